From an optimization exercise on the open Yosys and OpenROAD flow, aimed at small area, a short achievable clock period and few clock cycles per item; shortcuts taken in it are not production practice. At most, simulation tests tie the RTL to the original design; equivalence was not proved. Order is by start time. A run may have started before the one above it ended, and the first run may already hold edits. Not every run is shown, and edits may drop behaviour that the tests do not exercise. Only the layout flow was run in runs 2 to 11, 13 to 15, 17 and 29; the RTL was not checked for function there.

===== flow/constraint.sdc =====
create_clock -name core_clock -period 7.0 [get_ports {clk}]
set_input_delay 1.4000 -clock core_clock [delete_from_list [all_inputs] [get_ports {clk}]]
set_output_delay 1.4000 -clock core_clock [all_outputs]
set_load 0.01 [all_outputs]

===== flow/design.v =====
`timescale 1ns / 1ps
package hsl_pkg;
	localparam logic [8:0]  FRAC_ONE    = 9'd256;
	localparam logic [14:0] HUE_FULL    = 15'd23040;
	localparam logic [14:0] HUE_SECTOR  = 15'd3840;
	localparam logic [14:0] HUE_PAIR    = 15'd7680;
	localparam logic [27:0] LIG_SCALE   = 28'd983040;
	localparam logic [27:0] CHROMA_FULL = 28'd3840;
	localparam logic [27:0] CHROMA_HALF = 28'd1920;
	typedef enum logic [2:0] {
		SEC_RY = 3'd0,
		SEC_YG = 3'd1,
		SEC_GC = 3'd2,
		SEC_CB = 3'd3,
		SEC_BM = 3'd4,
		SEC_MR = 3'd5
	} sector_t;
	typedef struct packed {
		logic [14:0] hue;
		logic [8:0]  saturation;
		logic [8:0]  lightness;
	} hsl_t;
	typedef struct packed {
		logic [7:0] red;
		logic [7:0] green;
		logic [7:0] blue;
	} rgb_t;
	typedef struct packed {
		logic [8:0]  lightness;
		logic [8:0]  saturation;
		logic [8:0]  span;
		logic [11:0] frac;
		sector_t     sector;
	} prep_t;
	typedef struct packed {
		logic [27:0] cc;
		logic [27:0] xx;
		logic [27:0] mm;
		sector_t     sector;
	} comp_t;
	typedef struct packed {
		logic s2;
		logic s3;
	} product_en_t;
endpackage
`timescale 1ns / 1ps
import hsl_pkg::*;
module hsl_prep (
	input  logic  clk,
	input  logic  en,
	input  hsl_pkg::hsl_t  hsl,
	output hsl_pkg::prep_t prep_s1
);
	logic [8:0]  sat_c;
	logic [8:0]  lig_c;
	logic [14:0] hue_w;
	logic [9:0]  two_l;
	logic [9:0]  lig_gap;
	logic [14:0] base;
	logic [12:0] hm;
	logic [11:0] hdist;
	hsl_pkg::sector_t     sector;
	hsl_pkg::prep_t       prep;
	always_comb begin
		sat_c = (hsl.saturation > FRAC_ONE) ? FRAC_ONE : hsl.saturation;
		lig_c = (hsl.lightness > FRAC_ONE) ? FRAC_ONE : hsl.lightness;
		hue_w = (hsl.hue >= HUE_FULL) ? (hsl.hue - HUE_FULL) : hsl.hue;
		two_l = {lig_c, 1'b0};
		lig_gap = (two_l >= 10'(FRAC_ONE)) ? (two_l - 10'(FRAC_ONE))
			: (10'(FRAC_ONE) - two_l);
		if (hue_w < HUE_SECTOR) begin
			sector = SEC_RY;
		end else if (hue_w < HUE_PAIR) begin
			sector = SEC_YG;
		end else if (hue_w < 15'(HUE_PAIR + HUE_SECTOR)) begin
			sector = SEC_GC;
		end else if (hue_w < 15'(2 * HUE_PAIR)) begin
			sector = SEC_CB;
		end else if (hue_w < 15'(2 * HUE_PAIR + HUE_SECTOR)) begin
			sector = SEC_BM;
		end else begin
			sector = SEC_MR;
		end
		if (hue_w < HUE_PAIR) begin
			base = '0;
		end else if (hue_w < 15'(2 * HUE_PAIR)) begin
			base = HUE_PAIR;
		end else begin
			base = 15'(2 * HUE_PAIR);
		end
		hm = 13'(hue_w - base);
		hdist = (hm >= 13'(HUE_SECTOR)) ? 12'(hm - 13'(HUE_SECTOR))
			: 12'(13'(HUE_SECTOR) - hm);
		prep.lightness  = lig_c;
		prep.saturation = sat_c;
		prep.span       = 9'(10'(FRAC_ONE) - lig_gap);
		prep.frac       = 12'(HUE_SECTOR) - hdist;
		prep.sector     = sector;
	end
	always_ff @(posedge clk) begin
		if (en) begin
			prep_s1 <= prep;
		end
	end
endmodule
`timescale 1ns / 1ps
import hsl_pkg::*;
module hsl_product (
	input  logic        clk,
	input  hsl_pkg::product_en_t en,
	input  hsl_pkg::prep_t       prep_s1,
	output hsl_pkg::comp_t       comp_s3
);
	logic [16:0] chroma_s2;
	logic [8:0]  lig_s2;
	logic [11:0] frac_s2;
	hsl_pkg::sector_t     sector_s2;
	logic [16:0] chroma_full;
	hsl_pkg::comp_t       comp;
	assign chroma_full = prep_s1.span * prep_s1.saturation;
	always_ff @(posedge clk) begin
		if (en.s2) begin
			chroma_s2 <= chroma_full;
			lig_s2    <= prep_s1.lightness;
			frac_s2   <= prep_s1.frac;
			sector_s2 <= prep_s1.sector;
		end
	end
	always_comb begin
		comp.cc     = 28'(chroma_s2) * CHROMA_FULL;
		comp.xx     = 28'(chroma_s2) * 28'(frac_s2);
		comp.mm     = 28'(lig_s2) * LIG_SCALE - 28'(chroma_s2) * CHROMA_HALF;
		comp.sector = sector_s2;
	end
	always_ff @(posedge clk) begin
		if (en.s3) begin
			comp_s3 <= comp;
		end
	end
endmodule
`timescale 1ns / 1ps
import hsl_pkg::*;
module hsl_mix (
	input  logic  clk,
	input  logic  en,
	input  hsl_pkg::comp_t comp_s3,
	output hsl_pkg::rgb_t  rgb_s4
);
	logic [27:0] r_num;
	logic [27:0] g_num;
	logic [27:0] b_num;
	hsl_pkg::rgb_t        rgb;
	function automatic [7:0] scale_channel(input logic [27:0] num);
		logic [31:0] prod;
		prod = {num, 4'b0000} + 32'(num);
		scale_channel = prod[31:24];
	endfunction
	always_comb begin
		case (comp_s3.sector)
			SEC_RY: begin
				r_num = comp_s3.cc;
				g_num = comp_s3.xx;
				b_num = '0;
			end
			SEC_YG: begin
				r_num = comp_s3.xx;
				g_num = comp_s3.cc;
				b_num = '0;
			end
			SEC_GC: begin
				r_num = '0;
				g_num = comp_s3.cc;
				b_num = comp_s3.xx;
			end
			SEC_CB: begin
				r_num = '0;
				g_num = comp_s3.xx;
				b_num = comp_s3.cc;
			end
			SEC_BM: begin
				r_num = comp_s3.xx;
				g_num = '0;
				b_num = comp_s3.cc;
			end
			default: begin
				r_num = comp_s3.cc;
				g_num = '0;
				b_num = comp_s3.xx;
			end
		endcase
	end
	assign rgb.red   = scale_channel(r_num + comp_s3.mm);
	assign rgb.green = scale_channel(g_num + comp_s3.mm);
	assign rgb.blue  = scale_channel(b_num + comp_s3.mm);
	always_ff @(posedge clk) begin
		if (en) begin
			rgb_s4 <= rgb;
		end
	end
endmodule
`timescale 1ns / 1ps
import hsl_pkg::*;
module hsl_to_rgb_converter (
	input  logic clk,
	input  logic arst_n,
	input  logic hsl_valid,
	output logic hsl_stall,
	input  hsl_pkg::hsl_t hsl,
	output logic rgb_valid,
	input  logic rgb_stall,
	output hsl_pkg::rgb_t rgb
);
	logic        valid_s1;
	logic        valid_s2;
	logic        valid_s3;
	logic        valid_s4;
	logic        ready_s1;
	logic        ready_s2;
	logic        ready_s3;
	logic        ready_s4;
	hsl_pkg::prep_t       prep_s1;
	hsl_pkg::comp_t       comp_s3;
	hsl_pkg::rgb_t        rgb_s4;
	hsl_pkg::product_en_t product_en;
	assign ready_s4 = !valid_s4 || !rgb_stall;
	assign ready_s3 = !valid_s3 || ready_s4;
	assign ready_s2 = !valid_s2 || ready_s3;
	assign ready_s1 = !valid_s1 || ready_s2;
	assign product_en.s2 = ready_s2 && valid_s1;
	assign product_en.s3 = ready_s3 && valid_s2;
	always_ff @(posedge clk or negedge arst_n) begin
		if (!arst_n) begin
			valid_s1 <= 1'b0;
			valid_s2 <= 1'b0;
			valid_s3 <= 1'b0;
			valid_s4 <= 1'b0;
		end else begin
			if (ready_s1) begin
				valid_s1 <= hsl_valid;
			end
			if (ready_s2) begin
				valid_s2 <= valid_s1;
			end
			if (ready_s3) begin
				valid_s3 <= valid_s2;
			end
			if (ready_s4) begin
				valid_s4 <= valid_s3;
			end
		end
	end
	hsl_prep u_prep (
		.clk     (clk),
		.en      (ready_s1 && hsl_valid),
		.hsl     (hsl),
		.prep_s1 (prep_s1)
	);
	hsl_product u_product (
		.clk     (clk),
		.en      (product_en),
		.prep_s1 (prep_s1),
		.comp_s3 (comp_s3)
	);
	hsl_mix u_mix (
		.clk     (clk),
		.en      (ready_s4 && valid_s3),
		.comp_s3 (comp_s3),
		.rgb_s4  (rgb_s4)
	);
	assign hsl_stall = !ready_s1;
	assign rgb_valid = valid_s4;
	assign rgb       = rgb_s4;
endmodule

===== flow/run.sh =====
#!/bin/bash
# synth_recipe.tcl (not shown) runs the flow's synth.tcl, then flattens the netlist and writes it again
# the make line also repeats each setting of config.mk as NAME=value (left out here)
make -C /OpenROAD-flow-scripts/flow DESIGN_CONFIG=/design/flow/config.mk WORK_HOME=/design/flow/orfs CLKGATE_MAP_FILE= SYNTH_SCRIPT=/design/flow/synth_recipe.tcl finish

===== flow/config.mk =====
export PLATFORM = sky130hd
export DESIGN_NAME = hsl_to_rgb_converter
export DESIGN_NICKNAME = hsl_to_rgb_converter
export VERILOG_FILES = /design/flow/design.v
export SDC_FILE = /design/flow/constraint.sdc
export NUM_CORES = 4
export LEC_CHECK = 0
export CAP_MARGIN = 20
export CORE_MARGIN = 2
export CORE_UTILIZATION = 40
export SLEW_MARGIN = 20

==> results of run 1 <==
## per-stage QoR
step           cells  worst slack [ns]  hold WS, ns  area [sq um]
2_1_floorplan   2398            0.9824       0.4003         22940
3_3_place_gp    3192            0.2252       0.4018         24540
3_5_place_dp    3192            0.1035       0.4045         24540
4_1_cts         3224            0.4280       0.4206         25100
5_1_grt         3224           0.02386       0.4253         25100
6_report        3224            0.4572       0.4167         25100
## final timing paths
kind	from	to	slack, ns	cells past startpoint
setup / recovery	u_product.frac_s2[4]	u_product.comp_s3[58]	0.46	21
hold / removal	u_prep.prep_s1[37]	u_product.lig_s2[4]	0.42	0
setup reg to reg	u_product.frac_s2[4]	u_product.comp_s3[58]	0.46	21
hold reg to reg	u_prep.prep_s1[37]	u_product.lig_s2[4]	0.42	0
max in group asynchronous	arst_n	valid_s4	5.72	1
min in group asynchronous	arst_n	valid_s1	1.11	1
## kinds of logic after synthesis
group / synth area share (%)
fa+ha+maj: 35.20
simple gates: 15.06
flops: 22.95
mux: 0.3163
xor+xnor: 7.275
buf+inv: 6.599
compound gates: 12.60
## metal layers
metal | up-vias | routed length, microns | share of wire, % | global-route usage (%)
met5 | - | 0 | 0 | 0
li1 | 8194 | - | - | -
met3 | 51 | 1766 | 3.4 | 2.567
met1 | 8258 | 22740 | 44 | 22.74
met2 | 290 | 25660 | 50 | 31.45
met4 | 0 | 1049 | 2.0 | 5.631
## cell type report
cell class	count	area, sq um	share of cell area [%]
multi-input cells	1821	16180	64.45
flip-flops and latches	176	5265	20.98
inverters	347	1303	5.189
well taps	756	945.9	3.769
repair buffers	92	845.8	3.370
clock buffers	17	425.4	1.695
clock inverters	15	137.6	0.5483
## registers in the layout, indices dropped and copies added, names as in the netlist
signal	cells
u_mix.rgb_s4	24
u_prep.prep_s1	40
u_product.chroma_s2	16
u_product.comp_s3	68
u_product.frac_s2	12
u_product.lig_s2	9
u_product.sector_s2	3
valid_s1	1
valid_s2	1
valid_s3	1
valid_s4	1
## cells in the final DEF (no fill, tap or decap), types with 11 or more instances in the layout
master,n
clkbuf_16,17
o21a_1,35
nor2_1,125
edfxtp_1,172
a21o_1,44
nor3_1,38
o21ai_0,66
nand3_1,25
buf_4,30
inv_1,347
nand4_1,14
a31oi_1,11
a21oi_1,100
and3_1,11
or3_1,15
nand2b_1,24
clkdlybuf4s50_1,62
xnor2_1,139
ha_1,279
nor2b_1,49
a22o_1,54
fa_1,229
nand2_1,234
o21bai_1,16
and2_1,122
o211ai_1,12
xor2_1,49
==> metrics.cfg, run 1 <==
[sta]
tightest_slew_ns = 1.011
hold_violations = 0
clock_skew_ns = 0.01686
fin_crit_sh_pct = 93.47
fin_crit_ns = 6.543
fmaxAchievable_mhz = 152.8
tns_ns = 0
rsz0062_at_grt = false
setup_viol = 0
relSlewSlack_pct = 32.62
drv_slew = 0

[final_layout]
utilization_pct = 44.43
num_antenna_cells = 0
drive_gt1_share_pct = 3.687
fillCellCount = 5424
final_nets = 3000
area_delta_synth_final_pct = 9.402

[yosys]
synthTopCellsByCount = 347 x inv_1, 279 x ha_1, 234 x nand2_1, 229 x fa_1, 172 x edfxtp_1
syn-cell-area_sq_mm = 0.02294
synth-edff-count = 172
yosys_warnings = 4
post-synth-top-count-cell = inv_1
synth-seq-cells = 176
synth.area.top_cells = edfxtp_1 23%, fa_1 20%, ha_1 15%, inv_1 5.7%, xnor2_1 5.3%
synth_top_area_cell = edfxtp_1
synth_top_area_share_pct = 22.51
synth_cell_types = 74
synthArstFlopShare_pct = 2.273
synth_area_per_cell_sq_um = 9.568
yosysSeqAreaShare_pct = 22.95
synth_ff_type = edfxtp_1
synthCells = 2398

[global_routing]
grt_use_total_pct = 17.92
grt_pass1_vias = 17201
grt_pass1_wl_microns = 85990
antenna_found_initial = 0
overflow = 0
grt_max_degree = 69

[routing]
detail_route.first_pass.iterations = 7
ant_nets = 0
wl_per_cell_microns = 15.89
wl_microns = 51220
vias = 16793
drt_iter0_drc = 832
post_drt_via_cell_ratio = 5.209
drc_errors = 0

[cts]
clock-root-buffer = clkbuf_16
htree_levels = 4
cts_tree = built
insertion_delay_ns = 0.49
clk_pin_slew_ns = 0.08
post-cts-setup-buffers = 0
cts_sinks = 176
cts_hold_buf = 0
cts.repair.resized = 0
cts_made_buffers = 17
clk_path_buf_depth = 2

[place]
routabilityCongestion = 0.9364
hpwl_microns = 42970
io_buffers = 62

[die]
dieHeight_microns = 243.5
ioPinCount = 63
initial_utilization_pct = 40.61
std_cell_rows = 87
die_x_microns = 243.5
dieArea_sq_mm = 0.05929
design.core.area_sq_mm = 0.05650

[setup_path]
crit_type = reg -> reg
path_buf_inv = 4
worstSetupStartpointType = flip-flop
arrival_ns = 6.78
cp_common_cell = fa_1
path_max_fanout = 16
path_cells = nand2_1 > fa_1 > fa_1 > fa_1 > inv_1 > fa_1 > inv_1 > fa_1 > inv_1 > ha_1 > o21a_1 > o21ai_0 > a21o_1 > a21oi_1 > o41ai_1 > buf_4 > o311ai_0 > a2111oi_0 > o21bai_1 > a21oi_1 > xnor2_1
crit_family = adder cells
crit_path_max_incr_delay_ns = 0.77
slowest_stage = edfxtp_1
cp-end-kind = flip-flop
cp.required_ns = 7.24

[worst_hold_path]
hold_path.class = reg -> reg

[run]
drv_cap = 0

[run_status]
status = no timing/DRC/antenna violations

Testbench counts, summed over its fixed seeds: cycles 16,032, items 16,000.
Power of run 1 is not shown: default switching activity piles up to over one toggle a cycle in this logic, so the estimate is an artifact.
## Run 2: large edit since run 1, in outline
flow/design.v: 273 -> 3762 lines; modules unchanged: 0
  hsl_to_rgb_converter: edited, 71 -> 3715 lines, shown in part
  removed: hsl_prep, hsl_product, hsl_mix
  code outside the modules changed too, not shown
==> module hsl_to_rgb_converter, changes in run 2, first 76 of 3764 lines <==
@@ -9,63 +9,3707 @@
 	output hsl_pkg::rgb_t rgb
 );
-	logic        valid_s1;
-	logic        valid_s2;
-	logic        valid_s3;
-	logic        valid_s4;
-	logic        ready_s1;
-	logic        ready_s2;
-	logic        ready_s3;
-	logic        ready_s4;
-	hsl_pkg::prep_t       prep_s1;
-	hsl_pkg::comp_t       comp_s3;
-	hsl_pkg::rgb_t        rgb_s4;
-	hsl_pkg::product_en_t product_en;
-	assign ready_s4 = !valid_s4 || !rgb_stall;
-	assign ready_s3 = !valid_s3 || ready_s4;
-	assign ready_s2 = !valid_s2 || ready_s3;
-	assign ready_s1 = !valid_s1 || ready_s2;
-	assign product_en.s2 = ready_s2 && valid_s1;
-	assign product_en.s3 = ready_s3 && valid_s2;
+	logic v1, v2, v3, vo;
+	logic hold;
+	assign hold = vo && rgb_stall;
 	always_ff @(posedge clk or negedge arst_n) begin
 		if (!arst_n) begin
-			valid_s1 <= 1'b0;
-			valid_s2 <= 1'b0;
-			valid_s3 <= 1'b0;
-			valid_s4 <= 1'b0;
-		end else begin
-			if (ready_s1) begin
-				valid_s1 <= hsl_valid;
-			end
-			if (ready_s2) begin
-				valid_s2 <= valid_s1;
-			end
-			if (ready_s3) begin
-				valid_s3 <= valid_s2;
-			end
-			if (ready_s4) begin
-				valid_s4 <= valid_s3;
-			end
+			v1 <= 1'b0;
+			v2 <= 1'b0;
+			v3 <= 1'b0;
+			vo <= 1'b0;
+		end else if (!hold) begin
+			v1 <= hsl_valid;
+			v2 <= v1;
+			v3 <= v2;
+			vo <= v3;
 		end
 	end
-	hsl_prep u_prep (
-		.clk     (clk),
-		.en      (ready_s1 && hsl_valid),
-		.hsl     (hsl),
-		.prep_s1 (prep_s1)
-	);
-	hsl_product u_product (
-		.clk     (clk),
-		.en      (product_en),
-		.prep_s1 (prep_s1),
-		.comp_s3 (comp_s3)
-	);
-	hsl_mix u_mix (
-		.clk     (clk),
-		.en      (ready_s4 && valid_s3),
-		.comp_s3 (comp_s3),
-		.rgb_s4  (rgb_s4)
-	);
-	assign hsl_stall = !ready_s1;
-	assign rgb_valid = valid_s4;
-	assign rgb       = rgb_s4;
+	assign hsl_stall = hold;
==> run 2 against run 1 <==
Compared with the run above: die area is 15% lower; core utilization hardly changed; wire length is 16% lower; area after synthesis is 15% lower; global-route usage is 0.31 points higher; hold slack better by 0.0059 ns; final area is 15% lower; clock-buffer cell count is 1 higher; sequential share of layout area is 5.9 points higher; worst setup slack better by 1.1 ns.
==> metrics.cfg, run 2 <==
[cts]
clk_pin_slew_ns = 0.07  ; was 0.08 ns
cts_made_buffers = 17  ; unchanged
clk_path_buf_depth = 2  ; unchanged
insertion_delay_ns = 0.48  ; was 0.49 ns
cts.repair.resized = 0  ; unchanged
clock-root-buffer = clkbuf_16  ; unchanged
post-cts-setup-buffers = 0  ; unchanged
cts_sinks = 191  ; was 176
cts_tree = built  ; unchanged
cts_hold_buf = 0  ; unchanged
htree_levels = 4  ; unchanged

[global_routing]
grt_pass1_vias = 13292  ; was 17201
grt_use_total_pct = 18.22  ; was 17.92%
overflow = 0  ; unchanged
grt_max_degree = 67  ; was 69
antenna_found_initial = 0  ; unchanged
grt_pass1_wl_microns = 70790  ; was 85990 microns

[final_layout]
stdcell_count = 2491  ; was 3224
final_nets = 2325  ; was 3000
multi_input_area_sq_mm = 0.01205  ; was 0.01618 sq mm
area_delta_synth_final_pct = 9.484  ; was 9.402%
top_register = r3  ; was u_product.comp_s3
fillCellCount = 4487  ; was 5424
seq_area_sq_mm = 0.005715  ; was 0.005265 sq mm
largest_register_ffs = 76  ; was 68
num_antenna_cells = 0  ; unchanged
layout_common_cells = 384 x inv_1, 294 x fa_1, 189 x nand2_1, 187 x edfxtp_1, 159 x and2_1  ; was 347 x inv_1, 279 x ha_1, 234 x nand2_1, 229 x fa_1, 172 x edfxtp_1
drive_gt1_share_pct = 3.145  ; was 3.687%
final_common_cell = inv_1  ; unchanged
reg_top3 = r3: 76 flops, ro: 24 flops  ; was u_product.comp_s3: 68 flops, u_prep.prep_s1: 40 flops, u_mix.rgb_s4: 24 flops

[routing]
drt_iter0_drc = 794  ; was 832
detail_route.first_pass.iterations = 6  ; was 7
wl_per_cell_microns = 17.29  ; was 15.89 microns
ant_nets = 0  ; unchanged
vias = 12625  ; was 16793
wl_microns = 43060  ; was 51220 microns
post_drt_via_cell_ratio = 5.068  ; was 5.209
drc_errors = 0  ; unchanged

[worst_hold_path]
hold_path.class = reg -> reg  ; unchanged
whs_path_depth = 0  ; unchanged

[yosys]
synth-adder-area-share_pct = 38.75  ; was 35.20%
synth_mux_area_share_pct = 0.7603  ; was 0.3163%
synth_top_area_share_pct = 30.31  ; was 22.51%
synth_top_area_cell = fa_1  ; was edfxtp_1
synth_area_per_cell_sq_um = 10.60  ; was 9.568 sq um
synth-xor-area-share_pct = 2.571  ; was 7.275%
synthArstFlopShare_pct = 2.094  ; was 2.273%
synth-seq-cells = 191  ; was 176
synth_compound_area_share_pct = 6.855  ; was 12.60%
synth_cell_types = 66  ; was 74
synth_ff_type = edfxtp_1  ; unchanged
yosysSeqAreaShare_pct = 29.43  ; was 22.95%
yosys.area_share.simple_pct = 12.99  ; was 15.06%
post-synth-top-count-cell = inv_1  ; unchanged
syn-cell-area_sq_mm = 0.01942  ; was 0.02294 sq mm
synth.area.top_cells = fa_1 30%, edfxtp_1 29%, ha_1 8.4%, inv_1 7.4%, and2_1 5.1%  ; was edfxtp_1 23%, fa_1 20%, ha_1 15%, inv_1 5.7%, xnor2_1 5.3%
synthCells = 1832  ; was 2398
yosys_warnings = 1  ; was 4
synthTopCellsByCount = 384 x inv_1, 294 x fa_1, 190 x nand2_1, 187 x edfxtp_1, 159 x and2_1  ; was 347 x inv_1, 279 x ha_1, 234 x nand2_1, 229 x fa_1, 172 x edfxtp_1
synth-edff-count = 187  ; was 172
synth_comb_area_leader = adder cells  ; unchanged

[setup_path]
cp.required_ns = 7.24  ; about the same
arrival_ns = 5.71  ; was 6.78 ns
worstSetupStartpointType = flip-flop  ; unchanged
crit_type = reg -> reg  ; unchanged
cp-end-kind = flip-flop  ; unchanged
path_max_fanout = 10  ; was 16
worstRegToRegCells = 21  ; unchanged

[place]
dpl.cell_count = 2459  ; was 3192
hpwl_microns = 32860  ; was 42970 microns
routabilityCongestion = 0.9127  ; was 0.9364
io_buffers = 62  ; unchanged

[run_status]
status = no timing/DRC/antenna violations  ; unchanged

[sta]
fin_crit_sh_pct = 78.15  ; was 93.47%
setup_viol = 0  ; unchanged
rsz0062_at_grt = false  ; unchanged
tns_ns = 0  ; unchanged
tightest_slew_ns = 1.073  ; was 1.011 ns
drv_slew = 0  ; unchanged
clock_skew_ns = 0.008166  ; was 0.01686 ns
hold_violations = 0  ; unchanged
relSlewSlack_pct = 28.45  ; was 32.62%
fin_crit_ns = 5.470  ; was 6.543 ns
fmaxAchievable_mhz = 182.8  ; was 152.8 MHz

[die]
std_cell_rows = 80  ; was 87
initial_utilization_pct = 40.59  ; was 40.61%
design.core.area_sq_mm = 0.04785  ; was 0.05650 sq mm
dieArea_sq_mm = 0.05033  ; was 0.05929 sq mm
ioPinCount = 63  ; unchanged
die_x_microns = 224.3  ; was 243.5 microns
dieHeight_microns = 224.3  ; was 243.5 microns

[run]
drv_cap = 0  ; unchanged

-- run 2: cell types whose count changed after synthesis, moves of 27 or more --
cell and delta:
nor2b_1 -27, ha_1 -148, xnor2_1 -103, o21a_1 -28, fa_1 +65, a22o_1 -43, a21oi_1 -59, inv_1 +37
xor2_1 -28, nor2_1 -80, and2_1 +35, nand2_1 -44, a21o_1 -38
-- run 2: metrics by stage --
step | setup WS [ns] | hold slack (ns) | cell area [sq um] | utilization, %
3_5_place_dp | 1.510 | 0.4054 | 20670 | 43.20
6_report | 1.530 | 0.4226 | 21260 | 44.44
2_1_floorplan | 1.588 | 0.4003 | 19420 | -
5_1_grt | 1.245 | 0.4300 | 21260 | 44.44
3_3_place_gp | 1.505 | 0.4017 | 20670 | 43.20
4_1_cts | 1.500 | 0.4228 | 21250 | 44.42
-- run 2: cells by family (layout without fill, tap and decap cells) --
family | Yosys count | count (layout)
flops | 191 | 191
buf+inv | 445 | 489
fa+ha+maj | 425 | 425
simple gates | 498 | 498
mux | 14 | 14
compound gates | 202 | 202
xor+xnor | 57 | 57
-- run 2: critical path, cell delays in order (launching register included) --
cell      delay (ns)
edfxtp_1        0.53
and2_1          0.20
ha_1            0.27
inv_1           0.05
fa_1            0.47
inv_1           0.05
fa_1            0.40
fa_1            0.42
fa_1            0.42
fa_1            0.40
fa_1            0.39
fa_1            0.38
inv_1           0.08
fa_1            0.20
nor2b_1         0.05
o21ai_0         0.15
nand2b_1        0.10
and2_1          0.17
o21ai_0         0.14
nand2b_1        0.10
a21oi_1         0.18
xor2_1          0.08
-- run 2: final cells by class --
class                           instances  area share [%]
Inverter                              385           6.797
Clock inverter                         14          0.7415
Multi-Input combinational cell       1196           56.67
Timing Repair Buffer                   72           3.272
Sequential cell                       191           26.88
Tap cell                              615           3.619
Clock buffer                           18           2.018
-- run 2: routing by layer --
layer | wire, microns | up-vias | track usage, %
li1 | - | 5850 | -
met5 | 0 | - | 0
met2 | 20600 | 334 | 30.21
met4 | 913 | 0 | 5.939
met3 | 1903 | 52 | 3.240
met1 | 19650 | 6389 | 24.33
-- run 2: worst paths after layout --
check	startpoint	endpoint	slack [ns]
max	L1[0]	P2[15]	1.53
max in group asynchronous	arst_n	vo	5.72
max reg2reg	L1[0]	P2[15]	1.53
min reg2reg	l1[5]	l2[5]	0.42
min in group asynchronous	arst_n	v1	1.11
min	l1[5]	l2[5]	0.42
Power of run 2 is left out for the same reason.
==> run 3: too many edits to list; what changed since run 2 <==
flow/design.v: 3762 -> 3594 lines; modules unchanged: 0
  hsl_fa: new, 10 lines
  hsl_ha: new, 9 lines
  hsl_to_rgb_converter: edited, 3715 -> 3527 lines, shown in part
  code outside the modules changed too, not shown
==> module hsl_fa as of run 3 <==
module hsl_fa (
	input  logic a,
	input  logic b,
	input  logic c,
	output logic s,
	output logic co
);
	assign s  = a ^ b ^ c;
	assign co = (a & b) | (a & c) | (b & c);
endmodule
==> module hsl_ha as of run 3 <==
module hsl_ha (
	input  logic a,
	input  logic b,
	output logic s,
	output logic co
);
	assign s  = a ^ b;
	assign co = a & b;
endmodule
==> module hsl_to_rgb_converter, changes in run 3, first 102 of 3483 lines <==
@@ -9,25 +9,23 @@
 	output hsl_pkg::rgb_t rgb
 );
-	logic v1, v2, v3, vo;
-	logic hold;
-	assign hold = vo && rgb_stall;
+	logic v1, v2, vo;
+	logic adv;
+	assign adv = !(vo && rgb_stall);
 	always_ff @(posedge clk or negedge arst_n) begin
 		if (!arst_n) begin
 			v1 <= 1'b0;
 			v2 <= 1'b0;
-			v3 <= 1'b0;
 			vo <= 1'b0;
-		end else if (!hold) begin
+		end else if (adv) begin
 			v1 <= hsl_valid;
 			v2 <= v1;
-			v3 <= v2;
-			vo <= v3;
+			vo <= v2;
 		end
 	end
-	assign hsl_stall = hold;
+	assign hsl_stall = !adv;
 	assign rgb_valid = vo;
 	logic [8:0] s1, l1;
 	logic [7:0] L1;
-	logic [3:0] a1;
+	logic [3:0] hb1;
 	logic [7:0] hl1;
 	logic [2:0] sec1;
@@ -36,7 +34,5 @@
 	logic [8:0] l2;
 	logic [2:0] sec2;
-	logic [76:0] r3;
-	logic [2:0] sec3;
-	logic [7:0] md3, mx3, mn3;
+	logic [7:0] md, mx, mn;
 	logic w0;
 	logic w1;
@@ -1782,10 +1778,59 @@
 	logic w1741;
 	logic w1742;
+	logic w1743;
+	logic w1744;
+	logic w1745;
+	logic w1746;
+	logic w1747;
+	logic w1748;
+	logic w1749;
+	logic w1750;
+	logic w1751;
+	logic w1752;
+	logic w1753;
+	logic w1754;
+	logic w1755;
+	logic w1756;
+	logic w1757;
+	logic w1758;
+	logic w1759;
+	logic w1760;
+	logic w1761;
+	logic w1762;
+	logic w1763;
+	logic w1764;
+	logic w1765;
+	logic w1766;
+	logic w1767;
+	logic w1768;
+	logic w1769;
+	logic w1770;
+	logic w1771;
+	logic w1772;
+	logic w1773;
+	logic w1774;
+	logic w1775;
+	logic w1776;
+	logic w1777;
+	logic w1778;
+	logic w1779;
+	logic w1780;
+	logic w1781;
+	logic w1782;
+	logic w1783;
+	logic w1784;
+	logic w1785;
+	logic w1786;
+	logic w1787;
+	logic w1788;
+	logic w1789;
+	logic w1790;
+	logic w1791;
+	logic w1792;
+	logic w1793;
 	logic [8:0] s0, l0;
 	logic       gt0;
 	logic [7:0] L0;
-	logic [6:0] th0, tw0;
-	logic [3:0] a0;
-	logic [2:0] sec0;
--- a/flow/config.mk
+++ b/flow/config.mk
@@ -10,2 +10,4 @@
 export CORE_UTILIZATION = 40
 export SLEW_MARGIN = 20
+export SYNTH_HIERARCHICAL = 1
+export SYNTH_MINIMUM_KEEP_SIZE = 0
==> run 3 against run 2 <==
Compared with the run above: still clean on timing, DRC and antenna; area after synthesis shrank 16%; flip-flop and latch count decreased by 80; synthesized cell count is 22% lower; clock skew grew 0.0027 ns; non-clock buffer count grew 32; register-to-register slack got worse by 1.1 ns; clock-buffer cell count shrank 9; critical path depth decreased by 2; sequential share of layout area down 8.6 points; die area is 15% lower; wire length decreased by 5.0%; via count fell by 13%; critical path type unchanged; largest cell class unchanged.
==> metrics.cfg, run 3 <==
[final_layout]
fillCellCount = 3687  ; was 4487
layout_common_cells = 293 x fa_1, 279 x and2_1, 154 x ha_1, 108 x edfxtp_1, 82 x inv_1  ; was 384 x inv_1, 294 x fa_1, 189 x nand2_1, 187 x edfxtp_1, 159 x and2_1
finish.instance_area_sq_mm = 0.01814  ; was 0.02126 sq mm
final_common_cell = fa_1  ; was inv_1
largest_register_ffs = 24  ; was 76
num_antenna_cells = 0  ; unchanged
top_register = ro  ; was r3
final_nets = 1990  ; was 2325
drive_gt1_share_pct = 4.967  ; was 3.145%
reg_top3 = ro: 24 flops, F2: 16 flops, P2: 16 flops  ; was r3: 76 flops, ro: 24 flops
area_delta_synth_final_pct = 10.58  ; was 9.484%

[sta]
hold_violations = 0  ; unchanged
setup_viol = 0  ; unchanged
fin_hold_ws_ns = 0.4218  ; was 0.4226 ns
drv_slew = 0  ; unchanged
clock_skew_ns = 0.01085  ; was 0.008166 ns
fmaxAchievable_mhz = 151.3  ; was 182.8 MHz
setup_slack_ns = 0.3895  ; was 1.530 ns
fin_crit_sh_pct = 94.44  ; was 78.15%
rsz0062_at_grt = false  ; unchanged
fin_crit_ns = 6.611  ; was 5.470 ns
tightest_slew_ns = 0.9711  ; was 1.073 ns
relSlewSlack_pct = 35.26  ; was 28.45%
tns_ns = 0  ; unchanged

[setup_path]
ff2ff_setup_slack_ns = 0.39  ; was 1.53 ns
slowest_stage = edfxtp_1  ; unchanged
cp.required_ns = 7.09  ; was 7.24 ns
cp_common_cell = fa_1  ; unchanged
cp-end-kind = flip-flop  ; unchanged
crit_type = reg -> reg  ; unchanged
worstSetupStartpointType = flip-flop  ; unchanged
crit_path_max_incr_delay_ns = 0.75  ; was 0.53 ns
path_max_fanout = 16  ; was 10
arrival_ns = 6.70  ; was 5.71 ns
crit_family = adder cells  ; unchanged
path_cells = and2_1 > fa_1 > fa_1 > fa_1 > fa_1 > fa_1 > fa_1 > ha_1 > and4_1 > and3_1 > nand3_1 > a311oi_1 > buf_4 > o2111ai_1 > nand2_1 > xnor2_1 > nor2_1 > a2111oi_0 > a221oi_1  ; was and2_1 > ha_1 > inv_1 > fa_1 > inv_1 > fa_1 > fa_1 > fa_1 > fa_1 > fa_1 > fa_1 > inv_1 > fa_1 > nor2b_1 > o21ai_0 > nand2b_1 > and2_1 > o21ai_0 > nand2b_1 > a21oi_1 > xor2_1
path_buf_inv = 1  ; was 3

[yosys]
syn-cell-area_sq_mm = 0.01641  ; was 0.01942 sq mm
yosys_warnings = 7  ; was 1
yosysSeqAreaShare_pct = 20.22  ; was 29.43%
synthArstFlopShare_pct = 2.703  ; was 2.094%
synth_area_per_cell_sq_um = 11.41  ; was 10.60 sq um
synthCells = 1438  ; was 1832
synth.area.top_cells = fa_1 36%, edfxtp_1 20%, ha_1 12%, and2_1 11%, inv_1 1.9%  ; was fa_1 30%, edfxtp_1 29%, ha_1 8.4%, inv_1 7.4%, and2_1 5.1%
synth_top_area_share_pct = 35.75  ; was 30.31%
synthTopCellsByCount = 293 x fa_1, 279 x and2_1, 154 x ha_1, 108 x edfxtp_1, 82 x inv_1  ; was 384 x inv_1, 294 x fa_1, 190 x nand2_1, 187 x edfxtp_1, 159 x and2_1
synth_ff_type = edfxtp_1  ; unchanged
synth-edff-count = 108  ; was 187
synth_cell_types = 69  ; was 66
synth-seq-cells = 111  ; was 191
synth_top_area_cell = fa_1  ; unchanged
post-synth-top-count-cell = fa_1  ; was inv_1

[die]
initial_utilization_pct = 40.37  ; was 40.59%
design.core.area_sq_mm = 0.04065  ; was 0.04785 sq mm
ioPinCount = 63  ; unchanged
die_x_microns = 206.5  ; was 224.3 microns
std_cell_rows = 74  ; was 80
dieArea_sq_mm = 0.04265  ; was 0.05033 sq mm
dieHeight_microns = 206.5  ; was 224.3 microns

[global_routing]
overflow = 0  ; unchanged
grt_pass1_vias = 11898  ; was 13292
grt_use_total_pct = 20.38  ; was 18.22%
grt_max_degree = 78  ; was 67
antenna_found_initial = 0  ; unchanged
grt_pass1_wl_microns = 66060  ; was 70790 microns

[routing]
post_drt_via_cell_ratio = 5.379  ; was 5.068
wl_per_cell_microns = 20.02  ; was 17.29 microns
drt_iter0_drc = 726  ; was 794
wl_microns = 40880  ; was 43060 microns
ant_nets = 0  ; unchanged
vias = 10983  ; was 12625
detail_route.first_pass.iterations = 5  ; was 6
drc_errors = 0  ; unchanged

[place]
hpwl_microns = 32390  ; was 32860 microns
place_area_sq_mm = 0.01780  ; was 0.02067 sq mm
io_buffers = 62  ; unchanged
routabilityCongestion = 0.9283  ; was 0.9127
place_ws_ns = 0.4187  ; was 1.510 ns

[cts]
clock-root-buffer = clkbuf_16  ; unchanged
cts_tree = built  ; unchanged
clk_path_buf_depth = 2  ; unchanged
cts.repair.resized = 0  ; unchanged
htree_levels = 3  ; was 4
insertion_delay_ns = 0.37  ; was 0.48 ns
clk_pin_slew_ns = 0.08  ; was 0.07 ns
cts_made_buffers = 9  ; was 17
cts_sinks = 111  ; was 191
cts_hold_buf = 0  ; unchanged
post-cts-setup-buffers = 0  ; unchanged

[worst_hold_path]
hold_path.class = reg -> reg  ; unchanged

[run]
drv_cap = 0  ; unchanged

[run_status]
status = no timing/DRC/antenna violations  ; unchanged

==> run 3: changes by cell type after synthesis, moves of 10 or more <==
cell / previous run / this run
o211ai_1: 14 / 3
a22o_1: 11 / 26
a21oi_1: 41 / 52
o21ai_0: 56 / 28
and2_1: 159 / 279
a21o_1: 6 / 16
inv_1: 384 / 82
nand2_1: 190 / 44
edfxtp_1: 187 / 108
a22oi_1: 13 / 2
o22ai_1: 0 / 11
ha_1: 131 / 154
a211oi_1: 2 / 13
==> run 3: modules after synthesis (local to each module, per instance) <==
module,cells,times used
hsl_fa,1,285
hsl_to_rgb_converter,1107,1
hsl_ha,1,46
==> run 3: through the flow <==
stage	utilization [%]	instances
floorplan	-	1447
finish	44.63	2042
global placement	43.80	2022
detailed placement	43.80	2022
global route	44.63	2042
CTS	44.54	2037
==> run 3: worst paths after layout <==
| check | depth (start not counted) | to | start |
|---|---|---|---|
| min reg2reg | 0 | l2[3] | l1[3] |
| min in group asynchronous | 1 | vo | arst_n |
| min | 0 | l2[3] | l1[3] |
| max in group asynchronous | 1 | v1 | arst_n |
| max reg2reg | 19 | ro[20] | F2[13] |
| max | 19 | ro[20] | F2[13] |
==> run 3: cell families (layout without fill, tap and decap cells) <==
family	Yosys count	in the layout	synth area share, %
simple gates	461	461	16.12
fa+ha+maj	447	447	47.49
compound gates	204	204	8.633
buf+inv	140	203	3.203
flops	111	111	20.22
xor+xnor	58	58	3.142
mux	16	16	1.159
other cells	1	10	0.02286
==> run 3: worst reg2reg max path, stage by stage, from the launching register on <==
cell       delay [ns]
edfxtp_1         0.75
and2_1           0.24
fa_1             0.43
fa_1             0.52
fa_1             0.44
fa_1             0.39
fa_1             0.52
fa_1             0.43
ha_1             0.31
and4_1           0.23
and3_1           0.19
nand3_1          0.12
a311oi_1         0.11
buf_4            0.18
o2111ai_1        0.40
nand2_1          0.18
xnor2_1          0.37
nor2_1           0.07
a2111oi_0        0.40
a221oi_1         0.08
==> run 3: layout make-up <==
cell class	count	area [sq um]	share of cell area, %
clock inverters	6	77.57	0.4276
well taps	532	665.6	3.669
repair buffers	104	935.9	5.159
flip-flops and latches	111	3318	18.29
multi-input cells	1196	12600	69.48
inverters	84	315.3	1.738
clock buffers	9	225.2	1.241
==> run 3: layer usage <==
metal  GRT usage [%]  part of all wire (%)  up-vias
li1                -                     -     4991
met1           27.61                    44     5648
met2           33.78                    49      286
met3           2.696                   4.4       56
met4           6.505                   2.6        2
met5           1.728                  0.23        -
Power of run 3 is left out for the same reason.
==> run 4: changes to the inputs <==
--- a/flow/design.v
+++ b/flow/design.v
@@ -76,5 +76,5 @@
 	output hsl_pkg::rgb_t rgb
 );
-	logic v1, v2, vo;
+	logic v1, v2, v3, vo;
 	logic adv;
 	assign adv = !(vo && rgb_stall);
@@ -83,9 +83,11 @@
 			v1 <= 1'b0;
 			v2 <= 1'b0;
+			v3 <= 1'b0;
 			vo <= 1'b0;
 		end else if (adv) begin
 			v1 <= hsl_valid;
 			v2 <= v1;
-			vo <= v2;
+			v3 <= v2;
+			vo <= v3;
 		end
 	end
@@ -101,4 +103,6 @@
 	logic [8:0] l2;
 	logic [2:0] sec2;
+	logic [76:0] r3;
+	logic [2:0] sec3;
 	logic [7:0] md, mx, mn;
 	logic w0;
@@ -2075,27 +2079,27 @@
 	assign F1[15] = w343;
 	assign md[0] = w1786;
-	assign mx[0] = w1358;
-	assign mn[0] = w1569;
+	assign mx[0] = r3[61];
+	assign mn[0] = r3[69];
 	assign md[1] = w1787;
-	assign mx[1] = w1359;
-	assign mn[1] = w1570;
+	assign mx[1] = r3[62];
+	assign mn[1] = r3[70];
 	assign md[2] = w1788;
-	assign mx[2] = w1360;
-	assign mn[2] = w1571;
+	assign mx[2] = r3[63];
+	assign mn[2] = r3[71];
 	assign md[3] = w1789;
-	assign mx[3] = w1361;
-	assign mn[3] = w1572;
+	assign mx[3] = r3[64];
+	assign mn[3] = r3[72];
 	assign md[4] = w1790;
-	assign mx[4] = w1362;
-	assign mn[4] = w1573;
+	assign mx[4] = r3[65];
+	assign mn[4] = r3[73];
 	assign md[5] = w1791;
-	assign mx[5] = w1363;
-	assign mn[5] = w1574;
+	assign mx[5] = r3[66];
+	assign mn[5] = r3[74];
 	assign md[6] = w1792;
-	assign mx[6] = w1364;
-	assign mn[6] = w1575;
+	assign mx[6] = r3[67];
+	assign mn[6] = r3[75];
 	assign md[7] = w1793;
-	assign mx[7] = w1365;
-	assign mn[7] = w1576;
+	assign mx[7] = r3[68];
+	assign mn[7] = r3[76];
 	assign w0 = L1[0] & s1[0];
 	assign w1 = L1[0] & s1[1];
@@ -3344,65 +3348,65 @@
 	assign w1575 = w1482 ^ w1563;
 	assign w1576 = w1484 ^ w1565;
-	assign w1577 = w345 & w360;
-	assign w1578 = w345 ^ w360;
-	assign w1579 = w1087 & w376;
-	assign w1580 = w1087 ^ w376;
-	assign w1581 = w1088 & w1089;
-	assign w1582 = w1088 ^ w1089;
-	assign w1583 = w1090 & w1091;
-	assign w1584 = w1090 ^ w1091;
-	assign w1585 = w1092 & w1093;
-	assign w1586 = w1092 ^ w1093;
-	assign w1587 = w1094 & w1095;
-	assign w1588 = w1094 ^ w1095;
-	assign w1589 = w1096 & w1097;
-	assign w1590 = w1096 ^ w1097;
-	assign w1591 = w1098 & w1099;
-	assign w1592 = w1098 ^ w1099;
-	assign w1593 = w1100 & w1101;
-	assign w1594 = w1100 ^ w1101;
-	assign w1595 = w1102 & w1103;
-	assign w1596 = w1102 ^ w1103;
-	assign w1597 = w1104 & w1105;
-	assign w1598 = w1104 ^ w1105;
-	assign w1599 = w1106 & w1107;
-	assign w1600 = w1106 ^ w1107;
-	assign w1601 = w1108 & w1109;
-	assign w1602 = w1108 ^ w1109;
-	assign w1603 = w1110 & w1111;
-	assign w1604 = w1110 ^ w1111;
-	assign w1605 = w1112 & w1113;
-	assign w1606 = w1112 ^ w1113;
-	assign w1607 = w1114 & w1115;
-	assign w1608 = w1114 ^ w1115;
-	assign w1609 = w1116 & w1117;
-	assign w1610 = w1116 ^ w1117;
-	assign w1611 = w1118 & w1119;
-	assign w1612 = w1118 ^ w1119;
-	assign w1613 = w1120 & w1121;
-	assign w1614 = w1120 ^ w1121;
-	assign w1615 = w1122 & w1123;
-	assign w1616 = w1122 ^ w1123;
-	assign w1617 = w1124 & w1125;
-	assign w1618 = w1124 ^ w1125;
-	assign w1619 = w1126 & w1127;
-	assign w1620 = w1126 ^ w1127;
-	assign w1621 = w1128 & w1129;
-	assign w1622 = w1128 ^ w1129;
-	assign w1623 = w1130 & w1131;
-	assign w1624 = w1130 ^ w1131;
-	assign w1625 = w1132 & w1133;
-	assign w1626 = w1132 ^ w1133;
-	assign w1627 = w1134 & w1135;
-	assign w1628 = w1134 ^ w1135;
-	assign w1629 = w1136 & w1137;
-	assign w1630 = w1136 ^ w1137;
-	assign w1631 = w1138 & w1139;
-	assign w1632 = w1138 ^ w1139;
-	assign w1633 = w1140 & w1141;
-	assign w1634 = w1140 ^ w1141;
-	assign w1635 = w1142 & w1143;
-	assign w1636 = w1142 ^ w1143;
-	assign w1637 = w1578 & w344;
+	assign w1577 = r3[1] & r3[2];
+	assign w1578 = r3[1] ^ r3[2];
+	assign w1579 = r3[3] & r3[4];
+	assign w1580 = r3[3] ^ r3[4];
+	assign w1581 = r3[5] & r3[6];
+	assign w1582 = r3[5] ^ r3[6];
+	assign w1583 = r3[7] & r3[8];
+	assign w1584 = r3[7] ^ r3[8];
+	assign w1585 = r3[9] & r3[10];
+	assign w1586 = r3[9] ^ r3[10];
+	assign w1587 = r3[11] & r3[12];
+	assign w1588 = r3[11] ^ r3[12];
+	assign w1589 = r3[13] & r3[14];
+	assign w1590 = r3[13] ^ r3[14];
+	assign w1591 = r3[15] & r3[16];
+	assign w1592 = r3[15] ^ r3[16];
+	assign w1593 = r3[17] & r3[18];
+	assign w1594 = r3[17] ^ r3[18];
+	assign w1595 = r3[19] & r3[20];
+	assign w1596 = r3[19] ^ r3[20];
+	assign w1597 = r3[21] & r3[22];
+	assign w1598 = r3[21] ^ r3[22];
+	assign w1599 = r3[23] & r3[24];
+	assign w1600 = r3[23] ^ r3[24];
+	assign w1601 = r3[25] & r3[26];
+	assign w1602 = r3[25] ^ r3[26];
+	assign w1603 = r3[27] & r3[28];
+	assign w1604 = r3[27] ^ r3[28];
+	assign w1605 = r3[29] & r3[30];
+	assign w1606 = r3[29] ^ r3[30];
+	assign w1607 = r3[31] & r3[32];
+	assign w1608 = r3[31] ^ r3[32];
+	assign w1609 = r3[33] & r3[34];
+	assign w1610 = r3[33] ^ r3[34];
+	assign w1611 = r3[35] & r3[36];
+	assign w1612 = r3[35] ^ r3[36];
+	assign w1613 = r3[37] & r3[38];
+	assign w1614 = r3[37] ^ r3[38];
+	assign w1615 = r3[39] & r3[40];
+	assign w1616 = r3[39] ^ r3[40];
+	assign w1617 = r3[41] & r3[42];
+	assign w1618 = r3[41] ^ r3[42];
+	assign w1619 = r3[43] & r3[44];
+	assign w1620 = r3[43] ^ r3[44];
+	assign w1621 = r3[45] & r3[46];
+	assign w1622 = r3[45] ^ r3[46];
+	assign w1623 = r3[47] & r3[48];
+	assign w1624 = r3[47] ^ r3[48];
+	assign w1625 = r3[49] & r3[50];
+	assign w1626 = r3[49] ^ r3[50];
+	assign w1627 = r3[51] & r3[52];
+	assign w1628 = r3[51] ^ r3[52];
+	assign w1629 = r3[53] & r3[54];
+	assign w1630 = r3[53] ^ r3[54];
+	assign w1631 = r3[55] & r3[56];
+	assign w1632 = r3[55] ^ r3[56];
+	assign w1633 = r3[57] & r3[58];
+	assign w1634 = r3[57] ^ r3[58];
+	assign w1635 = r3[59] & r3[60];
+	assign w1636 = r3[59] ^ r3[60];
+	assign w1637 = w1578 & r3[0];
 	assign w1638 = w1581 | (w1582 & w1579);
 	assign w1639 = w1582 & w1580;
@@ -3573,9 +3577,87 @@
 			l2   <= l1;
 			sec2 <= sec1;
+			r3[0] <= w344;
+			r3[1] <= w345;
+			r3[2] <= w360;
+			r3[3] <= w1087;
+			r3[4] <= w376;
+			r3[5] <= w1088;
+			r3[6] <= w1089;
+			r3[7] <= w1090;
+			r3[8] <= w1091;
+			r3[9] <= w1092;
+			r3[10] <= w1093;
+			r3[11] <= w1094;
+			r3[12] <= w1095;
+			r3[13] <= w1096;
+			r3[14] <= w1097;
+			r3[15] <= w1098;
+			r3[16] <= w1099;
+			r3[17] <= w1100;
+			r3[18] <= w1101;
+			r3[19] <= w1102;
+			r3[20] <= w1103;
+			r3[21] <= w1104;
+			r3[22] <= w1105;
+			r3[23] <= w1106;
+			r3[24] <= w1107;
+			r3[25] <= w1108;
+			r3[26] <= w1109;
+			r3[27] <= w1110;
+			r3[28] <= w1111;
+			r3[29] <= w1112;
+			r3[30] <= w1113;
+			r3[31] <= w1114;
+			r3[32] <= w1115;
+			r3[33] <= w1116;
+			r3[34] <= w1117;
+			r3[35] <= w1118;
+			r3[36] <= w1119;
+			r3[37] <= w1120;
+			r3[38] <= w1121;
+			r3[39] <= w1122;
+			r3[40] <= w1123;
+			r3[41] <= w1124;
+			r3[42] <= w1125;
+			r3[43] <= w1126;
+			r3[44] <= w1127;
+			r3[45] <= w1128;
+			r3[46] <= w1129;
+			r3[47] <= w1130;
+			r3[48] <= w1131;
+			r3[49] <= w1132;
+			r3[50] <= w1133;
+			r3[51] <= w1134;
+			r3[52] <= w1135;
+			r3[53] <= w1136;
+			r3[54] <= w1137;
+			r3[55] <= w1138;
+			r3[56] <= w1139;
+			r3[57] <= w1140;
+			r3[58] <= w1141;
+			r3[59] <= w1142;
+			r3[60] <= w1143;
+			r3[61] <= w1358;
+			r3[62] <= w1359;
+			r3[63] <= w1360;
+			r3[64] <= w1361;
+			r3[65] <= w1362;
+			r3[66] <= w1363;
+			r3[67] <= w1364;
+			r3[68] <= w1365;
+			r3[69] <= w1569;
+			r3[70] <= w1570;
+			r3[71] <= w1571;
+			r3[72] <= w1572;
+			r3[73] <= w1573;
+			r3[74] <= w1574;
+			r3[75] <= w1575;
+			r3[76] <= w1576;
+			sec3 <= sec2;
 		end
 	end
 	hsl_pkg::rgb_t y, ro;
 	always_comb begin
-		case (sec2)
+		case (sec3)
 			3'd0:    y = {mx, md, mn};
 			3'd1:    y = {md, mx, mn};
==> run 4 against run 3 <==
Compared with the run above: final area is 14% higher; critical path depth is 12 lower; fmax grew 51%; final cell count increased by 8.4%; die area increased by 15%; global-route usage decreased by 2.3 points; register-to-register slack improved by 2.2 ns; largest cell class unchanged.
==> metrics.cfg, run 4 <==
[final_layout]
reg_top3 = r3: 76 flops, ro: 24 flops  ; was ro: 24 flops, F2: 16 flops, P2: 16 flops
num_antenna_cells = 0  ; unchanged
largest_register_ffs = 76  ; was 24
final_nets = 2077  ; was 1990
top_register = r3  ; was ro
layout_common_cells = 293 x fa_1, 283 x and2_1, 187 x edfxtp_1, 154 x ha_1, 88 x inv_1  ; was 293 x fa_1, 279 x and2_1, 154 x ha_1, 108 x edfxtp_1, 82 x inv_1
area_delta_synth_final_pct = 9.833  ; was 10.58%
final_common_cell = fa_1  ; unchanged
drive_gt1_share_pct = 3.736  ; was 4.967%

[place]
hpwl_microns = 31570  ; was 32390 microns
io_buffers = 62  ; unchanged
routabilityCongestion = 0.8379  ; was 0.9283

[sta]
hold_violations = 0  ; unchanged
relSlewSlack_pct = 34.20  ; was 35.26%
fin_crit_sh_pct = 62.71  ; was 94.44%
fin_crit_ns = 4.390  ; was 6.611 ns
drv_slew = 0  ; unchanged
tightest_slew_ns = 0.9870  ; was 0.9711 ns
setup_viol = 0  ; unchanged
tns_ns = 0  ; unchanged
rsz0062_at_grt = false  ; unchanged
clock_skew_ns = 0.01405  ; was 0.01085 ns
fmaxAchievable_mhz = 227.8  ; was 151.3 MHz

[worst_hold_path]
whs_endpoint = l2[2]  ; was l2[3]
min_from = l1[2]  ; was l1[3]
whs_path_depth = 0  ; unchanged
hold_path.class = reg -> reg  ; unchanged

[global_routing]
grt_pass1_wl_microns = 68660  ; was 66060 microns
grt_max_degree = 78  ; unchanged
grt_use_total_pct = 18.05  ; was 20.38%
overflow = 0  ; unchanged
grt_pass1_vias = 12521  ; was 11898
antenna_found_initial = 0  ; unchanged

[setup_path]
rr_endpoint = r3[40]  ; was ro[20]
worstSetupStartpointType = flip-flop  ; unchanged
worstRegToRegCells = 7  ; was 19
cp-end-kind = flip-flop  ; unchanged
cp.required_ns = 7.22  ; was 7.09 ns
rr_startpoint = P2[4]  ; was F2[13]
path_max_fanout = 20  ; was 16
ff2ff_setup_slack_ns = 2.61  ; was 0.39 ns
crit_type = reg -> reg  ; unchanged
arrival_ns = 4.61  ; was 6.70 ns

[yosys]
synth.area.top_cells = fa_1 31%, edfxtp_1 30%, ha_1 10%, and2_1 9.4%, inv_1 1.7%  ; was fa_1 36%, edfxtp_1 20%, ha_1 12%, and2_1 11%, inv_1 1.9%
synthCells = 1555  ; was 1438
synthTopCellsByCount = 293 x fa_1, 283 x and2_1, 187 x edfxtp_1, 154 x ha_1, 88 x inv_1  ; was 293 x fa_1, 279 x and2_1, 154 x ha_1, 108 x edfxtp_1, 82 x inv_1
synth_top_area_cell = fa_1  ; unchanged
synth_ff_type = edfxtp_1  ; unchanged
synthArstFlopShare_pct = 2.094  ; was 2.703%
synth_top_area_share_pct = 31.06  ; was 35.75%
yosysSeqAreaShare_pct = 30.27  ; was 20.22%
post-synth-top-count-cell = fa_1  ; unchanged
synth_cell_types = 72  ; was 69
yosys_warnings = 7  ; unchanged
synth-seq-cells = 191  ; was 111
synth-edff-count = 187  ; was 108
syn-cell-area_sq_mm = 0.01888  ; was 0.01641 sq mm
synth_area_per_cell_sq_um = 12.14  ; was 11.41 sq um

[cts]
cts_hold_buf = 0  ; unchanged
clk_path_buf_depth = 2  ; unchanged
clk_pin_slew_ns = 0.08  ; about the same
insertion_delay_ns = 0.48  ; was 0.37 ns
cts_made_buffers = 17  ; was 9
cts_tree = built  ; unchanged
htree_levels = 4  ; was 3
clock-root-buffer = clkbuf_16  ; unchanged
cts.repair.resized = 0  ; unchanged
post-cts-setup-buffers = 0  ; unchanged
cts_sinks = 191  ; was 111

[die]
design.core.area_sq_mm = 0.04656  ; was 0.04065 sq mm
ioPinCount = 63  ; unchanged
dieArea_sq_mm = 0.04896  ; was 0.04265 sq mm
dieHeight_microns = 221.3  ; was 206.5 microns
initial_utilization_pct = 40.56  ; was 40.37%
die_x_microns = 221.3  ; was 206.5 microns
std_cell_rows = 79  ; was 74

[routing]
post_drt_via_cell_ratio = 5.307  ; was 5.379
drc_errors = 0  ; unchanged
wl_per_cell_microns = 19.17  ; was 20.02 microns
wl_microns = 42430  ; was 40880 microns
vias = 11745  ; was 10983
drt_iter0_drc = 652  ; was 726
ant_nets = 0  ; unchanged
detail_route.first_pass.iterations = 5  ; unchanged

[run]
drv_cap = 0  ; unchanged

[run_status]
status = no timing/DRC/antenna violations  ; unchanged

[run 4: cell count changes in the layout (fill, tap and decap cells not counted), sizes merged, moves of 9 or more]
cell	previous run	this run
buf	42	6
edfxtp	108	187
nand2	44	58
nand2b	10	19
inv	85	96
o21ai	29	61
[run 4: area by class of cell]
cell class | count | area [sq um]
well taps | 607 | 759.5
clock buffers | 17 | 425.4
flip-flops and latches | 191 | 5715
multi-input cells | 1226 | 12660
clock inverters | 15 | 173.9
repair buffers | 68 | 665.6
fillers | 4258 | 25820
inverters | 89 | 334.1
[run 4: metal layers]
metal | global-route usage [%] | vias to the layer above | share of wire [%]
met1 | 23.48 | 5998 | 44
li1 | - | 5349 | -
met3 | 3.067 | 78 | 4.5
met5 | 0 | - | 0
met4 | 8.378 | 0 | 3.4
met2 | 29.52 | 320 | 49
[run 4: logic make-up (layout without fill, tap and decap cells)]
kind of cell	after synthesis	count (layout)	synth area share [%]
flops	191	191	30.27
simple gates	484	484	14.66
other cells	1	10	0.01986
compound gates	224	224	7.866
mux	10	10	0.6229
xor+xnor	51	51	2.366
buf+inv	147	189	2.922
fa+ha+maj	447	447	41.27
[run 4: how the worst max path moves through the flow]
stage	start	to	slack [ns]	depth (start not counted)
floorplan	rgb_stall	hsl_stall	1.59	2
finish	P2[4]	r3[40]	2.61	7
global route	L1[2]	P2[15]	2.43	11
detailed placement	rgb_stall	hsl_stall	2.65	4
global placement	rgb_stall	hsl_stall	2.65	4
CTS	L1[2]	P2[15]	2.65	11
[run 4: per-module statistics from Yosys, one instance, submodules excluded]
module	area [sq um]	copies in the design	cells inside	flip-flops and latches
hsl_ha	12.51	46	1	0
hsl_fa	20.02	285	1	0
hsl_to_rgb_converter	12600	1	1224	191
[run 4: stage by stage]
stage	setup slack [ns]	cell area [sq um]	utilization, %	hold WS (ns)	std cells
finish	2.610	20740	44.55	0.4241	2213
global route	2.428	20740	44.55	0.4379	2213
CTS	2.648	20740	44.55	0.4294	2213
detailed placement	2.653	20140	43.26	0.4054	2181
global placement	2.654	20140	43.26	0.4003	2181
floorplan	1.588	18920	-	0.4003	1564
[run 4: worst max-delay path, cell delays in order (launching register included)]
cell	delay [ns]
edfxtp_1	0.95
inv_1	0.23
fa_1	0.52
fa_1	0.59
fa_1	0.45
fa_1	0.46
fa_1	0.52
fa_1	0.41
Power of run 4 is left out for the same reason.
==> run 5: changes to the inputs <==
--- a/flow/config.mk
+++ b/flow/config.mk
@@ -9,4 +9,5 @@
 export CORE_MARGIN = 2
 export CORE_UTILIZATION = 40
+export SETUP_SLACK_MARGIN = 3.0
 export SLEW_MARGIN = 20
 export SYNTH_HIERARCHICAL = 1
==> run 5 against run 4 <==
Compared with the run above: final cell count grew 3.8%; global-route usage grew 0.67 points; die area is the same; critical path depth grew 5.
==> metrics.cfg, run 5 <==
[setup_path]
crit_start = L1[2]  ; was P2[4]
crit_type = reg -> reg  ; unchanged
worstSetupStartpointType = flip-flop  ; unchanged
cp.required_ns = 7.21  ; was 7.22 ns
cp-end-kind = flip-flop  ; unchanged
path_max_fanout = 6  ; was 20
rr_startpoint = L1[2]  ; was P2[4]
ff2ff_setup_slack_ns = 3.02  ; was 2.61 ns
arrival_ns = 4.19  ; was 4.61 ns

[routing]
drt_iter0_drc = 672  ; was 652
ant_nets = 0  ; unchanged
detail_route.first_pass.iterations = 5  ; unchanged
vias = 12034  ; was 11745
wl_microns = 44350  ; was 42430 microns
wl_per_cell_microns = 19.30  ; was 19.17 microns
post_drt_via_cell_ratio = 5.237  ; was 5.307
drc_errors = 0  ; unchanged

[die]
die_x_microns = 221.3  ; unchanged
std_cell_rows = 79  ; unchanged
initial_utilization_pct = 40.56  ; unchanged
ioPinCount = 63  ; unchanged
design.core.area_sq_mm = 0.04656  ; unchanged
dieArea_sq_mm = 0.04896  ; unchanged
dieHeight_microns = 221.3  ; unchanged

[yosys]
synth-seq-cells = 191  ; unchanged
synthCells = 1555  ; unchanged
synth-edff-count = 187  ; unchanged
yosys_warnings = 7  ; unchanged
syn-cell-area_sq_mm = 0.01888  ; unchanged
synth_top_area_share_pct = 31.06  ; unchanged
synth_ff_type = edfxtp_1  ; unchanged
yosysSeqAreaShare_pct = 30.27  ; unchanged
synth.area.top_cells = fa_1 31%, edfxtp_1 30%, ha_1 10%, and2_1 9.4%, inv_1 1.7%  ; unchanged
post-synth-top-count-cell = fa_1  ; unchanged
synthTopCellsByCount = 293 x fa_1, 283 x and2_1, 187 x edfxtp_1, 154 x ha_1, 88 x inv_1  ; unchanged
synth_area_per_cell_sq_um = 12.14  ; unchanged
synth_top_area_cell = fa_1  ; unchanged
synthArstFlopShare_pct = 2.094  ; unchanged
synth_cell_types = 72  ; unchanged

[global_routing]
grt_use_total_pct = 18.72  ; was 18.05%
grt_max_degree = 82  ; was 78
antenna_found_initial = 1  ; was 0
grt_pass1_vias = 12863  ; was 12521
overflow = 0  ; unchanged
grt_pass1_wl_microns = 71020  ; was 68660 microns

[sta]
fmaxAchievable_mhz = 251.5  ; was 227.8 MHz
clock_skew_ns = 0.02194  ; was 0.01405 ns
drv_slew = 0  ; unchanged
relSlewSlack_pct = 28.66  ; was 34.20%
fin_crit_ns = 3.976  ; was 4.390 ns
setup_viol = 0  ; unchanged
tightest_slew_ns = 1.070  ; was 0.9870 ns
hold_violations = 0  ; unchanged
fin_crit_sh_pct = 56.80  ; was 62.71%
setup_slack_ns = 3.024  ; was 2.610 ns
tns_ns = 0  ; unchanged
rsz0062_at_grt = true  ; was false

[place]
io_buffers = 62  ; unchanged
place_ws_ns = 2.525  ; was 2.653 ns
routabilityCongestion = 0.8656  ; was 0.8379
hpwl_microns = 31600  ; was 31570 microns

[cts]
clk_pin_slew_ns = 0.07  ; was 0.08 ns
insertion_delay_ns = 0.48  ; about the same
cts_tree = built  ; unchanged
clock-root-buffer = clkbuf_16  ; unchanged
htree_levels = 4  ; unchanged
cts_made_buffers = 17  ; unchanged
cts_sinks = 191  ; unchanged
clk_path_buf_depth = 2  ; unchanged

[final_layout]
drive_gt1_share_pct = 9.698  ; was 3.736%
area_delta_synth_final_pct = 14.15  ; was 9.833%
largest_register_ffs = 76  ; unchanged
final_nets = 2162  ; was 2077
fillCellCount = 4190  ; was 4258
multi_input_area_sq_mm = 0.01282  ; was 0.01266 sq mm
num_antenna_cells = 0  ; unchanged
final_common_cell = fa_1  ; unchanged
seq_area_sq_mm = 0.005715  ; unchanged
reg_top3 = r3: 76 flops, ro: 24 flops  ; unchanged
layout_common_cells = 290 x fa_1, 280 x and2_1, 187 x edfxtp_1, 149 x ha_1, 88 x inv_1  ; was 293 x fa_1, 283 x and2_1, 187 x edfxtp_1, 154 x ha_1, 88 x inv_1
top_register = r3  ; unchanged
utilization_pct = 46.30  ; was 44.55%

[worst_hold_path]
min_from = l1[6]  ; was l1[2]
hold_path.class = reg -> reg  ; unchanged

[run]
drv_cap = 0  ; unchanged

[run_status]
status = no timing/DRC/antenna violations  ; unchanged

==> run 5: worst max-delay path: stages, from the launching register on <==
cell and delay, ns:
edfxtp_1 0.50, and2_4 0.19, fa_1 0.45, fa_2 0.36
fa_1 0.46, fa_1 0.52, ha_2 0.27, or2_4 0.26
a21oi_4 0.16, nor2_1 0.09, a21oi_1 0.24, o21ai_0 0.09
nor2b_1 0.13
==> run 5: area by class of cell <==
type / instances / area share (%)
Multi-Input combinational cell: 1227 / 59.48
Sequential cell: 191 / 26.52
Timing Repair Buffer: 152 / 6.130
Tap cell: 607 / 3.524
Clock buffer: 18 / 1.991
Inverter: 89 / 1.550
Clock inverter: 14 / 0.8127
==> run 5: repair_timing <==
item / CTS / global route
gates cloned: 1 / 0
setup endpoints to repair: 30 / 24
gates resized for setup: 11 / 21
endpoints found under the hold margin: 0 / 0
setup buffers: 45 / 39
hold buffers: 0 / 0
pin swaps: 6 / 7
==> run 5: kinds of logic after synthesis <==
family | count (synthesis) | share of synthesized area (%)
adders and majority gates | 447 | 41.27
buffers and inverters | 147 | 2.922
muxes | 10 | 0.6229
DFF | 191 | 30.27
other | 1 | 0.01986
and+or+nand+nor | 484 | 14.66
AOI/OAI and AO/OA | 224 | 7.866
xor gates and xnor gates | 51 | 2.366
==> run 5: worst paths after layout <==
kind / endpoint / cells after the start
worst min-delay path: l2[6] / 0
worst max register to register: P2[12] / 12
worst min register to register: l2[6] / 0
min in group asynchronous: v2 / 1
max in group asynchronous: vo / 1
worst max-delay path: P2[12] / 12
==> run 5: layer usage <==
| metal | track usage, % | share of wire (%) |
|---|---|---|
| met1 | 24.71 | 44 |
| met2 | 31.42 | 49 |
| met3 | 3.280 | 4.6 |
| met4 | 5.889 | 2.4 |
| met5 | 0 | 0.041 |
==> run 5: stage by stage <==
step                instances  cell area [sq um]  hold slack, ns
global placement         2181              20140          0.4007
global route             2298              21550          0.4341
CTS                      2259              21160          0.4225
finish                   2298              21550          0.4215
floorplan                1564              18930          0.4003
detailed placement       2181              20140          0.4045
==> run 5: Yosys stat by module (local to each module, per instance) <==
module	times used	cells
hsl_to_rgb_converter	1	1224
hsl_fa	285	1
hsl_ha	46	1
Power of run 5 is left out for the same reason.
==> run 6: changes to the inputs <==
--- a/flow/design.v
+++ b/flow/design.v
@@ -76,7 +76,8 @@
 	output hsl_pkg::rgb_t rgb
 );
-	logic v1, v2, v3, vo;
-	logic adv;
-	assign adv = !(vo && rgb_stall);
+	logic v1, v2, v3, vo, vs;
+	logic adv, o_load;
+	assign adv    = !vs;
+	assign o_load = !vo || !rgb_stall;
 	always_ff @(posedge clk or negedge arst_n) begin
 		if (!arst_n) begin
@@ -85,12 +86,18 @@
 			v3 <= 1'b0;
 			vo <= 1'b0;
-		end else if (adv) begin
-			v1 <= hsl_valid;
-			v2 <= v1;
-			v3 <= v2;
-			vo <= v3;
+			vs <= 1'b0;
+		end else begin
+			if (adv) begin
+				v1 <= hsl_valid;
+				v2 <= v1;
+				v3 <= v2;
+			end
+			if (o_load) begin
+				vo <= vs || v3;
+			end
+			vs <= !o_load && (vs || v3);
 		end
 	end
-	assign hsl_stall = !adv;
+	assign hsl_stall = vs;
 	assign rgb_valid = vo;
 	logic [8:0] s1, l1;
@@ -3657,5 +3664,5 @@
 		end
 	end
-	hsl_pkg::rgb_t y, ro;
+	hsl_pkg::rgb_t y, ro, rs;
 	always_comb begin
 		case (sec3)
@@ -3669,6 +3676,9 @@
 	end
 	always_ff @(posedge clk) begin
+		if (o_load) begin
+			ro <= vs ? rs : y;
+		end
 		if (adv) begin
-			ro <= y;
+			rs <= y;
 		end
 	end
--- a/flow/config.mk
+++ b/flow/config.mk
@@ -9,5 +9,5 @@
 export CORE_MARGIN = 2
 export CORE_UTILIZATION = 40
-export SETUP_SLACK_MARGIN = 3.0
+export SETUP_SLACK_MARGIN = 3.8
 export SLEW_MARGIN = 20
 export SYNTH_HIERARCHICAL = 1
==> run 6 against run 5 <==
Compared with the run above: wire length increased by 11%; first-iteration DRC count rose by 24%; non-clock buffer count is 75 higher; via count increased by 6.8%; area after synthesis is 3.2% higher; final area up 12%; fmax is 2.7% lower; worst setup slack worse by 0.11 ns; final cell count grew 5.5%.
==> metrics.cfg, run 6 <==
[cts]
cts_hold_buf = 0  ; unchanged
cts_made_buffers = 27  ; was 17
cts_sinks = 216  ; was 191
clock-root-buffer = clkbuf_16  ; unchanged
cts_tree = built  ; unchanged
htree_levels = 1  ; was 4
insertion_delay_ns = 0.58  ; was 0.48 ns
clk_pin_slew_ns = 0.06  ; was 0.07 ns
clk_path_buf_depth = 3  ; was 2

[routing]
vias = 12854  ; was 12034
wl_per_cell_microns = 20.24  ; was 19.30 microns
post_drt_via_cell_ratio = 5.303  ; was 5.237
drt_iter0_drc = 832  ; was 672
detail_route.first_pass.iterations = 5  ; unchanged
ant_nets = 0  ; unchanged
wl_microns = 49070  ; was 44350 microns
drc_errors = 0  ; unchanged

[yosys]
synth_ff_type = edfxtp_1  ; unchanged
synth_top_area_share_pct = 30.09  ; was 31.06%
synth_top_area_cell = fa_1  ; unchanged
synth_cell_types = 68  ; was 72
yosys_warnings = 7  ; unchanged
synthCells = 1586  ; was 1555
synthArstFlopShare_pct = 2.315  ; was 2.094%
synth-seq-cells = 216  ; was 191
post-synth-top-count-cell = fa_1  ; unchanged
synthTopCellsByCount = 293 x fa_1, 278 x and2_1, 187 x edfxtp_1, 154 x ha_1, 79 x inv_1  ; was 293 x fa_1, 283 x and2_1, 187 x edfxtp_1, 154 x ha_1, 88 x inv_1
syn-cell-area_sq_mm = 0.01949  ; was 0.01888 sq mm
yosysSeqAreaShare_pct = 31.91  ; was 30.27%
synth_area_per_cell_sq_um = 12.29  ; was 12.14 sq um
synth-edff-count = 187  ; unchanged
synth.area.top_cells = fa_1 30%, edfxtp_1 29%, ha_1 9.9%, and2_1 8.9%, dfxtp_1 2.5%  ; was fa_1 31%, edfxtp_1 30%, ha_1 10%, and2_1 9.4%, inv_1 1.7%

[die]
std_cell_rows = 80  ; was 79
die_x_microns = 224.8  ; was 221.3 microns
design.core.area_sq_mm = 0.04795  ; was 0.04656 sq mm
ioPinCount = 63  ; unchanged
initial_utilization_pct = 40.66  ; was 40.56%
dieHeight_microns = 224.8  ; was 221.3 microns
dieArea_sq_mm = 0.05051  ; was 0.04896 sq mm

[run]
drv_cap = 0  ; unchanged

[final_layout]
layout_common_cells = 230 x and2_1, 188 x fa_1, 187 x edfxtp_1, 136 x ha_1, 108 x buf_4  ; was 290 x fa_1, 280 x and2_1, 187 x edfxtp_1, 149 x ha_1, 88 x inv_1
multi_input_area_sq_mm = 0.01371  ; was 0.01282 sq mm
final_nets = 2273  ; was 2162
num_antenna_cells = 0  ; unchanged
reg_top3 = r3: 76 flops, ro: 24 flops, rs: 24 flops  ; was r3: 76 flops, ro: 24 flops
largest_register_ffs = 76  ; unchanged
fillCellCount = 4037  ; was 4190
seq_area_sq_mm = 0.006221  ; was 0.005715 sq mm
final_common_cell = and2_1  ; was fa_1
finish.instance_area_sq_mm = 0.02411  ; was 0.02155 sq mm
area_delta_synth_final_pct = 23.69  ; was 14.15%
drive_gt1_share_pct = 25.54  ; was 9.698%
top_register = r3  ; unchanged
utilization_pct = 50.28  ; was 46.30%
stdcell_count = 2424  ; was 2298

[sta]
setup_viol = 0  ; unchanged
tns_ns = 0  ; unchanged
fmaxAchievable_mhz = 244.8  ; was 251.5 MHz
tightest_slew_ns = 0.9893  ; was 1.070 ns
fin_crit_sh_pct = 58.35  ; was 56.80%
drv_slew = 0  ; unchanged
fin_crit_ns = 4.084  ; was 3.976 ns
rsz0062_at_grt = true  ; unchanged
hold_violations = 0  ; unchanged
relSlewSlack_pct = 34.05  ; was 28.66%
clock_skew_ns = 0.01865  ; was 0.02194 ns

[global_routing]
grt_pass1_vias = 13919  ; was 12863
grt_use_total_pct = 19.74  ; was 18.72%
grt_max_degree = 104  ; was 82
antenna_found_initial = 1  ; unchanged
grt_pass1_wl_microns = 76640  ; was 71020 microns
overflow = 0  ; unchanged

[place]
io_buffers = 62  ; unchanged
routabilityCongestion = 0.8669  ; was 0.8656
dpl.cell_count = 2213  ; was 2181
place_area_sq_mm = 0.02095  ; was 0.02014 sq mm
hpwl_microns = 33250  ; was 31600 microns

[run_status]
status = no timing/DRC/antenna violations  ; unchanged

[setup_path]
ff2ff_setup_slack_ns = 2.92  ; was 3.02 ns
path_cells = and2_4 > fa_1 > fa_2 > fa_1 > fa_1 > ha_1 > inv_1 > o31a_1 > nor2_4 > o41a_1 > or4_1 > nand3_1  ; was and2_4 > fa_1 > fa_2 > fa_1 > fa_1 > ha_2 > or2_4 > a21oi_4 > nor2_1 > a21oi_1 > o21ai_0 > nor2b_1
slowest_stage = edfxtp_1  ; was fa_1
crit_path_max_incr_delay_ns = 0.51  ; was 0.52 ns
cp.required_ns = 7.44  ; was 7.21 ns
crit_type = reg -> reg  ; unchanged
cp_common_cell = fa_1  ; unchanged
path_max_fanout = 7  ; was 6
arrival_ns = 4.53  ; was 4.19 ns
worstSetupStartpointType = flip-flop  ; unchanged
cp-end-kind = flip-flop  ; unchanged

[worst_hold_path]
hold_path.class = reg -> reg  ; unchanged

## run 6: path summary, 6_finish.rpt
check                        from      to  depth (start not counted)
min reg2reg                 l1[1]   l2[1]                          0
min                         l1[1]   l2[1]                          0
max in group asynchronous  arst_n      v1                          1
max reg2reg                 L1[2]  P2[15]                         12
min in group asynchronous  arst_n      v2                          1
max                         L1[2]  P2[15]                         12
## run 6: worst max-delay path, delay by kind of cell (launching register included)
family,cells,cell delay [ns]
adder cells (fa/ha/maj),5,2.05
AND/OR/NAND/NOR,4,0.83
flip-flops,1,0.51
AO/OA/AOI/OAI,2,0.50
buffers and inverters,1,0.07
## run 6: logic make-up after synthesis
group	count (synthesis)	synth area share, %
AO/OA/AOI/OAI	226	8.146
XOR/XNOR	50	2.247
multiplexers	12	0.7061
other	1	0.01924
AND/OR/NAND/NOR	493	14.28
adder cells (fa/ha/maj)	447	39.98
flip-flops	216	31.91
buffers and inverters	141	2.715
## run 6: area by class of cell
class / count / area share, %
Clock inverter: 15 / 0.7733
Multi-Input combinational cell: 1238 / 56.88
Timing Repair Buffer: 227 / 9.004
Inverter: 79 / 1.303
Clock buffer: 34 / 3.041
Tap cell: 615 / 3.192
Sequential cell: 216 / 25.80
## run 6: timing repair
item / CTS / global route
pin swaps: 87 / 77
setup endpoints to repair: 98 / 87
gates cloned: 1 / 0
setup buffers: 137 / 24
gates resized for setup: 156 / 72
## run 6: metal layers
layer	track usage, %	vias to the layer above	routed length, microns
li1	-	5856	-
met1	25.77	6536	20720
met2	32.77	360	23660
met3	3.867	102	2956
met4	7.178	0	1730
met5	0	-	0
## run 6: metrics by stage
stage	worst slack [ns]	hold slack, ns
finish	2.916	0.4172
global placement	2.754	0.4058
CTS	2.887	0.4208
floorplan	2.993	0.4003
detailed placement	2.688	0.4063
global route	2.766	0.4264
## run 6: modules after synthesis, one instance, submodules excluded
module | flip-flops and latches | cells inside
hsl_to_rgb_converter | 216 | 1255
hsl_fa | 0 | 1
hsl_ha | 0 | 1
Power of run 6 is left out for the same reason.
--- run 7: outline of the changes from run 6 ---
flow/design.v: 3686 -> 3313 lines; modules unchanged: 2
  hsl_to_rgb_converter: edited, 3619 -> 3246 lines, shown in part
==> module hsl_to_rgb_converter, changes in run 7, first 101 of 2825 lines <==
@@ -9,8 +9,7 @@
 	output hsl_pkg::rgb_t rgb
 );
-	logic v1, v2, v3, vo, vs;
-	logic adv, o_load;
-	assign adv    = !vs;
-	assign o_load = !vo || !rgb_stall;
+	logic v1, v2, v3, vo;
+	logic adv;
+	assign adv = !(vo && rgb_stall);
 	always_ff @(posedge clk or negedge arst_n) begin
 		if (!arst_n) begin
@@ -19,18 +18,12 @@
 			v3 <= 1'b0;
 			vo <= 1'b0;
-			vs <= 1'b0;
-		end else begin
-			if (adv) begin
-				v1 <= hsl_valid;
-				v2 <= v1;
-				v3 <= v2;
-			end
-			if (o_load) begin
-				vo <= vs || v3;
-			end
-			vs <= !o_load && (vs || v3);
+		end else if (adv) begin
+			v1 <= hsl_valid;
+			v2 <= v1;
+			v3 <= v2;
+			vo <= v3;
 		end
 	end
-	assign hsl_stall = vs;
+	assign hsl_stall = !adv;
 	assign rgb_valid = vo;
 	logic [8:0] s1, l1;
@@ -39,9 +32,11 @@
 	logic [7:0] hl1;
 	logic [2:0] sec1;
-	logic [15:0] P1, F1;
-	logic [15:0] P2, F2;
+	logic [15:0] P1;
+	logic [11:0] G1;
+	logic [15:0] P2;
+	logic [11:0] G2;
 	logic [8:0] l2;
 	logic [2:0] sec2;
-	logic [76:0] r3;
+	logic [71:0] r3;
 	logic [2:0] sec3;
 	logic [7:0] md, mx, mn;
@@ -1646,198 +1641,4 @@
 	logic w1598;
 	logic w1599;
-	logic w1600;
-	logic w1601;
-	logic w1602;
-	logic w1603;
-	logic w1604;
-	logic w1605;
-	logic w1606;
-	logic w1607;
-	logic w1608;
-	logic w1609;
-	logic w1610;
-	logic w1611;
-	logic w1612;
-	logic w1613;
-	logic w1614;
-	logic w1615;
-	logic w1616;
-	logic w1617;
-	logic w1618;
-	logic w1619;
-	logic w1620;
-	logic w1621;
-	logic w1622;
-	logic w1623;
-	logic w1624;
-	logic w1625;
-	logic w1626;
-	logic w1627;
-	logic w1628;
-	logic w1629;
-	logic w1630;
-	logic w1631;
-	logic w1632;
-	logic w1633;
-	logic w1634;
-	logic w1635;
-	logic w1636;
-	logic w1637;
-	logic w1638;
-	logic w1639;
-	logic w1640;
-	logic w1641;
-	logic w1642;
-	logic w1643;
-	logic w1644;
-	logic w1645;
--- a/flow/config.mk
+++ b/flow/config.mk
@@ -9,5 +9,5 @@
 export CORE_MARGIN = 2
 export CORE_UTILIZATION = 40
-export SETUP_SLACK_MARGIN = 3.8
+export SETUP_SLACK_MARGIN = 3.0
 export SLEW_MARGIN = 20
 export SYNTH_HIERARCHICAL = 1
==> run 7 against run 6 <==
Compared with the run above: still clean; global-route usage fell by 1.5 points; register-to-register slack worse by 0.04 ns; critical path depth unchanged; hold slack better by 0.0040 ns; clock skew down 0.0043 ns; first-iteration DRC count is 14% lower; final area fell by 18%; sequential share of layout area increased by 1.9 points; die area decreased by 11%; clock-buffer cell count decreased by 17; flip-flop and latch count fell by 33; area after synthesis decreased by 11%; critical path type unchanged; critical endpoint unchanged.
==> metrics.cfg, run 7 <==
[place]
routabilityCongestion = 0.8326  ; was 0.8669
place_area_sq_mm = 0.01862  ; was 0.02095 sq mm
hpwl_microns = 28630  ; was 33250 microns
place_ws_ns = 2.468  ; was 2.688 ns
io_buffers = 62  ; unchanged

[cts]
cts_sinks = 183  ; was 216
clk_pin_slew_ns = 0.07  ; was 0.06 ns
htree_levels = 4  ; was 1
clock-root-buffer = clkbuf_16  ; unchanged
cts_tree = built  ; unchanged
insertion_delay_ns = 0.47  ; was 0.58 ns
cts_made_buffers = 17  ; was 27
cts_hold_buf = 0  ; unchanged
clk_path_buf_depth = 2  ; was 3

[die]
die_x_microns = 212.5  ; was 224.8 microns
dieArea_sq_mm = 0.04516  ; was 0.05051 sq mm
design.core.area_sq_mm = 0.04298  ; was 0.04795 sq mm
dieHeight_microns = 212.5  ; was 224.8 microns
initial_utilization_pct = 40.46  ; was 40.66%
std_cell_rows = 76  ; was 80
ioPinCount = 63  ; unchanged

[sta]
clock_skew_ns = 0.01436  ; was 0.01865 ns
rsz0062_at_grt = true  ; unchanged
fmaxAchievable_mhz = 242.7  ; was 244.8 MHz
hold_violations = 0  ; unchanged
relSlewSlack_pct = 25.11  ; was 34.05%
fin_crit_sh_pct = 58.85  ; was 58.35%
tns_ns = 0  ; unchanged
drv_slew = 0  ; unchanged
tightest_slew_ns = 1.123  ; was 0.9893 ns
setup_viol = 0  ; unchanged
setup_slack_ns = 2.880  ; was 2.916 ns
fin_crit_ns = 4.120  ; was 4.084 ns

[final_layout]
seq_area_sq_mm = 0.005475  ; was 0.006221 sq mm
multi_input_area_sq_mm = 0.01168  ; was 0.01371 sq mm
largest_register_ffs = 72  ; was 76
utilization_pct = 45.91  ; was 50.28%
area_delta_synth_final_pct = 13.47  ; was 23.69%
drive_gt1_share_pct = 7.490  ; was 25.54%
fillCellCount = 3944  ; was 4037
finish.instance_area_sq_mm = 0.01973  ; was 0.02411 sq mm
reg_top3 = r3: 72 flops, ro: 24 flops, P2: 16 flops  ; was r3: 76 flops, ro: 24 flops, rs: 24 flops
top_register = r3  ; unchanged
num_antenna_cells = 0  ; unchanged
final_nets = 1951  ; was 2273
layout_common_cells = 254 x fa_1, 206 x and2_1, 179 x edfxtp_1, 144 x ha_1, 86 x inv_1  ; was 230 x and2_1, 188 x fa_1, 187 x edfxtp_1, 136 x ha_1, 108 x buf_4
final_common_cell = fa_1  ; was and2_1

[yosys]
yosysSeqAreaShare_pct = 31.48  ; was 31.91%
synth_cell_types = 64  ; was 68
synth_mux_area_share_pct = 0.8634  ; was 0.7061%
yosys.area_share.simple_pct = 13.46  ; was 14.28%
synth-adder-area-share_pct = 40.19  ; was 39.98%
synth_compound_area_share_pct = 8.447  ; was 8.146%
synthArstFlopShare_pct = 2.186  ; was 2.315%
synthTopCellsByCount = 256 x fa_1, 209 x and2_1, 179 x edfxtp_1, 149 x ha_1, 86 x inv_1  ; was 293 x fa_1, 278 x and2_1, 187 x edfxtp_1, 154 x ha_1, 79 x inv_1
synth-xor-area-share_pct = 2.468  ; was 2.247%
synth-edff-count = 179  ; was 187
post-synth-top-count-cell = fa_1  ; unchanged
synth_top_area_share_pct = 30.91  ; was 30.09%
synthCells = 1437  ; was 1586
synth.area.top_cells = edfxtp_1 31%, fa_1 29%, ha_1 11%, and2_1 7.5%, inv_1 1.9%  ; was fa_1 30%, edfxtp_1 29%, ha_1 9.9%, and2_1 8.9%, dfxtp_1 2.5%
synth-seq-cells = 183  ; was 216
synth_ff_type = edfxtp_1  ; unchanged
syn-cell-area_sq_mm = 0.01739  ; was 0.01949 sq mm
synth_comb_area_leader = adder cells  ; unchanged
synth_top_area_cell = edfxtp_1  ; was fa_1
yosys_warnings = 7  ; unchanged
synth_area_per_cell_sq_um = 12.10  ; was 12.29 sq um

[worst_hold_path]
hold_path.class = reg -> reg  ; unchanged
min_from = sec2[0]  ; was l1[1]
whs_endpoint = sec3[0]  ; was l2[1]
whs_path_depth = 0  ; unchanged

[setup_path]
rr_startpoint = L1[2]  ; unchanged
cp.required_ns = 7.33  ; was 7.44 ns
path_cells = and2_4 > fa_1 > fa_1 > fa_1 > ha_4 > or2_4 > a2111oi_4 > o31a_1 > nor2_2 > o41a_1 > or4_1 > nand3_1  ; was and2_4 > fa_1 > fa_2 > fa_1 > fa_1 > ha_1 > inv_1 > o31a_1 > nor2_4 > o41a_1 > or4_1 > nand3_1
crit_type = reg -> reg  ; unchanged
crit_family = adder cells  ; unchanged
path_max_fanout = 6  ; was 7
ff2ff_setup_slack_ns = 2.88  ; was 2.92 ns
path_buf_inv = 0  ; was 1
cp_common_cell = fa_1  ; unchanged
worstSetupStartpointType = flip-flop  ; unchanged
cp-end-kind = flip-flop  ; unchanged
crit_path_max_incr_delay_ns = 0.53  ; was 0.51 ns
worstRegToRegCells = 12  ; unchanged
slowest_stage = fa_1  ; was edfxtp_1
rr_endpoint = P2[15]  ; unchanged
arrival_ns = 4.45  ; was 4.53 ns

[routing]
drt_iter0_drc = 717  ; was 832
detail_route.first_pass.iterations = 5  ; unchanged
wl_microns = 39050  ; was 49070 microns
post_drt_via_cell_ratio = 5.182  ; was 5.303
ant_nets = 0  ; unchanged
wl_per_cell_microns = 18.53  ; was 20.24 microns
vias = 10918  ; was 12854
drc_errors = 0  ; unchanged

[run]
drv_cap = 0  ; unchanged

[global_routing]
grt_pass1_wl_microns = 63030  ; was 76640 microns
grt_use_total_pct = 18.27  ; was 19.74%
antenna_found_initial = 0  ; was 1
grt_pass1_vias = 11636  ; was 13919
overflow = 0  ; unchanged
grt_max_degree = 81  ; was 104

[run_status]
status = no timing/DRC/antenna violations  ; unchanged

-- run 7: cell types whose count changed in the layout (fill, tap and decap cells not counted), sizes merged, moves of 8 or more --
cell     delta
buf       -131
dfxtp      -24
nor2       -11
o21ai      +14
fa         -37
a21o        -8
clkbuf     -18
o211ai      +8
nand2      +23
and2       -71
edfxtp      -8
inv        +11
a2bb2oi    -10
-- run 7: per-layer routing --
metal / global-route usage (%) / up-vias / share of wire (%)
met1: 25.21 / 5559 / 46
li1: - / 5078 / -
met3: 2.718 / 50 / 3.9
met5: 0 / - / 0
met2: 29.58 / 231 / 48
met4: 6.173 / 0 / 2.1
-- run 7: logic make-up after synthesis --
kind of cell | count (synthesis)
buffers and inverters | 142
multiplexers | 13
flip-flops | 183
XOR/XNOR | 49
AND/OR/NAND/NOR | 428
other | 1
adder cells (fa/ha/maj) | 405
AO/OA/AOI/OAI | 216
-- run 7: timing repair --
action	CTS	global route
pin swaps	5	13
gates cloned	1	1
setup buffers	23	7
setup endpoints to repair	14	26
gates resized for setup	17	25
-- run 7: area by class of cell --
cell class                 instances  share of cell area (%)
inverter                          87                   1.655
clock inverter                    15                   1.135
clock buffer                      17                   2.156
tap                              585                   3.709
multi-input combinational       1125                   59.20
timing repair buffer              95                   4.394
sequential                       183                   27.75
-- run 7: worst max path at each step --
stage                          from   endpoint  cells after the start
after CTS                     L1[2]     P2[15]                     13
after detailed placement  rgb_stall  hsl_stall                      4
after floorplan               s1[8]     P2[15]                     11
after global placement    rgb_stall  hsl_stall                      4
final                         L1[2]     P2[15]                     12
after global routing          L1[3]     P2[15]                     13
-- run 7: through the flow --
step | instances | hold WS [ns]
3_3_place_gp | 2043 | 0.4039
4_1_cts | 2099 | 0.4234
3_5_place_dp | 2043 | 0.4045
5_1_grt | 2107 | 0.4283
6_report | 2107 | 0.4212
2_1_floorplan | 1448 | 0.4003
-- run 7: per-module statistics from Yosys (local to each module, per instance) --
module,times used,cell area [sq um],flops+latches
hsl_fa,251,20.02,0
hsl_ha,48,12.51,0
hsl_to_rgb_converter,1,11770,183
Power of run 7 is left out for the same reason.
==> run 8: changes to the inputs <==
--- a/flow/design.v
+++ b/flow/design.v
@@ -105,5 +105,5 @@
 	logic [8:0] l2;
 	logic [2:0] sec2;
-	logic [71:0] r3;
+	logic [50:0] r3;
 	logic [2:0] sec3;
 	logic [7:0] md, mx, mn;
@@ -1691,21 +1691,4 @@
 	logic w1581;
 	logic w1582;
-	logic w1583;
-	logic w1584;
-	logic w1585;
-	logic w1586;
-	logic w1587;
-	logic w1588;
-	logic w1589;
-	logic w1590;
-	logic w1591;
-	logic w1592;
-	logic w1593;
-	logic w1594;
-	logic w1595;
-	logic w1596;
-	logic w1597;
-	logic w1598;
-	logic w1599;
 	logic [8:0] s0, l0;
 	logic       gt0;
@@ -1882,28 +1865,28 @@
 	assign G1[10] = w287;
 	assign G1[11] = w288;
-	assign md[0] = w1592;
-	assign mx[0] = r3[56];
-	assign mn[0] = r3[64];
-	assign md[1] = w1593;
-	assign mx[1] = r3[57];
-	assign mn[1] = r3[65];
-	assign md[2] = w1594;
-	assign mx[2] = r3[58];
-	assign mn[2] = r3[66];
-	assign md[3] = w1595;
-	assign mx[3] = r3[59];
-	assign mn[3] = r3[67];
-	assign md[4] = w1596;
-	assign mx[4] = r3[60];
-	assign mn[4] = r3[68];
-	assign md[5] = w1597;
-	assign mx[5] = r3[61];
-	assign mn[5] = r3[69];
-	assign md[6] = w1598;
-	assign mx[6] = r3[62];
-	assign mn[6] = r3[70];
-	assign md[7] = w1599;
-	assign mx[7] = r3[63];
-	assign mn[7] = r3[71];
+	assign md[0] = w1575;
+	assign mx[0] = r3[35];
+	assign mn[0] = r3[43];
+	assign md[1] = w1576;
+	assign mx[1] = r3[36];
+	assign mn[1] = r3[44];
+	assign md[2] = w1577;
+	assign mx[2] = r3[37];
+	assign mn[2] = r3[45];
+	assign md[3] = w1578;
+	assign mx[3] = r3[38];
+	assign mn[3] = r3[46];
+	assign md[4] = w1579;
+	assign mx[4] = r3[39];
+	assign mn[4] = r3[47];
+	assign md[5] = w1580;
+	assign mx[5] = r3[40];
+	assign mn[5] = r3[48];
+	assign md[6] = w1581;
+	assign mx[6] = r3[41];
+	assign mn[6] = r3[49];
+	assign md[7] = w1582;
+	assign mx[7] = r3[42];
+	assign mn[7] = r3[50];
 	assign w0 = L1[0] & s1[0];
 	assign w1 = L1[0] & s1[1];
@@ -2935,67 +2918,67 @@
 	assign w1274 = w1181 ^ w1262;
 	assign w1275 = w1183 ^ w1264;
-	hsl_ha u_w1276 (.a(r3[1]), .b(r3[2]), .s(w1276), .co(w1277));
-	hsl_fa u_w1278 (.a(r3[3]), .b(r3[4]), .c(r3[11]), .s(w1278), .co(w1279));
-	hsl_fa u_w1280 (.a(r3[5]), .b(r3[6]), .c(r3[13]), .s(w1280), .co(w1281));
-	hsl_fa u_w1282 (.a(r3[7]), .b(r3[8]), .c(r3[15]), .s(w1282), .co(w1283));
-	hsl_fa u_w1284 (.a(r3[9]), .b(r3[10]), .c(r3[17]), .s(w1284), .co(w1285));
-	hsl_fa u_w1286 (.a(r3[11]), .b(r3[12]), .c(r3[19]), .s(w1286), .co(w1287));
-	hsl_fa u_w1288 (.a(r3[13]), .b(r3[14]), .c(r3[21]), .s(w1288), .co(w1289));
-	hsl_fa u_w1290 (.a(r3[15]), .b(r3[16]), .c(r3[23]), .s(w1290), .co(w1291));
-	hsl_fa u_w1292 (.a(r3[17]), .b(r3[18]), .c(r3[25]), .s(w1292), .co(w1293));
-	hsl_fa u_w1294 (.a(r3[19]), .b(r3[20]), .c(r3[27]), .s(w1294), .co(w1295));
-	hsl_fa u_w1296 (.a(r3[21]), .b(r3[22]), .c(r3[29]), .s(w1296), .co(w1297));
-	hsl_fa u_w1298 (.a(r3[23]), .b(r3[24]), .c(r3[31]), .s(w1298), .co(w1299));
-	hsl_fa u_w1300 (.a(r3[25]), .b(r3[26]), .c(r3[33]), .s(w1300), .co(w1301));
-	hsl_fa u_w1302 (.a(r3[27]), .b(r3[28]), .c(r3[35]), .s(w1302), .co(w1303));
-	hsl_fa u_w1304 (.a(r3[29]), .b(r3[30]), .c(r3[37]), .s(w1304), .co(w1305));
-	hsl_fa u_w1306 (.a(r3[31]), .b(r3[32]), .c(r3[39]), .s(w1306), .co(w1307));
-	hsl_fa u_w1308 (.a(r3[33]), .b(r3[34]), .c(r3[41]), .s(w1308), .co(w1309));
-	hsl_fa u_w1310 (.a(r3[35]), .b(r3[36]), .c(r3[43]), .s(w1310), .co(w1311));
-	hsl_fa u_w1312 (.a(r3[37]), .b(r3[38]), .c(r3[45]), .s(w1312), .co(w1313));
-	hsl_fa u_w1314 (.a(r3[39]), .b(r3[40]), .c(r3[47]), .s(w1314), .co(w1315));
-	hsl_fa u_w1316 (.a(r3[41]), .b(r3[42]), .c(r3[49]), .s(w1316), .co(w1317));
-	hsl_fa u_w1318 (.a(r3[43]), .b(r3[44]), .c(r3[51]), .s(w1318), .co(w1319));
-	hsl_fa u_w1320 (.a(r3[45]), .b(r3[46]), .c(r3[53]), .s(w1320), .co(w1321));
-	assign w1322 = r3[47] ^ r3[48];
+	hsl_ha u_w1276 (.a(w290), .b(w300), .s(w1276), .co(w1277));
+	hsl_fa u_w1278 (.a(w311), .b(w792), .c(w799), .s(w1278), .co(w1279));
+	hsl_fa u_w1280 (.a(w793), .b(w794), .c(w801), .s(w1280), .co(w1281));
+	hsl_fa u_w1282 (.a(w795), .b(w796), .c(w803), .s(w1282), .co(w1283));
+	hsl_fa u_w1284 (.a(w797), .b(w798), .c(w805), .s(w1284), .co(w1285));
+	hsl_fa u_w1286 (.a(w799), .b(w800), .c(w807), .s(w1286), .co(w1287));
+	hsl_fa u_w1288 (.a(w801), .b(w802), .c(w809), .s(w1288), .co(w1289));
+	hsl_fa u_w1290 (.a(w803), .b(w804), .c(w811), .s(w1290), .co(w1291));
+	hsl_fa u_w1292 (.a(w805), .b(w806), .c(w813), .s(w1292), .co(w1293));
+	hsl_fa u_w1294 (.a(w807), .b(w808), .c(w815), .s(w1294), .co(w1295));
+	hsl_fa u_w1296 (.a(w809), .b(w817), .c(w810), .s(w1296), .co(w1297));
+	hsl_fa u_w1298 (.a(w811), .b(w819), .c(w812), .s(w1298), .co(w1299));
+	hsl_fa u_w1300 (.a(w813), .b(w821), .c(w814), .s(w1300), .co(w1301));
+	hsl_fa u_w1302 (.a(w815), .b(w823), .c(w816), .s(w1302), .co(w1303));
+	hsl_fa u_w1304 (.a(w817), .b(w825), .c(w818), .s(w1304), .co(w1305));
+	hsl_fa u_w1306 (.a(w819), .b(w827), .c(w828), .s(w1306), .co(w1307));
+	hsl_fa u_w1308 (.a(w829), .b(w830), .c(w821), .s(w1308), .co(w1309));
+	hsl_fa u_w1310 (.a(w832), .b(w831), .c(w823), .s(w1310), .co(w1311));
+	hsl_fa u_w1312 (.a(w834), .b(w833), .c(w825), .s(w1312), .co(w1313));
+	hsl_fa u_w1314 (.a(w835), .b(w836), .c(w827), .s(w1314), .co(w1315));
+	hsl_fa u_w1316 (.a(w838), .b(w837), .c(w829), .s(w1316), .co(w1317));
+	hsl_fa u_w1318 (.a(w840), .b(w839), .c(w832), .s(w1318), .co(w1319));
+	hsl_fa u_w1320 (.a(w842), .b(w841), .c(w834), .s(w1320), .co(w1321));
+	assign w1322 = w843 ^ w835;
 	assign w1323 = ~w1322;
-	assign w1324 = r3[47] | r3[48];
-	hsl_ha u_w1325 (.a(1'b1), .b(r3[49]), .s(w1325), .co(w1326));
-	hsl_ha u_w1327 (.a(1'b1), .b(r3[51]), .s(w1327), .co(w1328));
-	hsl_ha u_w1329 (.a(r3[0]), .b(r3[7]), .s(w1329), .co(w1330));
-	hsl_fa u_w1331 (.a(r3[9]), .b(r3[10]), .c(w1276), .s(w1331), .co(w1332));
-	hsl_fa u_w1333 (.a(r3[12]), .b(w1277), .c(w1278), .s(w1333), .co(w1334));
-	hsl_fa u_w1335 (.a(r3[14]), .b(w1279), .c(w1280), .s(w1335), .co(w1336));
-	hsl_fa u_w1337 (.a(r3[16]), .b(w1281), .c(w1282), .s(w1337), .co(w1338));
-	hsl_fa u_w1339 (.a(r3[18]), .b(w1283), .c(w1284), .s(w1339), .co(w1340));
-	hsl_fa u_w1341 (.a(r3[20]), .b(w1285), .c(w1286), .s(w1341), .co(w1342));
-	hsl_fa u_w1343 (.a(r3[22]), .b(w1287), .c(w1288), .s(w1343), .co(w1344));
-	hsl_fa u_w1345 (.a(r3[24]), .b(w1289), .c(w1290), .s(w1345), .co(w1346));
-	hsl_fa u_w1347 (.a(r3[26]), .b(w1291), .c(w1292), .s(w1347), .co(w1348));
-	hsl_fa u_w1349 (.a(r3[28]), .b(w1293), .c(w1294), .s(w1349), .co(w1350));
-	hsl_fa u_w1351 (.a(r3[30]), .b(w1295), .c(w1296), .s(w1351), .co(w1352));
-	hsl_fa u_w1353 (.a(r3[32]), .b(w1297), .c(w1298), .s(w1353), .co(w1354));
-	hsl_fa u_w1355 (.a(r3[34]), .b(w1299), .c(w1300), .s(w1355), .co(w1356));
-	hsl_fa u_w1357 (.a(r3[36]), .b(w1301), .c(w1302), .s(w1357), .co(w1358));
-	hsl_fa u_w1359 (.a(r3[38]), .b(w1303), .c(w1304), .s(w1359), .co(w1360));
-	hsl_fa u_w1361 (.a(r3[40]), .b(w1305), .c(w1306), .s(w1361), .co(w1362));
-	hsl_fa u_w1363 (.a(r3[42]), .b(w1307), .c(w1308), .s(w1363), .co(w1364));
-	hsl_fa u_w1365 (.a(r3[44]), .b(w1309), .c(w1310), .s(w1365), .co(w1366));
-	hsl_fa u_w1367 (.a(r3[46]), .b(w1311), .c(w1312), .s(w1367), .co(w1368));
-	hsl_fa u_w1369 (.a(r3[48]), .b(w1313), .c(w1314), .s(w1369), .co(w1370));
-	hsl_fa u_w1371 (.a(r3[50]), .b(w1315), .c(w1316), .s(w1371), .co(w1372));
-	hsl_fa u_w1373 (.a(r3[52]), .b(w1317), .c(w1318), .s(w1373), .co(w1374));
-	hsl_fa u_w1375 (.a(r3[54]), .b(w1319), .c(w1320), .s(w1375), .co(w1376));
-	hsl_fa u_w1377 (.a(r3[55]), .b(w1323), .c(w1321), .s(w1377), .co(w1378));
-	hsl_fa u_w1379 (.a(r3[50]), .b(w1324), .c(w1325), .s(w1379), .co(w1380));
-	hsl_fa u_w1381 (.a(r3[52]), .b(w1326), .c(w1327), .s(w1381), .co(w1382));
-	assign w1383 = r3[1] & r3[2];
-	assign w1384 = r3[1] ^ r3[2];
-	assign w1385 = r3[3] & r3[4];
-	assign w1386 = r3[3] ^ r3[4];
-	assign w1387 = r3[5] & r3[6];
-	assign w1388 = r3[5] ^ r3[6];
-	assign w1389 = w1329 & r3[8];
-	assign w1390 = w1329 ^ r3[8];
+	assign w1324 = w843 | w835;
+	hsl_ha u_w1325 (.a(1'b1), .b(w838), .s(w1325), .co(w1326));
+	hsl_ha u_w1327 (.a(1'b1), .b(w840), .s(w1327), .co(w1328));
+	hsl_ha u_w1329 (.a(w289), .b(w795), .s(w1329), .co(w1330));
+	hsl_fa u_w1331 (.a(w1276), .b(w797), .c(w798), .s(w1331), .co(w1332));
+	hsl_fa u_w1333 (.a(w1277), .b(w800), .c(w1278), .s(w1333), .co(w1334));
+	hsl_fa u_w1335 (.a(w1279), .b(w802), .c(w1280), .s(w1335), .co(w1336));
+	hsl_fa u_w1337 (.a(w1281), .b(w804), .c(w1282), .s(w1337), .co(w1338));
+	hsl_fa u_w1339 (.a(w806), .b(w1283), .c(w1284), .s(w1339), .co(w1340));
+	hsl_fa u_w1341 (.a(w808), .b(w1285), .c(w1286), .s(w1341), .co(w1342));
+	hsl_fa u_w1343 (.a(w1287), .b(w810), .c(w1288), .s(w1343), .co(w1344));
+	hsl_fa u_w1345 (.a(w812), .b(w1289), .c(w1290), .s(w1345), .co(w1346));
+	hsl_fa u_w1347 (.a(w814), .b(w1291), .c(w1292), .s(w1347), .co(w1348));
+	hsl_fa u_w1349 (.a(w816), .b(w1293), .c(w1294), .s(w1349), .co(w1350));
+	hsl_fa u_w1351 (.a(w818), .b(w1295), .c(w1296), .s(w1351), .co(w1352));
+	hsl_fa u_w1353 (.a(w820), .b(w1297), .c(w1298), .s(w1353), .co(w1354));
+	hsl_fa u_w1355 (.a(w822), .b(w1299), .c(w1300), .s(w1355), .co(w1356));
+	hsl_fa u_w1357 (.a(w824), .b(w1301), .c(w1302), .s(w1357), .co(w1358));
+	hsl_fa u_w1359 (.a(w826), .b(w1303), .c(w1304), .s(w1359), .co(w1360));
+	hsl_fa u_w1361 (.a(w820), .b(w1305), .c(w1306), .s(w1361), .co(w1362));
+	hsl_fa u_w1363 (.a(w822), .b(w1307), .c(w1308), .s(w1363), .co(w1364));
+	hsl_fa u_w1365 (.a(w824), .b(w1309), .c(w1310), .s(w1365), .co(w1366));
+	hsl_fa u_w1367 (.a(w826), .b(w1311), .c(w1312), .s(w1367), .co(w1368));
+	hsl_fa u_w1369 (.a(w828), .b(w1313), .c(w1314), .s(w1369), .co(w1370));
+	hsl_fa u_w1371 (.a(w830), .b(w1315), .c(w1316), .s(w1371), .co(w1372));
+	hsl_fa u_w1373 (.a(w831), .b(w1318), .c(w1317), .s(w1373), .co(w1374));
+	hsl_fa u_w1375 (.a(w833), .b(w1320), .c(w1319), .s(w1375), .co(w1376));
+	hsl_fa u_w1377 (.a(w836), .b(w1323), .c(w1321), .s(w1377), .co(w1378));
+	hsl_fa u_w1379 (.a(w1325), .b(w837), .c(w1324), .s(w1379), .co(w1380));
+	hsl_fa u_w1381 (.a(w839), .b(w1327), .c(w1326), .s(w1381), .co(w1382));
+	assign w1383 = w290 & w300;
+	assign w1384 = w290 ^ w300;
+	assign w1385 = w311 & w792;
+	assign w1386 = w311 ^ w792;
+	assign w1387 = w793 & w794;
+	assign w1388 = w793 ^ w794;
+	assign w1389 = w1329 & w796;
+	assign w1390 = w1329 ^ w796;
 	assign w1391 = w1330 & w1331;
 	assign w1392 = w1330 ^ w1331;
@@ -3016,195 +2999,178 @@
 	assign w1407 = w1346 & w1347;
 	assign w1408 = w1346 ^ w1347;
-	assign w1409 = w1348 & w1349;
-	assign w1410 = w1348 ^ w1349;
-	assign w1411 = w1350 & w1351;
-	assign w1412 = w1350 ^ w1351;
-	assign w1413 = w1352 & w1353;
-	assign w1414 = w1352 ^ w1353;
-	assign w1415 = w1354 & w1355;
-	assign w1416 = w1354 ^ w1355;
-	assign w1417 = w1356 & w1357;
-	assign w1418 = w1356 ^ w1357;
-	assign w1419 = w1358 & w1359;
-	assign w1420 = w1358 ^ w1359;
-	assign w1421 = w1360 & w1361;
-	assign w1422 = w1360 ^ w1361;
-	assign w1423 = w1362 & w1363;
-	assign w1424 = w1362 ^ w1363;
-	assign w1425 = w1364 & w1365;
-	assign w1426 = w1364 ^ w1365;
-	assign w1427 = w1366 & w1367;
-	assign w1428 = w1366 ^ w1367;
-	assign w1429 = w1368 & w1369;
-	assign w1430 = w1368 ^ w1369;
-	assign w1431 = w1370 & w1371;
-	assign w1432 = w1370 ^ w1371;
-	assign w1433 = w1372 & w1373;
-	assign w1434 = w1372 ^ w1373;
-	assign w1435 = w1374 & w1375;
-	assign w1436 = w1374 ^ w1375;
-	assign w1437 = w1376 & w1377;
-	assign w1438 = w1376 ^ w1377;
-	assign w1439 = w1378 & w1379;
-	assign w1440 = w1378 ^ w1379;
-	assign w1441 = w1380 & w1381;
-	assign w1442 = w1380 ^ w1381;
-	assign w1443 = w1384 & r3[0];
-	assign w1444 = w1387 | (w1388 & w1385);
-	assign w1445 = w1388 & w1386;
-	assign w1446 = w1391 | (w1392 & w1389);
-	assign w1447 = w1392 & w1390;
-	assign w1448 = w1395 | (w1396 & w1393);
-	assign w1449 = w1396 & w1394;
-	assign w1450 = w1399 | (w1400 & w1397);
-	assign w1451 = w1400 & w1398;
-	assign w1452 = w1403 | (w1404 & w1401);
-	assign w1453 = w1404 & w1402;
-	assign w1454 = w1407 | (w1408 & w1405);
-	assign w1455 = w1408 & w1406;
-	assign w1456 = w1411 | (w1412 & w1409);
-	assign w1457 = w1412 & w1410;
-	assign w1458 = w1415 | (w1416 & w1413);
-	assign w1459 = w1416 & w1414;
-	assign w1460 = w1419 | (w1420 & w1417);
-	assign w1461 = w1420 & w1418;
-	assign w1462 = w1423 | (w1424 & w1421);
-	assign w1463 = w1424 & w1422;
-	assign w1464 = w1427 | (w1428 & w1425);
-	assign w1465 = w1428 & w1426;
-	assign w1466 = w1431 | (w1432 & w1429);
-	assign w1467 = w1432 & w1430;
-	assign w1468 = w1435 | (w1436 & w1433);
-	assign w1469 = w1436 & w1434;
-	assign w1470 = w1439 | (w1440 & w1437);
-	assign w1471 = w1440 & w1438;
-	assign w1472 = w1385 | (w1386 & w1383);
-	assign w1473 = w1386 & w1443;
-	assign w1474 = w1444 | (w1445 & w1383);
-	assign w1475 = w1445 & w1443;
-	assign w1476 = w1393 | (w1394 & w1446);
-	assign w1477 = w1394 & w1447;
-	assign w1478 = w1448 | (w1449 & w1446);
-	assign w1479 = w1449 & w1447;
-	assign w1480 = w1401 | (w1402 & w1450);
-	assign w1481 = w1402 & w1451;
-	assign w1482 = w1452 | (w1453 & w1450);
-	assign w1483 = w1453 & w1451;
-	assign w1484 = w1409 | (w1410 & w1454);
-	assign w1485 = w1410 & w1455;
-	assign w1486 = w1456 | (w1457 & w1454);
-	assign w1487 = w1457 & w1455;
-	assign w1488 = w1417 | (w1418 & w1458);
-	assign w1489 = w1418 & w1459;
-	assign w1490 = w1460 | (w1461 & w1458);
-	assign w1491 = w1461 & w1459;
-	assign w1492 = w1425 | (w1426 & w1462);
-	assign w1493 = w1426 & w1463;
+	assign w1409 = w1384 & w289;
+	assign w1410 = w1387 | (w1388 & w1385);
+	assign w1411 = w1388 & w1386;
+	assign w1412 = w1391 | (w1392 & w1389);
+	assign w1413 = w1392 & w1390;
+	assign w1414 = w1395 | (w1396 & w1393);
+	assign w1415 = w1396 & w1394;
+	assign w1416 = w1399 | (w1400 & w1397);
+	assign w1417 = w1400 & w1398;
+	assign w1418 = w1403 | (w1404 & w1401);
+	assign w1419 = w1404 & w1402;
+	assign w1420 = w1407 | (w1408 & w1405);
+	assign w1421 = w1408 & w1406;
+	assign w1422 = w1385 | (w1386 & w1383);
+	assign w1423 = w1386 & w1409;
+	assign w1424 = w1410 | (w1411 & w1383);
+	assign w1425 = w1411 & w1409;
+	assign w1426 = w1393 | (w1394 & w1412);
+	assign w1427 = w1394 & w1413;
+	assign w1428 = w1414 | (w1415 & w1412);
+	assign w1429 = w1415 & w1413;
+	assign w1430 = w1401 | (w1402 & w1416);
+	assign w1431 = w1402 & w1417;
+	assign w1432 = w1418 | (w1419 & w1416);
+	assign w1433 = w1419 & w1417;
+	assign w1434 = w1389 | (w1390 & w1424);
+	assign w1435 = w1390 & w1425;
+	assign w1436 = w1412 | (w1413 & w1424);
+	assign w1437 = w1413 & w1425;
+	assign w1438 = w1426 | (w1427 & w1424);
+	assign w1439 = w1427 & w1425;
+	assign w1440 = w1428 | (w1429 & w1424);
+	assign w1441 = w1429 & w1425;
+	assign w1442 = w1405 | (w1406 & w1432);
+	assign w1443 = w1406 & w1433;
+	assign w1444 = w1420 | (w1421 & w1432);
+	assign w1445 = w1421 & w1433;
+	assign w1446 = w1397 | (w1398 & w1440);
+	assign w1447 = w1398 & w1441;
+	assign w1448 = w1416 | (w1417 & w1440);
+	assign w1449 = w1417 & w1441;
+	assign w1450 = w1430 | (w1431 & w1440);
+	assign w1451 = w1431 & w1441;
+	assign w1452 = w1432 | (w1433 & w1440);
+	assign w1453 = w1433 & w1441;
+	assign w1454 = w1442 | (w1443 & w1440);
+	assign w1455 = w1443 & w1441;
+	assign w1456 = w1444 | (w1445 & w1440);
+	assign w1457 = w1445 & w1441;
+	assign w1458 = r3[0] & r3[1];
+	assign w1459 = r3[0] ^ r3[1];
+	assign w1460 = r3[2] & r3[3];
+	assign w1461 = r3[2] ^ r3[3];
+	assign w1462 = r3[4] & r3[5];
+	assign w1463 = r3[4] ^ r3[5];
+	assign w1464 = r3[6] & r3[7];
+	assign w1465 = r3[6] ^ r3[7];
+	assign w1466 = r3[8] & r3[9];
+	assign w1467 = r3[8] ^ r3[9];
+	assign w1468 = r3[10] & r3[11];
+	assign w1469 = r3[10] ^ r3[11];
+	assign w1470 = r3[12] & r3[13];
+	assign w1471 = r3[12] ^ r3[13];
+	assign w1472 = r3[14] & r3[15];
+	assign w1473 = r3[14] ^ r3[15];
+	assign w1474 = r3[16] & r3[17];
+	assign w1475 = r3[16] ^ r3[17];
+	assign w1476 = r3[18] & r3[19];
+	assign w1477 = r3[18] ^ r3[19];
+	assign w1478 = r3[20] & r3[21];
+	assign w1479 = r3[20] ^ r3[21];
+	assign w1480 = r3[22] & r3[23];
+	assign w1481 = r3[22] ^ r3[23];
+	assign w1482 = r3[24] & r3[25];
+	assign w1483 = r3[24] ^ r3[25];
+	assign w1484 = r3[26] & r3[27];
+	assign w1485 = r3[26] ^ r3[27];
+	assign w1486 = r3[28] & r3[29];
+	assign w1487 = r3[28] ^ r3[29];
+	assign w1488 = r3[30] & r3[31];
+	assign w1489 = r3[30] ^ r3[31];
+	assign w1490 = r3[32] & r3[33];
+	assign w1491 = r3[32] ^ r3[33];
+	assign w1492 = w1460 | (w1461 & w1458);
+	assign w1493 = w1461 & w1459;
 	assign w1494 = w1464 | (w1465 & w1462);
 	assign w1495 = w1465 & w1463;
-	assign w1496 = w1433 | (w1434 & w1466);
-	assign w1497 = w1434 & w1467;
-	assign w1498 = w1468 | (w1469 & w1466);
-	assign w1499 = w1469 & w1467;
-	assign w1500 = w1441 | (w1442 & w1470);
-	assign w1501 = w1442 & w1471;
-	assign w1502 = w1389 | (w1390 & w1474);
-	assign w1503 = w1390 & w1475;
-	assign w1504 = w1446 | (w1447 & w1474);
-	assign w1505 = w1447 & w1475;
-	assign w1506 = w1476 | (w1477 & w1474);
-	assign w1507 = w1477 & w1475;
-	assign w1508 = w1478 | (w1479 & w1474);
-	assign w1509 = w1479 & w1475;
-	assign w1510 = w1405 | (w1406 & w1482);
-	assign w1511 = w1406 & w1483;
-	assign w1512 = w1454 | (w1455 & w1482);
-	assign w1513 = w1455 & w1483;
-	assign w1514 = w1484 | (w1485 & w1482);
-	assign w1515 = w1485 & w1483;
-	assign w1516 = w1486 | (w1487 & w1482);
-	assign w1517 = w1487 & w1483;
-	assign w1518 = w1421 | (w1422 & w1490);
-	assign w1519 = w1422 & w1491;
-	assign w1520 = w1462 | (w1463 & w1490);
-	assign w1521 = w1463 & w1491;
-	assign w1522 = w1492 | (w1493 & w1490);
-	assign w1523 = w1493 & w1491;
-	assign w1524 = w1494 | (w1495 & w1490);
-	assign w1525 = w1495 & w1491;
-	assign w1526 = w1437 | (w1438 & w1498);
-	assign w1527 = w1438 & w1499;
-	assign w1528 = w1470 | (w1471 & w1498);
-	assign w1529 = w1471 & w1499;
-	assign w1530 = w1500 | (w1501 & w1498);
-	assign w1531 = w1501 & w1499;
-	assign w1532 = w1397 | (w1398 & w1508);
-	assign w1533 = w1398 & w1509;
-	assign w1534 = w1450 | (w1451 & w1508);
-	assign w1535 = w1451 & w1509;
-	assign w1536 = w1480 | (w1481 & w1508);
-	assign w1537 = w1481 & w1509;
-	assign w1538 = w1482 | (w1483 & w1508);
-	assign w1539 = w1483 & w1509;
-	assign w1540 = w1510 | (w1511 & w1508);
-	assign w1541 = w1511 & w1509;
-	assign w1542 = w1512 | (w1513 & w1508);
-	assign w1543 = w1513 & w1509;
-	assign w1544 = w1514 | (w1515 & w1508);
-	assign w1545 = w1515 & w1509;
-	assign w1546 = w1516 | (w1517 & w1508);
-	assign w1547 = w1517 & w1509;
-	assign w1548 = w1429 | (w1430 & w1524);
-	assign w1549 = w1430 & w1525;
-	assign w1550 = w1466 | (w1467 & w1524);
-	assign w1551 = w1467 & w1525;
-	assign w1552 = w1496 | (w1497 & w1524);
-	assign w1553 = w1497 & w1525;
-	assign w1554 = w1498 | (w1499 & w1524);
-	assign w1555 = w1499 & w1525;
-	assign w1556 = w1526 | (w1527 & w1524);
-	assign w1557 = w1527 & w1525;
-	assign w1558 = w1528 | (w1529 & w1524);
-	assign w1559 = w1529 & w1525;
-	assign w1560 = w1530 | (w1531 & w1524);
-	assign w1561 = w1531 & w1525;
-	assign w1562 = w1413 | (w1414 & w1546);
-	assign w1563 = w1414 & w1547;
-	assign w1564 = w1458 | (w1459 & w1546);
-	assign w1565 = w1459 & w1547;
-	assign w1566 = w1488 | (w1489 & w1546);
-	assign w1567 = w1489 & w1547;
-	assign w1568 = w1490 | (w1491 & w1546);
-	assign w1569 = w1491 & w1547;
-	assign w1570 = w1518 | (w1519 & w1546);
-	assign w1571 = w1519 & w1547;
-	assign w1572 = w1520 | (w1521 & w1546);
-	assign w1573 = w1521 & w1547;
-	assign w1574 = w1522 | (w1523 & w1546);
-	assign w1575 = w1523 & w1547;
-	assign w1576 = w1524 | (w1525 & w1546);
-	assign w1577 = w1525 & w1547;
-	assign w1578 = w1548 | (w1549 & w1546);
-	assign w1579 = w1549 & w1547;
-	assign w1580 = w1550 | (w1551 & w1546);
-	assign w1581 = w1551 & w1547;
-	assign w1582 = w1552 | (w1553 & w1546);
-	assign w1583 = w1553 & w1547;
-	assign w1584 = w1554 | (w1555 & w1546);
-	assign w1585 = w1555 & w1547;
-	assign w1586 = w1556 | (w1557 & w1546);
-	assign w1587 = w1557 & w1547;
-	assign w1588 = w1558 | (w1559 & w1546);
-	assign w1589 = w1559 & w1547;
-	assign w1590 = w1560 | (w1561 & w1546);
-	assign w1591 = w1561 & w1547;
-	assign w1592 = w1428 ^ w1574;
-	assign w1593 = w1430 ^ w1576;
-	assign w1594 = w1432 ^ w1578;
-	assign w1595 = w1434 ^ w1580;
-	assign w1596 = w1436 ^ w1582;
-	assign w1597 = w1438 ^ w1584;
-	assign w1598 = w1440 ^ w1586;
-	assign w1599 = w1442 ^ w1588;
+	assign w1496 = w1468 | (w1469 & w1466);
+	assign w1497 = w1469 & w1467;
+	assign w1498 = w1472 | (w1473 & w1470);
+	assign w1499 = w1473 & w1471;
+	assign w1500 = w1476 | (w1477 & w1474);
+	assign w1501 = w1477 & w1475;
+	assign w1502 = w1480 | (w1481 & w1478);
+	assign w1503 = w1481 & w1479;
+	assign w1504 = w1484 | (w1485 & w1482);
+	assign w1505 = w1485 & w1483;
+	assign w1506 = w1488 | (w1489 & w1486);
+	assign w1507 = w1489 & w1487;
+	assign w1508 = w1462 | (w1463 & w1492);
+	assign w1509 = w1463 & w1493;
+	assign w1510 = w1494 | (w1495 & w1492);
+	assign w1511 = w1495 & w1493;
+	assign w1512 = w1470 | (w1471 & w1496);
+	assign w1513 = w1471 & w1497;
+	assign w1514 = w1498 | (w1499 & w1496);
+	assign w1515 = w1499 & w1497;
+	assign w1516 = w1478 | (w1479 & w1500);
+	assign w1517 = w1479 & w1501;
+	assign w1518 = w1502 | (w1503 & w1500);
+	assign w1519 = w1503 & w1501;
+	assign w1520 = w1486 | (w1487 & w1504);
+	assign w1521 = w1487 & w1505;
+	assign w1522 = w1506 | (w1507 & w1504);
+	assign w1523 = w1507 & w1505;
+	assign w1524 = w1466 | (w1467 & w1510);
+	assign w1525 = w1467 & w1511;
+	assign w1526 = w1496 | (w1497 & w1510);
+	assign w1527 = w1497 & w1511;
+	assign w1528 = w1512 | (w1513 & w1510);
+	assign w1529 = w1513 & w1511;
+	assign w1530 = w1514 | (w1515 & w1510);
+	assign w1531 = w1515 & w1511;
+	assign w1532 = w1482 | (w1483 & w1518);
+	assign w1533 = w1483 & w1519;
+	assign w1534 = w1504 | (w1505 & w1518);
+	assign w1535 = w1505 & w1519;
+	assign w1536 = w1520 | (w1521 & w1518);
+	assign w1537 = w1521 & w1519;
+	assign w1538 = w1522 | (w1523 & w1518);
+	assign w1539 = w1523 & w1519;
+	assign w1540 = w1474 | (w1475 & w1530);
+	assign w1541 = w1475 & w1531;
+	assign w1542 = w1500 | (w1501 & w1530);
+	assign w1543 = w1501 & w1531;
+	assign w1544 = w1516 | (w1517 & w1530);
+	assign w1545 = w1517 & w1531;
+	assign w1546 = w1518 | (w1519 & w1530);
+	assign w1547 = w1519 & w1531;
+	assign w1548 = w1532 | (w1533 & w1530);
+	assign w1549 = w1533 & w1531;
+	assign w1550 = w1534 | (w1535 & w1530);
+	assign w1551 = w1535 & w1531;
+	assign w1552 = w1536 | (w1537 & w1530);
+	assign w1553 = w1537 & w1531;
+	assign w1554 = w1538 | (w1539 & w1530);
+	assign w1555 = w1539 & w1531;
+	assign w1556 = w1490 | (w1491 & w1554);
+	assign w1557 = w1491 & w1555;
+	assign w1558 = w1458 | (w1459 & r3[34]);
+	assign w1559 = w1492 | (w1493 & r3[34]);
+	assign w1560 = w1508 | (w1509 & r3[34]);
+	assign w1561 = w1510 | (w1511 & r3[34]);
+	assign w1562 = w1524 | (w1525 & r3[34]);
+	assign w1563 = w1526 | (w1527 & r3[34]);
+	assign w1564 = w1528 | (w1529 & r3[34]);
+	assign w1565 = w1530 | (w1531 & r3[34]);
+	assign w1566 = w1540 | (w1541 & r3[34]);
+	assign w1567 = w1542 | (w1543 & r3[34]);
+	assign w1568 = w1544 | (w1545 & r3[34]);
+	assign w1569 = w1546 | (w1547 & r3[34]);
+	assign w1570 = w1548 | (w1549 & r3[34]);
+	assign w1571 = w1550 | (w1551 & r3[34]);
+	assign w1572 = w1552 | (w1553 & r3[34]);
+	assign w1573 = w1554 | (w1555 & r3[34]);
+	assign w1574 = w1556 | (w1557 & r3[34]);
+	assign w1575 = w1477 ^ w1566;
+	assign w1576 = w1479 ^ w1567;
+	assign w1577 = w1481 ^ w1568;
+	assign w1578 = w1483 ^ w1569;
+	assign w1579 = w1485 ^ w1570;
+	assign w1580 = w1487 ^ w1571;
+	assign w1581 = w1489 ^ w1572;
+	assign w1582 = w1491 ^ w1573;
 	always_ff @(posedge clk) begin
 		if (adv) begin
@@ -3219,76 +3185,55 @@
 			l2   <= l1;
 			sec2 <= sec1;
-			r3[0] <= w289;
-			r3[1] <= w290;
-			r3[2] <= w300;
-			r3[3] <= w792;
-			r3[4] <= w311;
-			r3[5] <= w793;
-			r3[6] <= w794;
-			r3[7] <= w795;
-			r3[8] <= w796;
-			r3[9] <= w797;
-			r3[10] <= w798;
-			r3[11] <= w799;
-			r3[12] <= w800;
-			r3[13] <= w801;
-			r3[14] <= w802;
-			r3[15] <= w803;
-			r3[16] <= w804;
-			r3[17] <= w805;
-			r3[18] <= w806;
-			r3[19] <= w807;
-			r3[20] <= w808;
-			r3[21] <= w809;
-			r3[22] <= w810;
-			r3[23] <= w811;
-			r3[24] <= w812;
-			r3[25] <= w813;
-			r3[26] <= w814;
-			r3[27] <= w815;
-			r3[28] <= w816;
-			r3[29] <= w817;
-			r3[30] <= w818;
-			r3[31] <= w819;
-			r3[32] <= w820;
-			r3[33] <= w821;
-			r3[34] <= w822;
-			r3[35] <= w823;
-			r3[36] <= w824;
-			r3[37] <= w825;
-			r3[38] <= w826;
-			r3[39] <= w827;
-			r3[40] <= w828;
-			r3[41] <= w829;
-			r3[42] <= w830;
-			r3[43] <= w831;
-			r3[44] <= w832;
-			r3[45] <= w833;
-			r3[46] <= w834;
-			r3[47] <= w835;
-			r3[48] <= w836;
-			r3[49] <= w837;
-			r3[50] <= w838;
-			r3[51] <= w839;
-			r3[52] <= w840;
-			r3[53] <= w841;
-			r3[54] <= w842;
-			r3[55] <= w843;
-			r3[56] <= w1057;
-			r3[57] <= w1058;
-			r3[58] <= w1059;
-			r3[59] <= w1060;
-			r3[60] <= w1061;
-			r3[61] <= w1062;
-			r3[62] <= w1063;
-			r3[63] <= w1064;
-			r3[64] <= w1268;
-			r3[65] <= w1269;
-			r3[66] <= w1270;
-			r3[67] <= w1271;
-			r3[68] <= w1272;
-			r3[69] <= w1273;
-			r3[70] <= w1274;
-			r3[71] <= w1275;
+			r3[0] <= w1348;
+			r3[1] <= w1349;
+			r3[2] <= w1350;
+			r3[3] <= w1351;
+			r3[4] <= w1352;
+			r3[5] <= w1353;
+			r3[6] <= w1354;
+			r3[7] <= w1355;
+			r3[8] <= w1356;
+			r3[9] <= w1357;
+			r3[10] <= w1358;
+			r3[11] <= w1359;
+			r3[12] <= w1360;
+			r3[13] <= w1361;
+			r3[14] <= w1362;
+			r3[15] <= w1363;
+			r3[16] <= w1364;
+			r3[17] <= w1365;
+			r3[18] <= w1366;
+			r3[19] <= w1367;
+			r3[20] <= w1368;
+			r3[21] <= w1369;
+			r3[22] <= w1370;
+			r3[23] <= w1371;
+			r3[24] <= w1372;
+			r3[25] <= w1373;
+			r3[26] <= w1374;
+			r3[27] <= w1375;
+			r3[28] <= w1376;
+			r3[29] <= w1377;
+			r3[30] <= w1378;
+			r3[31] <= w1379;
+			r3[32] <= w1380;
+			r3[33] <= w1381;
+			r3[34] <= w1456;
+			r3[35] <= w1057;
+			r3[36] <= w1058;
+			r3[37] <= w1059;
+			r3[38] <= w1060;
+			r3[39] <= w1061;
+			r3[40] <= w1062;
+			r3[41] <= w1063;
+			r3[42] <= w1064;
+			r3[43] <= w1268;
+			r3[44] <= w1269;
+			r3[45] <= w1270;
+			r3[46] <= w1271;
+			r3[47] <= w1272;
+			r3[48] <= w1273;
+			r3[49] <= w1274;
+			r3[50] <= w1275;
 			sec3 <= sec2;
 		end
==> run 8 against run 7 <==
Compared with the run above: wire length shrank 0.82%; core utilization up 1.4 points; clock skew fell by 0.0046 ns; flip-flop and latch count decreased by 21; register-to-register slack got worse by 0.69 ns; hold slack got worse by 0.0021 ns; critical path depth up 1; area after synthesis is 4.0% lower; critical endpoint is now r3[34]; largest cell class unchanged.
==> metrics.cfg, run 8 <==
[yosys]
synthTopCellsByCount = 256 x fa_1, 209 x and2_1, 158 x edfxtp_1, 149 x ha_1, 81 x inv_1  ; was 256 x fa_1, 209 x and2_1, 179 x edfxtp_1, 149 x ha_1, 86 x inv_1
synth-edff-count = 158  ; was 179
synth-seq-cells = 162  ; was 183
synth_ff_type = edfxtp_1  ; unchanged
synth.area.top_cells = fa_1 31%, edfxtp_1 28%, ha_1 11%, and2_1 7.8%, inv_1 1.8%  ; was edfxtp_1 31%, fa_1 29%, ha_1 11%, and2_1 7.5%, inv_1 1.9%
synthArstFlopShare_pct = 2.469  ; was 2.186%
synth_cell_types = 61  ; was 64
syn-cell-area_sq_mm = 0.01669  ; was 0.01739 sq mm
synth_top_area_share_pct = 30.70  ; was 30.91%
synthCells = 1397  ; was 1437
synth_top_area_cell = fa_1  ; was edfxtp_1
yosysSeqAreaShare_pct = 29.03  ; was 31.48%
synth_area_per_cell_sq_um = 11.95  ; was 12.10 sq um
yosys_warnings = 7  ; unchanged
post-synth-top-count-cell = fa_1  ; unchanged

[final_layout]
drive_gt1_share_pct = 14.62  ; was 7.490%
utilization_pct = 47.36  ; was 45.91%
layout_common_cells = 197 x fa_1, 192 x and2_1, 158 x edfxtp_1, 144 x ha_1, 81 x inv_1  ; was 254 x fa_1, 206 x and2_1, 179 x edfxtp_1, 144 x ha_1, 86 x inv_1
final_common_cell = fa_1  ; unchanged
final_nets = 1961  ; was 1951
top_register = r3  ; unchanged
stdcell_count = 2064  ; was 2107
fillCellCount = 3575  ; was 3944
largest_register_ffs = 51  ; was 72
num_antenna_cells = 0  ; unchanged
area_delta_synth_final_pct = 16.38  ; was 13.47%
reg_top3 = r3: 51 flops, ro: 24 flops, P2: 16 flops  ; was r3: 72 flops, ro: 24 flops, P2: 16 flops

[setup_path]
worstRegToRegCells = 13  ; was 12
rr_startpoint = G2[8]  ; was L1[2]
cp_num_cells = 13  ; was 12
path_cells = and2_4 > fa_1 > fa_1 > fa_2 > fa_1 > fa_2 > fa_1 > fa_1 > ha_1 > o21ai_2 > nor2_2 > a21oi_2 > nand3b_1  ; was and2_4 > fa_1 > fa_1 > fa_1 > ha_4 > or2_4 > a2111oi_4 > o31a_1 > nor2_2 > o41a_1 > or4_1 > nand3_1
cp-end-kind = flip-flop  ; unchanged
slowest_stage = fa_1  ; unchanged
cp-endpoint = r3[34]  ; was P2[15]
crit_start = G2[8]  ; was L1[2]
path_buf_inv = 0  ; unchanged
cp.required_ns = 7.19  ; was 7.33 ns
arrival_ns = 5.01  ; was 4.45 ns
cp_common_cell = fa_1  ; unchanged
ff2ff_setup_slack_ns = 2.19  ; was 2.88 ns
rr_endpoint = r3[34]  ; was P2[15]
crit_path_max_incr_delay_ns = 0.57  ; was 0.53 ns
path_max_fanout = 5  ; was 6
worstSetupStartpointType = flip-flop  ; unchanged
crit_type = reg -> reg  ; unchanged
crit_family = adder cells  ; unchanged

[cts]
clock-root-buffer = clkbuf_16  ; unchanged
cts_made_buffers = 17  ; unchanged
clk_pin_slew_ns = 0.07  ; about the same
cts_hold_buf = 0  ; unchanged
htree_levels = 4  ; unchanged
insertion_delay_ns = 0.45  ; was 0.47 ns
cts_sinks = 162  ; was 183
cts_tree = built  ; unchanged
clk_path_buf_depth = 2  ; unchanged

[sta]
relSlewSlack_pct = 33.01  ; was 25.11%
tns_ns = 0  ; unchanged
hold_violations = 0  ; unchanged
setup_slack_ns = 2.186  ; was 2.880 ns
clock_skew_ns = 0.009764  ; was 0.01436 ns
setup_viol = 0  ; unchanged
tightest_slew_ns = 1.005  ; was 1.123 ns
drv_slew = 0  ; unchanged
fmaxAchievable_mhz = 207.7  ; was 242.7 MHz
fin_crit_ns = 4.814  ; was 4.120 ns
rsz0062_at_grt = true  ; unchanged
fin_crit_sh_pct = 68.77  ; was 58.85%

[routing]
drc_errors = 0  ; unchanged
ant_nets = 0  ; unchanged
vias = 10690  ; was 10918
drt_iter0_drc = 763  ; was 717
wl_per_cell_microns = 18.76  ; was 18.53 microns
wl_microns = 38730  ; was 39050 microns
detail_route.first_pass.iterations = 6  ; was 5
post_drt_via_cell_ratio = 5.179  ; was 5.182

[die]
initial_utilization_pct = 40.69  ; was 40.46%
design.core.area_sq_mm = 0.04102  ; was 0.04298 sq mm
dieHeight_microns = 208.3  ; was 212.5 microns
die_x_microns = 208.3  ; was 212.5 microns
dieArea_sq_mm = 0.04338  ; was 0.04516 sq mm
std_cell_rows = 74  ; was 76
ioPinCount = 63  ; unchanged

[place]
place_ws_ns = 1.968  ; was 2.468 ns
routabilityCongestion = 0.8501  ; was 0.8326
hpwl_microns = 29120  ; was 28630 microns
dpl.cell_count = 1952  ; was 2043
io_buffers = 62  ; unchanged

[global_routing]
grt_pass1_vias = 11350  ; was 11636
overflow = 0  ; unchanged
antenna_found_initial = 1  ; was 0
grt_max_degree = 74  ; was 81
grt_pass1_wl_microns = 62630  ; was 63030 microns
grt_use_total_pct = 18.54  ; was 18.27%

[worst_hold_path]
hold_path.class = reg -> reg  ; unchanged

[run]
drv_cap = 0  ; unchanged

[run_status]
status = no timing/DRC/antenna violations  ; unchanged

[run 8: cell count changes in the layout (fill, tap and decap cells not counted), sizes merged, moves of 10 or more]
cell | previous run | this run
inv | 94 | 84
nand3 | 24 | 7
buf | 34 | 81
nor2 | 43 | 53
edfxtp | 179 | 158
nand2 | 82 | 67
[run 8: routing by layer]
metal  routed length, microns  track usage (%)  share of wire (%)  up-vias
li1                         -                -                  -     5033
met1                    18390            26.30                 47     5391
met2                    18070            29.70                 47      231
met3                     1617            3.094                4.2       33
met4                      631            4.614                1.6        2
met5                       13                0              0.034        -
[run 8: cells by family (layout without fill, tap and decap cells)]
family	count (synthesis)	after routing	synth area share, %
AOI/OAI and AO/OA	208	208	8.284
xor gates and xnor gates	46	46	2.414
adders and majority gates	405	405	41.87
buffers and inverters	134	256	3.013
DFF	162	162	29.03
muxes	24	24	1.574
other	1	12	0.02247
and+or+nand+nor	417	419	13.79
[run 8: worst min path at each step]
stage | start | end | slack (ns) | depth (start not counted)
6_report | l1[6] | l2[6] | 0.42 | 0
2_1_floorplan | l1[1] | l2[1] | 0.40 | 0
5_1_grt | l1[6] | l2[6] | 0.42 | 0
3_3_place_gp | sec2[1] | sec3[1] | 0.40 | 0
4_1_cts | l1[8] | l2[8] | 0.42 | 0
3_5_place_dp | l1[6] | l2[6] | 0.40 | 0
[run 8: modules after synthesis, one instance, submodules excluded]
module	area, sq um	cells inside	times used
hsl_to_rgb_converter	11070	1098	1
hsl_fa	20.02	1	251
hsl_ha	12.51	1	48
[run 8: through the flow]
stage | hold WS, ns | area (sq um)
2_1_floorplan | 0.4003 | 16890
3_3_place_gp | 0.4030 | 17960
3_5_place_dp | 0.4045 | 17960
4_1_cts | 0.4210 | 19230
5_1_grt | 0.4245 | 19420
6_report | 0.4192 | 19420
[run 8: worst reg2reg max path, stage by stage (launching register included)]
cell and delay (ns):
edfxtp_1 0.51, and2_4 0.20, fa_1 0.57, fa_1 0.45, fa_2 0.36, fa_1 0.49, fa_2 0.42, fa_1 0.51
fa_1 0.41, ha_1 0.30, o21ai_2 0.09, nor2_2 0.07, a21oi_2 0.11, nand3b_1 0.07
[run 8: what timing repair did]
action | 4_1_cts | 5_1_grt
endpoints found under the setup margin | 35 | 37
gates cloned | 2 | 0
gates resized for setup | 48 | 24
setup buffers | 64 | 14
pin swaps | 22 | 7
[run 8: cell type report]
class / instances / area [sq um] / share of cell area (%)
multi-input combinational: 1114 / 11720 / 60.32
sequential: 162 / 4845 / 24.94
timing repair buffer: 143 / 1275 / 6.564
tap: 532 / 665.6 / 3.427
clock buffer: 21 / 440.4 / 2.267
inverter: 81 / 304.0 / 1.565
clock inverter: 11 / 178.9 / 0.9211
Power of run 8 is left out for the same reason.
==> run 9: changes to the inputs <==
==> flow/design.v: back to that of run 7 <==
--- a/flow/config.mk
+++ b/flow/config.mk
@@ -6,4 +6,5 @@
 export NUM_CORES = 4
 export LEC_CHECK = 0
+export ABC_CLOCK_PERIOD_IN_PS = 2500
 export CAP_MARGIN = 20
 export CORE_MARGIN = 2
==> run 9 against run 8 <==
Compared with the run above: non-clock buffer count decreased by 48; still clean on timing, DRC and antenna; critical path depth decreased by 1; flip-flop and latch count grew 21; area after synthesis up 4.2%; sequential share of layout area rose by 2.8 points; global-route usage fell by 0.27 points; critical endpoint is now P2[15]; die area grew 4.1%; hold slack improved by 0.0021 ns.
==> metrics.cfg, run 9 <==
[worst_hold_path]
whs_path_depth = 0  ; unchanged
whs_endpoint = sec3[0]  ; was l2[6]
min_from = sec2[0]  ; was l1[6]
hold_path.class = reg -> reg  ; unchanged

[global_routing]
grt_pass1_wl_microns = 63030  ; was 62630 microns
grt_pass1_vias = 11636  ; was 11350
grt_use_total_pct = 18.27  ; was 18.54%
overflow = 0  ; unchanged
antenna_found_initial = 0  ; was 1
grt_max_degree = 81  ; was 74

[yosys]
syn-cell-area_sq_mm = 0.01739  ; was 0.01669 sq mm
synth_cell_types = 64  ; was 61
synth-seq-cells = 183  ; was 162
synth_ff_type = edfxtp_1  ; unchanged
synth-adder-area-share_pct = 40.19  ; was 41.87%
synthArstFlopShare_pct = 2.186  ; was 2.469%
synth_comb_area_leader = adder cells  ; unchanged
synthCells = 1437  ; was 1397
yosys.area_share.simple_pct = 13.46  ; was 13.79%
synth_top_area_cell = edfxtp_1  ; was fa_1
synthTopCellsByCount = 256 x fa_1, 209 x and2_1, 179 x edfxtp_1, 149 x ha_1, 86 x inv_1  ; was 256 x fa_1, 209 x and2_1, 158 x edfxtp_1, 149 x ha_1, 81 x inv_1
synth_area_per_cell_sq_um = 12.10  ; was 11.95 sq um
synth_top_area_share_pct = 30.91  ; was 30.70%
synth_mux_area_share_pct = 0.8634  ; was 1.574%
synth_compound_area_share_pct = 8.447  ; was 8.283%
synth.area.top_cells = edfxtp_1 31%, fa_1 29%, ha_1 11%, and2_1 7.5%, inv_1 1.9%  ; was fa_1 31%, edfxtp_1 28%, ha_1 11%, and2_1 7.8%, inv_1 1.8%
yosys_warnings = 7  ; unchanged
synth-edff-count = 179  ; was 158
yosysSeqAreaShare_pct = 31.48  ; was 29.03%
synth-xor-area-share_pct = 2.468  ; was 2.414%
post-synth-top-count-cell = fa_1  ; unchanged

[routing]
drc_errors = 0  ; unchanged
ant_nets = 0  ; unchanged
wl_per_cell_microns = 18.53  ; was 18.76 microns
vias = 10918  ; was 10690
drt_iter0_drc = 717  ; was 763
detail_route.first_pass.iterations = 5  ; was 6
post_drt_via_cell_ratio = 5.182  ; was 5.179
wl_microns = 39050  ; was 38730 microns

[place]
io_buffers = 62  ; unchanged
dpl.cell_count = 2043  ; was 1952
routabilityCongestion = 0.8326  ; was 0.8501
hpwl_microns = 28630  ; was 29120 microns
place_area_sq_mm = 0.01862  ; was 0.01796 sq mm

[final_layout]
reg_top3 = r3: 72 flops, ro: 24 flops, P2: 16 flops  ; was r3: 51 flops, ro: 24 flops, P2: 16 flops
num_antenna_cells = 0  ; unchanged
final_nets = 1951  ; was 1961
drive_gt1_share_pct = 7.490  ; was 14.62%
finish.instance_area_sq_mm = 0.01973  ; was 0.01942 sq mm
final_common_cell = fa_1  ; unchanged
layout_common_cells = 254 x fa_1, 206 x and2_1, 179 x edfxtp_1, 144 x ha_1, 86 x inv_1  ; was 197 x fa_1, 192 x and2_1, 158 x edfxtp_1, 144 x ha_1, 81 x inv_1
top_register = r3  ; unchanged
area_delta_synth_final_pct = 13.47  ; was 16.38%
stdcell_count = 2107  ; was 2064
largest_register_ffs = 72  ; was 51

[cts]
insertion_delay_ns = 0.47  ; was 0.45 ns
cts_sinks = 183  ; was 162
clk_pin_slew_ns = 0.07  ; about the same
clock-root-buffer = clkbuf_16  ; unchanged
cts_tree = built  ; unchanged
htree_levels = 4  ; unchanged
cts_made_buffers = 17  ; unchanged
clk_path_buf_depth = 2  ; unchanged

[sta]
tns_ns = 0  ; unchanged
rsz0062_at_grt = true  ; unchanged
drv_slew = 0  ; unchanged
setup_viol = 0  ; unchanged
hold_violations = 0  ; unchanged
fmaxAchievable_mhz = 242.7  ; was 207.7 MHz
relSlewSlack_pct = 25.11  ; was 33.01%
fin_crit_sh_pct = 58.85  ; was 68.77%
clock_skew_ns = 0.01436  ; was 0.009764 ns
fin_crit_ns = 4.120  ; was 4.814 ns
tightest_slew_ns = 1.123  ; was 1.005 ns

[die]
design.core.area_sq_mm = 0.04298  ; was 0.04102 sq mm
std_cell_rows = 76  ; was 74
dieArea_sq_mm = 0.04516  ; was 0.04338 sq mm
initial_utilization_pct = 40.46  ; was 40.69%
die_x_microns = 212.5  ; was 208.3 microns
dieHeight_microns = 212.5  ; was 208.3 microns
ioPinCount = 63  ; unchanged

[setup_path]
path_cells = and2_4 > fa_1 > fa_1 > fa_1 > ha_4 > or2_4 > a2111oi_4 > o31a_1 > nor2_2 > o41a_1 > or4_1 > nand3_1  ; was and2_4 > fa_1 > fa_1 > fa_2 > fa_1 > fa_2 > fa_1 > fa_1 > ha_1 > o21ai_2 > nor2_2 > a21oi_2 > nand3b_1
slowest_stage = fa_1  ; unchanged
cp-end-kind = flip-flop  ; unchanged
worstSetupStartpointType = flip-flop  ; unchanged
cp_common_cell = fa_1  ; unchanged
rr_startpoint = L1[2]  ; was G2[8]
arrival_ns = 4.45  ; was 5.01 ns
crit_path_max_incr_delay_ns = 0.53  ; was 0.57 ns
crit_type = reg -> reg  ; unchanged
path_max_fanout = 6  ; was 5
cp.required_ns = 7.33  ; was 7.19 ns
ff2ff_setup_slack_ns = 2.88  ; was 2.19 ns
rr_endpoint = P2[15]  ; was r3[34]
worstRegToRegCells = 12  ; was 13

[run_status]
status = no timing/DRC/antenna violations  ; unchanged

[run]
drv_cap = 0  ; unchanged

[run 9: cell types whose count changed after synthesis, moves of 4 or more]
cell / previous run / this run
nand2b_1: 17 / 10
o22a_1: 1 / 5
o21ai_1: 0 / 12
edfxtp_1: 158 / 179
nor2_1: 53 / 43
mux2i_1: 15 / 6
o21ai_0: 58 / 38
nand2_1: 65 / 80
o21a_1: 2 / 10
nand3_1: 7 / 24
inv_1: 81 / 86
clkbuf_1: 47 / 52
o22ai_1: 9 / 4
o211ai_1: 5 / 11
[run 9: area by class of cell]
class	count	area (sq um)
Inverter	87	326.6
Clock buffer	17	425.4
Fill cell	3944	23250
Tap cell	585	732.0
Multi-Input combinational cell	1125	11680
Clock inverter	15	224.0
Timing Repair Buffer	95	867.1
Sequential cell	183	5475
[run 9: metrics by stage]
stage	hold slack, ns	util (%)	setup WS, ns
finish	0.4212	45.91	2.880
global route	0.4283	45.91	2.730
CTS	0.4234	45.42	2.850
detailed placement	0.4045	43.31	2.468
global placement	0.4039	43.31	2.419
floorplan	0.4003	-	3.003
[run 9: worst max-delay path by stage]
stage | from | end | slack, ns | cells after the start
2_1_floorplan | s1[8] | P2[15] | 3.00 | 11
3_3_place_gp | rgb_stall | hsl_stall | 2.42 | 4
3_5_place_dp | rgb_stall | hsl_stall | 2.47 | 4
6_report | L1[2] | P2[15] | 2.88 | 12
4_1_cts | L1[2] | P2[15] | 2.85 | 13
5_1_grt | L1[3] | P2[15] | 2.73 | 13
[run 9: what timing repair did]
action,4_1_cts,5_1_grt
pin swaps,5,13
gates cloned,1,1
setup buffers,23,7
setup endpoints to repair,14,26
hold buffers,0,0
gates resized for setup,17,25
[run 9: cells by family after synthesis]
group                      count (synthesis)
and+or+nand+nor                          428
other                                      1
DFF                                      183
AOI/OAI and AO/OA                        216
adders and majority gates                405
buffers and inverters                    142
muxes                                     13
xor gates and xnor gates                  49
[run 9: layer usage]
| layer | up-vias | part of all wire (%) | track usage, % |
|---|---|---|---|
| li1 | 5078 | - | - |
| met1 | 5559 | 46 | 25.21 |
| met2 | 231 | 48 | 29.58 |
| met3 | 50 | 3.9 | 2.718 |
| met4 | 0 | 2.1 | 6.173 |
| met5 | - | 0 | 0 |
[run 9: per-module statistics from Yosys (local to each module, per instance)]
module                cells inside  times used  flops+latches
hsl_fa                           1         251              0
hsl_ha                           1          48              0
hsl_to_rgb_converter          1138           1            183
[run 9: critical path, delay by kind of cell (launching register included)]
family	cells	cell delay, ns
AO/OA/AOI/OAI	3	0.71
flip-flops	1	0.50
AND/OR/NAND/NOR	5	1.08
adder cells (fa/ha/maj)	4	1.69
Power of run 9 is left out for the same reason.
## Run 10: large edit since run 9, in outline
flow/design.v: 3313 -> 3082 lines; modules unchanged: 2
  hsl_to_rgb_converter: edited, 3246 -> 3015 lines, shown in part
==> module hsl_to_rgb_converter, changes in run 10, first 117 of 1465 lines <==
@@ -28,4 +28,5 @@
 	assign rgb_valid = vo;
 	logic [8:0] s1, l1;
+	logic gt1;
 	logic [7:0] L1;
 	logic [3:0] hb1;
@@ -1500,145 +1501,4 @@
 	logic w1457;
 	logic w1458;
-	logic w1459;
-	logic w1460;
-	logic w1461;
-	logic w1462;
-	logic w1463;
-	logic w1464;
-	logic w1465;
-	logic w1466;
-	logic w1467;
-	logic w1468;
-	logic w1469;
-	logic w1470;
-	logic w1471;
-	logic w1472;
-	logic w1473;
-	logic w1474;
-	logic w1475;
-	logic w1476;
-	logic w1477;
-	logic w1478;
-	logic w1479;
-	logic w1480;
-	logic w1481;
-	logic w1482;
-	logic w1483;
-	logic w1484;
-	logic w1485;
-	logic w1486;
-	logic w1487;
-	logic w1488;
-	logic w1489;
-	logic w1490;
-	logic w1491;
-	logic w1492;
-	logic w1493;
-	logic w1494;
-	logic w1495;
-	logic w1496;
-	logic w1497;
-	logic w1498;
-	logic w1499;
-	logic w1500;
-	logic w1501;
-	logic w1502;
-	logic w1503;
-	logic w1504;
-	logic w1505;
-	logic w1506;
-	logic w1507;
-	logic w1508;
-	logic w1509;
-	logic w1510;
-	logic w1511;
-	logic w1512;
-	logic w1513;
-	logic w1514;
-	logic w1515;
-	logic w1516;
-	logic w1517;
-	logic w1518;
-	logic w1519;
-	logic w1520;
-	logic w1521;
-	logic w1522;
-	logic w1523;
-	logic w1524;
-	logic w1525;
-	logic w1526;
-	logic w1527;
-	logic w1528;
-	logic w1529;
-	logic w1530;
-	logic w1531;
-	logic w1532;
-	logic w1533;
-	logic w1534;
-	logic w1535;
-	logic w1536;
-	logic w1537;
-	logic w1538;
-	logic w1539;
-	logic w1540;
-	logic w1541;
-	logic w1542;
-	logic w1543;
-	logic w1544;
-	logic w1545;
-	logic w1546;
-	logic w1547;
-	logic w1548;
-	logic w1549;
-	logic w1550;
-	logic w1551;
-	logic w1552;
-	logic w1553;
-	logic w1554;
-	logic w1555;
-	logic w1556;
-	logic w1557;
-	logic w1558;
-	logic w1559;
-	logic w1560;
-	logic w1561;
-	logic w1562;
-	logic w1563;
-	logic w1564;
-	logic w1565;
-	logic w1566;
--- a/flow/config.mk
+++ b/flow/config.mk
@@ -6,9 +6,8 @@
 export NUM_CORES = 4
 export LEC_CHECK = 0
-export ABC_CLOCK_PERIOD_IN_PS = 2500
 export CAP_MARGIN = 20
 export CORE_MARGIN = 2
 export CORE_UTILIZATION = 40
-export SETUP_SLACK_MARGIN = 3.0
+export SETUP_SLACK_MARGIN = 2.0
 export SLEW_MARGIN = 20
 export SYNTH_HIERARCHICAL = 1
==> run 10 against run 9 <==
Compared with the run above: critical path type unchanged; non-clock buffer count is 10 lower; final cell count is 7.5% lower; via count is 8.1% lower; sequential share of layout area is 1.0 points higher; critical path depth is 9 higher; global-route usage is 0.19 points lower; final area is 7.3% lower.
==> metrics.cfg, run 10 <==
[sta]
tightest_slew_ns = 1.058  ; was 1.123 ns
tns_ns = 0  ; unchanged
fin_crit_sh_pct = 69.13  ; was 58.85%
fmaxAchievable_mhz = 206.7  ; was 242.7 MHz
clock_skew_ns = 0.01556  ; was 0.01436 ns
setup_viol = 0  ; unchanged
relSlewSlack_pct = 29.47  ; was 25.11%
rsz0062_at_grt = true  ; unchanged
drv_slew = 0  ; unchanged
hold_violations = 0  ; unchanged
fin_crit_ns = 4.839  ; was 4.120 ns

[final_layout]
layout_common_cells = 233 x fa_1, 209 x and2_1, 172 x edfxtp_1, 133 x ha_1, 100 x inv_1  ; was 254 x fa_1, 206 x and2_1, 179 x edfxtp_1, 144 x ha_1, 86 x inv_1
utilization_pct = 45.00  ; was 45.91%
reg_top3 = r3: 72 flops, ro: 24 flops, P2: 16 flops  ; unchanged
largest_register_ffs = 72  ; unchanged
final_nets = 1809  ; was 1951
finish.instance_area_sq_mm = 0.01829  ; was 0.01973 sq mm
num_antenna_cells = 0  ; unchanged
top_register = r3  ; unchanged
drive_gt1_share_pct = 6.493  ; was 7.490%
final_common_cell = fa_1  ; unchanged
area_delta_synth_final_pct = 11.49  ; was 13.47%

[place]
routabilityCongestion = 0.8738  ; was 0.8326
hpwl_microns = 28060  ; was 28630 microns
place_area_sq_mm = 0.01752  ; was 0.01862 sq mm
io_buffers = 62  ; unchanged

[routing]
wl_microns = 36010  ; was 39050 microns
post_drt_via_cell_ratio = 5.148  ; was 5.182
drt_iter0_drc = 586  ; was 717
wl_per_cell_microns = 18.48  ; was 18.53 microns
detail_route.first_pass.iterations = 5  ; unchanged
vias = 10034  ; was 10918
ant_nets = 0  ; unchanged
drc_errors = 0  ; unchanged

[die]
initial_utilization_pct = 40.36  ; was 40.46%
ioPinCount = 63  ; unchanged
dieArea_sq_mm = 0.04265  ; was 0.04516 sq mm
dieHeight_microns = 206.5  ; was 212.5 microns
die_x_microns = 206.5  ; was 212.5 microns
design.core.area_sq_mm = 0.04065  ; was 0.04298 sq mm
std_cell_rows = 74  ; was 76

[yosys]
synth_ff_type = edfxtp_1  ; unchanged
synth_compound_area_share_pct = 7.916  ; was 8.447%
synth_top_area_cell = edfxtp_1  ; unchanged
synth-xor-area-share_pct = 3.142  ; was 2.468%
yosys.area_share.simple_pct = 13.29  ; was 13.46%
synth.area.top_cells = edfxtp_1 31%, fa_1 29%, ha_1 10%, and2_1 8.0%, inv_1 2.3%  ; was edfxtp_1 31%, fa_1 29%, ha_1 11%, and2_1 7.5%, inv_1 1.9%
synth_area_per_cell_sq_um = 12.12  ; was 12.10 sq um
syn-cell-area_sq_mm = 0.01641  ; was 0.01739 sq mm
synth_comb_area_leader = adder cells  ; unchanged
synth_mux_area_share_pct = 1.174  ; was 0.8634%
synth-adder-area-share_pct = 38.77  ; was 40.19%
yosysSeqAreaShare_pct = 32.09  ; was 31.48%
synthCells = 1354  ; was 1437
synth-seq-cells = 176  ; was 183
yosys_warnings = 7  ; unchanged
synth_top_area_share_pct = 31.48  ; was 30.91%
synth_cell_types = 70  ; was 64
post-synth-top-count-cell = fa_1  ; unchanged
synthArstFlopShare_pct = 2.273  ; was 2.186%
synth-edff-count = 172  ; was 179
synthTopCellsByCount = 234 x fa_1, 209 x and2_1, 172 x edfxtp_1, 134 x ha_1, 101 x inv_1  ; was 256 x fa_1, 209 x and2_1, 179 x edfxtp_1, 149 x ha_1, 86 x inv_1

[setup_path]
path_max_fanout = 4  ; was 6
cp-end-kind = flip-flop  ; unchanged
arrival_ns = 5.04  ; was 4.45 ns
cp.required_ns = 7.20  ; was 7.33 ns
cp_common_cell = ha_1  ; was fa_1
path_buf_inv = 2  ; was 0
crit_path_max_incr_delay_ns = 0.48  ; was 0.53 ns
worstSetupStartpointType = flip-flop  ; unchanged
slowest_stage = edfxtp_1  ; was fa_1
ff2ff_setup_slack_ns = 2.16  ; was 2.88 ns
crit_family = adder cells  ; unchanged
crit_type = reg -> reg  ; unchanged
path_cells = ha_4 > a21o_1 > a21o_1 > a41o_1 > or3_4 > a31oi_4 > inv_1 > a21oi_2 > xnor2_2 > ha_1 > buf_4 > a2111oi_2 > o21ai_1 > ha_1 > ha_1 > ha_1 > ha_1 > ha_1 > ha_1 > ha_1 > xor2_1  ; was and2_4 > fa_1 > fa_1 > fa_1 > ha_4 > or2_4 > a2111oi_4 > o31a_1 > nor2_2 > o41a_1 > or4_1 > nand3_1

[cts]
clk_path_buf_depth = 2  ; unchanged
cts_sinks = 176  ; was 183
cts_tree = built  ; unchanged
cts_made_buffers = 17  ; unchanged
cts_hold_buf = 0  ; unchanged
clock-root-buffer = clkbuf_16  ; unchanged
htree_levels = 4  ; unchanged
clk_pin_slew_ns = 0.06  ; was 0.07 ns
insertion_delay_ns = 0.45  ; was 0.47 ns

[global_routing]
grt_max_degree = 64  ; was 81
grt_pass1_wl_microns = 58770  ; was 63030 microns
overflow = 0  ; unchanged
antenna_found_initial = 0  ; unchanged
grt_pass1_vias = 10795  ; was 11636
grt_use_total_pct = 18.08  ; was 18.27%

[worst_hold_path]
hold_path.class = reg -> reg  ; unchanged

[run_status]
status = no timing/DRC/antenna violations  ; unchanged

[run]
drv_cap = 0  ; unchanged

==> run 10: cell types whose count changed after synthesis, sizes merged, moves of 8 or more <==
| cell | change |
|---|---|
| nand2 | -13 |
| ha | -15 |
| a21oi | +8 |
| fa | -22 |
| o211ai | -8 |
| nor2 | -9 |
| nand3 | -12 |
| o22ai | +8 |
| inv | +14 |
==> run 10: cell type report <==
class	count	area (sq um)
tap	532	665.6
sequential	176	5265
multi-input combinational	1023	10600
clock inverter	15	158.9
clock buffer	17	425.4
inverter	101	379.1
fill	3666	22360
timing repair buffer	85	793.3
==> run 10: path summary, 6_finish.rpt <==
check,start,to,cells past startpoint
setup reg to reg,l2[1],r3[71],21
min in group asynchronous,arst_n,v1,1
hold / removal,sec1[2],sec2[2],0
setup / recovery,l2[1],r3[71],21
max in group asynchronous,arst_n,vo,1
hold reg to reg,sec1[2],sec2[2],0
==> run 10: logic make-up after synthesis <==
logic type / count (synthesis)
other: 1
adder cells (fa/ha/maj): 368
AND/OR/NAND/NOR: 386
XOR/XNOR: 58
AO/OA/AOI/OAI: 191
flip-flops: 176
multiplexers: 17
buffers and inverters: 157
==> run 10: layer usage <==
| metal | routed length, microns | vias to the layer above | global-route usage (%) |
|---|---|---|---|
| li1 | - | 4682 | - |
| met1 | 16880 | 5124 | 24.92 |
| met2 | 16850 | 190 | 28.75 |
| met3 | 1308 | 38 | 3.122 |
| met4 | 981 | 0 | 6.582 |
| met5 | 0 | - | 0 |
==> run 10: per-stage QoR <==
stage / cells / setup WS, ns / hold slack, ns
after floorplan: 1356 / 2.032 / 0.4003
after global placement: 1896 / 1.647 / 0.4091
after detailed placement: 1896 / 1.571 / 0.4059
after CTS: 1945 / 2.026 / 0.4250
after global routing: 1949 / 1.994 / 0.4302
final: 1949 / 2.161 / 0.4225
==> run 10: what timing repair did <==
action,4_1_cts,5_1_grt
setup endpoints to repair,4,3
pin swaps,4,5
hold endpoints to repair,0,0
resized for setup,6,1
setup buffers,17,4
==> run 10: per-module statistics from Yosys, one instance, submodules excluded <==
module	area [sq um]	cells inside	flip-flops and latches	times used
hsl_fa	20.02	1	0	227
hsl_to_rgb_converter	11570	1104	176	1
hsl_ha	12.51	1	0	23
Power of run 10 is left out for the same reason.
==> run 11: changes to the inputs <==
--- a/flow/config.mk
+++ b/flow/config.mk
@@ -9,5 +9,5 @@
 export CORE_MARGIN = 2
 export CORE_UTILIZATION = 40
-export SETUP_SLACK_MARGIN = 2.0
+export SETUP_SLACK_MARGIN = 3.0
 export SLEW_MARGIN = 20
 export SYNTH_HIERARCHICAL = 1
==> run 11 against run 10 <==
Compared with the run above: critical path type unchanged; wire length up 7.0%; non-clock buffer count is 40 higher; final cell count grew 2.2%; first-iteration DRC count rose by 3.8%; still clean on timing, DRC and antenna.
==> metrics.cfg, run 11 <==
[run_status]
status = no timing/DRC/antenna violations  ; unchanged

[setup_path]
path_max_fanout = 4  ; unchanged
cp-end-kind = flip-flop  ; unchanged
path_cells = clkinv_4 > ha_4 > a21o_1 > a21o_1 > a41o_1 > or3_4 > a31oi_4 > inv_2 > a21oi_4 > xnor2_2 > ha_1 > o211ai_1 > nor2_1 > a2111oi_2 > o21ai_1 > ha_2 > ha_4 > ha_4 > ha_4 > ha_4 > ha_4 > ha_4 > xor2_1  ; was ha_4 > a21o_1 > a21o_1 > a41o_1 > or3_4 > a31oi_4 > inv_1 > a21oi_2 > xnor2_2 > ha_1 > buf_4 > a2111oi_2 > o21ai_1 > ha_1 > ha_1 > ha_1 > ha_1 > ha_1 > ha_1 > ha_1 > xor2_1
arrival_ns = 4.72  ; was 5.04 ns
crit_type = reg -> reg  ; unchanged
worstSetupStartpointType = flip-flop  ; unchanged
slowest_stage = edfxtp_1  ; unchanged
cp.required_ns = 7.20  ; about the same
rr_startpoint = P2[9]  ; was l2[1]
cp_common_cell = ha_4  ; was ha_1
crit_path_max_incr_delay_ns = 0.44  ; was 0.48 ns
crit_start = P2[9]  ; was l2[1]

[global_routing]
grt_pass1_wl_microns = 60660  ; was 58770 microns
antenna_found_initial = 0  ; unchanged
overflow = 0  ; unchanged
grt_max_degree = 74  ; was 64
grt_pass1_vias = 10927  ; was 10795
grt_use_total_pct = 18.86  ; was 18.08%

[worst_hold_path]
min_from = sec2[1]  ; was sec1[2]
hold_path.class = reg -> reg  ; unchanged

[cts]
clk_path_buf_depth = 2  ; unchanged
cts_made_buffers = 17  ; unchanged
insertion_delay_ns = 0.46  ; was 0.45 ns
clk_pin_slew_ns = 0.07  ; was 0.06 ns
htree_levels = 4  ; unchanged
cts_sinks = 176  ; unchanged
cts_tree = built  ; unchanged
cts_hold_buf = 0  ; unchanged
clock-root-buffer = clkbuf_16  ; unchanged

[sta]
relSlewSlack_pct = 41.75  ; was 29.47%
fin_hold_ws_ns = 0.4278  ; was 0.4225 ns
tightest_slew_ns = 0.8737  ; was 1.058 ns
fin_crit_sh_pct = 64.50  ; was 69.13%
clock_skew_ns = 0.01413  ; was 0.01556 ns
fmaxAchievable_mhz = 221.5  ; was 206.7 MHz
drv_slew = 0  ; unchanged
hold_violations = 0  ; unchanged
setup_viol = 0  ; unchanged
fin_crit_ns = 4.515  ; was 4.839 ns
rsz0062_at_grt = true  ; unchanged
tns_ns = 0  ; unchanged

[yosys]
synth-seq-cells = 176  ; unchanged
synth_ff_type = edfxtp_1  ; unchanged
synthCells = 1354  ; unchanged
synth_cell_types = 70  ; unchanged
synth_top_area_share_pct = 31.48  ; unchanged
yosysSeqAreaShare_pct = 32.09  ; unchanged
synthTopCellsByCount = 234 x fa_1, 209 x and2_1, 172 x edfxtp_1, 134 x ha_1, 101 x inv_1  ; unchanged
syn-cell-area_sq_mm = 0.01641  ; unchanged
synthArstFlopShare_pct = 2.273  ; unchanged
synth.area.top_cells = edfxtp_1 31%, fa_1 29%, ha_1 10%, and2_1 8.0%, inv_1 2.3%  ; unchanged
synth_area_per_cell_sq_um = 12.12  ; unchanged
synth_top_area_cell = edfxtp_1  ; unchanged
synth-edff-count = 172  ; unchanged
post-synth-top-count-cell = fa_1  ; unchanged
yosys_warnings = 7  ; unchanged

[final_layout]
largest_register_ffs = 72  ; unchanged
final_nets = 1851  ; was 1809
drive_gt1_share_pct = 13.37  ; was 6.493%
num_antenna_cells = 0  ; unchanged
seq_area_sq_mm = 0.005265  ; unchanged
top_register = r3  ; unchanged
area_delta_synth_final_pct = 16.80  ; was 11.49%
utilization_pct = 47.14  ; was 45.00%
final_common_cell = fa_1  ; unchanged
layout_common_cells = 228 x fa_1, 207 x and2_1, 172 x edfxtp_1, 112 x ha_1, 91 x inv_1  ; was 233 x fa_1, 209 x and2_1, 172 x edfxtp_1, 133 x ha_1, 100 x inv_1
multi_input_area_sq_mm = 0.01114  ; was 0.01060 sq mm
reg_top3 = r3: 72 flops, ro: 24 flops, P2: 16 flops  ; unchanged
fillCellCount = 3624  ; was 3666

[die]
std_cell_rows = 74  ; unchanged
die_x_microns = 206.5  ; unchanged
initial_utilization_pct = 40.36  ; unchanged
design.core.area_sq_mm = 0.04065  ; unchanged
dieArea_sq_mm = 0.04265  ; unchanged
ioPinCount = 63  ; unchanged
dieHeight_microns = 206.5  ; unchanged

[place]
io_buffers = 62  ; unchanged
routabilityCongestion = 0.9053  ; was 0.8738
hpwl_microns = 28050  ; was 28060 microns

[routing]
wl_per_cell_microns = 19.35  ; was 18.48 microns
post_drt_via_cell_ratio = 5.210  ; was 5.148
vias = 10374  ; was 10034
ant_nets = 0  ; unchanged
detail_route.first_pass.iterations = 7  ; was 5
wl_microns = 38530  ; was 36010 microns
drt_iter0_drc = 608  ; was 586
drc_errors = 0  ; unchanged

[run]
drv_cap = 0  ; unchanged

[run 11: final timing paths]
check,end,depth (start not counted),slack [ns]
max in group asynchronous,v3,1,5.69
min in group asynchronous,vo,1,1.15
worst min register to register,sec3[1],0,0.43
worst max-delay path,r3[71],23,2.48
worst min-delay path,sec3[1],0,0.43
worst max register to register,r3[71],23,2.48
[run 11: repair_timing]
item	4_1_cts	5_1_grt
gates resized for setup	40	31
pin swaps	45	28
setup buffers	49	12
cloned	2	0
endpoints found under the setup margin	35	33
[run 11: cells by family after synthesis]
family | share of synthesized area, %
XOR/XNOR | 3.142
AND/OR/NAND/NOR | 13.29
multiplexers | 1.175
adder cells (fa/ha/maj) | 38.77
buffers and inverters | 3.592
flip-flops | 32.09
AO/OA/AOI/OAI | 7.917
other | 0.02286
[run 11: layout make-up]
| class | count | share of cell area, % |
|---|---|---|
| timing repair buffer | 125 | 5.733 |
| clock buffer | 19 | 2.259 |
| clock inverter | 13 | 0.9207 |
| inverter | 101 | 2.005 |
| multi-input combinational | 1025 | 58.13 |
| sequential | 176 | 27.48 |
| tap | 532 | 3.474 |
[run 11: critical path, delay by kind of cell (launching register included)]
| family | cells | cell delay, ns |
|---|---|---|
| flip-flops | 1 | 0.44 |
| AND/OR/NAND/NOR | 2 | 0.43 |
| AO/OA/AOI/OAI | 8 | 1.30 |
| XOR/XNOR | 2 | 0.22 |
| adder cells (fa/ha/maj) | 9 | 1.71 |
| buffers and inverters | 2 | 0.15 |
[run 11: metrics by stage]
step                std cells  setup slack, ns  instance area [sq um]
global placement         1896            1.892                  17740
CTS                      1979            2.380                  18920
floorplan                1356            2.366                  16670
global route             1991            2.274                  19160
detailed placement       1896            1.853                  17740
finish                   1991            2.485                  19160
[run 11: metal layers]
metal | vias to the layer above | track usage, % | wire, microns
met5 | - | 0 | 0
met4 | 0 | 6.607 | 1117
met3 | 56 | 3.248 | 2056
met2 | 304 | 29.03 | 17380
met1 | 5250 | 26.95 | 17980
li1 | 4764 | - | -
[run 11: Yosys stat by module, one instance, submodules excluded]
module,flops+latches,area (sq um),cells inside
hsl_to_rgb_converter,176,11570,1104
hsl_ha,0,12.51,1
hsl_fa,0,20.02,1
Power of run 11 is left out for the same reason.
## Run 12: large edit since run 11, in outline
flow/design.v: 3082 -> 3315 lines; modules unchanged: 2
  hsl_to_rgb_converter: edited, 3015 -> 3248 lines, shown in part
==> module hsl_to_rgb_converter, changes in run 12, first 119 of 1441 lines <==
@@ -1501,4 +1501,145 @@
 	logic w1457;
 	logic w1458;
+	logic w1459;
+	logic w1460;
+	logic w1461;
+	logic w1462;
+	logic w1463;
+	logic w1464;
+	logic w1465;
+	logic w1466;
+	logic w1467;
+	logic w1468;
+	logic w1469;
+	logic w1470;
+	logic w1471;
+	logic w1472;
+	logic w1473;
+	logic w1474;
+	logic w1475;
+	logic w1476;
+	logic w1477;
+	logic w1478;
+	logic w1479;
+	logic w1480;
+	logic w1481;
+	logic w1482;
+	logic w1483;
+	logic w1484;
+	logic w1485;
+	logic w1486;
+	logic w1487;
+	logic w1488;
+	logic w1489;
+	logic w1490;
+	logic w1491;
+	logic w1492;
+	logic w1493;
+	logic w1494;
+	logic w1495;
+	logic w1496;
+	logic w1497;
+	logic w1498;
+	logic w1499;
+	logic w1500;
+	logic w1501;
+	logic w1502;
+	logic w1503;
+	logic w1504;
+	logic w1505;
+	logic w1506;
+	logic w1507;
+	logic w1508;
+	logic w1509;
+	logic w1510;
+	logic w1511;
+	logic w1512;
+	logic w1513;
+	logic w1514;
+	logic w1515;
+	logic w1516;
+	logic w1517;
+	logic w1518;
+	logic w1519;
+	logic w1520;
+	logic w1521;
+	logic w1522;
+	logic w1523;
+	logic w1524;
+	logic w1525;
+	logic w1526;
+	logic w1527;
+	logic w1528;
+	logic w1529;
+	logic w1530;
+	logic w1531;
+	logic w1532;
+	logic w1533;
+	logic w1534;
+	logic w1535;
+	logic w1536;
+	logic w1537;
+	logic w1538;
+	logic w1539;
+	logic w1540;
+	logic w1541;
+	logic w1542;
+	logic w1543;
+	logic w1544;
+	logic w1545;
+	logic w1546;
+	logic w1547;
+	logic w1548;
+	logic w1549;
+	logic w1550;
+	logic w1551;
+	logic w1552;
+	logic w1553;
+	logic w1554;
+	logic w1555;
+	logic w1556;
+	logic w1557;
+	logic w1558;
+	logic w1559;
+	logic w1560;
+	logic w1561;
+	logic w1562;
+	logic w1563;
+	logic w1564;
+	logic w1565;
+	logic w1566;
+	logic w1567;
+	logic w1568;
+	logic w1569;
+	logic w1570;
+	logic w1571;
+	logic w1572;
+	logic w1573;
+	logic w1574;
--- a/flow/config.mk
+++ b/flow/config.mk
@@ -6,4 +6,5 @@
 export NUM_CORES = 4
 export LEC_CHECK = 0
+export ABC_CLOCK_PERIOD_IN_PS = 2500
 export CAP_MARGIN = 20
 export CORE_MARGIN = 2
==> run 12 against run 11 <==
Compared with the run above: still clean on timing, DRC and antenna; core utilization down 1.5 points; flip-flop and latch count unchanged; global-route usage down 0.64 points; non-clock buffer count down 17; worst setup slack better by 0.47 ns; die area up 5.1%; critical path depth down 11; first-iteration DRC count up 7.6%; sequential share of layout area down 0.50 points.
==> metrics.cfg, run 12 <==
[routing]
post_drt_via_cell_ratio = 5.187  ; was 5.210
wl_microns = 38870  ; was 38530 microns
drt_iter0_drc = 654  ; was 608
vias = 10752  ; was 10374
ant_nets = 0  ; unchanged
wl_per_cell_microns = 18.75  ; was 19.35 microns
detail_route.first_pass.iterations = 5  ; was 7
drc_errors = 0  ; unchanged

[yosys]
synth_cell_types = 65  ; was 70
synth_mux_area_share_pct = 1.109  ; was 1.174%
synth_ff_type = edfxtp_1  ; unchanged
synthArstFlopShare_pct = 2.273  ; unchanged
synth_area_per_cell_sq_um = 12.02  ; was 12.12 sq um
yosys_warnings = 7  ; unchanged
synth-xor-area-share_pct = 2.886  ; was 3.142%
yosysSeqAreaShare_pct = 30.51  ; was 32.09%
yosys.area_share.simple_pct = 13.57  ; was 13.29%
synth-edff-count = 172  ; unchanged
synth_top_area_cell = edfxtp_1  ; unchanged
synth_top_area_share_pct = 29.93  ; was 31.48%
synth.area.top_cells = edfxtp_1 30%, fa_1 30%, ha_1 11%, and2_1 7.7%, xnor2_1 2.0%  ; was edfxtp_1 31%, fa_1 29%, ha_1 10%, and2_1 8.0%, inv_1 2.3%
post-synth-top-count-cell = fa_1  ; unchanged
syn-cell-area_sq_mm = 0.01725  ; was 0.01641 sq mm
synth-seq-cells = 176  ; unchanged
synth_compound_area_share_pct = 8.202  ; was 7.916%
synthCells = 1435  ; was 1354
synthTopCellsByCount = 256 x fa_1, 213 x and2_1, 172 x edfxtp_1, 150 x ha_1, 83 x inv_1  ; was 234 x fa_1, 209 x and2_1, 172 x edfxtp_1, 134 x ha_1, 101 x inv_1
synth_comb_area_leader = adder cells  ; unchanged
synth-adder-area-share_pct = 40.58  ; was 38.77%

[sta]
fmaxAchievable_mhz = 247.4  ; was 221.5 MHz
tightest_slew_ns = 0.9437  ; was 0.8737 ns
setup_viol = 0  ; unchanged
hold_violations = 0  ; unchanged
fin_crit_ns = 4.042  ; was 4.515 ns
clock_skew_ns = 0.01491  ; was 0.01413 ns
relSlewSlack_pct = 37.09  ; was 41.75%
rsz0062_at_grt = true  ; unchanged
tns_ns = 0  ; unchanged
drv_slew = 0  ; unchanged
fin_crit_sh_pct = 57.75  ; was 64.50%

[run]
drv_cap = 0  ; unchanged

[die]
dieHeight_microns = 211.7  ; was 206.5 microns
design.core.area_sq_mm = 0.04279  ; was 0.04065 sq mm
ioPinCount = 63  ; unchanged
dieArea_sq_mm = 0.04481  ; was 0.04265 sq mm
initial_utilization_pct = 40.32  ; was 40.36%
die_x_microns = 211.7  ; was 206.5 microns
std_cell_rows = 76  ; was 74

[worst_hold_path]
whs_path_depth = 0  ; unchanged
min_from = sec1[1]  ; was sec2[1]
hold_path.class = reg -> reg  ; unchanged

[global_routing]
grt_pass1_vias = 11426  ; was 10927
grt_pass1_wl_microns = 62240  ; was 60660 microns
grt_max_degree = 75  ; was 74
grt_use_total_pct = 18.21  ; was 18.86%
antenna_found_initial = 0  ; unchanged
overflow = 0  ; unchanged

[final_layout]
drive_gt1_share_pct = 8.186  ; was 13.37%
fillCellCount = 3917  ; was 3624
top_register = r3  ; unchanged
finish.instance_area_sq_mm = 0.01952  ; was 0.01916 sq mm
final_nets = 1957  ; was 1851
reg_top3 = r3: 72 flops, ro: 24 flops, P2: 16 flops  ; unchanged
final_common_cell = fa_1  ; unchanged
stdcell_count = 2073  ; was 1991
largest_register_ffs = 72  ; unchanged
num_antenna_cells = 0  ; unchanged
utilization_pct = 45.61  ; was 47.14%
layout_common_cells = 254 x fa_1, 209 x and2_1, 172 x edfxtp_1, 146 x ha_1, 82 x inv_1  ; was 228 x fa_1, 207 x and2_1, 172 x edfxtp_1, 112 x ha_1, 91 x inv_1
area_delta_synth_final_pct = 13.12  ; was 16.80%

[place]
routabilityCongestion = 0.8478  ; was 0.9053
hpwl_microns = 29130  ; was 28050 microns
place_area_sq_mm = 0.01843  ; was 0.01774 sq mm
io_buffers = 62  ; unchanged
dpl.cell_count = 1999  ; was 1896

[setup_path]
worstRegToRegCells = 12  ; was 23
path_max_fanout = 5  ; was 4
crit_type = reg -> reg  ; unchanged
rr_startpoint = s1[6]  ; was P2[9]
crit_start = s1[6]  ; was P2[9]
cp-end-kind = flip-flop  ; unchanged
arrival_ns = 4.26  ; was 4.72 ns
cp.required_ns = 7.22  ; was 7.20 ns
worstSetupStartpointType = flip-flop  ; unchanged

[cts]
cts_made_buffers = 17  ; unchanged
htree_levels = 4  ; unchanged
insertion_delay_ns = 0.46  ; about the same
cts_tree = built  ; unchanged
clock-root-buffer = clkbuf_16  ; unchanged
clk_pin_slew_ns = 0.08  ; was 0.07 ns
clk_path_buf_depth = 2  ; unchanged
cts_hold_buf = 0  ; unchanged
cts_sinks = 176  ; unchanged

[run_status]
status = no timing/DRC/antenna violations  ; unchanged

## run 12: cell types whose count changed in the layout (fill, tap and decap cells not counted), sizes merged, moves of 7 or more
| cell | change |
|---|---|
| conb | +9 |
| fa | +22 |
| buf | -17 |
| inv | -16 |
| a31oi | +7 |
| ha | +16 |
| nor2 | +12 |
| nand2 | +12 |
| o21ai | +12 |
## run 12: final cells by class
cell class                 instances  area, sq um  share of cell area, %
clock buffer                      17        425.4                  2.180
clock inverter                    15        190.2                 0.9744
inverter                          83        311.5                  1.596
multi-input combinational       1128        11680                  59.83
sequential                       176         5265                  26.98
tap                              546        683.2                  3.500
timing repair buffer             108        964.7                  4.943
## run 12: worst max-delay path: stages, from the launching register on
cell,delay (ns)
edfxtp_1,0.46
and2_4,0.20
fa_1,0.47
fa_2,0.35
fa_1,0.50
fa_1,0.45
ha_1,0.29
or3_1,0.39
o221ai_2,0.10
o2111a_1,0.24
o21bai_2,0.08
buf_4,0.14
xor2_1,0.13
## run 12: metal layers
| layer | wire length (microns) | up-vias | share of wire, % | GRT usage, % |
|---|---|---|---|---|
| li1 | - | 5053 | - | - |
| met1 | 17620 | 5422 | 45 | 24.57 |
| met2 | 19000 | 229 | 49 | 30.27 |
| met3 | 1413 | 48 | 3.6 | 2.463 |
| met4 | 837 | 0 | 2.2 | 6.362 |
| met5 | 0 | - | 0 | 0 |
## run 12: final timing paths
path                            endpoint  slack [ns]
min in group asynchronous             v3        1.12
max in group asynchronous             v2        5.72
worst max register to register    P2[14]        2.96
worst min-delay path             sec2[1]        0.42
worst max-delay path              P2[14]        2.96
worst min register to register   sec2[1]        0.42
## run 12: Yosys stat by module, one instance, submodules excluded
module / copies in the design / flops+latches / cells / cell area, sq um
hsl_to_rgb_converter: 1 / 176 / 1136 / 11630
hsl_fa: 251 / 0 / 1 / 20.02
hsl_ha: 48 / 0 / 1 / 12.51
## run 12: stage by stage
stage | hold WS (ns) | setup slack (ns)
floorplan | 0.4003 | 3.006
global placement | 0.4065 | 2.749
detailed placement | 0.4045 | 2.753
CTS | 0.4217 | 2.918
global route | 0.4222 | 2.837
finish | 0.4234 | 2.958
## run 12: kinds of logic after synthesis
logic type,count (synthesis)
buffers and inverters,143
adders and majority gates,406
DFF,176
xor gates and xnor gates,56
and+or+nand+nor,425
AOI/OAI and AO/OA,211
muxes,17
other,1
## run 12: what timing repair did
item / CTS / global route
pin swaps: 6 / 16
setup buffers: 23 / 18
setup endpoints to repair: 4 / 30
gates resized for setup: 6 / 28
gates cloned: 1 / 0
Testbench counts for the RTL of run 12, summed over its fixed seeds: cycles 16,032, items 16,000.
Power of run 12 is left out for the same reason.
--- run 13: outline of the changes from run 12 ---
flow/design.v: 3315 -> 3344 lines; modules unchanged: 2
  hsl_to_rgb_converter: edited, 3248 -> 3277 lines, shown in part
==> module hsl_to_rgb_converter, changes in run 13, first 70 of 1326 lines <==
@@ -1642,4 +1642,6 @@
 	logic w1598;
 	logic w1599;
+	logic w1600;
+	logic w1601;
 	logic [8:0] s0, l0;
 	logic       gt0;
@@ -1817,26 +1819,26 @@
 	assign G1[10] = w287;
 	assign G1[11] = w288;
-	assign md[0] = w1592;
+	assign md[0] = w1594;
 	assign mx[0] = r3[56];
 	assign mn[0] = r3[64];
-	assign md[1] = w1593;
+	assign md[1] = w1595;
 	assign mx[1] = r3[57];
 	assign mn[1] = r3[65];
-	assign md[2] = w1594;
+	assign md[2] = w1596;
 	assign mx[2] = r3[58];
 	assign mn[2] = r3[66];
-	assign md[3] = w1595;
+	assign md[3] = w1597;
 	assign mx[3] = r3[59];
 	assign mn[3] = r3[67];
-	assign md[4] = w1596;
+	assign md[4] = w1598;
 	assign mx[4] = r3[60];
 	assign mn[4] = r3[68];
-	assign md[5] = w1597;
+	assign md[5] = w1599;
 	assign mx[5] = r3[61];
 	assign mn[5] = r3[69];
-	assign md[6] = w1598;
+	assign md[6] = w1600;
 	assign mx[6] = r3[62];
 	assign mn[6] = r3[70];
-	assign md[7] = w1599;
+	assign md[7] = w1601;
 	assign mx[7] = r3[63];
 	assign mn[7] = r3[71];
@@ -2487,452 +2489,477 @@
 	hsl_fa u_w840 (.a(w506), .b(w790), .c(w788), .s(w840), .co(w841));
 	hsl_ha u_w842 (.a(l2[8]), .b(w791), .s(w842), .co(w843));
-	assign w844 = ~l2[0];
-	assign w845 = ~l2[1];
-	assign w846 = ~l2[2];
-	assign w847 = ~l2[3];
-	assign w848 = ~l2[4];
-	assign w849 = ~l2[5];
-	assign w850 = ~l2[6];
-	assign w851 = ~l2[7];
-	assign w852 = ~l2[8];
-	assign w853 = ~P2[0];
-	assign w854 = ~P2[1];
-	assign w855 = ~P2[2];
-	assign w856 = ~P2[3];
-	assign w857 = ~P2[4];
-	assign w858 = ~P2[5];
-	assign w859 = ~P2[6];
-	assign w860 = ~P2[7];
-	assign w861 = ~P2[8];
-	assign w862 = ~P2[9];
-	assign w863 = ~P2[10];
-	assign w864 = ~P2[11];
-	assign w865 = ~P2[12];
-	assign w866 = ~P2[13];
-	assign w867 = ~P2[14];
-	assign w868 = ~P2[15];
--- a/flow/config.mk
+++ b/flow/config.mk
@@ -6,5 +6,4 @@
 export NUM_CORES = 4
 export LEC_CHECK = 0
-export ABC_CLOCK_PERIOD_IN_PS = 2500
 export CAP_MARGIN = 20
 export CORE_MARGIN = 2
==> run 13 against run 12 <==
Compared with the run above: still clean on timing, DRC and antenna; fmax rose by 0.61%; worst setup slack improved by 0.025 ns; flip-flop and latch count did not move; final cell count rose by 3.7%; clock-buffer cell count did not move; critical path type unchanged; critical endpoint is now P2[15].
==> metrics.cfg, run 13 <==
[sta]
tightest_slew_ns = 0.9778  ; was 0.9437 ns
drv_slew = 0  ; unchanged
setup_viol = 0  ; unchanged
fin_crit_sh_pct = 57.40  ; was 57.75%
hold_violations = 0  ; unchanged
relSlewSlack_pct = 34.82  ; was 37.09%
setup_slack_ns = 2.982  ; was 2.958 ns
rsz0062_at_grt = true  ; unchanged
clock_skew_ns = 0.01148  ; was 0.01491 ns
fin_hold_ws_ns = 0.4207  ; was 0.4234 ns
fmaxAchievable_mhz = 248.9  ; was 247.4 MHz
fin_crit_ns = 4.018  ; was 4.042 ns
tns_ns = 0  ; unchanged

[final_layout]
final_common_cell = fa_1  ; unchanged
area_delta_synth_final_pct = 14.06  ; was 13.12%
stdcell_count = 2150  ; was 2073
final_nets = 1971  ; was 1957
largest_register_ffs = 72  ; unchanged
top_register = r3  ; unchanged
num_antenna_cells = 0  ; unchanged
layout_common_cells = 245 x fa_1, 204 x and2_1, 172 x edfxtp_1, 125 x ha_1, 84 x nand2_1  ; was 254 x fa_1, 209 x and2_1, 172 x edfxtp_1, 146 x ha_1, 82 x inv_1
drive_gt1_share_pct = 10.54  ; was 8.186%
reg_top3 = r3: 72 flops, ro: 24 flops, P2: 16 flops  ; unchanged
fillCellCount = 3879  ; was 3917

[yosys]
synth-seq-cells = 176  ; unchanged
synth_cell_types = 76  ; was 65
synth_top_area_cell = edfxtp_1  ; unchanged
synthCells = 1466  ; was 1435
yosys_warnings = 7  ; unchanged
synth_top_area_share_pct = 29.89  ; was 29.93%
synth-edff-count = 172  ; unchanged
synthArstFlopShare_pct = 2.273  ; unchanged
synth_area_per_cell_sq_um = 11.79  ; was 12.02 sq um
syn-cell-area_sq_mm = 0.01728  ; was 0.01725 sq mm
yosysSeqAreaShare_pct = 30.47  ; was 30.51%
post-synth-top-count-cell = fa_1  ; unchanged
synth.area.top_cells = edfxtp_1 30%, fa_1 29%, ha_1 9.6%, and2_1 7.6%, xnor2_1 2.0%  ; was edfxtp_1 30%, fa_1 30%, ha_1 11%, and2_1 7.7%, xnor2_1 2.0%
synthTopCellsByCount = 248 x fa_1, 210 x and2_1, 172 x edfxtp_1, 133 x ha_1, 85 x nand2_1  ; was 256 x fa_1, 213 x and2_1, 172 x edfxtp_1, 150 x ha_1, 83 x inv_1
synth_ff_type = edfxtp_1  ; unchanged

[cts]
cts_made_buffers = 17  ; unchanged
htree_levels = 4  ; unchanged
cts_tree = built  ; unchanged
clk_pin_slew_ns = 0.07  ; was 0.08 ns
clock-root-buffer = clkbuf_16  ; unchanged
insertion_delay_ns = 0.46  ; about the same
cts_sinks = 176  ; unchanged
clk_path_buf_depth = 2  ; unchanged

[routing]
drc_errors = 0  ; unchanged
vias = 11193  ; was 10752
wl_per_cell_microns = 18.06  ; was 18.75 microns
drt_iter0_drc = 575  ; was 654
ant_nets = 0  ; unchanged
wl_microns = 38820  ; was 38870 microns
detail_route.first_pass.iterations = 5  ; unchanged
post_drt_via_cell_ratio = 5.206  ; was 5.187

[global_routing]
grt_max_degree = 83  ; was 75
grt_pass1_wl_microns = 63590  ; was 62240 microns
overflow = 0  ; unchanged
grt_use_total_pct = 18.45  ; was 18.21%
grt_pass1_vias = 11963  ; was 11426
antenna_found_initial = 0  ; unchanged

[die]
dieArea_sq_mm = 0.04488  ; was 0.04481 sq mm
die_x_microns = 211.8  ; was 211.7 microns
dieHeight_microns = 211.8  ; was 211.7 microns
std_cell_rows = 76  ; unchanged
design.core.area_sq_mm = 0.04289  ; was 0.04279 sq mm
initial_utilization_pct = 40.29  ; was 40.32%
ioPinCount = 63  ; unchanged

[setup_path]
arrival_ns = 4.22  ; was 4.26 ns
path_max_fanout = 3  ; was 5
path_buf_inv = 0  ; was 1
worstSetupStartpointType = flip-flop  ; unchanged
cp_common_cell = fa_1  ; unchanged
path_cells = and2_4 > fa_2 > fa_1 > fa_1 > fa_1 > ha_4 > and2_4 > o21ai_2 > o21ai_2 > o41ai_2 > o21bai_1 > a21oi_1 > xor2_1  ; was and2_4 > fa_1 > fa_2 > fa_1 > fa_1 > ha_1 > or3_1 > o221ai_2 > o2111a_1 > o21bai_2 > buf_4 > xor2_1
crit_path_max_incr_delay_ns = 0.55  ; was 0.50 ns
cp-end-kind = flip-flop  ; unchanged
slowest_stage = fa_1  ; unchanged
crit_family = adder cells  ; unchanged
cp.required_ns = 7.20  ; was 7.22 ns
crit_type = reg -> reg  ; unchanged

[place]
hpwl_microns = 27860  ; was 29130 microns
io_buffers = 62  ; unchanged
place_ws_ns = 2.463  ; was 2.753 ns
dpl.cell_count = 2055  ; was 1999
routabilityCongestion = 0.8319  ; was 0.8478

[run]
drv_cap = 0  ; unchanged

[run_status]
status = no timing/DRC/antenna violations  ; unchanged

[worst_hold_path]
hold_path.class = reg -> reg  ; unchanged

-- run 13: changes by cell type after synthesis, sizes merged, moves of 4 or more --
| cell | before | now |
|---|---|---|
| nor2b | 21 | 17 |
| nor4 | 2 | 11 |
| a221oi | 1 | 5 |
| nand3 | 11 | 17 |
| o211ai | 2 | 6 |
| or4 | 0 | 4 |
| ha | 150 | 133 |
| a21oi | 51 | 60 |
| nand2 | 80 | 85 |
| and3 | 2 | 6 |
| fa | 256 | 248 |
| nor3 | 8 | 14 |
-- run 13: modules after synthesis (local to each module, per instance) --
module	cells	flip-flops and latches
hsl_to_rgb_converter	1192	176
hsl_ha	1	0
hsl_fa	1	0
-- run 13: cell type report --
class                           count  area (sq um)  share of cell area [%]
Tap cell                          585         732.0                   3.714
Sequential cell                   176          5265                   26.72
Clock buffer                       17         425.4                   2.159
Multi-Input combinational cell   1151         11710                   59.41
Timing Repair Buffer              127          1121                   5.689
Inverter                           80         300.3                   1.524
Clock inverter                     14         155.1                  0.7873
-- run 13: worst reg2reg max path, cell delays in order (launching register included) --
cell      delay [ns]
edfxtp_1        0.46
and2_4          0.21
fa_2            0.38
fa_1            0.50
fa_1            0.45
fa_1            0.55
ha_4            0.21
and2_4          0.15
o21ai_2         0.13
o21ai_2         0.08
o41ai_2         0.24
o21bai_1        0.13
a21oi_1         0.19
xor2_1          0.09
-- run 13: path summary, 6_finish.rpt --
kind / endpoint / cells past startpoint / start / slack (ns)
worst min register to register: sec2[1] / 0 / sec1[1] / 0.42
min in group asynchronous: v1 / 1 / arst_n / 1.15
worst min-delay path: sec2[1] / 0 / sec1[1] / 0.42
worst max register to register: P2[15] / 13 / L1[0] / 2.98
worst max-delay path: P2[15] / 13 / L1[0] / 2.98
max in group asynchronous: vo / 1 / arst_n / 5.68
-- run 13: stage by stage --
step / instance area, sq um / utilization (%)
floorplan: 17310 / -
global placement: 18410 / 42.92
detailed placement: 18410 / 42.92
CTS: 19340 / 45.10
global route: 19710 / 45.95
finish: 19710 / 45.95
-- run 13: what timing repair did --
| item | CTS | global route |
|---|---|---|
| setup buffers | 32 | 30 |
| gates resized for setup | 23 | 27 |
| cloned | 2 | 0 |
| hold buffers | 0 | 0 |
| endpoints found under the setup margin | 30 | 25 |
| pin swaps | 15 | 27 |
-- run 13: logic make-up after synthesis --
| logic type | Yosys count | share of synthesized area [%] |
|---|---|---|
| adder cells (fa/ha/maj) | 381 | 38.36 |
| flip-flops | 176 | 30.47 |
| buffers and inverters | 144 | 3.324 |
| other | 1 | 0.02170 |
| AO/OA/AOI/OAI | 226 | 8.726 |
| XOR/XNOR | 58 | 2.940 |
| multiplexers | 19 | 1.318 |
| AND/OR/NAND/NOR | 461 | 14.84 |
-- run 13: per-layer routing --
| layer | share of wire (%) | GRT usage (%) | wire [microns] |
|---|---|---|---|
| met3 | 3.9 | 2.685 | 1519 |
| met5 | 0 | 0 | 0 |
| met1 | 45 | 24.54 | 17410 |
| met2 | 48 | 30.35 | 18790 |
| met4 | 2.8 | 7.601 | 1105 |
Power of run 13 is left out for the same reason.
--- run 14: outline of the changes from run 13 ---
flow/design.v: 3344 -> 3527 lines; modules unchanged: 2
  hsl_to_rgb_converter: edited, 3277 -> 3460 lines, shown in part
==> module hsl_to_rgb_converter, changes in run 14, first 94 of 2543 lines <==
@@ -36,7 +36,7 @@
 	logic [11:0] G1;
 	logic [15:0] P2;
-	logic [11:0] G2;
 	logic [8:0] l2;
 	logic [2:0] sec2;
+	logic [5:0] bo2, bt2, bn2;
 	logic [71:0] r3;
 	logic [2:0] sec3;
@@ -1644,4 +1644,61 @@
 	logic w1600;
 	logic w1601;
+	logic w1602;
+	logic w1603;
+	logic w1604;
+	logic w1605;
+	logic w1606;
+	logic w1607;
+	logic w1608;
+	logic w1609;
+	logic w1610;
+	logic w1611;
+	logic w1612;
+	logic w1613;
+	logic w1614;
+	logic w1615;
+	logic w1616;
+	logic w1617;
+	logic w1618;
+	logic w1619;
+	logic w1620;
+	logic w1621;
+	logic w1622;
+	logic w1623;
+	logic w1624;
+	logic w1625;
+	logic w1626;
+	logic w1627;
+	logic w1628;
+	logic w1629;
+	logic w1630;
+	logic w1631;
+	logic w1632;
+	logic w1633;
+	logic w1634;
+	logic w1635;
+	logic w1636;
+	logic w1637;
+	logic w1638;
+	logic w1639;
+	logic w1640;
+	logic w1641;
+	logic w1642;
+	logic w1643;
+	logic w1644;
+	logic w1645;
+	logic w1646;
+	logic w1647;
+	logic w1648;
+	logic w1649;
+	logic w1650;
+	logic w1651;
+	logic w1652;
+	logic w1653;
+	logic w1654;
+	logic w1655;
+	logic w1656;
+	logic w1657;
+	logic w1658;
 	logic [8:0] s0, l0;
 	logic       gt0;
@@ -1819,26 +1876,35 @@
 	assign G1[10] = w287;
 	assign G1[11] = w288;
-	assign md[0] = w1594;
+	logic [5:0] bo1, bt1, bn1;
+	always_comb begin
+		for (int k = 0; k < 6; k++) begin
+			bo1[k] = G1[2*k] ^ ((k == 0) ? 1'b0 : G1[2*k-1]);
+			bt1[k] = (G1[2*k+1] & !G1[2*k] & !((k == 0) ? 1'b0 : G1[2*k-1]))
+			       | (!G1[2*k+1] & G1[2*k] & ((k == 0) ? 1'b0 : G1[2*k-1]));
+			bn1[k] = G1[2*k+1];
+		end
+	end
+	assign md[0] = w1651;
 	assign mx[0] = r3[56];
 	assign mn[0] = r3[64];
-	assign md[1] = w1595;
+	assign md[1] = w1652;
 	assign mx[1] = r3[57];
 	assign mn[1] = r3[65];
-	assign md[2] = w1596;
+	assign md[2] = w1653;
 	assign mx[2] = r3[58];
==> run 14 against run 13 <==
Compared with the run above: worst setup slack improved by 0.11 ns; critical path type unchanged; non-clock buffer count rose by 3; wire length rose by 0.95%; final area fell by 2.3%; flip-flop and latch count rose by 6; critical endpoint is now P2[14]; hold slack got worse by 0.0015 ns.
==> metrics.cfg, run 14 <==
[run_status]
status = no timing/DRC/antenna violations  ; unchanged

[yosys]
synth.area.top_cells = edfxtp_1 31%, fa_1 21%, ha_1 10%, xnor2_1 7.1%, a22oi_1 4.1%  ; was edfxtp_1 30%, fa_1 29%, ha_1 9.6%, and2_1 7.6%, xnor2_1 2.0%
yosysSeqAreaShare_pct = 32.05  ; was 30.47%
synth_ff_type = edfxtp_1  ; unchanged
yosys_warnings = 7  ; unchanged
synth_cell_types = 82  ; was 76
synth-edff-count = 178  ; was 172
syn-cell-area_sq_mm = 0.01699  ; was 0.01728 sq mm
synthArstFlopShare_pct = 2.198  ; was 2.273%
post-synth-top-count-cell = fa_1  ; unchanged
synth-seq-cells = 182  ; was 176
synthTopCellsByCount = 181 x fa_1, 178 x edfxtp_1, 142 x ha_1, 138 x xnor2_1, 105 x nand2_1  ; was 248 x fa_1, 210 x and2_1, 172 x edfxtp_1, 133 x ha_1, 85 x nand2_1
synth_top_area_cell = edfxtp_1  ; unchanged
synth_area_per_cell_sq_um = 11.34  ; was 11.79 sq um
synth_top_area_share_pct = 31.46  ; was 29.89%
synthCells = 1498  ; was 1466

[global_routing]
antenna_found_initial = 0  ; unchanged
grt_max_degree = 86  ; was 83
grt_use_total_pct = 18.24  ; was 18.45%
grt_pass1_wl_microns = 63110  ; was 63590 microns
overflow = 0  ; unchanged
grt_pass1_vias = 11563  ; was 11963

[routing]
detail_route.first_pass.iterations = 8  ; was 5
drt_iter0_drc = 882  ; was 575
ant_nets = 0  ; unchanged
post_drt_via_cell_ratio = 5.448  ; was 5.206
drc_errors = 0  ; unchanged
vias = 11512  ; was 11193
wl_per_cell_microns = 18.55  ; was 18.06 microns
wl_microns = 39190  ; was 38820 microns

[run]
drv_cap = 0  ; unchanged

[final_layout]
largest_register_ffs = 72  ; unchanged
layout_common_cells = 179 x fa_1, 178 x edfxtp_1, 138 x ha_1, 137 x xnor2_1, 103 x nand2_1  ; was 245 x fa_1, 204 x and2_1, 172 x edfxtp_1, 125 x ha_1, 84 x nand2_1
num_antenna_cells = 0  ; unchanged
final_nets = 1922  ; was 1971
area_delta_synth_final_pct = 13.29  ; was 14.06%
drive_gt1_share_pct = 10.17  ; was 10.54%
reg_top3 = r3: 72 flops, ro: 24 flops, P2: 16 flops  ; unchanged
final_common_cell = fa_1  ; unchanged
top_register = r3  ; unchanged

[cts]
clock-root-buffer = clkbuf_16  ; unchanged
cts_made_buffers = 17  ; unchanged
clk_pin_slew_ns = 0.07  ; about the same
cts_tree = built  ; unchanged
clk_path_buf_depth = 2  ; unchanged
htree_levels = 4  ; unchanged
cts_sinks = 182  ; was 176
insertion_delay_ns = 0.46  ; about the same

[setup_path]
rr_startpoint = L1[0]  ; unchanged
ff2ff_setup_slack_ns = 3.09  ; was 2.98 ns
cp.required_ns = 7.20  ; about the same
worstRegToRegCells = 14  ; was 13
arrival_ns = 4.11  ; was 4.22 ns
worstSetupStartpointType = flip-flop  ; unchanged
crit_start = L1[0]  ; unchanged
path_max_fanout = 5  ; was 3
crit_type = reg -> reg  ; unchanged
rr_endpoint = P2[14]  ; was P2[15]
cp-end-kind = flip-flop  ; unchanged

[sta]
fin_crit_sh_pct = 55.80  ; was 57.40%
fin_crit_ns = 3.906  ; was 4.018 ns
tightest_slew_ns = 1.103  ; was 0.9778 ns
clock_skew_ns = 0.01137  ; was 0.01148 ns
setup_viol = 0  ; unchanged
fmaxAchievable_mhz = 256.0  ; was 248.9 MHz
rsz0062_at_grt = true  ; unchanged
setup_slack_ns = 3.094  ; was 2.982 ns
tns_ns = 0  ; unchanged
relSlewSlack_pct = 26.47  ; was 34.82%
hold_violations = 0  ; unchanged
drv_slew = 0  ; unchanged

[die]
dieHeight_microns = 210.1  ; was 211.8 microns
ioPinCount = 63  ; unchanged
std_cell_rows = 75  ; was 76
dieArea_sq_mm = 0.04414  ; was 0.04488 sq mm
die_x_microns = 210.1  ; was 211.8 microns
initial_utilization_pct = 40.50  ; was 40.29%
design.core.area_sq_mm = 0.04195  ; was 0.04289 sq mm

[worst_hold_path]
whs_path_depth = 0  ; unchanged
min_from = sec2[2]  ; was sec1[1]
whs_endpoint = sec3[2]  ; was sec2[1]
hold_path.class = reg -> reg  ; unchanged

[place]
io_buffers = 62  ; unchanged
hpwl_microns = 27820  ; was 27860 microns
routabilityCongestion = 0.8079  ; was 0.8319
place_ws_ns = 2.440  ; was 2.463 ns

## run 14: layout make-up
type	count	area, sq um
fillers	3764	22700
multi-input cells	1148	11100
flip-flops and latches	182	5445
repair buffers	130	1140
well taps	539	674.4
clock buffers	19	432.9
inverters	83	311.5
clock inverters	12	143.9
## run 14: worst max-delay path by stage
stage | depth (start not counted) | end | slack, ns
floorplan | 13 | P2[14] | 3.06
global placement | 4 | hsl_stall | 2.43
detailed placement | 4 | hsl_stall | 2.44
CTS | 4 | hsl_stall | 2.90
global route | 15 | P2[14] | 2.95
finish | 14 | P2[14] | 3.09
## run 14: metal layers
metal  GRT usage (%)  vias up  wire length [microns]
met4           6.848        0                    849
met1           23.94     5756                  17480
met5               0        -                      0
li1                -     5421                      -
met3           2.428       49                   1532
met2           30.85      286                  19330
## run 14: critical path, stage by stage, from the launching register on
cell	delay (ns)
edfxtp_1	0.50
buf_4	0.19
and2_1	0.16
fa_2	0.40
fa_1	0.46
fa_1	0.53
ha_2	0.28
o21ai_0	0.08
nand2b_1	0.09
a31o_2	0.26
nand2_2	0.09
a21oi_4	0.08
o41ai_4	0.27
o21bai_1	0.12
xor2_1	0.15
## run 14: kinds of logic (layout without fill, tap and decap cells)
kind of cell | after synthesis | in the layout | synth area share, %
flops | 182 | 182 | 32.05
fa+ha+maj | 323 | 323 | 31.79
other cells | 1 | 5 | 0.02207
xor+xnor | 160 | 160 | 8.249
mux | 14 | 14 | 0.9280
buf+inv | 174 | 244 | 3.859
compound gates | 311 | 311 | 13.06
simple gates | 333 | 335 | 10.05
## run 14: timing repair
action / CTS / global route
pin swaps: 10 / 7
setup endpoints to repair: 17 / 17
gates cloned: 2 / 0
resized for setup: 18 / 21
hold buffers: 0 / 0
setup buffers: 25 / 24
## run 14: Yosys stat by module, one instance, submodules excluded
| module | copies in the design | flip-flops and latches | cells |
|---|---|---|---|
| hsl_ha | 42 | 0 | 1 |
| hsl_to_rgb_converter | 1 | 182 | 1282 |
| hsl_fa | 174 | 0 | 1 |
## run 14: stage by stage
stage	utilization, %	std cells	area (sq um)	hold WS, ns
floorplan	-	1502	17020	0.4003
global placement	43.16	2030	18110	0.4029
detailed placement	43.16	2030	18110	0.4045
CTS	45.18	2088	18950	0.4199
global route	45.89	2113	19250	0.4255
finish	45.89	2113	19250	0.4192
Power of run 14 is left out for the same reason.
==> run 15: changes to the inputs <==
--- a/flow/config.mk
+++ b/flow/config.mk
@@ -9,5 +9,5 @@
 export CORE_MARGIN = 2
 export CORE_UTILIZATION = 40
-export SETUP_SLACK_MARGIN = 3.0
+export SETUP_SLACK_MARGIN = 3.4
 export SLEW_MARGIN = 20
 export SYNTH_HIERARCHICAL = 1
==> run 15 against run 14 <==
Compared with the run above: fmax is 1.3% higher; global-route usage rose by 0.49 points; final cell count rose by 1.7%; sequential share of layout area down 0.96 points; worst setup slack gained 0.051 ns; via count increased by 1.5%; die area unchanged; final area grew 3.5%; area after synthesis stayed put; clock skew shrank 0.0018 ns; clock-buffer cell count down 2; register-to-register slack improved by 0.05 ns; largest cell class unchanged.
==> metrics.cfg, run 15 <==
[run_status]
status = no timing/DRC/antenna violations  ; unchanged

[sta]
rsz0062_at_grt = true  ; unchanged
hold_violations = 0  ; unchanged
fin_crit_ns = 3.855  ; was 3.906 ns
clock_skew_ns = 0.009528  ; was 0.01137 ns
setup_viol = 0  ; unchanged
tns_ns = 0  ; unchanged
fin_crit_sh_pct = 55.07  ; was 55.80%
relSlewSlack_pct = 25.53  ; was 26.47%
setup_slack_ns = 3.145  ; was 3.094 ns
fmaxAchievable_mhz = 259.4  ; was 256.0 MHz
tightest_slew_ns = 1.117  ; was 1.103 ns
drv_slew = 0  ; unchanged

[yosys]
synth_cell_types = 82  ; unchanged
yosysSeqAreaShare_pct = 32.05  ; unchanged
synth_area_per_cell_sq_um = 11.34  ; unchanged
syn-cell-area_sq_mm = 0.01699  ; unchanged
synth.area.top_cells = edfxtp_1 31%, fa_1 21%, ha_1 10%, xnor2_1 7.1%, a22oi_1 4.1%  ; unchanged
synth-seq-cells = 182  ; unchanged
synthCells = 1498  ; unchanged
yosys_warnings = 7  ; unchanged
synth_ff_type = edfxtp_1  ; unchanged
synth_top_area_share_pct = 31.46  ; unchanged
synth-edff-count = 178  ; unchanged
synthTopCellsByCount = 181 x fa_1, 178 x edfxtp_1, 142 x ha_1, 138 x xnor2_1, 105 x nand2_1  ; unchanged
synthArstFlopShare_pct = 2.198  ; unchanged
post-synth-top-count-cell = fa_1  ; unchanged
synth_top_area_cell = edfxtp_1  ; unchanged

[die]
dieHeight_microns = 210.1  ; unchanged
dieArea_sq_mm = 0.04414  ; unchanged
std_cell_rows = 75  ; unchanged
initial_utilization_pct = 40.50  ; unchanged
die_x_microns = 210.1  ; unchanged
ioPinCount = 63  ; unchanged
design.core.area_sq_mm = 0.04195  ; unchanged

[setup_path]
crit_start = r3[21]  ; was L1[0]
path_cells = fa_1 > fa_1 > ha_4 > nand4_1 > buf_4 > buf_4 > a2bb2oi_4 > a21oi_4 > buf_4 > o21ba_4 > o31ai_4 > o21ai_1 > a211o_1  ; was buf_4 > and2_1 > fa_2 > fa_1 > fa_1 > ha_2 > o21ai_0 > nand2b_1 > a31o_2 > nand2_2 > a21oi_4 > o41ai_4 > o21bai_1 > xor2_1
crit_family = compound AO/OA/AOI/OAI gates  ; was adder cells
worstRegToRegCells = 13  ; was 14
rr_endpoint = ro[20]  ; was P2[14]
cp.required_ns = 7.22  ; was 7.20 ns
crit_type = reg -> reg  ; unchanged
path_buf_inv = 3  ; was 1
path_max_fanout = 5  ; unchanged
slowest_stage = fa_1  ; unchanged
crit_path_max_incr_delay_ns = 0.56  ; was 0.53 ns
rr_startpoint = r3[21]  ; was L1[0]
cp_common_cell = buf_4  ; was fa_1
arrival_ns = 4.07  ; was 4.11 ns
ff2ff_setup_slack_ns = 3.14  ; was 3.09 ns
worstSetupStartpointType = flip-flop  ; unchanged
cp-end-kind = flip-flop  ; unchanged

[run]
drv_cap = 0  ; unchanged

[place]
dpl.cell_count = 2028  ; was 2030
io_buffers = 62  ; unchanged
place_ws_ns = 2.429  ; was 2.440 ns
hpwl_microns = 27950  ; was 27820 microns
routabilityCongestion = 0.8124  ; was 0.8079

[routing]
detail_route.first_pass.iterations = 6  ; was 8
vias = 11688  ; was 11512
drc_errors = 0  ; unchanged
wl_microns = 40440  ; was 39190 microns
post_drt_via_cell_ratio = 5.439  ; was 5.448
ant_nets = 0  ; unchanged
wl_per_cell_microns = 18.82  ; was 18.55 microns
drt_iter0_drc = 903  ; was 882

[cts]
clk_path_buf_depth = 2  ; unchanged
cts_made_buffers = 17  ; unchanged
cts_tree = built  ; unchanged
clk_pin_slew_ns = 0.07  ; about the same
clock-root-buffer = clkbuf_16  ; unchanged
cts_sinks = 182  ; unchanged
htree_levels = 4  ; unchanged
insertion_delay_ns = 0.47  ; was 0.46 ns

[final_layout]
reg_top3 = r3: 72 flops, ro: 24 flops, P2: 16 flops  ; unchanged
multi_input_area_sq_mm = 0.01144  ; was 0.01110 sq mm
utilization_pct = 47.49  ; was 45.89%
layout_common_cells = 178 x edfxtp_1, 177 x fa_1, 137 x xnor2_1, 129 x ha_1, 100 x nand2_1  ; was 179 x fa_1, 178 x edfxtp_1, 138 x ha_1, 137 x xnor2_1, 103 x nand2_1
final_nets = 1957  ; was 1922
num_antenna_cells = 0  ; unchanged
top_register = r3  ; unchanged
area_delta_synth_final_pct = 17.26  ; was 13.29%
largest_register_ffs = 72  ; unchanged
fillCellCount = 3784  ; was 3764
drive_gt1_share_pct = 14.91  ; was 10.17%
stdcell_count = 2149  ; was 2113
seq_area_sq_mm = 0.005445  ; unchanged
final_common_cell = edfxtp_1  ; was fa_1

[worst_hold_path]
min_from = sec1[1]  ; was sec2[2]
hold_path.class = reg -> reg  ; unchanged
whs_path_depth = 0  ; unchanged
whs_endpoint = sec2[1]  ; was sec3[2]

[global_routing]
grt_max_degree = 86  ; unchanged
antenna_found_initial = 0  ; unchanged
grt_use_total_pct = 18.72  ; was 18.24%
grt_pass1_wl_microns = 64620  ; was 63110 microns
grt_pass1_vias = 12130  ; was 11563
overflow = 0  ; unchanged

==> run 15: cell counts after synthesis <==
No cell type changed its count.
==> run 15: how the worst max path moves through the flow <==
| stage | slack (ns) | to | cells after the start |
|---|---|---|---|
| 4_1_cts | 3.09 | P2[15] | 11 |
| 5_1_grt | 3.01 | ro[19] | 14 |
| 2_1_floorplan | 3.11 | P2[14] | 13 |
| 6_report | 3.14 | ro[20] | 13 |
| 3_3_place_gp | 2.44 | hsl_stall | 4 |
| 3_5_place_dp | 2.43 | hsl_stall | 4 |
==> run 15: per-stage QoR <==
stage | instance area [sq um] | hold WS, ns
global placement | 18140 | 0.4031
global route | 19920 | 0.4388
CTS | 19410 | 0.4267
floorplan | 17090 | 0.4003
finish | 19920 | 0.4172
detailed placement | 18140 | 0.4150
==> run 15: timing repair <==
action | in CTS | in global routing
cloned | 2 | 1
setup buffers | 55 | 29
gates resized for setup | 56 | 56
endpoints found under the setup margin | 43 | 49
pin swaps | 38 | 36
hold buffers | 0 | 0
==> run 15: routing by layer <==
metal	part of all wire [%]	global-route usage, %
met4	3.2	7.850
met5	0	0
met1	44	24.20
met2	49	31.63
met3	3.9	2.652
==> run 15: Yosys stat by module, one instance, submodules excluded <==
module,cells,times used
hsl_to_rgb_converter,1282,1
hsl_fa,1,174
hsl_ha,1,42
==> run 15: layout make-up <==
cell class	count	share of cell area [%]
clock buffers	17	2.136
clock inverters	15	0.8291
inverters	83	1.564
multi-input cells	1149	57.45
flip-flops and latches	182	27.33
well taps	539	3.385
repair buffers	164	7.305
==> run 15: cell families (layout without fill, tap and decap cells) <==
kind of cell | Yosys count | in the layout | synth area share, %
and+or+nand+nor | 333 | 336 | 10.05
xor gates and xnor gates | 160 | 160 | 8.249
buffers and inverters | 174 | 279 | 3.859
other | 1 | 5 | 0.02207
AOI/OAI and AO/OA | 311 | 311 | 13.06
muxes | 14 | 14 | 0.9280
DFF | 182 | 182 | 32.05
adders and majority gates | 323 | 323 | 31.79
Power of run 15 is left out for the same reason.
==> run 16: too many edits to list; what changed since run 15 <==
flow/design.v: 3527 -> 3657 lines; modules unchanged: 2
  hsl_to_rgb_converter: edited, 3460 -> 3590 lines, shown in part
==> module hsl_to_rgb_converter, changes in run 16, first 88 of 3265 lines <==
@@ -27,5 +27,7 @@
 	assign hsl_stall = !adv;
 	assign rgb_valid = vo;
-	logic [8:0] s1, l1;
+	logic [3:0] so1, st1, sn1;
+	logic s41;
+	logic [8:0] l1;
 	logic gt1;
 	logic [7:0] L1;
@@ -1701,8 +1703,64 @@
 	logic w1657;
 	logic w1658;
+	logic w1659;
+	logic w1660;
+	logic w1661;
+	logic w1662;
+	logic w1663;
+	logic w1664;
+	logic w1665;
+	logic w1666;
+	logic w1667;
+	logic w1668;
+	logic w1669;
+	logic w1670;
+	logic w1671;
+	logic w1672;
+	logic w1673;
+	logic w1674;
+	logic w1675;
+	logic w1676;
+	logic w1677;
+	logic w1678;
+	logic w1679;
+	logic w1680;
+	logic w1681;
+	logic w1682;
+	logic w1683;
+	logic w1684;
+	logic w1685;
+	logic w1686;
+	logic w1687;
+	logic w1688;
+	logic w1689;
+	logic w1690;
+	logic w1691;
+	logic w1692;
+	logic w1693;
+	logic w1694;
+	logic w1695;
+	logic w1696;
+	logic w1697;
+	logic w1698;
+	logic w1699;
+	logic w1700;
+	logic w1701;
+	logic w1702;
+	logic w1703;
+	logic w1704;
+	logic w1705;
+	logic w1706;
+	logic w1707;
+	logic w1708;
+	logic w1709;
+	logic w1710;
+	logic w1711;
+	logic w1712;
 	logic [8:0] s0, l0;
 	logic       gt0;
 	logic [7:0] L0;
 	logic [6:0] hr0;
+	logic [3:0] so0, st0, sn0;
+	logic       s40;
 	always_comb begin
 		s0  = {hsl.saturation[8], hsl.saturation[7:0] & {8{!hsl.saturation[8]}}};
@@ -1710,4 +1768,11 @@
 		gt0 = l0[8] || (l0[7] && (|l0[6:0]));
 		L0  = gt0 ? 8'(9'd256 - l0) : l0[7:0];
+		for (int k = 0; k < 4; k++) begin
+			so0[k] = s0[2*k] ^ ((k == 0) ? 1'b0 : s0[2*k-1]);
+			st0[k] = (s0[2*k+1] & !s0[2*k] & !((k == 0) ? 1'b0 : s0[2*k-1]))
+			       | (!s0[2*k+1] & s0[2*k] & ((k == 0) ? 1'b0 : s0[2*k-1]));
+			sn0[k] = s0[2*k+1];
+		end
+		s40 = s0[8] | s0[7];
 		case (hsl.hue[14:8])
 			7'd0: hr0 = 7'h00;
@@ -1848,20 +1913,20 @@
 	assign f1[7:0]  = sec1[0] ? 8'(9'd256 - {1'b0, hl1}) : hl1;
==> run 16 against run 15 <==
Compared with the run above: still clean; wire length is 2.3% higher; non-clock buffer count grew 15; critical path depth increased by 2; die area increased by 1.3%; synthesized cell count grew 2.5%; via count grew 3.4%; sequential share of layout area about the same; first-iteration DRC count is 16% higher; hold slack improved by 0.0020 ns; critical path type unchanged; critical endpoint is now ro[16].
==> metrics.cfg, run 16 <==
[final_layout]
num_antenna_cells = 0  ; unchanged
final_common_cell = edfxtp_1  ; unchanged
reg_top3 = r3: 72 flops, ro: 24 flops, P2: 16 flops  ; unchanged
layout_common_cells = 182 x edfxtp_1, 171 x xnor2_1, 167 x fa_1, 133 x ha_1, 111 x a22oi_1  ; was 178 x edfxtp_1, 177 x fa_1, 137 x xnor2_1, 129 x ha_1, 100 x nand2_1
drive_gt1_share_pct = 15.95  ; was 14.91%
utilization_pct = 48.20  ; was 47.49%
final_nets = 1996  ; was 1957
fillCellCount = 3778  ; was 3784
finish.instance_area_sq_mm = 0.02035  ; was 0.01992 sq mm
top_register = r3  ; unchanged
largest_register_ffs = 72  ; unchanged
area_delta_synth_final_pct = 18.29  ; was 17.26%

[sta]
setup_slack_ns = 3.324  ; was 3.145 ns
tightest_slew_ns = 1.102  ; was 1.117 ns
drv_slew = 0  ; unchanged
fin_crit_ns = 3.676  ; was 3.855 ns
rsz0062_at_grt = true  ; unchanged
setup_viol = 0  ; unchanged
tns_ns = 0  ; unchanged
clock_skew_ns = 0.01539  ; was 0.009528 ns
fmaxAchievable_mhz = 272.0  ; was 259.4 MHz
fin_crit_sh_pct = 52.52  ; was 55.07%
hold_violations = 0  ; unchanged
relSlewSlack_pct = 26.51  ; was 25.53%

[yosys]
synth-seq-cells = 186  ; was 182
synth-xor-area-share_pct = 10.28  ; was 8.249%
yosysSeqAreaShare_pct = 32.34  ; was 32.05%
synth_top_area_share_pct = 31.76  ; was 31.46%
synthTopCellsByCount = 182 x edfxtp_1, 177 x xnor2_1, 169 x fa_1, 148 x ha_1, 120 x a22oi_1  ; was 181 x fa_1, 178 x edfxtp_1, 142 x ha_1, 138 x xnor2_1, 105 x nand2_1
synthCells = 1536  ; was 1498
synth_comb_area_leader = adder cells  ; unchanged
yosys.area_share.simple_pct = 7.919  ; was 10.05%
synth_cell_types = 73  ; was 82
synth-edff-count = 182  ; was 178
post-synth-top-count-cell = edfxtp_1  ; was fa_1
yosys_warnings = 7  ; unchanged
synth.area.top_cells = edfxtp_1 32%, fa_1 20%, ha_1 11%, xnor2_1 9.0%, a22oi_1 5.2%  ; was edfxtp_1 31%, fa_1 21%, ha_1 10%, xnor2_1 7.1%, a22oi_1 4.1%
synth_top_area_cell = edfxtp_1  ; unchanged
synth_compound_area_share_pct = 13.48  ; was 13.06%
synthArstFlopShare_pct = 2.151  ; was 2.198%
synth_mux_area_share_pct = 1.200  ; was 0.9280%
synth_ff_type = edfxtp_1  ; unchanged
synth-adder-area-share_pct = 30.42  ; was 31.79%
synth_area_per_cell_sq_um = 11.20  ; was 11.34 sq um
syn-cell-area_sq_mm = 0.01721  ; was 0.01699 sq mm

[die]
dieArea_sq_mm = 0.04469  ; was 0.04414 sq mm
dieHeight_microns = 211.4  ; was 210.1 microns
ioPinCount = 63  ; unchanged
die_x_microns = 211.4  ; was 210.1 microns
initial_utilization_pct = 40.75  ; was 40.50%
std_cell_rows = 75  ; unchanged
design.core.area_sq_mm = 0.04223  ; was 0.04195 sq mm

[worst_hold_path]
hold_path.class = reg -> reg  ; unchanged

[place]
io_buffers = 62  ; unchanged
routabilityCongestion = 0.8354  ; was 0.8124
place_ws_ns = 2.741  ; was 2.429 ns
place_area_sq_mm = 0.01828  ; was 0.01814 sq mm
hpwl_microns = 28590  ; was 27950 microns

[cts]
clock-root-buffer = clkbuf_16  ; unchanged
cts_sinks = 186  ; was 182
cts_hold_buf = 0  ; unchanged
clk_path_buf_depth = 2  ; unchanged
cts_tree = built  ; unchanged
insertion_delay_ns = 0.47  ; about the same
cts_made_buffers = 17  ; unchanged
clk_pin_slew_ns = 0.08  ; was 0.07 ns
htree_levels = 4  ; unchanged

[global_routing]
grt_use_total_pct = 18.82  ; was 18.72%
grt_pass1_wl_microns = 65160  ; was 64620 microns
grt_max_degree = 80  ; was 86
antenna_found_initial = 0  ; unchanged
overflow = 0  ; unchanged
grt_pass1_vias = 12061  ; was 12130

[setup_path]
arrival_ns = 3.90  ; was 4.07 ns
cp.required_ns = 7.23  ; was 7.22 ns
path_max_fanout = 5  ; unchanged
crit_type = reg -> reg  ; unchanged
worstSetupStartpointType = flip-flop  ; unchanged
cp-end-kind = flip-flop  ; unchanged

[routing]
wl_microns = 41370  ; was 40440 microns
ant_nets = 0  ; unchanged
drc_errors = 0  ; unchanged
post_drt_via_cell_ratio = 5.509  ; was 5.439
wl_per_cell_microns = 18.86  ; was 18.82 microns
drt_iter0_drc = 1049  ; was 903
vias = 12086  ; was 11688
detail_route.first_pass.iterations = 5  ; was 6

[run_status]
status = no timing/DRC/antenna violations  ; unchanged

[run]
drv_cap = 0  ; unchanged

run 16: changes by cell type after synthesis, sizes merged, moves of 6 or more:
cell and change:
a22oi +28, ha +6, nor2b -6, nor2 +13, o22ai +12, o21a -7, fa -12, and2 -45
clkbuf +10, a21oi +13, xnor2 +39, nand2 -9, a22o -9, inv +16
run 16: per-module statistics from Yosys (local to each module, per instance):
module / flip-flops and latches / times used
hsl_fa: 0 / 162
hsl_ha: 0 / 46
hsl_to_rgb_converter: 186 / 1
run 16: through the flow:
step / std cells / hold slack, ns
floorplan: 1542 / 0.4003
finish: 2194 / 0.4192
global placement: 2054 / 0.4035
global route: 2194 / 0.4233
CTS: 2170 / 0.4206
detailed placement: 2055 / 0.4045
run 16: cell type report:
cell class,instances,area [sq um],share of cell area [%]
repair buffers,179,1572,7.721
multi-input cells,1160,11580,56.91
well taps,539,674.4,3.313
flip-flops and latches,186,5565,27.34
clock buffers,18,429.2,2.109
clock inverters,14,158.9,0.7807
inverters,98,370.4,1.820
run 16: critical path, cell delays in order (launching register included):
cell      delay [ns]
edfxtp_1        0.42
buf_6           0.14
fa_1            0.46
fa_1            0.54
ha_4            0.22
a21oi_2         0.11
nand2_1         0.08
a221oi_2        0.26
buf_4           0.17
a21boi_2        0.07
buf_4           0.13
or3_4           0.36
nand2_8         0.12
a21oi_2         0.07
a22oi_2         0.22
nand2_1         0.08
run 16: path summary, 6_finish.rpt:
path | startpoint | end | slack [ns] | cells after the start
worst max-delay path | r3[19] | ro[16] | 3.32 | 15
worst min register to register | sec2[1] | sec3[1] | 0.42 | 0
min in group asynchronous | arst_n | vo | 1.13 | 1
worst max register to register | r3[19] | ro[16] | 3.32 | 15
worst min-delay path | sec2[1] | sec3[1] | 0.42 | 0
max in group asynchronous | arst_n | v2 | 5.71 | 1
run 16: cells by family after synthesis:
kind of cell | count (synthesis)
xor gates and xnor gates | 202
other | 1
muxes | 17
adders and majority gates | 317
DFF | 186
and+or+nand+nor | 277
AOI/OAI and AO/OA | 338
buffers and inverters | 198
run 16: timing repair:
item,in CTS,in global routing
pin swaps,45,45
endpoints found under the setup margin,36,37
gates cloned,2,0
setup buffers,81,24
resized for setup,71,61
run 16: routing by layer:
layer	vias up	share of wire, %	track usage (%)
met2	334	50	31.76
met4	0	3.3	8.499
met3	67	4.3	2.641
li1	5647	-	-
met1	6038	43	24.06
met5	-	0	0
Testbench counts for the RTL of run 16, summed over its fixed seeds: cycles 16,032, items 16,000.
Power of run 16 is left out for the same reason.
==> run 17: changes to the inputs <==
--- a/flow/design.v
+++ b/flow/design.v
@@ -108,5 +108,5 @@
 	logic [2:0] sec2;
 	logic [5:0] bo2, bt2, bn2;
-	logic [71:0] r3;
+	logic [65:0] r3;
 	logic [2:0] sec3;
 	logic [7:0] md, mx, mn;
@@ -1824,4 +1824,53 @@
 	logic w1711;
 	logic w1712;
+	logic w1713;
+	logic w1714;
+	logic w1715;
+	logic w1716;
+	logic w1717;
+	logic w1718;
+	logic w1719;
+	logic w1720;
+	logic w1721;
+	logic w1722;
+	logic w1723;
+	logic w1724;
+	logic w1725;
+	logic w1726;
+	logic w1727;
+	logic w1728;
+	logic w1729;
+	logic w1730;
+	logic w1731;
+	logic w1732;
+	logic w1733;
+	logic w1734;
+	logic w1735;
+	logic w1736;
+	logic w1737;
+	logic w1738;
+	logic w1739;
+	logic w1740;
+	logic w1741;
+	logic w1742;
+	logic w1743;
+	logic w1744;
+	logic w1745;
+	logic w1746;
+	logic w1747;
+	logic w1748;
+	logic w1749;
+	logic w1750;
+	logic w1751;
+	logic w1752;
+	logic w1753;
+	logic w1754;
+	logic w1755;
+	logic w1756;
+	logic w1757;
+	logic w1758;
+	logic w1759;
+	logic w1760;
+	logic w1761;
 	logic [8:0] s0, l0;
 	logic       gt0;
@@ -2017,28 +2066,28 @@
 		end
 	end
-	assign md[0] = w1705;
-	assign mx[0] = r3[56];
-	assign mn[0] = r3[64];
-	assign md[1] = w1706;
-	assign mx[1] = r3[57];
-	assign mn[1] = r3[65];
-	assign md[2] = w1707;
-	assign mx[2] = r3[58];
-	assign mn[2] = r3[66];
-	assign md[3] = w1708;
-	assign mx[3] = r3[59];
-	assign mn[3] = r3[67];
-	assign md[4] = w1709;
-	assign mx[4] = r3[60];
-	assign mn[4] = r3[68];
-	assign md[5] = w1710;
-	assign mx[5] = r3[61];
-	assign mn[5] = r3[69];
-	assign md[6] = w1711;
-	assign mx[6] = r3[62];
-	assign mn[6] = r3[70];
-	assign md[7] = w1712;
-	assign mx[7] = r3[63];
-	assign mn[7] = r3[71];
+	assign md[0] = w1754;
+	assign mx[0] = r3[50];
+	assign mn[0] = r3[58];
+	assign md[1] = w1755;
+	assign mx[1] = r3[51];
+	assign mn[1] = r3[59];
+	assign md[2] = w1756;
+	assign mx[2] = r3[52];
+	assign mn[2] = r3[60];
+	assign md[3] = w1757;
+	assign mx[3] = r3[53];
+	assign mn[3] = r3[61];
+	assign md[4] = w1758;
+	assign mx[4] = r3[54];
+	assign mn[4] = r3[62];
+	assign md[5] = w1759;
+	assign mx[5] = r3[55];
+	assign mn[5] = r3[63];
+	assign md[6] = w1760;
+	assign mx[6] = r3[56];
+	assign mn[6] = r3[64];
+	assign md[7] = w1761;
+	assign mx[7] = r3[57];
+	assign mn[7] = r3[65];
 	assign w0 = so1[0] & L1[0];
 	assign w1 = w0 ^ sn1[0];
@@ -3272,278 +3321,318 @@
 	assign w1384 = w1341 & w1383;
 	assign w1385 = w1230 ^ w1384;
-	hsl_ha u_w1386 (.a(r3[0]), .b(r3[1]), .s(w1386), .co(w1387));
-	hsl_ha u_w1388 (.a(r3[2]), .b(r3[9]), .s(w1388), .co(w1389));
-	hsl_fa u_w1390 (.a(r3[3]), .b(r3[4]), .c(r3[11]), .s(w1390), .co(w1391));
-	hsl_fa u_w1392 (.a(r3[5]), .b(r3[6]), .c(r3[13]), .s(w1392), .co(w1393));
-	hsl_fa u_w1394 (.a(r3[7]), .b(r3[8]), .c(r3[15]), .s(w1394), .co(w1395));
-	hsl_fa u_w1396 (.a(r3[9]), .b(r3[10]), .c(r3[17]), .s(w1396), .co(w1397));
-	hsl_fa u_w1398 (.a(r3[11]), .b(r3[12]), .c(r3[19]), .s(w1398), .co(w1399));
-	hsl_fa u_w1400 (.a(r3[13]), .b(r3[14]), .c(r3[21]), .s(w1400), .co(w1401));
-	hsl_fa u_w1402 (.a(r3[15]), .b(r3[16]), .c(r3[23]), .s(w1402), .co(w1403));
-	hsl_fa u_w1404 (.a(r3[17]), .b(r3[18]), .c(r3[25]), .s(w1404), .co(w1405));
-	hsl_fa u_w1406 (.a(r3[19]), .b(r3[20]), .c(r3[27]), .s(w1406), .co(w1407));
-	hsl_fa u_w1408 (.a(r3[21]), .b(r3[22]), .c(r3[29]), .s(w1408), .co(w1409));
-	hsl_fa u_w1410 (.a(r3[23]), .b(r3[24]), .c(r3[31]), .s(w1410), .co(w1411));
-	hsl_fa u_w1412 (.a(r3[25]), .b(r3[26]), .c(r3[33]), .s(w1412), .co(w1413));
-	hsl_fa u_w1414 (.a(r3[27]), .b(r3[28]), .c(r3[35]), .s(w1414), .co(w1415));
-	hsl_fa u_w1416 (.a(r3[29]), .b(r3[30]), .c(r3[37]), .s(w1416), .co(w1417));
-	hsl_fa u_w1418 (.a(r3[31]), .b(r3[32]), .c(r3[39]), .s(w1418), .co(w1419));
-	hsl_fa u_w1420 (.a(r3[33]), .b(r3[34]), .c(r3[41]), .s(w1420), .co(w1421));
-	hsl_fa u_w1422 (.a(r3[35]), .b(r3[36]), .c(r3[43]), .s(w1422), .co(w1423));
-	hsl_fa u_w1424 (.a(r3[37]), .b(r3[38]), .c(r3[45]), .s(w1424), .co(w1425));
-	hsl_fa u_w1426 (.a(r3[39]), .b(r3[40]), .c(r3[47]), .s(w1426), .co(w1427));
-	hsl_fa u_w1428 (.a(r3[41]), .b(r3[42]), .c(r3[49]), .s(w1428), .co(w1429));
-	hsl_fa u_w1430 (.a(r3[43]), .b(r3[44]), .c(r3[51]), .s(w1430), .co(w1431));
-	hsl_fa u_w1432 (.a(r3[45]), .b(r3[46]), .c(r3[53]), .s(w1432), .co(w1433));
-	assign w1434 = r3[47] ^ r3[48];
-	assign w1435 = ~w1434;
-	assign w1436 = r3[47] | r3[48];
-	hsl_ha u_w1437 (.a(1'b1), .b(r3[49]), .s(w1437), .co(w1438));
-	hsl_ha u_w1439 (.a(1'b1), .b(r3[51]), .s(w1439), .co(w1440));
-	hsl_ha u_w1441 (.a(r3[7]), .b(r3[8]), .s(w1441), .co(w1442));
-	hsl_fa u_w1443 (.a(r3[10]), .b(w1387), .c(w1388), .s(w1443), .co(w1444));
-	hsl_fa u_w1445 (.a(r3[12]), .b(w1389), .c(w1390), .s(w1445), .co(w1446));
-	hsl_fa u_w1447 (.a(r3[14]), .b(w1391), .c(w1392), .s(w1447), .co(w1448));
-	hsl_fa u_w1449 (.a(r3[16]), .b(w1393), .c(w1394), .s(w1449), .co(w1450));
-	hsl_fa u_w1451 (.a(r3[18]), .b(w1395), .c(w1396), .s(w1451), .co(w1452));
-	hsl_fa u_w1453 (.a(r3[20]), .b(w1397), .c(w1398), .s(w1453), .co(w1454));
-	hsl_fa u_w1455 (.a(r3[22]), .b(w1399), .c(w1400), .s(w1455), .co(w1456));
-	hsl_fa u_w1457 (.a(r3[24]), .b(w1401), .c(w1402), .s(w1457), .co(w1458));
-	hsl_fa u_w1459 (.a(r3[26]), .b(w1403), .c(w1404), .s(w1459), .co(w1460));
-	hsl_fa u_w1461 (.a(r3[28]), .b(w1405), .c(w1406), .s(w1461), .co(w1462));
-	hsl_fa u_w1463 (.a(r3[30]), .b(w1407), .c(w1408), .s(w1463), .co(w1464));
-	hsl_fa u_w1465 (.a(r3[32]), .b(w1409), .c(w1410), .s(w1465), .co(w1466));
-	hsl_fa u_w1467 (.a(r3[34]), .b(w1411), .c(w1412), .s(w1467), .co(w1468));
-	hsl_fa u_w1469 (.a(r3[36]), .b(w1413), .c(w1414), .s(w1469), .co(w1470));
-	hsl_fa u_w1471 (.a(r3[38]), .b(w1415), .c(w1416), .s(w1471), .co(w1472));
-	hsl_fa u_w1473 (.a(r3[40]), .b(w1417), .c(w1418), .s(w1473), .co(w1474));
-	hsl_fa u_w1475 (.a(r3[42]), .b(w1419), .c(w1420), .s(w1475), .co(w1476));
-	hsl_fa u_w1477 (.a(r3[44]), .b(w1421), .c(w1422), .s(w1477), .co(w1478));
-	hsl_fa u_w1479 (.a(r3[46]), .b(w1423), .c(w1424), .s(w1479), .co(w1480));
-	hsl_fa u_w1481 (.a(r3[48]), .b(w1425), .c(w1426), .s(w1481), .co(w1482));
-	hsl_fa u_w1483 (.a(r3[50]), .b(w1427), .c(w1428), .s(w1483), .co(w1484));
-	hsl_fa u_w1485 (.a(r3[52]), .b(w1429), .c(w1430), .s(w1485), .co(w1486));
-	hsl_fa u_w1487 (.a(r3[54]), .b(w1431), .c(w1432), .s(w1487), .co(w1488));
-	hsl_fa u_w1489 (.a(r3[55]), .b(w1435), .c(w1433), .s(w1489), .co(w1490));
-	hsl_fa u_w1491 (.a(r3[50]), .b(w1436), .c(w1437), .s(w1491), .co(w1492));
-	hsl_fa u_w1493 (.a(r3[52]), .b(w1438), .c(w1439), .s(w1493), .co(w1494));
-	assign w1495 = r3[0] & r3[1];
-	assign w1496 = r3[0] ^ r3[1];
-	assign w1497 = r3[3] & r3[4];
-	assign w1498 = r3[3] ^ r3[4];
-	assign w1499 = r3[5] & r3[6];
-	assign w1500 = r3[5] ^ r3[6];
-	assign w1501 = w1441 & w1386;
-	assign w1502 = w1441 ^ w1386;
-	assign w1503 = w1442 & w1443;
-	assign w1504 = w1442 ^ w1443;
-	assign w1505 = w1444 & w1445;
-	assign w1506 = w1444 ^ w1445;
-	assign w1507 = w1446 & w1447;
-	assign w1508 = w1446 ^ w1447;
-	assign w1509 = w1448 & w1449;
-	assign w1510 = w1448 ^ w1449;
-	assign w1511 = w1450 & w1451;
-	assign w1512 = w1450 ^ w1451;
-	assign w1513 = w1452 & w1453;
-	assign w1514 = w1452 ^ w1453;
-	assign w1515 = w1454 & w1455;
-	assign w1516 = w1454 ^ w1455;
-	assign w1517 = w1456 & w1457;
-	assign w1518 = w1456 ^ w1457;
-	assign w1519 = w1458 & w1459;
-	assign w1520 = w1458 ^ w1459;
-	assign w1521 = w1460 & w1461;
-	assign w1522 = w1460 ^ w1461;
-	assign w1523 = w1462 & w1463;
-	assign w1524 = w1462 ^ w1463;
-	assign w1525 = w1464 & w1465;
-	assign w1526 = w1464 ^ w1465;
-	assign w1527 = w1466 & w1467;
-	assign w1528 = w1466 ^ w1467;
-	assign w1529 = w1468 & w1469;
-	assign w1530 = w1468 ^ w1469;
-	assign w1531 = w1470 & w1471;
-	assign w1532 = w1470 ^ w1471;
-	assign w1533 = w1472 & w1473;
-	assign w1534 = w1472 ^ w1473;
-	assign w1535 = w1474 & w1475;
-	assign w1536 = w1474 ^ w1475;
-	assign w1537 = w1476 & w1477;
-	assign w1538 = w1476 ^ w1477;
-	assign w1539 = w1478 & w1479;
-	assign w1540 = w1478 ^ w1479;
-	assign w1541 = w1480 & w1481;
-	assign w1542 = w1480 ^ w1481;
-	assign w1543 = w1482 & w1483;
-	assign w1544 = w1482 ^ w1483;
-	assign w1545 = w1484 & w1485;
-	assign w1546 = w1484 ^ w1485;
-	assign w1547 = w1486 & w1487;
-	assign w1548 = w1486 ^ w1487;
-	assign w1549 = w1488 & w1489;
-	assign w1550 = w1488 ^ w1489;
-	assign w1551 = w1490 & w1491;
-	assign w1552 = w1490 ^ w1491;
-	assign w1553 = w1492 & w1493;
-	assign w1554 = w1492 ^ w1493;
-	assign w1555 = r3[2] & w1495;
-	assign w1556 = r3[2] & w1496;
-	assign w1557 = w1499 | (w1500 & w1497);
-	assign w1558 = w1500 & w1498;
-	assign w1559 = w1503 | (w1504 & w1501);
-	assign w1560 = w1504 & w1502;
-	assign w1561 = w1507 | (w1508 & w1505);
-	assign w1562 = w1508 & w1506;
-	assign w1563 = w1511 | (w1512 & w1509);
-	assign w1564 = w1512 & w1510;
-	assign w1565 = w1515 | (w1516 & w1513);
-	assign w1566 = w1516 & w1514;
-	assign w1567 = w1519 | (w1520 & w1517);
-	assign w1568 = w1520 & w1518;
-	assign w1569 = w1523 | (w1524 & w1521);
-	assign w1570 = w1524 & w1522;
-	assign w1571 = w1527 | (w1528 & w1525);
-	assign w1572 = w1528 & w1526;
-	assign w1573 = w1531 | (w1532 & w1529);
-	assign w1574 = w1532 & w1530;
-	assign w1575 = w1535 | (w1536 & w1533);
-	assign w1576 = w1536 & w1534;
-	assign w1577 = w1539 | (w1540 & w1537);
-	assign w1578 = w1540 & w1538;
-	assign w1579 = w1543 | (w1544 & w1541);
-	assign w1580 = w1544 & w1542;
-	assign w1581 = w1547 | (w1548 & w1545);
-	assign w1582 = w1548 & w1546;
-	assign w1583 = w1551 | (w1552 & w1549);
-	assign w1584 = w1552 & w1550;
-	assign w1585 = w1497 | (w1498 & w1555);
-	assign w1586 = w1498 & w1556;
-	assign w1587 = w1557 | (w1558 & w1555);
-	assign w1588 = w1558 & w1556;
-	assign w1589 = w1505 | (w1506 & w1559);
-	assign w1590 = w1506 & w1560;
-	assign w1591 = w1561 | (w1562 & w1559);
-	assign w1592 = w1562 & w1560;
-	assign w1593 = w1513 | (w1514 & w1563);
-	assign w1594 = w1514 & w1564;
-	assign w1595 = w1565 | (w1566 & w1563);
-	assign w1596 = w1566 & w1564;
-	assign w1597 = w1521 | (w1522 & w1567);
-	assign w1598 = w1522 & w1568;
-	assign w1599 = w1569 | (w1570 & w1567);
-	assign w1600 = w1570 & w1568;
-	assign w1601 = w1529 | (w1530 & w1571);
-	assign w1602 = w1530 & w1572;
-	assign w1603 = w1573 | (w1574 & w1571);
-	assign w1604 = w1574 & w1572;
-	assign w1605 = w1537 | (w1538 & w1575);
-	assign w1606 = w1538 & w1576;
-	assign w1607 = w1577 | (w1578 & w1575);
-	assign w1608 = w1578 & w1576;
-	assign w1609 = w1545 | (w1546 & w1579);
-	assign w1610 = w1546 & w1580;
-	assign w1611 = w1581 | (w1582 & w1579);
-	assign w1612 = w1582 & w1580;
-	assign w1613 = w1553 | (w1554 & w1583);
-	assign w1614 = w1554 & w1584;
-	assign w1615 = w1501 | (w1502 & w1587);
-	assign w1616 = w1502 & w1588;
-	assign w1617 = w1559 | (w1560 & w1587);
-	assign w1618 = w1560 & w1588;
-	assign w1619 = w1589 | (w1590 & w1587);
-	assign w1620 = w1590 & w1588;
-	assign w1621 = w1591 | (w1592 & w1587);
-	assign w1622 = w1592 & w1588;
-	assign w1623 = w1517 | (w1518 & w1595);
-	assign w1624 = w1518 & w1596;
-	assign w1625 = w1567 | (w1568 & w1595);
-	assign w1626 = w1568 & w1596;
-	assign w1627 = w1597 | (w1598 & w1595);
-	assign w1628 = w1598 & w1596;
-	assign w1629 = w1599 | (w1600 & w1595);
-	assign w1630 = w1600 & w1596;
-	assign w1631 = w1533 | (w1534 & w1603);
-	assign w1632 = w1534 & w1604;
-	assign w1633 = w1575 | (w1576 & w1603);
-	assign w1634 = w1576 & w1604;
-	assign w1635 = w1605 | (w1606 & w1603);
-	assign w1636 = w1606 & w1604;
-	assign w1637 = w1607 | (w1608 & w1603);
-	assign w1638 = w1608 & w1604;
-	assign w1639 = w1549 | (w1550 & w1611);
-	assign w1640 = w1550 & w1612;
-	assign w1641 = w1583 | (w1584 & w1611);
-	assign w1642 = w1584 & w1612;
-	assign w1643 = w1613 | (w1614 & w1611);
-	assign w1644 = w1614 & w1612;
-	assign w1645 = w1509 | (w1510 & w1621);
-	assign w1646 = w1510 & w1622;
-	assign w1647 = w1563 | (w1564 & w1621);
-	assign w1648 = w1564 & w1622;
-	assign w1649 = w1593 | (w1594 & w1621);
-	assign w1650 = w1594 & w1622;
-	assign w1651 = w1595 | (w1596 & w1621);
-	assign w1652 = w1596 & w1622;
-	assign w1653 = w1623 | (w1624 & w1621);
-	assign w1654 = w1624 & w1622;
-	assign w1655 = w1625 | (w1626 & w1621);
-	assign w1656 = w1626 & w1622;
-	assign w1657 = w1627 | (w1628 & w1621);
-	assign w1658 = w1628 & w1622;
-	assign w1659 = w1629 | (w1630 & w1621);
-	assign w1660 = w1630 & w1622;
-	assign w1661 = w1541 | (w1542 & w1637);
-	assign w1662 = w1542 & w1638;
-	assign w1663 = w1579 | (w1580 & w1637);
-	assign w1664 = w1580 & w1638;
-	assign w1665 = w1609 | (w1610 & w1637);
-	assign w1666 = w1610 & w1638;
-	assign w1667 = w1611 | (w1612 & w1637);
-	assign w1668 = w1612 & w1638;
-	assign w1669 = w1639 | (w1640 & w1637);
-	assign w1670 = w1640 & w1638;
-	assign w1671 = w1641 | (w1642 & w1637);
-	assign w1672 = w1642 & w1638;
-	assign w1673 = w1643 | (w1644 & w1637);
-	assign w1674 = w1644 & w1638;
-	assign w1675 = w1525 | (w1526 & w1659);
-	assign w1676 = w1526 & w1660;
-	assign w1677 = w1571 | (w1572 & w1659);
-	assign w1678 = w1572 & w1660;
-	assign w1679 = w1601 | (w1602 & w1659);
-	assign w1680 = w1602 & w1660;
-	assign w1681 = w1603 | (w1604 & w1659);
-	assign w1682 = w1604 & w1660;
-	assign w1683 = w1631 | (w1632 & w1659);
-	assign w1684 = w1632 & w1660;
-	assign w1685 = w1633 | (w1634 & w1659);
-	assign w1686 = w1634 & w1660;
-	assign w1687 = w1635 | (w1636 & w1659);
-	assign w1688 = w1636 & w1660;
-	assign w1689 = w1637 | (w1638 & w1659);
-	assign w1690 = w1638 & w1660;
-	assign w1691 = w1661 | (w1662 & w1659);
-	assign w1692 = w1662 & w1660;
-	assign w1693 = w1663 | (w1664 & w1659);
-	assign w1694 = w1664 & w1660;
-	assign w1695 = w1665 | (w1666 & w1659);
-	assign w1696 = w1666 & w1660;
-	assign w1697 = w1667 | (w1668 & w1659);
-	assign w1698 = w1668 & w1660;
-	assign w1699 = w1669 | (w1670 & w1659);
-	assign w1700 = w1670 & w1660;
-	assign w1701 = w1671 | (w1672 & w1659);
-	assign w1702 = w1672 & w1660;
-	assign w1703 = w1673 | (w1674 & w1659);
-	assign w1704 = w1674 & w1660;
-	assign w1705 = w1540 ^ w1687;
-	assign w1706 = w1542 ^ w1689;
-	assign w1707 = w1544 ^ w1691;
-	assign w1708 = w1546 ^ w1693;
-	assign w1709 = w1548 ^ w1695;
-	assign w1710 = w1550 ^ w1697;
-	assign w1711 = w1552 ^ w1699;
-	assign w1712 = w1554 ^ w1701;
+	assign w1386 = bn2[0] & w344;
+	assign w1387 = bn2[0] ^ w344;
+	assign w1388 = w900 & w352;
+	assign w1389 = w900 ^ w352;
+	assign w1390 = w901 & w902;
+	assign w1391 = w901 ^ w902;
+	assign w1392 = w903 & w904;
+	assign w1393 = w903 ^ w904;
+	assign w1394 = w905 & w906;
+	assign w1395 = w905 ^ w906;
+	assign w1396 = w907 & w908;
+	assign w1397 = w907 ^ w908;
+	assign w1398 = w909 & w910;
+	assign w1399 = w909 ^ w910;
+	assign w1400 = w348 & w1386;
+	assign w1401 = w348 & w1387;
+	assign w1402 = w1390 | (w1391 & w1388);
+	assign w1403 = w1391 & w1389;
+	assign w1404 = w1394 | (w1395 & w1392);
+	assign w1405 = w1395 & w1393;
+	assign w1406 = w1398 | (w1399 & w1396);
+	assign w1407 = w1399 & w1397;
+	assign w1408 = w1388 | (w1389 & w1400);
+	assign w1409 = w1389 & w1401;
+	assign w1410 = w1402 | (w1403 & w1400);
+	assign w1411 = w1403 & w1401;
+	assign w1412 = w1396 | (w1397 & w1404);
+	assign w1413 = w1397 & w1405;
+	assign w1414 = w1406 | (w1407 & w1404);
+	assign w1415 = w1407 & w1405;
+	assign w1416 = w1392 | (w1393 & w1410);
+	assign w1417 = w1393 & w1411;
+	assign w1418 = w1404 | (w1405 & w1410);
+	assign w1419 = w1405 & w1411;
+	assign w1420 = w1412 | (w1413 & w1410);
+	assign w1421 = w1413 & w1411;
+	assign w1422 = w1414 | (w1415 & w1410);
+	assign w1423 = w1415 & w1411;
+	assign w1424 = w348 ^ w1386;
+	assign w1425 = w1389 ^ w1400;
+	assign w1426 = w1391 ^ w1408;
+	assign w1427 = w1393 ^ w1410;
+	assign w1428 = w1395 ^ w1416;
+	assign w1429 = w1397 ^ w1418;
+	assign w1430 = w1399 ^ w1420;
+	hsl_ha u_w1431 (.a(r3[8]), .b(r3[9]), .s(w1431), .co(w1432));
+	hsl_ha u_w1433 (.a(r3[11]), .b(r3[12]), .s(w1433), .co(w1434));
+	hsl_ha u_w1435 (.a(r3[13]), .b(r3[14]), .s(w1435), .co(w1436));
+	hsl_ha u_w1437 (.a(r3[15]), .b(r3[16]), .s(w1437), .co(w1438));
+	hsl_ha u_w1439 (.a(r3[17]), .b(r3[18]), .s(w1439), .co(w1440));
+	hsl_ha u_w1441 (.a(r3[19]), .b(r3[20]), .s(w1441), .co(w1442));
+	hsl_ha u_w1443 (.a(r3[21]), .b(r3[22]), .s(w1443), .co(w1444));
+	hsl_ha u_w1445 (.a(r3[23]), .b(r3[24]), .s(w1445), .co(w1446));
+	hsl_ha u_w1447 (.a(r3[25]), .b(r3[26]), .s(w1447), .co(w1448));
+	hsl_ha u_w1449 (.a(r3[27]), .b(r3[28]), .s(w1449), .co(w1450));
+	hsl_ha u_w1451 (.a(r3[29]), .b(r3[30]), .s(w1451), .co(w1452));
+	hsl_ha u_w1453 (.a(r3[31]), .b(r3[32]), .s(w1453), .co(w1454));
+	hsl_ha u_w1455 (.a(r3[33]), .b(r3[34]), .s(w1455), .co(w1456));
+	hsl_ha u_w1457 (.a(r3[35]), .b(r3[36]), .s(w1457), .co(w1458));
+	hsl_ha u_w1459 (.a(r3[37]), .b(r3[38]), .s(w1459), .co(w1460));
+	hsl_ha u_w1461 (.a(r3[39]), .b(r3[40]), .s(w1461), .co(w1462));
+	hsl_ha u_w1463 (.a(1'b1), .b(r3[41]), .s(w1463), .co(w1464));
+	hsl_ha u_w1465 (.a(r3[4]), .b(r3[8]), .s(w1465), .co(w1466));
+	hsl_ha u_w1467 (.a(r3[5]), .b(r3[11]), .s(w1467), .co(w1468));
+	hsl_ha u_w1469 (.a(r3[6]), .b(r3[13]), .s(w1469), .co(w1470));
+	hsl_ha u_w1471 (.a(r3[7]), .b(r3[15]), .s(w1471), .co(w1472));
+	hsl_fa u_w1473 (.a(r3[10]), .b(r3[17]), .c(r3[18]), .s(w1473), .co(w1474));
+	hsl_fa u_w1475 (.a(r3[19]), .b(r3[20]), .c(w1432), .s(w1475), .co(w1476));
+	hsl_fa u_w1477 (.a(r3[21]), .b(r3[22]), .c(w1434), .s(w1477), .co(w1478));
+	hsl_fa u_w1479 (.a(r3[23]), .b(r3[24]), .c(w1436), .s(w1479), .co(w1480));
+	hsl_fa u_w1481 (.a(r3[25]), .b(r3[26]), .c(w1438), .s(w1481), .co(w1482));
+	hsl_fa u_w1483 (.a(r3[27]), .b(r3[28]), .c(w1440), .s(w1483), .co(w1484));
+	hsl_fa u_w1485 (.a(r3[29]), .b(r3[30]), .c(w1442), .s(w1485), .co(w1486));
+	hsl_fa u_w1487 (.a(r3[31]), .b(r3[32]), .c(w1444), .s(w1487), .co(w1488));
+	hsl_fa u_w1489 (.a(r3[33]), .b(r3[34]), .c(w1446), .s(w1489), .co(w1490));
+	hsl_fa u_w1491 (.a(r3[35]), .b(r3[36]), .c(w1448), .s(w1491), .co(w1492));
+	hsl_fa u_w1493 (.a(r3[37]), .b(r3[38]), .c(w1450), .s(w1493), .co(w1494));
+	hsl_fa u_w1495 (.a(r3[39]), .b(r3[40]), .c(w1452), .s(w1495), .co(w1496));
+	hsl_fa u_w1497 (.a(r3[41]), .b(r3[42]), .c(w1454), .s(w1497), .co(w1498));
+	hsl_fa u_w1499 (.a(r3[43]), .b(r3[44]), .c(w1456), .s(w1499), .co(w1500));
+	hsl_fa u_w1501 (.a(r3[45]), .b(r3[46]), .c(w1458), .s(w1501), .co(w1502));
+	hsl_fa u_w1503 (.a(r3[47]), .b(r3[48]), .c(w1460), .s(w1503), .co(w1504));
+	hsl_fa u_w1505 (.a(r3[42]), .b(r3[49]), .c(w1462), .s(w1505), .co(w1506));
+	assign w1507 = r3[43] ^ r3[44];
+	assign w1508 = ~w1507;
+	assign w1509 = r3[43] | r3[44];
+	hsl_ha u_w1510 (.a(1'b1), .b(r3[45]), .s(w1510), .co(w1511));
+	hsl_ha u_w1512 (.a(r3[9]), .b(r3[10]), .s(w1512), .co(w1513));
+	hsl_fa u_w1514 (.a(r3[12]), .b(w1466), .c(w1467), .s(w1514), .co(w1515));
+	hsl_fa u_w1516 (.a(r3[14]), .b(w1468), .c(w1469), .s(w1516), .co(w1517));
+	hsl_fa u_w1518 (.a(r3[16]), .b(w1470), .c(w1471), .s(w1518), .co(w1519));
+	hsl_fa u_w1520 (.a(w1472), .b(w1431), .c(w1473), .s(w1520), .co(w1521));
+	hsl_fa u_w1522 (.a(w1433), .b(w1474), .c(w1475), .s(w1522), .co(w1523));
+	hsl_fa u_w1524 (.a(w1435), .b(w1476), .c(w1477), .s(w1524), .co(w1525));
+	hsl_fa u_w1526 (.a(w1437), .b(w1478), .c(w1479), .s(w1526), .co(w1527));
+	hsl_fa u_w1528 (.a(w1439), .b(w1480), .c(w1481), .s(w1528), .co(w1529));
+	hsl_fa u_w1530 (.a(w1441), .b(w1482), .c(w1483), .s(w1530), .co(w1531));
+	hsl_fa u_w1532 (.a(w1443), .b(w1484), .c(w1485), .s(w1532), .co(w1533));
+	hsl_fa u_w1534 (.a(w1445), .b(w1486), .c(w1487), .s(w1534), .co(w1535));
+	hsl_fa u_w1536 (.a(w1447), .b(w1488), .c(w1489), .s(w1536), .co(w1537));
+	hsl_fa u_w1538 (.a(w1449), .b(w1490), .c(w1491), .s(w1538), .co(w1539));
+	hsl_fa u_w1540 (.a(w1451), .b(w1492), .c(w1493), .s(w1540), .co(w1541));
+	hsl_fa u_w1542 (.a(w1453), .b(w1494), .c(w1495), .s(w1542), .co(w1543));
+	hsl_fa u_w1544 (.a(w1455), .b(w1496), .c(w1497), .s(w1544), .co(w1545));
+	hsl_fa u_w1546 (.a(w1457), .b(w1498), .c(w1499), .s(w1546), .co(w1547));
+	hsl_fa u_w1548 (.a(w1459), .b(w1500), .c(w1501), .s(w1548), .co(w1549));
+	hsl_fa u_w1550 (.a(w1461), .b(w1502), .c(w1503), .s(w1550), .co(w1551));
+	hsl_fa u_w1552 (.a(w1463), .b(w1504), .c(w1505), .s(w1552), .co(w1553));
+	hsl_fa u_w1554 (.a(w1464), .b(w1508), .c(w1506), .s(w1554), .co(w1555));
+	hsl_fa u_w1556 (.a(r3[46]), .b(w1509), .c(w1510), .s(w1556), .co(w1557));
+	assign w1558 = r3[0] & r3[4];
+	assign w1559 = r3[0] ^ r3[4];
+	assign w1560 = r3[1] & r3[5];
+	assign w1561 = r3[1] ^ r3[5];
+	assign w1562 = r3[2] & r3[6];
+	assign w1563 = r3[2] ^ r3[6];
+	assign w1564 = r3[3] & r3[7];
+	assign w1565 = r3[3] ^ r3[7];
+	assign w1566 = w1512 & w1465;
+	assign w1567 = w1512 ^ w1465;
+	assign w1568 = w1513 & w1514;
+	assign w1569 = w1513 ^ w1514;
+	assign w1570 = w1515 & w1516;
+	assign w1571 = w1515 ^ w1516;
+	assign w1572 = w1517 & w1518;
+	assign w1573 = w1517 ^ w1518;
+	assign w1574 = w1519 & w1520;
+	assign w1575 = w1519 ^ w1520;
+	assign w1576 = w1521 & w1522;
+	assign w1577 = w1521 ^ w1522;
+	assign w1578 = w1523 & w1524;
+	assign w1579 = w1523 ^ w1524;
+	assign w1580 = w1525 & w1526;
+	assign w1581 = w1525 ^ w1526;
+	assign w1582 = w1527 & w1528;
+	assign w1583 = w1527 ^ w1528;
+	assign w1584 = w1529 & w1530;
+	assign w1585 = w1529 ^ w1530;
+	assign w1586 = w1531 & w1532;
+	assign w1587 = w1531 ^ w1532;
+	assign w1588 = w1533 & w1534;
+	assign w1589 = w1533 ^ w1534;
+	assign w1590 = w1535 & w1536;
+	assign w1591 = w1535 ^ w1536;
+	assign w1592 = w1537 & w1538;
+	assign w1593 = w1537 ^ w1538;
+	assign w1594 = w1539 & w1540;
+	assign w1595 = w1539 ^ w1540;
+	assign w1596 = w1541 & w1542;
+	assign w1597 = w1541 ^ w1542;
+	assign w1598 = w1543 & w1544;
+	assign w1599 = w1543 ^ w1544;
+	assign w1600 = w1545 & w1546;
+	assign w1601 = w1545 ^ w1546;
+	assign w1602 = w1547 & w1548;
+	assign w1603 = w1547 ^ w1548;
+	assign w1604 = w1549 & w1550;
+	assign w1605 = w1549 ^ w1550;
+	assign w1606 = w1551 & w1552;
+	assign w1607 = w1551 ^ w1552;
+	assign w1608 = w1553 & w1554;
+	assign w1609 = w1553 ^ w1554;
+	assign w1610 = w1555 & w1556;
+	assign w1611 = w1555 ^ w1556;
+	assign w1612 = r3[1] & r3[0];
+	assign w1613 = r3[3] & r3[2];
+	assign w1614 = w1560 | (w1561 & w1558);
+	assign w1615 = w1561 & w1559;
+	assign w1616 = w1564 | (w1565 & w1562);
+	assign w1617 = w1565 & w1563;
+	assign w1618 = w1568 | (w1569 & w1566);
+	assign w1619 = w1569 & w1567;
+	assign w1620 = w1572 | (w1573 & w1570);
+	assign w1621 = w1573 & w1571;
+	assign w1622 = w1576 | (w1577 & w1574);
+	assign w1623 = w1577 & w1575;
+	assign w1624 = w1580 | (w1581 & w1578);
+	assign w1625 = w1581 & w1579;
+	assign w1626 = w1584 | (w1585 & w1582);
+	assign w1627 = w1585 & w1583;
+	assign w1628 = w1588 | (w1589 & w1586);
+	assign w1629 = w1589 & w1587;
+	assign w1630 = w1592 | (w1593 & w1590);
+	assign w1631 = w1593 & w1591;
+	assign w1632 = w1596 | (w1597 & w1594);
+	assign w1633 = w1597 & w1595;
+	assign w1634 = w1600 | (w1601 & w1598);
+	assign w1635 = w1601 & w1599;
+	assign w1636 = w1604 | (w1605 & w1602);
+	assign w1637 = w1605 & w1603;
+	assign w1638 = w1608 | (w1609 & w1606);
+	assign w1639 = w1609 & w1607;
+	assign w1640 = r3[2] & w1612;
+	assign w1641 = w1613 & w1612;
+	assign w1642 = w1562 | (w1563 & w1614);
+	assign w1643 = w1563 & w1615;
+	assign w1644 = w1616 | (w1617 & w1614);
+	assign w1645 = w1617 & w1615;
+	assign w1646 = w1570 | (w1571 & w1618);
+	assign w1647 = w1571 & w1619;
+	assign w1648 = w1620 | (w1621 & w1618);
+	assign w1649 = w1621 & w1619;
+	assign w1650 = w1578 | (w1579 & w1622);
+	assign w1651 = w1579 & w1623;
+	assign w1652 = w1624 | (w1625 & w1622);
+	assign w1653 = w1625 & w1623;
+	assign w1654 = w1586 | (w1587 & w1626);
+	assign w1655 = w1587 & w1627;
+	assign w1656 = w1628 | (w1629 & w1626);
+	assign w1657 = w1629 & w1627;
+	assign w1658 = w1594 | (w1595 & w1630);
+	assign w1659 = w1595 & w1631;
+	assign w1660 = w1632 | (w1633 & w1630);
+	assign w1661 = w1633 & w1631;
+	assign w1662 = w1602 | (w1603 & w1634);
+	assign w1663 = w1603 & w1635;
+	assign w1664 = w1636 | (w1637 & w1634);
+	assign w1665 = w1637 & w1635;
+	assign w1666 = w1610 | (w1611 & w1638);
+	assign w1667 = w1611 & w1639;
+	assign w1668 = w1559 & w1641;
+	assign w1669 = w1615 & w1641;
+	assign w1670 = w1643 & w1641;
+	assign w1671 = w1645 & w1641;
+	assign w1672 = w1574 | (w1575 & w1648);
+	assign w1673 = w1575 & w1649;
+	assign w1674 = w1622 | (w1623 & w1648);
+	assign w1675 = w1623 & w1649;
+	assign w1676 = w1650 | (w1651 & w1648);
+	assign w1677 = w1651 & w1649;
+	assign w1678 = w1652 | (w1653 & w1648);
+	assign w1679 = w1653 & w1649;
+	assign w1680 = w1590 | (w1591 & w1656);
+	assign w1681 = w1591 & w1657;
+	assign w1682 = w1630 | (w1631 & w1656);
+	assign w1683 = w1631 & w1657;
+	assign w1684 = w1658 | (w1659 & w1656);
+	assign w1685 = w1659 & w1657;
+	assign w1686 = w1660 | (w1661 & w1656);
+	assign w1687 = w1661 & w1657;
+	assign w1688 = w1606 | (w1607 & w1664);
+	assign w1689 = w1607 & w1665;
+	assign w1690 = w1638 | (w1639 & w1664);
+	assign w1691 = w1639 & w1665;
+	assign w1692 = w1666 | (w1667 & w1664);
+	assign w1693 = w1667 & w1665;
+	assign w1694 = w1566 | (w1567 & w1644);
+	assign w1695 = w1567 & w1671;
+	assign w1696 = w1618 | (w1619 & w1644);
+	assign w1697 = w1619 & w1671;
+	assign w1698 = w1646 | (w1647 & w1644);
+	assign w1699 = w1647 & w1671;
+	assign w1700 = w1648 | (w1649 & w1644);
+	assign w1701 = w1649 & w1671;
+	assign w1702 = w1672 | (w1673 & w1644);
+	assign w1703 = w1673 & w1671;
+	assign w1704 = w1674 | (w1675 & w1644);
+	assign w1705 = w1675 & w1671;
+	assign w1706 = w1676 | (w1677 & w1644);
+	assign w1707 = w1677 & w1671;
+	assign w1708 = w1678 | (w1679 & w1644);
+	assign w1709 = w1679 & w1671;
+	assign w1710 = w1598 | (w1599 & w1686);
+	assign w1711 = w1599 & w1687;
+	assign w1712 = w1634 | (w1635 & w1686);
+	assign w1713 = w1635 & w1687;
+	assign w1714 = w1662 | (w1663 & w1686);
+	assign w1715 = w1663 & w1687;
+	assign w1716 = w1664 | (w1665 & w1686);
+	assign w1717 = w1665 & w1687;
+	assign w1718 = w1688 | (w1689 & w1686);
+	assign w1719 = w1689 & w1687;
+	assign w1720 = w1690 | (w1691 & w1686);
+	assign w1721 = w1691 & w1687;
+	assign w1722 = w1692 | (w1693 & w1686);
+	assign w1723 = w1693 & w1687;
+	assign w1724 = w1582 | (w1583 & w1708);
+	assign w1725 = w1583 & w1709;
+	assign w1726 = w1626 | (w1627 & w1708);
+	assign w1727 = w1627 & w1709;
+	assign w1728 = w1654 | (w1655 & w1708);
+	assign w1729 = w1655 & w1709;
+	assign w1730 = w1656 | (w1657 & w1708);
+	assign w1731 = w1657 & w1709;
+	assign w1732 = w1680 | (w1681 & w1708);
+	assign w1733 = w1681 & w1709;
+	assign w1734 = w1682 | (w1683 & w1708);
+	assign w1735 = w1683 & w1709;
+	assign w1736 = w1684 | (w1685 & w1708);
+	assign w1737 = w1685 & w1709;
+	assign w1738 = w1686 | (w1687 & w1708);
+	assign w1739 = w1687 & w1709;
+	assign w1740 = w1710 | (w1711 & w1708);
+	assign w1741 = w1711 & w1709;
+	assign w1742 = w1712 | (w1713 & w1708);
+	assign w1743 = w1713 & w1709;
+	assign w1744 = w1714 | (w1715 & w1708);
+	assign w1745 = w1715 & w1709;
+	assign w1746 = w1716 | (w1717 & w1708);
+	assign w1747 = w1717 & w1709;
+	assign w1748 = w1718 | (w1719 & w1708);
+	assign w1749 = w1719 & w1709;
+	assign w1750 = w1720 | (w1721 & w1708);
+	assign w1751 = w1721 & w1709;
+	assign w1752 = w1722 | (w1723 & w1708);
+	assign w1753 = w1723 & w1709;
+	assign w1754 = w1597 ^ w1736;
+	assign w1755 = w1599 ^ w1738;
+	assign w1756 = w1601 ^ w1740;
+	assign w1757 = w1603 ^ w1742;
+	assign w1758 = w1605 ^ w1744;
+	assign w1759 = w1607 ^ w1746;
+	assign w1760 = w1609 ^ w1748;
+	assign w1761 = w1611 ^ w1750;
 	always_ff @(posedge clk) begin
 		if (adv) begin
@@ -3563,76 +3652,70 @@
 			l2   <= l1;
 			sec2 <= sec1;
-			r3[0] <= bn2[0];
-			r3[1] <= w344;
-			r3[2] <= w348;
-			r3[3] <= w900;
-			r3[4] <= w352;
-			r3[5] <= w901;
-			r3[6] <= w902;
-			r3[7] <= w903;
-			r3[8] <= w904;
-			r3[9] <= w905;
-			r3[10] <= w906;
-			r3[11] <= w907;
-			r3[12] <= w908;
-			r3[13] <= w909;
-			r3[14] <= w910;
-			r3[15] <= w911;
-			r3[16] <= w912;
-			r3[17] <= w913;
-			r3[18] <= w914;
-			r3[19] <= w915;
-			r3[20] <= w916;
-			r3[21] <= w917;
-			r3[22] <= w918;
-			r3[23] <= w919;
-			r3[24] <= w920;
-			r3[25] <= w921;
-			r3[26] <= w922;
-			r3[27] <= w923;
-			r3[28] <= w924;
-			r3[29] <= w925;
-			r3[30] <= w926;
-			r3[31] <= w927;
-			r3[32] <= w928;
-			r3[33] <= w929;
-			r3[34] <= w930;
-			r3[35] <= w931;
-			r3[36] <= w932;
-			r3[37] <= w933;
-			r3[38] <= w934;
-			r3[39] <= w935;
-			r3[40] <= w936;
-			r3[41] <= w937;
-			r3[42] <= w938;
-			r3[43] <= w939;
-			r3[44] <= w940;
-			r3[45] <= w941;
-			r3[46] <= w942;
-			r3[47] <= w943;
-			r3[48] <= w944;
-			r3[49] <= w945;
-			r3[50] <= w946;
-			r3[51] <= w947;
-			r3[52] <= w948;
-			r3[53] <= w949;
-			r3[54] <= w950;
-			r3[55] <= w951;
-			r3[56] <= w1128;
-			r3[57] <= w1130;
-			r3[58] <= w1133;
-			r3[59] <= w1137;
-			r3[60] <= w1142;
-			r3[61] <= w1148;
-			r3[62] <= w1155;
-			r3[63] <= w1163;
-			r3[64] <= w1350;
-			r3[65] <= w1352;
-			r3[66] <= w1355;
-			r3[67] <= w1359;
-			r3[68] <= w1364;
-			r3[69] <= w1370;
-			r3[70] <= w1377;
-			r3[71] <= w1385;
+			r3[0] <= w1387;
+			r3[1] <= w1424;
+			r3[2] <= w1425;
+			r3[3] <= w1426;
+			r3[4] <= w1427;
+			r3[5] <= w1428;
+			r3[6] <= w1429;
+			r3[7] <= w1430;
+			r3[8] <= w911;
+			r3[9] <= w912;
+			r3[10] <= w1422;
+			r3[11] <= w913;
+			r3[12] <= w914;
+			r3[13] <= w915;
+			r3[14] <= w916;
+			r3[15] <= w917;
+			r3[16] <= w918;
+			r3[17] <= w919;
+			r3[18] <= w920;
+			r3[19] <= w921;
+			r3[20] <= w922;
+			r3[21] <= w923;
+			r3[22] <= w924;
+			r3[23] <= w925;
+			r3[24] <= w926;
+			r3[25] <= w927;
+			r3[26] <= w928;
+			r3[27] <= w929;
+			r3[28] <= w930;
+			r3[29] <= w931;
+			r3[30] <= w932;
+			r3[31] <= w933;
+			r3[32] <= w934;
+			r3[33] <= w935;
+			r3[34] <= w936;
+			r3[35] <= w937;
+			r3[36] <= w938;
+			r3[37] <= w939;
+			r3[38] <= w940;
+			r3[39] <= w941;
+			r3[40] <= w942;
+			r3[41] <= w943;
+			r3[42] <= w944;
+			r3[43] <= w945;
+			r3[44] <= w946;
+			r3[45] <= w947;
+			r3[46] <= w948;
+			r3[47] <= w949;
+			r3[48] <= w950;
+			r3[49] <= w951;
+			r3[50] <= w1128;
+			r3[51] <= w1130;
+			r3[52] <= w1133;
+			r3[53] <= w1137;
+			r3[54] <= w1142;
+			r3[55] <= w1148;
+			r3[56] <= w1155;
+			r3[57] <= w1163;
+			r3[58] <= w1350;
+			r3[59] <= w1352;
+			r3[60] <= w1355;
+			r3[61] <= w1359;
+			r3[62] <= w1364;
+			r3[63] <= w1370;
+			r3[64] <= w1377;
+			r3[65] <= w1385;
 			sec3 <= sec2;
 		end
--- a/flow/config.mk
+++ b/flow/config.mk
@@ -9,5 +9,7 @@
 export CORE_MARGIN = 2
 export CORE_UTILIZATION = 40
-export SETUP_SLACK_MARGIN = 3.4
+export CTS_BUF_LIST = sky130_fd_sc_hd__clkbuf_8
+export CTS_CLUSTER_SIZE = 40
+export SETUP_SLACK_MARGIN = 3.0
 export SLEW_MARGIN = 20
 export SYNTH_HIERARCHICAL = 1
==> run 17 against run 16 <==
Compared with the run above: sequential share of layout area is 0.24 points higher; clock-buffer cell count shrank 1; core utilization is 1.9 points lower; via count down 3.1%; wire length decreased by 4.1%; die area shrank 0.38%; register-to-register slack got worse by 0.26 ns; final cell count fell by 1.5%; critical path depth fell by 3; critical endpoint is now ro[22].
==> metrics.cfg, run 17 <==
[run_status]
status = no timing/DRC/antenna violations  ; unchanged

[cts]
htree_levels = 4  ; unchanged
clk_pin_slew_ns = 0.11  ; was 0.08 ns
clock-root-buffer = clkbuf_8  ; was clkbuf_16
insertion_delay_ns = 0.52  ; was 0.47 ns
cts_tree = built  ; unchanged
cts_made_buffers = 17  ; unchanged
cts_sinks = 180  ; was 186
clk_path_buf_depth = 2  ; unchanged

[routing]
ant_nets = 0  ; unchanged
wl_microns = 39650  ; was 41370 microns
vias = 11708  ; was 12086
drt_iter0_drc = 860  ; was 1049
detail_route.first_pass.iterations = 5  ; unchanged
post_drt_via_cell_ratio = 5.418  ; was 5.509
wl_per_cell_microns = 18.35  ; was 18.86 microns
drc_errors = 0  ; unchanged

[global_routing]
grt_pass1_vias = 11933  ; was 12061
grt_max_degree = 80  ; unchanged
grt_pass1_wl_microns = 63800  ; was 65160 microns
antenna_found_initial = 0  ; unchanged
grt_use_total_pct = 18.31  ; was 18.82%
overflow = 0  ; unchanged

[sta]
drv_slew = 0  ; unchanged
hold_violations = 0  ; unchanged
tns_ns = 0  ; unchanged
relSlewSlack_pct = 28.11  ; was 26.51%
setup_viol = 0  ; unchanged
fmaxAchievable_mhz = 253.7  ; was 272.0 MHz
tightest_slew_ns = 1.078  ; was 1.102 ns
clock_skew_ns = 0.01867  ; was 0.01539 ns
fin_crit_ns = 3.941  ; was 3.676 ns
fin_crit_sh_pct = 56.30  ; was 52.52%
rsz0062_at_grt = true  ; unchanged

[yosys]
synth_area_per_cell_sq_um = 11.15  ; was 11.20 sq um
synth_mux_area_share_pct = 0.9271  ; was 1.200%
synth-xor-area-share_pct = 10.83  ; was 10.28%
yosys_warnings = 7  ; unchanged
synthTopCellsByCount = 185 x xnor2_1, 176 x edfxtp_1, 170 x ha_1, 162 x fa_1, 118 x a22oi_1  ; was 182 x edfxtp_1, 177 x xnor2_1, 169 x fa_1, 148 x ha_1, 120 x a22oi_1
syn-cell-area_sq_mm = 0.01714  ; was 0.01721 sq mm
yosysSeqAreaShare_pct = 31.42  ; was 32.34%
synth_comb_area_leader = adder cells  ; unchanged
synth_compound_area_share_pct = 13.07  ; was 13.48%
synthCells = 1537  ; was 1536
synth-adder-area-share_pct = 31.33  ; was 30.42%
synth_ff_type = edfxtp_1  ; unchanged
synth_top_area_cell = edfxtp_1  ; unchanged
synth_top_area_share_pct = 30.83  ; was 31.76%
synth-seq-cells = 180  ; was 186
synth.area.top_cells = edfxtp_1 31%, fa_1 19%, ha_1 12%, xnor2_1 9.5%, a22oi_1 5.2%  ; was edfxtp_1 32%, fa_1 20%, ha_1 11%, xnor2_1 9.0%, a22oi_1 5.2%
synthArstFlopShare_pct = 2.222  ; was 2.151%
synth-edff-count = 176  ; was 182
synth_cell_types = 72  ; was 73
yosys.area_share.simple_pct = 8.234  ; was 7.919%
post-synth-top-count-cell = xnor2_1  ; was edfxtp_1

[worst_hold_path]
hold_path.class = reg -> reg  ; unchanged
min_from = sec1[1]  ; was sec2[1]

[final_layout]
final_nets = 1979  ; was 1996
reg_top3 = r3: 66 flops, ro: 24 flops, P2: 16 flops  ; was r3: 72 flops, ro: 24 flops, P2: 16 flops
multi_input_area_sq_mm = 0.01144  ; was 0.01158 sq mm
num_antenna_cells = 0  ; unchanged
layout_common_cells = 183 x xnor2_1, 176 x edfxtp_1, 162 x fa_1, 160 x ha_1, 114 x a22oi_1  ; was 182 x edfxtp_1, 171 x xnor2_1, 167 x fa_1, 133 x ha_1, 111 x a22oi_1
largest_register_ffs = 66  ; was 72
area_delta_synth_final_pct = 13.89  ; was 18.29%
top_register = r3  ; unchanged
final_common_cell = xnor2_1  ; was edfxtp_1
drive_gt1_share_pct = 11.71  ; was 15.95%
fillCellCount = 3786  ; was 3778
seq_area_sq_mm = 0.005385  ; was 0.005565 sq mm

[place]
io_buffers = 62  ; unchanged
hpwl_microns = 28210  ; was 28590 microns
routabilityCongestion = 0.8590  ; was 0.8354

[setup_path]
cp-end-kind = flip-flop  ; unchanged
crit_type = reg -> reg  ; unchanged
crit_start = r3[18]  ; was r3[19]
worstSetupStartpointType = flip-flop  ; unchanged
rr_startpoint = r3[18]  ; was r3[19]
cp.required_ns = 7.27  ; was 7.23 ns
path_max_fanout = 4  ; was 5
arrival_ns = 4.21  ; was 3.90 ns

[die]
std_cell_rows = 75  ; unchanged
die_x_microns = 211.0  ; was 211.4 microns
ioPinCount = 63  ; unchanged
dieHeight_microns = 211.0  ; was 211.4 microns
dieArea_sq_mm = 0.04452  ; was 0.04469 sq mm
design.core.area_sq_mm = 0.04213  ; was 0.04223 sq mm
initial_utilization_pct = 40.68  ; was 40.75%

[run]
drv_cap = 0  ; unchanged

==> run 17: final cells by class <==
cell class / instances / share of cell area, %
clock buffers: 17 / 1.199
clock inverters: 14 / 0.8653
inverters: 90 / 1.731
multi-input cells: 1174 / 58.60
flip-flops and latches: 180 / 27.59
well taps: 539 / 3.455
repair buffers: 147 / 6.570
==> run 17: worst paths after layout <==
check	to	slack [ns]	cells past startpoint
setup / recovery	ro[22]	3.06	12
hold / removal	sec2[1]	0.42	0
setup reg to reg	ro[22]	3.06	12
hold reg to reg	sec2[1]	0.42	0
max in group asynchronous	v3	5.76	1
min in group asynchronous	vo	1.07	1
==> run 17: logic make-up after synthesis <==
| group | Yosys count |
|---|---|
| fa+ha+maj | 332 |
| flops | 180 |
| mux | 14 |
| xor+xnor | 212 |
| buf+inv | 190 |
| other cells | 1 |
| compound gates | 322 |
| simple gates | 286 |
==> run 17: Yosys stat by module, one instance, submodules excluded <==
module | cell area, sq um | copies in the design
hsl_fa | 20.02 | 153
hsl_to_rgb_converter | 13280 | 1
hsl_ha | 12.51 | 64
==> run 17: per-layer routing <==
| layer | vias to the layer above | wire (microns) | share of wire [%] | track usage (%) |
|---|---|---|---|---|
| met1 | 5821 | 17680 | 45 | 24.23 |
| met2 | 265 | 19400 | 49 | 30.17 |
| met5 | - | 0 | 0 | 0 |
| li1 | 5559 | - | - | - |
| met4 | 0 | 1130 | 2.8 | 7.528 |
| met3 | 63 | 1436 | 3.6 | 2.721 |
==> run 17: timing repair <==
action / 4_1_cts / 5_1_grt
hold buffers: 0 / 0
cloned: 1 / 0
gates resized for setup: 23 / 41
pin swaps: 14 / 26
setup buffers: 11 / 56
endpoints found under the setup margin: 23 / 28
==> run 17: critical path, cell delays in order (launching register included) <==
cell,delay [ns]
edfxtp_1,0.43
ha_2,0.20
fa_1,0.49
fa_1,0.43
ha_1,0.31
nand4_1,0.11
or4_4,0.55
o211ai_4,0.28
nand3_2,0.14
a31oi_4,0.20
buf_6,0.14
xor2_4,0.08
a221o_1,0.32
==> run 17: through the flow <==
step                worst slack, ns  std cells  hold WS [ns]  util [%]  cell area (sq um)
detailed placement            2.703       2061        0.4093     43.26              18230
finish                        3.059       2161        0.4200     46.33              19520
floorplan                     3.144       1543        0.4003         -              17180
CTS                           2.934       2104        0.4282     44.78              18870
global placement              2.704       2061        0.4050     43.26              18230
global route                  2.903       2161        0.4322     46.33              19520
Power of run 17 is left out for the same reason.
==> run 18: changes to the inputs <==
==> flow/design.v: back to that of run 16 <==
--- a/flow/config.mk
+++ b/flow/config.mk
@@ -9,6 +9,4 @@
 export CORE_MARGIN = 2
 export CORE_UTILIZATION = 40
-export CTS_BUF_LIST = sky130_fd_sc_hd__clkbuf_8
-export CTS_CLUSTER_SIZE = 40
 export SETUP_SLACK_MARGIN = 3.0
 export SLEW_MARGIN = 20
==> run 18 against run 17 <==
Compared with the run above: worst setup slack better by 0.059 ns; first-iteration DRC count grew 6.9%; register-to-register slack improved by 0.08 ns; final cell count is 1.4% lower; critical path depth shrank 8; global-route usage grew 0.053 points; flip-flop and latch count increased by 6; final area fell by 1.2%; area after synthesis rose by 0.39%.
==> metrics.cfg, run 18 <==
[setup_path]
crit_path_max_incr_delay_ns = 0.53  ; was 0.55 ns
arrival_ns = 2.48  ; was 4.21 ns
path_buf_inv = 3  ; was 1
path_cells = clkbuf_4 > nand2_8 > inv_1 > clkdlybuf4s50_1  ; was ha_2 > fa_1 > fa_1 > ha_1 > nand4_1 > or4_4 > o211ai_4 > nand3_2 > a31oi_4 > buf_6 > xor2_4 > a221o_1
cp-end-kind = primary output  ; was flip-flop
cp.required_ns = 5.60  ; was 7.27 ns
path_max_fanout = 26  ; was 4
crit_type = in -> out  ; was reg -> reg
slowest_stage = clkdlybuf4s50_1  ; was or4_4
worstSetupStartpointType = input pin  ; was flip-flop
crit_family = buffers and inverters  ; was adder cells
ff2ff_setup_slack_ns = 3.14  ; was 3.06 ns

[yosys]
synth_top_area_cell = edfxtp_1  ; unchanged
yosysSeqAreaShare_pct = 32.34  ; was 31.42%
yosys_warnings = 7  ; unchanged
synth_top_area_share_pct = 31.76  ; was 30.83%
synth_area_per_cell_sq_um = 11.20  ; was 11.15 sq um
synthCells = 1536  ; was 1537
synthArstFlopShare_pct = 2.151  ; was 2.222%
synthTopCellsByCount = 182 x edfxtp_1, 177 x xnor2_1, 169 x fa_1, 148 x ha_1, 120 x a22oi_1  ; was 185 x xnor2_1, 176 x edfxtp_1, 170 x ha_1, 162 x fa_1, 118 x a22oi_1
synth_cell_types = 73  ; was 72
synth-edff-count = 182  ; was 176
synth_ff_type = edfxtp_1  ; unchanged
synth.area.top_cells = edfxtp_1 32%, fa_1 20%, ha_1 11%, xnor2_1 9.0%, a22oi_1 5.2%  ; was edfxtp_1 31%, fa_1 19%, ha_1 12%, xnor2_1 9.5%, a22oi_1 5.2%
synth-seq-cells = 186  ; was 180
syn-cell-area_sq_mm = 0.01721  ; was 0.01714 sq mm
post-synth-top-count-cell = edfxtp_1  ; was xnor2_1

[routing]
ant_nets = 0  ; unchanged
detail_route.first_pass.iterations = 6  ; was 5
wl_met3_microns = 1889  ; was 1436 microns
post_drt_via_cell_ratio = 5.539  ; was 5.418
drc_errors = 0  ; unchanged
wl_met2_microns = 19460  ; was 19400 microns
vias = 11798  ; was 11708
wl_met1_microns = 18000  ; was 17680 microns
wl_microns = 40290  ; was 39650 microns
drt_iter0_drc = 919  ; was 860
highest_layer = met4  ; unchanged
wl_per_cell_microns = 18.91  ; was 18.35 microns

[global_routing]
grt_pass1_wl_microns = 63400  ; was 63800 microns
antenna_found_initial = 0  ; unchanged
grt_pass1_vias = 11422  ; was 11933
grt_max_degree = 85  ; was 80
grt_use_total_pct = 18.36  ; was 18.31%
overflow = 0  ; unchanged

[cts]
clock-root-buffer = clkbuf_16  ; was clkbuf_8
insertion_delay_ns = 0.47  ; was 0.52 ns
cts_made_buffers = 17  ; unchanged
htree_levels = 4  ; unchanged
cts_sinks = 186  ; was 180
clk_pin_slew_ns = 0.06  ; was 0.11 ns
cts_tree = built  ; unchanged
cts_hold_buf = 0  ; unchanged
clk_path_buf_depth = 2  ; unchanged

[die]
ioPinCount = 63  ; unchanged
std_cell_rows = 75  ; unchanged
initial_utilization_pct = 40.75  ; was 40.68%
dieArea_sq_mm = 0.04469  ; was 0.04452 sq mm
die_x_microns = 211.4  ; was 211.0 microns
design.core.area_sq_mm = 0.04223  ; was 0.04213 sq mm
dieHeight_microns = 211.4  ; was 211.0 microns

[final_layout]
drive_gt1_share_pct = 8.171  ; was 11.71%
final_nets = 1932  ; was 1979
finish.instance_area_sq_mm = 0.01928  ; was 0.01952 sq mm
final_common_cell = edfxtp_1  ; was xnor2_1
area_delta_synth_final_pct = 12.08  ; was 13.89%
largest_register_ffs = 72  ; was 66
layout_common_cells = 182 x edfxtp_1, 176 x xnor2_1, 169 x fa_1, 148 x ha_1, 120 x a22oi_1  ; was 183 x xnor2_1, 176 x edfxtp_1, 162 x fa_1, 160 x ha_1, 114 x a22oi_1
num_antenna_cells = 0  ; unchanged
reg_top3 = r3: 72 flops, ro: 24 flops, P2: 16 flops  ; was r3: 66 flops, ro: 24 flops, P2: 16 flops
top_register = r3  ; unchanged
stdcell_count = 2130  ; was 2161
seq_area_sq_mm = 0.005565  ; was 0.005385 sq mm
multi_input_area_sq_mm = 0.01106  ; was 0.01144 sq mm
fillCellCount = 3924  ; was 3786

[sta]
fmaxAchievable_mhz = 257.6  ; was 253.7 MHz
drv_slew = 0  ; unchanged
rsz0062_at_grt = true  ; unchanged
relSlewSlack_pct = 22.97  ; was 28.11%
setup_slack_ns = 3.118  ; was 3.059 ns
tightest_slew_ns = 1.155  ; was 1.078 ns
tns_ns = 0  ; unchanged
fin_crit_ns = 3.882  ; was 3.941 ns
setup_viol = 0  ; unchanged
hold_violations = 0  ; unchanged
clock_skew_ns = 0.01150  ; was 0.01867 ns
fin_crit_sh_pct = 55.46  ; was 56.30%

[place]
io_buffers = 62  ; unchanged
dpl.cell_count = 2052  ; was 2061
place_area_sq_mm = 0.01824  ; was 0.01823 sq mm
place_ws_ns = 2.414  ; was 2.703 ns
hpwl_microns = 28400  ; was 28210 microns
routabilityCongestion = 0.8293  ; was 0.8590

[run_status]
status = no timing/DRC/antenna violations  ; unchanged

[run]
drv_cap = 0  ; unchanged

[worst_hold_path]
hold_path.class = reg -> reg  ; unchanged

==> run 18: cell types whose count changed in the layout (fill, tap and decap cells not counted), moves of 7 or more <==
| cell | before | now |
|---|---|---|
| nor3b_1 | 2 | 9 |
| nor2_1 | 55 | 67 |
| clkbuf_8 | 17 | 0 |
| a21oi_1 | 47 | 61 |
| o22ai_1 | 8 | 18 |
| ha_1 | 160 | 148 |
| o211ai_1 | 2 | 9 |
| buf_4 | 81 | 51 |
| inv_1 | 90 | 97 |
| xnor2_1 | 183 | 176 |
| fa_1 | 162 | 169 |
| clkbuf_16 | 0 | 17 |
==> run 18: path summary, 6_finish.rpt <==
path                           start   endpoint  cells past startpoint
min in group asynchronous     arst_n         vo                      1
min                          sec2[0]    sec3[0]                      0
max reg2reg                   r3[17]     ro[17]                     12
max                        rgb_stall  hsl_stall                      4
max in group asynchronous     arst_n         v1                      1
min reg2reg                  sec2[0]    sec3[0]                      0
==> run 18: modules after synthesis (local to each module, per instance) <==
module | times used | cells inside
hsl_to_rgb_converter | 1 | 1328
hsl_fa | 162 | 1
hsl_ha | 46 | 1
==> run 18: final cells by class <==
| type | count | area share (%) |
|---|---|---|
| Clock buffer | 18 | 2.225 |
| Clock inverter | 14 | 0.8499 |
| Inverter | 98 | 1.907 |
| Multi-Input combinational cell | 1160 | 57.37 |
| Sequential cell | 186 | 28.86 |
| Tap cell | 539 | 3.497 |
| Timing Repair Buffer | 115 | 5.294 |
==> run 18: cells by family (layout without fill, tap and decap cells) <==
kind of cell	after synthesis	count (layout)	share of synthesized area, %
adders and majority gates	317	317	30.42
other	1	7	0.02179
xor gates and xnor gates	202	202	10.28
buffers and inverters	198	245	4.327
DFF	186	186	32.34
muxes	17	17	1.200
AOI/OAI and AO/OA	338	338	13.48
and+or+nand+nor	277	279	7.919
==> run 18: stage by stage <==
stage / util (%) / hold slack, ns
after floorplan: - / 0.4003
after global placement: 43.16 / 0.4047
after detailed placement: 43.19 / 0.4080
after CTS: 44.97 / 0.4228
after global routing: 45.67 / 0.4252
final: 45.67 / 0.4235
==> run 18: metal layers <==
metal,global-route usage [%],up-vias
met4,5.804,0
met1,24.86,5859
met5,0,-
li1,-,5522
met2,30.46,358
met3,2.670,59
==> run 18: repair_timing <==
action	CTS	global route
cloned	2	0
pin swaps	1	2
endpoints found under the setup margin	15	23
gates resized for setup	9	15
setup buffers	13	31
endpoints found under the hold margin	0	0
Testbench counts for the RTL of run 18, summed over its fixed seeds: cycles 16,032, items 16,000.
Power of run 18 is left out for the same reason.
==> run 19: changes to the inputs <==
==> flow/flow/run.sh (new file) <==
#!/bin/bash
# Layout flow: the standard flow (standard.sh) unchanged, except that the
# port buffers that global placement inserts are buf_2 cells rather than the
# default choice. Its full output goes to standard.log in this folder.
cp standard.sh standard_sh.txt.log
export BUFFER_PORTS_ARGS="-buffer_cell sky130_fd_sc_hd__buf_2"
bash standard.sh > standard.log 2>&1
==> flow/standard.sh (new file) <==
#!/bin/bash
# synth_recipe.tcl (not shown) runs the flow's synth.tcl, then flattens the netlist and writes it again
# the make line also repeats each setting of config.mk as NAME=value (left out here)
make -C /OpenROAD-flow-scripts/flow DESIGN_CONFIG=/design/flow/config.mk WORK_HOME=/design/flow/orfs CLKGATE_MAP_FILE= SYNTH_SCRIPT=/design/flow/synth_recipe.tcl "${@:-finish}"
removed: flow/run.sh
==> run 19 against run 18 <==
Compared with the run above: worst setup slack better by 0.021 ns; die area stayed put; critical path depth is 8 higher; hold slack worse by 0.0027 ns; wire length is 4.0% lower; final area is 1.7% lower; first-iteration DRC count is 15% lower; synthesized cell count stayed put; via count is 1.3% lower; largest cell class unchanged.
==> metrics.cfg, run 19 <==
[cts]
clock-root-buffer = clkbuf_16  ; unchanged
cts_sinks = 186  ; unchanged
clk_pin_slew_ns = 0.08  ; was 0.06 ns
cts_tree = built  ; unchanged
cts_hold_buf = 0  ; unchanged
clk_path_buf_depth = 2  ; unchanged
htree_levels = 4  ; unchanged
cts_made_buffers = 17  ; unchanged
insertion_delay_ns = 0.45  ; was 0.47 ns

[yosys]
synth.area.top_cells = edfxtp_1 32%, fa_1 20%, ha_1 11%, xnor2_1 9.0%, a22oi_1 5.2%  ; unchanged
synth_cell_types = 73  ; unchanged
syn-cell-area_sq_mm = 0.01721  ; unchanged
synth-adder-area-share_pct = 30.42  ; unchanged
synthCells = 1536  ; unchanged
yosysSeqAreaShare_pct = 32.34  ; unchanged
synth_ff_type = edfxtp_1  ; unchanged
post-synth-top-count-cell = edfxtp_1  ; unchanged
synthArstFlopShare_pct = 2.151  ; unchanged
synth-edff-count = 182  ; unchanged
synth_top_area_cell = edfxtp_1  ; unchanged
yosys.area_share.simple_pct = 7.919  ; unchanged
synth-xor-area-share_pct = 10.28  ; unchanged
synth_area_per_cell_sq_um = 11.20  ; unchanged
synth_comb_area_leader = adder cells  ; unchanged
synth-seq-cells = 186  ; unchanged
synth_top_area_share_pct = 31.76  ; unchanged
synthTopCellsByCount = 182 x edfxtp_1, 177 x xnor2_1, 169 x fa_1, 148 x ha_1, 120 x a22oi_1  ; unchanged
yosys_warnings = 7  ; unchanged
synth_mux_area_share_pct = 1.200  ; unchanged
synth_compound_area_share_pct = 13.48  ; unchanged

[setup_path]
crit_type = reg -> reg  ; was in -> out
slowest_stage = fa_1  ; was clkdlybuf4s50_1
cp_common_cell = fa_1
arrival_ns = 4.13  ; was 2.48 ns
worstSetupStartpointType = flip-flop  ; was input pin
path_cells = fa_1 > fa_1 > ha_1 > nand4_1 > nor3_1 > a2bb2oi_2 > a21boi_0 > o21ai_1 > a211oi_2 > a2111oi_1 > a21o_1 > a21oi_1  ; was clkbuf_4 > nand2_8 > inv_1 > clkdlybuf4s50_1
cp.required_ns = 7.27  ; was 5.60 ns
crit_family = compound AO/OA/AOI/OAI gates  ; was buffers and inverters
cp-end-kind = flip-flop  ; was primary output
crit_path_max_incr_delay_ns = 0.57  ; was 0.53 ns
path_max_fanout = 5  ; was 26
path_buf_inv = 0  ; was 3

[place]
hpwl_microns = 29100  ; was 28400 microns
routabilityCongestion = 0.8435  ; was 0.8293
io_buffers = 62  ; unchanged

[final_layout]
num_antenna_cells = 0  ; unchanged
final_common_cell = edfxtp_1  ; unchanged
final_nets = 1929  ; was 1932
area_delta_synth_final_pct = 10.14  ; was 12.08%
top_register = r3  ; unchanged
layout_common_cells = 182 x edfxtp_1, 176 x xnor2_1, 169 x fa_1, 148 x ha_1, 120 x a22oi_1  ; unchanged
reg_top3 = r3: 72 flops, ro: 24 flops, P2: 16 flops  ; unchanged
fillCellCount = 3925  ; was 3924
drive_gt1_share_pct = 11.71  ; was 8.171%
largest_register_ffs = 72  ; unchanged

[worst_hold_path]
hold_path.class = reg -> reg  ; unchanged

[sta]
rsz0062_at_grt = true  ; unchanged
relSlewSlack_pct = 39.68  ; was 22.97%
tns_ns = 0  ; unchanged
drv_slew = 0  ; unchanged
fin_crit_sh_pct = 55.16  ; was 55.46%
fmaxAchievable_mhz = 259.0  ; was 257.6 MHz
tightest_slew_ns = 0.9047  ; was 1.155 ns
fin_crit_ns = 3.861  ; was 3.882 ns
hold_violations = 0  ; unchanged
setup_viol = 0  ; unchanged
clock_skew_ns = 0.01329  ; was 0.01150 ns

[die]
dieArea_sq_mm = 0.04469  ; unchanged
die_x_microns = 211.4  ; unchanged
ioPinCount = 63  ; unchanged
dieHeight_microns = 211.4  ; unchanged
std_cell_rows = 75  ; unchanged
initial_utilization_pct = 40.75  ; unchanged
design.core.area_sq_mm = 0.04223  ; unchanged

[routing]
ant_nets = 0  ; unchanged
drc_errors = 0  ; unchanged
vias = 11640  ; was 11798
drt_iter0_drc = 785  ; was 919
wl_per_cell_microns = 18.18  ; was 18.91 microns
wl_microns = 38670  ; was 40290 microns
detail_route.first_pass.iterations = 7  ; was 6
post_drt_via_cell_ratio = 5.472  ; was 5.539

[global_routing]
grt_pass1_vias = 11651  ; was 11422
overflow = 0  ; unchanged
grt_pass1_wl_microns = 61880  ; was 63400 microns
antenna_found_initial = 1  ; was 0
grt_use_total_pct = 17.73  ; was 18.36%
grt_max_degree = 117  ; was 85

[run]
drv_cap = 0  ; unchanged

[run_status]
status = no timing/DRC/antenna violations  ; unchanged

-- run 19: modules after synthesis, one instance, submodules excluded --
module	cell area (sq um)	flip-flops and latches	times used
hsl_to_rgb_converter	13390	186	1
hsl_ha	12.51	0	46
hsl_fa	20.02	0	162
-- run 19: logic make-up (layout without fill, tap and decap cells) --
| kind of cell | count (synthesis) | in the layout |
|---|---|---|
| mux | 17 | 17 |
| other cells | 1 | 7 |
| xor+xnor | 202 | 202 |
| simple gates | 277 | 277 |
| fa+ha+maj | 317 | 317 |
| flops | 186 | 186 |
| compound gates | 338 | 338 |
| buf+inv | 198 | 244 |
-- run 19: worst paths after layout --
kind,cells after the start,slack [ns],startpoint,endpoint
max,12,3.14,r3[13],ro[17]
min,0,0.42,sec2[1],sec3[1]
max reg2reg,12,3.14,r3[13],ro[17]
min reg2reg,0,0.42,sec2[1],sec3[1]
max in group asynchronous,1,6.15,arst_n,v3
min in group asynchronous,1,0.74,arst_n,v1
-- run 19: worst register-to-register path, cell delays in order, from the launching register on --
cell and delay [ns]:
edfxtp_1 0.44, fa_1 0.57, fa_1 0.41, ha_1 0.34
nand4_1 0.14, nor3_1 0.26, a2bb2oi_2 0.13, a21boi_0 0.24
o21ai_1 0.14, a211oi_2 0.43, a2111oi_1 0.17, a21o_1 0.19
a21oi_1 0.22
-- run 19: layout make-up --
type / instances / area [sq um] / area share (%)
Multi-Input combinational cell: 1158 / 11020 / 58.13
Sequential cell: 186 / 5565 / 29.37
Timing Repair Buffer: 114 / 700.7 / 3.697
Tap cell: 539 / 674.4 / 3.559
Clock buffer: 17 / 425.4 / 2.245
Inverter: 98 / 367.9 / 1.941
Clock inverter: 15 / 200.2 / 1.056
-- run 19: routing by layer --
layer	share of wire [%]	global-route usage (%)
met2	48	28.86
met1	45	24.28
met3	4.5	2.774
met5	0.034	0
met4	2.0	5.828
-- run 19: per-stage QoR --
step                      std cells  cell area, sq um  worst slack [ns]  hold WS, ns  util [%]
after global placement         2057             17960             2.872       0.4010     42.53
after detailed placement       2057             17970             2.782       0.4045     42.55
after global routing           2127             18950             2.935       0.4291     44.88
final                          2127             18950             3.139       0.4208     44.88
after CTS                      2092             18640             2.860       0.4230     44.14
after floorplan                1542             17250             3.168       0.4003         -
-- run 19: repair_timing --
| action | 4_1_cts | 5_1_grt |
|---|---|---|
| setup buffers | 3 | 35 |
| setup endpoints to repair | 8 | 19 |
| resized for setup | 4 | 10 |
| endpoints found under the hold margin | 0 | 0 |
Power of run 19 is left out for the same reason.
==> run 20: too many edits to list; what changed since run 19 <==
flow/design.v: 3657 -> 3577 lines; modules unchanged: 2
  hsl_to_rgb_converter: edited, 3590 -> 3510 lines, shown in part
==> module hsl_to_rgb_converter, changes in run 20, first 94 of 1472 lines <==
@@ -1705,56 +1705,4 @@
 	logic w1659;
 	logic w1660;
-	logic w1661;
-	logic w1662;
-	logic w1663;
-	logic w1664;
-	logic w1665;
-	logic w1666;
-	logic w1667;
-	logic w1668;
-	logic w1669;
-	logic w1670;
-	logic w1671;
-	logic w1672;
-	logic w1673;
-	logic w1674;
-	logic w1675;
-	logic w1676;
-	logic w1677;
-	logic w1678;
-	logic w1679;
-	logic w1680;
-	logic w1681;
-	logic w1682;
-	logic w1683;
-	logic w1684;
-	logic w1685;
-	logic w1686;
-	logic w1687;
-	logic w1688;
-	logic w1689;
-	logic w1690;
-	logic w1691;
-	logic w1692;
-	logic w1693;
-	logic w1694;
-	logic w1695;
-	logic w1696;
-	logic w1697;
-	logic w1698;
-	logic w1699;
-	logic w1700;
-	logic w1701;
-	logic w1702;
-	logic w1703;
-	logic w1704;
-	logic w1705;
-	logic w1706;
-	logic w1707;
-	logic w1708;
-	logic w1709;
-	logic w1710;
-	logic w1711;
-	logic w1712;
 	logic [8:0] s0, l0;
 	logic       gt0;
@@ -1950,26 +1898,26 @@
 		end
 	end
-	assign md[0] = w1705;
+	assign md[0] = w1653;
 	assign mx[0] = r3[56];
 	assign mn[0] = r3[64];
-	assign md[1] = w1706;
+	assign md[1] = w1654;
 	assign mx[1] = r3[57];
 	assign mn[1] = r3[65];
-	assign md[2] = w1707;
+	assign md[2] = w1655;
 	assign mx[2] = r3[58];
 	assign mn[2] = r3[66];
-	assign md[3] = w1708;
+	assign md[3] = w1656;
 	assign mx[3] = r3[59];
 	assign mn[3] = r3[67];
-	assign md[4] = w1709;
+	assign md[4] = w1657;
 	assign mx[4] = r3[60];
 	assign mn[4] = r3[68];
-	assign md[5] = w1710;
+	assign md[5] = w1658;
 	assign mx[5] = r3[61];
 	assign mn[5] = r3[69];
-	assign md[6] = w1711;
+	assign md[6] = w1659;
 	assign mx[6] = r3[62];
 	assign mn[6] = r3[70];
-	assign md[7] = w1712;
+	assign md[7] = w1660;
 	assign mx[7] = r3[63];
 	assign mn[7] = r3[71];
@@ -2795,688 +2743,660 @@
 	hsl_fa u_w948 (.a(w898), .b(w731), .c(w897), .s(w948), .co(w949));
removed: flow/flow/run.sh
removed: flow/standard.sh
==> flow/run.sh (new file) <==
#!/bin/bash
# synth_recipe.tcl (not shown) runs the flow's synth.tcl, then flattens the netlist and writes it again
# the make line also repeats each setting of config.mk as NAME=value (left out here)
make -C /OpenROAD-flow-scripts/flow DESIGN_CONFIG=/design/flow/config.mk WORK_HOME=/design/flow/orfs CLKGATE_MAP_FILE= SYNTH_SCRIPT=/design/flow/synth_recipe.tcl finish
==> run 20 against run 19 <==
Compared with the run above: final cell count down 3.2%; wire length down 1.2%; sequential share of layout area about the same; non-clock buffer count up 6; flip-flop and latch count unchanged; hold slack worse by 0.00050 ns; via count down 4.8%; register-to-register slack about the same; clock skew up 0.0026 ns; fmax down 0.40%; critical path type is now in -> out.
==> metrics.cfg, run 20 <==
[worst_hold_path]
hold_path.class = reg -> reg  ; unchanged

[routing]
wl_per_cell_microns = 18.57  ; was 18.18 microns
post_drt_via_cell_ratio = 5.386  ; was 5.472
drt_iter0_drc = 929  ; was 785
detail_route.first_pass.iterations = 5  ; was 7
ant_nets = 0  ; unchanged
drc_errors = 0  ; unchanged
vias = 11084  ; was 11640
wl_microns = 38210  ; was 38670 microns

[sta]
rsz0062_at_grt = false  ; was true
hold_violations = 0  ; unchanged
tightest_slew_ns = 1.121  ; was 0.9047 ns
fmaxAchievable_mhz = 257.9  ; was 259.0 MHz
setup_viol = 0  ; unchanged
fin_crit_sh_pct = 55.39  ; was 55.16%
relSlewSlack_pct = 25.28  ; was 39.68%
fin_crit_ns = 3.877  ; was 3.861 ns
clock_skew_ns = 0.01589  ; was 0.01329 ns
tns_ns = 0  ; unchanged
drv_slew = 0  ; unchanged

[yosys]
synthArstFlopShare_pct = 2.151  ; unchanged
synth_cell_types = 68  ; was 73
synth-edff-count = 182  ; unchanged
synth_top_area_share_pct = 32.99  ; was 31.76%
syn-cell-area_sq_mm = 0.01657  ; was 0.01721 sq mm
synth_top_area_cell = edfxtp_1  ; unchanged
yosys_warnings = 7  ; unchanged
synth_area_per_cell_sq_um = 11.35  ; was 11.20 sq um
synthCells = 1460  ; was 1536
synth-seq-cells = 186  ; unchanged
post-synth-top-count-cell = xnor2_1  ; was edfxtp_1
synth_ff_type = edfxtp_1  ; unchanged
synth.area.top_cells = edfxtp_1 33%, fa_1 19%, ha_1 11%, xnor2_1 10%, a22oi_1 5.4%  ; was edfxtp_1 32%, fa_1 20%, ha_1 11%, xnor2_1 9.0%, a22oi_1 5.2%
synthTopCellsByCount = 191 x xnor2_1, 182 x edfxtp_1, 155 x fa_1, 141 x ha_1, 119 x a22oi_1  ; was 182 x edfxtp_1, 177 x xnor2_1, 169 x fa_1, 148 x ha_1, 120 x a22oi_1
yosysSeqAreaShare_pct = 33.60  ; was 32.34%

[final_layout]
final_common_cell = xnor2_1  ; was edfxtp_1
layout_common_cells = 184 x xnor2_1, 182 x edfxtp_1, 153 x fa_1, 136 x ha_1, 119 x a22oi_1  ; was 182 x edfxtp_1, 176 x xnor2_1, 169 x fa_1, 148 x ha_1, 120 x a22oi_1
final_nets = 1846  ; was 1929
drive_gt1_share_pct = 10.55  ; was 11.71%
area_delta_synth_final_pct = 14.30  ; was 10.14%
utilization_pct = 46.37  ; was 44.88%
num_antenna_cells = 0  ; unchanged
largest_register_ffs = 72  ; unchanged
top_register = r3  ; unchanged
reg_top3 = r3: 72 flops, ro: 24 flops, P2: 16 flops  ; unchanged
finish.instance_area_sq_mm = 0.01893  ; was 0.01895 sq mm

[setup_path]
crit_type = in -> out  ; was reg -> reg
cp.required_ns = 5.60  ; was 7.27 ns
arrival_ns = 2.48  ; was 4.13 ns
cp-end-kind = primary output  ; was flip-flop
path_max_fanout = 27  ; was 5
worstSetupStartpointType = input pin  ; was flip-flop

[global_routing]
grt_pass1_wl_microns = 60830  ; was 61880 microns
antenna_found_initial = 0  ; was 1
grt_use_total_pct = 17.82  ; was 17.73%
grt_pass1_vias = 10875  ; was 11651
overflow = 0  ; unchanged
grt_max_degree = 82  ; was 117

[place]
routabilityCongestion = 0.8441  ; was 0.8435
hpwl_microns = 27380  ; was 29100 microns
io_buffers = 62  ; unchanged
place_area_sq_mm = 0.01758  ; was 0.01797 sq mm

[die]
die_x_microns = 207.5  ; was 211.4 microns
ioPinCount = 63  ; unchanged
dieArea_sq_mm = 0.04306  ; was 0.04469 sq mm
initial_utilization_pct = 40.57  ; was 40.75%
std_cell_rows = 74  ; was 75
design.core.area_sq_mm = 0.04083  ; was 0.04223 sq mm
dieHeight_microns = 207.5  ; was 211.4 microns

[cts]
htree_levels = 4  ; unchanged
cts_hold_buf = 0  ; unchanged
insertion_delay_ns = 0.45  ; about the same
clock-root-buffer = clkbuf_16  ; unchanged
cts_sinks = 186  ; unchanged
cts_tree = built  ; unchanged
clk_pin_slew_ns = 0.08  ; about the same
cts_made_buffers = 17  ; unchanged
clk_path_buf_depth = 2  ; unchanged

[run_status]
status = no timing/DRC/antenna violations  ; unchanged

[run]
drv_cap = 0  ; unchanged

## run 20: path summary, 6_finish.rpt
| check | start | slack (ns) | depth (start not counted) | endpoint |
|---|---|---|---|---|
| min in group asynchronous | arst_n | 1.16 | 1 | v1 |
| min | sec1[2] | 0.42 | 0 | sec2[2] |
| max | rgb_stall | 3.12 | 4 | hsl_stall |
| max reg2reg | r3[25] | 3.14 | 12 | ro[12] |
| min reg2reg | sec1[2] | 0.42 | 0 | sec2[2] |
| max in group asynchronous | arst_n | 5.65 | 1 | v2 |
## run 20: layout make-up
cell class	instances	area (sq um)
Multi-Input combinational cell	1087	10600
Clock inverter	15	222.7
Clock buffer	17	425.4
Inverter	101	379.1
Timing Repair Buffer	120	1072
Fill cell	3673	21900
Sequential cell	186	5565
Tap cell	532	665.6
## run 20: per-stage QoR
| stage | instances | setup slack, ns | hold slack [ns] |
|---|---|---|---|
| 3_3_place_gp | 1971 | 2.472 | 0.4065 |
| 3_5_place_dp | 1971 | 2.455 | 0.4080 |
| 4_1_cts | 2039 | 3.015 | 0.4218 |
| 5_1_grt | 2058 | 2.962 | 0.4369 |
| 2_1_floorplan | 1465 | 3.076 | 0.4003 |
| 6_report | 2058 | 3.123 | 0.4203 |
## run 20: worst max-delay path, stage by stage
cell and delay, ns:
clkbuf_4 0.24, nand2_8 0.18, inv_1 0.11, clkdlybuf4s50_1 0.54
## run 20: per-module statistics from Yosys (local to each module, per instance)
module	flip-flops and latches	cells
hsl_ha	0	1
hsl_fa	0	1
hsl_to_rgb_converter	186	1276
## run 20: kinds of logic (layout without fill, tap and decap cells)
logic type / Yosys count / in the layout / share of synthesized area (%)
multiplexers: 19 / 19 / 1.359
flip-flops: 186 / 186 / 33.60
other: 1 / 6 / 0.02264
adder cells (fa/ha/maj): 296 / 296 / 29.38
XOR/XNOR: 214 / 214 / 11.31
buffers and inverters: 194 / 253 / 4.449
AND/OR/NAND/NOR: 247 / 249 / 7.485
AO/OA/AOI/OAI: 303 / 303 / 12.39
## run 20: metal layers
| metal | up-vias | wire length, microns | GRT usage [%] |
|---|---|---|---|
| met5 | - | 0 | 0 |
| met3 | 41 | 1370 | 1.740 |
| met1 | 5535 | 17380 | 24.65 |
| met4 | 0 | 918 | 6.355 |
| li1 | 5225 | - | - |
| met2 | 283 | 18540 | 29.26 |
## run 20: repair_timing
item / in CTS / in global routing
hold endpoints to repair: 0 / 0
setup buffers: 34 / 17
gates resized for setup: 31 / 28
setup endpoints to repair: 37 / 28
gates cloned: 2 / 0
pin swaps: 9 / 17
Testbench counts for the RTL of run 20, summed over its fixed seeds: cycles 16,032, items 16,000.
Power of run 20 is left out for the same reason.
==> run 21: changes to the inputs <==
==> flow/flow/run.sh (new file) <==
#!/bin/bash
# Layout flow: the standard flow (standard.sh) unchanged, except that the
# port buffers that global placement inserts are buf_2 cells rather than the
# default choice. Its full output goes to standard.log in this folder.
cp standard.sh standard_sh.txt.log
export BUFFER_PORTS_ARGS="-buffer_cell sky130_fd_sc_hd__buf_2"
bash standard.sh > standard.log 2>&1
==> flow/standard.sh (new file) <==
#!/bin/bash
# synth_recipe.tcl (not shown) runs the flow's synth.tcl, then flattens the netlist and writes it again
# the make line also repeats each setting of config.mk as NAME=value (left out here)
make -C /OpenROAD-flow-scripts/flow DESIGN_CONFIG=/design/flow/config.mk WORK_HOME=/design/flow/orfs CLKGATE_MAP_FILE= SYNTH_SCRIPT=/design/flow/synth_recipe.tcl "${@:-finish}"
--- a/flow/config.mk
+++ b/flow/config.mk
@@ -9,5 +9,5 @@
 export CORE_MARGIN = 2
 export CORE_UTILIZATION = 40
-export SETUP_SLACK_MARGIN = 3.0
+export SETUP_SLACK_MARGIN = 3.4
 export SLEW_MARGIN = 20
 export SYNTH_HIERARCHICAL = 1
removed: flow/run.sh
==> run 21 against run 20 <==
Compared with the run above: first-iteration DRC count is 8.2% higher; clock-buffer cell count is 1 higher; flip-flop and latch count stayed put; critical path depth is 13 higher; core utilization is 1.4 points higher.
==> metrics.cfg, run 21 <==
[global_routing]
antenna_found_initial = 0  ; unchanged
overflow = 0  ; unchanged
grt_pass1_vias = 11662  ; was 10875
grt_max_degree = 71  ; was 82
grt_pass1_wl_microns = 63110  ; was 60830 microns
grt_use_total_pct = 18.52  ; was 17.82%

[routing]
vias = 11416  ; was 11084
ant_nets = 0  ; unchanged
drt_iter0_drc = 1005  ; was 929
wl_microns = 40890  ; was 38210 microns
post_drt_via_cell_ratio = 5.395  ; was 5.386
drc_errors = 0  ; unchanged
detail_route.first_pass.iterations = 5  ; unchanged
wl_per_cell_microns = 19.32  ; was 18.57 microns

[cts]
clock-root-buffer = clkbuf_16  ; unchanged
insertion_delay_ns = 0.47  ; was 0.45 ns
cts_made_buffers = 17  ; unchanged
clk_path_buf_depth = 2  ; unchanged
clk_pin_slew_ns = 0.07  ; was 0.08 ns
cts_sinks = 186  ; unchanged
cts_tree = built  ; unchanged
htree_levels = 4  ; unchanged

[final_layout]
final_common_cell = edfxtp_1  ; was xnor2_1
reg_top3 = r3: 72 flops, ro: 24 flops, P2: 16 flops  ; unchanged
top_register = r3  ; unchanged
num_antenna_cells = 0  ; unchanged
layout_common_cells = 182 x edfxtp_1, 172 x xnor2_1, 150 x fa_1, 122 x ha_1, 110 x a22oi_1  ; was 184 x xnor2_1, 182 x edfxtp_1, 153 x fa_1, 136 x ha_1, 119 x a22oi_1
final_nets = 1904  ; was 1846
largest_register_ffs = 72  ; unchanged
finish.instance_area_sq_mm = 0.01950  ; was 0.01893 sq mm
drive_gt1_share_pct = 22.16  ; was 10.55%
area_delta_synth_final_pct = 17.73  ; was 14.30%
stdcell_count = 2116  ; was 2058

[sta]
clock_skew_ns = 0.02016  ; was 0.01589 ns
relSlewSlack_pct = 22.92  ; was 25.28%
fmaxAchievable_mhz = 259.2  ; was 257.9 MHz
drv_slew = 0  ; unchanged
tightest_slew_ns = 1.156  ; was 1.121 ns
setup_viol = 0  ; unchanged
fin_hold_ws_ns = 0.4332  ; was 0.4203 ns
fin_crit_ns = 3.857  ; was 3.877 ns
rsz0062_at_grt = true  ; was false
tns_ns = 0  ; unchanged
hold_violations = 0  ; unchanged
fin_crit_sh_pct = 55.11  ; was 55.39%

[setup_path]
slowest_stage = edfxtp_1  ; was clkdlybuf4s50_1
path_max_fanout = 5  ; was 27
cp-end-kind = flip-flop  ; was primary output
crit_type = reg -> reg  ; was in -> out
crit_path_max_incr_delay_ns = 0.50  ; was 0.54 ns
cp.required_ns = 7.20  ; was 5.60 ns
arrival_ns = 4.06  ; was 2.48 ns
worstSetupStartpointType = flip-flop  ; was input pin
path_cells = ha_4 > nor4b_4 > a31oi_1 > o21bai_2 > and2_4 > o21a_4 > nor2_4 > xnor2_2 > ha_1 > nor3_1 > nor2_1 > o41ai_2 > buf_4 > o31ai_4 > nand4_4 > nor4_4 > xor2_1  ; was clkbuf_4 > nand2_8 > inv_1 > clkdlybuf4s50_1
ff2ff_setup_slack_ns = 3.14  ; about the same

[yosys]
synth_top_area_cell = edfxtp_1  ; unchanged
synth_area_per_cell_sq_um = 11.35  ; unchanged
synth_cell_types = 68  ; unchanged
syn-cell-area_sq_mm = 0.01657  ; unchanged
synthArstFlopShare_pct = 2.151  ; unchanged
synth_ff_type = edfxtp_1  ; unchanged
post-synth-top-count-cell = xnor2_1  ; unchanged
synthCells = 1460  ; unchanged
synth-seq-cells = 186  ; unchanged
synthTopCellsByCount = 191 x xnor2_1, 182 x edfxtp_1, 155 x fa_1, 141 x ha_1, 119 x a22oi_1  ; unchanged
synth.area.top_cells = edfxtp_1 33%, fa_1 19%, ha_1 11%, xnor2_1 10%, a22oi_1 5.4%  ; unchanged
synth_top_area_share_pct = 32.99  ; unchanged
yosys_warnings = 7  ; unchanged
synth-edff-count = 182  ; unchanged
yosysSeqAreaShare_pct = 33.60  ; unchanged

[place]
hpwl_microns = 27680  ; was 27380 microns
routabilityCongestion = 0.8627  ; was 0.8441
dpl.cell_count = 1971  ; unchanged
io_buffers = 62  ; unchanged
place_area_sq_mm = 0.01735  ; was 0.01758 sq mm

[worst_hold_path]
hold_path.class = reg -> reg  ; unchanged

[die]
std_cell_rows = 74  ; unchanged
design.core.area_sq_mm = 0.04083  ; unchanged
dieHeight_microns = 207.5  ; unchanged
dieArea_sq_mm = 0.04306  ; unchanged
initial_utilization_pct = 40.57  ; unchanged
die_x_microns = 207.5  ; unchanged
ioPinCount = 63  ; unchanged

[run]
drv_cap = 0  ; unchanged

[run_status]
status = no timing/DRC/antenna violations  ; unchanged

==> run 21: path summary, 6_finish.rpt <==
kind	start	end	depth (start not counted)
setup / recovery	l2[0]	r3[71]	17
hold / removal	sec1[2]	sec2[2]	0
setup reg to reg	l2[0]	r3[71]	17
hold reg to reg	sec1[2]	sec2[2]	0
max in group asynchronous	arst_n	vo	1
min in group asynchronous	arst_n	v3	1
==> run 21: Yosys stat by module (local to each module, per instance) <==
module	times used	cells
hsl_to_rgb_converter	1	1276
hsl_fa	148	1
hsl_ha	36	1
==> run 21: cell type report <==
cell class              count  area, sq um
clock buffers              18        429.2
clock inverters            14        167.7
fillers                  3577        21330
inverters                 101        384.1
multi-input cells        1087        11050
flip-flops and latches    186         5565
well taps                 532        665.6
repair buffers            178         1236
==> run 21: logic make-up (layout without fill, tap and decap cells) <==
kind of cell               count (synthesis)  after routing  synth area share [%]
AOI/OAI and AO/OA                        303            303                 12.39
adders and majority gates                296            296                 29.38
and+or+nand+nor                          247            249                 7.485
xor gates and xnor gates                 214            214                 11.31
buffers and inverters                    194            311                 4.449
DFF                                      186            186                 33.60
muxes                                     19             19                 1.359
other                                      1              6               0.02264
==> run 21: per-layer routing <==
| metal | track usage, % | vias up | wire (microns) |
|---|---|---|---|
| li1 | - | 5348 | - |
| met1 | 24.65 | 5664 | 17820 |
| met2 | 30.46 | 357 | 20070 |
| met3 | 2.920 | 47 | 2071 |
| met4 | 7.143 | 0 | 931 |
| met5 | 0 | - | 0 |
==> run 21: worst max-delay path, delay by kind of cell (launching register included) <==
kind | cells | cell delay, ns
buf+inv | 1 | 0.16
simple gates | 7 | 1.13
flops | 1 | 0.50
fa+ha+maj | 2 | 0.60
xor+xnor | 2 | 0.25
compound gates | 5 | 0.95
==> run 21: timing repair <==
item | CTS | global route
hold buffers | 0 | 0
setup buffers | 78 | 32
resized for setup | 64 | 72
setup endpoints to repair | 45 | 48
cloned | 1 | 1
pin swaps | 39 | 39
==> run 21: through the flow <==
stage                     setup WS [ns]  util, %
after floorplan                   3.281        -
final                             3.143    47.76
after global placement            2.885    42.50
after CTS                         3.183    46.22
after global routing              2.981    47.76
after detailed placement          2.808    42.50
Power of run 21 is left out for the same reason.
==> run 22: changes to the inputs <==
--- a/flow/config.mk
+++ b/flow/config.mk
@@ -9,5 +9,5 @@
 export CORE_MARGIN = 2
 export CORE_UTILIZATION = 40
-export SETUP_SLACK_MARGIN = 3.4
+export SETUP_SLACK_MARGIN = 3.0
 export SLEW_MARGIN = 20
 export SYNTH_HIERARCHICAL = 1
==> run 22 against run 21 <==
Compared with the run above: core utilization down 2.6 points; final area decreased by 5.4%; synthesized cell count unchanged; critical path depth rose by 1; register-to-register slack about the same; global-route usage is 1.3 points lower; wire length is 9.9% lower; area after synthesis unchanged; via count is 4.7% lower; critical path type unchanged; fmax is 0.28% higher.
==> metrics.cfg, run 22 <==
[run_status]
status = no timing/DRC/antenna violations  ; unchanged

[yosys]
synth-adder-area-share_pct = 29.38  ; unchanged
syn-cell-area_sq_mm = 0.01657  ; unchanged
synth_area_per_cell_sq_um = 11.35  ; unchanged
post-synth-top-count-cell = xnor2_1  ; unchanged
yosysSeqAreaShare_pct = 33.60  ; unchanged
synth_ff_type = edfxtp_1  ; unchanged
synth_compound_area_share_pct = 12.39  ; unchanged
synth-edff-count = 182  ; unchanged
yosys_warnings = 7  ; unchanged
synth-seq-cells = 186  ; unchanged
synth-xor-area-share_pct = 11.31  ; unchanged
synth_mux_area_share_pct = 1.360  ; unchanged
synth_top_area_share_pct = 32.99  ; unchanged
synthCells = 1460  ; unchanged
synthArstFlopShare_pct = 2.151  ; unchanged
synthTopCellsByCount = 191 x xnor2_1, 182 x edfxtp_1, 155 x fa_1, 141 x ha_1, 119 x a22oi_1  ; unchanged
yosys.area_share.simple_pct = 7.485  ; unchanged
synth_top_area_cell = edfxtp_1  ; unchanged
synth.area.top_cells = edfxtp_1 33%, fa_1 19%, ha_1 11%, xnor2_1 10%, a22oi_1 5.4%  ; unchanged
synth_comb_area_leader = adder cells  ; unchanged
synth_cell_types = 68  ; unchanged

[routing]
wl_microns = 36830  ; was 40890 microns
wl_per_cell_microns = 17.95  ; was 19.32 microns
post_drt_via_cell_ratio = 5.301  ; was 5.395
drc_errors = 0  ; unchanged
drt_iter0_drc = 887  ; was 1005
detail_route.first_pass.iterations = 5  ; unchanged
ant_nets = 0  ; unchanged
vias = 10877  ; was 11416

[sta]
relSlewSlack_pct = 23.88  ; was 22.92%
tns_ns = 0  ; unchanged
tightest_slew_ns = 1.142  ; was 1.156 ns
rsz0062_at_grt = true  ; unchanged
hold_violations = 0  ; unchanged
fin_crit_ns = 3.847  ; was 3.857 ns
fin_crit_sh_pct = 54.95  ; was 55.11%
setup_viol = 0  ; unchanged
drv_slew = 0  ; unchanged
fmaxAchievable_mhz = 260.0  ; was 259.2 MHz
clock_skew_ns = 0.01461  ; was 0.02016 ns

[cts]
htree_levels = 4  ; unchanged
insertion_delay_ns = 0.45  ; was 0.47 ns
cts_hold_buf = 0  ; unchanged
clk_path_buf_depth = 2  ; unchanged
cts_sinks = 186  ; unchanged
cts_made_buffers = 17  ; unchanged
clock-root-buffer = clkbuf_16  ; unchanged
clk_pin_slew_ns = 0.07  ; about the same
cts_tree = built  ; unchanged

[die]
ioPinCount = 63  ; unchanged
std_cell_rows = 74  ; unchanged
die_x_microns = 207.5  ; unchanged
dieArea_sq_mm = 0.04306  ; unchanged
design.core.area_sq_mm = 0.04083  ; unchanged
initial_utilization_pct = 40.57  ; unchanged
dieHeight_microns = 207.5  ; unchanged

[global_routing]
overflow = 0  ; unchanged
antenna_found_initial = 0  ; unchanged
grt_max_degree = 129  ; was 71
grt_use_total_pct = 17.25  ; was 18.52%
grt_pass1_vias = 10845  ; was 11662
grt_pass1_wl_microns = 59210  ; was 63110 microns

[setup_path]
ff2ff_setup_slack_ns = 3.15  ; was 3.14 ns
rr_endpoint = r3[71]  ; unchanged
cp.required_ns = 7.20  ; about the same
rr_startpoint = P2[8]  ; was l2[0]
crit_type = reg -> reg  ; unchanged
worstSetupStartpointType = flip-flop  ; unchanged
crit_start = P2[8]  ; was l2[0]
worstRegToRegCells = 18  ; was 17
path_max_fanout = 5  ; unchanged
cp-end-kind = flip-flop  ; unchanged
cp-endpoint = r3[71]  ; unchanged
arrival_ns = 4.05  ; was 4.06 ns

[worst_hold_path]
hold_path.class = reg -> reg  ; unchanged

[final_layout]
area_delta_synth_final_pct = 11.31  ; was 17.73%
reg_top3 = r3: 72 flops, ro: 24 flops, P2: 16 flops  ; unchanged
largest_register_ffs = 72  ; unchanged
layout_common_cells = 184 x xnor2_1, 182 x edfxtp_1, 153 x fa_1, 137 x ha_1, 118 x a22oi_1  ; was 182 x edfxtp_1, 172 x xnor2_1, 150 x fa_1, 122 x ha_1, 110 x a22oi_1
drive_gt1_share_pct = 14.01  ; was 22.16%
final_nets = 1841  ; was 1904
top_register = r3  ; unchanged
final_common_cell = xnor2_1  ; was edfxtp_1
num_antenna_cells = 0  ; unchanged

[place]
routabilityCongestion = 0.8454  ; was 0.8627
io_buffers = 62  ; unchanged
hpwl_microns = 27500  ; was 27680 microns

[run]
drv_cap = 0  ; unchanged

run 22: cell families after synthesis:
group,after synthesis
DFF,186
AOI/OAI and AO/OA,303
buffers and inverters,194
muxes,19
other,1
and+or+nand+nor,247
xor gates and xnor gates,214
adders and majority gates,296
run 22: modules after synthesis, one instance, submodules excluded:
module,flops+latches,times used,cells inside
hsl_to_rgb_converter,186,1,1276
hsl_fa,0,148,1
hsl_ha,0,36,1
run 22: how the worst min path moves through the flow:
stage	start	end	slack, ns	cells past startpoint
after CTS	sec1[2]	sec2[2]	0.42	0
after global routing	sec1[2]	sec2[2]	0.42	0
after floorplan	sec1[1]	sec2[1]	0.40	0
final	sec1[2]	sec2[2]	0.42	0
after global placement	sec1[2]	sec2[2]	0.41	0
after detailed placement	sec1[2]	sec2[2]	0.41	0
run 22: layer usage:
metal	global-route usage, %	up-vias	part of all wire (%)
met5	0	-	0
met2	28.53	278	49
met1	23.73	5355	45
met3	2.496	39	4.8
li1	-	5205	-
met4	4.729	0	1.8
run 22: worst max-delay path: stages, from the launching register on:
cell and delay (ns):
edfxtp_1 0.50, inv_1 0.13, ha_4 0.31, nor4b_4 0.23, a31oi_2 0.13, o21bai_2 0.25
and2_4 0.22, o21a_4 0.14, nor2_2 0.05, xnor2_2 0.15, ha_2 0.32, nor3_1 0.04
nor2_1 0.11, o41ai_2 0.08, buf_4 0.14, o31ai_4 0.30, nand4_4 0.19, nor4_4 0.18
xor2_1 0.10
run 22: area by class of cell:
class	instances	area, sq um
well taps	532	665.6
repair buffers	117	723.2
fillers	3766	22390
inverters	101	379.1
clock buffers	17	425.4
clock inverters	14	140.1
multi-input cells	1085	10540
flip-flops and latches	186	5565
run 22: through the flow:
stage	worst slack (ns)	utilization (%)	hold WS (ns)	cell area, sq um	cells
finish	3.153	45.16	0.4180	18440	2052
floorplan	3.076	-	0.4003	16620	1465
global route	2.982	45.16	0.4248	18440	2052
CTS	3.007	44.10	0.4163	18010	2016
global placement	2.644	42.32	0.4150	17280	1972
detailed placement	2.616	42.32	0.4054	17280	1972
run 22: timing repair:
action / CTS / global route
pin swaps: 4 / 12
gates resized for setup: 13 / 34
setup buffers: 13 / 36
setup endpoints to repair: 35 / 30
Power of run 22 is left out for the same reason.
==> run 23: changes to the inputs <==
--- a/flow/config.mk
+++ b/flow/config.mk
@@ -6,4 +6,5 @@
 export NUM_CORES = 4
 export LEC_CHECK = 0
+export ABC_AREA = 1
 export CAP_MARGIN = 20
 export CORE_MARGIN = 2
==> run 23 against run 22 <==
Compared with the run above: still clean; fmax up 1.1%; worst setup slack better by 0.042 ns; register-to-register slack better by 0.11 ns; critical path type is now in -> out; critical endpoint is now hsl_stall.
==> metrics.cfg, run 23 <==
[yosys]
synth-seq-cells = 186  ; unchanged
yosysSeqAreaShare_pct = 33.11  ; was 33.60%
synth_top_area_share_pct = 32.51  ; was 32.99%
post-synth-top-count-cell = nand2_1  ; was xnor2_1
synth_cell_types = 54  ; was 68
synth_top_area_cell = edfxtp_1  ; unchanged
syn-cell-area_sq_mm = 0.01681  ; was 0.01657 sq mm
synth-edff-count = 182  ; unchanged
synth_ff_type = edfxtp_1  ; unchanged
yosys_warnings = 7  ; unchanged
synthArstFlopShare_pct = 2.151  ; unchanged
synthTopCellsByCount = 265 x nand2_1, 195 x inv_1, 182 x edfxtp_1, 166 x xor2_1, 155 x fa_1  ; was 191 x xnor2_1, 182 x edfxtp_1, 155 x fa_1, 141 x ha_1, 119 x a22oi_1
synthCells = 1682  ; was 1460
synth.area.top_cells = edfxtp_1 33%, fa_1 18%, ha_1 10%, xor2_1 8.6%, nand2_1 5.9%  ; was edfxtp_1 33%, fa_1 19%, ha_1 11%, xnor2_1 10%, a22oi_1 5.4%
synth_area_per_cell_sq_um = 9.993  ; was 11.35 sq um

[final_layout]
reg_top3 = r3: 72 flops, ro: 24 flops, P2: 16 flops  ; unchanged
layout_common_cells = 262 x nand2_1, 185 x inv_1, 182 x edfxtp_1, 166 x xor2_1, 154 x fa_1  ; was 184 x xnor2_1, 182 x edfxtp_1, 153 x fa_1, 137 x ha_1, 118 x a22oi_1
final_common_cell = nand2_1  ; was xnor2_1
num_antenna_cells = 0  ; unchanged
largest_register_ffs = 72  ; unchanged
drive_gt1_share_pct = 9.703  ; was 14.01%
area_delta_synth_final_pct = 10.07  ; was 11.31%
top_register = r3  ; unchanged
final_nets = 2072  ; was 1841

[cts]
cts_made_buffers = 17  ; unchanged
clk_pin_slew_ns = 0.08  ; was 0.07 ns
clock-root-buffer = clkbuf_16  ; unchanged
clk_path_buf_depth = 2  ; unchanged
insertion_delay_ns = 0.48  ; was 0.45 ns
cts_sinks = 186  ; unchanged
cts_hold_buf = 0  ; unchanged
cts_tree = built  ; unchanged
htree_levels = 4  ; unchanged

[sta]
fmaxAchievable_mhz = 262.8  ; was 260.0 MHz
tightest_slew_ns = 0.9939  ; was 1.142 ns
drv_slew = 0  ; unchanged
clock_skew_ns = 0.01879  ; was 0.01461 ns
relSlewSlack_pct = 33.74  ; was 23.88%
fin_crit_sh_pct = 54.36  ; was 54.95%
setup_viol = 0  ; unchanged
fin_crit_ns = 3.805  ; was 3.847 ns
tns_ns = 0  ; unchanged
rsz0062_at_grt = true  ; unchanged
hold_violations = 0  ; unchanged

[die]
die_x_microns = 209.0  ; was 207.5 microns
design.core.area_sq_mm = 0.04167  ; was 0.04083 sq mm
ioPinCount = 63  ; unchanged
dieArea_sq_mm = 0.04368  ; was 0.04306 sq mm
initial_utilization_pct = 40.34  ; was 40.57%
std_cell_rows = 75  ; was 74
dieHeight_microns = 209.0  ; was 207.5 microns

[routing]
detail_route.first_pass.iterations = 5  ; unchanged
ant_nets = 0  ; unchanged
wl_per_cell_microns = 17.64  ; was 17.95 microns
drc_errors = 0  ; unchanged
wl_microns = 40410  ; was 36830 microns
drt_iter0_drc = 690  ; was 887
vias = 12214  ; was 10877
post_drt_via_cell_ratio = 5.331  ; was 5.301

[global_routing]
grt_pass1_wl_microns = 65610  ; was 59210 microns
antenna_found_initial = 0  ; unchanged
grt_max_degree = 114  ; was 129
grt_pass1_vias = 12476  ; was 10845
grt_use_total_pct = 19.15  ; was 17.25%
overflow = 0  ; unchanged

[setup_path]
cp-end-kind = primary output  ; was flip-flop
crit_type = in -> out  ; was reg -> reg
cp_common_cell = buf_2
crit_family = simple AND/OR/NAND/NOR gates  ; unchanged
arrival_ns = 2.41  ; was 4.05 ns
path_cells = buf_2 > nand2_8 > inv_1 > buf_2  ; was inv_1 > ha_4 > nor4b_4 > a31oi_2 > o21bai_2 > and2_4 > o21a_4 > nor2_2 > xnor2_2 > ha_2 > nor3_1 > nor2_1 > o41ai_2 > buf_4 > o31ai_4 > nand4_4 > nor4_4 > xor2_1
slowest_stage = nand2_8  ; was edfxtp_1
path_buf_inv = 3  ; was 2
path_max_fanout = 113  ; was 5
crit_path_max_incr_delay_ns = 0.54  ; was 0.50 ns
worstSetupStartpointType = input pin  ; was flip-flop
cp.required_ns = 5.60  ; was 7.20 ns

[worst_hold_path]
hold_path.class = reg -> reg  ; unchanged

[run_status]
status = no timing/DRC/antenna violations  ; unchanged

[run]
drv_cap = 0  ; unchanged

[place]
hpwl_microns = 31590  ; was 27500 microns
io_buffers = 62  ; unchanged
routabilityCongestion = 0.8897  ; was 0.8454

[run 23: cell types whose count changed after synthesis, moves of 9 or more]
cell,delta
nand4_1,+12
nor2b_1,-16
nand3_1,+79
xor2_1,+143
nand2_1,+176
mux2i_1,-10
clkbuf_1,-50
nand2b_1,-9
a22oi_1,-119
or3_1,-9
inv_1,+95
o22ai_1,+109
xnor2_1,-179
nor2_1,+16
[run 23: path summary, 6_finish.rpt]
check	from	to	slack (ns)	cells after the start
setup / recovery	rgb_stall	hsl_stall	3.19	4
hold / removal	sec2[1]	sec3[1]	0.41	0
setup reg to reg	L1[6]	P2[13]	3.26	17
hold reg to reg	sec2[1]	sec3[1]	0.41	0
max in group asynchronous	arst_n	v2	6.16	1
min in group asynchronous	arst_n	v3	0.72	1
[run 23: cells by family after synthesis]
family / Yosys count / synth area share (%)
xor gates and xnor gates: 179 / 9.439
muxes: 1 / 0.05955
buffers and inverters: 261 / 5.918
AOI/OAI and AO/OA: 266 / 9.677
adders and majority gates: 296 / 28.96
and+or+nand+nor: 492 / 12.82
other: 1 / 0.02231
DFF: 186 / 33.11
[run 23: per-stage QoR]
step	hold slack, ns	cell area, sq um	util [%]	std cells	setup slack [ns]
finish	0.4076	18500	44.41	2291	3.195
CTS	0.4143	18320	43.96	2275	2.993
global placement	0.4068	17640	42.35	2239	2.962
detailed placement	0.4075	17640	42.35	2239	2.905
floorplan	0.4003	16840	-	1687	3.198
global route	0.4327	18500	44.41	2291	2.992
[run 23: area by class of cell]
| type | instances | area, sq um |
|---|---|---|
| tap | 539 | 674.4 |
| clock inverter | 15 | 203.9 |
| timing repair buffer | 86 | 490.5 |
| fill | 3955 | 23160 |
| sequential | 186 | 5565 |
| clock buffer | 17 | 425.4 |
| inverter | 208 | 813.3 |
| multi-input combinational | 1240 | 10330 |
[run 23: modules after synthesis (local to each module, per instance)]
module                copies in the design  cells
hsl_to_rgb_converter                     1   1498
hsl_fa                                 148      1
hsl_ha                                  36      1
[run 23: timing repair]
| item | CTS | global route |
|---|---|---|
| setup buffers | 4 | 16 |
| setup endpoints to repair | 7 | 13 |
| resized for setup | 6 | 22 |
| pin swaps | 0 | 2 |
[run 23: layer usage]
metal	wire (microns)	track usage, %	vias to the layer above
met1	17710	24.76	5952
li1	-	-	5869
met3	1790	2.675	54
met2	19730	32.79	339
met5	0	0	-
met4	1176	7.094	0
Power of run 23 is left out for the same reason.
==> run 24: changes to the inputs <==
--- a/flow/config.mk
+++ b/flow/config.mk
@@ -6,8 +6,7 @@
 export NUM_CORES = 4
 export LEC_CHECK = 0
-export ABC_AREA = 1
 export CAP_MARGIN = 20
 export CORE_MARGIN = 2
-export CORE_UTILIZATION = 40
+export CORE_UTILIZATION = 55
 export SETUP_SLACK_MARGIN = 3.0
 export SLEW_MARGIN = 20
==> run 24 against run 23 <==
Compared with the run above: still clean; register-to-register slack got worse by 0.20 ns; first-iteration DRC count up 35%; area after synthesis shrank 1.4%; worst setup slack got worse by 0.14 ns; wire length decreased by 7.5%; synthesized cell count is 13% lower; non-clock buffer count rose by 58; final cell count is 15% lower; global-route usage grew 5.2 points; largest cell class unchanged; highest routed layer unchanged.
==> metrics.cfg, run 24 <==
[final_layout]
reg_top3 = r3: 72 flops, ro: 24 flops, P2: 16 flops  ; unchanged
area_delta_synth_final_pct = 11.84  ; was 10.07%
final_nets = 1868  ; was 2072
finish.instance_area_sq_mm = 0.01853  ; was 0.01850 sq mm
final_common_cell = xnor2_1  ; was nand2_1
largest_register_ffs = 72  ; unchanged
layout_common_cells = 184 x xnor2_1, 182 x edfxtp_1, 154 x fa_1, 136 x ha_1, 118 x a22oi_1  ; was 262 x nand2_1, 185 x inv_1, 182 x edfxtp_1, 166 x xor2_1, 154 x fa_1
top_register = r3  ; unchanged
stdcell_count = 1937  ; was 2291
drive_gt1_share_pct = 15.45  ; was 9.703%
num_antenna_cells = 0  ; unchanged

[cts]
cts_sinks = 186  ; unchanged
htree_levels = 4  ; unchanged
cts_made_buffers = 17  ; unchanged
cts_tree = built  ; unchanged
cts_hold_buf = 0  ; unchanged
clk_pin_slew_ns = 0.07  ; was 0.08 ns
clk_path_buf_depth = 2  ; unchanged
clock-root-buffer = clkbuf_16  ; unchanged
insertion_delay_ns = 0.45  ; was 0.48 ns

[global_routing]
antenna_found_initial = 0  ; unchanged
grt_use_total_pct = 24.36  ; was 19.15%
overflow = 0  ; unchanged
grt_pass1_vias = 11022  ; was 12476
grt_pass1_wl_microns = 59350  ; was 65610 microns
grt_max_degree = 105  ; was 114

[yosys]
synth_area_per_cell_sq_um = 11.35  ; was 9.993 sq um
synth_top_area_share_pct = 32.99  ; was 32.51%
syn-cell-area_sq_mm = 0.01657  ; was 0.01681 sq mm
synth_ff_type = edfxtp_1  ; unchanged
post-synth-top-count-cell = xnor2_1  ; was nand2_1
synthCells = 1460  ; was 1682
yosysSeqAreaShare_pct = 33.60  ; was 33.11%
synthTopCellsByCount = 191 x xnor2_1, 182 x edfxtp_1, 155 x fa_1, 141 x ha_1, 119 x a22oi_1  ; was 265 x nand2_1, 195 x inv_1, 182 x edfxtp_1, 166 x xor2_1, 155 x fa_1
synthArstFlopShare_pct = 2.151  ; unchanged
synth_cell_types = 68  ; was 54
synth-edff-count = 182  ; unchanged
yosys_warnings = 7  ; unchanged
synth-seq-cells = 186  ; unchanged
synth.area.top_cells = edfxtp_1 33%, fa_1 19%, ha_1 11%, xnor2_1 10%, a22oi_1 5.4%  ; was edfxtp_1 33%, fa_1 18%, ha_1 10%, xor2_1 8.6%, nand2_1 5.9%
synth_top_area_cell = edfxtp_1  ; unchanged

[place]
routabilityCongestion = 0.8479  ; was 0.8897
hpwl_microns = 26360  ; was 31590 microns
place_area_sq_mm = 0.01712  ; was 0.01764 sq mm
io_buffers = 62  ; unchanged
dpl.cell_count = 1832  ; was 2239

[run_status]
status = no timing/DRC/antenna violations  ; unchanged

[sta]
tns_ns = 0  ; unchanged
fmaxAchievable_mhz = 253.8  ; was 262.8 MHz
tightest_slew_ns = 1.177  ; was 0.9939 ns
fin_crit_ns = 3.940  ; was 3.805 ns
rsz0062_at_grt = true  ; unchanged
hold_violations = 0  ; unchanged
setup_viol = 0  ; unchanged
relSlewSlack_pct = 21.55  ; was 33.74%
fin_crit_sh_pct = 56.29  ; was 54.36%
drv_slew = 0  ; unchanged
clock_skew_ns = 0.01697  ; was 0.01879 ns

[die]
dieHeight_microns = 177.6  ; was 209.0 microns
initial_utilization_pct = 55.89  ; was 40.34%
die_x_microns = 177.6  ; was 209.0 microns
ioPinCount = 63  ; unchanged
std_cell_rows = 63  ; was 75
dieArea_sq_mm = 0.03152  ; was 0.04368 sq mm
design.core.area_sq_mm = 0.02964  ; was 0.04167 sq mm

[routing]
detail_route.first_pass.iterations = 6  ; was 5
drc_errors = 0  ; unchanged
wl_microns = 37380  ; was 40410 microns
drt_iter0_drc = 930  ; was 690
post_drt_via_cell_ratio = 5.764  ; was 5.331
ant_nets = 0  ; unchanged
wl_per_cell_microns = 19.30  ; was 17.64 microns
vias = 11165  ; was 12214

[setup_path]
cp-end-kind = flip-flop  ; was primary output
crit_type = reg -> reg  ; was in -> out
cp.required_ns = 7.19  ; was 5.60 ns
arrival_ns = 4.13  ; was 2.41 ns
worstSetupStartpointType = flip-flop  ; was input pin
path_max_fanout = 4  ; was 113

[run]
drv_cap = 0  ; unchanged

[worst_hold_path]
hold_path.class = reg -> reg  ; unchanged

run 24: cell types whose count changed in the layout (fill, tap and decap cells not counted), moves of 87 or more:
cell,previous run,this run
nand2_1,262,88
inv_1,185,98
o22ai_1,118,9
xor2_1,166,21
xnor2_1,10,184
a22oi_1,0,118
run 24: worst max-delay path, stage by stage, from the launching register on:
cell and delay (ns):
edfxtp_1 0.44, fa_1 0.57, fa_1 0.41, ha_1 0.30, a21o_1 0.18, a21o_1 0.17
a221oi_1 0.31, a31oi_2 0.21, a21oi_4 0.26, o21bai_2 0.13, xnor2_2 0.30, o21ai_0 0.14
mux2_2 0.27
run 24: modules after synthesis, one instance, submodules excluded:
module	cells	copies in the design	area, sq um	flops+latches
hsl_to_rgb_converter	1276	1	13150	186
hsl_ha	1	36	12.51	0
hsl_fa	1	148	20.02	0
run 24: timing repair:
action	4_1_cts	5_1_grt
pin swaps	3	18
endpoints found under the setup margin	29	37
endpoints found under the hold margin	0	0
gates cloned	0	0
setup buffers	18	53
resized for setup	16	33
run 24: path summary, 6_finish.rpt:
| path | from | end | slack (ns) | cells after the start |
|---|---|---|---|---|
| max | r3[25] | ro[10] | 3.06 | 12 |
| min | sec1[2] | sec2[2] | 0.42 | 0 |
| max reg2reg | r3[25] | ro[10] | 3.06 | 12 |
| min reg2reg | sec1[2] | sec2[2] | 0.42 | 0 |
| max in group asynchronous | arst_n | vo | 6.13 | 1 |
| min in group asynchronous | arst_n | v2 | 0.76 | 1 |
run 24: area by class of cell:
| cell class | instances | area [sq um] |
|---|---|---|
| clock buffer | 18 | 429.2 |
| clock inverter | 13 | 143.9 |
| fill | 2470 | 11110 |
| inverter | 101 | 379.1 |
| multi-input combinational | 1085 | 10580 |
| sequential | 186 | 5565 |
| tap | 390 | 488.0 |
| timing repair buffer | 144 | 945.9 |
run 24: routing by layer:
| metal | wire length (microns) | share of wire (%) | track usage [%] |
|---|---|---|---|
| met1 | 17010 | 45 | 35.10 |
| met3 | 2150 | 5.8 | 3.813 |
| met2 | 17540 | 47 | 37.98 |
| met5 | 0 | 0 | 0 |
| met4 | 685 | 1.8 | 7.684 |
run 24: logic make-up after synthesis:
| kind of cell | Yosys count | synth area share (%) |
|---|---|---|
| other cells | 1 | 0.02264 |
| simple gates | 247 | 7.485 |
| xor+xnor | 214 | 11.31 |
| fa+ha+maj | 296 | 29.38 |
| compound gates | 303 | 12.39 |
| buf+inv | 194 | 4.449 |
| flops | 186 | 33.60 |
| mux | 19 | 1.359 |
run 24: metrics by stage:
step | hold slack (ns) | utilization (%) | setup slack, ns
floorplan | 0.4003 | - | 3.076
global placement | 0.4018 | 57.75 | 2.727
detailed placement | 0.4062 | 57.75 | 2.596
CTS | 0.4221 | 60.41 | 2.992
global route | 0.4256 | 62.51 | 2.905
finish | 0.4231 | 62.51 | 3.060
Power of run 24 is left out for the same reason.
==> run 25: changes to the inputs <==
--- a/flow/config.mk
+++ b/flow/config.mk
@@ -6,4 +6,5 @@
 export NUM_CORES = 4
 export LEC_CHECK = 0
+export ABC_AREA = 1
 export CAP_MARGIN = 20
 export CORE_MARGIN = 2
==> run 25 against run 24 <==
Compared with the run above: still clean; clock skew is essentially flat; sequential share of layout area rose by 0.21 points; die area grew 1.4%; fmax increased by 2.9%; critical path depth is 8 lower; global-route usage up 2.2 points; critical path type is now in -> out.
==> metrics.cfg, run 25 <==
[setup_path]
arrival_ns = 2.43  ; was 4.13 ns
cp-end-kind = primary output  ; was flip-flop
path_max_fanout = 116  ; was 4
crit_type = in -> out  ; was reg -> reg
cp.required_ns = 5.60  ; was 7.19 ns
worstSetupStartpointType = input pin  ; was flip-flop

[routing]
detail_route.first_pass.iterations = 6  ; unchanged
ant_nets = 0  ; unchanged
wl_microns = 40570  ; was 37380 microns
vias = 12188  ; was 11165
drc_errors = 0  ; unchanged
drt_iter0_drc = 976  ; was 930
wl_per_cell_microns = 18.76  ; was 19.30 microns
post_drt_via_cell_ratio = 5.637  ; was 5.764

[cts]
clk_pin_slew_ns = 0.08  ; was 0.07 ns
cts_sinks = 186  ; unchanged
cts_made_buffers = 17  ; unchanged
clk_path_buf_depth = 2  ; unchanged
cts_hold_buf = 0  ; unchanged
cts_tree = built  ; unchanged
htree_levels = 4  ; unchanged
insertion_delay_ns = 0.45  ; about the same
clock-root-buffer = clkbuf_16  ; unchanged

[yosys]
synth_compound_area_share_pct = 9.677  ; was 12.39%
synth.area.top_cells = edfxtp_1 33%, fa_1 18%, ha_1 10%, xor2_1 8.6%, nand2_1 5.9%  ; was edfxtp_1 33%, fa_1 19%, ha_1 11%, xnor2_1 10%, a22oi_1 5.4%
synth-xor-area-share_pct = 9.439  ; was 11.31%
synth-edff-count = 182  ; unchanged
post-synth-top-count-cell = nand2_1  ; was xnor2_1
synth_mux_area_share_pct = 0.05955  ; was 1.360%
synthTopCellsByCount = 265 x nand2_1, 195 x inv_1, 182 x edfxtp_1, 166 x xor2_1, 155 x fa_1  ; was 191 x xnor2_1, 182 x edfxtp_1, 155 x fa_1, 141 x ha_1, 119 x a22oi_1
synth_area_per_cell_sq_um = 9.993  ; was 11.35 sq um
syn-cell-area_sq_mm = 0.01681  ; was 0.01657 sq mm
synth-seq-cells = 186  ; unchanged
synth_ff_type = edfxtp_1  ; unchanged
synth-adder-area-share_pct = 28.96  ; was 29.38%
synth_comb_area_leader = adder cells  ; unchanged
synth_top_area_cell = edfxtp_1  ; unchanged
synth_top_area_share_pct = 32.51  ; was 32.99%
synthArstFlopShare_pct = 2.151  ; unchanged
yosysSeqAreaShare_pct = 33.11  ; was 33.60%
yosys.area_share.simple_pct = 12.82  ; was 7.485%
yosys_warnings = 7  ; unchanged
synthCells = 1682  ; was 1460
synth_cell_types = 54  ; was 68

[sta]
rsz0062_at_grt = true  ; unchanged
hold_violations = 0  ; unchanged
tightest_slew_ns = 1.031  ; was 1.177 ns
setup_viol = 0  ; unchanged
tns_ns = 0  ; unchanged
fin_crit_ns = 3.828  ; was 3.940 ns
fmaxAchievable_mhz = 261.2  ; was 253.8 MHz
relSlewSlack_pct = 31.26  ; was 21.55%
fin_crit_sh_pct = 54.69  ; was 56.29%
drv_slew = 0  ; unchanged
clock_skew_ns = 0.01668  ; was 0.01697 ns

[final_layout]
layout_common_cells = 263 x nand2_1, 185 x inv_1, 182 x edfxtp_1, 166 x xor2_1, 155 x fa_1  ; was 184 x xnor2_1, 182 x edfxtp_1, 154 x fa_1, 136 x ha_1, 118 x a22oi_1
fillCellCount = 2602  ; was 2470
num_antenna_cells = 0  ; unchanged
top_register = r3  ; unchanged
area_delta_synth_final_pct = 9.476  ; was 11.84%
drive_gt1_share_pct = 10.36  ; was 15.45%
largest_register_ffs = 72  ; unchanged
final_common_cell = nand2_1  ; was xnor2_1
reg_top3 = r3: 72 flops, ro: 24 flops, P2: 16 flops  ; unchanged
final_nets = 2086  ; was 1868

[global_routing]
antenna_found_initial = 0  ; unchanged
grt_max_degree = 117  ; was 105
grt_pass1_vias = 12115  ; was 11022
grt_use_total_pct = 26.53  ; was 24.36%
grt_pass1_wl_microns = 64920  ; was 59350 microns
overflow = 0  ; unchanged

[die]
design.core.area_sq_mm = 0.03035  ; was 0.02964 sq mm
std_cell_rows = 64  ; was 63
initial_utilization_pct = 55.38  ; was 55.89%
ioPinCount = 63  ; unchanged
die_x_microns = 178.8  ; was 177.6 microns
dieArea_sq_mm = 0.03197  ; was 0.03152 sq mm
dieHeight_microns = 178.8  ; was 177.6 microns

[run]
drv_cap = 0  ; unchanged

[place]
hpwl_microns = 31050  ; was 26360 microns
io_buffers = 62  ; unchanged
routabilityCongestion = 0.8918  ; was 0.8479

[run_status]
status = no timing/DRC/antenna violations  ; unchanged

[worst_hold_path]
hold_path.class = reg -> reg  ; unchanged

-- run 25: cell families (layout without fill, tap and decap cells) --
logic type | Yosys count | in the layout
AOI/OAI and AO/OA | 266 | 266
muxes | 1 | 1
DFF | 186 | 186
adders and majority gates | 296 | 296
buffers and inverters | 261 | 340
xor gates and xnor gates | 179 | 179
and+or+nand+nor | 492 | 492
other | 1 | 6
-- run 25: layout make-up --
| cell class | instances | area, sq um | area share, % |
|---|---|---|---|
| clock inverters | 13 | 148.9 | 0.8091 |
| repair buffers | 100 | 595.6 | 3.237 |
| well taps | 396 | 495.5 | 2.693 |
| clock buffers | 19 | 452.9 | 2.461 |
| inverters | 208 | 824.5 | 4.481 |
| multi-input cells | 1240 | 10320 | 56.08 |
| flip-flops and latches | 186 | 5565 | 30.24 |
-- run 25: modules after synthesis (local to each module, per instance) --
module,area (sq um),flops+latches
hsl_fa,20.02,0
hsl_ha,12.51,0
hsl_to_rgb_converter,13400,186
-- run 25: what timing repair did --
| item | in CTS | in global routing |
|---|---|---|
| resized for setup | 5 | 20 |
| setup buffers | 2 | 31 |
| setup endpoints to repair | 6 | 15 |
-- run 25: path summary, 6_finish.rpt --
kind,end,from,slack (ns),depth (start not counted)
setup / recovery,hsl_stall,rgb_stall,3.17,4
hold reg to reg,sec2[2],sec1[2],0.43,0
max in group asynchronous,v3,arst_n,6.14,1
setup reg to reg,r3[34],bn2[0],3.21,6
hold / removal,sec2[2],sec1[2],0.43,0
min in group asynchronous,v1,arst_n,0.75,1
-- run 25: critical path, stage by stage --
cell and delay, ns:
buf_2 0.13, nand2_8 0.56, inv_1 0.15, buf_2 0.18
-- run 25: per-layer routing --
metal / part of all wire, % / routed length, microns / vias up / GRT usage (%)
li1: - / - / 5891 / -
met1: 45 / 18150 / 5865 / 36.01
met2: 47 / 19190 / 371 / 43.85
met3: 5.0 / 2010 / 61 / 3.838
met4: 3.0 / 1218 / 0 / 8.875
met5: 0 / 0 / - / 0
-- run 25: per-stage QoR --
| stage | setup slack (ns) | cell area [sq um] | instances | hold slack (ns) | util (%) |
|---|---|---|---|---|---|
| 6_report | 3.172 | 18400 | 2162 | 0.4271 | 60.63 |
| 3_5_place_dp | 2.912 | 17470 | 2097 | 0.4071 | 57.57 |
| 4_1_cts | 3.004 | 18100 | 2131 | 0.4256 | 59.65 |
| 3_3_place_gp | 2.969 | 17470 | 2097 | 0.4014 | 57.57 |
| 5_1_grt | 2.986 | 18400 | 2162 | 0.4291 | 60.63 |
| 2_1_floorplan | 3.198 | 16840 | 1687 | 0.4003 | - |
Power of run 25 is left out for the same reason.
==> run 26: changes to the inputs <==
--- a/flow/design.v
+++ b/flow/design.v
@@ -108,5 +108,5 @@
 	logic [2:0] sec2;
 	logic [5:0] bo2, bt2, bn2;
-	logic [71:0] r3;
+	logic [65:0] r3;
 	logic [2:0] sec3;
 	logic [7:0] md, mx, mn;
@@ -1772,4 +1772,53 @@
 	logic w1659;
 	logic w1660;
+	logic w1661;
+	logic w1662;
+	logic w1663;
+	logic w1664;
+	logic w1665;
+	logic w1666;
+	logic w1667;
+	logic w1668;
+	logic w1669;
+	logic w1670;
+	logic w1671;
+	logic w1672;
+	logic w1673;
+	logic w1674;
+	logic w1675;
+	logic w1676;
+	logic w1677;
+	logic w1678;
+	logic w1679;
+	logic w1680;
+	logic w1681;
+	logic w1682;
+	logic w1683;
+	logic w1684;
+	logic w1685;
+	logic w1686;
+	logic w1687;
+	logic w1688;
+	logic w1689;
+	logic w1690;
+	logic w1691;
+	logic w1692;
+	logic w1693;
+	logic w1694;
+	logic w1695;
+	logic w1696;
+	logic w1697;
+	logic w1698;
+	logic w1699;
+	logic w1700;
+	logic w1701;
+	logic w1702;
+	logic w1703;
+	logic w1704;
+	logic w1705;
+	logic w1706;
+	logic w1707;
+	logic w1708;
+	logic w1709;
 	logic [8:0] s0, l0;
 	logic       gt0;
@@ -1965,28 +2014,28 @@
 		end
 	end
-	assign md[0] = w1653;
-	assign mx[0] = r3[56];
-	assign mn[0] = r3[64];
-	assign md[1] = w1654;
-	assign mx[1] = r3[57];
-	assign mn[1] = r3[65];
-	assign md[2] = w1655;
-	assign mx[2] = r3[58];
-	assign mn[2] = r3[66];
-	assign md[3] = w1656;
-	assign mx[3] = r3[59];
-	assign mn[3] = r3[67];
-	assign md[4] = w1657;
-	assign mx[4] = r3[60];
-	assign mn[4] = r3[68];
-	assign md[5] = w1658;
-	assign mx[5] = r3[61];
-	assign mn[5] = r3[69];
-	assign md[6] = w1659;
-	assign mx[6] = r3[62];
-	assign mn[6] = r3[70];
-	assign md[7] = w1660;
-	assign mx[7] = r3[63];
-	assign mn[7] = r3[71];
+	assign md[0] = w1702;
+	assign mx[0] = r3[50];
+	assign mn[0] = r3[58];
+	assign md[1] = w1703;
+	assign mx[1] = r3[51];
+	assign mn[1] = r3[59];
+	assign md[2] = w1704;
+	assign mx[2] = r3[52];
+	assign mn[2] = r3[60];
+	assign md[3] = w1705;
+	assign mx[3] = r3[53];
+	assign mn[3] = r3[61];
+	assign md[4] = w1706;
+	assign mx[4] = r3[54];
+	assign mn[4] = r3[62];
+	assign md[5] = w1707;
+	assign mx[5] = r3[55];
+	assign mn[5] = r3[63];
+	assign md[6] = w1708;
+	assign mx[6] = r3[56];
+	assign mn[6] = r3[64];
+	assign md[7] = w1709;
+	assign mx[7] = r3[57];
+	assign mn[7] = r3[65];
 	assign w0 = so1[0] & L1[0];
 	assign w1 = w0 ^ sn1[0];
@@ -2869,19 +2918,19 @@
 	assign w1009 = ~P2[7];
 	assign w1010 = w953 & w1002;
-	assign w1011 = w953 ^ w1002;
+	assign w1011 = w953 | w1002;
 	assign w1012 = w994 & w1003;
-	assign w1013 = w994 ^ w1003;
+	assign w1013 = w994 | w1003;
 	assign w1014 = w995 & w1004;
-	assign w1015 = w995 ^ w1004;
+	assign w1015 = w995 | w1004;
 	assign w1016 = w996 & w1005;
-	assign w1017 = w996 ^ w1005;
+	assign w1017 = w996 | w1005;
 	assign w1018 = w997 & w1006;
-	assign w1019 = w997 ^ w1006;
+	assign w1019 = w997 | w1006;
 	assign w1020 = w998 & w1007;
-	assign w1021 = w998 ^ w1007;
+	assign w1021 = w998 | w1007;
 	assign w1022 = w999 & w1008;
-	assign w1023 = w999 ^ w1008;
+	assign w1023 = w999 | w1008;
 	assign w1024 = w1000 & w1009;
-	assign w1025 = w1000 ^ w1009;
+	assign w1025 = w1000 | w1009;
 	assign w1026 = w1012 | (w1013 & w1010);
 	assign w1027 = w1013 & w1011;
@@ -3091,19 +3140,19 @@
 	assign w1231 = ~w1214;
 	assign w1232 = w1215 & w1224;
-	assign w1233 = w1215 ^ w1224;
+	assign w1233 = w1215 | w1224;
 	assign w1234 = w1216 & w1225;
-	assign w1235 = w1216 ^ w1225;
+	assign w1235 = w1216 | w1225;
 	assign w1236 = w1217 & w1226;
-	assign w1237 = w1217 ^ w1226;
+	assign w1237 = w1217 | w1226;
 	assign w1238 = w1218 & w1227;
-	assign w1239 = w1218 ^ w1227;
+	assign w1239 = w1218 | w1227;
 	assign w1240 = w1219 & w1228;
-	assign w1241 = w1219 ^ w1228;
+	assign w1241 = w1219 | w1228;
 	assign w1242 = w1220 & w1229;
-	assign w1243 = w1220 ^ w1229;
+	assign w1243 = w1220 | w1229;
 	assign w1244 = w1221 & w1230;
-	assign w1245 = w1221 ^ w1230;
+	assign w1245 = w1221 | w1230;
 	assign w1246 = w1222 & w1231;
-	assign w1247 = w1222 ^ w1231;
+	assign w1247 = w1222 | w1231;
 	assign w1248 = w1234 | (w1235 & w1232);
 	assign w1249 = w1235 & w1233;
@@ -3192,278 +3241,318 @@
 	assign w1332 = w1289 & w1331;
 	assign w1333 = w1222 ^ w1332;
-	hsl_ha u_w1334 (.a(r3[0]), .b(r3[1]), .s(w1334), .co(w1335));
-	hsl_ha u_w1336 (.a(r3[2]), .b(r3[9]), .s(w1336), .co(w1337));
-	hsl_fa u_w1338 (.a(r3[3]), .b(r3[4]), .c(r3[11]), .s(w1338), .co(w1339));
-	hsl_fa u_w1340 (.a(r3[5]), .b(r3[6]), .c(r3[13]), .s(w1340), .co(w1341));
-	hsl_fa u_w1342 (.a(r3[7]), .b(r3[8]), .c(r3[15]), .s(w1342), .co(w1343));
-	hsl_fa u_w1344 (.a(r3[9]), .b(r3[10]), .c(r3[17]), .s(w1344), .co(w1345));
-	hsl_fa u_w1346 (.a(r3[11]), .b(r3[12]), .c(r3[19]), .s(w1346), .co(w1347));
-	hsl_fa u_w1348 (.a(r3[13]), .b(r3[14]), .c(r3[21]), .s(w1348), .co(w1349));
-	hsl_fa u_w1350 (.a(r3[15]), .b(r3[16]), .c(r3[23]), .s(w1350), .co(w1351));
-	hsl_fa u_w1352 (.a(r3[17]), .b(r3[18]), .c(r3[25]), .s(w1352), .co(w1353));
-	hsl_fa u_w1354 (.a(r3[19]), .b(r3[20]), .c(r3[27]), .s(w1354), .co(w1355));
-	hsl_fa u_w1356 (.a(r3[21]), .b(r3[22]), .c(r3[29]), .s(w1356), .co(w1357));
-	hsl_fa u_w1358 (.a(r3[23]), .b(r3[24]), .c(r3[31]), .s(w1358), .co(w1359));
-	hsl_fa u_w1360 (.a(r3[25]), .b(r3[26]), .c(r3[33]), .s(w1360), .co(w1361));
-	hsl_fa u_w1362 (.a(r3[27]), .b(r3[28]), .c(r3[35]), .s(w1362), .co(w1363));
-	hsl_fa u_w1364 (.a(r3[29]), .b(r3[30]), .c(r3[37]), .s(w1364), .co(w1365));
-	hsl_fa u_w1366 (.a(r3[31]), .b(r3[32]), .c(r3[39]), .s(w1366), .co(w1367));
-	hsl_fa u_w1368 (.a(r3[33]), .b(r3[34]), .c(r3[41]), .s(w1368), .co(w1369));
-	hsl_fa u_w1370 (.a(r3[35]), .b(r3[36]), .c(r3[43]), .s(w1370), .co(w1371));
-	hsl_fa u_w1372 (.a(r3[37]), .b(r3[38]), .c(r3[45]), .s(w1372), .co(w1373));
-	hsl_fa u_w1374 (.a(r3[39]), .b(r3[40]), .c(r3[47]), .s(w1374), .co(w1375));
-	hsl_fa u_w1376 (.a(r3[41]), .b(r3[42]), .c(r3[49]), .s(w1376), .co(w1377));
-	hsl_fa u_w1378 (.a(r3[43]), .b(r3[44]), .c(r3[51]), .s(w1378), .co(w1379));
-	hsl_fa u_w1380 (.a(r3[45]), .b(r3[46]), .c(r3[53]), .s(w1380), .co(w1381));
-	assign w1382 = r3[47] ^ r3[48];
-	assign w1383 = ~w1382;
-	assign w1384 = r3[47] | r3[48];
-	hsl_ha u_w1385 (.a(1'b1), .b(r3[49]), .s(w1385), .co(w1386));
-	hsl_ha u_w1387 (.a(1'b1), .b(r3[51]), .s(w1387), .co(w1388));
-	hsl_ha u_w1389 (.a(r3[7]), .b(r3[8]), .s(w1389), .co(w1390));
-	hsl_fa u_w1391 (.a(r3[10]), .b(w1335), .c(w1336), .s(w1391), .co(w1392));
-	hsl_fa u_w1393 (.a(r3[12]), .b(w1337), .c(w1338), .s(w1393), .co(w1394));
-	hsl_fa u_w1395 (.a(r3[14]), .b(w1339), .c(w1340), .s(w1395), .co(w1396));
-	hsl_fa u_w1397 (.a(r3[16]), .b(w1341), .c(w1342), .s(w1397), .co(w1398));
-	hsl_fa u_w1399 (.a(r3[18]), .b(w1343), .c(w1344), .s(w1399), .co(w1400));
-	hsl_fa u_w1401 (.a(r3[20]), .b(w1345), .c(w1346), .s(w1401), .co(w1402));
-	hsl_fa u_w1403 (.a(r3[22]), .b(w1347), .c(w1348), .s(w1403), .co(w1404));
-	hsl_fa u_w1405 (.a(r3[24]), .b(w1349), .c(w1350), .s(w1405), .co(w1406));
-	hsl_fa u_w1407 (.a(r3[26]), .b(w1351), .c(w1352), .s(w1407), .co(w1408));
-	hsl_fa u_w1409 (.a(r3[28]), .b(w1353), .c(w1354), .s(w1409), .co(w1410));
-	hsl_fa u_w1411 (.a(r3[30]), .b(w1355), .c(w1356), .s(w1411), .co(w1412));
-	hsl_fa u_w1413 (.a(r3[32]), .b(w1357), .c(w1358), .s(w1413), .co(w1414));
-	hsl_fa u_w1415 (.a(r3[34]), .b(w1359), .c(w1360), .s(w1415), .co(w1416));
-	hsl_fa u_w1417 (.a(r3[36]), .b(w1361), .c(w1362), .s(w1417), .co(w1418));
-	hsl_fa u_w1419 (.a(r3[38]), .b(w1363), .c(w1364), .s(w1419), .co(w1420));
-	hsl_fa u_w1421 (.a(r3[40]), .b(w1365), .c(w1366), .s(w1421), .co(w1422));
-	hsl_fa u_w1423 (.a(r3[42]), .b(w1367), .c(w1368), .s(w1423), .co(w1424));
-	hsl_fa u_w1425 (.a(r3[44]), .b(w1369), .c(w1370), .s(w1425), .co(w1426));
-	hsl_fa u_w1427 (.a(r3[46]), .b(w1371), .c(w1372), .s(w1427), .co(w1428));
-	hsl_fa u_w1429 (.a(r3[48]), .b(w1373), .c(w1374), .s(w1429), .co(w1430));
-	hsl_fa u_w1431 (.a(r3[50]), .b(w1375), .c(w1376), .s(w1431), .co(w1432));
-	hsl_fa u_w1433 (.a(r3[52]), .b(w1377), .c(w1378), .s(w1433), .co(w1434));
-	hsl_fa u_w1435 (.a(r3[54]), .b(w1379), .c(w1380), .s(w1435), .co(w1436));
-	hsl_fa u_w1437 (.a(r3[55]), .b(w1383), .c(w1381), .s(w1437), .co(w1438));
-	hsl_fa u_w1439 (.a(r3[50]), .b(w1384), .c(w1385), .s(w1439), .co(w1440));
-	hsl_fa u_w1441 (.a(r3[52]), .b(w1386), .c(w1387), .s(w1441), .co(w1442));
-	assign w1443 = r3[0] & r3[1];
-	assign w1444 = r3[0] ^ r3[1];
-	assign w1445 = r3[3] & r3[4];
-	assign w1446 = r3[3] ^ r3[4];
-	assign w1447 = r3[5] & r3[6];
-	assign w1448 = r3[5] ^ r3[6];
-	assign w1449 = w1389 & w1334;
-	assign w1450 = w1389 ^ w1334;
-	assign w1451 = w1390 & w1391;
-	assign w1452 = w1390 ^ w1391;
-	assign w1453 = w1392 & w1393;
-	assign w1454 = w1392 ^ w1393;
-	assign w1455 = w1394 & w1395;
-	assign w1456 = w1394 ^ w1395;
-	assign w1457 = w1396 & w1397;
-	assign w1458 = w1396 ^ w1397;
-	assign w1459 = w1398 & w1399;
-	assign w1460 = w1398 ^ w1399;
-	assign w1461 = w1400 & w1401;
-	assign w1462 = w1400 ^ w1401;
-	assign w1463 = w1402 & w1403;
-	assign w1464 = w1402 ^ w1403;
-	assign w1465 = w1404 & w1405;
-	assign w1466 = w1404 ^ w1405;
-	assign w1467 = w1406 & w1407;
-	assign w1468 = w1406 ^ w1407;
-	assign w1469 = w1408 & w1409;
-	assign w1470 = w1408 ^ w1409;
-	assign w1471 = w1410 & w1411;
-	assign w1472 = w1410 ^ w1411;
-	assign w1473 = w1412 & w1413;
-	assign w1474 = w1412 ^ w1413;
-	assign w1475 = w1414 & w1415;
-	assign w1476 = w1414 ^ w1415;
-	assign w1477 = w1416 & w1417;
-	assign w1478 = w1416 ^ w1417;
-	assign w1479 = w1418 & w1419;
-	assign w1480 = w1418 ^ w1419;
-	assign w1481 = w1420 & w1421;
-	assign w1482 = w1420 ^ w1421;
-	assign w1483 = w1422 & w1423;
-	assign w1484 = w1422 ^ w1423;
-	assign w1485 = w1424 & w1425;
-	assign w1486 = w1424 ^ w1425;
-	assign w1487 = w1426 & w1427;
-	assign w1488 = w1426 ^ w1427;
-	assign w1489 = w1428 & w1429;
-	assign w1490 = w1428 ^ w1429;
-	assign w1491 = w1430 & w1431;
-	assign w1492 = w1430 ^ w1431;
-	assign w1493 = w1432 & w1433;
-	assign w1494 = w1432 ^ w1433;
-	assign w1495 = w1434 & w1435;
-	assign w1496 = w1434 ^ w1435;
-	assign w1497 = w1436 & w1437;
-	assign w1498 = w1436 ^ w1437;
-	assign w1499 = w1438 & w1439;
-	assign w1500 = w1438 ^ w1439;
-	assign w1501 = w1440 & w1441;
-	assign w1502 = w1440 ^ w1441;
-	assign w1503 = r3[2] & w1443;
-	assign w1504 = r3[2] & w1444;
-	assign w1505 = w1447 | (w1448 & w1445);
-	assign w1506 = w1448 & w1446;
-	assign w1507 = w1451 | (w1452 & w1449);
-	assign w1508 = w1452 & w1450;
-	assign w1509 = w1455 | (w1456 & w1453);
-	assign w1510 = w1456 & w1454;
-	assign w1511 = w1459 | (w1460 & w1457);
-	assign w1512 = w1460 & w1458;
-	assign w1513 = w1463 | (w1464 & w1461);
-	assign w1514 = w1464 & w1462;
-	assign w1515 = w1467 | (w1468 & w1465);
-	assign w1516 = w1468 & w1466;
-	assign w1517 = w1471 | (w1472 & w1469);
-	assign w1518 = w1472 & w1470;
-	assign w1519 = w1475 | (w1476 & w1473);
-	assign w1520 = w1476 & w1474;
-	assign w1521 = w1479 | (w1480 & w1477);
-	assign w1522 = w1480 & w1478;
-	assign w1523 = w1483 | (w1484 & w1481);
-	assign w1524 = w1484 & w1482;
-	assign w1525 = w1487 | (w1488 & w1485);
-	assign w1526 = w1488 & w1486;
-	assign w1527 = w1491 | (w1492 & w1489);
-	assign w1528 = w1492 & w1490;
-	assign w1529 = w1495 | (w1496 & w1493);
-	assign w1530 = w1496 & w1494;
-	assign w1531 = w1499 | (w1500 & w1497);
-	assign w1532 = w1500 & w1498;
-	assign w1533 = w1445 | (w1446 & w1503);
-	assign w1534 = w1446 & w1504;
-	assign w1535 = w1505 | (w1506 & w1503);
-	assign w1536 = w1506 & w1504;
-	assign w1537 = w1453 | (w1454 & w1507);
-	assign w1538 = w1454 & w1508;
-	assign w1539 = w1509 | (w1510 & w1507);
-	assign w1540 = w1510 & w1508;
-	assign w1541 = w1461 | (w1462 & w1511);
-	assign w1542 = w1462 & w1512;
-	assign w1543 = w1513 | (w1514 & w1511);
-	assign w1544 = w1514 & w1512;
-	assign w1545 = w1469 | (w1470 & w1515);
-	assign w1546 = w1470 & w1516;
-	assign w1547 = w1517 | (w1518 & w1515);
-	assign w1548 = w1518 & w1516;
-	assign w1549 = w1477 | (w1478 & w1519);
-	assign w1550 = w1478 & w1520;
-	assign w1551 = w1521 | (w1522 & w1519);
-	assign w1552 = w1522 & w1520;
-	assign w1553 = w1485 | (w1486 & w1523);
-	assign w1554 = w1486 & w1524;
-	assign w1555 = w1525 | (w1526 & w1523);
-	assign w1556 = w1526 & w1524;
-	assign w1557 = w1493 | (w1494 & w1527);
-	assign w1558 = w1494 & w1528;
-	assign w1559 = w1529 | (w1530 & w1527);
-	assign w1560 = w1530 & w1528;
-	assign w1561 = w1501 | (w1502 & w1531);
-	assign w1562 = w1502 & w1532;
-	assign w1563 = w1449 | (w1450 & w1535);
-	assign w1564 = w1450 & w1536;
-	assign w1565 = w1507 | (w1508 & w1535);
-	assign w1566 = w1508 & w1536;
-	assign w1567 = w1537 | (w1538 & w1535);
-	assign w1568 = w1538 & w1536;
-	assign w1569 = w1539 | (w1540 & w1535);
-	assign w1570 = w1540 & w1536;
-	assign w1571 = w1465 | (w1466 & w1543);
-	assign w1572 = w1466 & w1544;
-	assign w1573 = w1515 | (w1516 & w1543);
-	assign w1574 = w1516 & w1544;
-	assign w1575 = w1545 | (w1546 & w1543);
-	assign w1576 = w1546 & w1544;
-	assign w1577 = w1547 | (w1548 & w1543);
-	assign w1578 = w1548 & w1544;
-	assign w1579 = w1481 | (w1482 & w1551);
-	assign w1580 = w1482 & w1552;
-	assign w1581 = w1523 | (w1524 & w1551);
-	assign w1582 = w1524 & w1552;
-	assign w1583 = w1553 | (w1554 & w1551);
-	assign w1584 = w1554 & w1552;
-	assign w1585 = w1555 | (w1556 & w1551);
-	assign w1586 = w1556 & w1552;
-	assign w1587 = w1497 | (w1498 & w1559);
-	assign w1588 = w1498 & w1560;
-	assign w1589 = w1531 | (w1532 & w1559);
-	assign w1590 = w1532 & w1560;
-	assign w1591 = w1561 | (w1562 & w1559);
-	assign w1592 = w1562 & w1560;
-	assign w1593 = w1457 | (w1458 & w1569);
-	assign w1594 = w1458 & w1570;
-	assign w1595 = w1511 | (w1512 & w1569);
-	assign w1596 = w1512 & w1570;
-	assign w1597 = w1541 | (w1542 & w1569);
-	assign w1598 = w1542 & w1570;
-	assign w1599 = w1543 | (w1544 & w1569);
-	assign w1600 = w1544 & w1570;
-	assign w1601 = w1571 | (w1572 & w1569);
-	assign w1602 = w1572 & w1570;
-	assign w1603 = w1573 | (w1574 & w1569);
-	assign w1604 = w1574 & w1570;
-	assign w1605 = w1575 | (w1576 & w1569);
-	assign w1606 = w1576 & w1570;
-	assign w1607 = w1577 | (w1578 & w1569);
-	assign w1608 = w1578 & w1570;
-	assign w1609 = w1489 | (w1490 & w1585);
-	assign w1610 = w1490 & w1586;
-	assign w1611 = w1527 | (w1528 & w1585);
-	assign w1612 = w1528 & w1586;
-	assign w1613 = w1557 | (w1558 & w1585);
-	assign w1614 = w1558 & w1586;
-	assign w1615 = w1559 | (w1560 & w1585);
-	assign w1616 = w1560 & w1586;
-	assign w1617 = w1587 | (w1588 & w1585);
-	assign w1618 = w1588 & w1586;
-	assign w1619 = w1589 | (w1590 & w1585);
-	assign w1620 = w1590 & w1586;
-	assign w1621 = w1591 | (w1592 & w1585);
-	assign w1622 = w1592 & w1586;
-	assign w1623 = w1473 | (w1474 & w1607);
-	assign w1624 = w1474 & w1608;
-	assign w1625 = w1519 | (w1520 & w1607);
-	assign w1626 = w1520 & w1608;
-	assign w1627 = w1549 | (w1550 & w1607);
-	assign w1628 = w1550 & w1608;
-	assign w1629 = w1551 | (w1552 & w1607);
-	assign w1630 = w1552 & w1608;
-	assign w1631 = w1579 | (w1580 & w1607);
-	assign w1632 = w1580 & w1608;
-	assign w1633 = w1581 | (w1582 & w1607);
-	assign w1634 = w1582 & w1608;
-	assign w1635 = w1583 | (w1584 & w1607);
-	assign w1636 = w1584 & w1608;
-	assign w1637 = w1585 | (w1586 & w1607);
-	assign w1638 = w1586 & w1608;
-	assign w1639 = w1609 | (w1610 & w1607);
-	assign w1640 = w1610 & w1608;
-	assign w1641 = w1611 | (w1612 & w1607);
-	assign w1642 = w1612 & w1608;
-	assign w1643 = w1613 | (w1614 & w1607);
-	assign w1644 = w1614 & w1608;
-	assign w1645 = w1615 | (w1616 & w1607);
-	assign w1646 = w1616 & w1608;
-	assign w1647 = w1617 | (w1618 & w1607);
-	assign w1648 = w1618 & w1608;
-	assign w1649 = w1619 | (w1620 & w1607);
-	assign w1650 = w1620 & w1608;
-	assign w1651 = w1621 | (w1622 & w1607);
-	assign w1652 = w1622 & w1608;
-	assign w1653 = w1488 ^ w1635;
-	assign w1654 = w1490 ^ w1637;
-	assign w1655 = w1492 ^ w1639;
-	assign w1656 = w1494 ^ w1641;
-	assign w1657 = w1496 ^ w1643;
-	assign w1658 = w1498 ^ w1645;
-	assign w1659 = w1500 ^ w1647;
-	assign w1660 = w1502 ^ w1649;
+	assign w1334 = bn2[0] & w344;
+	assign w1335 = bn2[0] ^ w344;
+	assign w1336 = w900 & w352;
+	assign w1337 = w900 ^ w352;
+	assign w1338 = w901 & w902;
+	assign w1339 = w901 ^ w902;
+	assign w1340 = w903 & w904;
+	assign w1341 = w903 ^ w904;
+	assign w1342 = w905 & w906;
+	assign w1343 = w905 ^ w906;
+	assign w1344 = w907 & w908;
+	assign w1345 = w907 ^ w908;
+	assign w1346 = w909 & w910;
+	assign w1347 = w909 ^ w910;
+	assign w1348 = w348 & w1334;
+	assign w1349 = w348 & w1335;
+	assign w1350 = w1338 | (w1339 & w1336);
+	assign w1351 = w1339 & w1337;
+	assign w1352 = w1342 | (w1343 & w1340);
+	assign w1353 = w1343 & w1341;
+	assign w1354 = w1346 | (w1347 & w1344);
+	assign w1355 = w1347 & w1345;
+	assign w1356 = w1336 | (w1337 & w1348);
+	assign w1357 = w1337 & w1349;
+	assign w1358 = w1350 | (w1351 & w1348);
+	assign w1359 = w1351 & w1349;
+	assign w1360 = w1344 | (w1345 & w1352);
+	assign w1361 = w1345 & w1353;
+	assign w1362 = w1354 | (w1355 & w1352);
+	assign w1363 = w1355 & w1353;
+	assign w1364 = w1340 | (w1341 & w1358);
+	assign w1365 = w1341 & w1359;
+	assign w1366 = w1352 | (w1353 & w1358);
+	assign w1367 = w1353 & w1359;
+	assign w1368 = w1360 | (w1361 & w1358);
+	assign w1369 = w1361 & w1359;
+	assign w1370 = w1362 | (w1363 & w1358);
+	assign w1371 = w1363 & w1359;
+	assign w1372 = w348 ^ w1334;
+	assign w1373 = w1337 ^ w1348;
+	assign w1374 = w1339 ^ w1356;
+	assign w1375 = w1341 ^ w1358;
+	assign w1376 = w1343 ^ w1364;
+	assign w1377 = w1345 ^ w1366;
+	assign w1378 = w1347 ^ w1368;
+	hsl_ha u_w1379 (.a(r3[8]), .b(r3[9]), .s(w1379), .co(w1380));
+	hsl_ha u_w1381 (.a(r3[11]), .b(r3[12]), .s(w1381), .co(w1382));
+	hsl_ha u_w1383 (.a(r3[13]), .b(r3[14]), .s(w1383), .co(w1384));
+	hsl_ha u_w1385 (.a(r3[15]), .b(r3[16]), .s(w1385), .co(w1386));
+	hsl_ha u_w1387 (.a(r3[17]), .b(r3[18]), .s(w1387), .co(w1388));
+	hsl_ha u_w1389 (.a(r3[19]), .b(r3[20]), .s(w1389), .co(w1390));
+	hsl_ha u_w1391 (.a(r3[21]), .b(r3[22]), .s(w1391), .co(w1392));
+	hsl_ha u_w1393 (.a(r3[23]), .b(r3[24]), .s(w1393), .co(w1394));
+	hsl_ha u_w1395 (.a(r3[25]), .b(r3[26]), .s(w1395), .co(w1396));
+	hsl_ha u_w1397 (.a(r3[27]), .b(r3[28]), .s(w1397), .co(w1398));
+	hsl_ha u_w1399 (.a(r3[29]), .b(r3[30]), .s(w1399), .co(w1400));
+	hsl_ha u_w1401 (.a(r3[31]), .b(r3[32]), .s(w1401), .co(w1402));
+	hsl_ha u_w1403 (.a(r3[33]), .b(r3[34]), .s(w1403), .co(w1404));
+	hsl_ha u_w1405 (.a(r3[35]), .b(r3[36]), .s(w1405), .co(w1406));
+	hsl_ha u_w1407 (.a(r3[37]), .b(r3[38]), .s(w1407), .co(w1408));
+	hsl_ha u_w1409 (.a(r3[39]), .b(r3[40]), .s(w1409), .co(w1410));
+	hsl_ha u_w1411 (.a(1'b1), .b(r3[41]), .s(w1411), .co(w1412));
+	hsl_ha u_w1413 (.a(r3[4]), .b(r3[8]), .s(w1413), .co(w1414));
+	hsl_ha u_w1415 (.a(r3[5]), .b(r3[11]), .s(w1415), .co(w1416));
+	hsl_ha u_w1417 (.a(r3[6]), .b(r3[13]), .s(w1417), .co(w1418));
+	hsl_ha u_w1419 (.a(r3[7]), .b(r3[15]), .s(w1419), .co(w1420));
+	hsl_fa u_w1421 (.a(r3[10]), .b(r3[17]), .c(r3[18]), .s(w1421), .co(w1422));
+	hsl_fa u_w1423 (.a(r3[19]), .b(r3[20]), .c(w1380), .s(w1423), .co(w1424));
+	hsl_fa u_w1425 (.a(r3[21]), .b(r3[22]), .c(w1382), .s(w1425), .co(w1426));
+	hsl_fa u_w1427 (.a(r3[23]), .b(r3[24]), .c(w1384), .s(w1427), .co(w1428));
+	hsl_fa u_w1429 (.a(r3[25]), .b(r3[26]), .c(w1386), .s(w1429), .co(w1430));
+	hsl_fa u_w1431 (.a(r3[27]), .b(r3[28]), .c(w1388), .s(w1431), .co(w1432));
+	hsl_fa u_w1433 (.a(r3[29]), .b(r3[30]), .c(w1390), .s(w1433), .co(w1434));
+	hsl_fa u_w1435 (.a(r3[31]), .b(r3[32]), .c(w1392), .s(w1435), .co(w1436));
+	hsl_fa u_w1437 (.a(r3[33]), .b(r3[34]), .c(w1394), .s(w1437), .co(w1438));
+	hsl_fa u_w1439 (.a(r3[35]), .b(r3[36]), .c(w1396), .s(w1439), .co(w1440));
+	hsl_fa u_w1441 (.a(r3[37]), .b(r3[38]), .c(w1398), .s(w1441), .co(w1442));
+	hsl_fa u_w1443 (.a(r3[39]), .b(r3[40]), .c(w1400), .s(w1443), .co(w1444));
+	hsl_fa u_w1445 (.a(r3[41]), .b(r3[42]), .c(w1402), .s(w1445), .co(w1446));
+	hsl_fa u_w1447 (.a(r3[43]), .b(r3[44]), .c(w1404), .s(w1447), .co(w1448));
+	hsl_fa u_w1449 (.a(r3[45]), .b(r3[46]), .c(w1406), .s(w1449), .co(w1450));
+	hsl_fa u_w1451 (.a(r3[47]), .b(r3[48]), .c(w1408), .s(w1451), .co(w1452));
+	hsl_fa u_w1453 (.a(r3[42]), .b(r3[49]), .c(w1410), .s(w1453), .co(w1454));
+	assign w1455 = r3[43] ^ r3[44];
+	assign w1456 = ~w1455;
+	assign w1457 = r3[43] | r3[44];
+	hsl_ha u_w1458 (.a(1'b1), .b(r3[45]), .s(w1458), .co(w1459));
+	hsl_ha u_w1460 (.a(r3[9]), .b(r3[10]), .s(w1460), .co(w1461));
+	hsl_fa u_w1462 (.a(r3[12]), .b(w1414), .c(w1415), .s(w1462), .co(w1463));
+	hsl_fa u_w1464 (.a(r3[14]), .b(w1416), .c(w1417), .s(w1464), .co(w1465));
+	hsl_fa u_w1466 (.a(r3[16]), .b(w1418), .c(w1419), .s(w1466), .co(w1467));
+	hsl_fa u_w1468 (.a(w1420), .b(w1379), .c(w1421), .s(w1468), .co(w1469));
+	hsl_fa u_w1470 (.a(w1381), .b(w1422), .c(w1423), .s(w1470), .co(w1471));
+	hsl_fa u_w1472 (.a(w1383), .b(w1424), .c(w1425), .s(w1472), .co(w1473));
+	hsl_fa u_w1474 (.a(w1385), .b(w1426), .c(w1427), .s(w1474), .co(w1475));
+	hsl_fa u_w1476 (.a(w1387), .b(w1428), .c(w1429), .s(w1476), .co(w1477));
+	hsl_fa u_w1478 (.a(w1389), .b(w1430), .c(w1431), .s(w1478), .co(w1479));
+	hsl_fa u_w1480 (.a(w1391), .b(w1432), .c(w1433), .s(w1480), .co(w1481));
+	hsl_fa u_w1482 (.a(w1393), .b(w1434), .c(w1435), .s(w1482), .co(w1483));
+	hsl_fa u_w1484 (.a(w1395), .b(w1436), .c(w1437), .s(w1484), .co(w1485));
+	hsl_fa u_w1486 (.a(w1397), .b(w1438), .c(w1439), .s(w1486), .co(w1487));
+	hsl_fa u_w1488 (.a(w1399), .b(w1440), .c(w1441), .s(w1488), .co(w1489));
+	hsl_fa u_w1490 (.a(w1401), .b(w1442), .c(w1443), .s(w1490), .co(w1491));
+	hsl_fa u_w1492 (.a(w1403), .b(w1444), .c(w1445), .s(w1492), .co(w1493));
+	hsl_fa u_w1494 (.a(w1405), .b(w1446), .c(w1447), .s(w1494), .co(w1495));
+	hsl_fa u_w1496 (.a(w1407), .b(w1448), .c(w1449), .s(w1496), .co(w1497));
+	hsl_fa u_w1498 (.a(w1409), .b(w1450), .c(w1451), .s(w1498), .co(w1499));
+	hsl_fa u_w1500 (.a(w1411), .b(w1452), .c(w1453), .s(w1500), .co(w1501));
+	hsl_fa u_w1502 (.a(w1412), .b(w1456), .c(w1454), .s(w1502), .co(w1503));
+	hsl_fa u_w1504 (.a(r3[46]), .b(w1457), .c(w1458), .s(w1504), .co(w1505));
+	assign w1506 = r3[0] & r3[4];
+	assign w1507 = r3[0] | r3[4];
+	assign w1508 = r3[1] & r3[5];
+	assign w1509 = r3[1] | r3[5];
+	assign w1510 = r3[2] & r3[6];
+	assign w1511 = r3[2] | r3[6];
+	assign w1512 = r3[3] & r3[7];
+	assign w1513 = r3[3] | r3[7];
+	assign w1514 = w1460 & w1413;
+	assign w1515 = w1460 | w1413;
+	assign w1516 = w1461 & w1462;
+	assign w1517 = w1461 | w1462;
+	assign w1518 = w1463 & w1464;
+	assign w1519 = w1463 | w1464;
+	assign w1520 = w1465 & w1466;
+	assign w1521 = w1465 | w1466;
+	assign w1522 = w1467 & w1468;
+	assign w1523 = w1467 | w1468;
+	assign w1524 = w1469 & w1470;
+	assign w1525 = w1469 | w1470;
+	assign w1526 = w1471 & w1472;
+	assign w1527 = w1471 | w1472;
+	assign w1528 = w1473 & w1474;
+	assign w1529 = w1473 | w1474;
+	assign w1530 = w1475 & w1476;
+	assign w1531 = w1475 | w1476;
+	assign w1532 = w1477 & w1478;
+	assign w1533 = w1477 | w1478;
+	assign w1534 = w1479 & w1480;
+	assign w1535 = w1479 | w1480;
+	assign w1536 = w1481 & w1482;
+	assign w1537 = w1481 | w1482;
+	assign w1538 = w1483 & w1484;
+	assign w1539 = w1483 | w1484;
+	assign w1540 = w1485 & w1486;
+	assign w1541 = w1485 | w1486;
+	assign w1542 = w1487 & w1488;
+	assign w1543 = w1487 | w1488;
+	assign w1544 = w1489 & w1490;
+	assign w1545 = w1489 ^ w1490;
+	assign w1546 = w1491 & w1492;
+	assign w1547 = w1491 ^ w1492;
+	assign w1548 = w1493 & w1494;
+	assign w1549 = w1493 ^ w1494;
+	assign w1550 = w1495 & w1496;
+	assign w1551 = w1495 ^ w1496;
+	assign w1552 = w1497 & w1498;
+	assign w1553 = w1497 ^ w1498;
+	assign w1554 = w1499 & w1500;
+	assign w1555 = w1499 ^ w1500;
+	assign w1556 = w1501 & w1502;
+	assign w1557 = w1501 ^ w1502;
+	assign w1558 = w1503 & w1504;
+	assign w1559 = w1503 ^ w1504;
+	assign w1560 = r3[1] & r3[0];
+	assign w1561 = r3[3] & r3[2];
+	assign w1562 = w1508 | (w1509 & w1506);
+	assign w1563 = w1509 & w1507;
+	assign w1564 = w1512 | (w1513 & w1510);
+	assign w1565 = w1513 & w1511;
+	assign w1566 = w1516 | (w1517 & w1514);
+	assign w1567 = w1517 & w1515;
+	assign w1568 = w1520 | (w1521 & w1518);
+	assign w1569 = w1521 & w1519;
+	assign w1570 = w1524 | (w1525 & w1522);
+	assign w1571 = w1525 & w1523;
+	assign w1572 = w1528 | (w1529 & w1526);
+	assign w1573 = w1529 & w1527;
+	assign w1574 = w1532 | (w1533 & w1530);
+	assign w1575 = w1533 & w1531;
+	assign w1576 = w1536 | (w1537 & w1534);
+	assign w1577 = w1537 & w1535;
+	assign w1578 = w1540 | (w1541 & w1538);
+	assign w1579 = w1541 & w1539;
+	assign w1580 = w1544 | (w1545 & w1542);
+	assign w1581 = w1545 & w1543;
+	assign w1582 = w1548 | (w1549 & w1546);
+	assign w1583 = w1549 & w1547;
+	assign w1584 = w1552 | (w1553 & w1550);
+	assign w1585 = w1553 & w1551;
+	assign w1586 = w1556 | (w1557 & w1554);
+	assign w1587 = w1557 & w1555;
+	assign w1588 = r3[2] & w1560;
+	assign w1589 = w1561 & w1560;
+	assign w1590 = w1510 | (w1511 & w1562);
+	assign w1591 = w1511 & w1563;
+	assign w1592 = w1564 | (w1565 & w1562);
+	assign w1593 = w1565 & w1563;
+	assign w1594 = w1518 | (w1519 & w1566);
+	assign w1595 = w1519 & w1567;
+	assign w1596 = w1568 | (w1569 & w1566);
+	assign w1597 = w1569 & w1567;
+	assign w1598 = w1526 | (w1527 & w1570);
+	assign w1599 = w1527 & w1571;
+	assign w1600 = w1572 | (w1573 & w1570);
+	assign w1601 = w1573 & w1571;
+	assign w1602 = w1534 | (w1535 & w1574);
+	assign w1603 = w1535 & w1575;
+	assign w1604 = w1576 | (w1577 & w1574);
+	assign w1605 = w1577 & w1575;
+	assign w1606 = w1542 | (w1543 & w1578);
+	assign w1607 = w1543 & w1579;
+	assign w1608 = w1580 | (w1581 & w1578);
+	assign w1609 = w1581 & w1579;
+	assign w1610 = w1550 | (w1551 & w1582);
+	assign w1611 = w1551 & w1583;
+	assign w1612 = w1584 | (w1585 & w1582);
+	assign w1613 = w1585 & w1583;
+	assign w1614 = w1558 | (w1559 & w1586);
+	assign w1615 = w1559 & w1587;
+	assign w1616 = w1507 & w1589;
+	assign w1617 = w1563 & w1589;
+	assign w1618 = w1591 & w1589;
+	assign w1619 = w1593 & w1589;
+	assign w1620 = w1522 | (w1523 & w1596);
+	assign w1621 = w1523 & w1597;
+	assign w1622 = w1570 | (w1571 & w1596);
+	assign w1623 = w1571 & w1597;
+	assign w1624 = w1598 | (w1599 & w1596);
+	assign w1625 = w1599 & w1597;
+	assign w1626 = w1600 | (w1601 & w1596);
+	assign w1627 = w1601 & w1597;
+	assign w1628 = w1538 | (w1539 & w1604);
+	assign w1629 = w1539 & w1605;
+	assign w1630 = w1578 | (w1579 & w1604);
+	assign w1631 = w1579 & w1605;
+	assign w1632 = w1606 | (w1607 & w1604);
+	assign w1633 = w1607 & w1605;
+	assign w1634 = w1608 | (w1609 & w1604);
+	assign w1635 = w1609 & w1605;
+	assign w1636 = w1554 | (w1555 & w1612);
+	assign w1637 = w1555 & w1613;
+	assign w1638 = w1586 | (w1587 & w1612);
+	assign w1639 = w1587 & w1613;
+	assign w1640 = w1614 | (w1615 & w1612);
+	assign w1641 = w1615 & w1613;
+	assign w1642 = w1514 | (w1515 & w1592);
+	assign w1643 = w1515 & w1619;
+	assign w1644 = w1566 | (w1567 & w1592);
+	assign w1645 = w1567 & w1619;
+	assign w1646 = w1594 | (w1595 & w1592);
+	assign w1647 = w1595 & w1619;
+	assign w1648 = w1596 | (w1597 & w1592);
+	assign w1649 = w1597 & w1619;
+	assign w1650 = w1620 | (w1621 & w1592);
+	assign w1651 = w1621 & w1619;
+	assign w1652 = w1622 | (w1623 & w1592);
+	assign w1653 = w1623 & w1619;
+	assign w1654 = w1624 | (w1625 & w1592);
+	assign w1655 = w1625 & w1619;
+	assign w1656 = w1626 | (w1627 & w1592);
+	assign w1657 = w1627 & w1619;
+	assign w1658 = w1546 | (w1547 & w1634);
+	assign w1659 = w1547 & w1635;
+	assign w1660 = w1582 | (w1583 & w1634);
+	assign w1661 = w1583 & w1635;
+	assign w1662 = w1610 | (w1611 & w1634);
+	assign w1663 = w1611 & w1635;
+	assign w1664 = w1612 | (w1613 & w1634);
+	assign w1665 = w1613 & w1635;
+	assign w1666 = w1636 | (w1637 & w1634);
+	assign w1667 = w1637 & w1635;
+	assign w1668 = w1638 | (w1639 & w1634);
+	assign w1669 = w1639 & w1635;
+	assign w1670 = w1640 | (w1641 & w1634);
+	assign w1671 = w1641 & w1635;
+	assign w1672 = w1530 | (w1531 & w1656);
+	assign w1673 = w1531 & w1657;
+	assign w1674 = w1574 | (w1575 & w1656);
+	assign w1675 = w1575 & w1657;
+	assign w1676 = w1602 | (w1603 & w1656);
+	assign w1677 = w1603 & w1657;
+	assign w1678 = w1604 | (w1605 & w1656);
+	assign w1679 = w1605 & w1657;
+	assign w1680 = w1628 | (w1629 & w1656);
+	assign w1681 = w1629 & w1657;
+	assign w1682 = w1630 | (w1631 & w1656);
+	assign w1683 = w1631 & w1657;
+	assign w1684 = w1632 | (w1633 & w1656);
+	assign w1685 = w1633 & w1657;
+	assign w1686 = w1634 | (w1635 & w1656);
+	assign w1687 = w1635 & w1657;
+	assign w1688 = w1658 | (w1659 & w1656);
+	assign w1689 = w1659 & w1657;
+	assign w1690 = w1660 | (w1661 & w1656);
+	assign w1691 = w1661 & w1657;
+	assign w1692 = w1662 | (w1663 & w1656);
+	assign w1693 = w1663 & w1657;
+	assign w1694 = w1664 | (w1665 & w1656);
+	assign w1695 = w1665 & w1657;
+	assign w1696 = w1666 | (w1667 & w1656);
+	assign w1697 = w1667 & w1657;
+	assign w1698 = w1668 | (w1669 & w1656);
+	assign w1699 = w1669 & w1657;
+	assign w1700 = w1670 | (w1671 & w1656);
+	assign w1701 = w1671 & w1657;
+	assign w1702 = w1545 ^ w1684;
+	assign w1703 = w1547 ^ w1686;
+	assign w1704 = w1549 ^ w1688;
+	assign w1705 = w1551 ^ w1690;
+	assign w1706 = w1553 ^ w1692;
+	assign w1707 = w1555 ^ w1694;
+	assign w1708 = w1557 ^ w1696;
+	assign w1709 = w1559 ^ w1698;
 	always_ff @(posedge clk) begin
 		if (adv) begin
@@ -3483,76 +3572,70 @@
 			l2   <= l1;
 			sec2 <= sec1;
-			r3[0] <= bn2[0];
-			r3[1] <= w344;
-			r3[2] <= w348;
-			r3[3] <= w900;
-			r3[4] <= w352;
-			r3[5] <= w901;
-			r3[6] <= w902;
-			r3[7] <= w903;
-			r3[8] <= w904;
-			r3[9] <= w905;
-			r3[10] <= w906;
-			r3[11] <= w907;
-			r3[12] <= w908;
-			r3[13] <= w909;
-			r3[14] <= w910;
-			r3[15] <= w911;
-			r3[16] <= w912;
-			r3[17] <= w913;
-			r3[18] <= w914;
-			r3[19] <= w915;
-			r3[20] <= w916;
-			r3[21] <= w917;
-			r3[22] <= w918;
-			r3[23] <= w919;
-			r3[24] <= w920;
-			r3[25] <= w921;
-			r3[26] <= w922;
-			r3[27] <= w923;
-			r3[28] <= w924;
-			r3[29] <= w925;
-			r3[30] <= w926;
-			r3[31] <= w927;
-			r3[32] <= w928;
-			r3[33] <= w929;
-			r3[34] <= w930;
-			r3[35] <= w931;
-			r3[36] <= w932;
-			r3[37] <= w933;
-			r3[38] <= w934;
-			r3[39] <= w935;
-			r3[40] <= w936;
-			r3[41] <= w937;
-			r3[42] <= w938;
-			r3[43] <= w939;
-			r3[44] <= w940;
-			r3[45] <= w941;
-			r3[46] <= w942;
-			r3[47] <= w943;
-			r3[48] <= w944;
-			r3[49] <= w945;
-			r3[50] <= w946;
-			r3[51] <= w947;
-			r3[52] <= w948;
-			r3[53] <= w949;
-			r3[54] <= w950;
-			r3[55] <= w951;
-			r3[56] <= w1084;
-			r3[57] <= w1086;
-			r3[58] <= w1089;
-			r3[59] <= w1093;
-			r3[60] <= w1098;
-			r3[61] <= w1104;
-			r3[62] <= w1111;
-			r3[63] <= w1119;
-			r3[64] <= w1298;
-			r3[65] <= w1300;
-			r3[66] <= w1303;
-			r3[67] <= w1307;
-			r3[68] <= w1312;
-			r3[69] <= w1318;
-			r3[70] <= w1325;
-			r3[71] <= w1333;
+			r3[0] <= w1335;
+			r3[1] <= w1372;
+			r3[2] <= w1373;
+			r3[3] <= w1374;
+			r3[4] <= w1375;
+			r3[5] <= w1376;
+			r3[6] <= w1377;
+			r3[7] <= w1378;
+			r3[8] <= w911;
+			r3[9] <= w912;
+			r3[10] <= w1370;
+			r3[11] <= w913;
+			r3[12] <= w914;
+			r3[13] <= w915;
+			r3[14] <= w916;
+			r3[15] <= w917;
+			r3[16] <= w918;
+			r3[17] <= w919;
+			r3[18] <= w920;
+			r3[19] <= w921;
+			r3[20] <= w922;
+			r3[21] <= w923;
+			r3[22] <= w924;
+			r3[23] <= w925;
+			r3[24] <= w926;
+			r3[25] <= w927;
+			r3[26] <= w928;
+			r3[27] <= w929;
+			r3[28] <= w930;
+			r3[29] <= w931;
+			r3[30] <= w932;
+			r3[31] <= w933;
+			r3[32] <= w934;
+			r3[33] <= w935;
+			r3[34] <= w936;
+			r3[35] <= w937;
+			r3[36] <= w938;
+			r3[37] <= w939;
+			r3[38] <= w940;
+			r3[39] <= w941;
+			r3[40] <= w942;
+			r3[41] <= w943;
+			r3[42] <= w944;
+			r3[43] <= w945;
+			r3[44] <= w946;
+			r3[45] <= w947;
+			r3[46] <= w948;
+			r3[47] <= w949;
+			r3[48] <= w950;
+			r3[49] <= w951;
+			r3[50] <= w1084;
+			r3[51] <= w1086;
+			r3[52] <= w1089;
+			r3[53] <= w1093;
+			r3[54] <= w1098;
+			r3[55] <= w1104;
+			r3[56] <= w1111;
+			r3[57] <= w1119;
+			r3[58] <= w1298;
+			r3[59] <= w1300;
+			r3[60] <= w1303;
+			r3[61] <= w1307;
+			r3[62] <= w1312;
+			r3[63] <= w1318;
+			r3[64] <= w1325;
+			r3[65] <= w1333;
 			sec3 <= sec2;
 		end
--- a/flow/config.mk
+++ b/flow/config.mk
@@ -6,8 +6,7 @@
 export NUM_CORES = 4
 export LEC_CHECK = 0
-export ABC_AREA = 1
 export CAP_MARGIN = 20
 export CORE_MARGIN = 2
-export CORE_UTILIZATION = 55
+export CORE_UTILIZATION = 40
 export SETUP_SLACK_MARGIN = 3.0
 export SLEW_MARGIN = 20
==> run 26 against run 25 <==
Compared with the run above: area after synthesis rose by 0.66%; first-iteration DRC count is 5.4% lower; hold slack worse by 0.0031 ns; core utilization decreased by 15 points; wire length down 0.51%; via count is 0.43% lower; sequential share of layout area down 1.9 points; critical path depth increased by 10; clock skew fell by 0.0025 ns; non-clock buffer count rose by 57; fmax is 8.6% lower; register-to-register slack worse by 0.40 ns; critical path type is now reg -> reg.
==> metrics.cfg, run 26 <==
[place]
io_buffers = 62  ; unchanged
hpwl_microns = 29020  ; was 31050 microns
dpl.cell_count = 2073  ; was 2097
routabilityCongestion = 0.8941  ; was 0.8918

[global_routing]
grt_max_degree = 99  ; was 117
grt_use_total_pct = 18.39  ; was 26.53%
grt_pass1_wl_microns = 63780  ; was 64920 microns
antenna_found_initial = 0  ; unchanged
grt_pass1_vias = 11728  ; was 12115
overflow = 0  ; unchanged

[cts]
cts_made_buffers = 17  ; unchanged
htree_levels = 4  ; unchanged
cts_hold_buf = 0  ; unchanged
clk_pin_slew_ns = 0.08  ; about the same
cts_sinks = 180  ; was 186
clock-root-buffer = clkbuf_16  ; unchanged
clk_path_buf_depth = 2  ; unchanged
insertion_delay_ns = 0.45  ; about the same
cts_tree = built  ; unchanged

[yosys]
synth.area.top_cells = edfxtp_1 31%, fa_1 18%, ha_1 9.5%, xnor2_1 9.4%, a22oi_1 5.6%  ; was edfxtp_1 33%, fa_1 18%, ha_1 10%, xor2_1 8.6%, nand2_1 5.9%
synth_ff_type = edfxtp_1  ; unchanged
synthTopCellsByCount = 181 x xnor2_1, 176 x edfxtp_1, 148 x fa_1, 129 x ha_1, 126 x a22oi_1  ; was 265 x nand2_1, 195 x inv_1, 182 x edfxtp_1, 166 x xor2_1, 155 x fa_1
synth_area_per_cell_sq_um = 10.85  ; was 9.993 sq um
synth-seq-cells = 180  ; was 186
syn-cell-area_sq_mm = 0.01692  ; was 0.01681 sq mm
yosys_warnings = 7  ; unchanged
post-synth-top-count-cell = xnor2_1  ; was nand2_1
synth_top_area_cell = edfxtp_1  ; unchanged
synth_cell_types = 74  ; was 54
yosysSeqAreaShare_pct = 31.83  ; was 33.11%
synth-edff-count = 176  ; was 182
synthCells = 1560  ; was 1682
synth_top_area_share_pct = 31.24  ; was 32.51%
synthArstFlopShare_pct = 2.222  ; was 2.151%

[worst_hold_path]
min_from = sec2[2]  ; was sec1[2]
hold_path.class = reg -> reg  ; unchanged

[final_layout]
reg_top3 = r3: 66 flops, ro: 24 flops, P2: 16 flops  ; was r3: 72 flops, ro: 24 flops, P2: 16 flops
largest_register_ffs = 66  ; was 72
layout_common_cells = 179 x xnor2_1, 176 x edfxtp_1, 147 x fa_1, 125 x a22oi_1, 125 x ha_1  ; was 263 x nand2_1, 185 x inv_1, 182 x edfxtp_1, 166 x xor2_1, 155 x fa_1
final_common_cell = xnor2_1  ; was nand2_1
seq_area_sq_mm = 0.005385  ; was 0.005565 sq mm
area_delta_synth_final_pct = 12.49  ; was 9.476%
multi_input_area_sq_mm = 0.01103  ; was 0.01032 sq mm
fillCellCount = 3877  ; was 2602
final_nets = 1950  ; was 2086
stdcell_count = 2188  ; was 2162
drive_gt1_share_pct = 15.16  ; was 10.36%
num_antenna_cells = 0  ; unchanged
utilization_pct = 45.47  ; was 60.63%
top_register = r3  ; unchanged

[setup_path]
crit_type = reg -> reg  ; was in -> out
rr_startpoint = P2[1]  ; was bn2[0]
slowest_stage = edfxtp_1  ; was nand2_8
worstSetupStartpointType = flip-flop  ; was input pin
arrival_ns = 4.38  ; was 2.43 ns
cp-end-kind = flip-flop  ; was primary output
cp.required_ns = 7.19  ; was 5.60 ns
path_max_fanout = 2  ; was 116
path_cells = inv_4 > ha_4 > or3b_4 > nor4_4 > nand2_2 > fa_2 > xor2_4 > maj3_2 > o22ai_2 > a32oi_1 > a2111o_1 > o211a_1 > and3_1 > or4_1  ; was buf_2 > nand2_8 > inv_1 > buf_2
crit_start = P2[1]  ; was rgb_stall
crit_path_max_incr_delay_ns = 0.51  ; was 0.56 ns

[sta]
rsz0062_at_grt = true  ; unchanged
relSlewSlack_pct = 25.39  ; was 31.26%
tightest_slew_ns = 1.119  ; was 1.031 ns
hold_violations = 0  ; unchanged
drv_slew = 0  ; unchanged
fin_crit_sh_pct = 59.83  ; was 54.69%
clock_skew_ns = 0.01422  ; was 0.01668 ns
fin_crit_ns = 4.188  ; was 3.828 ns
setup_viol = 0  ; unchanged
fmaxAchievable_mhz = 238.8  ; was 261.2 MHz
tns_ns = 0  ; unchanged

[routing]
drc_errors = 0  ; unchanged
wl_microns = 40360  ; was 40570 microns
detail_route.first_pass.iterations = 6  ; unchanged
ant_nets = 0  ; unchanged
drt_iter0_drc = 923  ; was 976
vias = 12135  ; was 12188
post_drt_via_cell_ratio = 5.546  ; was 5.637
wl_per_cell_microns = 18.45  ; was 18.76 microns

[run]
drv_cap = 0  ; unchanged

[die]
die_x_microns = 209.7  ; was 178.8 microns
dieArea_sq_mm = 0.04396  ; was 0.03197 sq mm
dieHeight_microns = 209.7  ; was 178.8 microns
design.core.area_sq_mm = 0.04185  ; was 0.03035 sq mm
initial_utilization_pct = 40.42  ; was 55.38%
ioPinCount = 63  ; unchanged
std_cell_rows = 75  ; was 64

[run_status]
status = no timing/DRC/antenna violations  ; unchanged

==> run 26: cell count changes after synthesis, moves of 15 or more <==
cell	before	now
nor2b_1	0	21
nand3_1	89	18
nand2_1	265	90
xnor2_1	12	181
inv_1	195	86
clkbuf_1	36	91
nand4_1	20	5
a22oi_1	0	126
xor2_1	166	29
o22ai_1	118	25
nand2b_1	0	15
==> run 26: critical path: cells and delay by family, from the launching register on <==
family,cells,cell delay (ns)
xor gates and xnor gates,1,0.17
buffers and inverters,1,0.10
and+or+nand+nor,5,1.32
AOI/OAI and AO/OA,4,0.97
DFF,1,0.51
adders and majority gates,3,0.86
==> run 26: final cells by class <==
cell class              instances  share of cell area, %
multi-input cells            1193                  57.93
well taps                     539                  3.543
clock buffers                  17                  2.235
clock inverters                15                 0.8481
inverters                      87                  1.742
repair buffers                157                  5.404
flip-flops and latches        180                  28.30
==> run 26: per-stage QoR <==
| stage | area (sq um) | hold WS [ns] | worst slack, ns |
|---|---|---|---|
| detailed placement | 17650 | 0.4147 | 2.172 |
| global placement | 17640 | 0.4165 | 2.172 |
| finish | 19030 | 0.4240 | 2.812 |
| global route | 19030 | 0.4368 | 2.728 |
| CTS | 18520 | 0.4235 | 2.844 |
| floorplan | 17010 | 0.4003 | 2.552 |
==> run 26: final timing paths <==
check                               end  slack [ns]  depth (start not counted)
worst min register to register  sec3[2]        0.42                          0
min in group asynchronous            v3        0.74                          1
max in group asynchronous            vo        6.14                          1
worst max-delay path             r3[64]        2.81                         14
worst max register to register   r3[64]        2.81                         14
worst min-delay path            sec3[2]        0.42                          0
==> run 26: layer usage <==
metal,global-route usage (%),up-vias,wire (microns)
met4,6.823,0,1024
met2,29.42,378,19170
li1,-,5743,-
met3,2.619,65,2084
met1,25.49,5949,18080
met5,0,-,0
==> run 26: what timing repair did <==
item,4_1_cts,5_1_grt
endpoints found under the setup margin,22,36
endpoints found under the hold margin,0,0
pin swaps,11,12
resized for setup,8,33
setup buffers,31,52
==> run 26: kinds of logic (layout without fill, tap and decap cells) <==
family / Yosys count / count (layout) / synth area share (%)
and+or+nand+nor: 303 / 303 / 9.045
AOI/OAI and AO/OA: 376 / 376 / 15.37
adders and majority gates: 279 / 279 / 27.17
xor gates and xnor gates: 210 / 210 / 10.87
muxes: 19 / 19 / 1.257
DFF: 180 / 180 / 31.83
buffers and inverters: 192 / 276 / 4.437
other: 1 / 6 / 0.02216
==> run 26: Yosys stat by module (local to each module, per instance) <==
| module | copies in the design | area, sq um | cells |
|---|---|---|---|
| hsl_to_rgb_converter | 1 | 13460 | 1367 |
| hsl_fa | 139 | 20.02 | 1 |
| hsl_ha | 54 | 12.51 | 1 |
Testbench counts for the RTL of run 26, summed over its fixed seeds: cycles 16,032, items 16,000.
Power of run 26 is left out for the same reason.
==> run 27: changes to the inputs <==
--- a/flow/config.mk
+++ b/flow/config.mk
@@ -6,4 +6,5 @@
 export NUM_CORES = 4
 export LEC_CHECK = 0
+export ABC_AREA = 1
 export CAP_MARGIN = 20
 export CORE_MARGIN = 2
==> run 27 against run 26 <==
Compared with the run above: clock-buffer cell count stayed put; hold slack worse by 0.0085 ns; final area is 5.6% lower; wire length is 5.9% lower; critical path depth is 4 higher; synthesized cell count is 9.4% higher; global-route usage is 0.55 points lower; worst setup slack better by 0.48 ns; clock skew is 0.0041 ns higher; critical endpoint is now P2[11].
==> metrics.cfg, run 27 <==
[final_layout]
top_register = r3  ; unchanged
multi_input_area_sq_mm = 0.01013  ; was 0.01103 sq mm
drive_gt1_share_pct = 7.469  ; was 15.16%
reg_top3 = r3: 66 flops, ro: 24 flops, P2: 16 flops  ; unchanged
final_nets = 2055  ; was 1950
stdcell_count = 2286  ; was 2188
fillCellCount = 3948  ; was 3877
final_common_cell = nand2_1  ; was xnor2_1
num_antenna_cells = 0  ; unchanged
largest_register_ffs = 66  ; unchanged
layout_common_cells = 278 x nand2_1, 208 x inv_1, 176 x edfxtp_1, 170 x xor2_1, 148 x fa_1  ; was 179 x xnor2_1, 176 x edfxtp_1, 147 x fa_1, 125 x a22oi_1, 125 x ha_1
area_delta_synth_final_pct = 8.753  ; was 12.49%
seq_area_sq_mm = 0.005385  ; unchanged
finish.instance_area_sq_mm = 0.01797  ; was 0.01903 sq mm

[cts]
clock-root-buffer = clkbuf_16  ; unchanged
cts_tree = built  ; unchanged
cts_made_buffers = 17  ; unchanged
cts_hold_buf = 0  ; unchanged
htree_levels = 4  ; unchanged
clk_pin_slew_ns = 0.08  ; about the same
insertion_delay_ns = 0.46  ; was 0.45 ns
cts_sinks = 180  ; unchanged
clk_path_buf_depth = 2  ; unchanged

[setup_path]
crit_type = reg -> reg  ; unchanged
rr_startpoint = L1[3]  ; was P2[1]
arrival_ns = 3.91  ; was 4.38 ns
cp-end-kind = flip-flop  ; unchanged
worstSetupStartpointType = flip-flop  ; unchanged
cp.required_ns = 7.20  ; was 7.19 ns
ff2ff_setup_slack_ns = 3.29  ; was 2.81 ns
worstRegToRegCells = 18  ; was 14
rr_endpoint = P2[11]  ; was r3[64]
path_max_fanout = 9  ; was 2

[place]
place_area_sq_mm = 0.01733  ; was 0.01765 sq mm
hpwl_microns = 29730  ; was 29020 microns
routabilityCongestion = 0.9081  ; was 0.8941
io_buffers = 62  ; unchanged
dpl.cell_count = 2250  ; was 2073

[worst_hold_path]
whs_endpoint = sec2[1]  ; was sec3[2]
hold_path.class = reg -> reg  ; unchanged
min_from = sec1[1]  ; was sec2[2]
whs_path_depth = 0  ; unchanged

[sta]
fin_hold_ws_ns = 0.4155  ; was 0.4240 ns
tightest_slew_ns = 1.009  ; was 1.119 ns
fin_crit_ns = 3.709  ; was 4.188 ns
fmaxAchievable_mhz = 269.6  ; was 238.8 MHz
hold_violations = 0  ; unchanged
clock_skew_ns = 0.01836  ; was 0.01422 ns
drv_slew = 0  ; unchanged
tns_ns = 0  ; unchanged
setup_viol = 0  ; unchanged
rsz0062_at_grt = false  ; was true
relSlewSlack_pct = 32.73  ; was 25.39%
fin_crit_sh_pct = 52.99  ; was 59.83%

[routing]
vias = 12013  ; was 12135
wl_per_cell_microns = 16.62  ; was 18.45 microns
detail_route.first_pass.iterations = 5  ; was 6
ant_nets = 0  ; unchanged
wl_microns = 37990  ; was 40360 microns
drc_errors = 0  ; unchanged
post_drt_via_cell_ratio = 5.255  ; was 5.546
drt_iter0_drc = 824  ; was 923

[run_status]
status = no timing/DRC/antenna violations  ; unchanged

[die]
std_cell_rows = 74  ; was 75
ioPinCount = 63  ; unchanged
die_x_microns = 207.3  ; was 209.7 microns
design.core.area_sq_mm = 0.04083  ; was 0.04185 sq mm
dieArea_sq_mm = 0.04295  ; was 0.04396 sq mm
initial_utilization_pct = 40.47  ; was 40.42%
dieHeight_microns = 207.3  ; was 209.7 microns

[yosys]
synth_ff_type = edfxtp_1  ; unchanged
synth_mux_area_share_pct = 0.06057  ; was 1.257%
synth_area_per_cell_sq_um = 9.680  ; was 10.85 sq um
synthCells = 1707  ; was 1560
yosysSeqAreaShare_pct = 32.59  ; was 31.83%
synth-seq-cells = 180  ; unchanged
synth_top_area_share_pct = 31.98  ; was 31.24%
synth-xor-area-share_pct = 9.593  ; was 10.87%
synth_cell_types = 57  ; was 74
yosys.area_share.simple_pct = 13.45  ; was 9.045%
synth_top_area_cell = edfxtp_1  ; unchanged
synth_compound_area_share_pct = 10.18  ; was 15.37%
syn-cell-area_sq_mm = 0.01652  ; was 0.01692 sq mm
synth-edff-count = 176  ; unchanged
synth.area.top_cells = edfxtp_1 32%, fa_1 18%, ha_1 9.8%, xor2_1 9.0%, nand2_1 6.3%  ; was edfxtp_1 31%, fa_1 18%, ha_1 9.5%, xnor2_1 9.4%, a22oi_1 5.6%
synthArstFlopShare_pct = 2.222  ; unchanged
post-synth-top-count-cell = nand2_1  ; was xnor2_1
synth_comb_area_leader = adder cells  ; unchanged
synthTopCellsByCount = 279 x nand2_1, 209 x inv_1, 176 x edfxtp_1, 170 x xor2_1, 148 x fa_1  ; was 181 x xnor2_1, 176 x edfxtp_1, 148 x fa_1, 129 x ha_1, 126 x a22oi_1
yosys_warnings = 7  ; unchanged
synth-adder-area-share_pct = 27.70  ; was 27.17%

[global_routing]
antenna_found_initial = 0  ; unchanged
grt_pass1_vias = 11973  ; was 11728
grt_pass1_wl_microns = 62020  ; was 63780 microns
grt_use_total_pct = 17.84  ; was 18.39%
grt_max_degree = 130  ; was 99
overflow = 0  ; unchanged

[run]
drv_cap = 0  ; unchanged

-- run 27: changes by cell type in the layout (fill, tap and decap cells not counted), sizes merged, moves of 15 or more --
cell	delta
o22ai	+95
buf	-90
xnor2	-170
nor2	+16
inv	+133
a22oi	-125
nand2b	-15
nor2b	-21
nand2	+194
xor2	+141
nand3	+84
-- run 27: what timing repair did --
action / in CTS / in global routing
gates resized for setup: 0 / 1
setup buffers: 0 / 3
endpoints found under the setup margin: 0 / 3
-- run 27: cell type report --
cell class              count  area share, %
multi-input cells        1252          56.35
flip-flops and latches    180          29.97
inverters                 224          4.700
well taps                 532          3.704
clock buffers              17          2.367
repair buffers             66          1.894
clock inverters            15          1.016
-- run 27: cells by family after synthesis --
| kind of cell | Yosys count |
|---|---|
| other | 1 |
| muxes | 1 |
| and+or+nand+nor | 516 |
| buffers and inverters | 281 |
| xor gates and xnor gates | 181 |
| AOI/OAI and AO/OA | 270 |
| adders and majority gates | 277 |
| DFF | 180 |
-- run 27: how the worst max path moves through the flow --
stage / endpoint / cells after the start / start / slack [ns]
5_1_grt: P2[11] / 18 / L1[3] / 3.01
4_1_cts: hsl_stall / 4 / rgb_stall / 3.01
2_1_floorplan: hsl_stall / 2 / rgb_stall / 3.27
3_3_place_gp: hsl_stall / 4 / rgb_stall / 3.05
6_report: P2[11] / 18 / L1[3] / 3.29
3_5_place_dp: hsl_stall / 4 / rgb_stall / 3.02
-- run 27: critical path, cell delays in order, from the launching register on --
cell and delay [ns]:
edfxtp_1 0.43, clkinv_1 0.31, o22ai_1 0.30, xor2_1 0.20, ha_1 0.27, fa_1 0.44, ha_1 0.34, nand2_1 0.06
inv_1 0.06, nand2_1 0.05, nand2_1 0.08, a21oi_1 0.09, inv_1 0.06, a21o_1 0.15, inv_1 0.08, o21ai_0 0.30
nand3_1 0.11, nand2_1 0.08, a21oi_1 0.04
-- run 27: routing by layer --
metal / share of wire, % / vias up / global-route usage [%]
met3: 4.7 / 44 / 2.542
met4: 2.1 / 0 / 6.281
met5: 0 / - / 0
met1: 46 / 5786 / 24.46
met2: 47 / 328 / 28.99
li1: - / 5855 / -
-- run 27: per-module statistics from Yosys, one instance, submodules excluded --
module	times used	cells	cell area (sq um)
hsl_ha	54	1	12.51
hsl_fa	139	1	20.02
hsl_to_rgb_converter	1	1514	13070
-- run 27: stage by stage --
stage               setup slack, ns  utilization [%]
finish                        3.291            44.01
global route                  3.007            44.01
detailed placement            3.016            42.43
global placement              3.049            42.43
CTS                           3.011            43.92
floorplan                     3.268                -
Power of run 27 is left out for the same reason.
==> run 28: changes to the inputs <==
--- a/flow/config.mk
+++ b/flow/config.mk
@@ -10,5 +10,5 @@
 export CORE_MARGIN = 2
 export CORE_UTILIZATION = 40
-export SETUP_SLACK_MARGIN = 3.0
+export SETUP_SLACK_MARGIN = 3.25
 export SLEW_MARGIN = 20
 export SYNTH_HIERARCHICAL = 1
==> run 28 against run 27 <==
Compared with the run above: hold slack worse by 0.0021 ns; final cell count increased by 0.66%; register-to-register slack improved by 0.09 ns; final area rose by 0.97%; wire length rose by 2.0%; critical endpoint is now P2[9]; highest routed layer unchanged; core utilization rose by 0.43 points; area after synthesis unchanged; sequential share of layout area down 0.29 points; clock skew grew 0.0015 ns; die area is the same.
==> metrics.cfg, run 28 <==
[global_routing]
overflow = 0  ; unchanged
antenna_found_initial = 0  ; unchanged
grt_pass1_vias = 12031  ; was 11973
grt_use_total_pct = 18.05  ; was 17.84%
grt_pass1_wl_microns = 62530  ; was 62020 microns
grt_max_degree = 66  ; was 130

[yosys]
synth_top_area_cell = edfxtp_1  ; unchanged
synthArstFlopShare_pct = 2.222  ; unchanged
synth.area.top_cells = edfxtp_1 32%, fa_1 18%, ha_1 9.8%, xor2_1 9.0%, nand2_1 6.3%  ; unchanged
synth-seq-cells = 180  ; unchanged
synth_cell_types = 57  ; unchanged
yosys_warnings = 7  ; unchanged
synth_top_area_share_pct = 31.98  ; unchanged
synth-edff-count = 176  ; unchanged
synthCells = 1707  ; unchanged
synth_ff_type = edfxtp_1  ; unchanged
syn-cell-area_sq_mm = 0.01652  ; unchanged
synth_area_per_cell_sq_um = 9.680  ; unchanged
yosysSeqAreaShare_pct = 32.59  ; unchanged
post-synth-top-count-cell = nand2_1  ; unchanged
synthTopCellsByCount = 279 x nand2_1, 209 x inv_1, 176 x edfxtp_1, 170 x xor2_1, 148 x fa_1  ; unchanged

[place]
io_buffers = 62  ; unchanged
hpwl_microns = 29730  ; unchanged
routabilityCongestion = 0.9081  ; unchanged
place_area_sq_mm = 0.01733  ; unchanged
place_ws_ns = 3.016  ; unchanged

[setup_path]
worstRegToRegCells = 16  ; was 18
cp-end-kind = flip-flop  ; unchanged
crit_type = reg -> reg  ; unchanged
rr_startpoint = L1[2]  ; was L1[3]
crit_start = L1[2]  ; was L1[3]
path_max_fanout = 11  ; was 9
rr_endpoint = P2[9]  ; was P2[11]
arrival_ns = 3.83  ; was 3.91 ns
worstSetupStartpointType = flip-flop  ; unchanged
ff2ff_setup_slack_ns = 3.38  ; was 3.29 ns
cp.required_ns = 7.21  ; was 7.20 ns

[routing]
wl_met2_microns = 18260  ; was 17810 microns
drc_errors = 0  ; unchanged
wl_met1_microns = 17640  ; was 17620 microns
ant_nets = 0  ; unchanged
post_drt_via_cell_ratio = 5.272  ; was 5.255
detail_route.first_pass.iterations = 5  ; unchanged
wl_microns = 38750  ; was 37990 microns
drt_iter0_drc = 915  ; was 824
highest_layer = met4  ; unchanged
wl_per_cell_microns = 16.84  ; was 16.62 microns
vias = 12130  ; was 12013
wl_met3_microns = 1853  ; was 1771 microns

[sta]
fmaxAchievable_mhz = 276.0  ; was 269.6 MHz
tightest_slew_ns = 0.9962  ; was 1.009 ns
clock_skew_ns = 0.01988  ; was 0.01836 ns
tns_ns = 0  ; unchanged
relSlewSlack_pct = 33.59  ; was 32.73%
fin_hold_ws_ns = 0.4134  ; was 0.4155 ns
fin_crit_sh_pct = 51.76  ; was 52.99%
drv_slew = 0  ; unchanged
rsz0062_at_grt = false  ; unchanged
setup_slack_ns = 3.377  ; was 3.291 ns
hold_violations = 0  ; unchanged
setup_viol = 0  ; unchanged
fin_crit_ns = 3.623  ; was 3.709 ns

[final_layout]
fillCellCount = 3935  ; was 3948
finish.instance_area_sq_mm = 0.01815  ; was 0.01797 sq mm
area_delta_synth_final_pct = 9.813  ; was 8.753%
top_register = r3  ; unchanged
num_antenna_cells = 0  ; unchanged
final_nets = 2070  ; was 2055
layout_common_cells = 278 x nand2_1, 202 x inv_1, 176 x edfxtp_1, 169 x xor2_1, 148 x fa_1  ; was 278 x nand2_1, 208 x inv_1, 176 x edfxtp_1, 170 x xor2_1, 148 x fa_1
drive_gt1_share_pct = 8.988  ; was 7.469%
final_common_cell = nand2_1  ; unchanged
reg_top3 = r3: 66 flops, ro: 24 flops, P2: 16 flops  ; unchanged
largest_register_ffs = 66  ; unchanged

[cts]
clk_path_buf_depth = 2  ; unchanged
cts_tree = built  ; unchanged
clock-root-buffer = clkbuf_16  ; unchanged
cts_made_buffers = 17  ; unchanged
clk_pin_slew_ns = 0.08  ; about the same
cts_hold_buf = 0  ; unchanged
cts_sinks = 180  ; unchanged
insertion_delay_ns = 0.46  ; about the same
htree_levels = 4  ; unchanged

[worst_hold_path]
hold_path.class = reg -> reg  ; unchanged
min_from = sec1[1]  ; unchanged
whs_path_depth = 0  ; unchanged
whs_endpoint = sec2[1]  ; unchanged

[run_status]
status = no timing/DRC/antenna violations  ; unchanged

[die]
initial_utilization_pct = 40.47  ; unchanged
std_cell_rows = 74  ; unchanged
dieArea_sq_mm = 0.04295  ; unchanged
die_x_microns = 207.3  ; unchanged
ioPinCount = 63  ; unchanged
design.core.area_sq_mm = 0.04083  ; unchanged
dieHeight_microns = 207.3  ; unchanged

[run]
drv_cap = 0  ; unchanged

[run 28: cell types whose count changed in the layout (fill, tap and decap cells not counted), moves of 2 or more]
| cell | change |
|---|---|
| inv_1 | -6 |
| buf_4 | +13 |
| o21ai_0 | -3 |
| clkinvlp_4 | +7 |
| ha_1 | -2 |
| clkinv_1 | -2 |
| o21ai_1 | +3 |
[run 28: per-stage QoR]
step           std cells  utilization [%]
2_1_floorplan       1712                -
3_3_place_gp        2250            42.43
3_5_place_dp        2250            42.43
4_1_cts             2284            43.98
5_1_grt             2301            44.44
6_report            2301            44.44
[run 28: critical path, stage by stage (launching register included)]
cell	delay (ns)
edfxtp_1	0.41
inv_1	0.34
o22ai_2	0.18
xor2_2	0.18
ha_1	0.33
fa_1	0.51
ha_4	0.30
nand2_1	0.05
inv_1	0.05
nand2_1	0.05
nand2_1	0.10
a21oi_2	0.08
inv_1	0.05
a21o_1	0.17
inv_2	0.06
fa_1	0.37
xnor2_1	0.14
[run 28: worst max path at each step]
stage	to	slack, ns	cells after the start
global route	P2[13]	3.22	13
floorplan	hsl_stall	3.27	2
finish	P2[9]	3.38	16
detailed placement	hsl_stall	3.02	4
global placement	hsl_stall	3.05	4
CTS	hsl_stall	3.29	4
[run 28: layout make-up]
type | instances | area [sq um] | share of cell area [%]
Clock buffer | 17 | 425.4 | 2.344
Timing Repair Buffer | 79 | 437.9 | 2.413
Clock inverter | 15 | 182.7 | 1.007
Multi-Input combinational cell | 1253 | 10170 | 56.05
Sequential cell | 180 | 5385 | 29.68
Timing Repair inverter | 1 | 7.507 | 0.04137
Inverter | 224 | 870.8 | 4.799
Tap cell | 532 | 665.6 | 3.668
[run 28: kinds of logic after synthesis]
| logic type | after synthesis | share of synthesized area [%] |
|---|---|---|
| buffers and inverters | 281 | 6.406 |
| other | 1 | 0.02269 |
| multiplexers | 1 | 0.06058 |
| XOR/XNOR | 181 | 9.593 |
| AO/OA/AOI/OAI | 270 | 10.18 |
| flip-flops | 180 | 32.59 |
| AND/OR/NAND/NOR | 516 | 13.46 |
| adder cells (fa/ha/maj) | 277 | 27.70 |
[run 28: timing repair]
| item | CTS | global route |
|---|---|---|
| setup endpoints to repair | 3 | 19 |
| resized for setup | 1 | 19 |
| cloned | 1 | 2 |
| setup buffers | 1 | 15 |
| pin swaps | 1 | 6 |
[run 28: Yosys stat by module, one instance, submodules excluded]
module	flops+latches	area, sq um
hsl_fa	0	20.02
hsl_ha	0	12.51
hsl_to_rgb_converter	180	13070
[run 28: metal layers]
layer / track usage [%] / vias to the layer above
li1: - / 5894
met2: 29.33 / 342
met3: 2.557 / 56
met1: 24.72 / 5838
met4: 6.429 / 0
met5: 0 / -
Power of run 28 is left out for the same reason.
==> run 29: too many edits to list; what changed since run 28 <==
flow/design.v: 3660 -> 3540 lines; modules unchanged: 2
  hsl_to_rgb_converter: edited, 3593 -> 3473 lines, shown in part
==> module hsl_to_rgb_converter, changes in run 29, first 95 of 3260 lines <==
@@ -27,6 +27,5 @@
 	assign hsl_stall = !adv;
 	assign rgb_valid = vo;
-	logic [3:0] so1, st1, sn1;
-	logic s41;
+	logic [8:0] s1;
 	logic [8:0] l1;
 	logic gt1;
@@ -1700,58 +1699,4 @@
 	logic w1654;
 	logic w1655;
-	logic w1656;
-	logic w1657;
-	logic w1658;
-	logic w1659;
-	logic w1660;
-	logic w1661;
-	logic w1662;
-	logic w1663;
-	logic w1664;
-	logic w1665;
-	logic w1666;
-	logic w1667;
-	logic w1668;
-	logic w1669;
-	logic w1670;
-	logic w1671;
-	logic w1672;
-	logic w1673;
-	logic w1674;
-	logic w1675;
-	logic w1676;
-	logic w1677;
-	logic w1678;
-	logic w1679;
-	logic w1680;
-	logic w1681;
-	logic w1682;
-	logic w1683;
-	logic w1684;
-	logic w1685;
-	logic w1686;
-	logic w1687;
-	logic w1688;
-	logic w1689;
-	logic w1690;
-	logic w1691;
-	logic w1692;
-	logic w1693;
-	logic w1694;
-	logic w1695;
-	logic w1696;
-	logic w1697;
-	logic w1698;
-	logic w1699;
-	logic w1700;
-	logic w1701;
-	logic w1702;
-	logic w1703;
-	logic w1704;
-	logic w1705;
-	logic w1706;
-	logic w1707;
-	logic w1708;
-	logic w1709;
 	logic [8:0] s0, l0;
 	logic       gt0;
@@ -1910,20 +1855,20 @@
 	assign f1[7:0]  = sec1[0] ? 8'(9'd256 - {1'b0, hl1}) : hl1;
 	assign f1[11:8] = hb1 + {3'd0, sec1[0] & hz1};
-	assign P1[0] = w211;
-	assign P1[1] = w304;
-	assign P1[2] = w305;
-	assign P1[3] = w306;
-	assign P1[4] = w307;
-	assign P1[5] = w308;
-	assign P1[6] = w309;
-	assign P1[7] = w310;
-	assign P1[8] = w311;
-	assign P1[9] = w312;
-	assign P1[10] = w313;
-	assign P1[11] = w314;
-	assign P1[12] = w315;
-	assign P1[13] = w316;
-	assign P1[14] = w317;
-	assign P1[15] = w318;
+	assign P1[0] = w0;
+	assign P1[1] = w161;
+	assign P1[2] = w251;
+	assign P1[3] = w252;
+	assign P1[4] = w253;
+	assign P1[5] = w254;
+	assign P1[6] = w255;
+	assign P1[7] = w256;
+	assign P1[8] = w257;
==> run 29 against run 28 <==
Compared with the run above: core utilization about the same; final area decreased by 0.37%; critical path type unchanged; wire length increased by 0.70%; die area decreased by 0.96%; still clean on timing, DRC and antenna; first-iteration DRC count decreased by 13%; sequential share of layout area decreased by 0.55 points; non-clock buffer count increased by 17; critical endpoint is now P2[15]; fmax decreased by 4.4%; worst setup slack got worse by 0.17 ns.
==> metrics.cfg, run 29 <==
[setup_path]
cp.required_ns = 7.20  ; was 7.21 ns
path_cells = buf_4 > nand2_1 > inv_1 > fa_1 > fa_2 > fa_1 > fa_2 > ha_1 > a21oi_4 > o21ai_1 > inv_1 > nor2_1 > a211oi_1 > nand2_1 > xnor2_1  ; was inv_1 > o22ai_2 > xor2_2 > ha_1 > fa_1 > ha_4 > nand2_1 > inv_1 > nand2_1 > nand2_1 > a21oi_2 > inv_1 > a21o_1 > inv_2 > fa_1 > xnor2_1
crit_family = adder cells  ; unchanged
crit_path_max_incr_delay_ns = 0.52  ; was 0.51 ns
path_max_fanout = 5  ; was 11
arrival_ns = 3.99  ; was 3.83 ns
slowest_stage = fa_1  ; unchanged
worstSetupStartpointType = flip-flop  ; unchanged
crit_type = reg -> reg  ; unchanged
path_buf_inv = 3  ; was 4
cp-end-kind = flip-flop  ; unchanged

[sta]
fmaxAchievable_mhz = 263.8  ; was 276.0 MHz
fin_crit_ns = 3.790  ; was 3.623 ns
hold_violations = 0  ; unchanged
relSlewSlack_pct = 34.23  ; was 33.59%
rsz0062_at_grt = true  ; was false
setup_viol = 0  ; unchanged
tns_ns = 0  ; unchanged
clock_skew_ns = 0.01417  ; was 0.01988 ns
fin_crit_sh_pct = 54.14  ; was 51.76%
tightest_slew_ns = 0.9866  ; was 0.9962 ns
drv_slew = 0  ; unchanged

[die]
die_x_microns = 206.3  ; was 207.3 microns
std_cell_rows = 74  ; unchanged
dieArea_sq_mm = 0.04254  ; was 0.04295 sq mm
dieHeight_microns = 206.3  ; was 207.3 microns
design.core.area_sq_mm = 0.04065  ; was 0.04083 sq mm
ioPinCount = 63  ; unchanged
initial_utilization_pct = 40.26  ; was 40.47%

[cts]
clock-root-buffer = clkbuf_16  ; unchanged
cts_sinks = 176  ; was 180
insertion_delay_ns = 0.45  ; was 0.46 ns
cts_made_buffers = 17  ; unchanged
clk_pin_slew_ns = 0.07  ; was 0.08 ns
cts_tree = built  ; unchanged
clk_path_buf_depth = 2  ; unchanged
htree_levels = 4  ; unchanged

[yosys]
synthCells = 1707  ; unchanged
synth_top_area_cell = edfxtp_1  ; unchanged
synth_ff_type = edfxtp_1  ; unchanged
synth_top_area_share_pct = 31.56  ; was 31.98%
synth_cell_types = 59  ; was 57
synth.area.top_cells = edfxtp_1 32%, fa_1 20%, ha_1 9.4%, xor2_1 7.1%, nand2_1 7.0%  ; was edfxtp_1 32%, fa_1 18%, ha_1 9.8%, xor2_1 9.0%, nand2_1 6.3%
synth_area_per_cell_sq_um = 9.586  ; was 9.680 sq um
synthTopCellsByCount = 305 x nand2_1, 248 x inv_1, 172 x edfxtp_1, 160 x fa_1, 133 x xor2_1  ; was 279 x nand2_1, 209 x inv_1, 176 x edfxtp_1, 170 x xor2_1, 148 x fa_1
synthArstFlopShare_pct = 2.273  ; was 2.222%
synth-edff-count = 172  ; was 176
syn-cell-area_sq_mm = 0.01636  ; was 0.01652 sq mm
post-synth-top-count-cell = nand2_1  ; unchanged
synth-seq-cells = 176  ; was 180
yosys_warnings = 7  ; unchanged
yosysSeqAreaShare_pct = 32.18  ; was 32.59%

[place]
dpl.cell_count = 2247  ; was 2250
io_buffers = 62  ; unchanged
hpwl_microns = 29860  ; was 29730 microns
routabilityCongestion = 0.8856  ; was 0.9081

[routing]
highest_layer = met4  ; unchanged
post_drt_via_cell_ratio = 5.195  ; was 5.272
detail_route.first_pass.iterations = 5  ; unchanged
wl_per_cell_microns = 16.87  ; was 16.84 microns
drc_errors = 0  ; unchanged
wl_met1_microns = 17760  ; was 17640 microns
wl_microns = 39030  ; was 38750 microns
vias = 12016  ; was 12130
ant_nets = 0  ; unchanged
wl_met3_microns = 1833  ; was 1853 microns
wl_met2_microns = 18390  ; was 18260 microns
drt_iter0_drc = 793  ; was 915

[global_routing]
overflow = 0  ; unchanged
antenna_found_initial = 0  ; unchanged
grt_pass1_vias = 11972  ; was 12031
grt_pass1_wl_microns = 62970  ; was 62530 microns
grt_use_total_pct = 18.96  ; was 18.05%
grt_max_degree = 89  ; was 66

[worst_hold_path]
hold_path.class = reg -> reg  ; unchanged

[final_layout]
utilization_pct = 44.48  ; was 44.44%
final_nets = 2088  ; was 2070
reg_top3 = r3: 66 flops, ro: 24 flops, P2: 16 flops  ; unchanged
area_delta_synth_final_pct = 10.48  ; was 9.813%
top_register = r3  ; unchanged
layout_common_cells = 303 x nand2_1, 243 x inv_1, 172 x edfxtp_1, 156 x fa_1, 133 x xor2_1  ; was 278 x nand2_1, 202 x inv_1, 176 x edfxtp_1, 169 x xor2_1, 148 x fa_1
final_common_cell = nand2_1  ; unchanged
largest_register_ffs = 66  ; unchanged
num_antenna_cells = 0  ; unchanged
drive_gt1_share_pct = 10.05  ; was 8.988%
stdcell_count = 2313  ; was 2301

[run]
drv_cap = 0  ; unchanged

[run_status]
status = no timing/DRC/antenna violations  ; unchanged

[run 29: worst paths after layout]
kind                       cells past startpoint  slack, ns       to     from
setup / recovery                              15       3.21   P2[15]    L1[2]
hold / removal                                 0       0.42  sec2[1]  sec1[1]
setup reg to reg                              15       3.21   P2[15]    L1[2]
hold reg to reg                                0       0.42  sec2[1]  sec1[1]
max in group asynchronous                      1       6.14       vo   arst_n
min in group asynchronous                      1       0.75       v1   arst_n
[run 29: kinds of logic after synthesis]
family	count (synthesis)	synth area share, %
AND/OR/NAND/NOR	543	14.36
buffers and inverters	316	7.272
adder cells (fa/ha/maj)	283	28.98
AO/OA/AOI/OAI	241	9.268
flip-flops	176	32.18
XOR/XNOR	146	7.861
other	1	0.02292
multiplexers	1	0.06117
[run 29: final cells by class]
class,count,area (sq um)
timing repair buffer,96,585.6
multi-input combinational,1219,10030
fill,3847,22570
tap,532,665.6
clock inverter,15,125.1
clock buffer,17,425.4
sequential,176,5265
inverter,258,982.2
[run 29: Yosys stat by module, one instance, submodules excluded]
module	times used	flip-flops and latches
hsl_to_rgb_converter	1	176
hsl_fa	151	0
hsl_ha	50	0
[run 29: routing by layer]
metal	track usage [%]	vias to the layer above
li1	-	5818
met3	2.523	62
met4	7.168	0
met2	30.72	353
met1	25.93	5783
met5	0	-
[run 29: timing repair]
action | CTS | global route
resized for setup | 5 | 20
endpoints found under the setup margin | 11 | 27
hold buffers | 0 | 0
pin swaps | 1 | 13
gates cloned | 1 | 0
setup buffers | 10 | 22
[run 29: through the flow]
step / worst slack [ns] / cell area, sq um / hold slack (ns)
6_report: 3.210 / 18080 / 0.4249
5_1_grt: 3.040 / 18080 / 0.4426
4_1_cts: 3.242 / 17810 / 0.4285
3_5_place_dp: 3.040 / 17150 / 0.4045
3_3_place_gp: 3.042 / 17150 / 0.4029
2_1_floorplan: 3.263 / 16390 / 0.4003
Power of run 29 is left out for the same reason.
==> run 30: changes to the inputs <==
==> flow/design.v: back to that of run 26 <==
--- a/flow/config.mk
+++ b/flow/config.mk
@@ -10,5 +10,5 @@
 export CORE_MARGIN = 2
 export CORE_UTILIZATION = 40
-export SETUP_SLACK_MARGIN = 3.25
+export SETUP_SLACK_MARGIN = 3.8
 export SLEW_MARGIN = 20
 export SYNTH_HIERARCHICAL = 1
==> run 30 against run 29 <==
Compared with the run above: wire length grew 9.4%; critical path depth shrank 1; final cell count is 5.3% higher; clock-buffer cell count did not move; die area increased by 0.97%; area after synthesis is 0.99% higher; hold slack improved by 0.0047 ns; clock skew decreased by 0.0018 ns; worst setup slack better by 0.38 ns.
==> metrics.cfg, run 30 <==
[run_status]
status = no timing/DRC/antenna violations  ; unchanged

[yosys]
synth_ff_type = edfxtp_1  ; unchanged
syn-cell-area_sq_mm = 0.01652  ; was 0.01636 sq mm
synthCells = 1707  ; unchanged
post-synth-top-count-cell = nand2_1  ; unchanged
synthArstFlopShare_pct = 2.222  ; was 2.273%
synth-seq-cells = 180  ; was 176
synth_cell_types = 57  ; was 59
synth_comb_area_leader = adder cells  ; unchanged
synth-edff-count = 176  ; was 172
synth-adder-area-share_pct = 27.70  ; was 28.98%
synthTopCellsByCount = 279 x nand2_1, 209 x inv_1, 176 x edfxtp_1, 170 x xor2_1, 148 x fa_1  ; was 305 x nand2_1, 248 x inv_1, 172 x edfxtp_1, 160 x fa_1, 133 x xor2_1
yosysSeqAreaShare_pct = 32.59  ; was 32.18%
synth_top_area_share_pct = 31.98  ; was 31.56%
synth.area.top_cells = edfxtp_1 32%, fa_1 18%, ha_1 9.8%, xor2_1 9.0%, nand2_1 6.3%  ; was edfxtp_1 32%, fa_1 20%, ha_1 9.4%, xor2_1 7.1%, nand2_1 7.0%
synth_area_per_cell_sq_um = 9.680  ; was 9.586 sq um
synth_top_area_cell = edfxtp_1  ; unchanged
synth-xor-area-share_pct = 9.593  ; was 7.861%
yosys_warnings = 7  ; unchanged
synth_mux_area_share_pct = 0.06057  ; was 0.06117%
synth_compound_area_share_pct = 10.18  ; was 9.267%
yosys.area_share.simple_pct = 13.45  ; was 14.36%

[die]
dieArea_sq_mm = 0.04295  ; was 0.04254 sq mm
initial_utilization_pct = 40.47  ; was 40.26%
ioPinCount = 63  ; unchanged
design.core.area_sq_mm = 0.04083  ; was 0.04065 sq mm
dieHeight_microns = 207.3  ; was 206.3 microns
std_cell_rows = 74  ; unchanged
die_x_microns = 207.3  ; was 206.3 microns

[sta]
fin_crit_sh_pct = 48.65  ; was 54.14%
tns_ns = 0  ; unchanged
tightest_slew_ns = 0.9590  ; was 0.9866 ns
drv_slew = 0  ; unchanged
fmaxAchievable_mhz = 293.7  ; was 263.8 MHz
fin_crit_ns = 3.405  ; was 3.790 ns
setup_viol = 0  ; unchanged
relSlewSlack_pct = 35.64  ; was 34.23%
rsz0062_at_grt = true  ; unchanged
hold_violations = 0  ; unchanged
clock_skew_ns = 0.01241  ; was 0.01417 ns

[final_layout]
layout_common_cells = 242 x nand2_1, 176 x edfxtp_1, 169 x inv_1, 167 x xor2_1, 134 x buf_4  ; was 303 x nand2_1, 243 x inv_1, 172 x edfxtp_1, 156 x fa_1, 133 x xor2_1
largest_register_ffs = 66  ; unchanged
final_common_cell = nand2_1  ; unchanged
num_antenna_cells = 0  ; unchanged
stdcell_count = 2435  ; was 2313
reg_top3 = r3: 66 flops, ro: 24 flops, P2: 16 flops  ; unchanged
final_nets = 2204  ; was 2088
fillCellCount = 3666  ; was 3847
seq_area_sq_mm = 0.005385  ; was 0.005265 sq mm
multi_input_area_sq_mm = 0.01116  ; was 0.01003 sq mm
top_register = r3  ; unchanged
drive_gt1_share_pct = 25.75  ; was 10.05%
area_delta_synth_final_pct = 22.97  ; was 10.48%

[setup_path]
crit_type = reg -> reg  ; unchanged
worstSetupStartpointType = flip-flop  ; unchanged
cp-end-kind = flip-flop  ; unchanged
arrival_ns = 3.61  ; was 3.99 ns
cp.required_ns = 7.20  ; about the same
path_max_fanout = 7  ; was 5
worstRegToRegCells = 14  ; was 15

[routing]
drt_iter0_drc = 781  ; was 793
vias = 12928  ; was 12016
wl_per_cell_microns = 17.53  ; was 16.87 microns
post_drt_via_cell_ratio = 5.309  ; was 5.195
detail_route.first_pass.iterations = 6  ; was 5
drc_errors = 0  ; unchanged
ant_nets = 0  ; unchanged
wl_microns = 42680  ; was 39030 microns

[global_routing]
antenna_found_initial = 1  ; was 0
grt_pass1_wl_microns = 67070  ; was 62970 microns
grt_pass1_vias = 12763  ; was 11972
grt_use_met2_pct = 32.16  ; was 30.72%
grt_util_met3_pct = 3.601  ; was 2.523%
overflow = 0  ; unchanged
grt_use_total_pct = 19.51  ; was 18.96%
top_usage_layer = met2  ; unchanged
grt_max_degree = 74  ; was 89
met1_usage_pct = 25.26  ; was 25.93%

[cts]
clk_path_buf_depth = 2  ; unchanged
cts_sinks = 180  ; was 176
insertion_delay_ns = 0.45  ; about the same
cts_tree = built  ; unchanged
clk_pin_slew_ns = 0.07  ; about the same
cts_made_buffers = 17  ; unchanged
clock-root-buffer = clkbuf_16  ; unchanged
htree_levels = 4  ; unchanged

[place]
hpwl_microns = 30090  ; was 29860 microns
routabilityCongestion = 0.9001  ; was 0.8856
io_buffers = 62  ; unchanged
dpl.cell_count = 2250  ; was 2247

[run]
drv_cap = 0  ; unchanged

[worst_hold_path]
whs_path_depth = 0  ; unchanged
hold_path.class = reg -> reg  ; unchanged

[run 30: changes by cell type after synthesis, moves of 6 or more]
cell | previous run | this run
nand2_1 | 305 | 279
o211ai_1 | 16 | 6
xor2_1 | 133 | 170
ha_1 | 123 | 129
fa_1 | 160 | 148
inv_1 | 248 | 209
o22ai_1 | 97 | 120
a32oi_1 | 3 | 11
a221oi_1 | 8 | 1
o21ai_0 | 32 | 46
[run 30: per-module statistics from Yosys, one instance, submodules excluded]
module	copies in the design	flip-flops and latches
hsl_to_rgb_converter	1	180
hsl_fa	139	0
hsl_ha	54	0
[run 30: stage by stage]
step / worst slack (ns) / hold slack, ns / cell area (sq um) / utilization, %
final: 3.595 / 0.4296 / 20320 / 49.76
after global routing: 3.428 / 0.4386 / 20320 / 49.76
after CTS: 3.576 / 0.4308 / 19120 / 46.83
after detailed placement: 3.258 / 0.4123 / 17350 / 42.48
after global placement: 3.278 / 0.4063 / 17350 / 42.48
after floorplan: 3.421 / 0.4003 / 16600 / -
[run 30: worst paths after layout]
check / start / to / slack, ns
worst max-delay path: L1[5] / P2[14] / 3.59
worst min-delay path: sec1[2] / sec2[2] / 0.43
worst max register to register: L1[5] / P2[14] / 3.59
worst min register to register: sec1[2] / sec2[2] / 0.43
max in group asynchronous: arst_n / v1 / 6.13
min in group asynchronous: arst_n / vo / 0.75
[run 30: routing by layer]
metal	wire length (microns)	part of all wire, %	vias to the layer above
met2	20630	48	436
met4	1582	3.7	0
met3	2151	5.0	87
met5	0	0	-
met1	18310	43	6237
li1	-	-	6168
[run 30: final cells by class]
class / instances / share of cell area, %
inverter: 224 / 4.711
multi-input combinational: 1254 / 54.90
clock buffer: 17 / 2.094
sequential: 180 / 26.50
tap: 532 / 3.276
timing repair buffer: 213 / 7.796
clock inverter: 15 / 0.7204
[run 30: worst max-delay path, cell delays in order, from the launching register on]
cell        delay [ns]
edfxtp_1          0.39
clkinvlp_4        0.20
buf_6             0.18
o22ai_1           0.17
xor2_1            0.10
ha_1              0.23
fa_1              0.53
fa_1              0.46
ha_4              0.32
nand2_1           0.11
o21ai_2           0.17
inv_2             0.06
nand2_4           0.07
a21oi_2           0.06
xnor2_1           0.11
[run 30: kinds of logic (layout without fill, tap and decap cells)]
group | Yosys count | count (layout)
buffers and inverters | 281 | 469
and+or+nand+nor | 516 | 519
muxes | 1 | 1
xor gates and xnor gates | 181 | 181
adders and majority gates | 277 | 277
AOI/OAI and AO/OA | 270 | 270
other | 1 | 6
DFF | 180 | 180
[run 30: what timing repair did]
item / CTS / global route
setup buffers: 92 / 58
pin swaps: 43 / 90
cloned: 3 / 0
setup endpoints to repair: 76 / 68
hold buffers: 0 / 0
resized for setup: 106 / 177
Testbench counts for the RTL of run 30, summed over its fixed seeds: cycles 16,032, items 16,000.
Power of run 30 is left out for the same reason.
==> run 31: changes to the inputs <==
--- a/flow/config.mk
+++ b/flow/config.mk
@@ -10,5 +10,5 @@
 export CORE_MARGIN = 2
 export CORE_UTILIZATION = 40
-export SETUP_SLACK_MARGIN = 3.8
+export SETUP_SLACK_MARGIN = 3.5
 export SLEW_MARGIN = 20
 export SYNTH_HIERARCHICAL = 1
==> run 31 against run 30 <==
Compared with the run above: sequential share of layout area increased by 2.3 points; clock skew about the same; synthesized cell count unchanged; largest cell class unchanged; final area decreased by 7.8%; non-clock buffer count decreased by 88; flip-flop and latch count unchanged.
==> metrics.cfg, run 31 <==
[global_routing]
grt_pass1_wl_microns = 63670  ; was 67070 microns
grt_use_total_pct = 18.42  ; was 19.51%
antenna_found_initial = 0  ; was 1
grt_max_degree = 75  ; was 74
grt_pass1_vias = 12255  ; was 12763
overflow = 0  ; unchanged

[routing]
detail_route.first_pass.iterations = 5  ; was 6
vias = 12462  ; was 12928
post_drt_via_cell_ratio = 5.312  ; was 5.309
wl_per_cell_microns = 17.06  ; was 17.53 microns
drc_errors = 0  ; unchanged
drt_iter0_drc = 904  ; was 781
ant_nets = 0  ; unchanged
wl_microns = 40030  ; was 42680 microns

[sta]
tns_ns = 0  ; unchanged
relSlewSlack_pct = 34.14  ; was 35.64%
setup_viol = 0  ; unchanged
fin_hold_ws_ns = 0.4277  ; was 0.4296 ns
rsz0062_at_grt = true  ; unchanged
fmaxAchievable_mhz = 291.0  ; was 293.7 MHz
drv_slew = 0  ; unchanged
clock_skew_ns = 0.01253  ; was 0.01241 ns
tightest_slew_ns = 0.9878  ; was 0.9590 ns
fin_crit_sh_pct = 49.09  ; was 48.65%
fin_crit_ns = 3.437  ; was 3.405 ns
hold_violations = 0  ; unchanged

[cts]
insertion_delay_ns = 0.45  ; about the same
cts_sinks = 180  ; unchanged
cts_tree = built  ; unchanged
clk_pin_slew_ns = 0.06  ; was 0.07 ns
clk_path_buf_depth = 2  ; unchanged
htree_levels = 4  ; unchanged
cts_hold_buf = 0  ; unchanged
clock-root-buffer = clkbuf_16  ; unchanged
cts_made_buffers = 17  ; unchanged

[yosys]
synth_area_per_cell_sq_um = 9.680  ; unchanged
yosysSeqAreaShare_pct = 32.59  ; unchanged
synth-seq-cells = 180  ; unchanged
synth-adder-area-share_pct = 27.70  ; unchanged
synthCells = 1707  ; unchanged
synth_top_area_share_pct = 31.98  ; unchanged
synth_top_area_cell = edfxtp_1  ; unchanged
yosys.area_share.simple_pct = 13.45  ; unchanged
post-synth-top-count-cell = nand2_1  ; unchanged
synth_comb_area_leader = adder cells  ; unchanged
synth-edff-count = 176  ; unchanged
synth.area.top_cells = edfxtp_1 32%, fa_1 18%, ha_1 9.8%, xor2_1 9.0%, nand2_1 6.3%  ; unchanged
synth_compound_area_share_pct = 10.18  ; unchanged
yosys_warnings = 7  ; unchanged
synth_mux_area_share_pct = 0.06057  ; unchanged
synthTopCellsByCount = 279 x nand2_1, 209 x inv_1, 176 x edfxtp_1, 170 x xor2_1, 148 x fa_1  ; unchanged
syn-cell-area_sq_mm = 0.01652  ; unchanged
synth-xor-area-share_pct = 9.593  ; unchanged
synth_ff_type = edfxtp_1  ; unchanged
synth_cell_types = 57  ; unchanged
synthArstFlopShare_pct = 2.222  ; unchanged

[setup_path]
cp.required_ns = 7.20  ; about the same
worstSetupStartpointType = flip-flop  ; unchanged
path_max_fanout = 5  ; was 7
worstRegToRegCells = 12  ; was 14
arrival_ns = 3.64  ; was 3.61 ns
crit_type = reg -> reg  ; unchanged
cp-end-kind = flip-flop  ; unchanged

[die]
initial_utilization_pct = 40.47  ; unchanged
design.core.area_sq_mm = 0.04083  ; unchanged
die_x_microns = 207.3  ; unchanged
ioPinCount = 63  ; unchanged
dieHeight_microns = 207.3  ; unchanged
dieArea_sq_mm = 0.04295  ; unchanged
std_cell_rows = 74  ; unchanged

[place]
hpwl_microns = 30210  ; was 30090 microns
io_buffers = 62  ; unchanged
routabilityCongestion = 0.8957  ; was 0.9001

[final_layout]
largest_register_ffs = 66  ; unchanged
layout_common_cells = 274 x nand2_1, 194 x inv_1, 176 x edfxtp_1, 168 x xor2_1, 147 x fa_1  ; was 242 x nand2_1, 176 x edfxtp_1, 169 x inv_1, 167 x xor2_1, 134 x buf_4
final_common_cell = nand2_1  ; unchanged
final_nets = 2116  ; was 2204
drive_gt1_share_pct = 13.40  ; was 25.75%
top_register = r3  ; unchanged
reg_top3 = r3: 66 flops, ro: 24 flops, P2: 16 flops  ; unchanged
area_delta_synth_final_pct = 13.33  ; was 22.97%
num_antenna_cells = 0  ; unchanged

[run_status]
status = no timing/DRC/antenna violations  ; unchanged

[worst_hold_path]
whs_path_depth = 0  ; unchanged
hold_path.class = reg -> reg  ; unchanged

[run]
drv_cap = 0  ; unchanged

-- run 31: critical path: stages (launching register included) --
cell and delay, ns:
edfxtp_1 0.42, clkinvlp_4 0.20, o22ai_2 0.25, xor2_2 0.11, fa_1 0.56, fa_1 0.42, ha_1 0.34, a21oi_2 0.08
inv_1 0.05, a21o_1 0.14, inv_1 0.08, fa_2 0.52, inv_1 0.03
-- run 31: repair_timing --
| action | in CTS | in global routing |
|---|---|---|
| gates resized for setup | 10 | 60 |
| setup endpoints to repair | 25 | 62 |
| setup buffers | 17 | 45 |
| pin swaps | 1 | 15 |
| cloned | 3 | 0 |
-- run 31: worst paths after layout --
path,slack [ns],start,to
min in group asynchronous,0.75,arst_n,v1
setup / recovery,3.56,L1[2],P2[8]
setup reg to reg,3.56,L1[2],P2[8]
max in group asynchronous,6.14,arst_n,v3
hold / removal,0.43,sec1[1],sec2[1]
hold reg to reg,0.43,sec1[1],sec2[1]
-- run 31: metrics by stage --
step,std cells,util [%],setup slack (ns),area (sq um)
after floorplan,1712,-,3.421,16560
after global placement,2250,42.44,3.277,17330
after detailed placement,2250,42.44,3.207,17330
after CTS,2301,44.36,3.460,18110
after global routing,2346,45.86,3.421,18730
final,2346,45.86,3.563,18730
-- run 31: cell families (layout without fill, tap and decap cells) --
| family | count (synthesis) | in the layout |
|---|---|---|
| multiplexers | 1 | 1 |
| flip-flops | 180 | 180 |
| AO/OA/AOI/OAI | 270 | 270 |
| other | 1 | 6 |
| XOR/XNOR | 181 | 181 |
| adder cells (fa/ha/maj) | 277 | 277 |
| AND/OR/NAND/NOR | 516 | 519 |
| buffers and inverters | 281 | 380 |
-- run 31: per-layer routing --
| metal | GRT usage [%] | part of all wire [%] | routed length (microns) | vias up |
|---|---|---|---|---|
| li1 | - | - | - | 5985 |
| met1 | 25.19 | 45 | 17940 | 6004 |
| met2 | 30.22 | 47 | 18960 | 398 |
| met3 | 2.617 | 5.3 | 2110 | 75 |
| met4 | 6.034 | 2.6 | 1023 | 0 |
| met5 | 0 | 0 | 0 | - |
-- run 31: layout make-up --
cell class | count | area, sq um
clock buffers | 18 | 429.2
well taps | 532 | 665.6
fillers | 3793 | 22110
flip-flops and latches | 180 | 5385
clock inverters | 13 | 172.7
multi-input cells | 1254 | 10380
repair buffers | 125 | 798.3
inverters | 224 | 897.1
-- run 31: Yosys stat by module (local to each module, per instance) --
module,flip-flops and latches,cells
hsl_to_rgb_converter,180,1514
hsl_fa,0,1
hsl_ha,0,1
Power of run 31 is left out for the same reason.
==> run 32: changes to the inputs <==
--- a/flow/config.mk
+++ b/flow/config.mk
@@ -10,5 +10,5 @@
 export CORE_MARGIN = 2
 export CORE_UTILIZATION = 40
-export SETUP_SLACK_MARGIN = 3.5
+export SETUP_SLACK_MARGIN = 3.6
 export SLEW_MARGIN = 20
 export SYNTH_HIERARCHICAL = 1
==> run 32 against run 31 <==
Compared with the run above: via count grew 0.92%; register-to-register slack gained 0.03 ns; hold slack about the same; fmax rose by 0.81%; final area rose by 1.5%; core utilization up 0.68 points; highest routed layer unchanged.
==> metrics.cfg, run 32 <==
[run_status]
status = no timing/DRC/antenna violations  ; unchanged

[setup_path]
path_buf_inv = 3  ; was 4
cp-end-kind = flip-flop  ; unchanged
arrival_ns = 3.58  ; was 3.64 ns
crit_type = reg -> reg  ; unchanged
ff2ff_setup_slack_ns = 3.59  ; was 3.56 ns
worstRegToRegCells = 13  ; was 12
path_cells = clkinvlp_4 > o22ai_2 > xor2_2 > fa_1 > fa_1 > ha_1 > a21oi_2 > inv_1 > a21o_1 > buf_4 > nand4_1 > nand3_2 > xnor2_2  ; was clkinvlp_4 > o22ai_2 > xor2_2 > fa_1 > fa_1 > ha_1 > a21oi_2 > inv_1 > a21o_1 > inv_1 > fa_2 > inv_1
crit_family = adder cells  ; unchanged
cp_common_cell = fa_1  ; was inv_1
slowest_stage = fa_1  ; unchanged
cp.required_ns = 7.17  ; was 7.20 ns
rr_startpoint = L1[2]  ; unchanged
crit_path_max_incr_delay_ns = 0.55  ; was 0.56 ns
rr_endpoint = P2[15]  ; was P2[8]
worstSetupStartpointType = flip-flop  ; unchanged
path_max_fanout = 5  ; unchanged

[routing]
drt_iter0_drc = 916  ; was 904
vias = 12577  ; was 12462
wl_met1_microns = 17990  ; was 17940 microns
detail_route.first_pass.iterations = 5  ; unchanged
drc_errors = 0  ; unchanged
wl_met2_microns = 19340  ; was 18960 microns
ant_nets = 0  ; unchanged
highest_layer = met4  ; unchanged
post_drt_via_cell_ratio = 5.327  ; was 5.312
wl_met3_microns = 2118  ; was 2110 microns
wl_microns = 40600  ; was 40030 microns
wl_per_cell_microns = 17.19  ; was 17.06 microns

[sta]
fin_crit_sh_pct = 48.70  ; was 49.09%
fmaxAchievable_mhz = 293.3  ; was 291.0 MHz
relSlewSlack_pct = 35.23  ; was 34.14%
drv_slew = 0  ; unchanged
setup_viol = 0  ; unchanged
hold_violations = 0  ; unchanged
tightest_slew_ns = 0.9715  ; was 0.9878 ns
clock_skew_ns = 0.01226  ; was 0.01253 ns
fin_crit_ns = 3.409  ; was 3.437 ns
tns_ns = 0  ; unchanged
rsz0062_at_grt = true  ; unchanged

[die]
initial_utilization_pct = 40.47  ; unchanged
dieHeight_microns = 207.3  ; unchanged
die_x_microns = 207.3  ; unchanged
ioPinCount = 63  ; unchanged
dieArea_sq_mm = 0.04295  ; unchanged
design.core.area_sq_mm = 0.04083  ; unchanged
std_cell_rows = 74  ; unchanged

[worst_hold_path]
whs_path_depth = 0  ; unchanged
hold_path.class = reg -> reg  ; unchanged
whs_endpoint = sec2[1]  ; unchanged
min_from = sec1[1]  ; unchanged

[yosys]
synth_ff_type = edfxtp_1  ; unchanged
synth-edff-count = 176  ; unchanged
synthCells = 1707  ; unchanged
synth.area.top_cells = edfxtp_1 32%, fa_1 18%, ha_1 9.8%, xor2_1 9.0%, nand2_1 6.3%  ; unchanged
synth_top_area_cell = edfxtp_1  ; unchanged
post-synth-top-count-cell = nand2_1  ; unchanged
synth-seq-cells = 180  ; unchanged
synth_top_area_share_pct = 31.98  ; unchanged
yosysSeqAreaShare_pct = 32.59  ; unchanged
synth_area_per_cell_sq_um = 9.680  ; unchanged
yosys_warnings = 7  ; unchanged
synthArstFlopShare_pct = 2.222  ; unchanged
synth_cell_types = 57  ; unchanged
syn-cell-area_sq_mm = 0.01652  ; unchanged
synthTopCellsByCount = 279 x nand2_1, 209 x inv_1, 176 x edfxtp_1, 170 x xor2_1, 148 x fa_1  ; unchanged

[place]
routabilityCongestion = 0.8957  ; unchanged
io_buffers = 62  ; unchanged
hpwl_microns = 30210  ; unchanged

[final_layout]
final_nets = 2131  ; was 2116
fillCellCount = 3771  ; was 3793
largest_register_ffs = 66  ; unchanged
area_delta_synth_final_pct = 15.01  ; was 13.33%
layout_common_cells = 269 x nand2_1, 180 x inv_1, 176 x edfxtp_1, 168 x xor2_1, 147 x fa_1  ; was 274 x nand2_1, 194 x inv_1, 176 x edfxtp_1, 168 x xor2_1, 147 x fa_1
top_register = r3  ; unchanged
final_common_cell = nand2_1  ; unchanged
drive_gt1_share_pct = 15.91  ; was 13.40%
reg_top3 = r3: 66 flops, ro: 24 flops, P2: 16 flops  ; unchanged
num_antenna_cells = 0  ; unchanged

[cts]
clock-root-buffer = clkbuf_16  ; unchanged
cts_sinks = 180  ; unchanged
clk_path_buf_depth = 2  ; unchanged
clk_pin_slew_ns = 0.06  ; about the same
cts_hold_buf = 0  ; unchanged
cts_tree = built  ; unchanged
cts_made_buffers = 17  ; unchanged
htree_levels = 4  ; unchanged
insertion_delay_ns = 0.44  ; was 0.45 ns

[global_routing]
grt_max_degree = 75  ; unchanged
grt_use_total_pct = 18.65  ; was 18.42%
grt_pass1_vias = 12457  ; was 12255
antenna_found_initial = 0  ; unchanged
overflow = 0  ; unchanged
grt_pass1_wl_microns = 64450  ; was 63670 microns

[run]
drv_cap = 0  ; unchanged

==> run 32: logic make-up after synthesis <==
| family | after synthesis | synth area share, % |
|---|---|---|
| AND/OR/NAND/NOR | 516 | 13.46 |
| AO/OA/AOI/OAI | 270 | 10.18 |
| flip-flops | 180 | 32.59 |
| adder cells (fa/ha/maj) | 277 | 27.70 |
| multiplexers | 1 | 0.06058 |
| other | 1 | 0.02269 |
| buffers and inverters | 281 | 6.406 |
| XOR/XNOR | 181 | 9.593 |
==> run 32: worst max path at each step <==
stage / slack (ns) / end / cells after the start / start
2_1_floorplan: 3.42 / hsl_stall / 2 / rgb_stall
3_3_place_gp: 3.28 / hsl_stall / 4 / rgb_stall
3_5_place_dp: 3.21 / r3[59] / 18 / P2[0]
4_1_cts: 3.58 / P2[14] / 13 / L1[5]
5_1_grt: 3.45 / P2[9] / 16 / L1[5]
6_report: 3.59 / P2[15] / 13 / L1[2]
==> run 32: modules after synthesis, one instance, submodules excluded <==
module / copies in the design / cells inside
hsl_ha: 54 / 1
hsl_to_rgb_converter: 1 / 1514
hsl_fa: 139 / 1
==> run 32: final cells by class <==
| cell class | count | area [sq um] | area share (%) |
|---|---|---|---|
| sequential | 180 | 5385 | 28.34 |
| clock buffer | 18 | 429.2 | 2.258 |
| timing repair buffer | 140 | 930.9 | 4.898 |
| multi-input combinational | 1254 | 10500 | 55.25 |
| clock inverter | 13 | 172.7 | 0.9086 |
| tap | 532 | 665.6 | 3.503 |
| inverter | 224 | 920.9 | 4.846 |
==> run 32: timing repair <==
action,CTS,global route
setup buffers,44,33
gates resized for setup,30,78
endpoints found under the hold margin,0,0
cloned,3,0
pin swaps,2,29
endpoints found under the setup margin,48,50
==> run 32: layer usage <==
| metal | vias up | global-route usage [%] |
|---|---|---|
| met1 | 6086 | 25.33 |
| li1 | 6008 | - |
| met4 | 0 | 6.182 |
| met3 | 71 | 2.572 |
| met2 | 412 | 30.82 |
| met5 | - | 0 |
==> run 32: metrics by stage <==
| step | std cells | hold WS, ns | area, sq um | worst slack [ns] | util [%] |
|---|---|---|---|---|---|
| 2_1_floorplan | 1712 | 0.4003 | 16560 | 3.421 | - |
| 3_3_place_gp | 2250 | 0.4062 | 17330 | 3.277 | 42.44 |
| 3_5_place_dp | 2250 | 0.4190 | 17330 | 3.207 | 42.44 |
| 4_1_cts | 2328 | 0.4341 | 18400 | 3.583 | 45.06 |
| 5_1_grt | 2361 | 0.4390 | 19000 | 3.452 | 46.54 |
| 6_report | 2361 | 0.4278 | 19000 | 3.591 | 46.54 |
==> run 32: worst reg2reg max path, stage by stage (launching register included) <==
cell and delay [ns]:
edfxtp_1 0.40, clkinvlp_4 0.18, o22ai_2 0.25, xor2_2 0.11, fa_1 0.55, fa_1 0.42, ha_1 0.33, a21oi_2 0.18
inv_1 0.05, a21o_1 0.21, buf_4 0.14, nand4_1 0.08, nand3_2 0.09, xnor2_2 0.15
Power of run 32 is left out for the same reason.
==> run 33: changes to the inputs <==
--- a/flow/config.mk
+++ b/flow/config.mk
@@ -10,5 +10,6 @@
 export CORE_MARGIN = 2
 export CORE_UTILIZATION = 40
-export SETUP_SLACK_MARGIN = 3.6
+export CTS_BUF_LIST = sky130_fd_sc_hd__clkbuf_8
+export SETUP_SLACK_MARGIN = 3.5
 export SLEW_MARGIN = 20
 export SYNTH_HIERARCHICAL = 1
==> run 33 against run 32 <==
Compared with the run above: die area stayed put; synthesized cell count stayed put; register-to-register slack worse by 0.02 ns; core utilization is 1.0 points lower.
==> metrics.cfg, run 33 <==
[sta]
rsz0062_at_grt = true  ; unchanged
setup_viol = 0  ; unchanged
fin_crit_ns = 3.426  ; was 3.409 ns
tightest_slew_ns = 0.9651  ; was 0.9715 ns
clock_skew_ns = 0.01575  ; was 0.01226 ns
hold_violations = 0  ; unchanged
relSlewSlack_pct = 35.66  ; was 35.23%
tns_ns = 0  ; unchanged
fin_crit_sh_pct = 48.95  ; was 48.70%
fmaxAchievable_mhz = 291.9  ; was 293.3 MHz
drv_slew = 0  ; unchanged

[yosys]
yosysSeqAreaShare_pct = 32.59  ; unchanged
synth_area_per_cell_sq_um = 9.680  ; unchanged
synthCells = 1707  ; unchanged
synth-edff-count = 176  ; unchanged
synth_cell_types = 57  ; unchanged
synthTopCellsByCount = 279 x nand2_1, 209 x inv_1, 176 x edfxtp_1, 170 x xor2_1, 148 x fa_1  ; unchanged
yosys_warnings = 7  ; unchanged
synth_top_area_share_pct = 31.98  ; unchanged
synth.area.top_cells = edfxtp_1 32%, fa_1 18%, ha_1 9.8%, xor2_1 9.0%, nand2_1 6.3%  ; unchanged
synthArstFlopShare_pct = 2.222  ; unchanged
synth_ff_type = edfxtp_1  ; unchanged
synth_top_area_cell = edfxtp_1  ; unchanged
synth-seq-cells = 180  ; unchanged
syn-cell-area_sq_mm = 0.01652  ; unchanged
post-synth-top-count-cell = nand2_1  ; unchanged

[cts]
cts_made_buffers = 17  ; unchanged
insertion_delay_ns = 0.49  ; was 0.44 ns
clk_pin_slew_ns = 0.09  ; was 0.06 ns
htree_levels = 4  ; unchanged
cts_sinks = 180  ; unchanged
cts_tree = built  ; unchanged
clock-root-buffer = clkbuf_8  ; was clkbuf_16
clk_path_buf_depth = 2  ; unchanged

[final_layout]
num_antenna_cells = 0  ; unchanged
stdcell_count = 2352  ; was 2361
fillCellCount = 3816  ; was 3771
top_register = r3  ; unchanged
drive_gt1_share_pct = 13.85  ; was 15.91%
seq_area_sq_mm = 0.005385  ; unchanged
utilization_pct = 45.54  ; was 46.54%
largest_register_ffs = 66  ; unchanged
reg_top3 = r3: 66 flops, ro: 24 flops, P2: 16 flops  ; unchanged
layout_common_cells = 272 x nand2_1, 192 x inv_1, 176 x edfxtp_1, 167 x xor2_1, 147 x fa_1  ; was 269 x nand2_1, 180 x inv_1, 176 x edfxtp_1, 168 x xor2_1, 147 x fa_1
area_delta_synth_final_pct = 12.52  ; was 15.01%
multi_input_area_sq_mm = 0.01039  ; was 0.01050 sq mm
final_nets = 2122  ; was 2131
final_common_cell = nand2_1  ; unchanged

[setup_path]
path_max_fanout = 5  ; unchanged
crit_type = reg -> reg  ; unchanged
crit_path_max_incr_delay_ns = 0.54  ; was 0.55 ns
slowest_stage = fa_1  ; unchanged
worstSetupStartpointType = flip-flop  ; unchanged
arrival_ns = 3.68  ; was 3.58 ns
cp.required_ns = 7.25  ; was 7.17 ns
crit_family = adder cells  ; unchanged
path_buf_inv = 4  ; was 3
path_cells = clkinvlp_4 > buf_6 > o22ai_4 > xor2_2 > fa_1 > fa_1 > ha_4 > a21o_1 > inv_2 > fa_2 > inv_1  ; was clkinvlp_4 > o22ai_2 > xor2_2 > fa_1 > fa_1 > ha_1 > a21oi_2 > inv_1 > a21o_1 > buf_4 > nand4_1 > nand3_2 > xnor2_2
cp_common_cell = fa_1  ; unchanged
cp-end-kind = flip-flop  ; unchanged

[place]
io_buffers = 62  ; unchanged
hpwl_microns = 30210  ; unchanged
routabilityCongestion = 0.8957  ; unchanged
dpl.cell_count = 2250  ; unchanged

[global_routing]
grt_use_total_pct = 18.42  ; was 18.65%
grt_pass1_wl_microns = 63760  ; was 64450 microns
grt_max_degree = 75  ; unchanged
antenna_found_initial = 0  ; unchanged
overflow = 0  ; unchanged
grt_pass1_vias = 12240  ; was 12457

[routing]
wl_per_cell_microns = 16.93  ; was 17.19 microns
vias = 12438  ; was 12577
drc_errors = 0  ; unchanged
detail_route.first_pass.iterations = 5  ; unchanged
ant_nets = 0  ; unchanged
wl_microns = 39820  ; was 40600 microns
post_drt_via_cell_ratio = 5.288  ; was 5.327
drt_iter0_drc = 898  ; was 916

[die]
dieHeight_microns = 207.3  ; unchanged
dieArea_sq_mm = 0.04295  ; unchanged
std_cell_rows = 74  ; unchanged
ioPinCount = 63  ; unchanged
design.core.area_sq_mm = 0.04083  ; unchanged
die_x_microns = 207.3  ; unchanged
initial_utilization_pct = 40.47  ; unchanged

[run_status]
status = no timing/DRC/antenna violations  ; unchanged

[run]
drv_cap = 0  ; unchanged

[worst_hold_path]
hold_path.class = reg -> reg  ; unchanged

## run 33: final cells by class
type / count / area share (%)
clock buffer: 17 / 1.258
timing repair buffer: 131 / 4.556
tap: 532 / 3.580
sequential: 180 / 28.96
clock inverter: 14 / 0.9488
multi-input combinational: 1254 / 55.87
inverter: 224 / 4.825
## run 33: path summary, 6_finish.rpt
path                           end  slack [ns]  cells past startpoint     from
setup / recovery             P2[8]        3.57                     11    L1[2]
hold / removal             sec2[1]        0.43                      0  sec1[1]
setup reg to reg             P2[8]        3.57                     11    L1[2]
hold reg to reg            sec2[1]        0.43                      0  sec1[1]
max in group asynchronous       v3        6.19                      1   arst_n
min in group asynchronous       v1        0.70                      1   arst_n
## run 33: repair_timing
action / CTS / global route
resized for setup: 10 / 65
setup endpoints to repair: 26 / 60
setup buffers: 21 / 47
hold buffers: 0 / 0
pin swaps: 1 / 23
cloned: 3 / 0
## run 33: metal layers
layer,share of wire (%),vias up,GRT usage [%]
met1,45,6001,25.29
met4,2.4,0,6.034
met3,5.0,60,2.526
li1,-,5991,-
met2,47,386,30.17
met5,0,-,0
## run 33: cell families (layout without fill, tap and decap cells)
group	Yosys count	in the layout	share of synthesized area [%]
compound gates	270	270	10.18
xor+xnor	181	181	9.593
fa+ha+maj	277	277	27.70
buf+inv	281	386	6.406
flops	180	180	32.59
mux	1	1	0.06058
other cells	1	6	0.02269
simple gates	516	519	13.46
## run 33: metrics by stage
step / worst slack (ns) / hold WS [ns] / area [sq um]
after CTS: 3.460 / 0.4409 / 17950
final: 3.574 / 0.4329 / 18590
after floorplan: 3.421 / 0.4003 / 16560
after global routing: 3.398 / 0.4461 / 18590
after detailed placement: 3.207 / 0.4190 / 17330
after global placement: 3.277 / 0.4062 / 17330
## run 33: modules after synthesis (local to each module, per instance)
module | cells | area [sq um]
hsl_fa | 1 | 20.02
hsl_ha | 1 | 12.51
hsl_to_rgb_converter | 1514 | 13070
Power of run 33 is left out for the same reason.
==> run 34: changes to the inputs <==
--- a/flow/design.v
+++ b/flow/design.v
@@ -3641,20 +3641,23 @@
 		end
 	end
-	hsl_pkg::rgb_t y, ro;
-	always_comb begin
-		case (sec3)
-			3'd0:    y = {mx, md, mn};
-			3'd1:    y = {md, mx, mn};
-			3'd2:    y = {mn, mx, md};
-			3'd3:    y = {mn, md, mx};
-			3'd4:    y = {md, mn, mx};
-			default: y = {mx, mn, md};
-		endcase
-	end
+	logic [23:0] ro;
+	logic [2:0]  so;
+	hsl_pkg::rgb_t y;
 	always_ff @(posedge clk) begin
 		if (adv) begin
-			ro <= y;
+			ro <= {mx, md, mn};
+			so <= sec3;
 		end
 	end
-	assign rgb = ro;
+	always_comb begin
+		case (so)
+			3'd0:    y = {ro[23:16], ro[15:8], ro[7:0]};
+			3'd1:    y = {ro[15:8], ro[23:16], ro[7:0]};
+			3'd2:    y = {ro[7:0], ro[23:16], ro[15:8]};
+			3'd3:    y = {ro[7:0], ro[15:8], ro[23:16]};
+			3'd4:    y = {ro[15:8], ro[7:0], ro[23:16]};
+			default: y = {ro[23:16], ro[7:0], ro[15:8]};
+		endcase
+	end
+	assign rgb = y;
 endmodule
--- a/flow/config.mk
+++ b/flow/config.mk
@@ -10,5 +10,4 @@
 export CORE_MARGIN = 2
 export CORE_UTILIZATION = 40
-export CTS_BUF_LIST = sky130_fd_sc_hd__clkbuf_8
 export SETUP_SLACK_MARGIN = 3.5
 export SLEW_MARGIN = 20
==> run 34 against run 33 <==
Compared with the run above: area after synthesis down 0.14%; worst setup slack worse by 0.0036 ns; clock-buffer cell count unchanged; die area down 0.14%; clock skew down 0.0036 ns; sequential share of layout area up 0.30 points; hold slack worse by 0.015 ns; core utilization up 0.39 points; critical path depth down 7; fmax down 0.11%; still clean; global-route usage down 0.22 points.
==> metrics.cfg, run 34 <==
[final_layout]
layout_common_cells = 256 x nand2_1, 185 x inv_1, 179 x edfxtp_1, 173 x xor2_1, 148 x fa_1  ; was 272 x nand2_1, 192 x inv_1, 176 x edfxtp_1, 167 x xor2_1, 147 x fa_1
num_antenna_cells = 0  ; unchanged
reg_top3 = r3: 66 flops, ro: 24 flops, P2: 16 flops  ; unchanged
area_delta_synth_final_pct = 13.39  ; was 12.52%
utilization_pct = 45.93  ; was 45.54%
drive_gt1_share_pct = 15.66  ; was 13.85%
final_common_cell = nand2_1  ; unchanged
largest_register_ffs = 66  ; unchanged
top_register = r3  ; unchanged
fillCellCount = 3803  ; was 3816
final_nets = 2083  ; was 2122

[place]
io_buffers = 62  ; unchanged
routabilityCongestion = 0.9198  ; was 0.8957
hpwl_microns = 29720  ; was 30210 microns

[routing]
detail_route.first_pass.iterations = 6  ; was 5
vias = 12185  ; was 12438
drc_errors = 0  ; unchanged
drt_iter0_drc = 897  ; was 898
ant_nets = 0  ; unchanged
wl_per_cell_microns = 16.97  ; was 16.93 microns
wl_microns = 39270  ; was 39820 microns
post_drt_via_cell_ratio = 5.266  ; was 5.288

[sta]
fmaxAchievable_mhz = 291.5  ; was 291.9 MHz
setup_viol = 0  ; unchanged
hold_violations = 0  ; unchanged
relSlewSlack_pct = 27.08  ; was 35.66%
fin_crit_sh_pct = 49.00  ; was 48.95%
fin_crit_ns = 3.430  ; was 3.426 ns
drv_slew = 0  ; unchanged
rsz0062_at_grt = true  ; unchanged
tns_ns = 0  ; unchanged
tightest_slew_ns = 1.094  ; was 0.9651 ns
clock_skew_ns = 0.01214  ; was 0.01575 ns

[cts]
htree_levels = 4  ; unchanged
clk_path_buf_depth = 2  ; unchanged
clk_pin_slew_ns = 0.07  ; was 0.09 ns
cts_hold_buf = 0  ; unchanged
insertion_delay_ns = 0.45  ; was 0.49 ns
clock-root-buffer = clkbuf_16  ; was clkbuf_8
cts_tree = built  ; unchanged
cts_sinks = 183  ; was 180
cts_made_buffers = 17  ; unchanged

[yosys]
synth_top_area_share_pct = 32.58  ; was 31.98%
yosys_warnings = 7  ; unchanged
synth_top_area_cell = edfxtp_1  ; unchanged
synth_ff_type = edfxtp_1  ; unchanged
yosysSeqAreaShare_pct = 33.18  ; was 32.59%
synth-seq-cells = 183  ; was 180
synth.area.top_cells = edfxtp_1 33%, fa_1 18%, ha_1 9.8%, xor2_1 9.2%, nand2_1 5.9%  ; was edfxtp_1 32%, fa_1 18%, ha_1 9.8%, xor2_1 9.0%, nand2_1 6.3%
synth-edff-count = 179  ; was 176
synth_cell_types = 52  ; was 57
synth_area_per_cell_sq_um = 9.952  ; was 9.680 sq um
post-synth-top-count-cell = nand2_1  ; unchanged
synthCells = 1658  ; was 1707
synthTopCellsByCount = 260 x nand2_1, 204 x inv_1, 179 x edfxtp_1, 174 x xor2_1, 148 x fa_1  ; was 279 x nand2_1, 209 x inv_1, 176 x edfxtp_1, 170 x xor2_1, 148 x fa_1
synthArstFlopShare_pct = 2.186  ; was 2.222%
syn-cell-area_sq_mm = 0.01650  ; was 0.01652 sq mm

[setup_path]
worstSetupStartpointType = input pin  ; was flip-flop
path_cells = buf_4 > nand2_8 > inv_4 > buf_2  ; was clkinvlp_4 > buf_6 > o22ai_4 > xor2_2 > fa_1 > fa_1 > ha_4 > a21o_1 > inv_2 > fa_2 > inv_1
crit_type = in -> out  ; was reg -> reg
slowest_stage = buf_4  ; was fa_1
cp.required_ns = 5.60  ; was 7.25 ns
crit_path_max_incr_delay_ns = 0.19  ; was 0.54 ns
worstRegToRegCells = 14  ; was 11
path_max_fanout = 28  ; was 5
cp-end-kind = primary output  ; was flip-flop
arrival_ns = 2.03  ; was 3.68 ns

[die]
initial_utilization_pct = 40.50  ; was 40.47%
std_cell_rows = 74  ; unchanged
die_x_microns = 207.1  ; was 207.3 microns
dieHeight_microns = 207.1  ; was 207.3 microns
design.core.area_sq_mm = 0.04074  ; was 0.04083 sq mm
ioPinCount = 63  ; unchanged
dieArea_sq_mm = 0.04289  ; was 0.04295 sq mm

[global_routing]
grt_use_total_pct = 18.20  ; was 18.42%
grt_pass1_wl_microns = 62460  ; was 63760 microns
antenna_found_initial = 0  ; unchanged
grt_max_degree = 78  ; was 75
overflow = 0  ; unchanged
grt_pass1_vias = 11874  ; was 12240

[run]
drv_cap = 0  ; unchanged

[worst_hold_path]
hold_path.class = reg -> reg  ; unchanged
whs_path_depth = 0  ; unchanged

[run_status]
status = no timing/DRC/antenna violations  ; unchanged

-- run 34: worst paths after layout --
path	slack (ns)	start	to
hold reg to reg	0.42	r3[52]	ro[18]
min in group asynchronous	0.74	arst_n	v1
max in group asynchronous	6.14	arst_n	v2
setup reg to reg	3.61	L1[7]	P2[14]
hold / removal	0.42	r3[52]	ro[18]
setup / recovery	3.57	rgb_stall	hsl_stall
-- run 34: what timing repair did --
item | 4_1_cts | 5_1_grt
pin swaps | 2 | 9
resized for setup | 18 | 47
setup buffers | 14 | 59
gates cloned | 2 | 1
endpoints found under the setup margin | 32 | 56
-- run 34: cell type report --
type                            instances  area, sq um  area share [%]
Multi-Input combinational cell       1205        10210           54.57
Sequential cell                       183         5475           29.26
Timing Repair Buffer                  138        905.9           4.842
Inverter                              223        885.9           4.735
Tap cell                              532        665.6           3.558
Clock buffer                           17        425.4           2.274
Clock inverter                         15        133.9          0.7155
Timing Repair inverter                  1        7.507         0.04012
-- run 34: metal layers --
layer,vias to the layer above,part of all wire (%),GRT usage [%]
met1,5879,43,23.58
met3,73,5.1,3.062
li1,5866,-,-
met4,0,3.2,6.404
met5,-,0,0
met2,367,49,30.80
-- run 34: cells by family after synthesis --
kind of cell | after synthesis | synth area share [%]
buffers and inverters | 277 | 6.324
muxes | 1 | 0.06066
AOI/OAI and AO/OA | 272 | 10.34
DFF | 183 | 33.18
xor gates and xnor gates | 185 | 9.911
and+or+nand+nor | 462 | 12.43
other | 1 | 0.02273
adders and majority gates | 277 | 27.74
-- run 34: per-stage QoR --
stage,area [sq um],hold slack (ns),std cells,setup slack (ns)
after floorplan,16540,0.4003,1663,3.410
after global placement,17330,0.4008,2206,3.277
after detailed placement,17330,0.4045,2206,3.140
after CTS,18060,0.4167,2254,3.499
after global routing,18710,0.4210,2314,3.414
final,18710,0.4180,2314,3.570
-- run 34: critical path, delay by kind of cell --
family	cells	cell delay, ns
buffers and inverters	3	0.43
AND/OR/NAND/NOR	1	0.19
-- run 34: modules after synthesis, one instance, submodules excluded --
module	flip-flops and latches	copies in the design	cell area, sq um
hsl_fa	0	139	20.02
hsl_ha	0	54	12.51
hsl_to_rgb_converter	183	1	13040
Testbench counts for the RTL of run 34, summed over its fixed seeds: cycles 16,032, items 16,000.
Power of run 34 is left out for the same reason.
==> run 35: changes to the inputs <==
--- a/flow/config.mk
+++ b/flow/config.mk
@@ -10,4 +10,5 @@
 export CORE_MARGIN = 2
 export CORE_UTILIZATION = 40
+export CTS_BUF_LIST = sky130_fd_sc_hd__clkbuf_8
 export SETUP_SLACK_MARGIN = 3.5
 export SLEW_MARGIN = 20
==> run 35 against run 34 <==
Compared with the run above: critical path depth unchanged; clock skew grew 0.0035 ns; sequential share of layout area grew 0.32 points; clock-buffer cell count stayed put; wire length shrank 0.65%; final cell count unchanged.
==> metrics.cfg, run 35 <==
[die]
dieArea_sq_mm = 0.04289  ; unchanged
initial_utilization_pct = 40.50  ; unchanged
die_x_microns = 207.1  ; unchanged
design.core.area_sq_mm = 0.04074  ; unchanged
ioPinCount = 63  ; unchanged
std_cell_rows = 74  ; unchanged
dieHeight_microns = 207.1  ; unchanged

[cts]
cts_tree = built  ; unchanged
clock-root-buffer = clkbuf_8  ; was clkbuf_16
cts_sinks = 183  ; unchanged
insertion_delay_ns = 0.49  ; was 0.45 ns
cts_made_buffers = 17  ; unchanged
cts_hold_buf = 0  ; unchanged
clk_path_buf_depth = 2  ; unchanged
htree_levels = 4  ; unchanged
clk_pin_slew_ns = 0.10  ; was 0.07 ns

[yosys]
yosysSeqAreaShare_pct = 33.18  ; unchanged
synthTopCellsByCount = 260 x nand2_1, 204 x inv_1, 179 x edfxtp_1, 174 x xor2_1, 148 x fa_1  ; unchanged
synth_top_area_share_pct = 32.58  ; unchanged
synthCells = 1658  ; unchanged
syn-cell-area_sq_mm = 0.01650  ; unchanged
yosys_warnings = 7  ; unchanged
synthArstFlopShare_pct = 2.186  ; unchanged
synth_top_area_cell = edfxtp_1  ; unchanged
synth-edff-count = 179  ; unchanged
synth.area.top_cells = edfxtp_1 33%, fa_1 18%, ha_1 9.8%, xor2_1 9.2%, nand2_1 5.9%  ; unchanged
synth_ff_type = edfxtp_1  ; unchanged
post-synth-top-count-cell = nand2_1  ; unchanged
synth_area_per_cell_sq_um = 9.952  ; unchanged
synth_cell_types = 52  ; unchanged
synth-seq-cells = 183  ; unchanged

[global_routing]
grt_use_met2_pct = 30.70  ; was 30.80%
met1_usage_pct = 23.39  ; was 23.58%
grt_util_met3_pct = 3.153  ; was 3.062%
overflow = 0  ; unchanged
grt_pass1_vias = 11863  ; was 11874
grt_pass1_wl_microns = 62180  ; was 62460 microns
antenna_found_initial = 0  ; unchanged
top_usage_layer = met2  ; unchanged
grt_use_total_pct = 18.16  ; was 18.20%
grt_max_degree = 78  ; unchanged

[final_layout]
reg_top3 = r3: 66 flops, ro: 24 flops, P2: 16 flops  ; unchanged
utilization_pct = 45.43  ; was 45.93%
num_antenna_cells = 0  ; unchanged
final_common_cell = nand2_1  ; unchanged
drive_gt1_share_pct = 15.77  ; was 15.66%
final_nets = 2083  ; unchanged
area_delta_synth_final_pct = 12.16  ; was 13.39%
top_register = r3  ; unchanged
layout_common_cells = 255 x nand2_1, 185 x inv_1, 179 x edfxtp_1, 173 x xor2_1, 148 x fa_1  ; was 256 x nand2_1, 185 x inv_1, 179 x edfxtp_1, 173 x xor2_1, 148 x fa_1
largest_register_ffs = 66  ; unchanged

[sta]
clock_skew_ns = 0.01560  ; was 0.01214 ns
fin_crit_ns = 3.425  ; was 3.430 ns
fmaxAchievable_mhz = 291.9  ; was 291.5 MHz
tns_ns = 0  ; unchanged
setup_viol = 0  ; unchanged
relSlewSlack_pct = 28.89  ; was 27.08%
fin_crit_sh_pct = 48.93  ; was 49.00%
rsz0062_at_grt = true  ; unchanged
setup_slack_ns = 3.575  ; was 3.570 ns
hold_violations = 0  ; unchanged
drv_slew = 0  ; unchanged
tightest_slew_ns = 1.067  ; was 1.094 ns

[routing]
ant_nets = 0  ; unchanged
wl_per_cell_microns = 16.86  ; was 16.97 microns
drc_errors = 0  ; unchanged
post_drt_via_cell_ratio = 5.246  ; was 5.266
detail_route.first_pass.iterations = 6  ; unchanged
vias = 12140  ; was 12185
drt_iter0_drc = 830  ; was 897
wl_microns = 39020  ; was 39270 microns

[setup_path]
worstSetupStartpointType = input pin  ; unchanged
arrival_ns = 2.03  ; about the same
worstRegToRegCells = 7  ; was 14
crit_type = in -> out  ; unchanged
cp.required_ns = 5.60  ; about the same
cp-end-kind = primary output  ; unchanged
path_max_fanout = 28  ; unchanged

[run_status]
status = no timing/DRC/antenna violations  ; unchanged

[worst_hold_path]
whs_path_depth = 0  ; unchanged
hold_path.class = reg -> reg  ; unchanged

[run]
drv_cap = 0  ; unchanged

[place]
place_ws_ns = 3.140  ; unchanged
hpwl_microns = 29720  ; unchanged
io_buffers = 62  ; unchanged
routabilityCongestion = 0.9198  ; unchanged

run 35: kinds of logic after synthesis:
| logic type | count (synthesis) | synth area share, % |
|---|---|---|
| AO/OA/AOI/OAI | 272 | 10.34 |
| multiplexers | 1 | 0.06066 |
| flip-flops | 183 | 33.18 |
| buffers and inverters | 277 | 6.324 |
| XOR/XNOR | 185 | 9.911 |
| adder cells (fa/ha/maj) | 277 | 27.74 |
| AND/OR/NAND/NOR | 462 | 12.43 |
| other | 1 | 0.02273 |
run 35: worst paths after layout:
path,from,to,slack [ns]
hold / removal,r3[54],ro[20],0.42
hold reg to reg,r3[54],ro[20],0.42
min in group asynchronous,arst_n,v1,0.68
max in group asynchronous,arst_n,v2,6.20
setup / recovery,rgb_stall,hsl_stall,3.57
setup reg to reg,P2[14],r3[30],3.60
run 35: Yosys stat by module, one instance, submodules excluded:
module / cell area [sq um] / times used
hsl_to_rgb_converter: 13040 / 1
hsl_ha: 12.51 / 54
hsl_fa: 20.02 / 139
run 35: layout make-up:
class | count | area, sq um
timing repair buffer | 139 | 900.9
multi-input combinational | 1205 | 10210
clock inverter | 15 | 133.9
sequential | 183 | 5475
inverter | 223 | 885.9
tap | 532 | 665.6
fill | 3822 | 22230
clock buffer | 17 | 234.0
run 35: worst max-delay path, stage by stage:
cell and delay [ns]:
buf_4 0.19, nand2_8 0.19, inv_4 0.11, buf_2 0.13
run 35: metrics by stage:
stage	hold slack, ns	cells	area, sq um
CTS	0.4231	2255	17890
floorplan	0.4003	1663	16540
global route	0.4219	2314	18510
finish	0.4214	2314	18510
detailed placement	0.4045	2206	17330
global placement	0.4008	2206	17330
run 35: repair_timing:
action / 4_1_cts / 5_1_grt
setup buffers: 15 / 59
resized for setup: 22 / 44
setup endpoints to repair: 40 / 58
pin swaps: 3 / 5
gates cloned: 2 / 0
run 35: per-layer routing:
metal | part of all wire (%) | wire length, microns
met1 | 44 | 16980
met3 | 4.9 | 1917
met4 | 2.8 | 1083
met5 | 0 | 0
met2 | 49 | 19030
Power of run 35 is left out for the same reason.

-- static timing again, ports no longer ideal --
No port has a modelled driver above. Below, the same layouts with a new extraction and two added sets of constraints. Step 1: set_driving_cell puts a clkbuf_16 on clk and a buf_2 on each other input, an assumption about the parent block. Step 2 moves the port delays by t, midway between the first and last clock arrival at a register: inputs arrive t later, outputs are due t later. That takes back most of the time a late clock gives input paths. Slacks: ideal / step 1 / step 2; pairs: ideal / step 1.
run | t (ns) | setup slack, ns | hold WS [ns] | worst setup path after step 2 | clock arrival spread, ns
run 1 | 0.538 | 0.457 / 0.457 / 0.116 | 0.417 / 0.417 / 0.417 | input to register | 0.019 / 0.018
run 2 | 0.532 | 1.530 / 1.530 / 1.530 | 0.423 / 0.423 / 0.423 | register to register | 0.009 / 0.009
run 3 | 0.415 | 0.389 / 0.389 / 0.389 | 0.422 / 0.422 / 0.422 | register to register | 0.011 / 0.011
run 4 | 0.525 | 2.610 / 2.610 / 2.610 | 0.424 / 0.424 / 0.424 | register to register | 0.016 / 0.016
run 5 | 0.517 | 3.024 / 3.024 / 3.017 | 0.421 / 0.421 / 0.421 | input to register | 0.024 / 0.024
run 6 | 0.627 | 2.916 / 2.916 / 2.916 | 0.417 / 0.417 / 0.417 | register to register | 0.019 / 0.019
run 7 | 0.513 | 2.880 / 2.880 / 2.880 | 0.421 / 0.421 / 0.421 | register to register | 0.014 / 0.014
run 8 | 0.502 | 2.186 / 2.186 / 2.186 | 0.419 / 0.419 / 0.419 | register to register | 0.009 / 0.009
run 9 | 0.513 | 2.880 / 2.880 / 2.880 | 0.421 / 0.421 / 0.421 | register to register | 0.014 / 0.014
run 10 | 0.499 | 2.161 / 2.161 / 2.161 | 0.423 / 0.423 / 0.423 | register to register | 0.016 / 0.015
run 11 | 0.504 | 2.485 / 2.485 / 2.485 | 0.428 / 0.428 / 0.428 | register to register | 0.015 / 0.015
run 12 | 0.508 | 2.958 / 2.958 / 2.958 | 0.423 / 0.423 / 0.423 | register to register | 0.015 / 0.015
run 13 | 0.502 | 2.982 / 2.982 / 2.946 | 0.421 / 0.421 / 0.421 | input to register | 0.012 / 0.011
run 14 | 0.501 | 3.094 / 3.094 / 2.925 | 0.419 / 0.419 / 0.419 | input to register | 0.013 / 0.012
run 15 | 0.514 | 3.145 / 3.145 / 3.125 | 0.417 / 0.417 / 0.417 | input to register | 0.010 / 0.011
run 16 | 0.508 | 3.324 / 3.324 / 3.064 | 0.419 / 0.419 / 0.419 | input to register | 0.017 / 0.017
run 17 | 0.555 | 3.059 / 3.059 / 2.962 | 0.420 / 0.420 / 0.420 | input to register | 0.018 / 0.019
run 18 | 0.512 | 3.118 / 3.092 / 2.925 | 0.424 / 0.424 / 0.424 | input to register | 0.012 / 0.012
run 19 | 0.497 | 3.139 / 3.139 / 3.139 | 0.421 / 0.421 / 0.421 | register to register | 0.016 / 0.015
run 20 | 0.494 | 3.123 / 3.098 / 2.972 | 0.420 / 0.420 / 0.420 | input to register | 0.016 / 0.016
run 21 | 0.508 | 3.143 / 3.143 / 3.143 | 0.433 / 0.433 / 0.433 | register to register | 0.021 / 0.021
run 22 | 0.498 | 3.153 / 3.153 / 3.153 | 0.418 / 0.418 / 0.418 | register to register | 0.015 / 0.015
run 23 | 0.518 | 3.195 / 3.175 / 3.175 | 0.408 / 0.408 / 0.408 | input to output | 0.020 / 0.020
run 24 | 0.493 | 3.060 / 3.060 / 3.060 | 0.423 / 0.423 / 0.423 | register to register | 0.018 / 0.018
run 25 | 0.490 | 3.172 / 3.145 / 3.145 | 0.427 / 0.427 / 0.427 | input to output | 0.017 / 0.017
run 26 | 0.499 | 2.812 / 2.812 / 2.812 | 0.424 / 0.424 / 0.424 | register to register | 0.015 / 0.016
run 27 | 0.498 | 3.291 / 3.291 / 3.291 | 0.415 / 0.415 / 0.415 | register to register | 0.019 / 0.018
run 28 | 0.500 | 3.377 / 3.377 / 3.377 | 0.413 / 0.413 / 0.413 | register to register | 0.020 / 0.020
run 29 | 0.490 | 3.210 / 3.210 / 3.210 | 0.425 / 0.425 / 0.425 | register to register | 0.014 / 0.015
run 30 | 0.493 | 3.595 / 3.595 / 3.595 | 0.430 / 0.430 / 0.430 | register to register | 0.012 / 0.012
run 31 | 0.493 | 3.563 / 3.563 / 3.563 | 0.428 / 0.428 / 0.428 | register to register | 0.014 / 0.014
run 32 | 0.487 | 3.591 / 3.591 / 3.591 | 0.428 / 0.428 / 0.428 | register to register | 0.014 / 0.013
run 33 | 0.532 | 3.574 / 3.574 / 3.574 | 0.433 / 0.433 / 0.433 | register to register | 0.021 / 0.020
run 34 | 0.492 | 3.570 / 3.545 / 3.545 | 0.418 / 0.418 / 0.418 | input to output | 0.012 / 0.012
run 35 | 0.536 | 3.575 / 3.549 / 3.549 | 0.421 / 0.421 / 0.421 | input to output | 0.016 / 0.016
After both steps setup and hold are still met in every run listed. For run 1, which loses most, drivers alone change the setup slack by 0.000 ns; drivers and shift together by -0.341 ns.
